Context: an optimization exercise on an open-source flow, tuned for small area, a short achievable clock period and few clock cycles per item. The choices shown serve that exercise and are no tape-out recipe. Where RTL was checked, it was by simulation tests only, not by an equivalence proof against the original. The runs stand in the order in which they began. Some may have run side by side, so a run need not build on the results above it, and the first need not be the original design. The series may have gaps, and a smaller design here may also do less where the tests do not look. Only the layout flow was run in runs 2 and 3; the RTL was not checked for function there. Power figures rest on the tool's default switching activity, not on a simulated workload.

===== design/flow/config.mk =====
export PLATFORM = sky130hd
export DESIGN_NAME = elgamal32_sign_verify_unit
export DESIGN_NICKNAME = elgamal32_sign_verify_unit
export VERILOG_FILES = /design/flow/design.v
export SDC_FILE = /design/flow/constraint.sdc
export NUM_CORES = 4
export LEC_CHECK = 0
export CAP_MARGIN = 20
export CORE_MARGIN = 2
export CORE_UTILIZATION = 40
export SLEW_MARGIN = 20

===== design/flow/constraint.sdc =====
create_clock -name core_clock -period 10.0 [get_ports {clk}]
set_input_delay 2.0000 -clock core_clock [delete_from_list [all_inputs] [get_ports {clk}]]
set_output_delay 2.0000 -clock core_clock [all_outputs]
set_load 0.01 [all_outputs]

===== design/flow/design.v =====
`default_nettype none
package elg_pkg;
  localparam int WORD_BITS = 32;
  localparam logic CMD_SIGN   = 1'b0;
  localparam logic CMD_VERIFY = 1'b1;
  localparam logic [1:0] REG_MODULUS   = 2'd0;
  localparam logic [1:0] REG_GENERATOR = 2'd1;
  localparam logic [1:0] REG_SECRET    = 2'd2;
  localparam logic [1:0] REG_PUBLIC    = 2'd3;
endpackage
`default_nettype wire
`default_nettype none
module elg_mod_unit (
  input  wire logic        abit,
  input  wire logic [31:0] r,
  input  wire logic [31:0] b,
  input  wire logic [31:0] m,
  output logic      [31:0] r_next
);
  logic [34:0] x1;
  logic [34:0] y;
  logic [34:0] z1;
  logic [34:0] z2;
  logic [34:0] v;
  logic [34:0] s1;
  logic [34:0] c1;
  logic [34:0] s2;
  logic [34:0] c2;
  logic [34:0] d1;
  logic [34:0] d2;
  always_comb begin
    y  = abit ? {3'b000, b} : 35'd0;
    x1 = {2'b00, r, 1'b1};             
    z1 = {3'b111, ~m};                 
    z2 = {2'b11, ~m, 1'b1};            
    v  = {2'b00, r, 1'b0} + y;
    s1 = x1 ^ y ^ z1;
    c1 = (x1 & y) | (x1 & z1) | (y & z1);
    s2 = x1 ^ y ^ z2;
    c2 = (x1 & y) | (x1 & z2) | (y & z2);
    d1 = s1 + {c1[33:0], 1'b0};        
    d2 = s2 + {c2[33:0], 1'b0};        
    if (!d2[34]) begin
      r_next = d2[31:0];
    end else if (!d1[34]) begin
      r_next = d1[31:0];
    end else begin
      r_next = v[31:0];
    end
  end
endmodule
`default_nettype wire
`default_nettype none
module elgamal32_sign_verify_unit (
  input  wire logic                          clk,
  input  wire logic                          rst,
  input  wire logic                          psel,
  input  wire logic                          penable,
  input  wire logic                          pwrite,
  input  wire logic [3:0]                    paddr,
  input  wire logic [31:0]                   pwdata,
  output logic [31:0]                        prdata,
  output logic                               pready,
  input  wire logic                          req_valid,
  output logic                               req_stall,
  input  wire logic [128:0]                  req_word,
  output logic                               rsp_valid,
  input  wire logic                          rsp_stall,
  output logic [65:0]                        rsp_word
);
  typedef enum logic [4:0] {
    ST_IDLE, ST_ACC, ST_OUT,
    ST_EX_FETCH, ST_EX_DEC, ST_EX_SQ, ST_EX_MUL, ST_EX_END,
    ST_SG_GRED, ST_SG_A, ST_SG_KRED, ST_EU_CHK, ST_EU_ALN, ST_EU_SUB, ST_EU_SWP, ST_EU_NEG,
    ST_SG_HR0, ST_SG_HRED, ST_SG_U, ST_SG_T1, ST_SG_T2, ST_SG_S0, ST_SG_S, ST_SG_FIN,
    ST_VF_HRED, ST_VF_ARED, ST_VF_HA, ST_VF_L, ST_VF_GRED, ST_VF_CMP
  } state_t;
  logic        req_cmd;
  logic [31:0] req_hash;
  logic [31:0] req_k;
  logic [31:0] req_ain;
  logic [31:0] req_bin;
  assign req_cmd  = req_word[128];
  assign req_hash = req_word[127:96];
  assign req_k    = req_word[95:64];
  assign req_ain  = req_word[63:32];
  assign req_bin  = req_word[31:0];
  logic [31:0] p, g, x, h;
  logic [31:0] prdata_q;
  logic        cfg_wr;
  logic        p_small;
  assign cfg_wr  = psel & penable & pwrite;
  assign p_small = (p[31:1] == 31'd0);
  assign pready  = 1'b1;
  assign prdata  = prdata_q;
  always_ff @(posedge clk) begin
    if (rst) begin
      p <= 32'd2;
      g <= 32'd1;
      x <= 32'd0;
      h <= 32'd1;
    end else if (cfg_wr) begin
      case (paddr[3:2])
        elg_pkg::REG_MODULUS:   p <= pwdata;
        elg_pkg::REG_GENERATOR: g <= pwdata;
        elg_pkg::REG_SECRET:    x <= pwdata;
        default:                h <= pwdata;
      endcase
    end
  end
  always_ff @(posedge clk) begin
    case (paddr[3:2])
      elg_pkg::REG_MODULUS:   prdata_q <= p;
      elg_pkg::REG_GENERATOR: prdata_q <= g;
      elg_pkg::REG_SECRET:    prdata_q <= x;
      default:                prdata_q <= h;
    endcase
  end
  state_t      state, state_n;
  logic [31:0] R, R_n;       
  logic [31:0] A, A_n;       
  logic [31:0] B, B_n;       
  logic [31:0] M, M_n;       
  logic [31:0] V1, V1_n;     
  logic [31:0] V2, V2_n;     
  logic [31:0] V3, V3_n;     
  logic        gbusy, gbusy_n;
  logic [4:0]  gcnt, gcnt_n;
  logic [4:0]  ei, ei_n;     
  logic        one, one_n;   
  logic        shamir, shamir_n;
  logic        isvf, isvf_n;
  logic [4:0]  j, j_n;       
  logic        neg, neg_n;   
  logic        tb, tb_n;     
  logic        se, se_n;
  logic        vf, vf_n;
  logic        stall_q, stall_n;
  logic        rv_q, rv_n;
  logic        eb1, eb2;     
  logic [31:0] r_next;
  logic        glast;
  logic        gl;
  logic [31:0] ga, gb;
  logic        gm;
  elg_mod_unit u_mod (
    .abit   (A[31]),
    .r      (R),
    .b      (B),
    .m      (M),
    .r_next (r_next)
  );
  assign glast = gbusy & (gcnt == 5'd0);
  logic [31:0] f1, f2;
  always_comb begin
    if (!isvf)       f1 = req_k;
    else if (shamir) f1 = req_ain;
    else             f1 = req_hash;
    f2 = shamir ? req_bin : 32'd0;
  end
  always_ff @(posedge clk) begin
    eb1 <= f1[ei];
    eb2 <= f2[ei];
  end
  logic [31:0] base;
  always_comb begin
    if (eb2) base = eb1 ? V3 : V2;
    else     base = V1;
  end
  logic [31:0] sopd, aopd;
  logic [32:0] eu_sub;
  logic [31:0] eu_add;
  always_comb begin
    case (state)
      ST_EU_ALN: sopd = {A[30:0], 1'b0};
      ST_SG_T1:  sopd = R;
      ST_EU_NEG: sopd = B;
      default:   sopd = A;
    endcase
    aopd   = (state == ST_SG_T2) ? M : B;
    eu_sub = {1'b0, V1} - {1'b0, sopd};
    eu_add = R + aopd;
  end
  always_comb begin
    state_n  = state;
    R_n      = R;
    A_n      = A;
    B_n      = B;
    M_n      = M;
    V1_n     = V1;
    V2_n     = V2;
    V3_n     = V3;
    gbusy_n  = gbusy;
    gcnt_n   = gcnt;
    ei_n     = ei;
    one_n    = one;
    shamir_n = shamir;
    isvf_n   = isvf;
    j_n      = j;
    neg_n    = neg;
    tb_n     = tb;
    se_n     = se;
    vf_n     = vf;
    stall_n  = 1'b1;
    rv_n     = rv_q;
    gl       = 1'b0;
    ga       = A;
    gb       = B;
    gm       = 1'b0;
    if (gbusy) begin
      R_n    = r_next;
      A_n    = {A[30:0], 1'b0};
      gcnt_n = gcnt - 5'd1;
      if (gcnt == 5'd0) gbusy_n = 1'b0;
    end
    case (state)
      ST_IDLE: begin
        if (req_valid) begin
          isvf_n = req_cmd;
          if (p_small) begin
            V2_n    = 32'd0;
            R_n     = 32'd0;
            se_n    = ~req_cmd;
            vf_n    = 1'b0;
            stall_n = 1'b0;
            state_n = ST_ACC;
          end else if (req_cmd == elg_pkg::CMD_SIGN) begin
            gl = 1'b1; ga = g; gb = 32'd1; gm = 1'b0;
            state_n = ST_SG_GRED;
          end else begin
            gl = 1'b1; ga = h; gb = 32'd1; gm = 1'b0;
            state_n = ST_VF_HRED;
          end
        end
      end
      ST_ACC: begin
        if (req_valid) begin
          rv_n    = 1'b1;
          state_n = ST_OUT;
        end else begin
          state_n = ST_IDLE;
        end
      end
      ST_OUT: begin
        if (!rsp_stall) begin
          rv_n    = 1'b0;
          state_n = ST_IDLE;
        end
      end
      ST_EX_FETCH: state_n = ST_EX_DEC;
      ST_EX_DEC: begin
        if (one) begin
          if (eb1 | eb2) begin
            R_n   = base;
            one_n = 1'b0;
          end
          if (ei == 5'd0) begin
            state_n = ST_EX_END;
          end else begin
            ei_n    = ei - 5'd1;
            state_n = ST_EX_FETCH;
          end
        end else begin
          gl = 1'b1; ga = R; gb = R; gm = 1'b0;
          state_n = ST_EX_SQ;
        end
      end
      ST_EX_SQ: begin
        if (glast) begin
          if (eb1 | eb2) begin
            gl = 1'b1; ga = r_next; gb = base; gm = 1'b0;
            state_n = ST_EX_MUL;
          end else if (ei == 5'd0) begin
            state_n = ST_EX_END;
          end else begin
            gl = 1'b1; ga = r_next; gb = r_next; gm = 1'b0;
            ei_n    = ei - 5'd1;
            state_n = ST_EX_SQ;
          end
        end
      end
      ST_EX_MUL: begin
        if (glast) begin
          if (ei == 5'd0) begin
            state_n = ST_EX_END;
          end else begin
            gl = 1'b1; ga = r_next; gb = r_next; gm = 1'b0;
            ei_n    = ei - 5'd1;
            state_n = ST_EX_SQ;
          end
        end
      end
      ST_EX_END: begin
        if (one) R_n = 32'd1;
        if (!isvf)       state_n = ST_SG_A;
        else if (shamir) state_n = ST_VF_L;
        else             state_n = ST_VF_CMP;
      end
      ST_SG_GRED: begin
        if (glast) begin
          V1_n     = r_next;
          ei_n     = 5'd31;
          one_n    = 1'b1;
          shamir_n = 1'b0;
          state_n  = ST_EX_FETCH;
        end
      end
      ST_SG_A: begin
        V2_n = R;
        gl = 1'b1; ga = req_k; gb = 32'd1; gm = 1'b1;
        state_n = ST_SG_KRED;
      end
      ST_SG_KRED: begin
        if (glast) begin
          V1_n    = M;
          A_n     = r_next;
          R_n     = 32'd0;
          B_n     = 32'd1;
          j_n     = 5'd0;
          neg_n   = 1'b0;
          state_n = ST_EU_CHK;
        end
      end
      ST_EU_CHK: begin
        if (A == 32'd0) begin
          V3_n    = 32'd0;
          state_n = ST_SG_HR0;
        end else if (A == 32'd1) begin
          if (neg) begin
            V1_n    = M;
            state_n = ST_EU_NEG;
          end else begin
            V3_n    = B;
            state_n = ST_SG_HR0;
          end
        end else begin
          state_n = ST_EU_ALN;
        end
      end
      ST_EU_ALN: begin
        if (!A[31] && !eu_sub[32]) begin
          A_n = {A[30:0], 1'b0};
          B_n = {B[30:0], 1'b0};
          j_n = j + 5'd1;
        end else begin
          state_n = ST_EU_SUB;
        end
      end
      ST_EU_SUB: begin
        if (!eu_sub[32]) begin
          V1_n = eu_sub[31:0];
          R_n  = eu_add;
        end
        if (j == 5'd0) begin
          state_n = ST_EU_SWP;
        end else begin
          A_n = {1'b0, A[31:1]};
          B_n = {1'b0, B[31:1]};
          j_n = j - 5'd1;
        end
      end
      ST_EU_SWP: begin
        V1_n    = A;
        A_n     = V1;
        R_n     = B;
        B_n     = R;
        neg_n   = ~neg;
        state_n = ST_EU_CHK;
      end
      ST_EU_NEG: begin
        V3_n    = eu_sub[31:0];
        state_n = ST_SG_HR0;
      end
      ST_SG_HR0: begin
        gl = 1'b1; ga = req_hash; gb = 32'd1; gm = 1'b1;
        state_n = ST_SG_HRED;
      end
      ST_SG_HRED: begin
        if (glast) begin
          V1_n = r_next;
          gl = 1'b1; ga = x; gb = V2; gm = 1'b1;
          state_n = ST_SG_U;
        end
      end
      ST_SG_U: begin
        if (glast) state_n = ST_SG_T1;
      end
      ST_SG_T1: begin
        R_n     = eu_sub[31:0];
        tb_n    = eu_sub[32];
        state_n = ST_SG_T2;
      end
      ST_SG_T2: begin
        if (tb) R_n = eu_add;
        state_n = ST_SG_S0;
      end
      ST_SG_S0: begin
        gl = 1'b1; ga = V3; gb = R; gm = 1'b1;
        state_n = ST_SG_S;
      end
      ST_SG_S: begin
        if (glast) state_n = ST_SG_FIN;
      end
      ST_SG_FIN: begin
        se_n    = (R == 32'd0);
        vf_n    = 1'b0;
        stall_n = 1'b0;
        state_n = ST_ACC;
      end
      ST_VF_HRED: begin
        if (glast) begin
          V1_n = r_next;
          gl = 1'b1; ga = req_ain; gb = 32'd1; gm = 1'b0;
          state_n = ST_VF_ARED;
        end
      end
      ST_VF_ARED: begin
        if (glast) begin
          V2_n = r_next;
          gl = 1'b1; ga = V1; gb = r_next; gm = 1'b0;
          state_n = ST_VF_HA;
        end
      end
      ST_VF_HA: begin
        if (glast) begin
          V3_n     = r_next;
          ei_n     = 5'd31;
          one_n    = 1'b1;
          shamir_n = 1'b1;
          state_n  = ST_EX_FETCH;
        end
      end
      ST_VF_L: begin
        V3_n = R;
        gl = 1'b1; ga = g; gb = 32'd1; gm = 1'b0;
        state_n = ST_VF_GRED;
      end
      ST_VF_GRED: begin
        if (glast) begin
          V1_n     = r_next;
          ei_n     = 5'd31;
          one_n    = 1'b1;
          shamir_n = 1'b0;
          state_n  = ST_EX_FETCH;
        end
      end
      ST_VF_CMP: begin
        vf_n    = (R == V3);
        se_n    = 1'b0;
        V2_n    = 32'd0;
        R_n     = 32'd0;
        stall_n = 1'b0;
        state_n = ST_ACC;
      end
      default: state_n = ST_IDLE;
    endcase
    if (gl) begin
      R_n     = 32'd0;
      A_n     = ga;
      B_n     = gb;
      M_n     = gm ? (p - 32'd1) : p;
      gbusy_n = 1'b1;
      gcnt_n  = 5'd31;
    end
  end
  always_ff @(posedge clk) begin
    R      <= R_n;
    A      <= A_n;
    B      <= B_n;
    M      <= M_n;
    V1     <= V1_n;
    V2     <= V2_n;
    V3     <= V3_n;
    gcnt   <= gcnt_n;
    ei     <= ei_n;
    one    <= one_n;
    shamir <= shamir_n;
    isvf   <= isvf_n;
    j      <= j_n;
    neg    <= neg_n;
    tb     <= tb_n;
    se     <= se_n;
    vf     <= vf_n;
    if (rst) begin
      state   <= ST_IDLE;
      gbusy   <= 1'b0;
      stall_q <= 1'b1;
      rv_q    <= 1'b0;
    end else begin
      state   <= state_n;
      gbusy   <= gbusy_n;
      stall_q <= stall_n;
      rv_q    <= rv_n;
    end
  end
  assign req_stall = stall_q;
  assign rsp_valid = rv_q;
  assign rsp_word  = {V2, R, se, vf};
endmodule
`default_nettype wire

===== design/flow/run.sh =====
#!/bin/bash
# synth_recipe.tcl (not shown) runs the flow's synth.tcl, then flattens the netlist and writes it again
# the make line also repeats each setting of config.mk as NAME=value (left out here)
make -C /OpenROAD-flow-scripts/flow DESIGN_CONFIG=/design/flow/config.mk WORK_HOME=/design/flow/orfs CLKGATE_MAP_FILE= SYNTH_SCRIPT=/design/flow/synth_recipe.tcl finish

==> results.cfg, run 1 <==
[worst_setup_path]
slowest_delay_ns = 0.91
crit_path_top_delay_cell = nor3_2
critPathLaunch = state[4]
r2r-start = state[4]
ff2ff_path_depth = 19
cp_max_fo = 35
endpoint = R[30]
crit_path_start_kind = flip-flop
rrSetupSlack_ns = 2.20
path_cells = buf_4, nor2b_1, nand2_1, nor3_2, buf_4, nor3_1, buf_4, a21boi_0, fa_1, a21o_1, a31oi_1, o221a_2, nor4b_1, or3_1, o211ai_1, nor2_1, nor3_1, a311oi_1, a31oi_1
reg2reg_to = R[30]
path_common_cell = buf_4
cp.arrival_ns = 8.28
required_ns = 10.49
crit_type = reg2reg
worst_setup_path_end_kind = flip-flop

[logic_synthesis]
synth.area.top_cells = edfxtp_1, dfxtp_1, nand2_1, a21oi_1, ha_1
syn_area_per_cell_sq_um = 8.14
synth_warnings = 2
async_flop_share_pct = 0
synth_edf_count = 209
netlist_instances = 4763
synth_top_flop_cell = edfxtp_1
synthDistinctLibCells = 110
synth-seq-cells = 416
seq_area_frac_synth_pct = 26.9
syn_area_sq_mm = 0.0388
synth_top_area_cell = edfxtp_1
synth_top_area_share_pct = 16.2

[timing]
period_needed_ns = 7.80
worstMarginPinSlew_ns = 1.38
hold_viol = 0
maxSlewViolCount = 0
finalCritPeriodShare_pct = 78.0
fin_setup_tns_ns = 0
setup_viol = 0
rsz0062_at_grt = no
relSlewSlack_pct = 7.47
max_freq_mhz = 128
skew_ns = 0.0204

[drt]
postRouteAntennaNets = 0
wl_per_cell_um = 32.1
drtIter0Drc = 6485
drt-total-wl_um = 197000
vias = 42300
drcViolationCount = 0
first_pass_iters = 14
via_per_inst = 6.87

[grt]
grt_use_total_pct = 38.0
grt_pass1_wl_um = 278000
grt_max_degree = 78
grt_pass1_vias = 38500
grt_overflow = 0
antenna_found_initial = 6

[run]
timing.max_cap.violations = 0

[die]
fp.dieH_um = 315
pin_count = 273
coreArea_sq_mm = 0.0964
placementRows = 114
start_util_pct = 40.2
die_area_sq_mm = 0.0994
die_w_um = 315

[clock_tree]
cts_tree = built
cts_buffers = 49
htree_levels = 2
clk_pin_slew_ns = 0.06
cts_buffer_depth = 3
post-cts-setup-buffers = 0
clock_latency_ns = 0.64
ctsHoldBuffers = 0
cts_resized = 0
clock-root-buffer = clkbuf_16
cts.sinks = 416

[status]
status = finished clean

[cells_and_area]
drive_gt1_share_pct = 8.66
nNetsFinal = 5234
nFillCells = 9673
synthToLayoutAreaGrowth_pct = 14.5

[placed_design]
io_buffers = 269
hpwl_um = 148000
gp_congestion = 1.04

[worst_hold_path]
hold_class = reg2reg
[state kept, by name, indices dropped and copies added, names as in the netlist, 5 cells and up]
register,cells
A,32
j,5
V3,32
p,32
x,32
state,5
prdata_q,32
M,32
h,32
ei,5
R,32
g,32
V1,32
B,32
V2,32
gcnt,5
[stage by stage]
stage	utilization [%]	hold slack, ns	instances	setup WS [ns]	area, sq um
CTS	46.0	0.470	6149	2.60	44400
global placement	44.3	0.453	6057	2.64	42700
finish	46.0	0.470	6152	2.20	44400
floorplan	-	0.443	4795	3.12	38900
detailed placement	44.3	0.460	6057	2.63	42700
global route	46.0	0.496	6150	2.18	44400
[how the worst min path moves through the flow]
stage | cells past startpoint | slack (ns) | from | end
4_1_cts | 2 | 0.47 | h[11] | h[11]
5_1_grt | 2 | 0.50 | h[10] | h[10]
3_5_place_dp | 2 | 0.46 | h[11] | h[11]
6_report | 2 | 0.47 | h[11] | h[11]
3_3_place_gp | 2 | 0.45 | h[11] | h[11]
2_1_floorplan | 2 | 0.44 | h[11] | h[11]
[logic make-up (layout without fill, tap and decap cells)]
kind of cell	count (synthesis)	count (layout)	share of synthesized area (%)
other	1	35	0.00967
buffers and inverters	599	678	6.07
adder cells (fa/ha/maj)	230	230	8.71
AO/OA/AOI/OAI	1783	1783	31.3
AND/OR/NAND/NOR	1330	1330	15.6
flip-flops	416	416	26.9
multiplexers	218	218	7.29
XOR/XNOR	186	186	4.20
[Yosys cell counts (52+ instances only)]
library cell,n
o21ai_0,374
a21oi_1,453
a221oi_1,85
a221o_1,59
xor2_1,89
nand3_1,86
mux2i_1,126
nand4_1,52
a22oi_1,111
edfxtp_1,209
inv_1,172
ha_1,162
dfxtp_1,207
buf_1,52
xnor2_1,97
a21o_1,87
fa_1,67
nand2_1,650
clkbuf_1,335
a211oi_1,55
a222oi_1,75
nor3_1,61
nor2_1,239
[per-layer routing]
metal	track usage [%]	routed length, um	vias to the layer above
li1	-	-	18100
met1	51.6	77300	20300
met2	54.0	79400	3334
met3	13.4	29500	542
met4	17.2	10800	6
met5	0.426	121	-
[critical path: cells and delay by family, from the launching register on]
family          cells  cell delay (ns)
compound gates      7             1.94
flops               1             0.29
simple gates        8             4.15
fa+ha+maj           1             0.33
buf+inv             3             0.87
[final cells by class]
| cell class | instances | area (sq um) | area share, % |
|---|---|---|---|
| antenna | 2 | 5.00 | 0.0113 |
| clock buffer | 72 | 1450 | 3.26 |
| clock inverter | 20 | 183 | 0.412 |
| inverter | 175 | 659 | 1.49 |
| multi-input combinational | 3780 | 26300 | 59.3 |
| sequential | 416 | 10400 | 23.5 |
| tap | 1276 | 1600 | 3.60 |
| timing repair buffer | 411 | 3750 | 8.46 |
[cell usage in the layout (no fill, tap or decap), types with 67 or more instances in the layout]
cell             count
a21o_1              87
nand3_1             85
nor2_1             228
o21ai_0            372
clkdlybuf4s50_1    265
a222oi_1            75
xnor2_1             97
buf_4              142
fa_1                67
a22oi_1            111
dfxtp_1            202
nand2_1            649
a21oi_1            452
a221oi_1            85
ha_1               162
edfxtp_1           209
mux2i_1            126
inv_1              171
xor2_1              89
Testbench counts, summed over its fixed seeds: cycles 732,628, items 320.
Power of run 1 is not shown: the default activity estimate is doubtful for this run.
==> run 2, diff against run 1 <==
--- a/design/flow/design.v
+++ b/design/flow/design.v
@@ -49,6 +49,35 @@
     end
   end
 endmodule
+module elg_mont_step (
+  input  wire logic [1:0]  d,
+  input  wire logic [33:0] t,
+  input  wire logic [32:0] b,
+  input  wire logic [31:0] p,
+  output logic      [33:0] t_next
+);
+  logic [35:0] tt, x0, x1, y0, y1;
+  logic [35:0] s1, m1, s2, m2, s3, m3, sum;
+  logic [1:0]  w;
+  logic [1:0]  q;
+  always_comb begin
+    tt = {2'b00, t};
+    x0 = d[0] ? {3'b000, b} : 36'd0;
+    x1 = d[1] ? {2'b00, b, 1'b0} : 36'd0;
+    w  = t[1:0] + x0[1:0] + x1[1:0];
+    q  = p[1] ? w : (2'd0 - w);
+    y0 = q[0] ? {4'b0000, p} : 36'd0;
+    y1 = q[1] ? {3'b000, p, 1'b0} : 36'd0;
+    s1 = tt ^ x0 ^ x1;
+    m1 = (tt & x0) | (tt & x1) | (x0 & x1);
+    s2 = s1 ^ {m1[34:0], 1'b0} ^ y0;
+    m2 = (s1 & {m1[34:0], 1'b0}) | (s1 & y0) | ({m1[34:0], 1'b0} & y0);
+    s3 = s2 ^ {m2[34:0], 1'b0} ^ y1;
+    m3 = (s2 & {m2[34:0], 1'b0}) | (s2 & y1) | ({m2[34:0], 1'b0} & y1);
+    sum = s3 + {m3[34:0], 1'b0};
+    t_next = sum[35:2];
+  end
+endmodule
 `default_nettype wire
 `default_nettype none
 module elgamal32_sign_verify_unit (
@@ -68,9 +97,9 @@
   input  wire logic                          rsp_stall,
   output logic [65:0]                        rsp_word
 );
-  typedef enum logic [4:0] {
+  typedef enum logic [5:0] {
     ST_IDLE, ST_ACC, ST_OUT,
-    ST_EX_FETCH, ST_EX_DEC, ST_EX_SQ, ST_EX_MUL, ST_EX_END,
+    ST_EX_FETCH, ST_EX_DEC, ST_EX_SQ, ST_EX_MUL, ST_EX_END, ST_EX_CVT, ST_EX_FIX,
     ST_SG_GRED, ST_SG_A, ST_SG_KRED, ST_EU_CHK, ST_EU_ALN, ST_EU_SUB, ST_EU_SWP, ST_EU_NEG,
     ST_SG_HR0, ST_SG_HRED, ST_SG_U, ST_SG_T1, ST_SG_T2, ST_SG_S0, ST_SG_S, ST_SG_FIN,
     ST_VF_HRED, ST_VF_ARED, ST_VF_HA, ST_VF_L, ST_VF_GRED, ST_VF_CMP
@@ -89,8 +118,10 @@
   logic [31:0] prdata_q;
   logic        cfg_wr;
   logic        p_small;
+  logic        mont;
   assign cfg_wr  = psel & penable & pwrite;
   assign p_small = (p[31:1] == 31'd0);
+  assign mont    = p[0];
   assign pready  = 1'b1;
   assign prdata  = prdata_q;
   always_ff @(posedge clk) begin
@@ -117,15 +148,16 @@
     endcase
   end
   state_t      state, state_n;
-  logic [31:0] R, R_n;       
-  logic [31:0] A, A_n;       
-  logic [31:0] B, B_n;       
+  logic [33:0] R, R_n;       
+  logic [33:0] A, A_n;       
+  logic [32:0] B, B_n;       
   logic [31:0] M, M_n;       
   logic [31:0] V1, V1_n;     
   logic [31:0] V2, V2_n;     
-  logic [31:0] V3, V3_n;     
+  logic [32:0] V3, V3_n;     
   logic        gbusy, gbusy_n;
-  logic [4:0]  gcnt, gcnt_n;
+  logic        mm, mm_n;     
+  logic [6:0]  gcnt, gcnt_n;
   logic [4:0]  ei, ei_n;     
   logic        one, one_n;   
   logic        shamir, shamir_n;
@@ -139,18 +171,29 @@
   logic        rv_q, rv_n;
   logic        eb1, eb2;     
   logic [31:0] r_next;
+  logic [33:0] t_next;
+  logic [33:0] un;           
   logic        glast;
-  logic        gl;
-  logic [31:0] ga, gb;
-  logic        gm;
+  logic        gl;           
+  logic        gm;           
+  logic        gmm;          
+  logic [6:0]  gc;           
   elg_mod_unit u_mod (
     .abit   (A[31]),
-    .r      (R),
-    .b      (B),
+    .r      (R[31:0]),
+    .b      (B[31:0]),
     .m      (M),
     .r_next (r_next)
   );
-  assign glast = gbusy & (gcnt == 5'd0);
+  elg_mont_step u_mont (
+    .d      (A[1:0]),
+    .t      (R),
+    .b      (B),
+    .p      (p),
+    .t_next (t_next)
+  );
+  assign un    = mm ? t_next : {2'b00, r_next};
+  assign glast = gbusy & (gcnt == 7'd0);
   logic [31:0] f1, f2;
   always_comb begin
     if (!isvf)       f1 = req_k;
@@ -162,10 +205,10 @@
     eb1 <= f1[ei];
     eb2 <= f2[ei];
   end
-  logic [31:0] base;
+  logic [32:0] base;
   always_comb begin
-    if (eb2) base = eb1 ? V3 : V2;
-    else     base = V1;
+    if (eb2) base = eb1 ? V3 : {1'b0, V2};
+    else     base = {1'b0, V1};
   end
   logic [31:0] sopd, aopd;
   logic [32:0] eu_sub;
@@ -173,23 +216,43 @@
   always_comb begin
     case (state)
       ST_EU_ALN: sopd = {A[30:0], 1'b0};
-      ST_SG_T1:  sopd = R;
-      ST_EU_NEG: sopd = B;
-      default:   sopd = A;
+      ST_SG_T1:  sopd = R[31:0];
+      ST_EU_NEG: sopd = B[31:0];
+      default:   sopd = A[31:0];
     endcase
-    aopd   = (state == ST_SG_T2) ? M : B;
+    aopd   = (state == ST_SG_T2) ? M : B[31:0];
     eu_sub = {1'b0, V1} - {1'b0, sopd};
-    eu_add = R + aopd;
+    eu_add = R[31:0] + aopd;
   end
+  typedef enum logic [2:0] {R_HOLD, R_STEP, R_ZERO, R_BASE, R_ONE, R_B, R_ADD, R_SUB} rsel_t;
+  typedef enum logic [2:0] {A_HOLD, A_STEP, A_SHR, A_EXT, A_R, A_UN, A_V1, A_V3} asel_t;
+  typedef enum logic [2:0] {B_HOLD, B_SHL, B_SHR, B_ONE, B_R, B_UN, B_V2, B_BASE} bsel_t;
+  typedef enum logic [2:0] {V1_HOLD, V1_UN, V1_M, V1_SUB, V1_A} v1sel_t;
+  typedef enum logic [1:0] {V2_HOLD, V2_UN, V2_R, V2_ZERO} v2sel_t;
+  typedef enum logic [2:0] {V3_HOLD, V3_UN, V3_R, V3_ZERO, V3_B, V3_SUB} v3sel_t;
+  typedef enum logic [2:0] {E_G, E_H, E_X, E_K, E_HASH, E_AIN} esel_t;
+  rsel_t  rs;
+  asel_t  as;
+  bsel_t  bs;
+  v1sel_t v1s;
+  v2sel_t v2s;
+  v3sel_t v3s;
+  esel_t  es;
+  logic [31:0] ext;
+  logic [6:0]  cvt_cnt;      
+  assign cvt_cnt = mont ? 7'd65 : 7'd31;
   always_comb begin
     state_n  = state;
-    R_n      = R;
-    A_n      = A;
-    B_n      = B;
-    M_n      = M;
-    V1_n     = V1;
-    V2_n     = V2;
-    V3_n     = V3;
+    rs       = R_HOLD;
+    as       = A_HOLD;
+    bs       = B_HOLD;
+    v1s      = V1_HOLD;
+    v2s      = V2_HOLD;
+    v3s      = V3_HOLD;
+    es       = E_G;
+    gm       = 1'b0;
+    gmm      = 1'b0;
+    gc       = 7'd31;
     gbusy_n  = gbusy;
     gcnt_n   = gcnt;
     ei_n     = ei;
@@ -204,31 +267,28 @@
     stall_n  = 1'b1;
     rv_n     = rv_q;
     gl       = 1'b0;
-    ga       = A;
-    gb       = B;
-    gm       = 1'b0;
     if (gbusy) begin
-      R_n    = r_next;
-      A_n    = {A[30:0], 1'b0};
-      gcnt_n = gcnt - 5'd1;
-      if (gcnt == 5'd0) gbusy_n = 1'b0;
+      rs     = R_STEP;
+      as     = A_STEP;
+      gcnt_n = gcnt - 7'd1;
+      if (gcnt == 7'd0) gbusy_n = 1'b0;
     end
     case (state)
       ST_IDLE: begin
         if (req_valid) begin
           isvf_n = req_cmd;
           if (p_small) begin
-            V2_n    = 32'd0;
-            R_n     = 32'd0;
+            v2s     = V2_ZERO;
+            rs      = R_ZERO;
             se_n    = ~req_cmd;
             vf_n    = 1'b0;
             stall_n = 1'b0;
             state_n = ST_ACC;
           end else if (req_cmd == elg_pkg::CMD_SIGN) begin
-            gl = 1'b1; ga = g; gb = 32'd1; gm = 1'b0;
+            gl = 1'b1; as = A_EXT; es = E_G; bs = B_ONE; gc = cvt_cnt;
             state_n = ST_SG_GRED;
           end else begin
-            gl = 1'b1; ga = h; gb = 32'd1; gm = 1'b0;
+            gl = 1'b1; as = A_EXT; es = E_H; bs = B_ONE; gc = cvt_cnt;
             state_n = ST_VF_HRED;
           end
         end
@@ -251,7 +311,7 @@
       ST_EX_DEC: begin
         if (one) begin
           if (eb1 | eb2) begin
-            R_n   = base;
+            rs    = R_BASE;
             one_n = 1'b0;
           end
           if (ei == 5'd0) begin
@@ -261,19 +321,19 @@
             state_n = ST_EX_FETCH;
           end
         end else begin
-          gl = 1'b1; ga = R; gb = R; gm = 1'b0;
+          gl = 1'b1; as = A_R; bs = B_R; gmm = mont; gc = mont ? 7'd16 : 7'd31;
           state_n = ST_EX_SQ;
         end
       end
       ST_EX_SQ: begin
         if (glast) begin
           if (eb1 | eb2) begin
-            gl = 1'b1; ga = r_next; gb = base; gm = 1'b0;
+            gl = 1'b1; as = A_UN; bs = B_BASE; gmm = mont; gc = mont ? 7'd16 : 7'd31;
             state_n = ST_EX_MUL;
           end else if (ei == 5'd0) begin
             state_n = ST_EX_END;
           end else begin
-            gl = 1'b1; ga = r_next; gb = r_next; gm = 1'b0;
+            gl = 1'b1; as = A_UN; bs = B_UN; gmm = mont; gc = mont ? 7'd16 : 7'd31;
             ei_n    = ei - 5'd1;
             state_n = ST_EX_SQ;
           end
@@ -284,21 +344,35 @@
           if (ei == 5'd0) begin
             state_n = ST_EX_END;
           end else begin
-            gl = 1'b1; ga = r_next; gb = r_next; gm = 1'b0;
+            gl = 1'b1; as = A_UN; bs = B_UN; gmm = mont; gc = mont ? 7'd16 : 7'd31;
             ei_n    = ei - 5'd1;
             state_n = ST_EX_SQ;
           end
         end
       end
       ST_EX_END: begin
-        if (one) R_n = 32'd1;
+        if (one) begin
+          rs = R_ONE;
+          state_n = ST_EX_FIX;
+        end else if (mont) begin
+          gl = 1'b1; as = A_R; bs = B_ONE; gmm = 1'b1; gc = 7'd16;
+          state_n = ST_EX_CVT;
+        end else begin
+          state_n = ST_EX_FIX;
+        end
+      end
+      ST_EX_CVT: begin
+        if (glast) state_n = ST_EX_FIX;
+      end
+      ST_EX_FIX: begin
+        if (R == {2'b00, p}) rs = R_ZERO;
         if (!isvf)       state_n = ST_SG_A;
         else if (shamir) state_n = ST_VF_L;
         else             state_n = ST_VF_CMP;
       end
       ST_SG_GRED: begin
         if (glast) begin
-          V1_n     = r_next;
+          v1s      = V1_UN;
           ei_n     = 5'd31;
           one_n    = 1'b1;
           shamir_n = 1'b0;
@@ -306,31 +380,31 @@
         end
       end
       ST_SG_A: begin
-        V2_n = R;
-        gl = 1'b1; ga = req_k; gb = 32'd1; gm = 1'b1;
+        v2s = V2_R;
+        gl = 1'b1; as = A_EXT; es = E_K; bs = B_ONE; gm = 1'b1;
         state_n = ST_SG_KRED;
       end
       ST_SG_KRED: begin
         if (glast) begin
-          V1_n    = M;
-          A_n     = r_next;
-          R_n     = 32'd0;
-          B_n     = 32'd1;
+          v1s     = V1_M;
+          as      = A_UN;
+          rs      = R_ZERO;
+          bs      = B_ONE;
           j_n     = 5'd0;
           neg_n   = 1'b0;
           state_n = ST_EU_CHK;
         end
       end
       ST_EU_CHK: begin
-        if (A == 32'd0) begin
-          V3_n    = 32'd0;
+        if (A[31:0] == 32'd0) begin
+          v3s     = V3_ZERO;
           state_n = ST_SG_HR0;
-        end else if (A == 32'd1) begin
+        end else if (A[31:0] == 32'd1) begin
           if (neg) begin
-            V1_n    = M;
+            v1s     = V1_M;
             state_n = ST_EU_NEG;
           end else begin
-            V3_n    = B;
+            v3s     = V3_B;
             state_n = ST_SG_HR0;
           end
         end else begin
@@ -339,8 +413,8 @@
       end
       ST_EU_ALN: begin
         if (!A[31] && !eu_sub[32]) begin
-          A_n = {A[30:0], 1'b0};
-          B_n = {B[30:0], 1'b0};
+          as  = A_STEP;
+          bs  = B_SHL;
           j_n = j + 5'd1;
         end else begin
           state_n = ST_EU_SUB;
@@ -348,37 +422,37 @@
       end
       ST_EU_SUB: begin
         if (!eu_sub[32]) begin
-          V1_n = eu_sub[31:0];
-          R_n  = eu_add;
+          v1s = V1_SUB;
+          rs  = R_ADD;
         end
         if (j == 5'd0) begin
           state_n = ST_EU_SWP;
         end else begin
-          A_n = {1'b0, A[31:1]};
-          B_n = {1'b0, B[31:1]};
+          as  = A_SHR;
+          bs  = B_SHR;
           j_n = j - 5'd1;
         end
       end
       ST_EU_SWP: begin
-        V1_n    = A;
-        A_n     = V1;
-        R_n     = B;
-        B_n     = R;
+        v1s     = V1_A;
+        as      = A_V1;
+        rs      = R_B;
+        bs      = B_R;
         neg_n   = ~neg;
         state_n = ST_EU_CHK;
       end
       ST_EU_NEG: begin
-        V3_n    = eu_sub[31:0];
+        v3s     = V3_SUB;
         state_n = ST_SG_HR0;
       end
       ST_SG_HR0: begin
-        gl = 1'b1; ga = req_hash; gb = 32'd1; gm = 1'b1;
+        gl = 1'b1; as = A_EXT; es = E_HASH; bs = B_ONE; gm = 1'b1;
         state_n = ST_SG_HRED;
       end
       ST_SG_HRED: begin
         if (glast) begin
-          V1_n = r_next;
-          gl = 1'b1; ga = x; gb = V2; gm = 1'b1;
+          v1s = V1_UN;
+          gl = 1'b1; as = A_EXT; es = E_X; bs = B_V2; gm = 1'b1;
           state_n = ST_SG_U;
         end
       end
@@ -386,44 +460,44 @@
         if (glast) state_n = ST_SG_T1;
       end
       ST_SG_T1: begin
-        R_n     = eu_sub[31:0];
+        rs      = R_SUB;
         tb_n    = eu_sub[32];
         state_n = ST_SG_T2;
       end
       ST_SG_T2: begin
-        if (tb) R_n = eu_add;
+        if (tb) rs = R_ADD;
         state_n = ST_SG_S0;
       end
       ST_SG_S0: begin
-        gl = 1'b1; ga = V3; gb = R; gm = 1'b1;
+        gl = 1'b1; as = A_V3; bs = B_R; gm = 1'b1;
         state_n = ST_SG_S;
       end
       ST_SG_S: begin
         if (glast) state_n = ST_SG_FIN;
       end
       ST_SG_FIN: begin
-        se_n    = (R == 32'd0);
+        se_n    = (R[31:0] == 32'd0);
         vf_n    = 1'b0;
         stall_n = 1'b0;
         state_n = ST_ACC;
       end
       ST_VF_HRED: begin
         if (glast) begin
-          V1_n = r_next;
-          gl = 1'b1; ga = req_ain; gb = 32'd1; gm = 1'b0;
+          v1s = V1_UN;
+          gl = 1'b1; as = A_EXT; es = E_AIN; bs = B_ONE; gc = cvt_cnt;
           state_n = ST_VF_ARED;
         end
       end
       ST_VF_ARED: begin
         if (glast) begin
-          V2_n = r_next;
-          gl = 1'b1; ga = V1; gb = r_next; gm = 1'b0;
+          v2s = V2_UN;
+          gl = 1'b1; as = A_V1; bs = B_UN; gmm = mont; gc = mont ? 7'd16 : 7'd31;
           state_n = ST_VF_HA;
         end
       end
       ST_VF_HA: begin
         if (glast) begin
-          V3_n     = r_next;
+          v3s      = V3_UN;
           ei_n     = 5'd31;
           one_n    = 1'b1;
           shamir_n = 1'b1;
@@ -431,13 +505,13 @@
         end
       end
       ST_VF_L: begin
-        V3_n = R;
-        gl = 1'b1; ga = g; gb = 32'd1; gm = 1'b0;
+        v3s = V3_R;
+        gl = 1'b1; as = A_EXT; es = E_G; bs = B_ONE; gc = cvt_cnt;
         state_n = ST_VF_GRED;
       end
       ST_VF_GRED: begin
         if (glast) begin
-          V1_n     = r_next;
+          v1s      = V1_UN;
           ei_n     = 5'd31;
           one_n    = 1'b1;
           shamir_n = 1'b0;
@@ -445,24 +519,86 @@
         end
       end
       ST_VF_CMP: begin
-        vf_n    = (R == V3);
+        vf_n    = (R[32:0] == V3);
         se_n    = 1'b0;
-        V2_n    = 32'd0;
-        R_n     = 32'd0;
+        v2s     = V2_ZERO;
+        rs      = R_ZERO;
         stall_n = 1'b0;
         state_n = ST_ACC;
       end
       default: state_n = ST_IDLE;
     endcase
     if (gl) begin
-      R_n     = 32'd0;
-      A_n     = ga;
-      B_n     = gb;
-      M_n     = gm ? (p - 32'd1) : p;
+      rs      = R_ZERO;
       gbusy_n = 1'b1;
-      gcnt_n  = 5'd31;
+      gcnt_n  = gc;
     end
   end
+  always_comb begin
+    case (es)
+      E_G:     ext = g;
+      E_H:     ext = h;
+      E_X:     ext = x;
+      E_K:     ext = req_k;
+      E_HASH:  ext = req_hash;
+      default: ext = req_ain;
+    endcase
+  end
+  always_comb begin
+    case (rs)
+      R_HOLD:  R_n = R;
+      R_STEP:  R_n = un;
+      R_ZERO:  R_n = 34'd0;
+      R_BASE:  R_n = {1'b0, base};
+      R_ONE:   R_n = 34'd1;
+      R_B:     R_n = {1'b0, B};
+      R_ADD:   R_n = {2'b00, eu_add};
+      default: R_n = {2'b00, eu_sub[31:0]};
+    endcase
+    case (as)
+      A_HOLD:  A_n = A;
+      A_STEP:  A_n = mm ? {2'b00, A[33:2]} : {A[32:0], 1'b0};
+      A_SHR:   A_n = {3'b000, A[31:1]};
+      A_EXT:   A_n = {2'b00, ext};
+      A_R:     A_n = R;
+      A_UN:    A_n = un;
+      A_V1:    A_n = {2'b00, V1};
+      default: A_n = {1'b0, V3};
+    endcase
+    case (bs)
+      B_HOLD:  B_n = B;
+      B_SHL:   B_n = {1'b0, B[30:0], 1'b0};
+      B_SHR:   B_n = {2'b00, B[31:1]};
+      B_ONE:   B_n = 33'd1;
+      B_R:     B_n = R[32:0];
+      B_UN:    B_n = un[32:0];
+      B_V2:    B_n = {1'b0, V2};
+      default: B_n = base;
+    endcase
+    case (v1s)
+      V1_UN:   V1_n = un[31:0];
+      V1_M:    V1_n = M;
+      V1_SUB:  V1_n = eu_sub[31:0];
+      V1_A:    V1_n = A[31:0];
+      default: V1_n = V1;
+    endcase
+    case (v2s)
+      V2_UN:   V2_n = un[31:0];
+      V2_R:    V2_n = R[31:0];
+      V2_ZERO: V2_n = 32'd0;
+      default: V2_n = V2;
+    endcase
+    case (v3s)
+      V3_UN:   V3_n = un[32:0];
+      V3_R:    V3_n = R[32:0];
+      V3_ZERO: V3_n = 33'd0;
+      V3_B:    V3_n = B;
+      V3_SUB:  V3_n = {1'b0, eu_sub[31:0]};
+      default: V3_n = V3;
+    endcase
+    M_n  = gl ? (gm ? (p - 32'd1) : p) : M;
+    mm_n = gl ? gmm : mm;
+  end
   always_ff @(posedge clk) begin
     R      <= R_n;
     A      <= A_n;
@@ -471,6 +607,7 @@
     V1     <= V1_n;
     V2     <= V2_n;
     V3     <= V3_n;
+    mm     <= mm_n;
     gcnt   <= gcnt_n;
     ei     <= ei_n;
     one    <= one_n;
@@ -495,6 +632,6 @@
   end
   assign req_stall = stall_q;
   assign rsp_valid = rv_q;
-  assign rsp_word  = {V2, R, se, vf};
+  assign rsp_word  = {V2, R[31:0], se, vf};
 endmodule
 `default_nettype wire
--- a/design/flow/config.mk
+++ b/design/flow/config.mk
@@ -8,4 +8,5 @@
 export CAP_MARGIN = 20
 export CORE_MARGIN = 2
 export CORE_UTILIZATION = 40
+export SETUP_SLACK_MARGIN = 5
 export SLEW_MARGIN = 20
==> results.cfg, run 2 <==
[timing]
hold_viol = 0
setup_viol = 0
finalCritPeriodShare_pct = 56.7
period_needed_ns = 5.67
rsz0062_at_grt = yes
skew_ns = 0.0242
maxSlewViolCount = 0
fin_setup_tns_ns = 0
worstMarginPinSlew_ns = 1.25
max_freq_mhz = 176
relSlewSlack_pct = 16.9

[die]
start_util_pct = 40.2
pin_count = 273
placementRows = 119
die_w_um = 328
coreArea_sq_mm = 0.105
fp.dieH_um = 328
die_area_sq_mm = 0.108

[logic_synthesis]
seq_area_frac_synth_pct = 26.3
synth_top_flop_cell = edfxtp_1
synth_top_area_share_pct = 18.2
synth_edf_count = 255
synth.area.top_cells = edfxtp_1, dfxtp_1, fa_1, nand2_1, ha_1
synth_warnings = 3
async_flop_share_pct = 0
synth_common_cells = nand2_1, a21oi_1, inv_1
syn_area_sq_mm = 0.0421
synth-seq-cells = 425
synthMostInstantiatedCell = nand2_1
synthDistinctLibCells = 94
syn_area_per_cell_sq_um = 8.38
synth_top_area_cell = edfxtp_1
netlist_instances = 5025

[worst_setup_path]
ff2ff_path_depth = 24
critPathTopFamily = compound AO/OA/AOI/OAI gates
crit_path_top_delay_cell = fa_2
slowest_delay_ns = 0.57
required_ns = 10.38
reg2reg_to = R[32]
cp_max_fo = 6
worst_setup_path_end_kind = flip-flop
path_cells = buf_12, and2_4, fa_2, xnor2_2, buf_4, xnor2_4, buf_12, buf_12, buf_16, nand2_1, fa_1, inv_1, ha_4, nand2_1, o21ai_2, o41ai_2, o21a_1, a21o_1, a21oi_4, buf_6, a311o_1, a21oi_2, xnor2_2, a221o_1
r2r-start = A[0]
rrSetupSlack_ns = 4.33
crit_path_start_kind = flip-flop
crit_type = reg2reg
cp_num_cells = 24
critPathLaunch = A[0]
cp.arrival_ns = 6.05
endpoint = R[32]
path_common_cell = buf_12
crit_buf_inv = 7

[drt]
drt-total-wl_um = 199000
drcViolationCount = 0
drtIter0Drc = 7544
via_per_inst = 6.52
wl_per_cell_um = 29.5
postRouteAntennaNets = 0
first_pass_iters = 14
vias = 43900

[clock_tree]
cts.sinks = 425
cts_buffer_depth = 3
clock_latency_ns = 0.64
htree_levels = 2
cts_tree = built
clk_pin_slew_ns = 0.07
clock-root-buffer = clkbuf_16
cts_buffers = 50

[cells_and_area]
multi_input_area_sq_mm = 0.0303
register_area_sq_mm = 0.0111
layout_commonest_cell = nand2_1
final_cell_mix = nand2_1, a21oi_1, inv_1, clkdlybuf4s50_1, edfxtp_1
drive_gt1_share_pct = 17.4
largest_registers = A x34, R x34
nNetsFinal = 5847
nFillCells = 9773
synthToLayoutAreaGrowth_pct = 26.5

[status]
status = finished clean

[placed_design]
hpwl_um = 140000
io_buffers = 269
gp_congestion = 1.01

[grt]
grt_overflow = 0
grt_pass1_wl_um = 282000
antenna_found_initial = 2
grt_pass1_vias = 41100
grt_max_degree = 71
grt_use_total_pct = 35.1

[worst_hold_path]
hold_class = reg2reg

[run]
timing.max_cap.violations = 0
run 2: cell count changes in the layout (fill, tap and decap cells not counted), moves of 46 or more:
cell / before / now
o21ai_0: 372 / 180
inv_1: 171 / 361
buf_4: 142 / 254
a222oi_1: 75 / 184
fa_1: 67 / 162
a22oi_1: 111 / 23
o211ai_1: 51 / 126
a221oi_1: 85 / 16
buf_6: 0 / 52
buf_12: 1 / 48
xor2_1: 89 / 136
edfxtp_1: 209 / 255
run 2: routing by layer:
metal  vias to the layer above  GRT usage, %  part of all wire (%)  wire length [um]
met5                         -             0                 0.011                22
met4                         4          16.8                   6.1             12200
met3                       554          9.96                    14             26900
met2                      3283          52.1                    42             83800
met1                     21100          46.8                    38             75900
li1                      19000             -                     -                 -
run 2: per-stage QoR:
stage / setup slack (ns) / util, % / hold slack, ns / std cells / instance area [sq um]
final: 4.33 / 50.8 / 0.470 / 6735 / 53300
after CTS: 4.42 / 49.1 / 0.469 / 6641 / 51500
after global routing: 4.14 / 50.8 / 0.491 / 6732 / 53200
after detailed placement: 3.00 / 44.0 / 0.461 / 6372 / 46100
after global placement: 2.99 / 44.0 / 0.455 / 6372 / 46100
after floorplan: 4.97 / - / 0.446 / 5025 / 42600
run 2: final cells by class:
type	instances	area share [%]
well taps	1391	3.27
clock buffers	68	2.77
flip-flops and latches	425	20.8
repair buffers	651	13.0
diodes	3	0.0141
clock inverters	17	0.413
multi-input cells	3800	57.0
inverters	380	2.73
run 2: worst min-delay path, delay by kind of cell (launching register included):
kind             cells  cell delay, ns
AND/OR/NAND/NOR      1            0.05
AO/OA/AOI/OAI        1            0.05
flip-flops           1            0.32
run 2: repair_timing:
action	CTS	global route
setup buffers	155	86
gates resized for setup	384	218
hold buffers	0	0
endpoints found under the setup margin	341	301
pin swaps	133	125
cloned	29	5
run 2: kinds of logic (layout without fill, tap and decap cells):
group / count (synthesis) / count (layout) / synth area share, %
AO/OA/AOI/OAI: 1555 / 1555 / 25.1
XOR/XNOR: 269 / 269 / 5.60
adder cells (fa/ha/maj): 367 / 367 / 13.9
buffers and inverters: 807 / 1116 / 7.70
flip-flops: 425 / 425 / 26.3
multiplexers: 199 / 201 / 6.31
other: 1 / 4 / 0.00891
AND/OR/NAND/NOR: 1402 / 1407 / 15.1
run 2: worst min path at each step:
stage	startpoint	depth (start not counted)	to
floorplan	x[10]	2	x[10]
global placement	g[26]	2	g[26]
detailed placement	g[20]	2	g[20]
CTS	g[26]	2	g[26]
global route	h[18]	2	h[18]
finish	x[6]	2	x[6]
Power of run 2 is left out: the tool's default activity adds up to more than one toggle a clock period on the data nets, which glitch-free logic cannot reach.
==> run 3, diff against run 2 <==
--- a/design/flow/design.v
+++ b/design/flow/design.v
@@ -50,34 +50,59 @@
   end
 endmodule
 module elg_mont_step (
-  input  wire logic [1:0]  d,
-  input  wire logic [33:0] t,
-  input  wire logic [32:0] b,
+  input  wire logic [2:0]  d,       
+  input  wire logic [1:0]  q,       
+  input  wire logic [33:0] t,       
+  input  wire logic [33:0] b,       
   input  wire logic [31:0] p,
-  output logic      [33:0] t_next
+  output logic      [33:0] t_next   
 );
-  logic [35:0] tt, x0, x1, y0, y1;
-  logic [35:0] s1, m1, s2, m2, s3, m3, sum;
-  logic [1:0]  w;
-  logic [1:0]  q;
+  logic [35:0] tt, bb, mag, xr, yr;
+  logic [35:0] s1, m1, sum;
+  logic        xneg;
   always_comb begin
-    tt = {2'b00, t};
-    x0 = d[0] ? {3'b000, b} : 36'd0;
-    x1 = d[1] ? {2'b00, b, 1'b0} : 36'd0;
-    w  = t[1:0] + x0[1:0] + x1[1:0];
-    q  = p[1] ? w : (2'd0 - w);
-    y0 = q[0] ? {4'b0000, p} : 36'd0;
-    y1 = q[1] ? {3'b000, p, 1'b0} : 36'd0;
-    s1 = tt ^ x0 ^ x1;
-    m1 = (tt & x0) | (tt & x1) | (x0 & x1);
-    s2 = s1 ^ {m1[34:0], 1'b0} ^ y0;
-    m2 = (s1 & {m1[34:0], 1'b0}) | (s1 & y0) | ({m1[34:0], 1'b0} & y0);
-    s3 = s2 ^ {m2[34:0], 1'b0} ^ y1;
-    m3 = (s2 & {m2[34:0], 1'b0}) | (s2 & y1) | ({m2[34:0], 1'b0} & y1);
-    sum = s3 + {m3[34:0], 1'b0};
+    tt = {{2{t[33]}}, t};
+    bb = {{2{b[33]}}, b};
+    case (d)
+      3'b001, 3'b010, 3'b101, 3'b110: mag = bb;
+      3'b011, 3'b100:                 mag = {bb[34:0], 1'b0};
+      default:                        mag = 36'd0;
+    endcase
+    xneg = d[2] & ~(d[1] & d[0]);
+    xr   = xneg ? ~mag : mag;
+    case (q)
+      2'd1:    yr = {4'b0000, p};
+      2'd2:    yr = {3'b000, p, 1'b0};
+      2'd3:    yr = ~{4'b0000, p[31:1], 1'b0};   
+      default: yr = 36'd0;
+    endcase
+    s1  = tt ^ xr ^ yr;
+    m1  = (tt & xr) | (tt & yr) | (xr & yr);
+    sum = s1 + {m1[34:0], xneg};
     t_next = sum[35:2];
   end
 endmodule
+module elg_mont_q (
+  input  wire logic [2:0] d,
+  input  wire logic [1:0] b,
+  input  wire logic [1:0] t,
+  input  wire logic       p1,       
+  output logic      [1:0] q
+);
+  logic [1:0] x;
+  logic       xneg;
+  logic [1:0] w;
+  always_comb begin
+    case (d)
+      3'b001, 3'b010, 3'b101, 3'b110: x = b;
+      3'b011, 3'b100:                 x = {b[0], 1'b0};
+      default:                        x = 2'd0;
+    endcase
+    xneg = d[2] & ~(d[1] & d[0]);
+    w = t + (xneg ? ~x : x) + {1'b0, xneg};
+    q = p1 ? w : (2'd0 - w);
+  end
+endmodule
 `default_nettype wire
 `default_nettype none
 module elgamal32_sign_verify_unit (
@@ -97,13 +122,73 @@
   input  wire logic                          rsp_stall,
   output logic [65:0]                        rsp_word
 );
-  typedef enum logic [5:0] {
-    ST_IDLE, ST_ACC, ST_OUT,
-    ST_EX_FETCH, ST_EX_DEC, ST_EX_SQ, ST_EX_MUL, ST_EX_END, ST_EX_CVT, ST_EX_FIX,
-    ST_SG_GRED, ST_SG_A, ST_SG_KRED, ST_EU_CHK, ST_EU_ALN, ST_EU_SUB, ST_EU_SWP, ST_EU_NEG,
-    ST_SG_HR0, ST_SG_HRED, ST_SG_U, ST_SG_T1, ST_SG_T2, ST_SG_S0, ST_SG_S, ST_SG_FIN,
-    ST_VF_HRED, ST_VF_ARED, ST_VF_HA, ST_VF_L, ST_VF_GRED, ST_VF_CMP
-  } state_t;
+  localparam int NS = 33;
+  localparam int I_IDLE = 0;
+  localparam int I_ACC = 1;
+  localparam int I_OUT = 2;
+  localparam int I_EX_FETCH = 3;
+  localparam int I_EX_DEC = 4;
+  localparam int I_EX_SQ = 5;
+  localparam int I_EX_MUL = 6;
+  localparam int I_EX_END = 7;
+  localparam int I_EX_CVT = 8;
+  localparam int I_EX_FIX = 9;
+  localparam int I_SG_GRED = 10;
+  localparam int I_SG_A = 11;
+  localparam int I_SG_KRED = 12;
+  localparam int I_EU_CHK = 13;
+  localparam int I_EU_ALN = 14;
+  localparam int I_EU_SUB = 15;
+  localparam int I_EU_SWP = 16;
+  localparam int I_EU_NEG = 17;
+  localparam int I_SG_HR0 = 18;
+  localparam int I_SG_HRED = 19;
+  localparam int I_SG_U = 20;
+  localparam int I_SG_T1 = 21;
+  localparam int I_SG_T2 = 22;
+  localparam int I_SG_S0 = 23;
+  localparam int I_SG_S = 24;
+  localparam int I_SG_FIN = 25;
+  localparam int I_VF_HRED = 26;
+  localparam int I_VF_ARED = 27;
+  localparam int I_VF_HA0 = 28;
+  localparam int I_VF_HA = 29;
+  localparam int I_VF_L = 30;
+  localparam int I_VF_GRED = 31;
+  localparam int I_VF_CMP = 32;
+  localparam logic [NS-1:0] ST_IDLE = 33'b000000000000000000000000000000001;
+  localparam logic [NS-1:0] ST_ACC = 33'b000000000000000000000000000000010;
+  localparam logic [NS-1:0] ST_OUT = 33'b000000000000000000000000000000100;
+  localparam logic [NS-1:0] ST_EX_FETCH = 33'b000000000000000000000000000001000;
+  localparam logic [NS-1:0] ST_EX_DEC = 33'b000000000000000000000000000010000;
+  localparam logic [NS-1:0] ST_EX_SQ = 33'b000000000000000000000000000100000;
+  localparam logic [NS-1:0] ST_EX_MUL = 33'b000000000000000000000000001000000;
+  localparam logic [NS-1:0] ST_EX_END = 33'b000000000000000000000000010000000;
+  localparam logic [NS-1:0] ST_EX_CVT = 33'b000000000000000000000000100000000;
+  localparam logic [NS-1:0] ST_EX_FIX = 33'b000000000000000000000001000000000;
+  localparam logic [NS-1:0] ST_SG_GRED = 33'b000000000000000000000010000000000;
+  localparam logic [NS-1:0] ST_SG_A = 33'b000000000000000000000100000000000;
+  localparam logic [NS-1:0] ST_SG_KRED = 33'b000000000000000000001000000000000;
+  localparam logic [NS-1:0] ST_EU_CHK = 33'b000000000000000000010000000000000;
+  localparam logic [NS-1:0] ST_EU_ALN = 33'b000000000000000000100000000000000;
+  localparam logic [NS-1:0] ST_EU_SUB = 33'b000000000000000001000000000000000;
+  localparam logic [NS-1:0] ST_EU_SWP = 33'b000000000000000010000000000000000;
+  localparam logic [NS-1:0] ST_EU_NEG = 33'b000000000000000100000000000000000;
+  localparam logic [NS-1:0] ST_SG_HR0 = 33'b000000000000001000000000000000000;
+  localparam logic [NS-1:0] ST_SG_HRED = 33'b000000000000010000000000000000000;
+  localparam logic [NS-1:0] ST_SG_U = 33'b000000000000100000000000000000000;
+  localparam logic [NS-1:0] ST_SG_T1 = 33'b000000000001000000000000000000000;
+  localparam logic [NS-1:0] ST_SG_T2 = 33'b000000000010000000000000000000000;
+  localparam logic [NS-1:0] ST_SG_S0 = 33'b000000000100000000000000000000000;
+  localparam logic [NS-1:0] ST_SG_S = 33'b000000001000000000000000000000000;
+  localparam logic [NS-1:0] ST_SG_FIN = 33'b000000010000000000000000000000000;
+  localparam logic [NS-1:0] ST_VF_HRED = 33'b000000100000000000000000000000000;
+  localparam logic [NS-1:0] ST_VF_ARED = 33'b000001000000000000000000000000000;
+  localparam logic [NS-1:0] ST_VF_HA0 = 33'b000010000000000000000000000000000;
+  localparam logic [NS-1:0] ST_VF_HA = 33'b000100000000000000000000000000000;
+  localparam logic [NS-1:0] ST_VF_L = 33'b001000000000000000000000000000000;
+  localparam logic [NS-1:0] ST_VF_GRED = 33'b010000000000000000000000000000000;
+  localparam logic [NS-1:0] ST_VF_CMP = 33'b100000000000000000000000000000000;
   logic        req_cmd;
   logic [31:0] req_hash;
   logic [31:0] req_k;
@@ -147,16 +232,19 @@
       default:                prdata_q <= h;
     endcase
   end
-  state_t      state, state_n;
+  logic [NS-1:0] state, state_n;
   logic [33:0] R, R_n;       
   logic [33:0] A, A_n;       
-  logic [32:0] B, B_n;       
+  logic [33:0] B, B_n;       
   logic [31:0] M, M_n;       
   logic [31:0] V1, V1_n;     
   logic [31:0] V2, V2_n;     
-  logic [32:0] V3, V3_n;     
+  logic [33:0] V3, V3_n;     
   logic        gbusy, gbusy_n;
   logic        mm, mm_n;     
+  logic [2:0]  md, md_n;     
+  logic [1:0]  mq, mq_n;     
+  logic        glast_n;
   logic [6:0]  gcnt, gcnt_n;
   logic [4:0]  ei, ei_n;     
   logic        one, one_n;   
@@ -186,14 +274,30 @@
     .r_next (r_next)
   );
   elg_mont_step u_mont (
-    .d      (A[1:0]),
+    .d      (md),
+    .q      (mq),
     .t      (R),
     .b      (B),
     .p      (p),
     .t_next (t_next)
   );
   assign un    = mm ? t_next : {2'b00, r_next};
-  assign glast = gbusy & (gcnt == 7'd0);
+  logic [1:0] q_first, q_next;
+  logic [1:0] a_lo, b_lo;
+  elg_mont_q u_qf (
+    .d  ({a_lo, 1'b0}),
+    .b  (b_lo),
+    .t  (2'b00),
+    .p1 (p[1]),
+    .q  (q_first)
+  );
+  elg_mont_q u_qn (
+    .d  (A[3:1]),
+    .b  (B[1:0]),
+    .t  (t_next[1:0]),
+    .p1 (p[1]),
+    .q  (q_next)
+  );
   logic [31:0] f1, f2;
   always_comb begin
     if (!isvf)       f1 = req_k;
@@ -205,22 +309,22 @@
     eb1 <= f1[ei];
     eb2 <= f2[ei];
   end
-  logic [32:0] base;
+  logic [33:0] base;
   always_comb begin
-    if (eb2) base = eb1 ? V3 : {1'b0, V2};
-    else     base = {1'b0, V1};
+    if (eb2) base = eb1 ? V3 : {2'b00, V2};
+    else     base = {2'b00, V1};
   end
   logic [31:0] sopd, aopd;
   logic [32:0] eu_sub;
   logic [31:0] eu_add;
   always_comb begin
-    case (state)
-      ST_EU_ALN: sopd = {A[30:0], 1'b0};
-      ST_SG_T1:  sopd = R[31:0];
-      ST_EU_NEG: sopd = B[31:0];
+    unique case (1'b1)
+      state[I_EU_ALN]: sopd = {A[30:0], 1'b0};
+      state[I_SG_T1]:  sopd = R[31:0];
+      state[I_EU_NEG]: sopd = B[31:0];
       default:   sopd = A[31:0];
     endcase
-    aopd   = (state == ST_SG_T2) ? M : B[31:0];
+    aopd   = (state[I_SG_T2] || state[I_EX_FIX]) ? M : B[31:0];
     eu_sub = {1'b0, V1} - {1'b0, sopd};
     eu_add = R[31:0] + aopd;
   end
@@ -273,8 +377,8 @@
       gcnt_n = gcnt - 7'd1;
       if (gcnt == 7'd0) gbusy_n = 1'b0;
     end
-    case (state)
-      ST_IDLE: begin
+    unique case (1'b1)
+      state[I_IDLE]: begin
         if (req_valid) begin
           isvf_n = req_cmd;
           if (p_small) begin
@@ -293,7 +397,7 @@
           end
         end
       end
-      ST_ACC: begin
+      state[I_ACC]: begin
         if (req_valid) begin
           rv_n    = 1'b1;
           state_n = ST_OUT;
@@ -301,14 +405,14 @@
           state_n = ST_IDLE;
         end
       end
-      ST_OUT: begin
+      state[I_OUT]: begin
         if (!rsp_stall) begin
           rv_n    = 1'b0;
           state_n = ST_IDLE;
         end
       end
-      ST_EX_FETCH: state_n = ST_EX_DEC;
-      ST_EX_DEC: begin
+      state[I_EX_FETCH]: state_n = ST_EX_DEC;
+      state[I_EX_DEC]: begin
         if (one) begin
           if (eb1 | eb2) begin
             rs    = R_BASE;
@@ -325,7 +429,7 @@
           state_n = ST_EX_SQ;
         end
       end
-      ST_EX_SQ: begin
+      state[I_EX_SQ]: begin
         if (glast) begin
           if (eb1 | eb2) begin
             gl = 1'b1; as = A_UN; bs = B_BASE; gmm = mont; gc = mont ? 7'd16 : 7'd31;
@@ -339,7 +443,7 @@
           end
         end
       end
-      ST_EX_MUL: begin
+      state[I_EX_MUL]: begin
         if (glast) begin
           if (ei == 5'd0) begin
             state_n = ST_EX_END;
@@ -350,7 +454,7 @@
           end
         end
       end
-      ST_EX_END: begin
+      state[I_EX_END]: begin
         if (one) begin
           rs = R_ONE;
           state_n = ST_EX_FIX;
@@ -361,16 +465,16 @@
           state_n = ST_EX_FIX;
         end
       end
-      ST_EX_CVT: begin
+      state[I_EX_CVT]: begin
         if (glast) state_n = ST_EX_FIX;
       end
-      ST_EX_FIX: begin
-        if (R == {2'b00, p}) rs = R_ZERO;
+      state[I_EX_FIX]: begin
+        if (R[33]) rs = R_ADD;
         if (!isvf)       state_n = ST_SG_A;
         else if (shamir) state_n = ST_VF_L;
         else             state_n = ST_VF_CMP;
       end
-      ST_SG_GRED: begin
+      state[I_SG_GRED]: begin
         if (glast) begin
           v1s      = V1_UN;
           ei_n     = 5'd31;
@@ -379,12 +483,12 @@
           state_n  = ST_EX_FETCH;
         end
       end
-      ST_SG_A: begin
+      state[I_SG_A]: begin
         v2s = V2_R;
         gl = 1'b1; as = A_EXT; es = E_K; bs = B_ONE; gm = 1'b1;
         state_n = ST_SG_KRED;
       end
-      ST_SG_KRED: begin
+      state[I_SG_KRED]: begin
         if (glast) begin
           v1s     = V1_M;
           as      = A_UN;
@@ -395,7 +499,7 @@
           state_n = ST_EU_CHK;
         end
       end
-      ST_EU_CHK: begin
+      state[I_EU_CHK]: begin
         if (A[31:0] == 32'd0) begin
           v3s     = V3_ZERO;
           state_n = ST_SG_HR0;
@@ -411,7 +515,7 @@
           state_n = ST_EU_ALN;
         end
       end
-      ST_EU_ALN: begin
+      state[I_EU_ALN]: begin
         if (!A[31] && !eu_sub[32]) begin
           as  = A_STEP;
           bs  = B_SHL;
@@ -420,7 +524,7 @@
           state_n = ST_EU_SUB;
         end
       end
-      ST_EU_SUB: begin
+      state[I_EU_SUB]: begin
         if (!eu_sub[32]) begin
           v1s = V1_SUB;
           rs  = R_ADD;
@@ -433,7 +537,7 @@
           j_n = j - 5'd1;
         end
       end
-      ST_EU_SWP: begin
+      state[I_EU_SWP]: begin
         v1s     = V1_A;
         as      = A_V1;
         rs      = R_B;
@@ -441,61 +545,64 @@
         neg_n   = ~neg;
         state_n = ST_EU_CHK;
       end
-      ST_EU_NEG: begin
+      state[I_EU_NEG]: begin
         v3s     = V3_SUB;
         state_n = ST_SG_HR0;
       end
-      ST_SG_HR0: begin
+      state[I_SG_HR0]: begin
         gl = 1'b1; as = A_EXT; es = E_HASH; bs = B_ONE; gm = 1'b1;
         state_n = ST_SG_HRED;
       end
-      ST_SG_HRED: begin
+      state[I_SG_HRED]: begin
         if (glast) begin
           v1s = V1_UN;
           gl = 1'b1; as = A_EXT; es = E_X; bs = B_V2; gm = 1'b1;
           state_n = ST_SG_U;
         end
       end
-      ST_SG_U: begin
+      state[I_SG_U]: begin
         if (glast) state_n = ST_SG_T1;
       end
-      ST_SG_T1: begin
+      state[I_SG_T1]: begin
         rs      = R_SUB;
         tb_n    = eu_sub[32];
         state_n = ST_SG_T2;
       end
-      ST_SG_T2: begin
+      state[I_SG_T2]: begin
         if (tb) rs = R_ADD;
         state_n = ST_SG_S0;
       end
-      ST_SG_S0: begin
+      state[I_SG_S0]: begin
         gl = 1'b1; as = A_V3; bs = B_R; gm = 1'b1;
         state_n = ST_SG_S;
       end
-      ST_SG_S: begin
+      state[I_SG_S]: begin
         if (glast) state_n = ST_SG_FIN;
       end
-      ST_SG_FIN: begin
+      state[I_SG_FIN]: begin
         se_n    = (R[31:0] == 32'd0);
         vf_n    = 1'b0;
         stall_n = 1'b0;
         state_n = ST_ACC;
       end
-      ST_VF_HRED: begin
+      state[I_VF_HRED]: begin
         if (glast) begin
           v1s = V1_UN;
           gl = 1'b1; as = A_EXT; es = E_AIN; bs = B_ONE; gc = cvt_cnt;
           state_n = ST_VF_ARED;
         end
       end
-      ST_VF_ARED: begin
+      state[I_VF_ARED]: begin
         if (glast) begin
           v2s = V2_UN;
-          gl = 1'b1; as = A_V1; bs = B_UN; gmm = mont; gc = mont ? 7'd16 : 7'd31;
-          state_n = ST_VF_HA;
+          state_n = ST_VF_HA0;
         end
       end
-      ST_VF_HA: begin
+      state[I_VF_HA0]: begin
+        gl = 1'b1; as = A_V1; bs = B_V2; gmm = mont; gc = mont ? 7'd16 : 7'd31;
+        state_n = ST_VF_HA;
+      end
+      state[I_VF_HA]: begin
         if (glast) begin
           v3s      = V3_UN;
           ei_n     = 5'd31;
@@ -504,12 +611,12 @@
           state_n  = ST_EX_FETCH;
         end
       end
-      ST_VF_L: begin
+      state[I_VF_L]: begin
         v3s = V3_R;
         gl = 1'b1; as = A_EXT; es = E_G; bs = B_ONE; gc = cvt_cnt;
         state_n = ST_VF_GRED;
       end
-      ST_VF_GRED: begin
+      state[I_VF_GRED]: begin
         if (glast) begin
           v1s      = V1_UN;
           ei_n     = 5'd31;
@@ -518,8 +625,8 @@
           state_n  = ST_EX_FETCH;
         end
       end
-      ST_VF_CMP: begin
-        vf_n    = (R[32:0] == V3);
+      state[I_VF_CMP]: begin
+        vf_n    = (R == V3);
         se_n    = 1'b0;
         v2s     = V2_ZERO;
         rs      = R_ZERO;
@@ -535,6 +642,21 @@
     end
   end
   always_comb begin
+    if (state[I_EX_SQ] || state[I_EX_MUL]) begin
+      a_lo = t_next[1:0];
+      b_lo = (state[I_EX_SQ] && (eb1 | eb2)) ? base[1:0] : t_next[1:0];
+    end else if (state[I_VF_HA0]) begin
+      a_lo = V1[1:0];
+      b_lo = V2[1:0];
+    end else if (state[I_EX_END]) begin
+      a_lo = R[1:0];
+      b_lo = 2'd1;
+    end else begin
+      a_lo = R[1:0];
+      b_lo = R[1:0];
+    end
+  end
+  always_comb begin
     case (es)
       E_G:     ext = g;
       E_H:     ext = h;
@@ -549,30 +671,30 @@
       R_HOLD:  R_n = R;
       R_STEP:  R_n = un;
       R_ZERO:  R_n = 34'd0;
-      R_BASE:  R_n = {1'b0, base};
+      R_BASE:  R_n = base;
       R_ONE:   R_n = 34'd1;
-      R_B:     R_n = {1'b0, B};
+      R_B:     R_n = B;
       R_ADD:   R_n = {2'b00, eu_add};
       default: R_n = {2'b00, eu_sub[31:0]};
     endcase
     case (as)
       A_HOLD:  A_n = A;
-      A_STEP:  A_n = mm ? {2'b00, A[33:2]} : {A[32:0], 1'b0};
+      A_STEP:  A_n = mm ? {{2{A[33]}}, A[33:2]} : {A[32:0], 1'b0};
       A_SHR:   A_n = {3'b000, A[31:1]};
       A_EXT:   A_n = {2'b00, ext};
       A_R:     A_n = R;
       A_UN:    A_n = un;
       A_V1:    A_n = {2'b00, V1};
-      default: A_n = {1'b0, V3};
+      default: A_n = V3;
     endcase
     case (bs)
       B_HOLD:  B_n = B;
-      B_SHL:   B_n = {1'b0, B[30:0], 1'b0};
-      B_SHR:   B_n = {2'b00, B[31:1]};
-      B_ONE:   B_n = 33'd1;
-      B_R:     B_n = R[32:0];
-      B_UN:    B_n = un[32:0];
-      B_V2:    B_n = {1'b0, V2};
+      B_SHL:   B_n = {2'b00, B[30:0], 1'b0};
+      B_SHR:   B_n = {3'b000, B[31:1]};
+      B_ONE:   B_n = 34'd1;
+      B_R:     B_n = R;
+      B_UN:    B_n = un;
+      B_V2:    B_n = {2'b00, V2};
       default: B_n = base;
     endcase
     case (v1s)
@@ -589,15 +711,18 @@
       default: V2_n = V2;
     endcase
     case (v3s)
-      V3_UN:   V3_n = un[32:0];
-      V3_R:    V3_n = R[32:0];
-      V3_ZERO: V3_n = 33'd0;
+      V3_UN:   V3_n = un;
+      V3_R:    V3_n = R;
+      V3_ZERO: V3_n = 34'd0;
       V3_B:    V3_n = B;
-      V3_SUB:  V3_n = {1'b0, eu_sub[31:0]};
+      V3_SUB:  V3_n = {2'b00, eu_sub[31:0]};
       default: V3_n = V3;
     endcase
     M_n  = gl ? (gm ? (p - 32'd1) : p) : M;
     mm_n = gl ? gmm : mm;
+    md_n    = gl ? {a_lo, 1'b0} : ((gbusy & mm) ? A[3:1] : md);
+    mq_n    = gl ? q_first : ((gbusy & mm) ? q_next : mq);
+    glast_n = gbusy_n & (gcnt_n == 7'd0);
   end
   always_ff @(posedge clk) begin
     R      <= R_n;
@@ -608,6 +733,8 @@
     V2     <= V2_n;
     V3     <= V3_n;
     mm     <= mm_n;
+    md     <= md_n;
+    mq     <= mq_n;
     gcnt   <= gcnt_n;
     ei     <= ei_n;
     one    <= one_n;
@@ -621,11 +748,13 @@
     if (rst) begin
       state   <= ST_IDLE;
       gbusy   <= 1'b0;
+      glast   <= 1'b0;
       stall_q <= 1'b1;
       rv_q    <= 1'b0;
     end else begin
       state   <= state_n;
       gbusy   <= gbusy_n;
+      glast   <= glast_n;
       stall_q <= stall_n;
       rv_q    <= rv_n;
     end
==> results.cfg, run 3 <==
[worst_setup_path]
rrSetupSlack_ns = 5.02
cp_max_fo = 13
crit_buf_inv = 8
r2r-start = mq[0]
reg2reg_to = R[31]
cp.arrival_ns = 5.34
endpoint = R[31]
slowest_delay_ns = 0.51
ff2ff_path_depth = 22
crit_path_start_kind = flip-flop
critPathTopFamily = compound AO/OA/AOI/OAI gates
required_ns = 10.36
worst_setup_path_end_kind = flip-flop
critPathLaunch = mq[0]
path_cells = buf_12, nor2b_4, buf_12, buf_16, a22oi_2, fa_1, inv_1, ha_1, a21oi_2, o21ai_2, o211ai_1, buf_4, a211oi_4, buf_6, buf_12, o211ai_1, a21boi_2, buf_4, or4_1, and3_4, o211ai_1, a32oi_1
crit_path_top_delay_cell = fa_1
cp_num_cells = 22
crit_type = reg2reg

[cells_and_area]
synthToLayoutAreaGrowth_pct = 19.6
final_cell_mix = nand2_1, a21oi_1, nor2_1, o21ai_0, inv_1
nNetsFinal = 6016
drive_gt1_share_pct = 12.8
layout_commonest_cell = nand2_1

[logic_synthesis]
syn_area_sq_mm = 0.0432
syn_area_per_cell_sq_um = 8.02
synth_edf_count = 254
synth_warnings = 4
synth_common_cells = nand2_1, a21oi_1, nor2_1
synthDistinctLibCells = 99
synth_top_flop_cell = edfxtp_1
synth_top_area_share_pct = 17.6
synth.area.top_cells = edfxtp_1, dfxtp_1, nand2_1, a21oi_1, ha_1
synth_top_area_cell = edfxtp_1
netlist_instances = 5390
synthMostInstantiatedCell = nand2_1
async_flop_share_pct = 0
seq_area_frac_synth_pct = 27.2
synth-seq-cells = 461

[placed_design]
gp_congestion = 1.02
hpwl_um = 150000
io_buffers = 269

[timing]
period_needed_ns = 4.98
rsz0062_at_grt = yes
skew_ns = 0.0323
worstMarginPinSlew_ns = 1.33
fin_setup_tns_ns = 0
maxSlewViolCount = 0
relSlewSlack_pct = 10.8
finalCritPeriodShare_pct = 49.8
setup_viol = 0
max_freq_mhz = 201
hold_viol = 0

[die]
pin_count = 273
fp.dieH_um = 333
start_util_pct = 40.4
die_area_sq_mm = 0.111
die_w_um = 333
coreArea_sq_mm = 0.107
placementRows = 120

[clock_tree]
cts_tree = built
cts_buffer_depth = 3
clk_pin_slew_ns = 0.06
ctsHoldBuffers = 0
cts.sinks = 461
htree_levels = 2
clock-root-buffer = clkbuf_16
cts_buffers = 50
clock_latency_ns = 0.64

[drt]
drcViolationCount = 0
wl_per_cell_um = 29.0
vias = 45500
via_per_inst = 6.52
drtIter0Drc = 7528
first_pass_iters = 11
postRouteAntennaNets = 0
drt-total-wl_um = 203000

[grt]
grt_max_degree = 91
antenna_found_initial = 4
grt_pass1_vias = 42000
grt_overflow = 0
grt_use_total_pct = 34.6
grt_pass1_wl_um = 287000

[status]
status = finished clean

[power]
power-per-cell-area_mw_per_mm2 = 304
p_total_w = 0.0157
p_leak_nw = 20.3
peakVddDrop_v = 0.000169

[run]
timing.max_cap.violations = 0

[worst_hold_path]
hold_class = reg2reg
[run 3: changes by cell type in the layout (fill, tap and decap cells not counted), moves of 59 or more]
cell	delta
nand2_1	+71
o21ai_0	+182
xnor2_1	+59
nor2_1	+159
a222oi_1	-64
a21oi_1	+73
[run 3: repair_timing]
| item | CTS | global route |
|---|---|---|
| cloned | 7 | 9 |
| resized for setup | 182 | 176 |
| pin swaps | 18 | 63 |
| setup buffers | 47 | 90 |
| setup endpoints to repair | 336 | 263 |
| endpoints found under the hold margin | 0 | 0 |
[run 3: cell families after synthesis]
group / after synthesis / share of synthesized area (%)
compound gates: 1771 / 26.9
buf+inv: 763 / 7.11
xor+xnor: 263 / 5.33
other cells: 1 / 0.00868
flops: 461 / 27.2
mux: 195 / 5.99
fa+ha+maj: 303 / 10.6
simple gates: 1633 / 16.9
[run 3: final cells by class]
cell class	count	area (sq um)
Inverter	315	1190
Timing Repair Buffer	543	5460
Clock buffer	76	1490
Fill cell	10500	55300
Tap cell	1403	1760
Antenna cell	2	5.00
Multi-Input combinational cell	4170	29800
Clock inverter	16	189
Sequential cell	461	11800
[run 3: stage by stage]
step / std cells / utilization (%) / hold WS (ns) / worst slack [ns] / cell area (sq um)
floorplan: 5390 / - / 0.431 / 5.14 / 43300
global placement: 6737 / 43.8 / 0.455 / 3.27 / 46900
detailed placement: 6737 / 43.8 / 0.457 / 3.17 / 46900
CTS: 6883 / 46.6 / 0.470 / 4.94 / 49900
global route: 6984 / 48.3 / 0.484 / 4.93 / 51700
finish: 6986 / 48.3 / 0.469 / 5.02 / 51700
[run 3: report_power, final]
group | internal [W] | total, W | leakage [nW] | switching (W)
clock | 0.00113 | 0.00199 | 0.820 | 0.000864
combinational | 0.00429 | 0.0110 | 15.4 | 0.00668
sequential | 0.00244 | 0.00274 | 4.12 | 0.000306
total | 0.00786 | 0.0157 | 20.3 | 0.00785
[run 3: worst min-delay path by stage]
stage,from,endpoint,cells after the start
2_1_floorplan,state[3],state[4],1
3_3_place_gp,state[3],state[4],1
3_5_place_dp,state[3],state[4],1
4_1_cts,h[21],h[21],2
5_1_grt,h[30],h[30],2
6_report,h[18],h[18],2
[run 3: per-layer routing]
metal	GRT usage, %	up-vias	wire length (um)
met3	9.82	562	27800
met2	51.3	3204	83800
met1	46.3	21800	78300
met4	16.0	4	12900
li1	-	20000	-
met5	0	-	19
[run 3: worst reg2reg max path, delay by kind of cell, from the launching register on]
family	cells	cell delay (ns)
AO/OA/AOI/OAI	9	1.62
buffers and inverters	8	1.11
AND/OR/NAND/NOR	3	0.79
adder cells (fa/ha/maj)	2	0.78
flip-flops	1	0.41
==> run 4, diff against run 3 <==
--- a/design/flow/design.v
+++ b/design/flow/design.v
@@ -50,42 +50,56 @@
   end
 endmodule
 module elg_mont_step (
-  input  wire logic [2:0]  d,       
-  input  wire logic [1:0]  q,       
-  input  wire logic [33:0] t,       
-  input  wire logic [33:0] b,       
+  input  wire logic [2:0]  d,        
+  input  wire logic [1:0]  q,        
+  input  wire logic [35:0] s,        
+  input  wire logic [35:0] c,
+  input  wire logic        cin,
+  input  wire logic [33:0] b,        
   input  wire logic [31:0] p,
-  output logic      [33:0] t_next   
+  output logic      [35:0] s_next,
+  output logic      [35:0] c_next,
+  output logic             cin_next
 );
-  logic [35:0] tt, bb, mag, xr, yr;
-  logic [35:0] s1, m1, sum;
+  logic [37:0] ss, cc, bb, mag, xr, yr;
+  logic [37:0] s1, m1, c1, s2, m2, c2;
   logic        xneg;
+  logic [2:0]  lo;
   always_comb begin
-    tt = {{2{t[33]}}, t};
-    bb = {{2{b[33]}}, b};
+    ss = {{2{s[35]}}, s};
+    cc = {{2{c[35]}}, c};
+    bb = {{4{b[33]}}, b};
     case (d)
       3'b001, 3'b010, 3'b101, 3'b110: mag = bb;
-      3'b011, 3'b100:                 mag = {bb[34:0], 1'b0};
-      default:                        mag = 36'd0;
+      3'b011, 3'b100:                 mag = {bb[36:0], 1'b0};
+      default:                        mag = 38'd0;
     endcase
     xneg = d[2] & ~(d[1] & d[0]);
     xr   = xneg ? ~mag : mag;
     case (q)
-      2'd1:    yr = {4'b0000, p};
-      2'd2:    yr = {3'b000, p, 1'b0};
-      2'd3:    yr = ~{4'b0000, p[31:1], 1'b0};   
-      default: yr = 36'd0;
-    endcase
-    s1  = tt ^ xr ^ yr;
-    m1  = (tt & xr) | (tt & yr) | (xr & yr);
-    sum = s1 + {m1[34:0], xneg};
-    t_next = sum[35:2];
+      2'd1:    yr = {6'd0, p};
+      2'd2:    yr = {5'd0, p, 1'b0};
+      2'd3:    yr = ~{6'd0, p[31:1], 1'b0};   
+      default: yr = 38'd0;
+    endcase
+    s1 = ss ^ cc ^ xr;
+    m1 = (ss & cc) | (ss & xr) | (cc & xr);
+    c1 = {m1[36:0], xneg};
+    s2 = s1 ^ c1 ^ yr;
+    m2 = (s1 & c1) | (s1 & yr) | (c1 & yr);
+    c2 = {m2[36:0], cin};
+    lo = {1'b0, s2[1:0]} + {1'b0, c2[1:0]};
+    s_next   = s2[37:2];
+    c_next   = c2[37:2];
+    cin_next = lo[2];
   end
 endmodule
 module elg_mont_q (
   input  wire logic [2:0] d,
   input  wire logic [1:0] b,
-  input  wire logic [1:0] t,
+  input  wire logic [1:0] s,        
+  input  wire logic [1:0] c,
+  input  wire logic       cin,
   input  wire logic       p1,       
   output logic      [1:0] q
 );
@@ -99,7 +113,7 @@
       default:                        x = 2'd0;
     endcase
     xneg = d[2] & ~(d[1] & d[0]);
-    w = t + (xneg ? ~x : x) + {1'b0, xneg};
+    w = s + c + {1'b0, cin} + (xneg ? ~x : x) + {1'b0, xneg};
     q = p1 ? w : (2'd0 - w);
   end
 endmodule
@@ -156,39 +170,39 @@
   localparam int I_VF_L = 30;
   localparam int I_VF_GRED = 31;
   localparam int I_VF_CMP = 32;
-  localparam logic [NS-1:0] ST_IDLE = 33'b000000000000000000000000000000001;
-  localparam logic [NS-1:0] ST_ACC = 33'b000000000000000000000000000000010;
-  localparam logic [NS-1:0] ST_OUT = 33'b000000000000000000000000000000100;
-  localparam logic [NS-1:0] ST_EX_FETCH = 33'b000000000000000000000000000001000;
-  localparam logic [NS-1:0] ST_EX_DEC = 33'b000000000000000000000000000010000;
-  localparam logic [NS-1:0] ST_EX_SQ = 33'b000000000000000000000000000100000;
-  localparam logic [NS-1:0] ST_EX_MUL = 33'b000000000000000000000000001000000;
-  localparam logic [NS-1:0] ST_EX_END = 33'b000000000000000000000000010000000;
-  localparam logic [NS-1:0] ST_EX_CVT = 33'b000000000000000000000000100000000;
-  localparam logic [NS-1:0] ST_EX_FIX = 33'b000000000000000000000001000000000;
-  localparam logic [NS-1:0] ST_SG_GRED = 33'b000000000000000000000010000000000;
-  localparam logic [NS-1:0] ST_SG_A = 33'b000000000000000000000100000000000;
-  localparam logic [NS-1:0] ST_SG_KRED = 33'b000000000000000000001000000000000;
-  localparam logic [NS-1:0] ST_EU_CHK = 33'b000000000000000000010000000000000;
-  localparam logic [NS-1:0] ST_EU_ALN = 33'b000000000000000000100000000000000;
-  localparam logic [NS-1:0] ST_EU_SUB = 33'b000000000000000001000000000000000;
-  localparam logic [NS-1:0] ST_EU_SWP = 33'b000000000000000010000000000000000;
-  localparam logic [NS-1:0] ST_EU_NEG = 33'b000000000000000100000000000000000;
-  localparam logic [NS-1:0] ST_SG_HR0 = 33'b000000000000001000000000000000000;
-  localparam logic [NS-1:0] ST_SG_HRED = 33'b000000000000010000000000000000000;
-  localparam logic [NS-1:0] ST_SG_U = 33'b000000000000100000000000000000000;
-  localparam logic [NS-1:0] ST_SG_T1 = 33'b000000000001000000000000000000000;
-  localparam logic [NS-1:0] ST_SG_T2 = 33'b000000000010000000000000000000000;
-  localparam logic [NS-1:0] ST_SG_S0 = 33'b000000000100000000000000000000000;
-  localparam logic [NS-1:0] ST_SG_S = 33'b000000001000000000000000000000000;
-  localparam logic [NS-1:0] ST_SG_FIN = 33'b000000010000000000000000000000000;
-  localparam logic [NS-1:0] ST_VF_HRED = 33'b000000100000000000000000000000000;
-  localparam logic [NS-1:0] ST_VF_ARED = 33'b000001000000000000000000000000000;
-  localparam logic [NS-1:0] ST_VF_HA0 = 33'b000010000000000000000000000000000;
-  localparam logic [NS-1:0] ST_VF_HA = 33'b000100000000000000000000000000000;
-  localparam logic [NS-1:0] ST_VF_L = 33'b001000000000000000000000000000000;
-  localparam logic [NS-1:0] ST_VF_GRED = 33'b010000000000000000000000000000000;
-  localparam logic [NS-1:0] ST_VF_CMP = 33'b100000000000000000000000000000000;
+  localparam logic [5:0] ST_IDLE = 6'd0;
+  localparam logic [5:0] ST_ACC = 6'd1;
+  localparam logic [5:0] ST_OUT = 6'd2;
+  localparam logic [5:0] ST_EX_FETCH = 6'd3;
+  localparam logic [5:0] ST_EX_DEC = 6'd4;
+  localparam logic [5:0] ST_EX_SQ = 6'd5;
+  localparam logic [5:0] ST_EX_MUL = 6'd6;
+  localparam logic [5:0] ST_EX_END = 6'd7;
+  localparam logic [5:0] ST_EX_CVT = 6'd8;
+  localparam logic [5:0] ST_EX_FIX = 6'd9;
+  localparam logic [5:0] ST_SG_GRED = 6'd10;
+  localparam logic [5:0] ST_SG_A = 6'd11;
+  localparam logic [5:0] ST_SG_KRED = 6'd12;
+  localparam logic [5:0] ST_EU_CHK = 6'd13;
+  localparam logic [5:0] ST_EU_ALN = 6'd14;
+  localparam logic [5:0] ST_EU_SUB = 6'd15;
+  localparam logic [5:0] ST_EU_SWP = 6'd16;
+  localparam logic [5:0] ST_EU_NEG = 6'd17;
+  localparam logic [5:0] ST_SG_HR0 = 6'd18;
+  localparam logic [5:0] ST_SG_HRED = 6'd19;
+  localparam logic [5:0] ST_SG_U = 6'd20;
+  localparam logic [5:0] ST_SG_T1 = 6'd21;
+  localparam logic [5:0] ST_SG_T2 = 6'd22;
+  localparam logic [5:0] ST_SG_S0 = 6'd23;
+  localparam logic [5:0] ST_SG_S = 6'd24;
+  localparam logic [5:0] ST_SG_FIN = 6'd25;
+  localparam logic [5:0] ST_VF_HRED = 6'd26;
+  localparam logic [5:0] ST_VF_ARED = 6'd27;
+  localparam logic [5:0] ST_VF_HA0 = 6'd28;
+  localparam logic [5:0] ST_VF_HA = 6'd29;
+  localparam logic [5:0] ST_VF_L = 6'd30;
+  localparam logic [5:0] ST_VF_GRED = 6'd31;
+  localparam logic [5:0] ST_VF_CMP = 6'd32;
   logic        req_cmd;
   logic [31:0] req_hash;
   logic [31:0] req_k;
@@ -232,8 +246,14 @@
       default:                prdata_q <= h;
     endcase
   end
-  logic [NS-1:0] state, state_n;
-  logic [33:0] R, R_n;       
+  logic [5:0]    sb, state_n;
+  logic [NS-1:0] state;
+  always_comb begin
+    for (int i = 0; i < NS; i++) state[i] = (sb == i);
+  end
+  logic [35:0] R, R_n;       
+  logic [35:0] C, C_n;       
+  logic        cin, cin_n;
   logic [33:0] A, A_n;       
   logic [33:0] B, B_n;       
   logic [31:0] M, M_n;       
@@ -259,8 +279,10 @@
   logic        rv_q, rv_n;
   logic        eb1, eb2;     
   logic [31:0] r_next;
-  logic [33:0] t_next;
-  logic [33:0] un;           
+  logic [35:0] s_next, c_next;
+  logic        cin_next;
+  logic [35:0] t_sum;        
+  logic [35:0] un;           
   logic        glast;
   logic        gl;           
   logic        gm;           
@@ -274,27 +296,38 @@
     .r_next (r_next)
   );
   elg_mont_step u_mont (
-    .d      (md),
-    .q      (mq),
-    .t      (R),
-    .b      (B),
-    .p      (p),
-    .t_next (t_next)
+    .d        (md),
+    .q        (mq),
+    .s        (R),
+    .c        (C),
+    .cin      (cin),
+    .b        (B),
+    .p        (p),
+    .s_next   (s_next),
+    .c_next   (c_next),
+    .cin_next (cin_next)
   );
-  assign un    = mm ? t_next : {2'b00, r_next};
+  logic [36:0] t_sum1;
+  assign t_sum1 = {R, 1'b1} + {C, cin};
+  assign t_sum  = t_sum1[36:1];
+  assign un    = mm ? t_sum : {4'b0000, r_next};
   logic [1:0] q_first, q_next;
   logic [1:0] a_lo, b_lo;
   elg_mont_q u_qf (
     .d  ({a_lo, 1'b0}),
     .b  (b_lo),
-    .t  (2'b00),
+    .s   (2'b00),
+    .c   (2'b00),
+    .cin (1'b0),
     .p1 (p[1]),
     .q  (q_first)
   );
   elg_mont_q u_qn (
     .d  (A[3:1]),
     .b  (B[1:0]),
-    .t  (t_next[1:0]),
+    .s   (s_next[1:0]),
+    .c   (c_next[1:0]),
+    .cin (cin_next),
     .p1 (p[1]),
     .q  (q_next)
   );
@@ -346,7 +379,7 @@
   logic [6:0]  cvt_cnt;      
   assign cvt_cnt = mont ? 7'd65 : 7'd31;
   always_comb begin
-    state_n  = state;
+    state_n  = sb;
     rs       = R_HOLD;
     as       = A_HOLD;
     bs       = B_HOLD;
@@ -425,19 +458,19 @@
             state_n = ST_EX_FETCH;
           end
         end else begin
-          gl = 1'b1; as = A_R; bs = B_R; gmm = mont; gc = mont ? 7'd16 : 7'd31;
+          gl = 1'b1; as = A_R; bs = B_R; gmm = mont; gc = mont ? 7'd17 : 7'd31;
           state_n = ST_EX_SQ;
         end
       end
       state[I_EX_SQ]: begin
         if (glast) begin
           if (eb1 | eb2) begin
-            gl = 1'b1; as = A_UN; bs = B_BASE; gmm = mont; gc = mont ? 7'd16 : 7'd31;
+            gl = 1'b1; as = A_UN; bs = B_BASE; gmm = mont; gc = mont ? 7'd17 : 7'd31;
             state_n = ST_EX_MUL;
           end else if (ei == 5'd0) begin
             state_n = ST_EX_END;
           end else begin
-            gl = 1'b1; as = A_UN; bs = B_UN; gmm = mont; gc = mont ? 7'd16 : 7'd31;
+            gl = 1'b1; as = A_UN; bs = B_UN; gmm = mont; gc = mont ? 7'd17 : 7'd31;
             ei_n    = ei - 5'd1;
             state_n = ST_EX_SQ;
           end
@@ -448,7 +481,7 @@
           if (ei == 5'd0) begin
             state_n = ST_EX_END;
           end else begin
-            gl = 1'b1; as = A_UN; bs = B_UN; gmm = mont; gc = mont ? 7'd16 : 7'd31;
+            gl = 1'b1; as = A_UN; bs = B_UN; gmm = mont; gc = mont ? 7'd17 : 7'd31;
             ei_n    = ei - 5'd1;
             state_n = ST_EX_SQ;
           end
@@ -459,7 +492,7 @@
           rs = R_ONE;
           state_n = ST_EX_FIX;
         end else if (mont) begin
-          gl = 1'b1; as = A_R; bs = B_ONE; gmm = 1'b1; gc = 7'd16;
+          gl = 1'b1; as = A_R; bs = B_ONE; gmm = 1'b1; gc = 7'd17;
           state_n = ST_EX_CVT;
         end else begin
           state_n = ST_EX_FIX;
@@ -469,7 +502,7 @@
         if (glast) state_n = ST_EX_FIX;
       end
       state[I_EX_FIX]: begin
-        if (R[33]) rs = R_ADD;
+        if (R[35]) rs = R_ADD;
         if (!isvf)       state_n = ST_SG_A;
         else if (shamir) state_n = ST_VF_L;
         else             state_n = ST_VF_CMP;
@@ -599,7 +632,7 @@
         end
       end
       state[I_VF_HA0]: begin
-        gl = 1'b1; as = A_V1; bs = B_V2; gmm = mont; gc = mont ? 7'd16 : 7'd31;
+        gl = 1'b1; as = A_V1; bs = B_V2; gmm = mont; gc = mont ? 7'd17 : 7'd31;
         state_n = ST_VF_HA;
       end
       state[I_VF_HA]: begin
@@ -626,7 +659,7 @@
         end
       end
       state[I_VF_CMP]: begin
-        vf_n    = (R == V3);
+        vf_n    = (R[33:0] == V3);
         se_n    = 1'b0;
         v2s     = V2_ZERO;
         rs      = R_ZERO;
@@ -643,8 +676,8 @@
   end
   always_comb begin
     if (state[I_EX_SQ] || state[I_EX_MUL]) begin
-      a_lo = t_next[1:0];
-      b_lo = (state[I_EX_SQ] && (eb1 | eb2)) ? base[1:0] : t_next[1:0];
+      a_lo = t_sum[1:0];
+      b_lo = (state[I_EX_SQ] && (eb1 | eb2)) ? base[1:0] : t_sum[1:0];
     end else if (state[I_VF_HA0]) begin
       a_lo = V1[1:0];
       b_lo = V2[1:0];
@@ -669,21 +702,21 @@
   always_comb begin
     case (rs)
       R_HOLD:  R_n = R;
-      R_STEP:  R_n = un;
-      R_ZERO:  R_n = 34'd0;
-      R_BASE:  R_n = base;
-      R_ONE:   R_n = 34'd1;
-      R_B:     R_n = B;
-      R_ADD:   R_n = {2'b00, eu_add};
-      default: R_n = {2'b00, eu_sub[31:0]};
+      R_STEP:  R_n = mm ? (glast ? t_sum : s_next) : {4'b0000, r_next};
+      R_ZERO:  R_n = 36'd0;
+      R_BASE:  R_n = {{2{base[33]}}, base};
+      R_ONE:   R_n = 36'd1;
+      R_B:     R_n = {{2{B[33]}}, B};
+      R_ADD:   R_n = {4'b0000, eu_add};
+      default: R_n = {4'b0000, eu_sub[31:0]};
     endcase
     case (as)
       A_HOLD:  A_n = A;
       A_STEP:  A_n = mm ? {{2{A[33]}}, A[33:2]} : {A[32:0], 1'b0};
       A_SHR:   A_n = {3'b000, A[31:1]};
       A_EXT:   A_n = {2'b00, ext};
-      A_R:     A_n = R;
-      A_UN:    A_n = un;
+      A_R:     A_n = R[33:0];
+      A_UN:    A_n = un[33:0];
       A_V1:    A_n = {2'b00, V1};
       default: A_n = V3;
     endcase
@@ -692,8 +725,8 @@
       B_SHL:   B_n = {2'b00, B[30:0], 1'b0};
       B_SHR:   B_n = {3'b000, B[31:1]};
       B_ONE:   B_n = 34'd1;
-      B_R:     B_n = R;
-      B_UN:    B_n = un;
+      B_R:     B_n = R[33:0];
+      B_UN:    B_n = un[33:0];
       B_V2:    B_n = {2'b00, V2};
       default: B_n = base;
     endcase
@@ -711,8 +744,8 @@
       default: V2_n = V2;
     endcase
     case (v3s)
-      V3_UN:   V3_n = un;
-      V3_R:    V3_n = R;
+      V3_UN:   V3_n = un[33:0];
+      V3_R:    V3_n = R[33:0];
       V3_ZERO: V3_n = 34'd0;
       V3_B:    V3_n = B;
       V3_SUB:  V3_n = {2'b00, eu_sub[31:0]};
@@ -720,12 +753,16 @@
     endcase
     M_n  = gl ? (gm ? (p - 32'd1) : p) : M;
     mm_n = gl ? gmm : mm;
-    md_n    = gl ? {a_lo, 1'b0} : ((gbusy & mm) ? A[3:1] : md);
-    mq_n    = gl ? q_first : ((gbusy & mm) ? q_next : mq);
+    C_n   = gl ? 36'd0 : ((gbusy & mm & ~glast) ? c_next : C);
+    cin_n = gl ? 1'b0 : ((gbusy & mm & ~glast) ? cin_next : cin);
+    md_n    = gl ? {a_lo, 1'b0} : ((gbusy & mm & ~glast) ? A[3:1] : md);
+    mq_n    = gl ? q_first : ((gbusy & mm & ~glast) ? q_next : mq);
     glast_n = gbusy_n & (gcnt_n == 7'd0);
   end
   always_ff @(posedge clk) begin
     R      <= R_n;
+    C      <= C_n;
+    cin    <= cin_n;
     A      <= A_n;
     B      <= B_n;
     M      <= M_n;
@@ -746,13 +783,13 @@
     se     <= se_n;
     vf     <= vf_n;
     if (rst) begin
-      state   <= ST_IDLE;
+      sb      <= ST_IDLE;
       gbusy   <= 1'b0;
       glast   <= 1'b0;
       stall_q <= 1'b1;
       rv_q    <= 1'b0;
     end else begin
-      state   <= state_n;
+      sb      <= state_n;
       gbusy   <= gbusy_n;
       glast   <= glast_n;
       stall_q <= stall_n;
==> results.cfg, run 4 <==
[cells_and_area]
final_area_sq_mm = 0.0549
layout_commonest_cell = nand2_1
nNetsFinal = 6216
multi_input_area_sq_mm = 0.0317
final_cell_mix = nand2_1, a21oi_1, nor2_1, o21ai_0, buf_4
largest_registers = C x36, R x36
nFillCells = 10800
synthToLayoutAreaGrowth_pct = 21.9
register_area_sq_mm = 0.0121
drive_gt1_share_pct = 14.6

[grt]
grt_max_degree = 89
antenna_found_initial = 5
grt_pass1_vias = 44100
grt_pass1_wl_um = 297000
grt_use_total_pct = 34.2
grt_overflow = 0

[drt]
vias = 47400
via_per_inst = 6.54
wl_per_cell_um = 29.0
first_pass_iters = 13
drt-total-wl_um = 210000
postRouteAntennaNets = 0
drtIter0Drc = 7481
drcViolationCount = 0

[logic_synthesis]
async_flop_share_pct = 0
synth_top_area_share_pct = 17.1
synth_top_area_cell = edfxtp_1
synth_warnings = 4
syn_area_per_cell_sq_um = 8.24
netlist_instances = 5469
synthMostInstantiatedCell = nand2_1
syn_area_sq_mm = 0.0451
seq_area_frac_synth_pct = 26.7
synth.area.top_cells = edfxtp_1, dfxtp_1, fa_1, nand2_1, ha_1
synthDistinctLibCells = 102
synth-seq-cells = 473
synth_edf_count = 256
synth_top_flop_cell = edfxtp_1
synth_common_cells = nand2_1, a21oi_1, o21ai_0

[clock_tree]
clock_latency_ns = 0.67
cts_buffer_depth = 3
ctsHoldBuffers = 0
cts.sinks = 473
htree_levels = 2
cts_tree = built
clock-root-buffer = clkbuf_16
clk_pin_slew_ns = 0.07
cts_buffers = 54

[worst_setup_path]
required_ns = 10.42
crit_path_start_kind = flip-flop
cp_max_fo = 7
cp.arrival_ns = 5.53
worst_setup_path_end_kind = flip-flop
crit_type = reg2reg

[die]
placementRows = 123
start_util_pct = 40.2
coreArea_sq_mm = 0.112
pin_count = 273
fp.dieH_um = 340
die_area_sq_mm = 0.115
die_w_um = 340

[timing]
period_needed_ns = 5.11
finalCritPeriodShare_pct = 51.1
relSlewSlack_pct = 18.6
maxSlewViolCount = 0
hold_viol = 0
max_freq_mhz = 196
fin_setup_tns_ns = 0
rsz0062_at_grt = yes
worstMarginPinSlew_ns = 1.21
setup_viol = 0
worst_slack_ns = 4.89
skew_ns = 0.0323

[worst_hold_path]
hold_class = reg2reg

[placed_design]
placed_cell_area_sq_mm = 0.0490
dp_slack_ns = 2.63
io_buffers = 269
gp_congestion = 1.01
hpwl_um = 150000

[status]
status = finished clean

[run]
timing.max_cap.violations = 0
-- run 4: cell types whose count changed after synthesis, moves of 25 or more --
cell / before / now
nor2_1: 403 / 378
buf_1: 34 / 62
inv_1: 313 / 265
a221oi_1: 43 / 86
a221o_1: 22 / 52
xnor2_1: 172 / 137
a21oi_1: 511 / 455
a22oi_1: 60 / 89
fa_1: 104 / 145
o22ai_1: 34 / 7
xor2_1: 91 / 140
nand3_1: 74 / 113
-- run 4: metal layers --
metal,share of wire [%],GRT usage [%]
met5,0.010,0
met4,6.4,15.4
met3,14,11.4
met2,42,50.9
met1,38,44.9
-- run 4: final timing paths --
path | startpoint | to | slack, ns | depth (start not counted)
setup reg to reg | sb[1] | B[19] | 4.89 | 23
hold / removal | g[4] | g[4] | 0.47 | 2
hold reg to reg | g[4] | g[4] | 0.47 | 2
setup / recovery | sb[1] | B[19] | 4.89 | 23
-- run 4: layout make-up --
cell class	count	area share (%)
Clock inverter	27	0.631
Sequential cell	473	21.9
Timing Repair inverter	1	0.0296
Antenna cell	1	0.00455
Multi-Input combinational cell	4263	57.6
Timing Repair Buffer	633	11.7
Tap cell	1500	3.42
Clock buffer	74	2.80
Inverter	271	1.91
-- run 4: worst max-delay path: stages (launching register included) --
cell and delay, ns:
dfxtp_4 0.35, buf_12 0.13, buf_4 0.13, and2_2 0.22
nand3_4 0.25, nand3_4 0.19, buf_4 0.21, nand2_1 0.05
o21ai_0 0.09, ha_1 0.42, nand2_1 0.10, a32o_2 0.34
nor4_4 0.33, o211ai_1 0.14, buf_4 0.17, buf_6 0.12
and3_4 0.18, or3_4 0.35, and2_4 0.15, buf_6 0.13
a221o_1 0.25, a221o_1 0.28, o22a_1 0.18, o21a_1 0.09
-- run 4: cells by family (layout without fill, tap and decap cells) --
kind of cell	count (synthesis)	count (layout)	share of synthesized area (%)
mux	216	216	6.26
xor+xnor	277	277	5.38
fa+ha+maj	347	347	12.1
simple gates	1659	1663	16.5
other cells	1	2	0.00832
buf+inv	737	1006	6.54
flops	473	473	26.7
compound gates	1759	1759	26.5
-- run 4: what timing repair did --
action | 4_1_cts | 5_1_grt
setup buffers | 104 | 103
hold endpoints to repair | 0 | 0
gates resized for setup | 203 | 271
setup endpoints to repair | 388 | 257
gates cloned | 12 | 12
pin swaps | 49 | 83
-- run 4: stage by stage --
| step | hold WS [ns] | utilization, % | cells |
|---|---|---|---|
| detailed placement | 0.460 | 43.7 | 6909 |
| finish | 0.468 | 49.0 | 7243 |
| CTS | 0.469 | 47.1 | 7126 |
| global route | 0.483 | 49.0 | 7242 |
| floorplan | 0.446 | - | 5469 |
| global placement | 0.452 | 43.7 | 6909 |
Testbench counts for the RTL of run 4, summed over its fixed seeds: cycles 471,392, items 320.
Power of run 4 is left out: the tool's default activity adds up to more than one toggle a clock period on the data nets, which glitch-free logic cannot reach.
==> run 5, diff against run 4 <==
--- a/design/flow/design.v
+++ b/design/flow/design.v
@@ -50,36 +50,45 @@
   end
 endmodule
 module elg_mont_step (
-  input  wire logic [2:0]  d,        
-  input  wire logic [1:0]  q,        
+  input  wire logic [3:0]  d,        
+  input  wire logic [2:0]  q,        
   input  wire logic [35:0] s,        
   input  wire logic [35:0] c,
   input  wire logic        cin,
   input  wire logic [33:0] b,        
+  input  wire logic [35:0] b3,       
   input  wire logic [31:0] p,
+  input  wire logic [33:0] p3,       
   output logic      [35:0] s_next,
   output logic      [35:0] c_next,
   output logic             cin_next
 );
-  logic [37:0] ss, cc, bb, mag, xr, yr;
+  logic [37:0] ss, cc, bb, bb3, mag, xr, yr;
   logic [37:0] s1, m1, c1, s2, m2, c2;
   logic        xneg;
-  logic [2:0]  lo;
+  logic [3:0]  lo;
   always_comb begin
-    ss = {{2{s[35]}}, s};
-    cc = {{2{c[35]}}, c};
-    bb = {{4{b[33]}}, b};
+    ss  = {{2{s[35]}}, s};
+    cc  = {{2{c[35]}}, c};
+    bb  = {{4{b[33]}}, b};
+    bb3 = {{2{b3[35]}}, b3};
     case (d)
-      3'b001, 3'b010, 3'b101, 3'b110: mag = bb;
-      3'b011, 3'b100:                 mag = {bb[36:0], 1'b0};
-      default:                        mag = 38'd0;
+      4'd1, 4'd2, 4'd13, 4'd14: mag = bb;
+      4'd3, 4'd4, 4'd11, 4'd12: mag = {bb[36:0], 1'b0};
+      4'd5, 4'd6, 4'd9, 4'd10:  mag = bb3;
+      4'd7, 4'd8:               mag = {bb[35:0], 2'b00};
+      default:                  mag = 38'd0;
     endcase
-    xneg = d[2] & ~(d[1] & d[0]);
+    xneg = d[3] & ~(d[2] & d[1] & d[0]);
     xr   = xneg ? ~mag : mag;
     case (q)
-      2'd1:    yr = {6'd0, p};
-      2'd2:    yr = {5'd0, p, 1'b0};
-      2'd3:    yr = ~{6'd0, p[31:1], 1'b0};   
+      3'd1:    yr = {6'd0, p};
+      3'd2:    yr = {5'd0, p, 1'b0};
+      3'd3:    yr = {4'd0, p3};
+      3'd4:    yr = {4'd0, p, 2'b00};
+      3'd5:    yr = ~{4'd0, p3[33:1], 1'b0};
+      3'd6:    yr = ~{5'd0, p[31:1], 2'b01};
+      3'd7:    yr = ~{6'd0, p[31:1], 1'b0};
       default: yr = 38'd0;
     endcase
     s1 = ss ^ cc ^ xr;
@@ -88,33 +97,39 @@
     s2 = s1 ^ c1 ^ yr;
     m2 = (s1 & c1) | (s1 & yr) | (c1 & yr);
     c2 = {m2[36:0], cin};
-    lo = {1'b0, s2[1:0]} + {1'b0, c2[1:0]};
-    s_next   = s2[37:2];
-    c_next   = c2[37:2];
-    cin_next = lo[2];
+    lo = {1'b0, s2[2:0]} + {1'b0, c2[2:0]};
+    s_next   = {s2[37], s2[37:3]};
+    c_next   = {c2[37], c2[37:3]};
+    cin_next = lo[3];
   end
 endmodule
 module elg_mont_q (
-  input  wire logic [2:0] d,
-  input  wire logic [1:0] b,
-  input  wire logic [1:0] s,        
-  input  wire logic [1:0] c,
+  input  wire logic [3:0] d,
+  input  wire logic [2:0] b,
+  input  wire logic [2:0] s,        
+  input  wire logic [2:0] c,
   input  wire logic       cin,
-  input  wire logic       p1,       
-  output logic      [1:0] q
+  input  wire logic [2:0] p,        
+  output logic      [2:0] q
 );
-  logic [1:0] x;
+  logic [2:0] x;
+  logic [2:0] b3;
   logic       xneg;
-  logic [1:0] w;
+  logic [2:0] w;
+  logic [2:0] wn;
   always_comb begin
+    b3 = b + {b[1:0], 1'b0};
     case (d)
-      3'b001, 3'b010, 3'b101, 3'b110: x = b;
-      3'b011, 3'b100:                 x = {b[0], 1'b0};
-      default:                        x = 2'd0;
-    endcase
-    xneg = d[2] & ~(d[1] & d[0]);
-    w = s + c + {1'b0, cin} + (xneg ? ~x : x) + {1'b0, xneg};
-    q = p1 ? w : (2'd0 - w);
+      4'd1, 4'd2, 4'd13, 4'd14: x = b;
+      4'd3, 4'd4, 4'd11, 4'd12: x = {b[1:0], 1'b0};
+      4'd5, 4'd6, 4'd9, 4'd10:  x = b3;
+      4'd7, 4'd8:               x = {b[0], 2'b00};
+      default:                  x = 3'd0;
+    endcase
+    xneg = d[3] & ~(d[2] & d[1] & d[0]);
+    w  = s + c + {2'b00, cin} + (xneg ? ~x : x) + {2'b00, xneg};
+    wn = 3'd0 - w;
+    q  = (wn & {3{p[0]}}) + ({wn[1:0], 1'b0} & {3{p[1]}}) + ({wn[0], 2'b00} & {3{p[2]}});
   end
 endmodule
 `default_nettype wire
@@ -136,73 +151,75 @@
   input  wire logic                          rsp_stall,
   output logic [65:0]                        rsp_word
 );
-  localparam int NS = 33;
+  localparam int NS = 34;
   localparam int I_IDLE = 0;
-  localparam int I_ACC = 1;
-  localparam int I_OUT = 2;
-  localparam int I_EX_FETCH = 3;
-  localparam int I_EX_DEC = 4;
-  localparam int I_EX_SQ = 5;
-  localparam int I_EX_MUL = 6;
-  localparam int I_EX_END = 7;
-  localparam int I_EX_CVT = 8;
-  localparam int I_EX_FIX = 9;
-  localparam int I_SG_GRED = 10;
-  localparam int I_SG_A = 11;
-  localparam int I_SG_KRED = 12;
-  localparam int I_EU_CHK = 13;
-  localparam int I_EU_ALN = 14;
-  localparam int I_EU_SUB = 15;
-  localparam int I_EU_SWP = 16;
-  localparam int I_EU_NEG = 17;
-  localparam int I_SG_HR0 = 18;
-  localparam int I_SG_HRED = 19;
-  localparam int I_SG_U = 20;
-  localparam int I_SG_T1 = 21;
-  localparam int I_SG_T2 = 22;
-  localparam int I_SG_S0 = 23;
-  localparam int I_SG_S = 24;
-  localparam int I_SG_FIN = 25;
-  localparam int I_VF_HRED = 26;
-  localparam int I_VF_ARED = 27;
-  localparam int I_VF_HA0 = 28;
-  localparam int I_VF_HA = 29;
-  localparam int I_VF_L = 30;
-  localparam int I_VF_GRED = 31;
-  localparam int I_VF_CMP = 32;
+  localparam int I_PREP = 1;
+  localparam int I_ACC = 2;
+  localparam int I_OUT = 3;
+  localparam int I_EX_FETCH = 4;
+  localparam int I_EX_DEC = 5;
+  localparam int I_EX_SQ = 6;
+  localparam int I_EX_MUL = 7;
+  localparam int I_EX_END = 8;
+  localparam int I_EX_CVT = 9;
+  localparam int I_EX_FIX = 10;
+  localparam int I_SG_GRED = 11;
+  localparam int I_SG_A = 12;
+  localparam int I_SG_KRED = 13;
+  localparam int I_EU_CHK = 14;
+  localparam int I_EU_ALN = 15;
+  localparam int I_EU_SUB = 16;
+  localparam int I_EU_SWP = 17;
+  localparam int I_EU_NEG = 18;
+  localparam int I_SG_HR0 = 19;
+  localparam int I_SG_HRED = 20;
+  localparam int I_SG_U = 21;
+  localparam int I_SG_T1 = 22;
+  localparam int I_SG_T2 = 23;
+  localparam int I_SG_S0 = 24;
+  localparam int I_SG_S = 25;
+  localparam int I_SG_FIN = 26;
+  localparam int I_VF_HRED = 27;
+  localparam int I_VF_ARED = 28;
+  localparam int I_VF_HA0 = 29;
+  localparam int I_VF_HA = 30;
+  localparam int I_VF_L = 31;
+  localparam int I_VF_GRED = 32;
+  localparam int I_VF_CMP = 33;
   localparam logic [5:0] ST_IDLE = 6'd0;
-  localparam logic [5:0] ST_ACC = 6'd1;
-  localparam logic [5:0] ST_OUT = 6'd2;
-  localparam logic [5:0] ST_EX_FETCH = 6'd3;
-  localparam logic [5:0] ST_EX_DEC = 6'd4;
-  localparam logic [5:0] ST_EX_SQ = 6'd5;
-  localparam logic [5:0] ST_EX_MUL = 6'd6;
-  localparam logic [5:0] ST_EX_END = 6'd7;
-  localparam logic [5:0] ST_EX_CVT = 6'd8;
-  localparam logic [5:0] ST_EX_FIX = 6'd9;
-  localparam logic [5:0] ST_SG_GRED = 6'd10;
-  localparam logic [5:0] ST_SG_A = 6'd11;
-  localparam logic [5:0] ST_SG_KRED = 6'd12;
-  localparam logic [5:0] ST_EU_CHK = 6'd13;
-  localparam logic [5:0] ST_EU_ALN = 6'd14;
-  localparam logic [5:0] ST_EU_SUB = 6'd15;
-  localparam logic [5:0] ST_EU_SWP = 6'd16;
-  localparam logic [5:0] ST_EU_NEG = 6'd17;
-  localparam logic [5:0] ST_SG_HR0 = 6'd18;
-  localparam logic [5:0] ST_SG_HRED = 6'd19;
-  localparam logic [5:0] ST_SG_U = 6'd20;
-  localparam logic [5:0] ST_SG_T1 = 6'd21;
-  localparam logic [5:0] ST_SG_T2 = 6'd22;
-  localparam logic [5:0] ST_SG_S0 = 6'd23;
-  localparam logic [5:0] ST_SG_S = 6'd24;
-  localparam logic [5:0] ST_SG_FIN = 6'd25;
-  localparam logic [5:0] ST_VF_HRED = 6'd26;
-  localparam logic [5:0] ST_VF_ARED = 6'd27;
-  localparam logic [5:0] ST_VF_HA0 = 6'd28;
-  localparam logic [5:0] ST_VF_HA = 6'd29;
-  localparam logic [5:0] ST_VF_L = 6'd30;
-  localparam logic [5:0] ST_VF_GRED = 6'd31;
-  localparam logic [5:0] ST_VF_CMP = 6'd32;
+  localparam logic [5:0] ST_PREP = 6'd1;
+  localparam logic [5:0] ST_ACC = 6'd2;
+  localparam logic [5:0] ST_OUT = 6'd3;
+  localparam logic [5:0] ST_EX_FETCH = 6'd4;
+  localparam logic [5:0] ST_EX_DEC = 6'd5;
+  localparam logic [5:0] ST_EX_SQ = 6'd6;
+  localparam logic [5:0] ST_EX_MUL = 6'd7;
+  localparam logic [5:0] ST_EX_END = 6'd8;
+  localparam logic [5:0] ST_EX_CVT = 6'd9;
+  localparam logic [5:0] ST_EX_FIX = 6'd10;
+  localparam logic [5:0] ST_SG_GRED = 6'd11;
+  localparam logic [5:0] ST_SG_A = 6'd12;
+  localparam logic [5:0] ST_SG_KRED = 6'd13;
+  localparam logic [5:0] ST_EU_CHK = 6'd14;
+  localparam logic [5:0] ST_EU_ALN = 6'd15;
+  localparam logic [5:0] ST_EU_SUB = 6'd16;
+  localparam logic [5:0] ST_EU_SWP = 6'd17;
+  localparam logic [5:0] ST_EU_NEG = 6'd18;
+  localparam logic [5:0] ST_SG_HR0 = 6'd19;
+  localparam logic [5:0] ST_SG_HRED = 6'd20;
+  localparam logic [5:0] ST_SG_U = 6'd21;
+  localparam logic [5:0] ST_SG_T1 = 6'd22;
+  localparam logic [5:0] ST_SG_T2 = 6'd23;
+  localparam logic [5:0] ST_SG_S0 = 6'd24;
+  localparam logic [5:0] ST_SG_S = 6'd25;
+  localparam logic [5:0] ST_SG_FIN = 6'd26;
+  localparam logic [5:0] ST_VF_HRED = 6'd27;
+  localparam logic [5:0] ST_VF_ARED = 6'd28;
+  localparam logic [5:0] ST_VF_HA0 = 6'd29;
+  localparam logic [5:0] ST_VF_HA = 6'd30;
+  localparam logic [5:0] ST_VF_L = 6'd31;
+  localparam logic [5:0] ST_VF_GRED = 6'd32;
+  localparam logic [5:0] ST_VF_CMP = 6'd33;
   logic        req_cmd;
   logic [31:0] req_hash;
   logic [31:0] req_k;
@@ -262,8 +279,10 @@
   logic [33:0] V3, V3_n;     
   logic        gbusy, gbusy_n;
   logic        mm, mm_n;     
-  logic [2:0]  md, md_n;     
-  logic [1:0]  mq, mq_n;     
+  logic [3:0]  md, md_n;     
+  logic [2:0]  mq, mq_n;     
+  logic [35:0] B3, B3_n;     
+  logic [33:0] P3, P3_n;     
   logic        glast_n;
   logic [6:0]  gcnt, gcnt_n;
   logic [4:0]  ei, ei_n;     
@@ -302,7 +321,9 @@
     .c        (C),
     .cin      (cin),
     .b        (B),
+    .b3       (B3),
     .p        (p),
+    .p3       (P3),
     .s_next   (s_next),
     .c_next   (c_next),
     .cin_next (cin_next)
@@ -310,26 +331,38 @@
   logic [36:0] t_sum1;
   assign t_sum1 = {R, 1'b1} + {C, cin};
   assign t_sum  = t_sum1[36:1];
+  logic [37:0] r38, c38, t3s1, t3m1, t3c1, t3s2, t3m2;
+  logic [37:0] t3;
+  always_comb begin
+    r38  = {{2{R[35]}}, R};
+    c38  = {{2{C[35]}}, C};
+    t3s1 = r38 ^ c38 ^ {r38[36:0], cin};
+    t3m1 = (r38 & c38) | (r38 & {r38[36:0], cin}) | (c38 & {r38[36:0], cin});
+    t3c1 = {t3m1[36:0], cin};
+    t3s2 = t3s1 ^ t3c1 ^ {c38[36:0], cin};
+    t3m2 = (t3s1 & t3c1) | (t3s1 & {c38[36:0], cin}) | (t3c1 & {c38[36:0], cin});
+    t3   = t3s2 + {t3m2[36:0], 1'b0};
+  end
   assign un    = mm ? t_sum : {4'b0000, r_next};
-  logic [1:0] q_first, q_next;
-  logic [1:0] a_lo, b_lo;
+  logic [2:0] q_first, q_next;
+  logic [2:0] a_lo, b_lo;
   elg_mont_q u_qf (
     .d  ({a_lo, 1'b0}),
     .b  (b_lo),
-    .s   (2'b00),
-    .c   (2'b00),
+    .s   (3'b000),
+    .c   (3'b000),
     .cin (1'b0),
-    .p1 (p[1]),
-    .q  (q_first)
+    .p   (p[2:0]),
+    .q   (q_first)
   );
   elg_mont_q u_qn (
-    .d  (A[3:1]),
-    .b  (B[1:0]),
-    .s   (s_next[1:0]),
-    .c   (c_next[1:0]),
+    .d  (A[5:2]),
+    .b  (B[2:0]),
+    .s   (s_next[2:0]),
+    .c   (c_next[2:0]),
     .cin (cin_next),
-    .p1 (p[1]),
-    .q  (q_next)
+    .p   (p[2:0]),
+    .q   (q_next)
   );
   logic [31:0] f1, f2;
   always_comb begin
@@ -361,8 +394,8 @@
     eu_sub = {1'b0, V1} - {1'b0, sopd};
     eu_add = R[31:0] + aopd;
   end
-  typedef enum logic [2:0] {R_HOLD, R_STEP, R_ZERO, R_BASE, R_ONE, R_B, R_ADD, R_SUB} rsel_t;
-  typedef enum logic [2:0] {A_HOLD, A_STEP, A_SHR, A_EXT, A_R, A_UN, A_V1, A_V3} asel_t;
+  typedef enum logic [3:0] {R_HOLD, R_STEP, R_ZERO, R_BASE, R_ONE, R_B, R_ADD, R_SUB, R_P} rsel_t;
+  typedef enum logic [3:0] {A_HOLD, A_STEP, A_SHR, A_EXT, A_R, A_UN, A_V1, A_V3, A_BASE} asel_t;
   typedef enum logic [2:0] {B_HOLD, B_SHL, B_SHR, B_ONE, B_R, B_UN, B_V2, B_BASE} bsel_t;
   typedef enum logic [2:0] {V1_HOLD, V1_UN, V1_M, V1_SUB, V1_A} v1sel_t;
   typedef enum logic [1:0] {V2_HOLD, V2_UN, V2_R, V2_ZERO} v2sel_t;
@@ -377,7 +410,7 @@
   esel_t  es;
   logic [31:0] ext;
   logic [6:0]  cvt_cnt;      
-  assign cvt_cnt = mont ? 7'd65 : 7'd31;
+  assign cvt_cnt = mont ? 7'd67 : 7'd31;
   always_comb begin
     state_n  = sb;
     rs       = R_HOLD;
@@ -421,15 +454,21 @@
             vf_n    = 1'b0;
             stall_n = 1'b0;
             state_n = ST_ACC;
-          end else if (req_cmd == elg_pkg::CMD_SIGN) begin
-            gl = 1'b1; as = A_EXT; es = E_G; bs = B_ONE; gc = cvt_cnt;
-            state_n = ST_SG_GRED;
           end else begin
-            gl = 1'b1; as = A_EXT; es = E_H; bs = B_ONE; gc = cvt_cnt;
-            state_n = ST_VF_HRED;
+            rs      = R_P;
+            state_n = ST_PREP;
           end
         end
       end
+      state[I_PREP]: begin
+        if (!isvf) begin
+          gl = 1'b1; as = A_EXT; es = E_G; bs = B_ONE; gc = cvt_cnt;
+          state_n = ST_SG_GRED;
+        end else begin
+          gl = 1'b1; as = A_EXT; es = E_H; bs = B_ONE; gc = cvt_cnt;
+          state_n = ST_VF_HRED;
+        end
+      end
       state[I_ACC]: begin
         if (req_valid) begin
           rv_n    = 1'b1;
@@ -458,19 +497,19 @@
             state_n = ST_EX_FETCH;
           end
         end else begin
-          gl = 1'b1; as = A_R; bs = B_R; gmm = mont; gc = mont ? 7'd17 : 7'd31;
+          gl = 1'b1; as = A_R; bs = B_R; gmm = mont; gc = mont ? 7'd12 : 7'd31;
           state_n = ST_EX_SQ;
         end
       end
       state[I_EX_SQ]: begin
         if (glast) begin
           if (eb1 | eb2) begin
-            gl = 1'b1; as = A_UN; bs = B_BASE; gmm = mont; gc = mont ? 7'd17 : 7'd31;
+            gl = 1'b1; as = A_BASE; bs = B_UN; gmm = mont; gc = mont ? 7'd12 : 7'd31;
             state_n = ST_EX_MUL;
           end else if (ei == 5'd0) begin
             state_n = ST_EX_END;
           end else begin
-            gl = 1'b1; as = A_UN; bs = B_UN; gmm = mont; gc = mont ? 7'd17 : 7'd31;
+            gl = 1'b1; as = A_UN; bs = B_UN; gmm = mont; gc = mont ? 7'd12 : 7'd31;
             ei_n    = ei - 5'd1;
             state_n = ST_EX_SQ;
           end
@@ -481,7 +520,7 @@
           if (ei == 5'd0) begin
             state_n = ST_EX_END;
           end else begin
-            gl = 1'b1; as = A_UN; bs = B_UN; gmm = mont; gc = mont ? 7'd17 : 7'd31;
+            gl = 1'b1; as = A_UN; bs = B_UN; gmm = mont; gc = mont ? 7'd12 : 7'd31;
             ei_n    = ei - 5'd1;
             state_n = ST_EX_SQ;
           end
@@ -492,7 +531,7 @@
           rs = R_ONE;
           state_n = ST_EX_FIX;
         end else if (mont) begin
-          gl = 1'b1; as = A_R; bs = B_ONE; gmm = 1'b1; gc = 7'd17;
+          gl = 1'b1; as = A_R; bs = B_ONE; gmm = 1'b1; gc = 7'd12;
           state_n = ST_EX_CVT;
         end else begin
           state_n = ST_EX_FIX;
@@ -632,7 +671,7 @@
         end
       end
       state[I_VF_HA0]: begin
-        gl = 1'b1; as = A_V1; bs = B_V2; gmm = mont; gc = mont ? 7'd17 : 7'd31;
+        gl = 1'b1; as = A_V1; bs = B_R; gmm = mont; gc = mont ? 7'd12 : 7'd31;
         state_n = ST_VF_HA;
       end
       state[I_VF_HA]: begin
@@ -676,17 +715,17 @@
   end
   always_comb begin
     if (state[I_EX_SQ] || state[I_EX_MUL]) begin
-      a_lo = t_sum[1:0];
-      b_lo = (state[I_EX_SQ] && (eb1 | eb2)) ? base[1:0] : t_sum[1:0];
+      a_lo = (state[I_EX_SQ] && (eb1 | eb2)) ? base[2:0] : t_sum[2:0];
+      b_lo = t_sum[2:0];
     end else if (state[I_VF_HA0]) begin
-      a_lo = V1[1:0];
-      b_lo = V2[1:0];
+      a_lo = V1[2:0];
+      b_lo = R[2:0];
     end else if (state[I_EX_END]) begin
-      a_lo = R[1:0];
-      b_lo = 2'd1;
+      a_lo = R[2:0];
+      b_lo = 3'd1;
     end else begin
-      a_lo = R[1:0];
-      b_lo = R[1:0];
+      a_lo = R[2:0];
+      b_lo = R[2:0];
     end
   end
   always_comb begin
@@ -708,16 +747,18 @@
       R_ONE:   R_n = 36'd1;
       R_B:     R_n = {{2{B[33]}}, B};
       R_ADD:   R_n = {4'b0000, eu_add};
+      R_P:     R_n = {4'b0000, p};
       default: R_n = {4'b0000, eu_sub[31:0]};
     endcase
     case (as)
       A_HOLD:  A_n = A;
-      A_STEP:  A_n = mm ? {{2{A[33]}}, A[33:2]} : {A[32:0], 1'b0};
+      A_STEP:  A_n = mm ? {{3{A[33]}}, A[33:3]} : {A[32:0], 1'b0};
       A_SHR:   A_n = {3'b000, A[31:1]};
       A_EXT:   A_n = {2'b00, ext};
       A_R:     A_n = R[33:0];
       A_UN:    A_n = un[33:0];
       A_V1:    A_n = {2'b00, V1};
+      A_BASE:  A_n = base;
       default: A_n = V3;
     endcase
     case (bs)
@@ -753,15 +794,19 @@
     endcase
     M_n  = gl ? (gm ? (p - 32'd1) : p) : M;
     mm_n = gl ? gmm : mm;
-    C_n   = gl ? 36'd0 : ((gbusy & mm & ~glast) ? c_next : C);
-    cin_n = gl ? 1'b0 : ((gbusy & mm & ~glast) ? cin_next : cin);
-    md_n    = gl ? {a_lo, 1'b0} : ((gbusy & mm & ~glast) ? A[3:1] : md);
+    C_n   = (gl | state[I_IDLE] | (gbusy & mm & glast)) ? 36'd0 : ((gbusy & mm) ? c_next : C);
+    cin_n = (gl | state[I_IDLE] | (gbusy & mm & glast)) ? 1'b0 : ((gbusy & mm) ? cin_next : cin);
+    B3_n  = gl ? ((bs == B_ONE) ? 36'd3 : t3[35:0]) : B3;
+    P3_n  = state[I_PREP] ? t3[33:0] : P3;
+    md_n    = gl ? {a_lo, 1'b0} : ((gbusy & mm & ~glast) ? A[5:2] : md);
     mq_n    = gl ? q_first : ((gbusy & mm & ~glast) ? q_next : mq);
     glast_n = gbusy_n & (gcnt_n == 7'd0);
   end
   always_ff @(posedge clk) begin
     R      <= R_n;
     C      <= C_n;
+    B3     <= B3_n;
+    P3     <= P3_n;
     cin    <= cin_n;
     A      <= A_n;
     B      <= B_n;
==> results.cfg, run 5 <==
[cells_and_area]
nNetsFinal = 7103
drive_gt1_share_pct = 16.5
nFillCells = 12300
largest_registers = B3 x36, R x36, C x35
utilization_pct = 50.1
synthToLayoutAreaGrowth_pct = 23.9
final_cell_mix = nand2_1, a21oi_1, edfxtp_1, buf_4, inv_1
final_area_sq_mm = 0.0651
layout_commonest_cell = nand2_1

[clock_tree]
cts_buffers = 69
htree_levels = 3
cts_tree = built
cts.sinks = 544
clk_pin_slew_ns = 0.06
ctsHoldBuffers = 0
clock-root-buffer = clkbuf_16
clock_latency_ns = 0.70
cts_buffer_depth = 3

[logic_synthesis]
syn_area_sq_mm = 0.0525
synthMostInstantiatedCell = nand2_1
syn_area_per_cell_sq_um = 8.56
synth.area.top_cells = edfxtp_1, dfxtp_1, fa_1, nand2_1, ha_1
synth_warnings = 4
synth_top_area_share_pct = 18.8
netlist_instances = 6135
synth_top_area_cell = edfxtp_1
seq_area_frac_synth_pct = 27.0
synth-seq-cells = 544
synth_edf_count = 328
synthDistinctLibCells = 112
async_flop_share_pct = 0
synth_common_cells = nand2_1, a21oi_1, clkbuf_1
synth_top_flop_cell = edfxtp_1

[grt]
grt_overflow = 0
grt_max_degree = 92
grt_pass1_wl_um = 403000
antenna_found_initial = 28
grt_use_total_pct = 41.7
grt_pass1_vias = 53100

[worst_setup_path]
crit_path_start_kind = flip-flop
critPathLaunch = md[1]
required_ns = 10.37
reg2reg_to = mq[2]
cp.arrival_ns = 6.15
r2r-start = md[1]
ff2ff_path_depth = 26
rrSetupSlack_ns = 4.22
crit_path_top_delay_cell = edfxtp_1
crit_type = reg2reg
worst_setup_path_end_kind = flip-flop
slowest_delay_ns = 0.53
cp_max_fo = 5

[timing]
period_needed_ns = 5.78
rsz0062_at_grt = yes
maxSlewViolCount = 7
relSlewSlack_pct = -0.118
setup_viol = 0
max_freq_mhz = 173
hold_viol = 0
fin_setup_tns_ns = 0
finalCritPeriodShare_pct = 57.8
timing.hold.ws_ns = 0.459
skew_ns = 0.0490
worstMarginPinSlew_ns = 1.50

[drt]
postRouteAntennaNets = 0
wl_per_cell_um = 36.4
first_pass_iters = 15
via_per_inst = 6.91
vias = 57200
drtIter0Drc = 10200
drcViolationCount = 0
drt-total-wl_um = 302000

[placed_design]
hpwl_um = 209000
placed_cell_area_sq_mm = 0.0571
io_buffers = 269
gp_congestion = 1.06

[run]
timing.max_cap.violations = 1

[worst_hold_path]
worst_hold_path.endpoint = p[29]
hold_class = reg2reg
min_from = p[29]
hold_path_depth = 2

[die]
placementRows = 132
pin_count = 273
die_w_um = 366
start_util_pct = 40.4
die_area_sq_mm = 0.134
fp.dieH_um = 366
coreArea_sq_mm = 0.130

[status]
so_faults = capacitance limit, slew limit
status = complete, but fails checks
[run 5: cell count changes after synthesis, moves of 62 or more]
cell      change
xnor2_1      +79
a21oi_1     +119
edfxtp_1     +72
fa_1         +69
a21o_1       +62
nand2_1     +130
a222oi_1     +92
[run 5: area by class of cell]
class	instances	area, sq um	area share [%]
multi-input combinational	4785	37200	57.1
clock buffer	96	1930	2.96
antenna	14	35.0	0.0538
tap	1742	2180	3.35
sequential	544	14200	21.8
inverter	316	1210	1.86
clock inverter	28	303	0.465
timing repair buffer	754	8100	12.4
timing repair inverter	1	6.26	0.00961
[run 5: worst max path at each step]
stage	cells after the start	slack, ns	to
final	26	4.22	mq[2]
after global placement	20	2.73	R[26]
after floorplan	28	4.57	mq[2]
after detailed placement	20	2.70	R[26]
after CTS	26	4.25	mq[2]
after global routing	26	3.96	mq[2]
[run 5: per-layer routing]
metal  vias up  global-route usage, %  share of wire [%]  wire (um)
li1      23400                      -                  -          -
met1     27700                   50.7                 35     105000
met2      4796                   60.1                 40     121000
met3      1289                   16.4                 15      46400
met4        26                   29.1                9.6      29000
met5         -                  0.142              0.073        220
[run 5: worst max-delay path: cells and delay by family, from the launching register on]
family | cells | cell delay (ns)
compound gates | 5 | 0.74
simple gates | 4 | 0.44
flops | 1 | 0.53
fa+ha+maj | 6 | 2.30
buf+inv | 5 | 0.32
xor+xnor | 6 | 1.12
[run 5: logic make-up after synthesis]
kind of cell,synth area share (%)
AOI/OAI and AO/OA,25.8
buffers and inverters,6.29
xor gates and xnor gates,5.44
and+or+nand+nor,15.1
muxes,6.40
other,0.00714
adders and majority gates,14.0
DFF,27.0
[run 5: stage by stage]
| step | setup slack [ns] | cells |
|---|---|---|
| finish | 4.22 | 8280 |
| global route | 3.96 | 8268 |
| CTS | 4.25 | 8140 |
| detailed placement | 2.70 | 7846 |
| global placement | 2.73 | 7846 |
| floorplan | 4.57 | 6135 |
[run 5: repair_timing]
action | CTS | global route
setup buffers | 150 | 105
gates resized for setup | 303 | 296
pin swaps | 109 | 125
cloned | 20 | 21
endpoints found under the setup margin | 396 | 347
Testbench counts for the RTL of run 5, summed over its fixed seeds: cycles 366,759, items 320.
Power of run 5 is left out for the same reason.
==> run 6, diff against run 5 <==
--- a/design/flow/design.v
+++ b/design/flow/design.v
@@ -50,45 +50,36 @@
   end
 endmodule
 module elg_mont_step (
-  input  wire logic [3:0]  d,        
-  input  wire logic [2:0]  q,        
+  input  wire logic [2:0]  d,        
+  input  wire logic [1:0]  q,        
   input  wire logic [35:0] s,        
   input  wire logic [35:0] c,
   input  wire logic        cin,
   input  wire logic [33:0] b,        
-  input  wire logic [35:0] b3,       
   input  wire logic [31:0] p,
-  input  wire logic [33:0] p3,       
   output logic      [35:0] s_next,
   output logic      [35:0] c_next,
   output logic             cin_next
 );
-  logic [37:0] ss, cc, bb, bb3, mag, xr, yr;
+  logic [37:0] ss, cc, bb, mag, xr, yr;
   logic [37:0] s1, m1, c1, s2, m2, c2;
   logic        xneg;
-  logic [3:0]  lo;
+  logic [2:0]  lo;
   always_comb begin
-    ss  = {{2{s[35]}}, s};
-    cc  = {{2{c[35]}}, c};
-    bb  = {{4{b[33]}}, b};
-    bb3 = {{2{b3[35]}}, b3};
+    ss = {{2{s[35]}}, s};
+    cc = {{2{c[35]}}, c};
+    bb = {{4{b[33]}}, b};
     case (d)
-      4'd1, 4'd2, 4'd13, 4'd14: mag = bb;
-      4'd3, 4'd4, 4'd11, 4'd12: mag = {bb[36:0], 1'b0};
-      4'd5, 4'd6, 4'd9, 4'd10:  mag = bb3;
-      4'd7, 4'd8:               mag = {bb[35:0], 2'b00};
-      default:                  mag = 38'd0;
+      3'b001, 3'b010, 3'b101, 3'b110: mag = bb;
+      3'b011, 3'b100:                 mag = {bb[36:0], 1'b0};
+      default:                        mag = 38'd0;
     endcase
-    xneg = d[3] & ~(d[2] & d[1] & d[0]);
+    xneg = d[2] & ~(d[1] & d[0]);
     xr   = xneg ? ~mag : mag;
     case (q)
-      3'd1:    yr = {6'd0, p};
-      3'd2:    yr = {5'd0, p, 1'b0};
-      3'd3:    yr = {4'd0, p3};
-      3'd4:    yr = {4'd0, p, 2'b00};
-      3'd5:    yr = ~{4'd0, p3[33:1], 1'b0};
-      3'd6:    yr = ~{5'd0, p[31:1], 2'b01};
-      3'd7:    yr = ~{6'd0, p[31:1], 1'b0};
+      2'd1:    yr = {6'd0, p};
+      2'd2:    yr = {5'd0, p, 1'b0};
+      2'd3:    yr = ~{6'd0, p[31:1], 1'b0};   
       default: yr = 38'd0;
     endcase
     s1 = ss ^ cc ^ xr;
@@ -97,39 +88,33 @@
     s2 = s1 ^ c1 ^ yr;
     m2 = (s1 & c1) | (s1 & yr) | (c1 & yr);
     c2 = {m2[36:0], cin};
-    lo = {1'b0, s2[2:0]} + {1'b0, c2[2:0]};
-    s_next   = {s2[37], s2[37:3]};
-    c_next   = {c2[37], c2[37:3]};
-    cin_next = lo[3];
+    lo = {1'b0, s2[1:0]} + {1'b0, c2[1:0]};
+    s_next   = s2[37:2];
+    c_next   = c2[37:2];
+    cin_next = lo[2];
   end
 endmodule
 module elg_mont_q (
-  input  wire logic [3:0] d,
-  input  wire logic [2:0] b,
-  input  wire logic [2:0] s,        
-  input  wire logic [2:0] c,
+  input  wire logic [2:0] d,
+  input  wire logic [1:0] b,
+  input  wire logic [1:0] s,        
+  input  wire logic [1:0] c,
   input  wire logic       cin,
-  input  wire logic [2:0] p,        
-  output logic      [2:0] q
+  input  wire logic       p1,       
+  output logic      [1:0] q
 );
-  logic [2:0] x;
-  logic [2:0] b3;
+  logic [1:0] x;
   logic       xneg;
-  logic [2:0] w;
-  logic [2:0] wn;
+  logic [1:0] w;
   always_comb begin
-    b3 = b + {b[1:0], 1'b0};
     case (d)
-      4'd1, 4'd2, 4'd13, 4'd14: x = b;
-      4'd3, 4'd4, 4'd11, 4'd12: x = {b[1:0], 1'b0};
-      4'd5, 4'd6, 4'd9, 4'd10:  x = b3;
-      4'd7, 4'd8:               x = {b[0], 2'b00};
-      default:                  x = 3'd0;
-    endcase
-    xneg = d[3] & ~(d[2] & d[1] & d[0]);
-    w  = s + c + {2'b00, cin} + (xneg ? ~x : x) + {2'b00, xneg};
-    wn = 3'd0 - w;
-    q  = (wn & {3{p[0]}}) + ({wn[1:0], 1'b0} & {3{p[1]}}) + ({wn[0], 2'b00} & {3{p[2]}});
+      3'b001, 3'b010, 3'b101, 3'b110: x = b;
+      3'b011, 3'b100:                 x = {b[0], 1'b0};
+      default:                        x = 2'd0;
+    endcase
+    xneg = d[2] & ~(d[1] & d[0]);
+    w = s + c + {1'b0, cin} + (xneg ? ~x : x) + {1'b0, xneg};
+    q = p1 ? w : (2'd0 - w);
   end
 endmodule
 `default_nettype wire
@@ -151,75 +136,77 @@
   input  wire logic                          rsp_stall,
   output logic [65:0]                        rsp_word
 );
-  localparam int NS = 34;
+  localparam int NS = 35;
   localparam int I_IDLE = 0;
-  localparam int I_PREP = 1;
-  localparam int I_ACC = 2;
-  localparam int I_OUT = 3;
-  localparam int I_EX_FETCH = 4;
-  localparam int I_EX_DEC = 5;
-  localparam int I_EX_SQ = 6;
-  localparam int I_EX_MUL = 7;
-  localparam int I_EX_END = 8;
-  localparam int I_EX_CVT = 9;
-  localparam int I_EX_FIX = 10;
-  localparam int I_SG_GRED = 11;
-  localparam int I_SG_A = 12;
-  localparam int I_SG_KRED = 13;
-  localparam int I_EU_CHK = 14;
-  localparam int I_EU_ALN = 15;
-  localparam int I_EU_SUB = 16;
-  localparam int I_EU_SWP = 17;
-  localparam int I_EU_NEG = 18;
-  localparam int I_SG_HR0 = 19;
-  localparam int I_SG_HRED = 20;
-  localparam int I_SG_U = 21;
-  localparam int I_SG_T1 = 22;
-  localparam int I_SG_T2 = 23;
-  localparam int I_SG_S0 = 24;
-  localparam int I_SG_S = 25;
-  localparam int I_SG_FIN = 26;
-  localparam int I_VF_HRED = 27;
-  localparam int I_VF_ARED = 28;
-  localparam int I_VF_HA0 = 29;
-  localparam int I_VF_HA = 30;
-  localparam int I_VF_L = 31;
-  localparam int I_VF_GRED = 32;
-  localparam int I_VF_CMP = 33;
+  localparam int I_ACC = 1;
+  localparam int I_OUT = 2;
+  localparam int I_EX_FETCH = 3;
+  localparam int I_EX_DEC = 4;
+  localparam int I_EX_SQ = 5;
+  localparam int I_EX_MUL = 6;
+  localparam int I_EX_END = 7;
+  localparam int I_EX_CVT = 8;
+  localparam int I_EX_FIX = 9;
+  localparam int I_PC_GH = 10;
+  localparam int I_PC_GG = 11;
+  localparam int I_SG_GRED = 12;
+  localparam int I_SG_A = 13;
+  localparam int I_SG_KRED = 14;
+  localparam int I_EU_CHK = 15;
+  localparam int I_EU_ALN = 16;
+  localparam int I_EU_SUB = 17;
+  localparam int I_EU_SWP = 18;
+  localparam int I_EU_NEG = 19;
+  localparam int I_SG_HR0 = 20;
+  localparam int I_SG_HRED = 21;
+  localparam int I_SG_U = 22;
+  localparam int I_SG_T1 = 23;
+  localparam int I_SG_T2 = 24;
+  localparam int I_SG_S0 = 25;
+  localparam int I_SG_S = 26;
+  localparam int I_SG_FIN = 27;
+  localparam int I_VF_HRED = 28;
+  localparam int I_VF_ARED = 29;
+  localparam int I_VF_HA0 = 30;
+  localparam int I_VF_HA = 31;
+  localparam int I_VF_L = 32;
+  localparam int I_VF_GRED = 33;
+  localparam int I_VF_CMP = 34;
   localparam logic [5:0] ST_IDLE = 6'd0;
-  localparam logic [5:0] ST_PREP = 6'd1;
-  localparam logic [5:0] ST_ACC = 6'd2;
-  localparam logic [5:0] ST_OUT = 6'd3;
-  localparam logic [5:0] ST_EX_FETCH = 6'd4;
-  localparam logic [5:0] ST_EX_DEC = 6'd5;
-  localparam logic [5:0] ST_EX_SQ = 6'd6;
-  localparam logic [5:0] ST_EX_MUL = 6'd7;
-  localparam logic [5:0] ST_EX_END = 6'd8;
-  localparam logic [5:0] ST_EX_CVT = 6'd9;
-  localparam logic [5:0] ST_EX_FIX = 6'd10;
-  localparam logic [5:0] ST_SG_GRED = 6'd11;
-  localparam logic [5:0] ST_SG_A = 6'd12;
-  localparam logic [5:0] ST_SG_KRED = 6'd13;
-  localparam logic [5:0] ST_EU_CHK = 6'd14;
-  localparam logic [5:0] ST_EU_ALN = 6'd15;
-  localparam logic [5:0] ST_EU_SUB = 6'd16;
-  localparam logic [5:0] ST_EU_SWP = 6'd17;
-  localparam logic [5:0] ST_EU_NEG = 6'd18;
-  localparam logic [5:0] ST_SG_HR0 = 6'd19;
-  localparam logic [5:0] ST_SG_HRED = 6'd20;
-  localparam logic [5:0] ST_SG_U = 6'd21;
-  localparam logic [5:0] ST_SG_T1 = 6'd22;
-  localparam logic [5:0] ST_SG_T2 = 6'd23;
-  localparam logic [5:0] ST_SG_S0 = 6'd24;
-  localparam logic [5:0] ST_SG_S = 6'd25;
-  localparam logic [5:0] ST_SG_FIN = 6'd26;
-  localparam logic [5:0] ST_VF_HRED = 6'd27;
-  localparam logic [5:0] ST_VF_ARED = 6'd28;
-  localparam logic [5:0] ST_VF_HA0 = 6'd29;
-  localparam logic [5:0] ST_VF_HA = 6'd30;
-  localparam logic [5:0] ST_VF_L = 6'd31;
-  localparam logic [5:0] ST_VF_GRED = 6'd32;
-  localparam logic [5:0] ST_VF_CMP = 6'd33;
+  localparam logic [5:0] ST_ACC = 6'd1;
+  localparam logic [5:0] ST_OUT = 6'd2;
+  localparam logic [5:0] ST_EX_FETCH = 6'd3;
+  localparam logic [5:0] ST_EX_DEC = 6'd4;
+  localparam logic [5:0] ST_EX_SQ = 6'd5;
+  localparam logic [5:0] ST_EX_MUL = 6'd6;
+  localparam logic [5:0] ST_EX_END = 6'd7;
+  localparam logic [5:0] ST_EX_CVT = 6'd8;
+  localparam logic [5:0] ST_EX_FIX = 6'd9;
+  localparam logic [5:0] ST_PC_GH = 6'd10;
+  localparam logic [5:0] ST_PC_GG = 6'd11;
+  localparam logic [5:0] ST_SG_GRED = 6'd12;
+  localparam logic [5:0] ST_SG_A = 6'd13;
+  localparam logic [5:0] ST_SG_KRED = 6'd14;
+  localparam logic [5:0] ST_EU_CHK = 6'd15;
+  localparam logic [5:0] ST_EU_ALN = 6'd16;
+  localparam logic [5:0] ST_EU_SUB = 6'd17;
+  localparam logic [5:0] ST_EU_SWP = 6'd18;
+  localparam logic [5:0] ST_EU_NEG = 6'd19;
+  localparam logic [5:0] ST_SG_HR0 = 6'd20;
+  localparam logic [5:0] ST_SG_HRED = 6'd21;
+  localparam logic [5:0] ST_SG_U = 6'd22;
+  localparam logic [5:0] ST_SG_T1 = 6'd23;
+  localparam logic [5:0] ST_SG_T2 = 6'd24;
+  localparam logic [5:0] ST_SG_S0 = 6'd25;
+  localparam logic [5:0] ST_SG_S = 6'd26;
+  localparam logic [5:0] ST_SG_FIN = 6'd27;
+  localparam logic [5:0] ST_VF_HRED = 6'd28;
+  localparam logic [5:0] ST_VF_ARED = 6'd29;
+  localparam logic [5:0] ST_VF_HA0 = 6'd30;
+  localparam logic [5:0] ST_VF_HA = 6'd31;
+  localparam logic [5:0] ST_VF_L = 6'd32;
+  localparam logic [5:0] ST_VF_GRED = 6'd33;
+  localparam logic [5:0] ST_VF_CMP = 6'd34;
   logic        req_cmd;
   logic [31:0] req_hash;
   logic [31:0] req_k;
@@ -279,15 +266,19 @@
   logic [33:0] V3, V3_n;     
   logic        gbusy, gbusy_n;
   logic        mm, mm_n;     
-  logic [3:0]  md, md_n;     
-  logic [2:0]  mq, mq_n;     
-  logic [35:0] B3, B3_n;     
-  logic [33:0] P3, P3_n;     
+  logic [2:0]  md, md_n;     
+  logic [1:0]  mq, mq_n;     
   logic        glast_n;
   logic [6:0]  gcnt, gcnt_n;
   logic [4:0]  ei, ei_n;     
   logic        one, one_n;   
   logic        shamir, shamir_n;
+  logic        gsplit, gsplit_n;  
+  logic        pre, pre_n;        
+  logic        gv, gv_n;          
+  logic [33:0] GH, GH_n;
+  logic [33:0] GG, GG_n;
+  logic [31:0] GM, GM_n;
   logic        isvf, isvf_n;
   logic [4:0]  j, j_n;       
   logic        neg, neg_n;   
@@ -321,9 +312,7 @@
     .c        (C),
     .cin      (cin),
     .b        (B),
-    .b3       (B3),
     .p        (p),
-    .p3       (P3),
     .s_next   (s_next),
     .c_next   (c_next),
     .cin_next (cin_next)
@@ -331,45 +320,44 @@
   logic [36:0] t_sum1;
   assign t_sum1 = {R, 1'b1} + {C, cin};
   assign t_sum  = t_sum1[36:1];
-  logic [37:0] r38, c38, t3s1, t3m1, t3c1, t3s2, t3m2;
-  logic [37:0] t3;
-  always_comb begin
-    r38  = {{2{R[35]}}, R};
-    c38  = {{2{C[35]}}, C};
-    t3s1 = r38 ^ c38 ^ {r38[36:0], cin};
-    t3m1 = (r38 & c38) | (r38 & {r38[36:0], cin}) | (c38 & {r38[36:0], cin});
-    t3c1 = {t3m1[36:0], cin};
-    t3s2 = t3s1 ^ t3c1 ^ {c38[36:0], cin};
-    t3m2 = (t3s1 & t3c1) | (t3s1 & {c38[36:0], cin}) | (t3c1 & {c38[36:0], cin});
-    t3   = t3s2 + {t3m2[36:0], 1'b0};
-  end
   assign un    = mm ? t_sum : {4'b0000, r_next};
-  logic [2:0] q_first, q_next;
-  logic [2:0] a_lo, b_lo;
+  logic [1:0] q_first, q_next;
+  logic [1:0] a_lo, b_lo;
   elg_mont_q u_qf (
     .d  ({a_lo, 1'b0}),
     .b  (b_lo),
-    .s   (3'b000),
-    .c   (3'b000),
+    .s   (2'b00),
+    .c   (2'b00),
     .cin (1'b0),
-    .p   (p[2:0]),
-    .q   (q_first)
+    .p1 (p[1]),
+    .q  (q_first)
   );
   elg_mont_q u_qn (
-    .d  (A[5:2]),
-    .b  (B[2:0]),
-    .s   (s_next[2:0]),
-    .c   (c_next[2:0]),
+    .d  (A[3:1]),
+    .b  (B[1:0]),
+    .s   (s_next[1:0]),
+    .c   (c_next[1:0]),
     .cin (cin_next),
-    .p   (p[2:0]),
-    .q   (q_next)
+    .p1 (p[1]),
+    .q  (q_next)
   );
   logic [31:0] f1, f2;
+  logic [31:0] fe;
   always_comb begin
-    if (!isvf)       f1 = req_k;
-    else if (shamir) f1 = req_ain;
-    else             f1 = req_hash;
-    f2 = shamir ? req_bin : 32'd0;
+    fe = isvf ? req_hash : req_k;
+    if (pre) begin
+      f1 = 32'h0001_0000;
+      f2 = 32'd0;
+    end else if (gsplit) begin
+      f1 = {16'd0, fe[31:16]};
+      f2 = {16'd0, fe[15:0]};
+    end else if (shamir) begin
+      f1 = req_ain;
+      f2 = req_bin;
+    end else begin
+      f1 = fe;
+      f2 = 32'd0;
+    end
   end
   always_ff @(posedge clk) begin
     eb1 <= f1[ei];
@@ -377,8 +365,11 @@
   end
   logic [33:0] base;
   always_comb begin
-    if (eb2) base = eb1 ? V3 : {2'b00, V2};
-    else     base = {2'b00, V1};
+    case ({eb1, eb2})
+      2'b01:   base = gsplit ? {2'b00, GM} : {2'b00, V2};
+      2'b11:   base = gsplit ? GG : V3;
+      default: base = gsplit ? GH : {2'b00, V1};
+    endcase
   end
   logic [31:0] sopd, aopd;
   logic [32:0] eu_sub;
@@ -394,8 +385,8 @@
     eu_sub = {1'b0, V1} - {1'b0, sopd};
     eu_add = R[31:0] + aopd;
   end
-  typedef enum logic [3:0] {R_HOLD, R_STEP, R_ZERO, R_BASE, R_ONE, R_B, R_ADD, R_SUB, R_P} rsel_t;
-  typedef enum logic [3:0] {A_HOLD, A_STEP, A_SHR, A_EXT, A_R, A_UN, A_V1, A_V3, A_BASE} asel_t;
+  typedef enum logic [2:0] {R_HOLD, R_STEP, R_ZERO, R_BASE, R_ONE, R_B, R_ADD, R_SUB} rsel_t;
+  typedef enum logic [2:0] {A_HOLD, A_STEP, A_SHR, A_EXT, A_R, A_UN, A_V1, A_V3} asel_t;
   typedef enum logic [2:0] {B_HOLD, B_SHL, B_SHR, B_ONE, B_R, B_UN, B_V2, B_BASE} bsel_t;
   typedef enum logic [2:0] {V1_HOLD, V1_UN, V1_M, V1_SUB, V1_A} v1sel_t;
   typedef enum logic [1:0] {V2_HOLD, V2_UN, V2_R, V2_ZERO} v2sel_t;
@@ -410,7 +401,7 @@
   esel_t  es;
   logic [31:0] ext;
   logic [6:0]  cvt_cnt;      
-  assign cvt_cnt = mont ? 7'd67 : 7'd31;
+  assign cvt_cnt = mont ? 7'd65 : 7'd31;
   always_comb begin
     state_n  = sb;
     rs       = R_HOLD;
@@ -428,6 +419,9 @@
     ei_n     = ei;
     one_n    = one;
     shamir_n = shamir;
+    gsplit_n = gsplit;
+    pre_n    = pre;
+    gv_n     = gv;
     isvf_n   = isvf;
     j_n      = j;
     neg_n    = neg;
@@ -454,21 +448,27 @@
             vf_n    = 1'b0;
             stall_n = 1'b0;
             state_n = ST_ACC;
+          end else if (req_cmd == elg_pkg::CMD_SIGN) begin
+            gsplit_n = 1'b0;
+            pre_n    = 1'b0;
+            if (mont && gv) begin
+              gsplit_n = 1'b1;
+              ei_n     = 5'd15;
+              one_n    = 1'b1;
+              shamir_n = 1'b0;
+              state_n  = ST_EX_FETCH;
+            end else begin
+              gl = 1'b1; as = A_EXT; es = E_G; bs = B_ONE; gc = cvt_cnt;
+              state_n = ST_SG_GRED;
+            end
           end else begin
-            rs      = R_P;
-            state_n = ST_PREP;
+            gsplit_n = 1'b0;
+            pre_n    = 1'b0;
+            gl = 1'b1; as = A_EXT; es = E_H; bs = B_ONE; gc = cvt_cnt;
+            state_n = ST_VF_HRED;
           end
         end
       end
-      state[I_PREP]: begin
-        if (!isvf) begin
-          gl = 1'b1; as = A_EXT; es = E_G; bs = B_ONE; gc = cvt_cnt;
-          state_n = ST_SG_GRED;
-        end else begin
-          gl = 1'b1; as = A_EXT; es = E_H; bs = B_ONE; gc = cvt_cnt;
-          state_n = ST_VF_HRED;
-        end
-      end
       state[I_ACC]: begin
         if (req_valid) begin
           rv_n    = 1'b1;
@@ -497,19 +497,19 @@
             state_n = ST_EX_FETCH;
           end
         end else begin
-          gl = 1'b1; as = A_R; bs = B_R; gmm = mont; gc = mont ? 7'd12 : 7'd31;
+          gl = 1'b1; as = A_R; bs = B_R; gmm = mont; gc = mont ? 7'd17 : 7'd31;
           state_n = ST_EX_SQ;
         end
       end
       state[I_EX_SQ]: begin
         if (glast) begin
           if (eb1 | eb2) begin
-            gl = 1'b1; as = A_BASE; bs = B_UN; gmm = mont; gc = mont ? 7'd12 : 7'd31;
+            gl = 1'b1; as = A_UN; bs = B_BASE; gmm = mont; gc = mont ? 7'd17 : 7'd31;
             state_n = ST_EX_MUL;
           end else if (ei == 5'd0) begin
             state_n = ST_EX_END;
           end else begin
-            gl = 1'b1; as = A_UN; bs = B_UN; gmm = mont; gc = mont ? 7'd12 : 7'd31;
+            gl = 1'b1; as = A_UN; bs = B_UN; gmm = mont; gc = mont ? 7'd17 : 7'd31;
             ei_n    = ei - 5'd1;
             state_n = ST_EX_SQ;
           end
@@ -520,18 +520,20 @@
           if (ei == 5'd0) begin
             state_n = ST_EX_END;
           end else begin
-            gl = 1'b1; as = A_UN; bs = B_UN; gmm = mont; gc = mont ? 7'd12 : 7'd31;
+            gl = 1'b1; as = A_UN; bs = B_UN; gmm = mont; gc = mont ? 7'd17 : 7'd31;
             ei_n    = ei - 5'd1;
             state_n = ST_EX_SQ;
           end
         end
       end
       state[I_EX_END]: begin
-        if (one) begin
+        if (pre) begin
+          state_n = ST_PC_GH;
+        end else if (one) begin
           rs = R_ONE;
           state_n = ST_EX_FIX;
         end else if (mont) begin
-          gl = 1'b1; as = A_R; bs = B_ONE; gmm = 1'b1; gc = 7'd12;
+          gl = 1'b1; as = A_R; bs = B_ONE; gmm = 1'b1; gc = 7'd17;
           state_n = ST_EX_CVT;
         end else begin
           state_n = ST_EX_FIX;
@@ -546,12 +548,28 @@
         else if (shamir) state_n = ST_VF_L;
         else             state_n = ST_VF_CMP;
       end
+      state[I_PC_GH]: begin
+        gl = 1'b1; as = A_V1; bs = B_R; gmm = 1'b1; gc = 7'd17;
+        state_n = ST_PC_GG;
+      end
+      state[I_PC_GG]: begin
+        if (glast) begin
+          gv_n     = 1'b1;
+          pre_n    = 1'b0;
+          gsplit_n = 1'b1;
+          ei_n     = 5'd15;
+          one_n    = 1'b1;
+          state_n  = ST_EX_FETCH;
+        end
+      end
       state[I_SG_GRED]: begin
         if (glast) begin
           v1s      = V1_UN;
-          ei_n     = 5'd31;
           one_n    = 1'b1;
           shamir_n = 1'b0;
+          pre_n    = mont & ~gv;
+          gsplit_n = mont & gv;
+          ei_n     = ~mont ? 5'd31 : (gv ? 5'd15 : 5'd16);
           state_n  = ST_EX_FETCH;
         end
       end
@@ -671,7 +689,7 @@
         end
       end
       state[I_VF_HA0]: begin
-        gl = 1'b1; as = A_V1; bs = B_R; gmm = mont; gc = mont ? 7'd12 : 7'd31;
+        gl = 1'b1; as = A_V1; bs = B_V2; gmm = mont; gc = mont ? 7'd17 : 7'd31;
         state_n = ST_VF_HA;
       end
       state[I_VF_HA]: begin
@@ -680,20 +698,33 @@
           ei_n     = 5'd31;
           one_n    = 1'b1;
           shamir_n = 1'b1;
+          gsplit_n = 1'b0;
+          pre_n    = 1'b0;
           state_n  = ST_EX_FETCH;
         end
       end
       state[I_VF_L]: begin
         v3s = V3_R;
-        gl = 1'b1; as = A_EXT; es = E_G; bs = B_ONE; gc = cvt_cnt;
-        state_n = ST_VF_GRED;
+        if (mont && gv) begin
+          gsplit_n = 1'b1;
+          pre_n    = 1'b0;
+          shamir_n = 1'b0;
+          ei_n     = 5'd15;
+          one_n    = 1'b1;
+          state_n  = ST_EX_FETCH;
+        end else begin
+          gl = 1'b1; as = A_EXT; es = E_G; bs = B_ONE; gc = cvt_cnt;
+          state_n = ST_VF_GRED;
+        end
       end
       state[I_VF_GRED]: begin
         if (glast) begin
           v1s      = V1_UN;
-          ei_n     = 5'd31;
           one_n    = 1'b1;
           shamir_n = 1'b0;
+          pre_n    = mont & ~gv;
+          gsplit_n = mont & gv;
+          ei_n     = ~mont ? 5'd31 : (gv ? 5'd15 : 5'd16);
           state_n  = ST_EX_FETCH;
         end
       end
@@ -715,17 +746,20 @@
   end
   always_comb begin
     if (state[I_EX_SQ] || state[I_EX_MUL]) begin
-      a_lo = (state[I_EX_SQ] && (eb1 | eb2)) ? base[2:0] : t_sum[2:0];
-      b_lo = t_sum[2:0];
+      a_lo = t_sum[1:0];
+      b_lo = (state[I_EX_SQ] && (eb1 | eb2)) ? base[1:0] : t_sum[1:0];
+    end else if (state[I_PC_GH]) begin
+      a_lo = V1[1:0];
+      b_lo = R[1:0];
     end else if (state[I_VF_HA0]) begin
-      a_lo = V1[2:0];
-      b_lo = R[2:0];
+      a_lo = V1[1:0];
+      b_lo = V2[1:0];
     end else if (state[I_EX_END]) begin
-      a_lo = R[2:0];
-      b_lo = 3'd1;
+      a_lo = R[1:0];
+      b_lo = 2'd1;
     end else begin
-      a_lo = R[2:0];
-      b_lo = R[2:0];
+      a_lo = R[1:0];
+      b_lo = R[1:0];
     end
   end
   always_comb begin
@@ -747,18 +781,16 @@
       R_ONE:   R_n = 36'd1;
       R_B:     R_n = {{2{B[33]}}, B};
       R_ADD:   R_n = {4'b0000, eu_add};
-      R_P:     R_n = {4'b0000, p};
       default: R_n = {4'b0000, eu_sub[31:0]};
     endcase
     case (as)
       A_HOLD:  A_n = A;
-      A_STEP:  A_n = mm ? {{3{A[33]}}, A[33:3]} : {A[32:0], 1'b0};
+      A_STEP:  A_n = mm ? {{2{A[33]}}, A[33:2]} : {A[32:0], 1'b0};
       A_SHR:   A_n = {3'b000, A[31:1]};
       A_EXT:   A_n = {2'b00, ext};
       A_R:     A_n = R[33:0];
       A_UN:    A_n = un[33:0];
       A_V1:    A_n = {2'b00, V1};
-      A_BASE:  A_n = base;
       default: A_n = V3;
     endcase
     case (bs)
@@ -794,19 +826,18 @@
     endcase
     M_n  = gl ? (gm ? (p - 32'd1) : p) : M;
     mm_n = gl ? gmm : mm;
-    C_n   = (gl | state[I_IDLE] | (gbusy & mm & glast)) ? 36'd0 : ((gbusy & mm) ? c_next : C);
-    cin_n = (gl | state[I_IDLE] | (gbusy & mm & glast)) ? 1'b0 : ((gbusy & mm) ? cin_next : cin);
-    B3_n  = gl ? ((bs == B_ONE) ? 36'd3 : t3[35:0]) : B3;
-    P3_n  = state[I_PREP] ? t3[33:0] : P3;
-    md_n    = gl ? {a_lo, 1'b0} : ((gbusy & mm & ~glast) ? A[5:2] : md);
+    GH_n = state[I_PC_GH] ? R[33:0] : GH;
+    GG_n = (state[I_PC_GG] & glast) ? un[33:0] : GG;
+    GM_n = ((state[I_SG_GRED] | state[I_VF_GRED]) & glast) ? un[31:0] : GM;
+    C_n   = gl ? 36'd0 : ((gbusy & mm & ~glast) ? c_next : C);
+    cin_n = gl ? 1'b0 : ((gbusy & mm & ~glast) ? cin_next : cin);
+    md_n    = gl ? {a_lo, 1'b0} : ((gbusy & mm & ~glast) ? A[3:1] : md);
     mq_n    = gl ? q_first : ((gbusy & mm & ~glast) ? q_next : mq);
     glast_n = gbusy_n & (gcnt_n == 7'd0);
   end
   always_ff @(posedge clk) begin
     R      <= R_n;
     C      <= C_n;
-    B3     <= B3_n;
-    P3     <= P3_n;
     cin    <= cin_n;
     A      <= A_n;
     B      <= B_n;
@@ -821,6 +852,11 @@
     ei     <= ei_n;
     one    <= one_n;
     shamir <= shamir_n;
+    gsplit <= gsplit_n;
+    pre    <= pre_n;
+    GH     <= GH_n;
+    GG     <= GG_n;
+    GM     <= GM_n;
     isvf   <= isvf_n;
     j      <= j_n;
     neg    <= neg_n;
@@ -829,12 +865,14 @@
     vf     <= vf_n;
     if (rst) begin
       sb      <= ST_IDLE;
+      gv      <= 1'b0;
       gbusy   <= 1'b0;
       glast   <= 1'b0;
       stall_q <= 1'b1;
       rv_q    <= 1'b0;
     end else begin
       sb      <= state_n;
+      gv      <= gv_n & ~(cfg_wr & (paddr[3:2] == elg_pkg::REG_MODULUS || paddr[3:2] == elg_pkg::REG_GENERATOR));
       gbusy   <= gbusy_n;
       glast   <= glast_n;
       stall_q <= stall_n;
==> results.cfg, run 6 <==
[status]
status = finished clean

[clock_tree]
clock-root-buffer = clkbuf_16
cts.sinks = 576
clock_latency_ns = 0.68
cts_buffers = 72
cts_buffer_depth = 3
cts_tree = built
clk_pin_slew_ns = 0.07
htree_levels = 3

[worst_setup_path]
ff2ff_path_depth = 21
cp.arrival_ns = 5.66
path_cells = buf_12, nor2_4, nand2_2, nor2_4, buf_12, or3_4, buf_16, nand2_4, o21ai_4, fa_2, a21o_1, a311oi_4, o21a_4, o221a_4, a21boi_4, o21a_4, o2111ai_4, o21ai_4, buf_12, a222oi_1, o211ai_1
crit_path_start_kind = flip-flop
slowest_delay_ns = 0.76
path_common_cell = buf_12
cp_max_fo = 6
required_ns = 10.35
crit_path_top_delay_cell = a222oi_1
worst_setup_path_end_kind = flip-flop
crit_type = reg2reg

[die]
start_util_pct = 40.4
die_w_um = 358
placementRows = 129
coreArea_sq_mm = 0.124
pin_count = 273
die_area_sq_mm = 0.128
fp.dieH_um = 358

[drt]
drtIter0Drc = 8650
drcViolationCount = 0
drt-total-wl_um = 268000
vias = 52900
via_per_inst = 6.81
wl_per_cell_um = 34.5
first_pass_iters = 11
postRouteAntennaNets = 0

[cells_and_area]
nNetsFinal = 6584
layout_commonest_cell = nand2_1
nFillCells = 11700
synthToLayoutAreaGrowth_pct = 23.9
finalNonFillerCells = 7768
utilization_pct = 50.1
drive_gt1_share_pct = 18.4
largest_registers = C x36, R x36
final_cell_mix = nand2_1, a21oi_1, edfxtp_1, nor2_1, buf_4

[logic_synthesis]
synth_fa_ha_area_share_pct = 10.8
synth.area.top_cells = edfxtp_1, dfxtp_1, nand2_1, fa_1, ha_1
netlist_instances = 5780
syn_area_per_cell_sq_um = 8.67
seq_area_frac_synth_pct = 30.2
synth_edf_count = 358
synth_comb_area_leader = compound AO/OA/AOI/OAI gates
synth_common_cells = nand2_1, a21oi_1, nor2_1
synth_warnings = 4
synth_top_flop_cell = edfxtp_1
synth_top_area_share_pct = 21.5
synthXorXnorAreaFrac_pct = 4.63
syn_area_sq_mm = 0.0501
synthMostInstantiatedCell = nand2_1
synthDistinctLibCells = 98
synth-simple-area-share_pct = 15.8
synthMuxAreaShare_pct = 7.63
async_flop_share_pct = 0
synth_compound_area_share_pct = 24.6
synth-seq-cells = 576
synth_top_area_cell = edfxtp_1

[grt]
grt_pass1_wl_um = 367000
grt_max_degree = 92
grt_overflow = 0
grt_use_total_pct = 40.0
antenna_found_initial = 18
grt_pass1_vias = 49100

[placed_design]
gp_congestion = 1.02
io_buffers = 269
hpwl_um = 188000
dp_slack_ns = 2.14
placed_cells = 7385

[worst_hold_path]
hold_path_depth = 2
hold_class = reg2reg

[timing]
relSlewSlack_pct = 19.3
max_freq_mhz = 189
worst_slack_ns = 4.70
finalCritPeriodShare_pct = 53.0
skew_ns = 0.0400
setup_viol = 0
fin_setup_tns_ns = 0
maxSlewViolCount = 0
hold_viol = 0
rsz0062_at_grt = yes
period_needed_ns = 5.30
worstMarginPinSlew_ns = 1.21

[run]
timing.max_cap.violations = 0
-- run 6: cell count changes after synthesis, sizes merged, moves of 54 or more --
cell    change
a21o       -71
xnor2      -79
a222oi     -62
nor2       +54
nand2      -82
mux2i      -70
a21oi     -125
fa         -69
-- run 6: metal layers --
layer  GRT usage [%]  share of wire, %  vias to the layer above
met5               0             0.029                        -
met4            32.6                10                       12
met3            11.7                13                     1048
met2            58.4                41                     4074
met1            49.1                36                    25600
li1                -                 -                    22200
-- run 6: repair_timing --
| item | CTS | global route |
|---|---|---|
| hold endpoints to repair | 0 | 0 |
| pin swaps | 70 | 96 |
| gates cloned | 20 | 11 |
| hold buffers | 0 | 0 |
| setup endpoints to repair | 499 | 192 |
| setup buffers | 120 | 91 |
| resized for setup | 307 | 279 |
-- run 6: final timing paths --
kind	from	end	slack, ns
min	g[11]	g[11]	0.47
max	sb[2]	R[26]	4.70
max reg2reg	sb[2]	R[26]	4.70
min reg2reg	g[11]	g[11]	0.47
-- run 6: through the flow --
step	hold WS [ns]	instance area (sq um)
2_1_floorplan	0.446	50300
3_3_place_gp	0.457	54600
3_5_place_dp	0.459	54600
4_1_cts	0.470	59900
5_1_grt	0.493	62100
6_report	0.472	62100
-- run 6: layout make-up --
cell class	instances	area, sq um	area share, %
tap	1637	2050	3.30
timing repair buffer	698	7060	11.4
antenna	8	20.0	0.0323
multi-input combinational	4410	34300	55.2
clock buffer	103	2080	3.35
inverter	307	1170	1.88
clock inverter	29	300	0.484
sequential	576	15100	24.4
-- run 6: worst max-delay path, delay by kind of cell (launching register included) --
| family | cells | cell delay (ns) |
|---|---|---|
| compound gates | 11 | 2.78 |
| fa+ha+maj | 1 | 0.43 |
| buf+inv | 4 | 0.63 |
| flops | 1 | 0.35 |
| simple gates | 5 | 0.75 |
-- run 6: cells by family (layout without fill, tap and decap cells) --
group | count (synthesis) | after routing
DFF | 576 | 576
muxes | 257 | 257
other | 1 | 9
and+or+nand+nor | 1759 | 1759
AOI/OAI and AO/OA | 1780 | 1781
xor gates and xnor gates | 265 | 265
buffers and inverters | 795 | 1137
adders and majority gates | 347 | 347
Testbench counts for the RTL of run 6, summed over its fixed seeds: cycles 366,724, items 320.
Power of run 6 is left out for the same reason.
==> run 7, diff against run 6 <==
--- a/design/flow/design.v
+++ b/design/flow/design.v
@@ -136,7 +136,7 @@
   input  wire logic                          rsp_stall,
   output logic [65:0]                        rsp_word
 );
-  localparam int NS = 35;
+  localparam int NS = 37;
   localparam int I_IDLE = 0;
   localparam int I_ACC = 1;
   localparam int I_OUT = 2;
@@ -159,19 +159,21 @@
   localparam int I_EU_NEG = 19;
   localparam int I_SG_HR0 = 20;
   localparam int I_SG_HRED = 21;
-  localparam int I_SG_U = 22;
-  localparam int I_SG_T1 = 23;
-  localparam int I_SG_T2 = 24;
-  localparam int I_SG_S0 = 25;
-  localparam int I_SG_S = 26;
-  localparam int I_SG_FIN = 27;
-  localparam int I_VF_HRED = 28;
-  localparam int I_VF_ARED = 29;
-  localparam int I_VF_HA0 = 30;
-  localparam int I_VF_HA = 31;
-  localparam int I_VF_L = 32;
-  localparam int I_VF_GRED = 33;
-  localparam int I_VF_CMP = 34;
+  localparam int I_SG_HR2 = 22;
+  localparam int I_SG_U = 23;
+  localparam int I_SG_T1 = 24;
+  localparam int I_SG_T2 = 25;
+  localparam int I_SG_S0 = 26;
+  localparam int I_SG_S = 27;
+  localparam int I_SG_FIN = 28;
+  localparam int I_VF_HRED = 29;
+  localparam int I_VF_HR2 = 30;
+  localparam int I_VF_ARED = 31;
+  localparam int I_VF_HA0 = 32;
+  localparam int I_VF_HA = 33;
+  localparam int I_VF_L = 34;
+  localparam int I_VF_GRED = 35;
+  localparam int I_VF_CMP = 36;
   localparam logic [5:0] ST_IDLE = 6'd0;
   localparam logic [5:0] ST_ACC = 6'd1;
   localparam logic [5:0] ST_OUT = 6'd2;
@@ -194,19 +196,21 @@
   localparam logic [5:0] ST_EU_NEG = 6'd19;
   localparam logic [5:0] ST_SG_HR0 = 6'd20;
   localparam logic [5:0] ST_SG_HRED = 6'd21;
-  localparam logic [5:0] ST_SG_U = 6'd22;
-  localparam logic [5:0] ST_SG_T1 = 6'd23;
-  localparam logic [5:0] ST_SG_T2 = 6'd24;
-  localparam logic [5:0] ST_SG_S0 = 6'd25;
-  localparam logic [5:0] ST_SG_S = 6'd26;
-  localparam logic [5:0] ST_SG_FIN = 6'd27;
-  localparam logic [5:0] ST_VF_HRED = 6'd28;
-  localparam logic [5:0] ST_VF_ARED = 6'd29;
-  localparam logic [5:0] ST_VF_HA0 = 6'd30;
-  localparam logic [5:0] ST_VF_HA = 6'd31;
-  localparam logic [5:0] ST_VF_L = 6'd32;
-  localparam logic [5:0] ST_VF_GRED = 6'd33;
-  localparam logic [5:0] ST_VF_CMP = 6'd34;
+  localparam logic [5:0] ST_SG_HR2 = 6'd22;
+  localparam logic [5:0] ST_SG_U = 6'd23;
+  localparam logic [5:0] ST_SG_T1 = 6'd24;
+  localparam logic [5:0] ST_SG_T2 = 6'd25;
+  localparam logic [5:0] ST_SG_S0 = 6'd26;
+  localparam logic [5:0] ST_SG_S = 6'd27;
+  localparam logic [5:0] ST_SG_FIN = 6'd28;
+  localparam logic [5:0] ST_VF_HRED = 6'd29;
+  localparam logic [5:0] ST_VF_HR2 = 6'd30;
+  localparam logic [5:0] ST_VF_ARED = 6'd31;
+  localparam logic [5:0] ST_VF_HA0 = 6'd32;
+  localparam logic [5:0] ST_VF_HA = 6'd33;
+  localparam logic [5:0] ST_VF_L = 6'd34;
+  localparam logic [5:0] ST_VF_GRED = 6'd35;
+  localparam logic [5:0] ST_VF_CMP = 6'd36;
   logic        req_cmd;
   logic [31:0] req_hash;
   logic [31:0] req_k;
@@ -218,7 +222,6 @@
   assign req_ain  = req_word[63:32];
   assign req_bin  = req_word[31:0];
   logic [31:0] p, g, x, h;
-  logic [31:0] prdata_q;
   logic        cfg_wr;
   logic        p_small;
   logic        mont;
@@ -226,7 +229,6 @@
   assign p_small = (p[31:1] == 31'd0);
   assign mont    = p[0];
   assign pready  = 1'b1;
-  assign prdata  = prdata_q;
   always_ff @(posedge clk) begin
     if (rst) begin
       p <= 32'd2;
@@ -242,14 +244,19 @@
       endcase
     end
   end
-  always_ff @(posedge clk) begin
+  always_comb begin
     case (paddr[3:2])
-      elg_pkg::REG_MODULUS:   prdata_q <= p;
-      elg_pkg::REG_GENERATOR: prdata_q <= g;
-      elg_pkg::REG_SECRET:    prdata_q <= x;
-      default:                prdata_q <= h;
+      elg_pkg::REG_MODULUS:   prdata = p;
+      elg_pkg::REG_GENERATOR: prdata = g;
+      elg_pkg::REG_SECRET:    prdata = x;
+      default:                prdata = h;
     endcase
   end
+  logic rqv, cmdq;
+  always_ff @(posedge clk) begin
+    rqv  <= req_valid & ~rst;
+    cmdq <= req_cmd;
+  end
   logic [5:0]    sb, state_n;
   logic [NS-1:0] state;
   always_comb begin
@@ -280,6 +287,8 @@
   logic [33:0] GG, GG_n;
   logic [31:0] GM, GM_n;
   logic        isvf, isvf_n;
+  logic        dv1, dv1_n, dv2, dv2_n, dv3, dv3_n, dgm, dgm_n, dgg, dgg_n;
+  logic        f_aln, f_sub, f_t1, f_neg, f_madd;
   logic [4:0]  j, j_n;       
   logic        neg, neg_n;   
   logic        tb, tb_n;     
@@ -375,22 +384,20 @@
   logic [32:0] eu_sub;
   logic [31:0] eu_add;
   always_comb begin
-    unique case (1'b1)
-      state[I_EU_ALN]: sopd = {A[30:0], 1'b0};
-      state[I_SG_T1]:  sopd = R[31:0];
-      state[I_EU_NEG]: sopd = B[31:0];
-      default:   sopd = A[31:0];
-    endcase
-    aopd   = (state[I_SG_T2] || state[I_EX_FIX]) ? M : B[31:0];
+    if (f_aln)      sopd = {A[30:0], 1'b0};
+    else if (f_t1)  sopd = R[31:0];
+    else if (f_neg) sopd = B[31:0];
+    else            sopd = A[31:0];
+    aopd   = f_madd ? M : B[31:0];
     eu_sub = {1'b0, V1} - {1'b0, sopd};
     eu_add = R[31:0] + aopd;
   end
   typedef enum logic [2:0] {R_HOLD, R_STEP, R_ZERO, R_BASE, R_ONE, R_B, R_ADD, R_SUB} rsel_t;
   typedef enum logic [2:0] {A_HOLD, A_STEP, A_SHR, A_EXT, A_R, A_UN, A_V1, A_V3} asel_t;
   typedef enum logic [2:0] {B_HOLD, B_SHL, B_SHR, B_ONE, B_R, B_UN, B_V2, B_BASE} bsel_t;
-  typedef enum logic [2:0] {V1_HOLD, V1_UN, V1_M, V1_SUB, V1_A} v1sel_t;
-  typedef enum logic [1:0] {V2_HOLD, V2_UN, V2_R, V2_ZERO} v2sel_t;
-  typedef enum logic [2:0] {V3_HOLD, V3_UN, V3_R, V3_ZERO, V3_B, V3_SUB} v3sel_t;
+  typedef enum logic [2:0] {V1_HOLD, V1_R, V1_M, V1_SUB, V1_A} v1sel_t;
+  typedef enum logic [1:0] {V2_HOLD, V2_R, V2_ZERO} v2sel_t;
+  typedef enum logic [2:0] {V3_HOLD, V3_R, V3_ZERO, V3_B, V3_SUB} v3sel_t;
   typedef enum logic [2:0] {E_G, E_H, E_X, E_K, E_HASH, E_AIN} esel_t;
   rsel_t  rs;
   asel_t  as;
@@ -423,6 +430,11 @@
     pre_n    = pre;
     gv_n     = gv;
     isvf_n   = isvf;
+    dv1_n    = 1'b0;
+    dv2_n    = 1'b0;
+    dv3_n    = 1'b0;
+    dgm_n    = 1'b0;
+    dgg_n    = 1'b0;
     j_n      = j;
     neg_n    = neg;
     tb_n     = tb;
@@ -439,16 +451,16 @@
     end
     unique case (1'b1)
       state[I_IDLE]: begin
-        if (req_valid) begin
-          isvf_n = req_cmd;
+        if (rqv) begin
+          isvf_n = cmdq;
           if (p_small) begin
             v2s     = V2_ZERO;
             rs      = R_ZERO;
-            se_n    = ~req_cmd;
+            se_n    = ~cmdq;
             vf_n    = 1'b0;
             stall_n = 1'b0;
             state_n = ST_ACC;
-          end else if (req_cmd == elg_pkg::CMD_SIGN) begin
+          end else if (cmdq == elg_pkg::CMD_SIGN) begin
             gsplit_n = 1'b0;
             pre_n    = 1'b0;
             if (mont && gv) begin
@@ -470,12 +482,8 @@
         end
       end
       state[I_ACC]: begin
-        if (req_valid) begin
-          rv_n    = 1'b1;
-          state_n = ST_OUT;
-        end else begin
-          state_n = ST_IDLE;
-        end
+        rv_n    = 1'b1;
+        state_n = ST_OUT;
       end
       state[I_OUT]: begin
         if (!rsp_stall) begin
@@ -554,6 +562,7 @@
       end
       state[I_PC_GG]: begin
         if (glast) begin
+          dgg_n    = 1'b1;
           gv_n     = 1'b1;
           pre_n    = 1'b0;
           gsplit_n = 1'b1;
@@ -564,7 +573,8 @@
       end
       state[I_SG_GRED]: begin
         if (glast) begin
-          v1s      = V1_UN;
+          dv1_n    = 1'b1;
+          dgm_n    = mont;
           one_n    = 1'b1;
           shamir_n = 1'b0;
           pre_n    = mont & ~gv;
@@ -607,18 +617,12 @@
       end
       state[I_EU_ALN]: begin
         if (!A[31] && !eu_sub[32]) begin
-          as  = A_STEP;
-          bs  = B_SHL;
           j_n = j + 5'd1;
         end else begin
           state_n = ST_EU_SUB;
         end
       end
       state[I_EU_SUB]: begin
-        if (!eu_sub[32]) begin
-          v1s = V1_SUB;
-          rs  = R_ADD;
-        end
         if (j == 5'd0) begin
           state_n = ST_EU_SWP;
         end else begin
@@ -644,11 +648,12 @@
         state_n = ST_SG_HRED;
       end
       state[I_SG_HRED]: begin
-        if (glast) begin
-          v1s = V1_UN;
-          gl = 1'b1; as = A_EXT; es = E_X; bs = B_V2; gm = 1'b1;
-          state_n = ST_SG_U;
-        end
+        if (glast) state_n = ST_SG_HR2;
+      end
+      state[I_SG_HR2]: begin
+        v1s = V1_R;
+        gl = 1'b1; as = A_EXT; es = E_X; bs = B_V2; gm = 1'b1;
+        state_n = ST_SG_U;
       end
       state[I_SG_U]: begin
         if (glast) state_n = ST_SG_T1;
@@ -676,25 +681,26 @@
         state_n = ST_ACC;
       end
       state[I_VF_HRED]: begin
-        if (glast) begin
-          v1s = V1_UN;
-          gl = 1'b1; as = A_EXT; es = E_AIN; bs = B_ONE; gc = cvt_cnt;
-          state_n = ST_VF_ARED;
-        end
+        if (glast) state_n = ST_VF_HR2;
+      end
+      state[I_VF_HR2]: begin
+        v1s = V1_R;
+        gl = 1'b1; as = A_EXT; es = E_AIN; bs = B_ONE; gc = cvt_cnt;
+        state_n = ST_VF_ARED;
       end
       state[I_VF_ARED]: begin
         if (glast) begin
-          v2s = V2_UN;
+          dv2_n = 1'b1;
           state_n = ST_VF_HA0;
         end
       end
       state[I_VF_HA0]: begin
-        gl = 1'b1; as = A_V1; bs = B_V2; gmm = mont; gc = mont ? 7'd17 : 7'd31;
+        gl = 1'b1; as = A_V1; bs = B_R; gmm = mont; gc = mont ? 7'd17 : 7'd31;
         state_n = ST_VF_HA;
       end
       state[I_VF_HA]: begin
         if (glast) begin
-          v3s      = V3_UN;
+          dv3_n    = 1'b1;
           ei_n     = 5'd31;
           one_n    = 1'b1;
           shamir_n = 1'b1;
@@ -719,7 +725,8 @@
       end
       state[I_VF_GRED]: begin
         if (glast) begin
-          v1s      = V1_UN;
+          dv1_n    = 1'b1;
+          dgm_n    = mont;
           one_n    = 1'b1;
           shamir_n = 1'b0;
           pre_n    = mont & ~gv;
@@ -753,7 +760,7 @@
       b_lo = R[1:0];
     end else if (state[I_VF_HA0]) begin
       a_lo = V1[1:0];
-      b_lo = V2[1:0];
+      b_lo = R[1:0];
     end else if (state[I_EX_END]) begin
       a_lo = R[1:0];
       b_lo = 2'd1;
@@ -804,20 +811,18 @@
       default: B_n = base;
     endcase
     case (v1s)
-      V1_UN:   V1_n = un[31:0];
+      V1_R:    V1_n = R[31:0];
       V1_M:    V1_n = M;
       V1_SUB:  V1_n = eu_sub[31:0];
       V1_A:    V1_n = A[31:0];
       default: V1_n = V1;
     endcase
     case (v2s)
-      V2_UN:   V2_n = un[31:0];
       V2_R:    V2_n = R[31:0];
       V2_ZERO: V2_n = 32'd0;
       default: V2_n = V2;
     endcase
     case (v3s)
-      V3_UN:   V3_n = un[33:0];
       V3_R:    V3_n = R[33:0];
       V3_ZERO: V3_n = 34'd0;
       V3_B:    V3_n = B;
@@ -827,8 +832,19 @@
     M_n  = gl ? (gm ? (p - 32'd1) : p) : M;
     mm_n = gl ? gmm : mm;
     GH_n = state[I_PC_GH] ? R[33:0] : GH;
-    GG_n = (state[I_PC_GG] & glast) ? un[33:0] : GG;
-    GM_n = ((state[I_SG_GRED] | state[I_VF_GRED]) & glast) ? un[31:0] : GM;
+    GG_n = dgg ? R[33:0] : GG;
+    GM_n = dgm ? R[31:0] : GM;
+    if (dv1) V1_n = R[31:0];
+    if (dv2) V2_n = R[31:0];
+    if (dv3) V3_n = R[33:0];
+    if (f_aln & ~A[31] & ~eu_sub[32]) begin
+      A_n = {A[32:0], 1'b0};
+      B_n = {B[32:0], 1'b0};
+    end
+    if (f_sub & ~eu_sub[32]) begin
+      V1_n = eu_sub[31:0];
+      R_n  = {4'b0000, eu_add};
+    end
     C_n   = gl ? 36'd0 : ((gbusy & mm & ~glast) ? c_next : C);
     cin_n = gl ? 1'b0 : ((gbusy & mm & ~glast) ? cin_next : cin);
     md_n    = gl ? {a_lo, 1'b0} : ((gbusy & mm & ~glast) ? A[3:1] : md);
@@ -858,6 +874,16 @@
     GG     <= GG_n;
     GM     <= GM_n;
     isvf   <= isvf_n;
+    dv1    <= dv1_n;
+    dv2    <= dv2_n;
+    dv3    <= dv3_n;
+    dgm    <= dgm_n;
+    dgg    <= dgg_n;
+    f_aln  <= (state_n == ST_EU_ALN);
+    f_sub  <= (state_n == ST_EU_SUB);
+    f_t1   <= (state_n == ST_SG_T1);
+    f_neg  <= (state_n == ST_EU_NEG);
+    f_madd <= (state_n == ST_SG_T2) || (state_n == ST_EX_FIX);
     j      <= j_n;
     neg    <= neg_n;
     tb     <= tb_n;
==> results.cfg, run 7 <==
[placed_design]
io_buffers = 269
gp_congestion = 1.10
hpwl_um = 204000
placed_cell_area_sq_mm = 0.0553

[worst_setup_path]
crit_path_start_kind = flip-flop
path_cells = buf_4, nor4_2, nand3_1, a31oi_1, a21o_1, nor2_1, a31o_1, nor3_4, buf_4, o211ai_1, a211oi_1
slowest_delay_ns = 0.72
r2r-start = sb[2]
required_ns = 10.54
cp_max_fo = 38
crit_path_top_delay_cell = nor4_2
critPathTopFamily = compound AO/OA/AOI/OAI gates
endpoint = A[21]
cp.arrival_ns = 5.70
reg2reg_to = A[21]
critPathLaunch = sb[2]
crit_type = reg2reg
ff2ff_path_depth = 11
rrSetupSlack_ns = 4.84
worst_setup_path_end_kind = flip-flop
crit_buf_inv = 2
cp_num_cells = 11
path_common_cell = buf_4

[worst_hold_path]
hold_class = reg2reg
min_from = g[19]

[die]
fp.dieH_um = 361
start_util_pct = 40.1
placementRows = 131
die_area_sq_mm = 0.131
pin_count = 273
coreArea_sq_mm = 0.127
die_w_um = 361

[cells_and_area]
multi_input_area_sq_mm = 0.0347
layout_commonest_cell = nand2_1
final_cell_mix = nand2_1, a21oi_1, nor2_1, edfxtp_1, o21ai_0
utilization_pct = 47.8
synthToLayoutAreaGrowth_pct = 19.1
nNetsFinal = 6775
final_area_sq_mm = 0.0608
register_area_sq_mm = 0.0147
drive_gt1_share_pct = 14.2
nFillCells = 12400
largest_registers = C x36, R x36

[logic_synthesis]
synth_warnings = 4
synth-seq-cells = 556
synthMuxAreaShare_pct = 6.81
synth_compound_area_share_pct = 26.6
synth_top_area_share_pct = 20.7
synth-simple-area-share_pct = 16.7
synthXorXnorAreaFrac_pct = 4.46
async_flop_share_pct = 0
synth_edf_count = 352
seq_area_frac_synth_pct = 28.7
synth.area.top_cells = edfxtp_1, dfxtp_1, nand2_1, a21oi_1, fa_1
synthMostInstantiatedCell = nand2_1
syn_area_per_cell_sq_um = 8.35
synth_common_cells = nand2_1, a21oi_1, clkbuf_1
synth_comb_area_leader = compound AO/OA/AOI/OAI gates
synthDistinctLibCells = 107
synth_top_flop_cell = edfxtp_1
netlist_instances = 6113
synth_top_area_cell = edfxtp_1
synth_fa_ha_area_share_pct = 10.6
syn_area_sq_mm = 0.0511

[timing]
fin_setup_tns_ns = 0
worstMarginPinSlew_ns = 1.26
relSlewSlack_pct = 15.2
finalCritPeriodShare_pct = 51.6
hold_viol = 0
skew_ns = 0.0338
period_needed_ns = 5.16
setup_viol = 0
max_freq_mhz = 194
rsz0062_at_grt = yes
maxSlewViolCount = 0

[clock_tree]
clock-root-buffer = clkbuf_16
clock_latency_ns = 0.71
htree_levels = 3
cts_tree = built
cts_buffer_depth = 3
ctsHoldBuffers = 0
clk_pin_slew_ns = 0.06
cts_buffers = 73
cts.sinks = 556

[drt]
postRouteAntennaNets = 0
via_per_inst = 6.97
drt-total-wl_um = 286000
first_pass_iters = 10
wl_per_cell_um = 35.8
drtIter0Drc = 9231
vias = 55700
drcViolationCount = 0

[grt]
grt_use_total_pct = 42.0
grt_overflow = 0
grt_pass1_wl_um = 392000
grt_pass1_vias = 50800
antenna_found_initial = 25
grt_max_degree = 108

[run]
timing.max_cap.violations = 0

[status]
status = finished clean
-- run 7: worst min-delay path by stage --
| stage | slack [ns] | cells past startpoint | end |
|---|---|---|---|
| CTS | 0.47 | 2 | g[19] |
| floorplan | 0.44 | 2 | g[17] |
| global placement | 0.45 | 2 | g[17] |
| global route | 0.49 | 2 | h[18] |
| finish | 0.47 | 2 | g[19] |
| detailed placement | 0.46 | 2 | g[19] |
-- run 7: logic make-up (layout without fill, tap and decap cells) --
kind of cell,after synthesis,count (layout)
flops,556,556
mux,264,264
fa+ha+maj,347,347
xor+xnor,260,260
other cells,1,11
compound gates,2067,2067
simple gates,1845,1845
buf+inv,773,975
-- run 7: routing by layer --
metal / track usage [%] / share of wire (%) / vias to the layer above
met5: 0.629 / 0.087 / -
met4: 30.3 / 9.2 / 22
met3: 16.2 / 14 / 1222
met2: 60.9 / 41 / 4512
met1: 50.5 / 35 / 26900
li1: - / - / 23100
-- run 7: timing repair --
| item | CTS | global route |
|---|---|---|
| endpoints found under the setup margin | 318 | 199 |
| pin swaps | 32 | 34 |
| setup buffers | 68 | 64 |
| gates resized for setup | 291 | 172 |
| cloned | 12 | 3 |
-- run 7: cell type report --
cell class	instances	area share (%)
antenna	10	0.0411
clock buffer	103	3.48
clock inverter	31	0.623
inverter	230	1.47
multi-input combinational	4784	57.0
sequential	556	24.1
tap	1662	3.42
timing repair buffer	611	9.80
-- run 7: tightest hold or removal path, stage by stage, from the launching register on --
cell,delay (ns)
dfxtp_1,0.32
nand2_1,0.05
a21oi_1,0.05
-- run 7: stage by stage --
step	setup WS [ns]	hold slack, ns	instances
2_1_floorplan	5.02	0.442	6113
3_3_place_gp	3.42	0.450	7695
3_5_place_dp	3.37	0.458	7695
4_1_cts	4.84	0.468	7909
5_1_grt	4.88	0.488	7977
6_report	4.84	0.471	7987
Testbench counts for the RTL of run 7, summed over its fixed seeds: cycles 367,076, items 320.
Power of run 7 is not shown: the default activity estimate is doubtful for this run.
==> run 8, diff against run 7 <==
--- a/design/flow/design.v
+++ b/design/flow/design.v
@@ -117,6 +117,68 @@
     q = p1 ? w : (2'd0 - w);
   end
 endmodule
+module elg_mont_look (
+  input  wire logic [5:0] s,
+  input  wire logic [5:0] c,
+  input  wire logic       cin,
+  input  wire logic [2:0] d0,       
+  input  wire logic [2:0] d1,
+  input  wire logic [2:0] d2,
+  input  wire logic [1:0] q0,       
+  input  wire logic [5:0] b,
+  input  wire logic [5:0] p,
+  output logic      [1:0] q1,
+  output logic      [1:0] q2
+);
+  logic [5:0] mag0, x0, y0;
+  logic [3:0] mag1, x1, y1;
+  logic [1:0] mag2, x2;
+  logic       n0, n1, n2;
+  logic [5:0] l1;
+  logic [3:0] l2;
+  logic [1:0] w1, w2;
+  always_comb begin
+    case (d0)
+      3'b001, 3'b010, 3'b101, 3'b110: mag0 = b;
+      3'b011, 3'b100:                 mag0 = {b[4:0], 1'b0};
+      default:                        mag0 = 6'd0;
+    endcase
+    n0 = d0[2] & ~(d0[1] & d0[0]);
+    x0 = n0 ? ~mag0 : mag0;
+    case (q0)
+      2'd1:    y0 = p;
+      2'd2:    y0 = {p[4:0], 1'b0};
+      2'd3:    y0 = ~{p[5:1], 1'b0};
+      default: y0 = 6'd0;
+    endcase
+    l1 = s + c + {5'd0, cin} + x0 + {5'd0, n0} + y0;
+    case (d1)
+      3'b001, 3'b010, 3'b101, 3'b110: mag1 = b[3:0];
+      3'b011, 3'b100:                 mag1 = {b[2:0], 1'b0};
+      default:                        mag1 = 4'd0;
+    endcase
+    n1 = d1[2] & ~(d1[1] & d1[0]);
+    x1 = n1 ? ~mag1 : mag1;
+    w1 = l1[3:2] + x1[1:0] + {1'b0, n1};
+    q1 = p[1] ? w1 : (2'd0 - w1);
+    case (q1)
+      2'd1:    y1 = p[3:0];
+      2'd2:    y1 = {p[2:0], 1'b0};
+      2'd3:    y1 = ~{p[3:1], 1'b0};
+      default: y1 = 4'd0;
+    endcase
+    l2 = l1[5:2] + x1 + {3'd0, n1} + y1;
+    case (d2)
+      3'b001, 3'b010, 3'b101, 3'b110: mag2 = b[1:0];
+      3'b011, 3'b100:                 mag2 = {b[0], 1'b0};
+      default:                        mag2 = 2'd0;
+    endcase
+    n2 = d2[2] & ~(d2[1] & d2[0]);
+    x2 = n2 ? ~mag2 : mag2;
+    w2 = l2[3:2] + x2 + {1'b0, n2};
+    q2 = p[1] ? w2 : (2'd0 - w2);
+  end
+endmodule
 `default_nettype wire
 `default_nettype none
 module elgamal32_sign_verify_unit (
@@ -314,7 +376,10 @@
     .m      (M),
     .r_next (r_next)
   );
-  elg_mont_step u_mont (
+  logic [35:0] s_mid, c_mid;
+  logic        cin_mid;
+  logic [1:0]  q_mid, q_nx;
+  elg_mont_step u_mont1 (
     .d        (md),
     .q        (mq),
     .s        (R),
@@ -322,15 +387,40 @@
     .cin      (cin),
     .b        (B),
     .p        (p),
+    .s_next   (s_mid),
+    .c_next   (c_mid),
+    .cin_next (cin_mid)
+  );
+  elg_mont_step u_mont2 (
+    .d        (A[3:1]),
+    .q        (q_mid),
+    .s        (s_mid),
+    .c        (c_mid),
+    .cin      (cin_mid),
+    .b        (B),
+    .p        (p),
     .s_next   (s_next),
     .c_next   (c_next),
     .cin_next (cin_next)
   );
+  elg_mont_look u_look (
+    .s   (R[5:0]),
+    .c   (C[5:0]),
+    .cin (cin),
+    .d0  (md),
+    .d1  (A[3:1]),
+    .d2  (A[5:3]),
+    .q0  (mq),
+    .b   (B[5:0]),
+    .p   (p[5:0]),
+    .q1  (q_mid),
+    .q2  (q_nx)
+  );
   logic [36:0] t_sum1;
   assign t_sum1 = {R, 1'b1} + {C, cin};
   assign t_sum  = t_sum1[36:1];
   assign un    = mm ? t_sum : {4'b0000, r_next};
-  logic [1:0] q_first, q_next;
+  logic [1:0] q_first;
   logic [1:0] a_lo, b_lo;
   elg_mont_q u_qf (
     .d  ({a_lo, 1'b0}),
@@ -341,15 +431,6 @@
     .p1 (p[1]),
     .q  (q_first)
   );
-  elg_mont_q u_qn (
-    .d  (A[3:1]),
-    .b  (B[1:0]),
-    .s   (s_next[1:0]),
-    .c   (c_next[1:0]),
-    .cin (cin_next),
-    .p1 (p[1]),
-    .q  (q_next)
-  );
   logic [31:0] f1, f2;
   logic [31:0] fe;
   always_comb begin
@@ -408,7 +489,7 @@
   esel_t  es;
   logic [31:0] ext;
   logic [6:0]  cvt_cnt;      
-  assign cvt_cnt = mont ? 7'd65 : 7'd31;
+  assign cvt_cnt = mont ? 7'd67 : 7'd31;
   always_comb begin
     state_n  = sb;
     rs       = R_HOLD;
@@ -505,19 +586,19 @@
             state_n = ST_EX_FETCH;
           end
         end else begin
-          gl = 1'b1; as = A_R; bs = B_R; gmm = mont; gc = mont ? 7'd17 : 7'd31;
+          gl = 1'b1; as = A_R; bs = B_R; gmm = mont; gc = mont ? 7'd9 : 7'd31;
           state_n = ST_EX_SQ;
         end
       end
       state[I_EX_SQ]: begin
         if (glast) begin
           if (eb1 | eb2) begin
-            gl = 1'b1; as = A_UN; bs = B_BASE; gmm = mont; gc = mont ? 7'd17 : 7'd31;
+            gl = 1'b1; as = A_UN; bs = B_BASE; gmm = mont; gc = mont ? 7'd9 : 7'd31;
             state_n = ST_EX_MUL;
           end else if (ei == 5'd0) begin
             state_n = ST_EX_END;
           end else begin
-            gl = 1'b1; as = A_UN; bs = B_UN; gmm = mont; gc = mont ? 7'd17 : 7'd31;
+            gl = 1'b1; as = A_UN; bs = B_UN; gmm = mont; gc = mont ? 7'd9 : 7'd31;
             ei_n    = ei - 5'd1;
             state_n = ST_EX_SQ;
           end
@@ -528,7 +609,7 @@
           if (ei == 5'd0) begin
             state_n = ST_EX_END;
           end else begin
-            gl = 1'b1; as = A_UN; bs = B_UN; gmm = mont; gc = mont ? 7'd17 : 7'd31;
+            gl = 1'b1; as = A_UN; bs = B_UN; gmm = mont; gc = mont ? 7'd9 : 7'd31;
             ei_n    = ei - 5'd1;
             state_n = ST_EX_SQ;
           end
@@ -541,7 +622,7 @@
           rs = R_ONE;
           state_n = ST_EX_FIX;
         end else if (mont) begin
-          gl = 1'b1; as = A_R; bs = B_ONE; gmm = 1'b1; gc = 7'd17;
+          gl = 1'b1; as = A_R; bs = B_ONE; gmm = 1'b1; gc = 7'd9;
           state_n = ST_EX_CVT;
         end else begin
           state_n = ST_EX_FIX;
@@ -557,7 +638,7 @@
         else             state_n = ST_VF_CMP;
       end
       state[I_PC_GH]: begin
-        gl = 1'b1; as = A_V1; bs = B_R; gmm = 1'b1; gc = 7'd17;
+        gl = 1'b1; as = A_V1; bs = B_R; gmm = 1'b1; gc = 7'd9;
         state_n = ST_PC_GG;
       end
       state[I_PC_GG]: begin
@@ -695,7 +776,7 @@
         end
       end
       state[I_VF_HA0]: begin
-        gl = 1'b1; as = A_V1; bs = B_R; gmm = mont; gc = mont ? 7'd17 : 7'd31;
+        gl = 1'b1; as = A_V1; bs = B_R; gmm = mont; gc = mont ? 7'd9 : 7'd31;
         state_n = ST_VF_HA;
       end
       state[I_VF_HA]: begin
@@ -792,7 +873,7 @@
     endcase
     case (as)
       A_HOLD:  A_n = A;
-      A_STEP:  A_n = mm ? {{2{A[33]}}, A[33:2]} : {A[32:0], 1'b0};
+      A_STEP:  A_n = mm ? {{4{A[33]}}, A[33:4]} : {A[32:0], 1'b0};
       A_SHR:   A_n = {3'b000, A[31:1]};
       A_EXT:   A_n = {2'b00, ext};
       A_R:     A_n = R[33:0];
@@ -847,8 +928,8 @@
     end
     C_n   = gl ? 36'd0 : ((gbusy & mm & ~glast) ? c_next : C);
     cin_n = gl ? 1'b0 : ((gbusy & mm & ~glast) ? cin_next : cin);
-    md_n    = gl ? {a_lo, 1'b0} : ((gbusy & mm & ~glast) ? A[3:1] : md);
-    mq_n    = gl ? q_first : ((gbusy & mm & ~glast) ? q_next : mq);
+    md_n    = gl ? {a_lo, 1'b0} : ((gbusy & mm & ~glast) ? A[5:3] : md);
+    mq_n    = gl ? q_first : ((gbusy & mm & ~glast) ? q_nx : mq);
     glast_n = gbusy_n & (gcnt_n == 7'd0);
   end
   always_ff @(posedge clk) begin
==> results.cfg, run 8 <==
[drt]
wl_met3_um = 42400
drcViolationCount = 0
highest_layer = met5
via_per_inst = 6.76
drt-total-wl_um = 289000
drtIter0Drc = 9166
first_pass_iters = 10
postRouteAntennaNets = 0
dr_wl_met2_um = 120000
drt-met1-wl_um = 103000
wl_per_cell_um = 33.5
vias = 58300

[worst_setup_path]
crit_type = reg2reg
worst_setup_path_end_kind = flip-flop
cp_max_fo = 5
crit_path_start_kind = flip-flop
cp.arrival_ns = 6.60
slowest_delay_ns = 0.50
crit_path_top_delay_cell = fa_1
ff2ff_path_depth = 26
required_ns = 10.40

[timing]
fin_setup_tns_ns = 0
worstMarginPinSlew_ns = 1.25
worst_slack_ns = 3.80
max_freq_mhz = 161
period_needed_ns = 6.20
rsz0062_at_grt = yes
hold_viol = 0
skew_ns = 0.0236
setup_viol = 0
finalCritPeriodShare_pct = 62.0
maxSlewViolCount = 0
relSlewSlack_pct = 16.5

[clock_tree]
clock-root-buffer = clkbuf_16
htree_levels = 3
clock_latency_ns = 0.67
cts_buffer_depth = 3
cts_tree = built
cts_buffers = 69
cts.sinks = 556
clk_pin_slew_ns = 0.06
ctsHoldBuffers = 0

[logic_synthesis]
seq_area_frac_synth_pct = 26.6
synth_edf_count = 352
synth_common_cells = nand2_1, a21oi_1, nor2_1
synth_top_flop_cell = edfxtp_1
syn_area_per_cell_sq_um = 8.37
synth_top_area_cell = edfxtp_1
synth_compound_area_share_pct = 24.8
synthMostInstantiatedCell = nand2_1
synthXorXnorAreaFrac_pct = 5.48
synth.area.top_cells = edfxtp_1, fa_1, dfxtp_1, a21oi_1, nand2_1
synth_top_area_share_pct = 19.2
async_flop_share_pct = 0
synth_fa_ha_area_share_pct = 13.0
netlist_instances = 6588
synthMuxAreaShare_pct = 7.12
synth-seq-cells = 556
syn_area_sq_mm = 0.0552
synth_warnings = 5
synthDistinctLibCells = 121
synth_comb_area_leader = compound AO/OA/AOI/OAI gates
synth-simple-area-share_pct = 15.8

[cells_and_area]
synthToLayoutAreaGrowth_pct = 20.5
drive_gt1_share_pct = 16.3
nNetsFinal = 7387
layout_commonest_cell = nand2_1
final_cell_mix = nand2_1, a21oi_1, nor2_1, inv_1, edfxtp_1
utilization_pct = 48.5
largest_registers = C x36, R x36
finalNonFillerCells = 8627

[grt]
grt_use_total_pct = 39.3
grt_max_degree = 111
grt_pass1_wl_um = 400000
antenna_found_initial = 10
grt_overflow = 0
grt_pass1_vias = 54500

[placed_design]
gp_congestion = 1.01
io_buffers = 269
hpwl_um = 201000
placed_cells = 8254
dp_slack_ns = 2.74

[die]
placementRows = 136
pin_count = 273
die_w_um = 375
coreArea_sq_mm = 0.137
start_util_pct = 40.2
die_area_sq_mm = 0.141
fp.dieH_um = 375

[status]
status = finished clean

[worst_hold_path]
hold_class = reg2reg
hold_path_depth = 2

[run]
timing.max_cap.violations = 0
==> run 8: cell count changes after synthesis, moves of 52 or more <==
cell / delta
inv_1: +205
nor2_1: +155
fa_1: +81
o211ai_1: -61
nand2_1: -52
a221oi_1: +61
==> run 8: final timing paths <==
check	from	endpoint	slack, ns
hold / removal	x[3]	x[3]	0.47
setup / recovery	mq[0]	mq[1]	3.80
hold reg to reg	x[3]	x[3]	0.47
setup reg to reg	mq[0]	mq[1]	3.80
==> run 8: cells by family (layout without fill, tap and decap cells) <==
family / Yosys count / in the layout
multiplexers: 267 / 267
flip-flops: 556 / 556
other: 1 / 7
AND/OR/NAND/NOR: 1913 / 1917
AO/OA/AOI/OAI: 2062 / 2062
buffers and inverters: 1011 / 1246
XOR/XNOR: 341 / 341
adder cells (fa/ha/maj): 437 / 437
==> run 8: final cells by class <==
cell class | count | area [sq um]
Antenna cell | 6 | 15.0
Sequential cell | 556 | 14700
Tap cell | 1794 | 2240
Clock inverter | 35 | 355
Multi-Input combinational cell | 5025 | 38600
Clock buffer | 85 | 1850
Inverter | 438 | 1680
Fill cell | 13100 | 70700
Timing Repair Buffer | 688 | 7070
==> run 8: metrics by stage <==
stage | cell area, sq um | hold slack [ns]
floorplan | 55400 | 0.406
global placement | 59400 | 0.454
detailed placement | 59400 | 0.460
CTS | 64800 | 0.468
global route | 66500 | 0.488
finish | 66500 | 0.466
==> run 8: worst max-delay path: cells and delay by family (launching register included) <==
kind            cells  cell delay, ns
compound gates      8            1.84
xor+xnor            2            0.25
fa+ha+maj           5            1.93
buf+inv             5            0.54
flops               1            0.40
mux                 1            0.08
simple gates        5            0.90
==> run 8: what timing repair did <==
item | 4_1_cts | 5_1_grt
gates resized for setup | 472 | 232
pin swaps | 104 | 83
cloned | 19 | 6
setup endpoints to repair | 405 | 353
setup buffers | 155 | 67
==> run 8: routing by layer <==
layer,global-route usage [%],vias up
met5,0.0343,-
met4,26.6,8
met3,14.0,1118
met2,57.4,4850
met1,48.5,28000
li1,-,24400
Testbench counts for the RTL of run 8, summed over its fixed seeds: cycles 235,096, items 320.
Power of run 8 is left out: the tool's default activity adds up to more than one toggle a clock period on the data nets, which glitch-free logic cannot reach.
==> run 9, diff against run 8 <==
--- a/design/flow/design.v
+++ b/design/flow/design.v
@@ -131,12 +131,19 @@
   output logic      [1:0] q2
 );
   logic [5:0] mag0, x0, y0;
-  logic [3:0] mag1, x1, y1;
-  logic [1:0] mag2, x2;
+  logic [3:0] mag1, x1;
+  logic [1:0] mag2, x2, xl1, xl2;
   logic       n0, n1, n2;
+  logic [5:0] a1, b1, a2, b2, m1, m2;
   logic [5:0] l1;
-  logic [3:0] l2;
-  logic [1:0] w1, w2;
+  logic [1:0] w1;
+  logic [3:0] yc [4];
+  logic [5:0] f1, g1, f2, f3, g3, f4, f5, g5, f6;
+  logic [5:0] h1 [4];
+  logic [5:0] h2 [4];
+  logic [5:0] l2 [4];
+  logic [1:0] w2 [4];
+  logic [1:0] q2c [4];
   always_comb begin
     case (d0)
       3'b001, 3'b010, 3'b101, 3'b110: mag0 = b;
@@ -151,32 +158,57 @@
       2'd3:    y0 = ~{p[5:1], 1'b0};
       default: y0 = 6'd0;
     endcase
-    l1 = s + c + {5'd0, cin} + x0 + {5'd0, n0} + y0;
     case (d1)
       3'b001, 3'b010, 3'b101, 3'b110: mag1 = b[3:0];
       3'b011, 3'b100:                 mag1 = {b[2:0], 1'b0};
       default:                        mag1 = 4'd0;
     endcase
-    n1 = d1[2] & ~(d1[1] & d1[0]);
-    x1 = n1 ? ~mag1 : mag1;
-    w1 = l1[3:2] + x1[1:0] + {1'b0, n1};
-    q1 = p[1] ? w1 : (2'd0 - w1);
-    case (q1)
-      2'd1:    y1 = p[3:0];
-      2'd2:    y1 = {p[2:0], 1'b0};
-      2'd3:    y1 = ~{p[3:1], 1'b0};
-      default: y1 = 4'd0;
-    endcase
-    l2 = l1[5:2] + x1 + {3'd0, n1} + y1;
+    n1  = d1[2] & ~(d1[1] & d1[0]);
+    x1  = n1 ? ~mag1 : mag1;
+    xl1 = x1[1:0] + {1'b0, n1};
     case (d2)
       3'b001, 3'b010, 3'b101, 3'b110: mag2 = b[1:0];
       3'b011, 3'b100:                 mag2 = {b[0], 1'b0};
       default:                        mag2 = 2'd0;
     endcase
-    n2 = d2[2] & ~(d2[1] & d2[0]);
-    x2 = n2 ? ~mag2 : mag2;
-    w2 = l2[3:2] + x2 + {1'b0, n2};
-    q2 = p[1] ? w2 : (2'd0 - w2);
+    n2  = d2[2] & ~(d2[1] & d2[0]);
+    x2  = n2 ? ~mag2 : mag2;
+    xl2 = x2 + {1'b0, n2};
+    a1 = s ^ c ^ x0;
+    m1 = (s & c) | (s & x0) | (c & x0);
+    b1 = {m1[4:0], cin};
+    a2 = a1 ^ b1 ^ y0;
+    m2 = (a1 & b1) | (a1 & y0) | (b1 & y0);
+    b2 = {m2[4:0], n0};
+    l1 = a2 + b2;
+    w1 = l1[3:2] + xl1;
+    q1 = p[1] ? w1 : (2'd0 - w1);
+    yc[0] = 4'd0;
+    yc[1] = p[3:0];
+    yc[2] = {p[2:0], 1'b0};
+    yc[3] = ~{p[3:1], 1'b0};
+    f1 = y0 ^ {x1, 2'b00} ^ {3'd0, n1, 1'b0, n0};
+    g1 = (y0 & {x1, 2'b00}) | (y0 & {3'd0, n1, 1'b0, n0}) | ({x1, 2'b00} & {3'd0, n1, 1'b0, n0});
+    f2 = {g1[4:0], 1'b0};
+    f3 = a1 ^ b1 ^ f1;
+    g3 = (a1 & b1) | (a1 & f1) | (b1 & f1);
+    f4 = {g3[4:0], 1'b0};
+    f5 = f3 ^ f4 ^ f2;
+    g5 = (f3 & f4) | (f3 & f2) | (f4 & f2);
+    f6 = {g5[4:0], 1'b0};
+    for (int k = 0; k < 4; k++) begin
+      h1[k]  = f5 ^ f6 ^ {yc[k], 2'b00};
+      h2[k]  = (f5 & f6) | (f5 & {yc[k], 2'b00}) | (f6 & {yc[k], 2'b00});
+      l2[k]  = h1[k] + {h2[k][4:0], 1'b0};
+      w2[k]  = l2[k][5:4] + xl2;
+      q2c[k] = p[1] ? w2[k] : (2'd0 - w2[k]);
+    end
+    case (q1)
+      2'd0:    q2 = q2c[0];
+      2'd1:    q2 = q2c[1];
+      2'd2:    q2 = q2c[2];
+      default: q2 = q2c[3];
+    endcase
   end
 endmodule
 `default_nettype wire
@@ -198,7 +230,7 @@
   input  wire logic                          rsp_stall,
   output logic [65:0]                        rsp_word
 );
-  localparam int NS = 37;
+  localparam int NS = 41;
   localparam int I_IDLE = 0;
   localparam int I_ACC = 1;
   localparam int I_OUT = 2;
@@ -214,28 +246,32 @@
   localparam int I_SG_GRED = 12;
   localparam int I_SG_A = 13;
   localparam int I_SG_KRED = 14;
-  localparam int I_EU_CHK = 15;
-  localparam int I_EU_ALN = 16;
-  localparam int I_EU_SUB = 17;
-  localparam int I_EU_SWP = 18;
-  localparam int I_EU_NEG = 19;
-  localparam int I_SG_HR0 = 20;
-  localparam int I_SG_HRED = 21;
-  localparam int I_SG_HR2 = 22;
-  localparam int I_SG_U = 23;
-  localparam int I_SG_T1 = 24;
-  localparam int I_SG_T2 = 25;
-  localparam int I_SG_S0 = 26;
-  localparam int I_SG_S = 27;
-  localparam int I_SG_FIN = 28;
-  localparam int I_VF_HRED = 29;
-  localparam int I_VF_HR2 = 30;
-  localparam int I_VF_ARED = 31;
-  localparam int I_VF_HA0 = 32;
-  localparam int I_VF_HA = 33;
-  localparam int I_VF_L = 34;
-  localparam int I_VF_GRED = 35;
-  localparam int I_VF_CMP = 36;
+  localparam int I_SG_KF = 15;
+  localparam int I_EU_CHK = 16;
+  localparam int I_EU_ALN = 17;
+  localparam int I_EU_SUB = 18;
+  localparam int I_EU_SWP = 19;
+  localparam int I_EU_NEG = 20;
+  localparam int I_SG_HR0 = 21;
+  localparam int I_SG_HF = 22;
+  localparam int I_SG_HRED = 23;
+  localparam int I_SG_HR2 = 24;
+  localparam int I_SG_U = 25;
+  localparam int I_SG_T1 = 26;
+  localparam int I_SG_T2 = 27;
+  localparam int I_SG_S0 = 28;
+  localparam int I_SG_S = 29;
+  localparam int I_SG_FIN = 30;
+  localparam int I_VF_R2 = 31;
+  localparam int I_VF_R2B = 32;
+  localparam int I_VF_HRED = 33;
+  localparam int I_VF_HR2 = 34;
+  localparam int I_VF_ARED = 35;
+  localparam int I_VF_HA0 = 36;
+  localparam int I_VF_HA = 37;
+  localparam int I_VF_L = 38;
+  localparam int I_VF_GRED = 39;
+  localparam int I_VF_CMP = 40;
   localparam logic [5:0] ST_IDLE = 6'd0;
   localparam logic [5:0] ST_ACC = 6'd1;
   localparam logic [5:0] ST_OUT = 6'd2;
@@ -251,28 +287,32 @@
   localparam logic [5:0] ST_SG_GRED = 6'd12;
   localparam logic [5:0] ST_SG_A = 6'd13;
   localparam logic [5:0] ST_SG_KRED = 6'd14;
-  localparam logic [5:0] ST_EU_CHK = 6'd15;
-  localparam logic [5:0] ST_EU_ALN = 6'd16;
-  localparam logic [5:0] ST_EU_SUB = 6'd17;
-  localparam logic [5:0] ST_EU_SWP = 6'd18;
-  localparam logic [5:0] ST_EU_NEG = 6'd19;
-  localparam logic [5:0] ST_SG_HR0 = 6'd20;
-  localparam logic [5:0] ST_SG_HRED = 6'd21;
-  localparam logic [5:0] ST_SG_HR2 = 6'd22;
-  localparam logic [5:0] ST_SG_U = 6'd23;
-  localparam logic [5:0] ST_SG_T1 = 6'd24;
-  localparam logic [5:0] ST_SG_T2 = 6'd25;
-  localparam logic [5:0] ST_SG_S0 = 6'd26;
-  localparam logic [5:0] ST_SG_S = 6'd27;
-  localparam logic [5:0] ST_SG_FIN = 6'd28;
-  localparam logic [5:0] ST_VF_HRED = 6'd29;
-  localparam logic [5:0] ST_VF_HR2 = 6'd30;
-  localparam logic [5:0] ST_VF_ARED = 6'd31;
-  localparam logic [5:0] ST_VF_HA0 = 6'd32;
-  localparam logic [5:0] ST_VF_HA = 6'd33;
-  localparam logic [5:0] ST_VF_L = 6'd34;
-  localparam logic [5:0] ST_VF_GRED = 6'd35;
-  localparam logic [5:0] ST_VF_CMP = 6'd36;
+  localparam logic [5:0] ST_SG_KF = 6'd15;
+  localparam logic [5:0] ST_EU_CHK = 6'd16;
+  localparam logic [5:0] ST_EU_ALN = 6'd17;
+  localparam logic [5:0] ST_EU_SUB = 6'd18;
+  localparam logic [5:0] ST_EU_SWP = 6'd19;
+  localparam logic [5:0] ST_EU_NEG = 6'd20;
+  localparam logic [5:0] ST_SG_HR0 = 6'd21;
+  localparam logic [5:0] ST_SG_HF = 6'd22;
+  localparam logic [5:0] ST_SG_HRED = 6'd23;
+  localparam logic [5:0] ST_SG_HR2 = 6'd24;
+  localparam logic [5:0] ST_SG_U = 6'd25;
+  localparam logic [5:0] ST_SG_T1 = 6'd26;
+  localparam logic [5:0] ST_SG_T2 = 6'd27;
+  localparam logic [5:0] ST_SG_S0 = 6'd28;
+  localparam logic [5:0] ST_SG_S = 6'd29;
+  localparam logic [5:0] ST_SG_FIN = 6'd30;
+  localparam logic [5:0] ST_VF_R2 = 6'd31;
+  localparam logic [5:0] ST_VF_R2B = 6'd32;
+  localparam logic [5:0] ST_VF_HRED = 6'd33;
+  localparam logic [5:0] ST_VF_HR2 = 6'd34;
+  localparam logic [5:0] ST_VF_ARED = 6'd35;
+  localparam logic [5:0] ST_VF_HA0 = 6'd36;
+  localparam logic [5:0] ST_VF_HA = 6'd37;
+  localparam logic [5:0] ST_VF_L = 6'd38;
+  localparam logic [5:0] ST_VF_GRED = 6'd39;
+  localparam logic [5:0] ST_VF_CMP = 6'd40;
   logic        req_cmd;
   logic [31:0] req_hash;
   logic [31:0] req_k;
@@ -290,6 +330,7 @@
   assign cfg_wr  = psel & penable & pwrite;
   assign p_small = (p[31:1] == 31'd0);
   assign mont    = p[0];
+  assign nbig    = p[0] & p[31];
   assign pready  = 1'b1;
   always_ff @(posedge clk) begin
     if (rst) begin
@@ -330,8 +371,10 @@
   logic [33:0] A, A_n;       
   logic [33:0] B, B_n;       
   logic [31:0] M, M_n;       
-  logic [31:0] V1, V1_n;     
-  logic [31:0] V2, V2_n;     
+  logic [33:0] V1, V1_n;     
+  logic [33:0] V2, V2_n;     
+  logic [31:0] R2, R2_n;     
+  logic        r2v;          
   logic [33:0] V3, V3_n;     
   logic        gbusy, gbusy_n;
   logic        mm, mm_n;     
@@ -350,7 +393,9 @@
   logic [31:0] GM, GM_n;
   logic        isvf, isvf_n;
   logic        dv1, dv1_n, dv2, dv2_n, dv3, dv3_n, dgm, dgm_n, dgg, dgg_n;
-  logic        f_aln, f_sub, f_t1, f_neg, f_madd;
+  logic        f_aln, f_sub, f_sublast, f_t1, f_neg, f_madd, f_m;
+  logic        mload;         
+  logic        nbig;          
   logic [4:0]  j, j_n;       
   logic        neg, neg_n;   
   logic        tb, tb_n;     
@@ -456,9 +501,9 @@
   logic [33:0] base;
   always_comb begin
     case ({eb1, eb2})
-      2'b01:   base = gsplit ? {2'b00, GM} : {2'b00, V2};
+      2'b01:   base = gsplit ? {2'b00, GM} : V2;
       2'b11:   base = gsplit ? GG : V3;
-      default: base = gsplit ? GH : {2'b00, V1};
+      default: base = gsplit ? GH : V1;
     endcase
   end
   logic [31:0] sopd, aopd;
@@ -468,18 +513,19 @@
     if (f_aln)      sopd = {A[30:0], 1'b0};
     else if (f_t1)  sopd = R[31:0];
     else if (f_neg) sopd = B[31:0];
+    else if (f_m)   sopd = M;
     else            sopd = A[31:0];
     aopd   = f_madd ? M : B[31:0];
-    eu_sub = {1'b0, V1} - {1'b0, sopd};
+    eu_sub = {1'b0, V1[31:0]} - {1'b0, sopd};
     eu_add = R[31:0] + aopd;
   end
   typedef enum logic [2:0] {R_HOLD, R_STEP, R_ZERO, R_BASE, R_ONE, R_B, R_ADD, R_SUB} rsel_t;
-  typedef enum logic [2:0] {A_HOLD, A_STEP, A_SHR, A_EXT, A_R, A_UN, A_V1, A_V3} asel_t;
-  typedef enum logic [2:0] {B_HOLD, B_SHL, B_SHR, B_ONE, B_R, B_UN, B_V2, B_BASE} bsel_t;
-  typedef enum logic [2:0] {V1_HOLD, V1_R, V1_M, V1_SUB, V1_A} v1sel_t;
+  typedef enum logic [3:0] {A_HOLD, A_STEP, A_SHR, A_EXT, A_R, A_UN, A_V1, A_V3, A_SUB} asel_t;
+  typedef enum logic [3:0] {B_HOLD, B_SHL, B_SHR, B_ONE, B_R, B_UN, B_V2, B_BASE, B_R2} bsel_t;
+  typedef enum logic [2:0] {V1_HOLD, V1_R, V1_M, V1_SUB, V1_A, V1_EXT} v1sel_t;
   typedef enum logic [1:0] {V2_HOLD, V2_R, V2_ZERO} v2sel_t;
   typedef enum logic [2:0] {V3_HOLD, V3_R, V3_ZERO, V3_B, V3_SUB} v3sel_t;
-  typedef enum logic [2:0] {E_G, E_H, E_X, E_K, E_HASH, E_AIN} esel_t;
+  typedef enum logic [2:0] {E_G, E_H, E_X, E_K, E_HASH, E_AIN, E_TOP} esel_t;
   rsel_t  rs;
   asel_t  as;
   bsel_t  bs;
@@ -499,6 +545,7 @@
     v2s      = V2_HOLD;
     v3s      = V3_HOLD;
     es       = E_G;
+    mload    = 1'b0;
     gm       = 1'b0;
     gmm      = 1'b0;
     gc       = 7'd31;
@@ -557,8 +604,16 @@
           end else begin
             gsplit_n = 1'b0;
             pre_n    = 1'b0;
-            gl = 1'b1; as = A_EXT; es = E_H; bs = B_ONE; gc = cvt_cnt;
-            state_n = ST_VF_HRED;
+            if (mont && !r2v) begin
+              gl = 1'b1; as = A_EXT; es = E_TOP; bs = B_ONE; gc = 7'd72;
+              state_n = ST_VF_R2;
+            end else if (mont) begin
+              gl = 1'b1; as = A_EXT; es = E_H; bs = B_R2; gmm = 1'b1; gc = 7'd9;
+              state_n = ST_VF_HRED;
+            end else begin
+              gl = 1'b1; as = A_EXT; es = E_H; bs = B_ONE; gc = cvt_cnt;
+              state_n = ST_VF_HRED;
+            end
           end
         end
       end
@@ -666,8 +721,23 @@
       end
       state[I_SG_A]: begin
         v2s = V2_R;
-        gl = 1'b1; as = A_EXT; es = E_K; bs = B_ONE; gm = 1'b1;
-        state_n = ST_SG_KRED;
+        if (nbig) begin
+          v1s     = V1_EXT; es = E_K;
+          mload   = 1'b1;
+          state_n = ST_SG_KF;
+        end else begin
+          gl = 1'b1; as = A_EXT; es = E_K; bs = B_ONE; gm = 1'b1;
+          state_n = ST_SG_KRED;
+        end
+      end
+      state[I_SG_KF]: begin
+        v1s     = V1_M;
+        as      = eu_sub[32] ? A_V1 : A_SUB;
+        rs      = R_ZERO;
+        bs      = B_ONE;
+        j_n     = 5'd0;
+        neg_n   = 1'b0;
+        state_n = ST_EU_ALN;
       end
       state[I_SG_KRED]: begin
         if (glast) begin
@@ -677,7 +747,7 @@
           bs      = B_ONE;
           j_n     = 5'd0;
           neg_n   = 1'b0;
-          state_n = ST_EU_CHK;
+          state_n = ST_EU_ALN;
         end
       end
       state[I_EU_CHK]: begin
@@ -697,7 +767,18 @@
         end
       end
       state[I_EU_ALN]: begin
-        if (!A[31] && !eu_sub[32]) begin
+        if (A[31:0] == 32'd0) begin
+          v3s     = V3_ZERO;
+          state_n = ST_SG_HR0;
+        end else if (A[31:0] == 32'd1) begin
+          if (neg) begin
+            v1s     = V1_M;
+            state_n = ST_EU_NEG;
+          end else begin
+            v3s     = V3_B;
+            state_n = ST_SG_HR0;
+          end
+        end else if (!A[31] && !eu_sub[32]) begin
           j_n = j + 5'd1;
         end else begin
           state_n = ST_EU_SUB;
@@ -705,7 +786,8 @@
       end
       state[I_EU_SUB]: begin
         if (j == 5'd0) begin
-          state_n = ST_EU_SWP;
+          neg_n   = ~neg;
+          state_n = ST_EU_ALN;
         end else begin
           as  = A_SHR;
           bs  = B_SHR;
@@ -718,15 +800,25 @@
         rs      = R_B;
         bs      = B_R;
         neg_n   = ~neg;
-        state_n = ST_EU_CHK;
+        state_n = ST_EU_ALN;
       end
       state[I_EU_NEG]: begin
         v3s     = V3_SUB;
         state_n = ST_SG_HR0;
       end
       state[I_SG_HR0]: begin
-        gl = 1'b1; as = A_EXT; es = E_HASH; bs = B_ONE; gm = 1'b1;
-        state_n = ST_SG_HRED;
+        if (nbig) begin
+          v1s     = V1_EXT; es = E_HASH;
+          state_n = ST_SG_HF;
+        end else begin
+          gl = 1'b1; as = A_EXT; es = E_HASH; bs = B_ONE; gm = 1'b1;
+          state_n = ST_SG_HRED;
+        end
+      end
+      state[I_SG_HF]: begin
+        if (!eu_sub[32]) v1s = V1_SUB;
+        gl = 1'b1; as = A_EXT; es = E_X; bs = B_V2; gm = 1'b1;
+        state_n = ST_SG_U;
       end
       state[I_SG_HRED]: begin
         if (glast) state_n = ST_SG_HR2;
@@ -761,12 +853,23 @@
         stall_n = 1'b0;
         state_n = ST_ACC;
       end
+      state[I_VF_R2]: begin
+        if (glast) state_n = ST_VF_R2B;
+      end
+      state[I_VF_R2B]: begin
+        gl = 1'b1; as = A_EXT; es = E_H; bs = B_R; gmm = 1'b1; gc = 7'd9;
+        state_n = ST_VF_HRED;
+      end
       state[I_VF_HRED]: begin
         if (glast) state_n = ST_VF_HR2;
       end
       state[I_VF_HR2]: begin
         v1s = V1_R;
-        gl = 1'b1; as = A_EXT; es = E_AIN; bs = B_ONE; gc = cvt_cnt;
+        if (mont) begin
+          gl = 1'b1; as = A_EXT; es = E_AIN; bs = B_R2; gmm = 1'b1; gc = 7'd9;
+        end else begin
+          gl = 1'b1; as = A_EXT; es = E_AIN; bs = B_ONE; gc = cvt_cnt;
+        end
         state_n = ST_VF_ARED;
       end
       state[I_VF_ARED]: begin
@@ -842,6 +945,12 @@
     end else if (state[I_VF_HA0]) begin
       a_lo = V1[1:0];
       b_lo = R[1:0];
+    end else if (state[I_IDLE] || state[I_VF_HR2]) begin
+      a_lo = ext[1:0];
+      b_lo = R2[1:0];
+    end else if (state[I_VF_R2B]) begin
+      a_lo = ext[1:0];
+      b_lo = R[1:0];
     end else if (state[I_EX_END]) begin
       a_lo = R[1:0];
       b_lo = 2'd1;
@@ -857,7 +966,8 @@
       E_X:     ext = x;
       E_K:     ext = req_k;
       E_HASH:  ext = req_hash;
-      default: ext = req_ain;
+      E_AIN:   ext = req_ain;
+      default: ext = 32'h8000_0000;
     endcase
   end
   always_comb begin
@@ -878,7 +988,8 @@
       A_EXT:   A_n = {2'b00, ext};
       A_R:     A_n = R[33:0];
       A_UN:    A_n = un[33:0];
-      A_V1:    A_n = {2'b00, V1};
+      A_V1:    A_n = V1;
+      A_SUB:   A_n = {2'b00, eu_sub[31:0]};
       default: A_n = V3;
     endcase
     case (bs)
@@ -888,19 +999,21 @@
       B_ONE:   B_n = 34'd1;
       B_R:     B_n = R[33:0];
       B_UN:    B_n = un[33:0];
-      B_V2:    B_n = {2'b00, V2};
+      B_V2:    B_n = V2;
+      B_R2:    B_n = {2'b00, R2};
       default: B_n = base;
     endcase
     case (v1s)
-      V1_R:    V1_n = R[31:0];
-      V1_M:    V1_n = M;
-      V1_SUB:  V1_n = eu_sub[31:0];
-      V1_A:    V1_n = A[31:0];
+      V1_R:    V1_n = R[33:0];
+      V1_M:    V1_n = {2'b00, M};
+      V1_SUB:  V1_n = {2'b00, eu_sub[31:0]};
+      V1_A:    V1_n = A;
+      V1_EXT:  V1_n = {2'b00, ext};
       default: V1_n = V1;
     endcase
     case (v2s)
-      V2_R:    V2_n = R[31:0];
-      V2_ZERO: V2_n = 32'd0;
+      V2_R:    V2_n = R[33:0];
+      V2_ZERO: V2_n = 34'd0;
       default: V2_n = V2;
     endcase
     case (v3s)
@@ -910,22 +1023,29 @@
       V3_SUB:  V3_n = {2'b00, eu_sub[31:0]};
       default: V3_n = V3;
     endcase
-    M_n  = gl ? (gm ? (p - 32'd1) : p) : M;
+    M_n  = (gl | mload) ? ((gm | mload) ? (p - 32'd1) : p) : M;
     mm_n = gl ? gmm : mm;
     GH_n = state[I_PC_GH] ? R[33:0] : GH;
     GG_n = dgg ? R[33:0] : GG;
     GM_n = dgm ? R[31:0] : GM;
-    if (dv1) V1_n = R[31:0];
-    if (dv2) V2_n = R[31:0];
+    R2_n = state[I_VF_R2B] ? R[31:0] : R2;
+    if (dv1) V1_n = R[33:0];
+    if (dv2) V2_n = R[33:0];
     if (dv3) V3_n = R[33:0];
-    if (f_aln & ~A[31] & ~eu_sub[32]) begin
+    if (f_aln & ~A[31] & ~eu_sub[32] & (A[31:1] != 31'd0)) begin
       A_n = {A[32:0], 1'b0};
       B_n = {B[32:0], 1'b0};
     end
-    if (f_sub & ~eu_sub[32]) begin
-      V1_n = eu_sub[31:0];
+    if (f_sub & ~f_sublast & ~eu_sub[32]) begin
+      V1_n = {2'b00, eu_sub[31:0]};
       R_n  = {4'b0000, eu_add};
     end
+    if (f_sublast) begin
+      V1_n = A;
+      R_n  = {{2{B[33]}}, B};
+      A_n  = {2'b00, (eu_sub[32] ? V1[31:0] : eu_sub[31:0])};
+      B_n  = eu_sub[32] ? R[33:0] : {2'b00, eu_add};
+    end
     C_n   = gl ? 36'd0 : ((gbusy & mm & ~glast) ? c_next : C);
     cin_n = gl ? 1'b0 : ((gbusy & mm & ~glast) ? cin_next : cin);
     md_n    = gl ? {a_lo, 1'b0} : ((gbusy & mm & ~glast) ? A[5:3] : md);
@@ -941,6 +1061,7 @@
     M      <= M_n;
     V1     <= V1_n;
     V2     <= V2_n;
+    R2     <= R2_n;
     V3     <= V3_n;
     mm     <= mm_n;
     md     <= md_n;
@@ -962,8 +1083,10 @@
     dgg    <= dgg_n;
     f_aln  <= (state_n == ST_EU_ALN);
     f_sub  <= (state_n == ST_EU_SUB);
+    f_sublast <= (state_n == ST_EU_SUB) && (j_n == 5'd0);
     f_t1   <= (state_n == ST_SG_T1);
     f_neg  <= (state_n == ST_EU_NEG);
+    f_m    <= (state_n == ST_SG_KF) || (state_n == ST_SG_HF);
     f_madd <= (state_n == ST_SG_T2) || (state_n == ST_EX_FIX);
     j      <= j_n;
     neg    <= neg_n;
@@ -973,6 +1096,7 @@
     if (rst) begin
       sb      <= ST_IDLE;
       gv      <= 1'b0;
+      r2v     <= 1'b0;
       gbusy   <= 1'b0;
       glast   <= 1'b0;
       stall_q <= 1'b1;
@@ -980,6 +1104,7 @@
     end else begin
       sb      <= state_n;
       gv      <= gv_n & ~(cfg_wr & (paddr[3:2] == elg_pkg::REG_MODULUS || paddr[3:2] == elg_pkg::REG_GENERATOR));
+      r2v     <= (r2v | state[I_VF_R2B]) & ~(cfg_wr & (paddr[3:2] == elg_pkg::REG_MODULUS));
       gbusy   <= gbusy_n;
       glast   <= glast_n;
       stall_q <= stall_n;
@@ -988,6 +1113,6 @@
   end
   assign req_stall = stall_q;
   assign rsp_valid = rv_q;
-  assign rsp_word  = {V2, R[31:0], se, vf};
+  assign rsp_word  = {V2[31:0], R[31:0], se, vf};
 endmodule
 `default_nettype wire
--- a/design/flow/config.mk
+++ b/design/flow/config.mk
@@ -8,5 +8,5 @@
 export CAP_MARGIN = 20
 export CORE_MARGIN = 2
 export CORE_UTILIZATION = 40
-export SETUP_SLACK_MARGIN = 5
+export SETUP_SLACK_MARGIN = 4.5
 export SLEW_MARGIN = 20
==> results.cfg, run 9 <==
[worst_setup_path]
critPathLaunch = A[1]
crit_path_start_kind = flip-flop
required_ns = 10.60
crit_type = reg2reg
ff2ff_path_depth = 21
r2r-start = A[1]
reg2reg_to = mq[1]
rrSetupSlack_ns = 3.95
cp_max_fo = 36
worst_setup_path_end_kind = flip-flop
endpoint = mq[1]
cp.arrival_ns = 6.65

[logic_synthesis]
synth_warnings = 11
async_flop_share_pct = 0
synth-simple-area-share_pct = 16.8
synth_common_cells = nand2_1, a21oi_1, nor2_1
synth_top_area_share_pct = 19.3
synth_comb_area_leader = compound AO/OA/AOI/OAI gates
synth-seq-cells = 595
synthXorXnorAreaFrac_pct = 5.12
synth_compound_area_share_pct = 25.4
synth_fa_ha_area_share_pct = 12.3
syn_area_per_cell_sq_um = 8.18
synth_edf_count = 387
synthMostInstantiatedCell = nand2_1
synth_top_area_cell = edfxtp_1
synth.area.top_cells = edfxtp_1, fa_1, dfxtp_1, nand2_1, a21oi_1
seq_area_frac_synth_pct = 26.3
syn_area_sq_mm = 0.0601
netlist_instances = 7351
synthMuxAreaShare_pct = 6.59
synthDistinctLibCells = 100
synth_top_flop_cell = edfxtp_1

[drt]
vias = 66100
first_pass_iters = 10
postRouteAntennaNets = 0
wl_per_cell_um = 36.3
via_per_inst = 6.98
drtIter0Drc = 11600
drcViolationCount = 0
drt-total-wl_um = 344000

[timing]
period_needed_ns = 6.05
fin_setup_tns_ns = 0
skew_ns = 0.0372
worstMarginPinSlew_ns = 1.31
finalCritPeriodShare_pct = 60.5
rsz0062_at_grt = yes
max_freq_mhz = 165
maxSlewViolCount = 0
hold_viol = 0
setup_viol = 0
relSlewSlack_pct = 11.5
timing.hold.ws_ns = 0.466

[grt]
grt_use_total_pct = 43.2
grt_max_degree = 107
grt_pass1_vias = 59800
grt_pass1_wl_um = 470000
grt_overflow = 0
antenna_found_initial = 32

[clock_tree]
clock-root-buffer = clkbuf_16
cts_tree = built
htree_levels = 3
clk_pin_slew_ns = 0.06
cts.sinks = 595
cts_buffers = 80
cts_buffer_depth = 3
clock_latency_ns = 0.74

[worst_hold_path]
hold_class = reg2reg

[placed_design]
gp_congestion = 1.06
io_buffers = 269
hpwl_um = 240000

[die]
start_util_pct = 40.2
die_area_sq_mm = 0.153
coreArea_sq_mm = 0.150
pin_count = 273
die_w_um = 392
fp.dieH_um = 392
placementRows = 142

[run]
timing.max_cap.violations = 0

[cells_and_area]
largest_registers = C x36, R x36
drive_gt1_share_pct = 12.8
nFillCells = 14800
final_cell_mix = nand2_1, a21oi_1, nor2_1, inv_1, edfxtp_1
nNetsFinal = 7983
synthToLayoutAreaGrowth_pct = 16.7
layout_commonest_cell = nand2_1

[status]
status = finished clean
run 9: worst min-delay path by stage:
stage                     cells after the start   from  slack, ns  endpoint
after floorplan                               0   cmdq       0.41      isvf
after global placement                        2  g[20]       0.45     g[20]
after detailed placement                      2  g[17]       0.46     g[17]
after CTS                                     2  g[17]       0.47     g[17]
after global routing                          2  g[31]       0.49     g[31]
final                                         2  g[27]       0.47     g[27]
run 9: area by class of cell:
type                    instances  area (sq um)  area share, %
multi-input cells            5641         41500           59.2
repair buffers                612          5860           8.36
flip-flops and latches        595         15800           22.6
inverters                     429          1640           2.34
clock inverters                44           482          0.687
diodes                         22          55.1         0.0785
well taps                    2016          2520           3.60
clock buffers                 105          2240           3.19
run 9: per-stage QoR:
step	utilization, %	area [sq um]	worst slack, ns	cells
2_1_floorplan	-	60100	4.20	7351
3_3_place_gp	43.2	64600	2.48	9183
3_5_place_dp	43.2	64600	2.40	9183
4_1_cts	45.9	68600	4.03	9395
5_1_grt	46.8	70100	3.84	9445
6_report	46.9	70100	3.95	9464
run 9: worst max-delay path, stage by stage (launching register included):
cell      delay [ns]
edfxtp_1        0.53
xor2_4          0.21
buf_6           0.27
a221oi_4        0.46
inv_1           0.08
ha_1            0.32
fa_1            0.56
inv_2           0.05
fa_2            0.62
buf_6           0.13
fa_1            0.43
a21o_1          0.18
fa_1            0.49
inv_2           0.05
ha_4            0.26
nand2_2         0.07
xnor2_2         0.21
xnor2_1         0.15
xor2_1          0.21
a211oi_2        0.09
o211ai_1        0.35
o31a_1          0.20
run 9: routing by layer:
layer	global-route usage (%)	share of wire, %	up-vias
met3	17.2	15	1301
li1	-	-	26800
met2	58.7	39	5707
met5	0.415	0.063	-
met4	28.9	8.2	22
met1	56.0	37	32200
run 9: cell families (layout without fill, tap and decap cells):
logic type               count (synthesis)  count (layout)
multiplexers                           320             321
adder cells (fa/ha/maj)                452             452
buffers and inverters                 1118            1190
XOR/XNOR                               348             348
flip-flops                             595             595
AO/OA/AOI/OAI                         2281            2281
other                                    1              23
AND/OR/NAND/NOR                       2236            2238
run 9: what timing repair did:
item,4_1_cts,5_1_grt
cloned,8,2
setup buffers,55,41
hold buffers,0,0
gates resized for setup,190,209
pin swaps,56,118
endpoints found under the setup margin,355,272
Testbench counts for the RTL of run 9, summed over its fixed seeds: cycles 204,547, items 320.
Power of run 9 is left out for the same reason.
==> run 10, diff against run 9 <==
--- a/design/flow/design.v
+++ b/design/flow/design.v
@@ -230,7 +230,7 @@
   input  wire logic                          rsp_stall,
   output logic [65:0]                        rsp_word
 );
-  localparam int NS = 41;
+  localparam int NS = 40;
   localparam int I_IDLE = 0;
   localparam int I_ACC = 1;
   localparam int I_OUT = 2;
@@ -246,32 +246,31 @@
   localparam int I_SG_GRED = 12;
   localparam int I_SG_A = 13;
   localparam int I_SG_KRED = 14;
-  localparam int I_SG_KF = 15;
-  localparam int I_EU_CHK = 16;
-  localparam int I_EU_ALN = 17;
-  localparam int I_EU_SUB = 18;
-  localparam int I_EU_SWP = 19;
-  localparam int I_EU_NEG = 20;
-  localparam int I_SG_HR0 = 21;
-  localparam int I_SG_HF = 22;
-  localparam int I_SG_HRED = 23;
-  localparam int I_SG_HR2 = 24;
-  localparam int I_SG_U = 25;
-  localparam int I_SG_T1 = 26;
-  localparam int I_SG_T2 = 27;
-  localparam int I_SG_S0 = 28;
-  localparam int I_SG_S = 29;
-  localparam int I_SG_FIN = 30;
-  localparam int I_VF_R2 = 31;
-  localparam int I_VF_R2B = 32;
-  localparam int I_VF_HRED = 33;
-  localparam int I_VF_HR2 = 34;
-  localparam int I_VF_ARED = 35;
-  localparam int I_VF_HA0 = 36;
-  localparam int I_VF_HA = 37;
-  localparam int I_VF_L = 38;
-  localparam int I_VF_GRED = 39;
-  localparam int I_VF_CMP = 40;
+  localparam int I_SG_KR2 = 15;
+  localparam int I_SG_EX0 = 16;
+  localparam int I_SG_KF = 17;
+  localparam int I_SG_HR0 = 18;
+  localparam int I_SG_HF = 19;
+  localparam int I_SG_HRED = 20;
+  localparam int I_SG_HR2 = 21;
+  localparam int I_SG_U = 22;
+  localparam int I_SG_T1 = 23;
+  localparam int I_SG_T2 = 24;
+  localparam int I_SG_NF1 = 25;
+  localparam int I_SG_NF2 = 26;
+  localparam int I_SG_S0 = 27;
+  localparam int I_SG_S = 28;
+  localparam int I_SG_FIN = 29;
+  localparam int I_VF_R2 = 30;
+  localparam int I_VF_R2B = 31;
+  localparam int I_VF_HRED = 32;
+  localparam int I_VF_HR2 = 33;
+  localparam int I_VF_ARED = 34;
+  localparam int I_VF_HA0 = 35;
+  localparam int I_VF_HA = 36;
+  localparam int I_VF_L = 37;
+  localparam int I_VF_GRED = 38;
+  localparam int I_VF_CMP = 39;
   localparam logic [5:0] ST_IDLE = 6'd0;
   localparam logic [5:0] ST_ACC = 6'd1;
   localparam logic [5:0] ST_OUT = 6'd2;
@@ -287,32 +286,31 @@
   localparam logic [5:0] ST_SG_GRED = 6'd12;
   localparam logic [5:0] ST_SG_A = 6'd13;
   localparam logic [5:0] ST_SG_KRED = 6'd14;
-  localparam logic [5:0] ST_SG_KF = 6'd15;
-  localparam logic [5:0] ST_EU_CHK = 6'd16;
-  localparam logic [5:0] ST_EU_ALN = 6'd17;
-  localparam logic [5:0] ST_EU_SUB = 6'd18;
-  localparam logic [5:0] ST_EU_SWP = 6'd19;
-  localparam logic [5:0] ST_EU_NEG = 6'd20;
-  localparam logic [5:0] ST_SG_HR0 = 6'd21;
-  localparam logic [5:0] ST_SG_HF = 6'd22;
-  localparam logic [5:0] ST_SG_HRED = 6'd23;
-  localparam logic [5:0] ST_SG_HR2 = 6'd24;
-  localparam logic [5:0] ST_SG_U = 6'd25;
-  localparam logic [5:0] ST_SG_T1 = 6'd26;
-  localparam logic [5:0] ST_SG_T2 = 6'd27;
-  localparam logic [5:0] ST_SG_S0 = 6'd28;
-  localparam logic [5:0] ST_SG_S = 6'd29;
-  localparam logic [5:0] ST_SG_FIN = 6'd30;
-  localparam logic [5:0] ST_VF_R2 = 6'd31;
-  localparam logic [5:0] ST_VF_R2B = 6'd32;
-  localparam logic [5:0] ST_VF_HRED = 6'd33;
-  localparam logic [5:0] ST_VF_HR2 = 6'd34;
-  localparam logic [5:0] ST_VF_ARED = 6'd35;
-  localparam logic [5:0] ST_VF_HA0 = 6'd36;
-  localparam logic [5:0] ST_VF_HA = 6'd37;
-  localparam logic [5:0] ST_VF_L = 6'd38;
-  localparam logic [5:0] ST_VF_GRED = 6'd39;
-  localparam logic [5:0] ST_VF_CMP = 6'd40;
+  localparam logic [5:0] ST_SG_KR2 = 6'd15;
+  localparam logic [5:0] ST_SG_EX0 = 6'd16;
+  localparam logic [5:0] ST_SG_KF = 6'd17;
+  localparam logic [5:0] ST_SG_HR0 = 6'd18;
+  localparam logic [5:0] ST_SG_HF = 6'd19;
+  localparam logic [5:0] ST_SG_HRED = 6'd20;
+  localparam logic [5:0] ST_SG_HR2 = 6'd21;
+  localparam logic [5:0] ST_SG_U = 6'd22;
+  localparam logic [5:0] ST_SG_T1 = 6'd23;
+  localparam logic [5:0] ST_SG_T2 = 6'd24;
+  localparam logic [5:0] ST_SG_NF1 = 6'd25;
+  localparam logic [5:0] ST_SG_NF2 = 6'd26;
+  localparam logic [5:0] ST_SG_S0 = 6'd27;
+  localparam logic [5:0] ST_SG_S = 6'd28;
+  localparam logic [5:0] ST_SG_FIN = 6'd29;
+  localparam logic [5:0] ST_VF_R2 = 6'd30;
+  localparam logic [5:0] ST_VF_R2B = 6'd31;
+  localparam logic [5:0] ST_VF_HRED = 6'd32;
+  localparam logic [5:0] ST_VF_HR2 = 6'd33;
+  localparam logic [5:0] ST_VF_ARED = 6'd34;
+  localparam logic [5:0] ST_VF_HA0 = 6'd35;
+  localparam logic [5:0] ST_VF_HA = 6'd36;
+  localparam logic [5:0] ST_VF_L = 6'd37;
+  localparam logic [5:0] ST_VF_GRED = 6'd38;
+  localparam logic [5:0] ST_VF_CMP = 6'd39;
   logic        req_cmd;
   logic [31:0] req_hash;
   logic [31:0] req_k;
@@ -393,7 +391,13 @@
   logic [31:0] GM, GM_n;
   logic        isvf, isvf_n;
   logic        dv1, dv1_n, dv2, dv2_n, dv3, dv3_n, dgm, dgm_n, dgg, dgg_n;
-  logic        f_aln, f_sub, f_sublast, f_t1, f_neg, f_madd, f_m;
+  logic        f_t1, f_nf, f_m;
+  logic [31:0] E, E_n;
+  logic        eu_run, eu_run_n;   
+  logic        eu_ph, eu_ph_n;     
+  logic        negfix, negfix_n;   
+  logic        eu_go;              
+  logic        eu_take;
   logic        mload;         
   logic        nbig;          
   logic [4:0]  j, j_n;       
@@ -503,24 +507,23 @@
     case ({eb1, eb2})
       2'b01:   base = gsplit ? {2'b00, GM} : V2;
       2'b11:   base = gsplit ? GG : V3;
-      default: base = gsplit ? GH : V1;
+      default: base = gsplit ? GH : (shamir ? V1 : {2'b00, GM});
     endcase
   end
   logic [31:0] sopd, aopd;
   logic [32:0] eu_sub;
   logic [31:0] eu_add;
   always_comb begin
-    if (f_aln)      sopd = {A[30:0], 1'b0};
+    if (eu_run)     sopd = eu_ph ? V2[31:0] : {V2[30:0], 1'b0};
     else if (f_t1)  sopd = R[31:0];
-    else if (f_neg) sopd = B[31:0];
-    else if (f_m)   sopd = M;
-    else            sopd = A[31:0];
-    aopd   = f_madd ? M : B[31:0];
-    eu_sub = {1'b0, V1[31:0]} - {1'b0, sopd};
-    eu_add = R[31:0] + aopd;
+    else if (f_nf)  sopd = V3[31:0];
+    else            sopd = M;
+    eu_sub  = {1'b0, V1[31:0]} - {1'b0, sopd};
+    eu_add  = eu_run ? (V3[31:0] + E) : (R[31:0] + M);
+    eu_take = ~eu_sub[32];
   end
   typedef enum logic [2:0] {R_HOLD, R_STEP, R_ZERO, R_BASE, R_ONE, R_B, R_ADD, R_SUB} rsel_t;
-  typedef enum logic [3:0] {A_HOLD, A_STEP, A_SHR, A_EXT, A_R, A_UN, A_V1, A_V3, A_SUB} asel_t;
+  typedef enum logic [3:0] {A_HOLD, A_STEP, A_SHR, A_EXT, A_R, A_UN, A_V1, A_V3, A_SUB, A_GM} asel_t;
   typedef enum logic [3:0] {B_HOLD, B_SHL, B_SHR, B_ONE, B_R, B_UN, B_V2, B_BASE, B_R2} bsel_t;
   typedef enum logic [2:0] {V1_HOLD, V1_R, V1_M, V1_SUB, V1_A, V1_EXT} v1sel_t;
   typedef enum logic [1:0] {V2_HOLD, V2_R, V2_ZERO} v2sel_t;
@@ -546,6 +549,7 @@
     v3s      = V3_HOLD;
     es       = E_G;
     mload    = 1'b0;
+    eu_go    = 1'b0;
     gm       = 1'b0;
     gmm      = 1'b0;
     gc       = 7'd31;
@@ -563,8 +567,6 @@
     dv3_n    = 1'b0;
     dgm_n    = 1'b0;
     dgg_n    = 1'b0;
-    j_n      = j;
-    neg_n    = neg;
     tb_n     = tb;
     se_n     = se;
     vf_n     = vf;
@@ -591,15 +593,13 @@
           end else if (cmdq == elg_pkg::CMD_SIGN) begin
             gsplit_n = 1'b0;
             pre_n    = 1'b0;
-            if (mont && gv) begin
-              gsplit_n = 1'b1;
-              ei_n     = 5'd15;
-              one_n    = 1'b1;
-              shamir_n = 1'b0;
-              state_n  = ST_EX_FETCH;
+            if (nbig) begin
+              v1s     = V1_EXT; es = E_K;
+              mload   = 1'b1;
+              state_n = ST_SG_KF;
             end else begin
-              gl = 1'b1; as = A_EXT; es = E_G; bs = B_ONE; gc = cvt_cnt;
-              state_n = ST_SG_GRED;
+              gl = 1'b1; as = A_EXT; es = E_K; bs = B_ONE; gm = 1'b1;
+              state_n = ST_SG_KRED;
             end
           end else begin
             gsplit_n = 1'b0;
@@ -687,13 +687,14 @@
         if (glast) state_n = ST_EX_FIX;
       end
       state[I_EX_FIX]: begin
-        if (R[35]) rs = R_ADD;
-        if (!isvf)       state_n = ST_SG_A;
+        if (R[35] && !eu_run) rs = R_ADD;
+        if (eu_run)      state_n = ST_EX_FIX;
+        else if (!isvf)  state_n = ST_SG_A;
         else if (shamir) state_n = ST_VF_L;
         else             state_n = ST_VF_CMP;
       end
       state[I_PC_GH]: begin
-        gl = 1'b1; as = A_V1; bs = B_R; gmm = 1'b1; gc = 7'd9;
+        gl = 1'b1; as = A_GM; bs = B_R; gmm = 1'b1; gc = 7'd9;
         state_n = ST_PC_GG;
       end
       state[I_PC_GG]: begin
@@ -709,8 +710,7 @@
       end
       state[I_SG_GRED]: begin
         if (glast) begin
-          dv1_n    = 1'b1;
-          dgm_n    = mont;
+          dgm_n    = 1'b1;
           one_n    = 1'b1;
           shamir_n = 1'b0;
           pre_n    = mont & ~gv;
@@ -720,95 +720,36 @@
         end
       end
       state[I_SG_A]: begin
-        v2s = V2_R;
-        if (nbig) begin
-          v1s     = V1_EXT; es = E_K;
-          mload   = 1'b1;
-          state_n = ST_SG_KF;
-        end else begin
-          gl = 1'b1; as = A_EXT; es = E_K; bs = B_ONE; gm = 1'b1;
-          state_n = ST_SG_KRED;
-        end
+        v2s     = V2_R;
+        state_n = ST_SG_HR0;
       end
       state[I_SG_KF]: begin
-        v1s     = V1_M;
-        as      = eu_sub[32] ? A_V1 : A_SUB;
-        rs      = R_ZERO;
-        bs      = B_ONE;
-        j_n     = 5'd0;
-        neg_n   = 1'b0;
-        state_n = ST_EU_ALN;
+        eu_go   = 1'b1;
+        state_n = ST_SG_EX0;
       end
       state[I_SG_KRED]: begin
-        if (glast) begin
-          v1s     = V1_M;
-          as      = A_UN;
-          rs      = R_ZERO;
-          bs      = B_ONE;
-          j_n     = 5'd0;
-          neg_n   = 1'b0;
-          state_n = ST_EU_ALN;
-        end
-      end
-      state[I_EU_CHK]: begin
-        if (A[31:0] == 32'd0) begin
-          v3s     = V3_ZERO;
-          state_n = ST_SG_HR0;
-        end else if (A[31:0] == 32'd1) begin
-          if (neg) begin
-            v1s     = V1_M;
-            state_n = ST_EU_NEG;
-          end else begin
-            v3s     = V3_B;
-            state_n = ST_SG_HR0;
-          end
-        end else begin
-          state_n = ST_EU_ALN;
-        end
+        if (glast) state_n = ST_SG_KR2;
       end
-      state[I_EU_ALN]: begin
-        if (A[31:0] == 32'd0) begin
-          v3s     = V3_ZERO;
-          state_n = ST_SG_HR0;
-        end else if (A[31:0] == 32'd1) begin
-          if (neg) begin
-            v1s     = V1_M;
-            state_n = ST_EU_NEG;
-          end else begin
-            v3s     = V3_B;
-            state_n = ST_SG_HR0;
-          end
-        end else if (!A[31] && !eu_sub[32]) begin
-          j_n = j + 5'd1;
-        end else begin
-          state_n = ST_EU_SUB;
-        end
+      state[I_SG_KR2]: begin
+        eu_go   = 1'b1;
+        state_n = ST_SG_EX0;
       end
-      state[I_EU_SUB]: begin
-        if (j == 5'd0) begin
-          neg_n   = ~neg;
-          state_n = ST_EU_ALN;
+      state[I_SG_EX0]: begin
+        if (mont && gv) begin
+          gsplit_n = 1'b1;
+          ei_n     = 5'd15;
+          one_n    = 1'b1;
+          shamir_n = 1'b0;
+          state_n  = ST_EX_FETCH;
         end else begin
-          as  = A_SHR;
-          bs  = B_SHR;
-          j_n = j - 5'd1;
+          gl = 1'b1; as = A_EXT; es = E_G; bs = B_ONE; gc = cvt_cnt;
+          state_n = ST_SG_GRED;
         end
       end
-      state[I_EU_SWP]: begin
-        v1s     = V1_A;
-        as      = A_V1;
-        rs      = R_B;
-        bs      = B_R;
-        neg_n   = ~neg;
-        state_n = ST_EU_ALN;
-      end
-      state[I_EU_NEG]: begin
-        v3s     = V3_SUB;
-        state_n = ST_SG_HR0;
-      end
       state[I_SG_HR0]: begin
         if (nbig) begin
           v1s     = V1_EXT; es = E_HASH;
+          mload   = 1'b1;
           state_n = ST_SG_HF;
         end else begin
           gl = 1'b1; as = A_EXT; es = E_HASH; bs = B_ONE; gm = 1'b1;
@@ -838,6 +779,14 @@
       end
       state[I_SG_T2]: begin
         if (tb) rs = R_ADD;
+        state_n = negfix ? ST_SG_NF1 : ST_SG_S0;
+      end
+      state[I_SG_NF1]: begin
+        v1s     = V1_M;
+        state_n = ST_SG_NF2;
+      end
+      state[I_SG_NF2]: begin
+        v3s     = V3_SUB;
         state_n = ST_SG_S0;
       end
       state[I_SG_S0]: begin
@@ -909,8 +858,7 @@
       end
       state[I_VF_GRED]: begin
         if (glast) begin
-          dv1_n    = 1'b1;
-          dgm_n    = mont;
+          dgm_n    = 1'b1;
           one_n    = 1'b1;
           shamir_n = 1'b0;
           pre_n    = mont & ~gv;
@@ -940,7 +888,7 @@
       a_lo = t_sum[1:0];
       b_lo = (state[I_EX_SQ] && (eb1 | eb2)) ? base[1:0] : t_sum[1:0];
     end else if (state[I_PC_GH]) begin
-      a_lo = V1[1:0];
+      a_lo = GM[1:0];
       b_lo = R[1:0];
     end else if (state[I_VF_HA0]) begin
       a_lo = V1[1:0];
@@ -990,6 +938,7 @@
       A_UN:    A_n = un[33:0];
       A_V1:    A_n = V1;
       A_SUB:   A_n = {2'b00, eu_sub[31:0]};
+      A_GM:    A_n = {2'b00, GM};
       default: A_n = V3;
     endcase
     case (bs)
@@ -1032,19 +981,54 @@
     if (dv1) V1_n = R[33:0];
     if (dv2) V2_n = R[33:0];
     if (dv3) V3_n = R[33:0];
-    if (f_aln & ~A[31] & ~eu_sub[32] & (A[31:1] != 31'd0)) begin
-      A_n = {A[32:0], 1'b0};
-      B_n = {B[32:0], 1'b0};
-    end
-    if (f_sub & ~f_sublast & ~eu_sub[32]) begin
-      V1_n = {2'b00, eu_sub[31:0]};
-      R_n  = {4'b0000, eu_add};
-    end
-    if (f_sublast) begin
-      V1_n = A;
-      R_n  = {{2{B[33]}}, B};
-      A_n  = {2'b00, (eu_sub[32] ? V1[31:0] : eu_sub[31:0])};
-      B_n  = eu_sub[32] ? R[33:0] : {2'b00, eu_add};
+    E_n      = E;
+    j_n      = j;
+    neg_n    = neg;
+    eu_run_n = eu_run;
+    eu_ph_n  = eu_ph;
+    negfix_n = negfix;
+    if (eu_go) begin
+      V1_n     = {2'b00, M};
+      V2_n     = state[I_SG_KF] ? {2'b00, (eu_take ? eu_sub[31:0] : V1[31:0])} : {2'b00, R[31:0]};
+      V3_n     = 34'd0;
+      E_n      = 32'd1;
+      j_n      = 5'd0;
+      neg_n    = 1'b0;
+      eu_run_n = 1'b1;
+      eu_ph_n  = 1'b0;
+      negfix_n = 1'b0;
+    end else if (eu_run) begin
+      if (!eu_ph) begin
+        if (V2[31:0] == 32'd0) begin
+          V3_n     = 34'd0;
+          eu_run_n = 1'b0;
+        end else if (V2[31:0] == 32'd1) begin
+          V3_n     = {2'b00, E};
+          negfix_n = neg;
+          eu_run_n = 1'b0;
+        end else if (!V2[31] && eu_take) begin
+          V2_n = {V2[32:0], 1'b0};
+          E_n  = {E[30:0], 1'b0};
+          j_n  = j + 5'd1;
+        end else begin
+          eu_ph_n = 1'b1;
+        end
+      end else if (j != 5'd0) begin
+        if (eu_take) begin
+          V1_n = {2'b00, eu_sub[31:0]};
+          V3_n = {2'b00, eu_add};
+        end
+        V2_n = {1'b0, V2[33:1]};
+        E_n  = {1'b0, E[31:1]};
+        j_n  = j - 5'd1;
+      end else begin
+        V1_n    = V2;
+        V2_n    = {2'b00, (eu_take ? eu_sub[31:0] : V1[31:0])};
+        V3_n    = {2'b00, E};
+        E_n     = eu_take ? eu_add : V3[31:0];
+        neg_n   = ~neg;
+        eu_ph_n = 1'b0;
+      end
     end
     C_n   = gl ? 36'd0 : ((gbusy & mm & ~glast) ? c_next : C);
     cin_n = gl ? 1'b0 : ((gbusy & mm & ~glast) ? cin_next : cin);
@@ -1081,13 +1065,12 @@
     dv3    <= dv3_n;
     dgm    <= dgm_n;
     dgg    <= dgg_n;
-    f_aln  <= (state_n == ST_EU_ALN);
-    f_sub  <= (state_n == ST_EU_SUB);
-    f_sublast <= (state_n == ST_EU_SUB) && (j_n == 5'd0);
     f_t1   <= (state_n == ST_SG_T1);
-    f_neg  <= (state_n == ST_EU_NEG);
+    f_nf   <= (state_n == ST_SG_NF2);
+    E      <= E_n;
+    eu_ph  <= eu_ph_n;
+    negfix <= negfix_n;
     f_m    <= (state_n == ST_SG_KF) || (state_n == ST_SG_HF);
-    f_madd <= (state_n == ST_SG_T2) || (state_n == ST_EX_FIX);
     j      <= j_n;
     neg    <= neg_n;
     tb     <= tb_n;
@@ -1095,6 +1078,7 @@
     vf     <= vf_n;
     if (rst) begin
       sb      <= ST_IDLE;
+      eu_run  <= 1'b0;
       gv      <= 1'b0;
       r2v     <= 1'b0;
       gbusy   <= 1'b0;
@@ -1103,6 +1087,7 @@
       rv_q    <= 1'b0;
     end else begin
       sb      <= state_n;
+      eu_run  <= eu_run_n;
       gv      <= gv_n & ~(cfg_wr & (paddr[3:2] == elg_pkg::REG_MODULUS || paddr[3:2] == elg_pkg::REG_GENERATOR));
       r2v     <= (r2v | state[I_VF_R2B]) & ~(cfg_wr & (paddr[3:2] == elg_pkg::REG_MODULUS));
       gbusy   <= gbusy_n;
==> results.cfg, run 10 <==
[timing]
period_needed_ns = 5.99
rsz0062_at_grt = yes
max_freq_mhz = 167
worstMarginPinSlew_ns = 1.31
finalCritPeriodShare_pct = 59.9
relSlewSlack_pct = 11.9
maxSlewViolCount = 0
skew_ns = 0.0433
fin_setup_tns_ns = 0
hold_viol = 0
timing.hold.ws_ns = 0.474
setup_viol = 0

[placed_design]
placed_cell_area_sq_mm = 0.0647
hpwl_um = 215000
io_buffers = 269
gp_congestion = 1.03

[drt]
via_per_inst = 6.61
postRouteAntennaNets = 0
drtIter0Drc = 9214
first_pass_iters = 10
drcViolationCount = 0
drt-total-wl_um = 292000
vias = 62300
wl_per_cell_um = 31.0

[worst_setup_path]
r2r-start = md[1]
crit_path_top_delay_cell = fa_2
reg2reg_to = R[31]
cp_max_fo = 4
cp.arrival_ns = 6.43
crit_type = reg2reg
slowest_delay_ns = 0.60
required_ns = 10.44
worst_setup_path_end_kind = flip-flop
crit_path_start_kind = flip-flop
ff2ff_path_depth = 25
rrSetupSlack_ns = 4.01

[clock_tree]
ctsHoldBuffers = 0
htree_levels = 3
clk_pin_slew_ns = 0.07
cts.sinks = 624
clock-root-buffer = clkbuf_16
cts_buffers = 80
clock_latency_ns = 0.73
cts_buffer_depth = 3
cts_tree = built

[logic_synthesis]
synth_warnings = 11
synth_common_cells = nand2_1, a21oi_1, nor2_1
async_flop_share_pct = 0
syn_area_sq_mm = 0.0605
synth.area.top_cells = edfxtp_1, dfxtp_1, fa_1, ha_1, nand2_1
synth_top_area_cell = edfxtp_1
synthMostInstantiatedCell = nand2_1
synthDistinctLibCells = 106
synth_edf_count = 286
seq_area_frac_synth_pct = 25.4
synth_top_flop_cell = dfxtp_1
netlist_instances = 7332
synth-seq-cells = 624
syn_area_per_cell_sq_um = 8.25
synth_top_area_share_pct = 14.2

[grt]
grt_pass1_wl_um = 413000
grt_use_total_pct = 36.6
antenna_found_initial = 5
grtUsageMet3_pct = 11.6
met1_usage_pct = 47.2
grt_busiest_layer = met2
grt_pass1_vias = 58200
grt_overflow = 0
grt_max_degree = 118
grtUsageMet2_pct = 53.5

[cells_and_area]
utilization_pct = 46.5
nNetsFinal = 8020
largest_registers = C x36, R x36
final_cell_mix = nand2_1, a21oi_1, nor2_1, inv_1, o21ai_0
layout_commonest_cell = nand2_1
synthToLayoutAreaGrowth_pct = 15.4
final_area_sq_mm = 0.0697
drive_gt1_share_pct = 11.9

[worst_hold_path]
min_from = h[6]
worst_hold_path.endpoint = h[6]
hold_class = reg2reg
hold_path_depth = 2

[die]
fp.dieH_um = 393
pin_count = 273
placementRows = 142
start_util_pct = 40.3
coreArea_sq_mm = 0.150
die_area_sq_mm = 0.154
die_w_um = 393

[status]
status = finished clean

[run]
timing.max_cap.violations = 0
run 10: repair_timing:
action                     in CTS  in global routing
gates resized for setup       158                171
gates cloned                   10                  0
setup endpoints to repair     268                179
pin swaps                      87                125
setup buffers                  45                 34
run 10: how the worst max path moves through the flow:
stage	to	cells past startpoint	from	slack [ns]
floorplan	R[10]	22	md[1]	4.49
global placement	R[31]	21	md[1]	2.99
detailed placement	R[31]	21	md[1]	3.01
CTS	R[17]	25	md[1]	4.14
global route	mq[1]	23	md[1]	3.91
finish	R[31]	25	md[1]	4.01
run 10: logic make-up after synthesis:
group | after synthesis | synth area share, %
multiplexers | 304 | 6.92
AND/OR/NAND/NOR | 2094 | 15.3
buffers and inverters | 1075 | 7.23
XOR/XNOR | 404 | 5.85
flip-flops | 624 | 25.4
adder cells (fa/ha/maj) | 519 | 13.6
AO/OA/AOI/OAI | 2311 | 25.6
other | 1 | 0.00620
run 10: final cells by class:
cell class,instances,area [sq um]
fillers,14600,80200
repair buffers,555,5370
multi-input cells,5635,42000
inverters,433,1640
diodes,1,2.50
well taps,2016,2520
flip-flops and latches,624,15400
clock inverters,43,490
clock buffers,107,2290
run 10: through the flow:
step / cells / setup WS (ns)
3_5_place_dp: 9174 / 3.01
2_1_floorplan: 7332 / 4.49
6_report: 9414 / 4.01
3_3_place_gp: 9174 / 2.99
4_1_cts: 9379 / 4.14
5_1_grt: 9413 / 3.91
run 10: per-layer routing:
metal  up-vias  share of wire [%]
met5         -              0.017
met4         8                7.0
met3       953                 14
met2      4532                 41
met1     30100                 38
li1      26700                  -
run 10: worst max-delay path, delay by kind of cell (launching register included):
kind                       cells  cell delay (ns)
xor gates and xnor gates       4             0.65
muxes                          1             0.32
and+or+nand+nor                3             0.25
AOI/OAI and AO/OA              6             1.15
buffers and inverters          6             0.79
adders and majority gates      5             2.10
DFF                            1             0.44
Testbench counts for the RTL of run 10, summed over its fixed seeds: cycles 191,333, items 320.
Power of run 10 is left out for the same reason.
==> run 11, diff against run 10 <==
--- a/design/flow/design.v
+++ b/design/flow/design.v
@@ -466,7 +466,7 @@
     .q2  (q_nx)
   );
   logic [36:0] t_sum1;
-  assign t_sum1 = {R, 1'b1} + {C, cin};
+  assign t_sum1 = {s_mid, 1'b1} + {c_mid, cin_mid};
   assign t_sum  = t_sum1[36:1];
   assign un    = mm ? t_sum : {4'b0000, r_next};
   logic [1:0] q_first;
@@ -538,7 +538,7 @@
   esel_t  es;
   logic [31:0] ext;
   logic [6:0]  cvt_cnt;      
-  assign cvt_cnt = mont ? 7'd67 : 7'd31;
+  assign cvt_cnt = mont ? 7'd65 : 7'd31;
   always_comb begin
     state_n  = sb;
     rs       = R_HOLD;
@@ -605,10 +605,10 @@
             gsplit_n = 1'b0;
             pre_n    = 1'b0;
             if (mont && !r2v) begin
-              gl = 1'b1; as = A_EXT; es = E_TOP; bs = B_ONE; gc = 7'd72;
+              gl = 1'b1; as = A_EXT; es = E_TOP; bs = B_ONE; gc = 7'd68;
               state_n = ST_VF_R2;
             end else if (mont) begin
-              gl = 1'b1; as = A_EXT; es = E_H; bs = B_R2; gmm = 1'b1; gc = 7'd9;
+              gl = 1'b1; as = A_EXT; es = E_H; bs = B_R2; gmm = 1'b1; gc = 7'd8;
               state_n = ST_VF_HRED;
             end else begin
               gl = 1'b1; as = A_EXT; es = E_H; bs = B_ONE; gc = cvt_cnt;
@@ -641,19 +641,19 @@
             state_n = ST_EX_FETCH;
           end
         end else begin
-          gl = 1'b1; as = A_R; bs = B_R; gmm = mont; gc = mont ? 7'd9 : 7'd31;
+          gl = 1'b1; as = A_R; bs = B_R; gmm = mont; gc = mont ? 7'd8 : 7'd31;
           state_n = ST_EX_SQ;
         end
       end
       state[I_EX_SQ]: begin
         if (glast) begin
           if (eb1 | eb2) begin
-            gl = 1'b1; as = A_UN; bs = B_BASE; gmm = mont; gc = mont ? 7'd9 : 7'd31;
+            gl = 1'b1; as = A_UN; bs = B_BASE; gmm = mont; gc = mont ? 7'd8 : 7'd31;
             state_n = ST_EX_MUL;
           end else if (ei == 5'd0) begin
             state_n = ST_EX_END;
           end else begin
-            gl = 1'b1; as = A_UN; bs = B_UN; gmm = mont; gc = mont ? 7'd9 : 7'd31;
+            gl = 1'b1; as = A_UN; bs = B_UN; gmm = mont; gc = mont ? 7'd8 : 7'd31;
             ei_n    = ei - 5'd1;
             state_n = ST_EX_SQ;
           end
@@ -664,7 +664,7 @@
           if (ei == 5'd0) begin
             state_n = ST_EX_END;
           end else begin
-            gl = 1'b1; as = A_UN; bs = B_UN; gmm = mont; gc = mont ? 7'd9 : 7'd31;
+            gl = 1'b1; as = A_UN; bs = B_UN; gmm = mont; gc = mont ? 7'd8 : 7'd31;
             ei_n    = ei - 5'd1;
             state_n = ST_EX_SQ;
           end
@@ -677,7 +677,7 @@
           rs = R_ONE;
           state_n = ST_EX_FIX;
         end else if (mont) begin
-          gl = 1'b1; as = A_R; bs = B_ONE; gmm = 1'b1; gc = 7'd9;
+          gl = 1'b1; as = A_R; bs = B_ONE; gmm = 1'b1; gc = 7'd8;
           state_n = ST_EX_CVT;
         end else begin
           state_n = ST_EX_FIX;
@@ -694,7 +694,7 @@
         else             state_n = ST_VF_CMP;
       end
       state[I_PC_GH]: begin
-        gl = 1'b1; as = A_GM; bs = B_R; gmm = 1'b1; gc = 7'd9;
+        gl = 1'b1; as = A_GM; bs = B_R; gmm = 1'b1; gc = 7'd8;
         state_n = ST_PC_GG;
       end
       state[I_PC_GG]: begin
@@ -806,7 +806,7 @@
         if (glast) state_n = ST_VF_R2B;
       end
       state[I_VF_R2B]: begin
-        gl = 1'b1; as = A_EXT; es = E_H; bs = B_R; gmm = 1'b1; gc = 7'd9;
+        gl = 1'b1; as = A_EXT; es = E_H; bs = B_R; gmm = 1'b1; gc = 7'd8;
         state_n = ST_VF_HRED;
       end
       state[I_VF_HRED]: begin
@@ -815,7 +815,7 @@
       state[I_VF_HR2]: begin
         v1s = V1_R;
         if (mont) begin
-          gl = 1'b1; as = A_EXT; es = E_AIN; bs = B_R2; gmm = 1'b1; gc = 7'd9;
+          gl = 1'b1; as = A_EXT; es = E_AIN; bs = B_R2; gmm = 1'b1; gc = 7'd8;
         end else begin
           gl = 1'b1; as = A_EXT; es = E_AIN; bs = B_ONE; gc = cvt_cnt;
         end
@@ -828,7 +828,7 @@
         end
       end
       state[I_VF_HA0]: begin
-        gl = 1'b1; as = A_V1; bs = B_R; gmm = mont; gc = mont ? 7'd9 : 7'd31;
+        gl = 1'b1; as = A_V1; bs = B_R; gmm = mont; gc = mont ? 7'd8 : 7'd31;
         state_n = ST_VF_HA;
       end
       state[I_VF_HA]: begin
--- a/design/flow/config.mk
+++ b/design/flow/config.mk
@@ -8,5 +8,7 @@
 export CAP_MARGIN = 20
 export CORE_MARGIN = 2
 export CORE_UTILIZATION = 40
+export CTS_BUF_LIST = sky130_fd_sc_hd__clkbuf_8
+export CTS_CLUSTER_SIZE = 40
 export SETUP_SLACK_MARGIN = 4.5
 export SLEW_MARGIN = 20
==> results.cfg, run 11 <==
[logic_synthesis]
seq_area_frac_synth_pct = 24.8
syn_area_sq_mm = 0.0619
synth_top_area_share_pct = 13.9
synth-seq-cells = 624
synth_edf_count = 286
syn_area_per_cell_sq_um = 8.20
async_flop_share_pct = 0
synthDistinctLibCells = 109
synth.area.top_cells = edfxtp_1, dfxtp_1, fa_1, ha_1, a21oi_1
synth_common_cells = nand2_1, a21oi_1, nor2_1
synth_top_flop_cell = dfxtp_1
synthMostInstantiatedCell = nand2_1
synth_top_area_cell = edfxtp_1
netlist_instances = 7547
synth_warnings = 11

[clock_tree]
clk_pin_slew_ns = 0.07
cts_tree = built
cts.sinks = 624
cts_buffers = 121
clock_latency_ns = 0.94
cts_buffer_depth = 3
htree_levels = 3
clock-root-buffer = clkbuf_8

[placed_design]
placed_cells = 9454
dp_slack_ns = 2.43
placed_cell_area_sq_mm = 0.0666
hpwl_um = 245000
io_buffers = 269
gp_congestion = 1.09

[worst_setup_path]
required_ns = 10.69
crit_path_top_delay_cell = fa_1
worst_setup_path_end_kind = flip-flop
crit_type = reg2reg
path_cells = ha_4, mux2_8, a22oi_2, xnor2_1, fa_1, fa_2, buf_6, ha_4, a31oi_4, o21bai_1, xor3_2, xnor2_4, buf_12, xnor2_4, buf_12, buf_12, xnor2_1, a22oi_1, fa_1, nor2_1, a211oi_2, nor3_2, or3_1
cp_max_fo = 6
slowest_delay_ns = 0.60
crit_path_start_kind = flip-flop
path_common_cell = buf_12
cp.arrival_ns = 6.85

[timing]
finalCritPeriodShare_pct = 61.6
skew_ns = 0.0729
setup_viol = 0
max_freq_mhz = 162
maxSlewViolCount = 0
relSlewSlack_pct = 16.1
worst_slack_ns = 3.84
worstMarginPinSlew_ns = 1.25
period_needed_ns = 6.16
hold_viol = 0
fin_setup_tns_ns = 0
rsz0062_at_grt = yes

[drt]
first_pass_iters = 17
drt-total-wl_um = 337000
drcViolationCount = 0
wl_per_cell_um = 34.2
via_per_inst = 6.85
vias = 67700
drtIter0Drc = 12200
postRouteAntennaNets = 0

[grt]
grt_pass1_wl_um = 466000
grt_use_total_pct = 40.8
antenna_found_initial = 25
grt_pass1_vias = 62900
grt_overflow = 0
grt_max_degree = 95

[cells_and_area]
largest_registers = C x36, R x36
synthToLayoutAreaGrowth_pct = 18.1
final_cell_mix = nand2_1, a21oi_1, nor2_1, inv_1, o21ai_0
final_area_sq_mm = 0.0732
drive_gt1_share_pct = 14.5
finalNonFillerCells = 9875
layout_commonest_cell = nand2_1
nNetsFinal = 8403

[die]
start_util_pct = 40.2
pin_count = 273
placementRows = 144
fp.dieH_um = 397
die_area_sq_mm = 0.158
die_w_um = 397
coreArea_sq_mm = 0.154

[worst_hold_path]
hold_class = reg2reg

[status]
status = finished clean

[run]
timing.max_cap.violations = 0
[run 11: what timing repair did]
action,4_1_cts,5_1_grt
cloned,7,3
setup buffers,122,49
resized for setup,297,219
hold buffers,0,0
endpoints found under the setup margin,312,131
pin swaps,117,152
[run 11: cell type report]
class / instances / area (sq um)
flip-flops and latches: 624 / 15400
inverters: 488 / 1850
clock buffers: 140 / 1930
well taps: 2044 / 2560
repair buffers: 704 / 6780
diodes: 13 / 32.5
clock inverters: 87 / 473
multi-input cells: 5775 / 44200
fillers: 14900 / 80700
[run 11: metrics by stage]
stage | hold slack, ns | util, %
floorplan | 0.406 | -
global placement | 0.444 | 43.3
detailed placement | 0.449 | 43.3
CTS | 0.458 | 46.4
global route | 0.484 | 47.5
finish | 0.455 | 47.5
[run 11: per-layer routing]
layer  global-route usage, %  up-vias  routed length, um
met2                    58.0     5494             137000
met4                    25.9       22              26800
met1                    51.5    32800             121000
li1                        -    28000                  -
met5                   0.605        -                207
met3                    15.5     1373              52300
[run 11: final timing paths]
kind         startpoint  depth (start not counted)  endpoint  slack, ns
max reg2reg       md[1]                         23     R[11]       3.84
min reg2reg       C[34]                          2     C[34]       0.46
min               C[34]                          2     C[34]       0.46
max               md[1]                         23     R[11]       3.84
[run 11: cells by family after synthesis]
group / count (synthesis) / synth area share [%]
adders and majority gates: 517 / 13.3
DFF: 624 / 24.8
other: 1 / 0.00606
buffers and inverters: 1151 / 7.52
muxes: 314 / 6.96
and+or+nand+nor: 2067 / 14.8
xor gates and xnor gates: 389 / 5.55
AOI/OAI and AO/OA: 2484 / 27.1
[run 11: critical path: cells and delay by family (launching register included)]
kind,cells,cell delay [ns]
adder cells (fa/ha/maj),5,2.07
XOR/XNOR,5,1.08
AO/OA/AOI/OAI,5,0.82
AND/OR/NAND/NOR,3,0.63
buffers and inverters,4,0.53
flip-flops,1,0.44
multiplexers,1,0.34
Testbench counts for the RTL of run 11, summed over its fixed seeds: cycles 174,278, items 320.
Power of run 11 is left out for the same reason.
==> run 12, diff against run 11 <==
--- a/design/flow/config.mk
+++ b/design/flow/config.mk
@@ -10,5 +10,5 @@
 export CORE_UTILIZATION = 40
 export CTS_BUF_LIST = sky130_fd_sc_hd__clkbuf_8
 export CTS_CLUSTER_SIZE = 40
-export SETUP_SLACK_MARGIN = 4.5
+export SETUP_SLACK_MARGIN = 4
 export SLEW_MARGIN = 20
==> results.cfg, run 12 <==
[worst_setup_path]
crit_path_start_kind = flip-flop
crit_buf_inv = 5
r2r-start = md[1]
ff2ff_path_depth = 25
crit_path_top_delay_cell = fa_2
cp_num_cells = 25
critPathTopFamily = adder cells
worst_setup_path_end_kind = flip-flop
required_ns = 10.64
rrSetupSlack_ns = 3.80
slowest_delay_ns = 0.60
path_common_cell = xnor2_1
cp.arrival_ns = 6.84
crit_type = reg2reg
cp_max_fo = 4
reg2reg_to = mq[1]

[die]
start_util_pct = 40.2
die_w_um = 397
fp.dieH_um = 397
die_area_sq_mm = 0.158
placementRows = 144
coreArea_sq_mm = 0.154
pin_count = 273

[grt]
grt_overflow = 0
grt_pass1_vias = 61700
grt_max_degree = 101
grt_use_total_pct = 41.9
antenna_found_initial = 34
grt_pass1_wl_um = 475000

[cells_and_area]
synthToLayoutAreaGrowth_pct = 15.0
final_cell_mix = nand2_1, a21oi_1, nor2_1, inv_1, o21ai_0
drive_gt1_share_pct = 12.1
finalNonFillerCells = 9804
largest_registers = C x36, R x36
layout_commonest_cell = nand2_1
nNetsFinal = 8324
nFillCells = 15400
final_area_sq_mm = 0.0712
utilization_pct = 46.3

[logic_synthesis]
synth_top_flop_cell = dfxtp_1
synth_warnings = 11
synth_top_area_share_pct = 13.9
synth-seq-cells = 624
syn_area_sq_mm = 0.0619
synth_top_area_cell = edfxtp_1
seq_area_frac_synth_pct = 24.8
syn_area_per_cell_sq_um = 8.20
synth.area.top_cells = edfxtp_1, dfxtp_1, fa_1, ha_1, a21oi_1
synth_fa_ha_area_share_pct = 13.3
synthMuxAreaShare_pct = 6.96
synth_edf_count = 286
synth_compound_area_share_pct = 27.1
synth_common_cells = nand2_1, a21oi_1, nor2_1
async_flop_share_pct = 0
synth-simple-area-share_pct = 14.8
synthDistinctLibCells = 109
synthMostInstantiatedCell = nand2_1
synthXorXnorAreaFrac_pct = 5.55
synth_comb_area_leader = compound AO/OA/AOI/OAI gates
netlist_instances = 7547

[clock_tree]
clock-root-buffer = clkbuf_8
cts.sinks = 624
clock_latency_ns = 0.94
cts_buffer_depth = 3
clk_pin_slew_ns = 0.07
cts_tree = built
htree_levels = 4
cts_buffers = 131

[timing]
hold_viol = 0
worstMarginPinSlew_ns = 1.29
skew_ns = 0.0667
setup_viol = 0
fin_setup_tns_ns = 0
max_freq_mhz = 161
finalCritPeriodShare_pct = 62.0
rsz0062_at_grt = yes
period_needed_ns = 6.20
maxSlewViolCount = 0
relSlewSlack_pct = 13.4

[placed_design]
placed_cell_area_sq_mm = 0.0665
io_buffers = 269
placed_cells = 9457
hpwl_um = 258000
gp_congestion = 1.04

[drt]
first_pass_iters = 13
vias = 66800
via_per_inst = 6.82
postRouteAntennaNets = 0
drcViolationCount = 0
drtIter0Drc = 11000
wl_per_cell_um = 35.2
drt-total-wl_um = 345000

[worst_hold_path]
hold_path_depth = 2
hold_class = reg2reg
worst_hold_path.endpoint = C[34]
min_from = C[34]

[run]
timing.max_cap.violations = 0

[status]
status = finished clean
run 12: timing repair:
action                                 in CTS  in global routing
hold buffers                                0                  0
setup endpoints to repair                 259                161
gates cloned                                4                  3
pin swaps                                  29                 86
setup buffers                              32                 49
gates resized for setup                    90                133
endpoints found under the hold margin       0                  0
run 12: how the worst max path moves through the flow:
| stage | from | to | slack [ns] |
|---|---|---|---|
| finish | md[1] | mq[1] | 3.80 |
| global route | md[1] | mq[1] | 3.63 |
| CTS | md[1] | mq[1] | 3.75 |
| detailed placement | md[0] | R[25] | 2.66 |
| global placement | md[0] | R[25] | 2.67 |
| floorplan | md[1] | R[25] | 4.03 |
run 12: worst reg2reg max path: cells and delay by family (launching register included):
family          cells  cell delay (ns)
fa+ha+maj           7             3.10
xor+xnor            5             0.78
compound gates      3             0.56
flops               1             0.45
buf+inv             5             0.42
mux                 2             0.38
simple gates        3             0.20
run 12: through the flow:
stage          setup slack [ns]  hold WS [ns]
3_5_place_dp               2.66         0.448
6_report                   3.80         0.455
3_3_place_gp               2.67         0.444
2_1_floorplan              4.03         0.406
5_1_grt                    3.63         0.480
4_1_cts                    3.75         0.455
run 12: layout make-up:
class	instances	area, sq um	area share, %
clock inverters	91	763	1.07
well taps	2044	2560	3.59
diodes	20	50.0	0.0703
multi-input cells	5775	43100	60.5
flip-flops and latches	624	15400	21.6
clock buffers	147	2020	2.84
repair buffers	615	5550	7.80
inverters	488	1840	2.59
run 12: kinds of logic (layout without fill, tap and decap cells):
| kind of cell | Yosys count | in the layout |
|---|---|---|
| AO/OA/AOI/OAI | 2484 | 2485 |
| AND/OR/NAND/NOR | 2067 | 2069 |
| buffers and inverters | 1151 | 1341 |
| flip-flops | 624 | 624 |
| adder cells (fa/ha/maj) | 517 | 517 |
| XOR/XNOR | 389 | 389 |
| multiplexers | 314 | 314 |
| other | 1 | 21 |
run 12: metal layers:
layer | share of wire (%) | wire, um | GRT usage (%)
met1 | 38 | 132000 | 54.7
met2 | 40 | 139000 | 58.7
met3 | 15 | 52100 | 17.1
met4 | 6.4 | 22200 | 22.3
met5 | 0.070 | 240 | 0
Power of run 12 is left out for the same reason.
==> run 13, diff against run 12 <==
--- a/design/flow/design.v
+++ b/design/flow/design.v
@@ -69,12 +69,8 @@
     ss = {{2{s[35]}}, s};
     cc = {{2{c[35]}}, c};
     bb = {{4{b[33]}}, b};
-    case (d)
-      3'b001, 3'b010, 3'b101, 3'b110: mag = bb;
-      3'b011, 3'b100:                 mag = {bb[36:0], 1'b0};
-      default:                        mag = 38'd0;
-    endcase
-    xneg = d[2] & ~(d[1] & d[0]);
+    mag  = ({38{d[0]}} & bb) | ({38{d[1]}} & {bb[36:0], 1'b0});
+    xneg = d[2];
     xr   = xneg ? ~mag : mag;
     case (q)
       2'd1:    yr = {6'd0, p};
@@ -145,12 +141,8 @@
   logic [1:0] w2 [4];
   logic [1:0] q2c [4];
   always_comb begin
-    case (d0)
-      3'b001, 3'b010, 3'b101, 3'b110: mag0 = b;
-      3'b011, 3'b100:                 mag0 = {b[4:0], 1'b0};
-      default:                        mag0 = 6'd0;
-    endcase
-    n0 = d0[2] & ~(d0[1] & d0[0]);
+    mag0 = ({6{d0[0]}} & b) | ({6{d0[1]}} & {b[4:0], 1'b0});
+    n0   = d0[2];
     x0 = n0 ? ~mag0 : mag0;
     case (q0)
       2'd1:    y0 = p;
@@ -211,6 +203,16 @@
     endcase
   end
 endmodule
+module elg_booth_dec (
+  input  wire logic [2:0] w,
+  output logic      [2:0] dd
+);
+  always_comb begin
+    dd[0] = w[1] ^ w[0];
+    dd[1] = (w == 3'b011) || (w == 3'b100);
+    dd[2] = w[2] & ~(w[1] & w[0]);
+  end
+endmodule
 `default_nettype wire
 `default_nettype none
 module elgamal32_sign_verify_unit (
@@ -440,8 +442,10 @@
     .c_next   (c_mid),
     .cin_next (cin_mid)
   );
+  logic [2:0] dd2, dd_ld, dd_st;
+  elg_booth_dec u_bd2 (.w(A[3:1]), .dd(dd2));
   elg_mont_step u_mont2 (
-    .d        (A[3:1]),
+    .d        (dd2),
     .q        (q_mid),
     .s        (s_mid),
     .c        (c_mid),
@@ -471,6 +475,8 @@
   assign un    = mm ? t_sum : {4'b0000, r_next};
   logic [1:0] q_first;
   logic [1:0] a_lo, b_lo;
+  elg_booth_dec u_bdl (.w({a_lo, 1'b0}), .dd(dd_ld));
+  elg_booth_dec u_bds (.w(A[5:3]), .dd(dd_st));
   elg_mont_q u_qf (
     .d  ({a_lo, 1'b0}),
     .b  (b_lo),
@@ -1032,7 +1038,7 @@
     end
     C_n   = gl ? 36'd0 : ((gbusy & mm & ~glast) ? c_next : C);
     cin_n = gl ? 1'b0 : ((gbusy & mm & ~glast) ? cin_next : cin);
-    md_n    = gl ? {a_lo, 1'b0} : ((gbusy & mm & ~glast) ? A[5:3] : md);
+    md_n    = gl ? dd_ld : ((gbusy & mm & ~glast) ? dd_st : md);
     mq_n    = gl ? q_first : ((gbusy & mm & ~glast) ? q_nx : mq);
     glast_n = gbusy_n & (gcnt_n == 7'd0);
   end
--- a/design/flow/config.mk
+++ b/design/flow/config.mk
@@ -10,5 +10,5 @@
 export CORE_UTILIZATION = 40
 export CTS_BUF_LIST = sky130_fd_sc_hd__clkbuf_8
 export CTS_CLUSTER_SIZE = 40
-export SETUP_SLACK_MARGIN = 4
+export SETUP_SLACK_MARGIN = 4.5
 export SLEW_MARGIN = 20
==> results.cfg, run 13 <==
[clock_tree]
cts_buffer_depth = 3
cts_buffers = 119
clock-root-buffer = clkbuf_8
clk_pin_slew_ns = 0.07
cts.sinks = 624
cts_tree = built
htree_levels = 3
clock_latency_ns = 0.93

[worst_hold_path]
worst_hold_path.endpoint = C[35]
hold_class = reg2reg
min_from = C[35]
hold_path_depth = 2

[die]
start_util_pct = 40.2
coreArea_sq_mm = 0.154
die_area_sq_mm = 0.158
die_w_um = 397
fp.dieH_um = 397
placementRows = 144
pin_count = 273

[logic_synthesis]
synth_top_area_share_pct = 14.0
seq_area_frac_synth_pct = 24.9
synth.area.top_cells = edfxtp_1, dfxtp_1, fa_1, ha_1, nand2_1
synthMostInstantiatedCell = nand2_1
synth_top_flop_cell = dfxtp_1
syn_area_sq_mm = 0.0618
synth_edf_count = 287
netlist_instances = 7487
synth_common_cells = nand2_1, a21oi_1, inv_1
syn_area_per_cell_sq_um = 8.25
synth-seq-cells = 624
async_flop_share_pct = 0
synth_warnings = 12
synthDistinctLibCells = 117
synth_top_area_cell = edfxtp_1

[worst_setup_path]
rrSetupSlack_ns = 4.01
required_ns = 10.60
critPathLaunch = A[1]
cp.arrival_ns = 6.60
crit_type = reg2reg
worst_setup_path_end_kind = flip-flop
r2r-start = A[1]
cp_max_fo = 3
reg2reg_to = mq[1]
ff2ff_path_depth = 24
crit_path_start_kind = flip-flop

[drt]
via_per_inst = 6.63
wl_per_cell_um = 32.4
postRouteAntennaNets = 0
drtIter0Drc = 10300
vias = 64600
drcViolationCount = 0
drt-total-wl_um = 315000
first_pass_iters = 12

[timing]
finalCritPeriodShare_pct = 59.9
hold_viol = 0
rsz0062_at_grt = yes
skew_ns = 0.0947
max_freq_mhz = 167
fin_setup_tns_ns = 0
maxSlewViolCount = 0
relSlewSlack_pct = 13.5
worstMarginPinSlew_ns = 1.29
setup_viol = 0
period_needed_ns = 5.99
worst_slack_ns = 4.01

[grt]
grt_max_degree = 121
grt_use_total_pct = 38.3
antenna_found_initial = 13
grt_pass1_vias = 60600
grt_pass1_wl_um = 441000
grt_overflow = 0

[status]
status = finished clean

[placed_design]
dp_slack_ns = 2.78
gp_congestion = 1.02
io_buffers = 269
hpwl_um = 232000

[cells_and_area]
nNetsFinal = 8283
drive_gt1_share_pct = 12.2
synthToLayoutAreaGrowth_pct = 15.1
final_cell_mix = nand2_1, a21oi_1, inv_1, o21ai_0, nor2_1
layout_commonest_cell = nand2_1
largest_registers = C x36, R x36

[run]
timing.max_cap.violations = 0
## run 13: repair_timing
item | 4_1_cts | 5_1_grt
setup buffers | 50 | 44
pin swaps | 47 | 42
gates resized for setup | 165 | 121
hold buffers | 0 | 0
cloned | 8 | 6
endpoints found under the setup margin | 315 | 193
## run 13: cells by family after synthesis
logic type | synth area share, %
AO/OA/AOI/OAI | 26.4
XOR/XNOR | 6.06
adder cells (fa/ha/maj) | 13.4
buffers and inverters | 7.94
flip-flops | 24.9
multiplexers | 6.96
other | 0.00607
AND/OR/NAND/NOR | 14.3
## run 13: worst max path at each step
| stage | endpoint | slack [ns] | cells past startpoint |
|---|---|---|---|
| global placement | R[29] | 2.80 | 19 |
| CTS | mq[1] | 4.04 | 24 |
| detailed placement | R[18] | 2.78 | 19 |
| floorplan | mq[1] | 4.50 | 24 |
| finish | mq[1] | 4.01 | 24 |
| global route | mq[1] | 3.85 | 25 |
## run 13: cell type report
type / count / area (sq um)
Clock inverter: 88 / 653
Clock buffer: 131 / 1800
Tap cell: 2044 / 2560
Timing Repair Buffer: 614 / 5890
Antenna cell: 6 / 15.0
Sequential cell: 624 / 15400
Inverter: 567 / 2150
Fill cell: 15000 / 82600
Multi-Input combinational cell: 5662 / 42700
## run 13: through the flow
stage,cell area (sq um),hold WS (ns),utilization (%),cells
6_report,71100,0.458,46.3,9736
3_3_place_gp,66300,0.443,43.1,9401
2_1_floorplan,61800,0.436,-,7487
4_1_cts,70100,0.457,45.6,9679
5_1_grt,71100,0.470,46.3,9731
3_5_place_dp,66300,0.449,43.1,9402
## run 13: critical path: stages, from the launching register on
cell	delay (ns)
edfxtp_1	0.48
buf_6	0.17
ha_4	0.14
or2_4	0.30
a22oi_2	0.24
xnor2_2	0.15
ha_1	0.27
fa_1	0.55
inv_2	0.05
fa_2	0.59
inv_2	0.06
fa_1	0.49
nand2_2	0.06
fa_1	0.51
inv_1	0.05
ha_2	0.18
xnor2_2	0.13
xnor2_1	0.20
xnor2_1	0.10
mux2i_1	0.22
xnor2_1	0.12
a21oi_1	0.17
o21ai_1	0.11
a211oi_2	0.30
a21oi_1	0.07
## run 13: routing by layer
layer	global-route usage (%)	vias up	wire length [um]
li1	-	27400	-
met1	49.1	31300	118000
met2	56.1	4945	130000
met3	14.1	960	46400
met4	20.0	12	20300
met5	0	-	69
Testbench counts for the RTL of run 13, summed over its fixed seeds: cycles 174,278, items 320.
Power of run 13 is left out for the same reason.
==> run 14, diff against run 13 <==
--- a/design/flow/config.mk
+++ b/design/flow/config.mk
@@ -10,5 +10,5 @@
 export CORE_UTILIZATION = 40
 export CTS_BUF_LIST = sky130_fd_sc_hd__clkbuf_8
 export CTS_CLUSTER_SIZE = 40
-export SETUP_SLACK_MARGIN = 4.5
+export SETUP_SLACK_MARGIN = 4
 export SLEW_MARGIN = 20
==> results.cfg, run 14 <==
[grt]
grt_overflow = 0
grt_pass1_vias = 60400
grt_busiest_layer = met2
grtUsageMet3_pct = 12.6
grtUsageMet2_pct = 55.8
antenna_found_initial = 17
met1_usage_pct = 49.6
grt_max_degree = 124
grt_use_total_pct = 37.8
grt_pass1_wl_um = 437000

[worst_setup_path]
path_cells = inv_1, fa_1, ha_1, a211o_1, a2111oi_4, o311ai_2, a21bo_1, o2111a_1, o211a_1, or2_1, buf_6, nand2_1, a311oi_1, a21oi_1, o21ai_0
crit_path_top_delay_cell = edfxtp_1
crit_type = reg2reg
slowest_delay_ns = 0.75
worst_setup_path_end_kind = flip-flop
required_ns = 10.59
cp.arrival_ns = 6.62
crit_path_start_kind = flip-flop
cp_max_fo = 30

[logic_synthesis]
syn_area_per_cell_sq_um = 8.25
synthDistinctLibCells = 117
synth-seq-cells = 624
seq_area_frac_synth_pct = 24.9
synth_common_cells = nand2_1, a21oi_1, inv_1
synth_top_flop_cell = dfxtp_1
synth_top_area_share_pct = 14.0
netlist_instances = 7487
syn_area_sq_mm = 0.0618
async_flop_share_pct = 0
synth_top_area_cell = edfxtp_1
synth.area.top_cells = edfxtp_1, dfxtp_1, fa_1, ha_1, nand2_1
synth_edf_count = 287
synth_warnings = 12
synthMostInstantiatedCell = nand2_1

[timing]
fin_setup_tns_ns = 0
finalCritPeriodShare_pct = 60.3
setup_viol = 0
maxSlewViolCount = 0
rsz0062_at_grt = yes
max_freq_mhz = 166
period_needed_ns = 6.03
worstMarginPinSlew_ns = 1.32
relSlewSlack_pct = 11.8
skew_ns = 0.0962
hold_viol = 0

[cells_and_area]
synthToLayoutAreaGrowth_pct = 12.8
nFillCells = 15300
final_cell_mix = nand2_1, a21oi_1, inv_1, o21ai_0, nor2_1
nNetsFinal = 8197
layout_commonest_cell = nand2_1
drive_gt1_share_pct = 10.4
largest_registers = C x36, R x36

[die]
die_w_um = 397
fp.dieH_um = 397
start_util_pct = 40.2
die_area_sq_mm = 0.158
coreArea_sq_mm = 0.154
placementRows = 144
pin_count = 273

[placed_design]
hpwl_um = 231000
io_buffers = 269
gp_congestion = 1.09

[clock_tree]
cts_buffer_depth = 3
cts.sinks = 624
cts_buffers = 120
cts_tree = built
ctsHoldBuffers = 0
clock-root-buffer = clkbuf_8
clock_latency_ns = 0.95
htree_levels = 3
clk_pin_slew_ns = 0.06

[drt]
wl_per_cell_um = 31.9
drtIter0Drc = 9540
first_pass_iters = 11
vias = 63800
drt-total-wl_um = 308000
drcViolationCount = 0
via_per_inst = 6.61
postRouteAntennaNets = 0

[run]
timing.max_cap.violations = 0

[worst_hold_path]
hold_class = reg2reg

[status]
status = finished clean
run 14: layout make-up:
cell class                 count  area [sq um]  share of cell area (%)
antenna                        3          7.51                  0.0108
clock buffer                 138          1900                    2.73
clock inverter                90           838                    1.20
tap                         2044          2560                    3.67
multi-input combinational   5662         42000                    60.4
sequential                   624         15400                    22.1
inverter                     567          2140                    3.07
timing repair buffer         527          4800                    6.89
run 14: kinds of logic after synthesis:
| logic type | count (synthesis) | synth area share (%) |
|---|---|---|
| compound gates | 2415 | 26.4 |
| xor+xnor | 426 | 6.06 |
| fa+ha+maj | 523 | 13.4 |
| buf+inv | 1202 | 7.94 |
| flops | 624 | 24.9 |
| mux | 316 | 6.96 |
| other cells | 1 | 0.00607 |
| simple gates | 1980 | 14.3 |
run 14: path summary, 6_finish.rpt:
path	start	endpoint	slack, ns	cells after the start
min reg2reg	C[34]	C[34]	0.46	2
max reg2reg	M[1]	B[3]	3.97	15
max	M[1]	B[3]	3.97	15
min	C[34]	C[34]	0.46	2
run 14: per-stage QoR:
stage	instance area (sq um)	setup slack, ns	hold WS [ns]	std cells	util, %
floorplan	61800	4.14	0.436	7487	-
global placement	66200	2.78	0.444	9393	43.1
detailed placement	66200	2.79	0.448	9394	43.1
CTS	69300	4.01	0.456	9638	45.1
global route	69700	3.85	0.474	9653	45.3
finish	69700	3.97	0.459	9655	45.3
run 14: metal layers:
metal	up-vias	share of wire, %
li1	27200	-
met3	831	14
met1	31000	38
met4	14	5.5
met5	-	0.031
met2	4764	42
run 14: what timing repair did:
action,CTS,global route
endpoints found under the setup margin,144,92
setup buffers,15,12
gates resized for setup,46,59
gates cloned,1,2
pin swaps,9,15
run 14: critical path: cells and delay by family, from the launching register on:
kind | cells | cell delay (ns)
AO/OA/AOI/OAI | 9 | 3.03
buffers and inverters | 2 | 0.60
adder cells (fa/ha/maj) | 2 | 0.85
AND/OR/NAND/NOR | 2 | 0.46
flip-flops | 1 | 0.75
Power of run 14 is left out for the same reason.

[port drivers added, routing unchanged]
In the flow no input, the clock included, has a driving cell. The finished layouts below were timed again as built, in two steps.
Step 1: set_driving_cell puts a clkbuf_16 on clk and a buf_2 on each other input, an assumption about the parent block.
Step 2 moves the port delays by t, midway between the first and last clock arrival at a register: inputs arrive t later, outputs are due t later. That takes back most of the time a late clock gives input paths.
Three values: ideal, step 1, step 2; two values: the first two.
run | t (ns) | slack for setup (ns) | cell pins on the clock port's net
run 1 | 0.703 | 2.205 / 2.205 / 2.205 | 1
run 2 | 0.698 | 4.331 / 4.331 / 4.045 | 1
run 3 | 0.691 | 5.021 / 5.021 / 4.716 | 1
run 4 | 0.726 | 4.895 / 4.895 / 4.339 | 1
run 5 | 0.756 | 4.221 / 4.221 / 4.012 | 1
run 6 | 0.745 | 4.697 / 4.697 / 4.059 | 1
run 7 | 0.777 | 4.836 / 4.796 / 4.796 | 1
run 8 | 0.739 | 3.801 / 3.801 / 3.801 | 1
run 9 | 0.812 | 3.950 / 3.950 / 3.950 | 1
run 10 | 0.792 | 4.015 / 4.015 / 3.975 | 1
run 11 | 0.980 | 3.840 / 3.840 / 3.840 | 1
run 12 | 0.983 | 3.805 / 3.805 / 3.805 | 1
run 13 | 0.967 | 4.008 / 4.008 / 3.851 | 1
run 14 | 0.990 | 3.971 / 3.971 / 3.789 | 1
The setup slack of run 6, which loses most, moves by 0.000 ns with the drivers and by -0.638 ns with both steps.
